Context: an optimization exercise on an open-source flow, tuned for small area, a short achievable clock period and few clock cycles. The choices shown serve that exercise and are no tape-out recipe. In this exercise RTL edits were held to simulation tests only and were not proved equivalent to the original. Order is by start time. A run may have started before the one above it ended, and the first run may already hold edits. Not every run is shown, and edits may drop behaviour that the tests do not exercise.

<file path="flow/config.mk">
export PLATFORM = sky130hd
export DESIGN_NAME = go_to_point_steering_controller
export DESIGN_NICKNAME = go_to_point_steering_controller
export VERILOG_FILES = /design/flow/design.v
export SDC_FILE = /design/flow/constraint.sdc
export NUM_CORES = 4
export LEC_CHECK = 0
export CAP_MARGIN = 20
export CORE_MARGIN = 2
export CORE_UTILIZATION = 40
export SLEW_MARGIN = 20
</file>
<file path="flow/constraint.sdc">
create_clock -name core_clock -period 12.0 [get_ports {clk}]
set_input_delay 2.4000 -clock core_clock [delete_from_list [all_inputs] [get_ports {clk}]]
set_output_delay 2.4000 -clock core_clock [all_outputs]
set_load 0.01 [all_outputs]
</file>
<file path="flow/design.v">
package gtp_pkg;
    localparam int CFG_IDX_W  = 3;
    localparam int CFG_DATA_W = 16;
    typedef enum logic [1:0] {
        KIND_GOAL   = 2'd0,
        KIND_POSE   = 2'd1,
        KIND_TICK   = 2'd2,
        KIND_CANCEL = 2'd3
    } kind_t;
    typedef enum logic [2:0] {
        ST_RUNNING   = 3'd0,
        ST_ACCEPTED  = 3'd1,
        ST_REJECTED  = 3'd2,
        ST_SUCCEEDED = 3'd3,
        ST_CANCELED  = 3'd4,
        ST_ABORTED   = 3'd5,
        ST_IGNORED   = 3'd6,
        ST_WAITING   = 3'd7
    } status_t;
    typedef enum logic [2:0] {
        REG_ARRIVE_TOL  = 3'd0,
        REG_DEADBAND    = 3'd1,
        REG_GAIN        = 3'd2,
        REG_MAX_TURN    = 3'd3,
        REG_ALIGN       = 3'd4,
        REG_MIN_SPEED   = 3'd5,
        REG_MAX_SPEED   = 3'd6,
        REG_TIMEOUT     = 3'd7
    } reg_idx_t;
    typedef enum logic [3:0] {
        S_IDLE,
        S_PRE,
        S_ITER,
        S_MAG,
        S_ERR,
        S_WRAP,
        S_TURN,
        S_OUT0,
        S_OUT1
    } seq_state_t;
    localparam logic signed [33:0] PI_Q30 = 34'sd3373259426;
    localparam logic signed [33:0] HALF_PI_Q30 = 34'sd1686629713;
    localparam logic [15:0] INV_GAIN_Q16 = 16'd39797;
    localparam int CW = 28;
    localparam int ZW = 34;
    function automatic logic signed [ZW-1:0] atan_q30(input logic [4:0] i);
        logic signed [ZW-1:0] r;
        begin
            case (i)
                5'd0:  r = 34'sd843314857;
                5'd1:  r = 34'sd497837829;
                5'd2:  r = 34'sd263043837;
                5'd3:  r = 34'sd133525159;
                5'd4:  r = 34'sd67021687;
                5'd5:  r = 34'sd33543516;
                5'd6:  r = 34'sd16775851;
                5'd7:  r = 34'sd8388437;
                5'd8:  r = 34'sd4194283;
                5'd9:  r = 34'sd2097149;
                5'd10: r = 34'sd1048576;
                5'd11: r = 34'sd524288;
                5'd12: r = 34'sd262144;
                5'd13: r = 34'sd131072;
                5'd14: r = 34'sd65536;
                5'd15: r = 34'sd32768;
                5'd16: r = 34'sd16384;
                5'd17: r = 34'sd8192;
                5'd18: r = 34'sd4096;
                5'd19: r = 34'sd2048;
                default: r = '0;
            endcase
            atan_q30 = r;
        end
    endfunction
endpackage
module gtp_cordic #(
    parameter int STEPS = 14
) (
    input  logic                           clk,
    input  logic                           rst_n,
    input  logic                           start,
    input  logic signed [16:0]             dx,
    input  logic signed [16:0]             dy,
    output logic                           done,
    output logic signed [gtp_pkg::CW-1:0]  x_out,
    output logic signed [gtp_pkg::ZW-1:0]  z_out
);
    localparam int IW = $clog2(STEPS + 1);
    logic signed [gtp_pkg::CW-1:0] x_reg, y_reg, x_next, y_next;
    logic signed [gtp_pkg::ZW-1:0] z_reg, z_next;
    logic [IW-1:0] i_reg, i_next;
    logic busy_reg, busy_next;
    logic signed [gtp_pkg::CW-1:0] px, py, xs, ys;
    always_comb
    begin
        px = gtp_pkg::CW'(dx) <<< 8;
        py = gtp_pkg::CW'(dy) <<< 8;
        xs = x_reg >>> i_reg;
        ys = y_reg >>> i_reg;
        x_next = x_reg;
        y_next = y_reg;
        z_next = z_reg;
        i_next = i_reg;
        busy_next = busy_reg;
        if (start)
        begin
            i_next = '0;
            busy_next = (STEPS > 0);
            if (px < 0)
            begin
                if (py >= 0)
                begin
                    x_next = py; y_next = -px; z_next = gtp_pkg::HALF_PI_Q30;
                end
                else
                begin
                    x_next = -py; y_next = px; z_next = -gtp_pkg::HALF_PI_Q30;
                end
            end
            else
            begin
                x_next = px; y_next = py; z_next = '0;
            end
        end
        else if (busy_reg)
        begin
            if (y_reg > 0)
            begin
                x_next = x_reg + ys; y_next = y_reg - xs;
                z_next = z_reg + gtp_pkg::atan_q30(5'(i_reg));
            end
            else
            begin
                x_next = x_reg - ys; y_next = y_reg + xs;
                z_next = z_reg - gtp_pkg::atan_q30(5'(i_reg));
            end
            i_next = i_reg + 1'b1;
            if (i_reg == IW'(STEPS - 1))
                busy_next = 1'b0;
        end
    end
    always_ff @(posedge clk or negedge rst_n)
    begin
        if (!rst_n)
        begin
            busy_reg <= 1'b0;
            i_reg    <= '0;
        end
        else
        begin
            busy_reg <= busy_next;
            i_reg    <= i_next;
        end
    end
    always_ff @(posedge clk)
    begin
        x_reg <= x_next;
        y_reg <= y_next;
        z_reg <= z_next;
    end
    assign done  = busy_reg && !busy_next;
    assign x_out = x_next;
    assign z_out = z_next;
endmodule
module go_to_point_steering_controller #(
    parameter int FRAC_BITS    = 12,
    parameter int CORDIC_STEPS = 14
) (
    input  logic                              clk,
    input  logic                              rst_n,
    input  logic                              in_valid,
    output logic                              in_ready,
    input  logic [1:0]                        in_kind,
    input  logic signed [15:0]                in_waypoint_x,
    input  logic signed [15:0]                in_waypoint_y,
    input  logic signed [15:0]                in_pose_x,
    input  logic signed [15:0]                in_pose_y,
    input  logic signed [14:0]                in_pose_heading,
    output logic                              out_valid,
    input  logic                              out_ready,
    output logic [14:0]                       out_linear_speed,
    output logic signed [15:0]                out_turn_rate,
    output logic [16:0]                       out_distance,
    output logic [2:0]                        out_status,
    output logic                              out_last,
    input  logic                              cfg_we,
    input  logic [gtp_pkg::CFG_IDX_W-1:0]     cfg_index,
    input  logic [gtp_pkg::CFG_DATA_W-1:0]    cfg_data
);
    localparam int SH = 30 - FRAC_BITS;
    localparam logic signed [19:0] PI_Q = 20'((gtp_pkg::PI_Q30 + (34'sd1 <<< (SH-1))) >>> SH);
    localparam logic signed [19:0] TWO_PI_Q =
        20'((2 * gtp_pkg::PI_Q30 + (35'sd1 <<< (SH-1))) >>> SH);
    localparam longint LIM_RAW = (64'sd32 <<< FRAC_BITS) - 1;
    localparam logic [16:0] DIST_LIM = (LIM_RAW > 131071) ? 17'd131071 : 17'(LIM_RAW);
    logic [15:0] arrive_tol_reg, deadband_reg, gain_reg;
    logic [14:0] max_turn_reg, min_speed_reg, max_speed_reg;
    logic [13:0] align_reg;
    logic [7:0]  timeout_reg;
    always_ff @(posedge clk or negedge rst_n)
    begin
        if (!rst_n)
        begin
            arrive_tol_reg <= 16'd410;
            deadband_reg   <= 16'd205;
            gain_reg       <= 16'd16384;
            max_turn_reg   <= 15'd8192;
            align_reg      <= 14'd410;
            min_speed_reg  <= 15'd819;
            max_speed_reg  <= 15'd8192;
            timeout_reg    <= 8'd40;
        end
        else if (cfg_we)
        begin
            unique case (cfg_index)
                gtp_pkg::REG_ARRIVE_TOL: arrive_tol_reg <= cfg_data;
                gtp_pkg::REG_DEADBAND:   deadband_reg   <= cfg_data;
                gtp_pkg::REG_GAIN:       gain_reg       <= cfg_data;
                gtp_pkg::REG_MAX_TURN:   max_turn_reg   <= cfg_data[14:0];
                gtp_pkg::REG_ALIGN:      align_reg      <= cfg_data[13:0];
                gtp_pkg::REG_MIN_SPEED:  min_speed_reg  <= cfg_data[14:0];
                gtp_pkg::REG_MAX_SPEED:  max_speed_reg  <= cfg_data[14:0];
                gtp_pkg::REG_TIMEOUT:    timeout_reg    <= cfg_data[7:0];
                default: ;
            endcase
        end
    end
    gtp_pkg::seq_state_t state_reg, state_next;
    logic busy_reg, busy_next, seen_reg, seen_next;
    logic [7:0] wait_reg, wait_next;
    logic signed [15:0] gx_reg, gx_next, gy_reg, gy_next, rx_reg, rx_next, ry_reg, ry_next;
    logic signed [14:0] rh_reg, rh_next;
    logic signed [47:0] prod_reg, prod_next;    
    logic [16:0] dist_reg, dist_next;
    logic signed [19:0] err_reg, err_next;
    logic signed [15:0] turn_reg, turn_next;
    logic [14:0] lin_reg, lin_next;
    logic arrive_reg, arrive_next;
    logic ov_reg, ov_next;
    logic [14:0] olin_reg, olin_next;
    logic signed [15:0] oturn_reg, oturn_next;
    logic [16:0] odist_reg, odist_next;
    gtp_pkg::status_t ost_reg, ost_next;
    logic olast_reg, olast_next;
    logic cstart, cdone;
    logic signed [gtp_pkg::CW-1:0] cx;
    logic signed [gtp_pkg::ZW-1:0] cz;
    logic signed [16:0] dx, dy;
    assign dx = 17'(gx_reg) - 17'(rx_reg);
    assign dy = 17'(gy_reg) - 17'(ry_reg);
    gtp_cordic #(.STEPS(CORDIC_STEPS)) u_cordic (
        .clk(clk), .rst_n(rst_n), .start(cstart), .dx(dx), .dy(dy),
        .done(cdone), .x_out(cx), .z_out(cz)
    );
    logic in_fire, out_fire;
    assign in_fire  = in_valid && in_ready;
    assign out_fire = out_valid && out_ready;
    assign in_ready = (state_reg == gtp_pkg::S_IDLE) && !ov_reg;
    logic signed [47:0] mag_sh, ang_r, turn_r, mul_a, mul_b;
    logic mul_en;
    logic [7:0] wait_inc;
    logic signed [19:0] abs_err;
    logic signed [16:0] mt_s;
    always_comb
    begin
        state_next = state_reg;
        busy_next = busy_reg; seen_next = seen_reg; wait_next = wait_reg;
        gx_next = gx_reg; gy_next = gy_reg; rx_next = rx_reg; ry_next = ry_reg;
        rh_next = rh_reg;
        prod_next = prod_reg; dist_next = dist_reg; err_next = err_reg;
        turn_next = turn_reg; lin_next = lin_reg; arrive_next = arrive_reg;
        ov_next = ov_reg && !out_fire;
        olin_next = olin_reg; oturn_next = oturn_reg; odist_next = odist_reg;
        ost_next = ost_reg; olast_next = olast_reg;
        cstart = 1'b0;
        wait_inc = (wait_reg == 8'd255) ? wait_reg : wait_reg + 8'd1;
        mul_a = '0; mul_b = '0; mul_en = 1'b0;
        mag_sh = '0; ang_r = '0; turn_r = '0;
        abs_err = (err_reg < 0) ? -err_reg : err_reg;
        mt_s = 17'(max_turn_reg);
        unique case (state_reg)
            gtp_pkg::S_IDLE:
            begin
                if (in_fire)
                begin
                    olin_next = '0; oturn_next = '0; odist_next = '0; olast_next = 1'b1;
                    unique case (in_kind)
                        gtp_pkg::KIND_POSE:
                        begin
                            rx_next = in_pose_x; ry_next = in_pose_y;
                            rh_next = in_pose_heading; seen_next = 1'b1;
                        end
                        gtp_pkg::KIND_GOAL:
                        begin
                            ov_next = 1'b1;
                            if (busy_reg)
                                ost_next = gtp_pkg::ST_REJECTED;
                            else
                            begin
                                gx_next = in_waypoint_x; gy_next = in_waypoint_y;
                                busy_next = 1'b1; wait_next = '0;
                                ost_next = gtp_pkg::ST_ACCEPTED;
                            end
                        end
                        gtp_pkg::KIND_CANCEL:
                        begin
                            ov_next = 1'b1;
                            ost_next = busy_reg ? gtp_pkg::ST_CANCELED : gtp_pkg::ST_IGNORED;
                            busy_next = 1'b0;
                        end
                        default:
                        begin
                            if (!busy_reg)
                            begin
                                ov_next = 1'b1; ost_next = gtp_pkg::ST_IGNORED;
                            end
                            else if (!seen_reg)
                            begin
                                ov_next = 1'b1; wait_next = wait_inc;
                                if (wait_inc >= timeout_reg)
                                begin
                                    busy_next = 1'b0; ost_next = gtp_pkg::ST_ABORTED;
                                end
                                else
                                    ost_next = gtp_pkg::ST_WAITING;
                            end
                            else
                                state_next = gtp_pkg::S_PRE;
                        end
                    endcase
                end
            end
            gtp_pkg::S_PRE:
            begin
                cstart = 1'b1;
                state_next = gtp_pkg::S_ITER;
            end
            gtp_pkg::S_ITER:
            begin
                if (cdone)
                begin
                    ang_r = 48'(cz) + (48'sd1 <<< (SH-1));
                    err_next = 20'(ang_r >>> SH) - 20'(rh_reg);
                    mul_a = 48'(cx); mul_b = 48'(gtp_pkg::INV_GAIN_Q16);
                    mul_en = 1'b1;
                    state_next = gtp_pkg::S_MAG;
                end
            end
            gtp_pkg::S_MAG:
            begin
                mag_sh = (prod_reg + 48'sd8388608) >>> 24;
                dist_next = (mag_sh > 48'(DIST_LIM)) ? DIST_LIM : 17'(mag_sh);
                state_next = gtp_pkg::S_WRAP;
            end
            gtp_pkg::S_WRAP:
            begin
                if (err_reg > PI_Q)
                    err_next = err_reg - TWO_PI_Q;
                else if (err_reg < -PI_Q)
                    err_next = err_reg + TWO_PI_Q;
                if (err_next > PI_Q || err_next < -PI_Q)
                    state_next = gtp_pkg::S_WRAP;
                else
                    state_next = gtp_pkg::S_ERR;
            end
            gtp_pkg::S_ERR:
            begin
                mul_a = 48'(err_reg); mul_b = 48'(gain_reg);
                mul_en = 1'b1;
                state_next = gtp_pkg::S_TURN;
            end
            gtp_pkg::S_TURN:
            begin
                turn_r = (prod_reg + (48'sd1 <<< (FRAC_BITS-1))) >>> FRAC_BITS;
                turn_next = '0; lin_next = '0;
                if (dist_reg > 17'(deadband_reg))
                begin
                    if (turn_r > 48'(mt_s)) turn_next = 16'(mt_s);
                    else if (turn_r < -(48'(mt_s))) turn_next = -(16'(mt_s));
                    else turn_next = 16'(turn_r);
                    if (abs_err < 20'(align_reg))
                    begin
                        if (dist_reg < 17'(min_speed_reg)) lin_next = min_speed_reg;
                        else if (dist_reg > 17'(max_speed_reg)) lin_next = max_speed_reg;
                        else lin_next = 15'(dist_reg);
                        if (lin_next > max_speed_reg) lin_next = max_speed_reg;
                    end
                end
                arrive_next = dist_reg < 17'(arrive_tol_reg);
                state_next = gtp_pkg::S_OUT0;
            end
            gtp_pkg::S_OUT0:
            begin
                if (!ov_reg)
                begin
                    ov_next = 1'b1;
                    olin_next = lin_reg; oturn_next = turn_reg; odist_next = dist_reg;
                    ost_next = gtp_pkg::ST_RUNNING; olast_next = !arrive_reg;
                    state_next = arrive_reg ? gtp_pkg::S_OUT1 : gtp_pkg::S_IDLE;
                end
            end
            gtp_pkg::S_OUT1:
            begin
                if (!ov_reg || out_fire)
                begin
                    ov_next = 1'b1;
                    olin_next = '0; oturn_next = '0; odist_next = dist_reg;
                    ost_next = gtp_pkg::ST_SUCCEEDED; olast_next = 1'b1;
                    busy_next = 1'b0;
                    state_next = gtp_pkg::S_IDLE;
                end
            end
            default: state_next = gtp_pkg::S_IDLE;
        endcase
        if (mul_en)
            prod_next = 48'(mul_a * mul_b);
    end
    always_ff @(posedge clk or negedge rst_n)
    begin
        if (!rst_n)
        begin
            state_reg <= gtp_pkg::S_IDLE;
            busy_reg <= 1'b0; seen_reg <= 1'b0; wait_reg <= '0;
            gx_reg <= '0; gy_reg <= '0; rx_reg <= '0; ry_reg <= '0; rh_reg <= '0;
            ov_reg <= 1'b0;
        end
        else
        begin
            state_reg <= state_next;
            busy_reg <= busy_next; seen_reg <= seen_next; wait_reg <= wait_next;
            gx_reg <= gx_next; gy_reg <= gy_next; rx_reg <= rx_next; ry_reg <= ry_next;
            rh_reg <= rh_next;
            ov_reg <= ov_next;
        end
    end
    always_ff @(posedge clk)
    begin
        prod_reg <= prod_next; dist_reg <= dist_next; err_reg <= err_next;
        turn_reg <= turn_next; lin_reg <= lin_next; arrive_reg <= arrive_next;
        olin_reg <= olin_next; oturn_reg <= oturn_next; odist_reg <= odist_next;
        ost_reg <= ost_next; olast_reg <= olast_next;
    end
    assign out_valid        = ov_reg;
    assign out_linear_speed = olin_reg;
    assign out_turn_rate    = oturn_reg;
    assign out_distance     = odist_reg;
    assign out_status       = ost_reg;
    assign out_last         = olast_reg;
endmodule
</file>
<file path="flow/run.sh">
#!/bin/bash
# synth_recipe.tcl (not shown) runs the flow's synth.tcl, then flattens the netlist and writes it again
# the make line also repeats each setting of config.mk as NAME=value (left out here)
make -C /OpenROAD-flow-scripts/flow DESIGN_CONFIG=/design/flow/config.mk WORK_HOME=/design/flow/orfs CLKGATE_MAP_FILE= SYNTH_SCRIPT=/design/flow/synth_recipe.tcl finish
</file>
==> impl_results.rst, run 1 <==
.. list-table::
   :header-rows: 1

   * - Metric
     - Value
   * - Sequential area share after synthesis
     - 22.90%
   * - Global-route wire length before repair
     - 258000 um
   * - Clock tree from TritonCTS
     - done
   * - Worst rel slew slack
     - roughly 22%
   * - HPWL after DPL
     - around 130000 um
   * - Count of flip-flops with a built-in enable after synthesis
     - 203
   * - Kind of cell adding the most delay to the critical path
     - adder cells
   * - Final number of setup-violating endpoints
     - 0
   * - Worst endpoint required time
     - 12.39 ns
   * - Die X
     - 371.7 um
   * - Startpoint of the lowest-slack register-to-register path
     - u_cordic.i_reg[0]$_DFFE_PN0P_
   * - Hold crit path type
     - reg2reg
   * - Vias per cell
     - 5.618
   * - Number of buffers added by the clock tree synthesis step
     - 55
   * - Reg-to-reg setup timing slack
     - 0.53 ns
   * - R2R depth
     - 42
   * - Number of nets at the end of the flow
     - 7093
   * - Initial Utilization
     - 40.42%
   * - Status
     - no timing/DRC/antenna violations
   * - Die height
     - 371.7 um
   * - Count of TritonRoute iterations in the first routing pass
     - 6
   * - Total number of vias
     - around 45000
   * - Area growth from synthesis to layout
     - 10.49%
   * - Count of final max-slew check failures
     - 0
   * - Slowest cell on the critical path
     - sky130_fd_sc_hd__a22oi_1
   * - Antenna violations before repair
     - 1
   * - Remaining number of nets flagged by the antenna check after routing
     - 0
   * - Weighted congestion reported at the end of routability-driven placement
     - 0.9387
   * - Count of pins on the block boundary
     - 159
   * - Top-area cell type share of the netlist area
     - 15.70%
   * - Largest net degree at the start of global routing
     - 84
   * - Root buffer cell
     - sky130_fd_sc_hd__clkbuf_16
   * - Shortest clock period the worst path allows after layout
     - 11.47 ns
   * - Crit path DAT
     - 11.86 ns
   * - Cell accounting for the most synthesized area
     - sky130_fd_sc_hd__fa_1
   * - Total of flip-flops plus latches after synthesis
     - around 460
   * - Die Outline Area
     - 138200 sq um
   * - Wire length per cell
     - about 21 um
   * - Endpoint type of the worst setup path
     - flop
   * - Type of element launching the critical path
     - flop
   * - Cell area after technology mapping
     - 54080 sq um
   * - Worst-path clk slew
     - around 0.06 ns
   * - Top FF cell, synth
     - sky130_fd_sc_hd__edfxtp_1
   * - Worst hold endpoint
     - ry_reg[3]$_DFFE_PN0P_
   * - Setup TNS
     - 0 ns
   * - Endpoints failing hold
     - 0
   * - # port buffers
     - approximately 160
   * - Transition time at the pin with the least slew margin
     - 1.153 ns
   * - Maximum achievable frequency
     - 0.08719 GHz
   * - Critical path type
     - reg2reg
   * - Share of layout cells above drive strength 1
     - 9.617%
   * - H-tree depth
     - 2
   * - FF+latch area
     - between 10000 and 15000 sq um
   * - Post-Synthesis Cells
     - 6051
   * - Site Rows
     - 134
   * - Total wire length after detailed routing
     - 164800 um
   * - Number of sinks handled by clock tree synthesis
     - 462
   * - Sum of overflow across all layers after global routing
     - 0
   * - Number of warnings reported in the yosys synthesis log
     - 2
   * - Maximum fanout encountered on the critical timing path
     - 6
   * - Hold Path Stages
     - 1
   * - Remaining routing DRC violations
     - 0
   * - Area of the core
     - between 100000 and 150000 sq um
   * - Part of the cycle the worst path needs
     - 95.58%
   * - Multi-input logic area
     - 37840 sq um
   * - Count of maximum capacitance violations
     - 0
   * - Crit-path max cell delay
     - 0.63 ns
   * - Destination of the worst register-to-register timing path
     - prod_reg[34]$_DFFE_PP_
   * - Synthesized area divided by synthesized cell count
     - 8.937 sq um
   * - Setup repair after global routing missed its margin
     - false
   * - Worst hold path startpoint
     - ry_reg[3]$_DFFE_PN0P_
   * - Skew-Pair Late Insertion Delay
     - 0.66 ns
   * - Cell with the most instances after synthesis
     - sky130_fd_sc_hd__inv_1
   * - Share of flip-flops with an asynchronous set or reset after synthesis
     - a little under half
   * - Number of buffers and inverters on the critical path
     - 6
   * - Number of inserted filler cells in the final layout
     - 12960
   * - Overall routing resource usage
     - a little under a quarter
   * - Maximum buffer depth of the clock tree
     - 3
   * - Drt first-iter violations
     - 3645
   * - Cell types with the highest counts after synthesis
     - sky130_fd_sc_hd__inv_1, sky130_fd_sc_hd__nand2_1, sky130_fd_sc_hd__nor2_1, sky130_fd_sc_hd__ha_1, sky130_fd_sc_hd__fa_1
   * - Worst clock skew
     - between 0.03 and 0.04 ns
   * - Max reg flops
     - 37
   * - Via count of the first global-routing pass
     - between 40000 and 50000
   * - Cell variety after synth
     - 119
   * - Top area cells in the synthesized netlist
     - sky130_fd_sc_hd__fa_1, sky130_fd_sc_hd__edfxtp_1, sky130_fd_sc_hd__ha_1, sky130_fd_sc_hd__dfrtp_1, sky130_fd_sc_hd__inv_1
   * - Synthesized Nets
     - 7023
-- layer usage --
| layer | track usage [%] | up-vias | routed length (um) |
|---|---|---|---|
| met5 | 0 | - | 0 |
| met4 | 8.840 | 0 | 6723 |
| met3 | 3.431 | 311 | 10910 |
| met2 | 39.56 | 1506 | 76470 |
| met1 | 31.62 | 22000 | 70710 |
| li1 | - | 20760 | - |
-- logic make-up after synthesis --
logic type	count (synthesis)	share of synthesized area, %
AND/OR/NAND/NOR	1800	15.43
AO/OA/AOI/OAI	1140	13.75
buffers and inverters	1042	7.462
adder cells (fa/ha/maj)	874	26.08
flip-flops	462	22.90
XOR/XNOR	372	6.039
multiplexers	361	8.341
-- repair_timing --
| item | in CTS | in global routing |
|---|---|---|
| endpoints found under the hold margin | 0 | 0 |
| pin swaps | 0 | 2 |
| endpoints found under the setup margin | 1 | 14 |
| resized for setup | 1 | 25 |
| hold buffers | 0 | 0 |
| setup buffers | 0 | 9 |
-- how the worst max path moves through the flow --
stage                                       start                      to  slack (ns)  cells past startpoint
floorplan           u_cordic.i_reg[0]$_DFFE_PN0P_  prod_reg[47]$_DFFE_PP_        0.98                     44
global placement    u_cordic.i_reg[0]$_DFFE_PN0P_  prod_reg[47]$_DFFE_PP_        0.15                     43
detailed placement  u_cordic.i_reg[0]$_DFFE_PN0P_  prod_reg[47]$_DFFE_PP_        0.04                     42
CTS                 u_cordic.i_reg[1]$_DFFE_PN0P_  prod_reg[47]$_DFFE_PP_        0.09                     42
global route        u_cordic.i_reg[1]$_DFFE_PN0P_  prod_reg[47]$_DFFE_PP_       0.003                     45
finish              u_cordic.i_reg[0]$_DFFE_PN0P_  prod_reg[34]$_DFFE_PP_        0.53                     42
-- per-stage QoR --
step                cell area, sq um  hold slack, ns  util [%]  cells  setup WS (ns)
CTS                            59520          0.5071     44.49   7923        0.09407
floorplan                      54080          0.4722         -   6051         0.9825
finish                         59750          0.5056     44.66   7935         0.5302
global route                   59740          0.5221     44.65   7934       0.002810
detailed placement             57680          0.4937     43.11   7821        0.03626
global placement               57680          0.4879     43.11   7821         0.1466
-- placed cells by master (no fill, tap or decap), types with 26 or more instances in the layout --
master                            Yosys  routed
sky130_fd_sc_hd__and2_1              64      63
sky130_fd_sc_hd__xnor2_1            239     238
sky130_fd_sc_hd__inv_1              767     767
sky130_fd_sc_hd__dfxtp_1             45      45
sky130_fd_sc_hd__nand4_1             52      52
sky130_fd_sc_hd__nand2b_1            72      71
sky130_fd_sc_hd__nor2_1             502     497
sky130_fd_sc_hd__a31oi_1             40      40
sky130_fd_sc_hd__fa_1               424     424
sky130_fd_sc_hd__mux2i_1            128     123
sky130_fd_sc_hd__nand2_1            623     621
sky130_fd_sc_hd__dfrtp_1            188     183
sky130_fd_sc_hd__mux4_2              53      53
sky130_fd_sc_hd__nor3_1             100      95
sky130_fd_sc_hd__ha_1               443     443
sky130_fd_sc_hd__o211ai_1            37      37
sky130_fd_sc_hd__mux2_2             176     176
sky130_fd_sc_hd__nor4_1              42      42
sky130_fd_sc_hd__a211oi_1            46      46
sky130_fd_sc_hd__xor2_1             132     132
sky130_fd_sc_hd__nor2b_1             74      74
sky130_fd_sc_hd__a21o_1             110     110
sky130_fd_sc_hd__o21ai_0            243     243
sky130_fd_sc_hd__clkbuf_16            0      59
sky130_fd_sc_hd__nand3_1            126     126
sky130_fd_sc_hd__clkdlybuf4s50_1      0     157
sky130_fd_sc_hd__dfstp_2             26      26
sky130_fd_sc_hd__buf_4                6     111
sky130_fd_sc_hd__and3_1              52      52
sky130_fd_sc_hd__edfxtp_1           203     203
sky130_fd_sc_hd__o21a_1              56      56
sky130_fd_sc_hd__a21oi_1            321     315
-- layout make-up --
type | instances | share of cell area (%)
Multi-Input combinational cell | 4547 | 63.33
Sequential cell | 462 | 20.75
Clock buffer | 78 | 2.724
Timing Repair Buffer | 276 | 4.243
Inverter | 779 | 4.898
Antenna cell | 1 | 0.004188
Clock inverter | 24 | 0.3539
Tap cell | 1768 | 3.702
Testbench counts, summed over its fixed seeds: cycles 19,593.
Power of run 1 is not shown: the default activity estimate is doubtful for this run.
--- run 2: outline of the changes from run 1 ---
flow/design.v: 449 -> 2508 lines; modules unchanged: 0
  gtp_cordic_unit: new, 64 lines
  gtp_cordic_last: new, 31 lines
  gtp_zsum: new, 480 lines
  gtp_dmul: new, 570 lines, not shown
  gtp_gmul: new, 791 lines, shown in part
  go_to_point_steering_controller: edited, 285 -> 497 lines, not shown
  removed: gtp_cordic
==> module gtp_cordic_unit as of run 2 <==
module gtp_cordic_unit #(
    parameter int I  = 1,     
    parameter int WP = 25,    
    parameter int WR = 26     
) (
    input  logic                 clk,
    input  logic                 en,
    input  logic                 sec,
    input  logic [25:0]          xp,
    input  logic signed [WP-1:0] wp,
    input  logic [I-1:0]         sp,
    input  logic [16:0]          hp,
    output logic [25:0]          xr,
    output logic signed [WR-1:0] wr,
    output logic [I+1:0]         sr,
    output logic [16:0]          hr
);
    localparam int WM = (WP > WR) ? WP : WR;
    logic signed [WM-1:0] wi, ws;
    logic [25:0] xi, xs, wsx, x_new;
    logic [WR-1:0] xsw, w_new;
    logic s, c;
    always_comb
    begin
        if (sec)
        begin
            xi = xr;
            wi = WM'(wr);
            s  = !wr[WR-1];
            xs = xr >> (I + 1);
            ws = WM'(wr) >>> (I + 1);
            c  = &wr[I:0];
        end
        else
        begin
            xi = xp;
            wi = WM'(wp);
            s  = !wp[WP-1];
            xs = xp >> I;
            ws = WM'(wp) >>> I;
            c  = &wp[I-1:0];
        end
        wsx = 26'(ws);
        xsw = WR'(xs);
        x_new = xi + (s ? wsx : ~wsx) + 26'(s ? c : !c);
        w_new = WR'(wi) + (s ? ~xsw : xsw) + WR'(s);
    end
    always_ff @(posedge clk)
    begin
        if (en)
        begin
            xr <= x_new;
            wr <= w_new;
            if (!sec)
            begin
                sr[I-1:0] <= sp;
                sr[I]     <= s;
                hr        <= hp;
            end
            else
                sr[I+1] <= s;
        end
    end
endmodule
==> module gtp_cordic_last as of run 2 <==
module gtp_cordic_last #(
    parameter int WP = 16
) (
    input  logic                 clk,
    input  logic                 en,
    input  logic [25:0]          xp,
    input  logic signed [WP-1:0] wp,
    input  logic [12:0]          sp,
    input  logic [16:0]          hp,
    output logic [25:0]          xr,
    output logic [13:0]          sr,
    output logic [16:0]          hr
);
    logic s, c;
    logic [25:0] wsx;
    always_comb
    begin
        s   = !wp[WP-1];
        c   = &wp[12:0];
        wsx = 26'(wp >>> 13);
    end
    always_ff @(posedge clk)
    begin
        if (en)
        begin
            xr <= xp + (s ? wsx : ~wsx) + 26'(s ? c : !c);
            sr <= {s, sp};
            hr <= hp;
        end
    end
endmodule
==> module gtp_zsum as of run 2 <==
module gtp_zsum (
    input  logic [13:0] s,
    input  logic qp, qn,
    input  logic [14:0] rh,
    output logic signed [16:0] e
);
logic [35:0] ra, rb, r;
logic zs_w1;
logic zs_w2;
logic zs_w3;
logic zs_w4;
logic zs_w5;
logic zs_w6;
logic zs_w7;
logic zs_w8;
logic zs_w9;
logic zs_w10;
logic zs_w11;
logic zs_w12;
logic zs_w13;
logic zs_w14;
logic zs_w15;
logic zs_w16;
logic zs_w17;
logic zs_w18;
logic zs_w19;
logic zs_w20;
logic zs_w21;
logic zs_w22;
logic zs_w23;
logic zs_w24;
logic zs_w25;
logic zs_w26;
logic zs_w27;
logic zs_w28;
logic zs_w29;
logic zs_w30;
logic zs_w31;
logic zs_w32;
logic zs_w33;
logic zs_w34;
logic zs_w35;
logic zs_w36;
logic zs_w37;
logic zs_w38;
logic zs_w39;
logic zs_w40;
logic zs_w41;
logic zs_w42;
logic zs_w43;
logic zs_w44;
logic zs_w45;
logic zs_w46;
logic zs_w47;
logic zs_w48;
logic zs_w49;
logic zs_w50;
logic zs_w51;
logic zs_w52;
logic zs_w53;
logic zs_w54;
logic zs_w55;
logic zs_w56;
logic zs_w57;
logic zs_w58;
logic zs_w59;
logic zs_w60;
logic zs_w61;
logic zs_w62;
logic zs_w63;
logic zs_w64;
logic zs_w65;
logic zs_w66;
logic zs_w67;
logic zs_w68;
logic zs_w69;
logic zs_w70;
logic zs_w71;
logic zs_w72;
logic zs_w73;
logic zs_w74;
logic zs_w75;
logic zs_w76;
logic zs_w77;
logic zs_w78;
logic zs_w79;
logic zs_w80;
logic zs_w81;
logic zs_w82;
logic zs_w83;
logic zs_w84;
logic zs_w85;
logic zs_w86;
logic zs_w87;
logic zs_w88;
logic zs_w89;
logic zs_w90;
logic zs_w91;
logic zs_w92;
logic zs_w93;
logic zs_w94;
logic zs_w95;
logic zs_w96;
logic zs_w97;
logic zs_w98;
logic zs_w99;
logic zs_w100;
logic zs_w101;
logic zs_w102;
logic zs_w103;
logic zs_w104;
logic zs_w105;
logic zs_w106;
logic zs_w107;
logic zs_w108;
logic zs_w109;
logic zs_w110;
logic zs_w111;
logic zs_w112;
logic zs_w113;
logic zs_w114;
logic zs_w115;
logic zs_w116;
logic zs_w117;
logic zs_w118;
logic zs_w119;
logic zs_w120;
logic zs_w121;
logic zs_w122;
logic zs_w123;
logic zs_w124;
logic zs_w125;
logic zs_w126;
logic zs_w127;
logic zs_w128;
logic zs_w129;
logic zs_w130;
logic zs_w131;
logic zs_w132;
logic zs_w133;
logic zs_w134;
logic zs_w135;
logic zs_w136;
logic zs_w137;
logic zs_w138;
logic zs_w139;
logic zs_w140;
logic zs_w141;
logic zs_w142;
logic zs_w143;
logic zs_w144;
logic zs_w145;
logic zs_w146;
logic zs_w147;
logic zs_w148;
logic zs_w149;
logic zs_w150;
logic zs_w151;
logic zs_w152;
logic zs_w153;
logic zs_w154;
logic zs_w155;
logic zs_w156;
logic zs_w157;
logic zs_w158;
logic zs_w159;
logic zs_w160;
logic zs_w161;
logic zs_w162;
logic zs_w163;
logic zs_w164;
logic zs_w165;
logic zs_w166;
logic zs_w167;
logic zs_w168;
logic zs_w169;
logic zs_w170;
logic zs_w171;
logic zs_w172;
logic zs_w173;
logic zs_w174;
logic zs_w175;
logic zs_w176;
logic zs_w177;
logic zs_w178;
logic zs_w179;
logic zs_w180;
logic zs_w181;
logic zs_w182;
logic zs_w183;
logic zs_w184;
logic zs_w185;
logic zs_w186;
logic zs_w187;
logic zs_w188;
logic zs_w189;
logic zs_w190;
logic zs_w191;
logic zs_w192;
logic zs_w193;
logic zs_w194;
logic zs_w195;
logic zs_w196;
logic zs_w197;
logic zs_w198;
logic zs_w199;
logic zs_w200;
logic zs_w201;
logic zs_w202;
logic zs_w203;
logic zs_w204;
logic zs_w205;
logic zs_w206;
logic zs_w207;
logic zs_w208;
logic zs_w209;
logic zs_w210;
logic zs_w211;
logic zs_w212;
logic zs_w213;
logic zs_w214;
logic zs_w215;
logic zs_w216;
logic zs_w217;
logic zs_w218;
logic zs_w219;
logic zs_w220;
logic zs_w221;
logic zs_w222;
logic zs_w223;
logic zs_w224;
logic zs_w225;
logic zs_w226;
logic zs_w227;
logic zs_w228;
logic zs_w229;
logic zs_w230;
logic zs_w231;
logic zs_w232;
logic zs_w233;
logic zs_w234;
assign zs_w1 = s[1] ^ s[2];
assign zs_w2 = s[1] & s[2];
assign zs_w3 = s[0] ^ s[1];
assign zs_w4 = s[0] & s[1];
assign zs_w5 = s[0] ^ s[2] ^ s[3];
assign zs_w6 = (s[0] & s[2]) | (s[0] & s[3]) | (s[2] & s[3]);
assign zs_w7 = s[0] ^ s[1] ^ s[2];
assign zs_w8 = (s[0] & s[1]) | (s[0] & s[2]) | (s[1] & s[2]);
assign zs_w9 = s[3] ^ s[4];
assign zs_w10 = s[3] & s[4];
assign zs_w11 = s[0] ^ s[1] ^ s[3];
assign zs_w12 = (s[0] & s[1]) | (s[0] & s[3]) | (s[1] & s[3]);
assign zs_w13 = s[5] ^ s[6];
assign zs_w14 = s[5] & s[6];
assign zs_w15 = s[0] ^ s[2] ^ s[4];
assign zs_w16 = (s[0] & s[2]) | (s[0] & s[4]) | (s[2] & s[4]);
assign zs_w17 = s[5] ^ s[6];
assign zs_w18 = s[5] & s[6];
assign zs_w19 = s[0] ^ s[2] ^ s[3];
assign zs_w20 = (s[0] & s[2]) | (s[0] & s[3]) | (s[2] & s[3]);
assign zs_w21 = s[0] ^ s[4] ^ s[5];
assign zs_w22 = (s[0] & s[4]) | (s[0] & s[5]) | (s[4] & s[5]);
assign zs_w23 = s[6] ^ s[13];
assign zs_w24 = s[6] & s[13];
assign zs_w25 = s[1] ^ s[2] ^ s[3];
assign zs_w26 = (s[1] & s[2]) | (s[1] & s[3]) | (s[2] & s[3]);
assign zs_w27 = s[4] ^ s[5] ^ s[6];
assign zs_w28 = (s[4] & s[5]) | (s[4] & s[6]) | (s[5] & s[6]);
assign zs_w29 = s[12] ^ qn;
assign zs_w30 = s[12] & qn;
assign zs_w31 = s[1] ^ s[2] ^ s[4];
assign zs_w32 = (s[1] & s[2]) | (s[1] & s[4]) | (s[2] & s[4]);
assign zs_w33 = s[5] ^ s[6] ^ s[11];
assign zs_w34 = (s[5] & s[6]) | (s[5] & s[11]) | (s[6] & s[11]);
assign zs_w35 = qn ^ ~(rh[2]) ^ 1'b1;
assign zs_w36 = (qn & ~(rh[2])) | (qn & 1'b1) | (~(rh[2]) & 1'b1);
assign zs_w37 = s[3] ^ s[4] ^ s[5];
assign zs_w38 = (s[3] & s[4]) | (s[3] & s[5]) | (s[4] & s[5]);
assign zs_w39 = s[6] ^ s[10] ^ qn;
assign zs_w40 = (s[6] & s[10]) | (s[6] & qn) | (s[10] & qn);
assign zs_w41 = ~(rh[3]) ^ 1'b1;
assign zs_w42 = ~(rh[3]) & 1'b1;
assign zs_w43 = s[3] ^ s[4] ^ s[5];
assign zs_w44 = (s[3] & s[4]) | (s[3] & s[5]) | (s[4] & s[5]);
assign zs_w45 = s[6] ^ s[9] ^ qn;
assign zs_w46 = (s[6] & s[9]) | (s[6] & qn) | (s[9] & qn);
assign zs_w47 = ~(rh[4]) ^ 1'b1 ^ zs_w1;
assign zs_w48 = (~(rh[4]) & 1'b1) | (~(rh[4]) & zs_w1) | (1'b1 & zs_w1);
assign zs_w49 = s[0] ^ s[3] ^ s[4];
assign zs_w50 = (s[0] & s[3]) | (s[0] & s[4]) | (s[3] & s[4]);
assign zs_w51 = s[5] ^ s[6] ^ s[8];
assign zs_w52 = (s[5] & s[6]) | (s[5] & s[8]) | (s[6] & s[8]);
assign zs_w53 = qp ^ ~(rh[5]) ^ zs_w2;
assign zs_w54 = (qp & ~(rh[5])) | (qp & zs_w2) | (~(rh[5]) & zs_w2);
assign zs_w55 = s[1] ^ s[2] ^ s[3];
assign zs_w56 = (s[1] & s[2]) | (s[1] & s[3]) | (s[2] & s[3]);
assign zs_w57 = s[4] ^ s[5] ^ s[6];
assign zs_w58 = (s[4] & s[5]) | (s[4] & s[6]) | (s[5] & s[6]);
assign zs_w59 = s[7] ^ qn ^ ~(rh[6]);
assign zs_w60 = (s[7] & qn) | (s[7] & ~(rh[6])) | (qn & ~(rh[6]));
assign zs_w61 = s[1] ^ s[2] ^ s[3];
assign zs_w62 = (s[1] & s[2]) | (s[1] & s[3]) | (s[2] & s[3]);
assign zs_w63 = s[4] ^ s[5] ^ qn;
assign zs_w64 = (s[4] & s[5]) | (s[4] & qn) | (s[5] & qn);
assign zs_w65 = s[0] ^ s[2] ^ s[3];
assign zs_w66 = (s[0] & s[2]) | (s[0] & s[3]) | (s[2] & s[3]);
assign zs_w67 = s[2] ^ s[4];
assign zs_w68 = s[2] & s[4];
assign zs_w69 = s[2] ^ s[4] ^ s[6];
assign zs_w70 = (s[2] & s[4]) | (s[2] & s[6]) | (s[4] & s[6]);
assign zs_w71 = qn ^ 1'b1;
assign zs_w72 = qn & 1'b1;
assign zs_w73 = s[5] ^ s[6] ^ qp;
assign zs_w74 = (s[5] & s[6]) | (s[5] & qp) | (s[6] & qp);
assign zs_w75 = 1'b1 ^ zs_w4 ^ zs_w5;
assign zs_w76 = (1'b1 & zs_w4) | (1'b1 & zs_w5) | (zs_w4 & zs_w5);
assign zs_w77 = s[6] ^ qp ^ 1'b1;
assign zs_w78 = (s[6] & qp) | (s[6] & 1'b1) | (qp & 1'b1);
assign zs_w79 = zs_w6 ^ zs_w7 ^ zs_w9;
assign zs_w80 = (zs_w6 & zs_w7) | (zs_w6 & zs_w9) | (zs_w7 & zs_w9);
assign zs_w81 = qp ^ 1'b1 ^ zs_w8;
assign zs_w82 = (qp & 1'b1) | (qp & zs_w8) | (1'b1 & zs_w8);
assign zs_w83 = zs_w10 ^ zs_w11 ^ zs_w13;
assign zs_w84 = (zs_w10 & zs_w11) | (zs_w10 & zs_w13) | (zs_w11 & zs_w13);
assign zs_w85 = qp ^ 1'b1 ^ zs_w12;
assign zs_w86 = (qp & 1'b1) | (qp & zs_w12) | (1'b1 & zs_w12);
assign zs_w87 = zs_w14 ^ zs_w15 ^ zs_w17;
assign zs_w88 = (zs_w14 & zs_w15) | (zs_w14 & zs_w17) | (zs_w15 & zs_w17);
assign zs_w89 = s[5] ^ s[6] ^ qp;
assign zs_w90 = (s[5] & s[6]) | (s[5] & qp) | (s[6] & qp);
assign zs_w91 = zs_w16 ^ zs_w18 ^ zs_w19;
assign zs_w92 = (zs_w16 & zs_w18) | (zs_w16 & zs_w19) | (zs_w18 & zs_w19);
assign zs_w93 = qp ^ ~(rh[0]) ^ 1'b1;
assign zs_w94 = (qp & ~(rh[0])) | (qp & 1'b1) | (~(rh[0]) & 1'b1);
assign zs_w95 = zs_w20 ^ zs_w21 ^ zs_w23;
assign zs_w96 = (zs_w20 & zs_w21) | (zs_w20 & zs_w23) | (zs_w21 & zs_w23);
assign zs_w97 = ~(rh[1]) ^ zs_w22 ^ zs_w24;
assign zs_w98 = (~(rh[1]) & zs_w22) | (~(rh[1]) & zs_w24) | (zs_w22 & zs_w24);
assign zs_w99 = zs_w25 ^ zs_w27 ^ zs_w29;
assign zs_w100 = (zs_w25 & zs_w27) | (zs_w25 & zs_w29) | (zs_w27 & zs_w29);
assign zs_w101 = zs_w26 ^ zs_w28 ^ zs_w30;
assign zs_w102 = (zs_w26 & zs_w28) | (zs_w26 & zs_w30) | (zs_w28 & zs_w30);
assign zs_w103 = zs_w31 ^ zs_w33 ^ zs_w35;
assign zs_w104 = (zs_w31 & zs_w33) | (zs_w31 & zs_w35) | (zs_w33 & zs_w35);
assign zs_w105 = zs_w32 ^ zs_w34 ^ zs_w36;
assign zs_w106 = (zs_w32 & zs_w34) | (zs_w32 & zs_w36) | (zs_w34 & zs_w36);
assign zs_w107 = zs_w37 ^ zs_w39 ^ zs_w41;
assign zs_w108 = (zs_w37 & zs_w39) | (zs_w37 & zs_w41) | (zs_w39 & zs_w41);
assign zs_w109 = zs_w38 ^ zs_w40 ^ zs_w42;
assign zs_w110 = (zs_w38 & zs_w40) | (zs_w38 & zs_w42) | (zs_w40 & zs_w42);
assign zs_w111 = zs_w43 ^ zs_w45 ^ zs_w47;
assign zs_w112 = (zs_w43 & zs_w45) | (zs_w43 & zs_w47) | (zs_w45 & zs_w47);
assign zs_w113 = zs_w44 ^ zs_w46 ^ zs_w48;
assign zs_w114 = (zs_w44 & zs_w46) | (zs_w44 & zs_w48) | (zs_w46 & zs_w48);
assign zs_w115 = zs_w49 ^ zs_w51 ^ zs_w53;
assign zs_w116 = (zs_w49 & zs_w51) | (zs_w49 & zs_w53) | (zs_w51 & zs_w53);
assign zs_w117 = zs_w50 ^ zs_w52 ^ zs_w54;
assign zs_w118 = (zs_w50 & zs_w52) | (zs_w50 & zs_w54) | (zs_w52 & zs_w54);
assign zs_w119 = zs_w55 ^ zs_w57 ^ zs_w59;
assign zs_w120 = (zs_w55 & zs_w57) | (zs_w55 & zs_w59) | (zs_w57 & zs_w59);
assign zs_w121 = ~(rh[7]) ^ zs_w56 ^ zs_w58;
assign zs_w122 = (~(rh[7]) & zs_w56) | (~(rh[7]) & zs_w58) | (zs_w56 & zs_w58);
assign zs_w123 = zs_w60 ^ zs_w61 ^ zs_w63;
assign zs_w124 = (zs_w60 & zs_w61) | (zs_w60 & zs_w63) | (zs_w61 & zs_w63);
assign zs_w125 = s[4] ^ qp ^ ~(rh[8]);
assign zs_w126 = (s[4] & qp) | (s[4] & ~(rh[8])) | (qp & ~(rh[8]));
assign zs_w127 = zs_w62 ^ zs_w64 ^ zs_w65;
assign zs_w128 = (zs_w62 & zs_w64) | (zs_w62 & zs_w65) | (zs_w64 & zs_w65);
assign zs_w129 = s[1] ^ s[2] ^ s[3];
assign zs_w130 = (s[1] & s[2]) | (s[1] & s[3]) | (s[2] & s[3]);
assign zs_w131 = qn ^ ~(rh[9]) ^ zs_w66;
assign zs_w132 = (qn & ~(rh[9])) | (qn & zs_w66) | (~(rh[9]) & zs_w66);
assign zs_w133 = s[1] ^ s[2] ^ qn;
assign zs_w134 = (s[1] & s[2]) | (s[1] & qn) | (s[2] & qn);
assign zs_w135 = ~(rh[10]) ^ 1'b1;
assign zs_w136 = ~(rh[10]) & 1'b1;
assign zs_w137 = s[0] ^ s[1] ^ qp;
assign zs_w138 = (s[0] & s[1]) | (s[0] & qp) | (s[1] & qp);
assign zs_w139 = s[5] ^ s[6];
assign zs_w140 = s[5] & s[6];
assign zs_w141 = zs_w3 ^ zs_w68 ^ zs_w69;
assign zs_w142 = (zs_w3 & zs_w68) | (zs_w3 & zs_w69) | (zs_w68 & zs_w69);
assign zs_w143 = zs_w70 ^ zs_w72 ^ zs_w73;
assign zs_w144 = (zs_w70 & zs_w72) | (zs_w70 & zs_w73) | (zs_w72 & zs_w73);
assign zs_w145 = zs_w74 ^ zs_w76 ^ zs_w77;
assign zs_w146 = (zs_w74 & zs_w76) | (zs_w74 & zs_w77) | (zs_w76 & zs_w77);
assign zs_w147 = zs_w78 ^ zs_w80 ^ zs_w81;
assign zs_w148 = (zs_w78 & zs_w80) | (zs_w78 & zs_w81) | (zs_w80 & zs_w81);
assign zs_w149 = zs_w82 ^ zs_w84 ^ zs_w85;
assign zs_w150 = (zs_w82 & zs_w84) | (zs_w82 & zs_w85) | (zs_w84 & zs_w85);
assign zs_w151 = zs_w86 ^ zs_w88 ^ zs_w89;
assign zs_w152 = (zs_w86 & zs_w88) | (zs_w86 & zs_w89) | (zs_w88 & zs_w89);
assign zs_w153 = zs_w90 ^ zs_w92 ^ zs_w93;
assign zs_w154 = (zs_w90 & zs_w92) | (zs_w90 & zs_w93) | (zs_w92 & zs_w93);
assign zs_w155 = zs_w94 ^ zs_w96 ^ zs_w97;
assign zs_w156 = (zs_w94 & zs_w96) | (zs_w94 & zs_w97) | (zs_w96 & zs_w97);
assign zs_w157 = zs_w98 ^ zs_w100 ^ zs_w101;
assign zs_w158 = (zs_w98 & zs_w100) | (zs_w98 & zs_w101) | (zs_w100 & zs_w101);
assign zs_w159 = zs_w102 ^ zs_w104 ^ zs_w105;
assign zs_w160 = (zs_w102 & zs_w104) | (zs_w102 & zs_w105) | (zs_w104 & zs_w105);
assign zs_w161 = zs_w106 ^ zs_w108 ^ zs_w109;
assign zs_w162 = (zs_w106 & zs_w108) | (zs_w106 & zs_w109) | (zs_w108 & zs_w109);
assign zs_w163 = zs_w110 ^ zs_w112 ^ zs_w113;
assign zs_w164 = (zs_w110 & zs_w112) | (zs_w110 & zs_w113) | (zs_w112 & zs_w113);
assign zs_w165 = zs_w114 ^ zs_w116 ^ zs_w117;
assign zs_w166 = (zs_w114 & zs_w116) | (zs_w114 & zs_w117) | (zs_w116 & zs_w117);
assign zs_w167 = zs_w118 ^ zs_w120 ^ zs_w121;
assign zs_w168 = (zs_w118 & zs_w120) | (zs_w118 & zs_w121) | (zs_w120 & zs_w121);
assign zs_w169 = zs_w122 ^ zs_w124 ^ zs_w125;
assign zs_w170 = (zs_w122 & zs_w124) | (zs_w122 & zs_w125) | (zs_w124 & zs_w125);
assign zs_w171 = zs_w126 ^ zs_w128 ^ zs_w129;
assign zs_w172 = (zs_w126 & zs_w128) | (zs_w126 & zs_w129) | (zs_w128 & zs_w129);
assign zs_w173 = zs_w130 ^ zs_w132 ^ zs_w133;
assign zs_w174 = (zs_w130 & zs_w132) | (zs_w130 & zs_w133) | (zs_w132 & zs_w133);
assign zs_w175 = ~(rh[11]) ^ zs_w134 ^ zs_w136;
assign zs_w176 = (~(rh[11]) & zs_w134) | (~(rh[11]) & zs_w136) | (zs_w134 & zs_w136);
assign zs_w177 = s[0] ^ qp ^ ~(rh[12]);
assign zs_w178 = (s[0] & qp) | (s[0] & ~(rh[12])) | (qp & ~(rh[12]));
assign zs_w179 = qn ^ ~(rh[13]);
assign zs_w180 = qn & ~(rh[13]);
assign zs_w181 = qp ^ qn;
assign zs_w182 = qp & qn;
assign zs_w183 = qn ^ 1'b1;
assign zs_w184 = qn & 1'b1;
assign zs_w185 = qp ^ zs_w67;
assign zs_w186 = qp & zs_w67;
assign zs_w187 = zs_w71 ^ zs_w140 ^ zs_w141;
assign zs_w188 = (zs_w71 & zs_w140) | (zs_w71 & zs_w141) | (zs_w140 & zs_w141);
assign zs_w189 = zs_w75 ^ zs_w142 ^ zs_w143;
assign zs_w190 = (zs_w75 & zs_w142) | (zs_w75 & zs_w143) | (zs_w142 & zs_w143);
assign zs_w191 = zs_w79 ^ zs_w144 ^ zs_w145;
assign zs_w192 = (zs_w79 & zs_w144) | (zs_w79 & zs_w145) | (zs_w144 & zs_w145);
assign zs_w193 = zs_w83 ^ zs_w146 ^ zs_w147;
assign zs_w194 = (zs_w83 & zs_w146) | (zs_w83 & zs_w147) | (zs_w146 & zs_w147);
assign zs_w195 = zs_w87 ^ zs_w148 ^ zs_w149;
assign zs_w196 = (zs_w87 & zs_w148) | (zs_w87 & zs_w149) | (zs_w148 & zs_w149);
assign zs_w197 = zs_w91 ^ zs_w150 ^ zs_w151;
assign zs_w198 = (zs_w91 & zs_w150) | (zs_w91 & zs_w151) | (zs_w150 & zs_w151);
assign zs_w199 = zs_w95 ^ zs_w152 ^ zs_w153;
assign zs_w200 = (zs_w95 & zs_w152) | (zs_w95 & zs_w153) | (zs_w152 & zs_w153);
assign zs_w201 = zs_w99 ^ zs_w154 ^ zs_w155;
assign zs_w202 = (zs_w99 & zs_w154) | (zs_w99 & zs_w155) | (zs_w154 & zs_w155);
assign zs_w203 = zs_w103 ^ zs_w156 ^ zs_w157;
assign zs_w204 = (zs_w103 & zs_w156) | (zs_w103 & zs_w157) | (zs_w156 & zs_w157);
assign zs_w205 = zs_w107 ^ zs_w158 ^ zs_w159;
assign zs_w206 = (zs_w107 & zs_w158) | (zs_w107 & zs_w159) | (zs_w158 & zs_w159);
assign zs_w207 = zs_w111 ^ zs_w160 ^ zs_w161;
assign zs_w208 = (zs_w111 & zs_w160) | (zs_w111 & zs_w161) | (zs_w160 & zs_w161);
assign zs_w209 = zs_w115 ^ zs_w162 ^ zs_w163;
assign zs_w210 = (zs_w115 & zs_w162) | (zs_w115 & zs_w163) | (zs_w162 & zs_w163);
assign zs_w211 = zs_w119 ^ zs_w164 ^ zs_w165;
assign zs_w212 = (zs_w119 & zs_w164) | (zs_w119 & zs_w165) | (zs_w164 & zs_w165);
assign zs_w213 = zs_w123 ^ zs_w166 ^ zs_w167;
assign zs_w214 = (zs_w123 & zs_w166) | (zs_w123 & zs_w167) | (zs_w166 & zs_w167);
assign zs_w215 = zs_w127 ^ zs_w168 ^ zs_w169;
assign zs_w216 = (zs_w127 & zs_w168) | (zs_w127 & zs_w169) | (zs_w168 & zs_w169);
assign zs_w217 = zs_w131 ^ zs_w170 ^ zs_w171;
assign zs_w218 = (zs_w131 & zs_w170) | (zs_w131 & zs_w171) | (zs_w170 & zs_w171);
assign zs_w219 = zs_w135 ^ zs_w172 ^ zs_w173;
assign zs_w220 = (zs_w135 & zs_w172) | (zs_w135 & zs_w173) | (zs_w172 & zs_w173);
assign zs_w221 = zs_w137 ^ zs_w174 ^ zs_w175;
assign zs_w222 = (zs_w137 & zs_w174) | (zs_w137 & zs_w175) | (zs_w174 & zs_w175);
assign zs_w223 = zs_w138 ^ zs_w176 ^ zs_w177;
assign zs_w224 = (zs_w138 & zs_w176) | (zs_w138 & zs_w177) | (zs_w176 & zs_w177);
assign zs_w225 = 1'b1 ^ zs_w178 ^ zs_w179;
assign zs_w226 = (1'b1 & zs_w178) | (1'b1 & zs_w179) | (zs_w178 & zs_w179);
assign zs_w227 = qn ^ rh[14] ^ zs_w180;
assign zs_w228 = (qn & rh[14]) | (qn & zs_w180) | (rh[14] & zs_w180);
assign zs_w229 = qn ^ 1'b1;
assign zs_w230 = qn & 1'b1;
assign zs_w231 = qn ^ 1'b1;
assign zs_w232 = qn & 1'b1;
assign zs_w233 = qn ^ 1'b1;
assign zs_w234 = qn & 1'b1;
assign ra = {zs_w232, zs_w230, zs_w228, zs_w226, zs_w224, zs_w222, zs_w220, zs_w218, zs_w216, zs_w214, zs_w212, zs_w210, zs_w208, zs_w206, zs_w204, zs_w202, zs_w200, zs_w198, zs_w196, zs_w194, zs_w192, zs_w190, zs_w188, zs_w186, zs_w139, qp, qn, qp, qn, qp, qn, qp, qn, qn, zs_w182, 1'b1};
assign rb = {zs_w233, zs_w231, zs_w229, zs_w227, zs_w225, zs_w223, zs_w221, zs_w219, zs_w217, zs_w215, zs_w213, zs_w211, zs_w209, zs_w207, zs_w205, zs_w203, zs_w201, zs_w199, zs_w197, zs_w195, zs_w193, zs_w191, zs_w189, zs_w187, zs_w185, 1'b1, 1'b0, 1'b1, 1'b1, 1'b1, 1'b1, 1'b1, 1'b0, zs_w184, zs_w183, zs_w181};
assign r = ra + rb;
assign e = r[34:18];
endmodule
==> module gtp_gmul as of run 2, first 124 of 791 lines <==
module gtp_gmul (
    input  logic [14:0] e,
    input  logic [15:0] g,
    output logic signed [18:0] t
);
logic [30:0] ra, rb, r;
logic gm_w1;
logic gm_w2;
logic gm_w3;
logic gm_w4;
logic gm_w5;
logic gm_w6;
logic gm_w7;
logic gm_w8;
logic gm_w9;
logic gm_w10;
logic gm_w11;
logic gm_w12;
logic gm_w13;
logic gm_w14;
logic gm_w15;
logic gm_w16;
logic gm_w17;
logic gm_w18;
logic gm_w19;
logic gm_w20;
logic gm_w21;
logic gm_w22;
logic gm_w23;
logic gm_w24;
logic gm_w25;
logic gm_w26;
logic gm_w27;
logic gm_w28;
logic gm_w29;
logic gm_w30;
logic gm_w31;
logic gm_w32;
logic gm_w33;
logic gm_w34;
logic gm_w35;
logic gm_w36;
logic gm_w37;
logic gm_w38;
logic gm_w39;
logic gm_w40;
logic gm_w41;
logic gm_w42;
logic gm_w43;
logic gm_w44;
logic gm_w45;
logic gm_w46;
logic gm_w47;
logic gm_w48;
logic gm_w49;
logic gm_w50;
logic gm_w51;
logic gm_w52;
logic gm_w53;
logic gm_w54;
logic gm_w55;
logic gm_w56;
logic gm_w57;
logic gm_w58;
logic gm_w59;
logic gm_w60;
logic gm_w61;
logic gm_w62;
logic gm_w63;
logic gm_w64;
logic gm_w65;
logic gm_w66;
logic gm_w67;
logic gm_w68;
logic gm_w69;
logic gm_w70;
logic gm_w71;
logic gm_w72;
logic gm_w73;
logic gm_w74;
logic gm_w75;
logic gm_w76;
logic gm_w77;
logic gm_w78;
logic gm_w79;
logic gm_w80;
logic gm_w81;
logic gm_w82;
logic gm_w83;
logic gm_w84;
logic gm_w85;
logic gm_w86;
logic gm_w87;
logic gm_w88;
logic gm_w89;
logic gm_w90;
logic gm_w91;
logic gm_w92;
logic gm_w93;
logic gm_w94;
logic gm_w95;
logic gm_w96;
logic gm_w97;
logic gm_w98;
logic gm_w99;
logic gm_w100;
logic gm_w101;
logic gm_w102;
logic gm_w103;
logic gm_w104;
logic gm_w105;
logic gm_w106;
logic gm_w107;
logic gm_w108;
logic gm_w109;
logic gm_w110;
logic gm_w111;
logic gm_w112;
logic gm_w113;
logic gm_w114;
logic gm_w115;
logic gm_w116;
logic gm_w117;
logic gm_w118;
==> run 2 against run 1 <==
Compared with the run above: core utilization hardly changed; final area grew 55%; die area increased by 54%; synthesized cell count grew 35%; setup slack gained 4.6 ns; fmax increased by 67%; sequential cell count is 567 higher; non-clock buffer count decreased by 59; synthesized area up 55%; global-route usage shrank 4.3 points.
==> impl_results.rst, run 2 <==
.. list-table::
   :header-rows: 1

   * - Metric
     - Value
   * - Status
     - no timing/DRC/antenna violations
   * - Cts repair resizes
     - 0 (-1)
   * - Initial Utilization
     - 40.33% (-0.090 points)
   * - Synthesized area divided by synthesized cell count
     - 10.21 sq um (+14%)
   * - FF+latch area
     - 29530 sq um (+140%)
   * - Antenna Diode Count
     - 0 (-1)
   * - Remaining routing DRC violations
     - 0 (unchanged)
   * - Slowest cell on the critical path
     - sky130_fd_sc_hd__o41ai_1
   * - Endpoint type of the worst setup path
     - flop
   * - CP cell instances
     - inv_1, ha_1, inv_1, fa_1, a21o_1, a21oi_1, o21ai_1, a221o_1, nand3_1, a31o_2, buf_4, mux2i_1, nand2_1, o21a_1, ha_1, a21o_1, a21oi_1, o21ai_0, a21oi_1, o21a_1, o21ai_0, o41ai_1, o21ai_0, o311ai_1
   * - H-tree depth
     - 3 (+1)
   * - Critical path type
     - reg2reg
   * - Site Rows
     - 167 (+25%)
   * - Count of flip-flops with a built-in enable after synthesis
     - 783 (+290%)
   * - Worst-path clk slew
     - 0.06 ns (about the same)
   * - Maximum fanout encountered on the critical timing path
     - 33 (+27)
   * - Sum of overflow across all layers after global routing
     - 0 (unchanged)
   * - Worst rel slew slack
     - 28.85% (+6.4 points)
   * - Global-route wire length before repair
     - 333300 um (+29%)
   * - Maximum achievable frequency
     - 0.1459 GHz (+67%)
   * - Hold crit path type
     - reg2reg
   * - Die height
     - 461.4 um (+24%)
   * - Final design utilization
     - 44.64% (about the same)
   * - Via count of the first global-routing pass
     - 60130 (+35%)
   * - Count of final max-slew check failures
     - 0 (unchanged)
   * - Overall routing resource usage
     - 19.58% (-4.3 points)
   * - Multi-input logic area
     - 49480 sq um (+31%)
   * - Setup TNS
     - 0 ns (unchanged)
   * - Top-area cell type share of the netlist area
     - 28.10% (+12 points)
   * - Setup repair after global routing missed its margin
     - false
   * - Root buffer cell
     - sky130_fd_sc_hd__clkbuf_16
   * - Die Outline Area
     - 212900 sq um (+54%)
   * - Most frequent cells in the layout
     - sky130_fd_sc_hd__inv_1, sky130_fd_sc_hd__edfxtp_1, sky130_fd_sc_hd__ha_1
   * - Share of flip-flops with an asynchronous set or reset after synthesis
     - 20.12% (-26 points)
   * - Cell with the most instances after synthesis
     - sky130_fd_sc_hd__inv_1
   * - Hold Buf Count CTS
     - 0 (unchanged)
   * - Number of sinks handled by clock tree synthesis
     - 1029 (+120%)
   * - Post-Synthesis Cells
     - 8192 (+35%)
   * - Crit path DAT
     - 7.43 ns (-4.43 ns)
   * - Cell variety after synth
     - 89 (-25%)
   * - Cell area after technology mapping
     - 83680 sq um (+55%)
   * - Max reg flops
     - 48 (+30%)
   * - Worst endpoint required time
     - 12.58 ns (+0.19 ns)
   * - Top FF cell, synth
     - sky130_fd_sc_hd__edfxtp_1
   * - Endpoints failing hold
     - 0 (unchanged)
   * - Largest net degree at the start of global routing
     - 178 (+110%)
   * - Drt first-iter violations
     - 3685 (+1.1%)
   * - Sequential area share after synthesis
     - 35.26% (+12 points)
   * - Area of the core
     - 207500 sq um (+55%)
   * - Number of buffers added for setup after CTS
     - 0 (unchanged)
   * - Number of inserted filler cells in the final layout
     - 19460 (+50%)
   * - Transition time at the pin with the least slew margin
     - 1.067 ns (-0.08581 ns)
   * - Share of layout cells above drive strength 1
     - 7.735% (-1.9 points)
   * - Skew-Pair Late Insertion Delay
     - 0.78 ns (+0.12 ns)
   * - Count of pins on the block boundary
     - 159 (unchanged)
   * - Weighted congestion reported at the end of routability-driven placement
     - 0.8895 (-5.2%)
   * - Number of nets at the end of the flow
     - 9577 (+35%)
   * - HPWL after DPL
     - 159600 um (+22%)
   * - R2R depth
     - 24 (-43%)
   * - Maximum buffer depth of the clock tree
     - 3 (unchanged)
   * - Cell accounting for the most synthesized area
     - sky130_fd_sc_hd__edfxtp_1
   * - Synthesized Nets
     - 9509 (+35%)
   * - Number of buffers and inverters on the critical path
     - 3 (-3)
   * - # port buffers
     - 158 (unchanged)
   * - Final setup slack of the worst path
     - 5.144 ns (+4.614 ns)
   * - Number of buffers added by the clock tree synthesis step
     - 120 (+120%)
   * - Die X
     - 461.4 um (+24%)
   * - Hold Path Stages
     - 0 (-1)
   * - Top area cells in the synthesized netlist
     - sky130_fd_sc_hd__edfxtp_1, sky130_fd_sc_hd__fa_1, sky130_fd_sc_hd__ha_1, sky130_fd_sc_hd__dfrtp_1, sky130_fd_sc_hd__xnor2_1
   * - Number of warnings reported in the yosys synthesis log
     - 8 (+6)
   * - Vias per cell
     - 5.264 (-6.3%)
   * - Area growth from synthesis to layout
     - 10.68%
   * - Levels on crit path
     - 24 (-43%)
   * - Worst clock skew
     - 0.04833 ns (+0.01660 ns)
   * - Shortest clock period the worst path allows after layout
     - 6.856 ns (-4.614 ns)
   * - Kind of cell adding the most delay to the critical path
     - compound AO/OA/AOI/OAI gates
   * - Worst-case hold slack
     - 0.4014 ns (-0.1042 ns)
   * - Wire length per cell
     - 18.70 um (-10%)
   * - Total of flip-flops plus latches after synthesis
     - 1029 (+120%)
   * - Count of TritonRoute iterations in the first routing pass
     - 5 (-1)
   * - Type of element launching the critical path
     - flop
   * - Final number of setup-violating endpoints
     - 0 (unchanged)
   * - Crit-path max cell delay
     - 0.82 ns (+0.19 ns)
   * - Most common cell after layout, fill and taps aside
     - sky130_fd_sc_hd__inv_1
   * - Count of maximum capacitance violations
     - 0 (unchanged)
   * - Post-Place Worst Slack
     - 5.229 ns (+5.192 ns)
   * - Remaining number of nets flagged by the antenna check after routing
     - 0 (unchanged)
   * - Total number of vias
     - 58700 (+32%)
   * - Part of the cycle the worst path needs
     - 57.13% (-38 points)
   * - Total wire length after detailed routing
     - 208600 um (+27%)
   * - Clock tree from TritonCTS
     - done
   * - Antenna violations before repair
     - 8 (+7)
   * - Cell types with the highest counts after synthesis
     - sky130_fd_sc_hd__inv_1, sky130_fd_sc_hd__edfxtp_1, sky130_fd_sc_hd__ha_1, sky130_fd_sc_hd__nand2_1, sky130_fd_sc_hd__fa_1
[run 2: changes by cell type after synthesis, sizes merged, moves of 75 or more]
cell / before / now
xor2: 132 / 242
xnor2: 240 / 446
nor2: 503 / 384
edfxtp: 203 / 783
mux2: 178 / 282
ha: 443 / 728
and2: 64 / 188
a21oi: 325 / 441
inv: 777 / 1020
mux2i: 130 / 205
[run 2: worst paths after layout]
| check | startpoint | slack (ns) | to |
|---|---|---|---|
| worst max-delay path | gy[0]$_DFFE_PP_ | 5.14 | p_x1[15]$_DFFE_PN_ |
| worst min-delay path | r9_dist[11]$_DFFE_PN_ | 0.40 | r10_dist[11]$_DFFE_PN_ |
| worst max register to register | gy[0]$_DFFE_PP_ | 5.14 | p_x1[15]$_DFFE_PN_ |
| worst min register to register | r9_dist[11]$_DFFE_PN_ | 0.40 | r10_dist[11]$_DFFE_PN_ |
| max in group asynchronous | rst_n | 8.15 | align_reg[0]$_DFFE_PN0P_ |
| min in group asynchronous | rst_n | 1.61 | max_speed_reg[4]$_DFFE_PN0P_ |
[run 2: worst register-to-register path, delay by kind of cell, from the launching register on]
kind / cells / cell delay [ns]
and+or+nand+nor: 2 / 0.23
adders and majority gates: 3 / 0.92
muxes: 1 / 0.31
AOI/OAI and AO/OA: 15 / 4.23
DFF: 1 / 0.39
buffers and inverters: 3 / 0.58
[run 2: kinds of logic after synthesis]
| kind of cell | Yosys count | synth area share, % |
|---|---|---|
| flip-flops | 1029 | 35.26 |
| AND/OR/NAND/NOR | 2001 | 11.68 |
| adder cells (fa/ha/maj) | 1214 | 22.49 |
| buffers and inverters | 1291 | 5.809 |
| multiplexers | 487 | 6.252 |
| XOR/XNOR | 688 | 7.201 |
| AO/OA/AOI/OAI | 1482 | 11.30 |
[run 2: cell type report]
cell class	instances	share of cell area, %
clock inverters	80	1.131
clock buffers	147	3.417
well taps	2788	3.767
flip-flops and latches	1029	31.89
multi-input cells	5872	53.43
repair buffers	217	2.231
inverters	1020	4.142
[run 2: routing by layer]
layer / up-vias / wire length [um] / GRT usage (%)
met3: 260 / 7827 / 1.941
met4: 2 / 4810 / 5.160
met1: 28980 / 94860 / 26.35
met2: 1095 / 101100 / 33.57
li1: 28360 / - / -
met5: - / 13 / 0
[run 2: metrics by stage]
step           std cells  area, sq um
2_1_floorplan       8192        83680
3_3_place_gp       10920        88370
3_5_place_dp       10920        88380
4_1_cts            11150        92590
5_1_grt            11150        92610
6_report           11150        92610
Testbench counts for the RTL of run 2, summed over its fixed seeds: cycles 2,062.
Power of run 2 is left out: the tool's default activity adds up to more than one toggle a clock period on the data nets, which glitch-free logic cannot reach.
--- run 3: outline of the changes from run 2 ---
flow/design.v: 2508 -> 2262 lines; modules unchanged: 2
  gtp_cordic_unit: edited, 64 -> 72 lines
  gtp_cordic_last: edited, 31 -> 40 lines
  gtp_gmul: edited, 791 -> 519 lines, shown in part
  go_to_point_steering_controller: edited, 497 -> 506 lines
==> module gtp_cordic_unit, changes in run 3 <==
@@ -17,8 +17,11 @@
 );
     localparam int WM = (WP > WR) ? WP : WR;
+    localparam int LX = WM - I;    
     logic signed [WM-1:0] wi, ws;
     logic [25:0] xi, xs, wsx, x_new;
     logic [WR-1:0] xsw, w_new;
-    logic s, c;
+    logic s, c, xcy, xneg;
+    logic [LX-1:0] xlo;
+    logic [25-LX:0] xhi;
     always_comb
     begin
@@ -43,5 +46,10 @@
         wsx = 26'(ws);
         xsw = WR'(xs);
-        x_new = xi + (s ? wsx : ~wsx) + 26'(s ? c : !c);
+        {xcy, xlo} = {1'b0, xi[LX-1:0]} + {1'b0, (s ? wsx[LX-1:0] : ~wsx[LX-1:0])} + (LX+1)'(s ? c : !c);
+        xneg = s ? wsx[25] : !wsx[25];
+        if (xcy && !xneg)      xhi = xi[25:LX] + 1'b1;
+        else if (!xcy && xneg) xhi = xi[25:LX] - 1'b1;
+        else                   xhi = xi[25:LX];
+        x_new = {xhi, xlo};
         w_new = WR'(wi) + (s ? ~xsw : xsw) + WR'(s);
     end
==> module gtp_cordic_last as of run 3 <==
module gtp_cordic_last #(
    parameter int WP = 16
) (
    input  logic                 clk,
    input  logic                 en,
    input  logic [25:0]          xp,
    input  logic signed [WP-1:0] wp,
    input  logic [12:0]          sp,
    input  logic [16:0]          hp,
    output logic [25:0]          xr,
    output logic [13:0]          sr,
    output logic [16:0]          hr
);
    localparam int LX = WP - 13;
    logic s, c, xcy, xneg;
    logic [25:0] wsx, x_new;
    logic [LX-1:0] xlo;
    logic [25-LX:0] xhi;
    always_comb
    begin
        s   = !wp[WP-1];
        c   = &wp[12:0];
        wsx = 26'(wp >>> 13);
        {xcy, xlo} = {1'b0, xp[LX-1:0]} + {1'b0, (s ? wsx[LX-1:0] : ~wsx[LX-1:0])} + (LX+1)'(s ? c : !c);
        xneg = s ? wsx[25] : !wsx[25];
        if (xcy && !xneg)      xhi = xp[25:LX] + 1'b1;
        else if (!xcy && xneg) xhi = xp[25:LX] - 1'b1;
        else                   xhi = xp[25:LX];
        x_new = {xhi, xlo};
    end
    always_ff @(posedge clk)
    begin
        if (en)
        begin
            xr <= x_new;
            sr <= {s, sp};
            hr <= hp;
        end
    end
endmodule
==> module gtp_gmul as of run 3, first 123 of 519 lines <==
module gtp_gmul (
    input  logic [14:0] e,
    input  logic [8:0] bn, bo, bt,
    output logic signed [18:0] t
);
logic [30:0] ra, rb, r;
logic gb_w1;
logic gb_w2;
logic gb_w3;
logic gb_w4;
logic gb_w5;
logic gb_w6;
logic gb_w7;
logic gb_w8;
logic gb_w9;
logic gb_w10;
logic gb_w11;
logic gb_w12;
logic gb_w13;
logic gb_w14;
logic gb_w15;
logic gb_w16;
logic gb_w17;
logic gb_w18;
logic gb_w19;
logic gb_w20;
logic gb_w21;
logic gb_w22;
logic gb_w23;
logic gb_w24;
logic gb_w25;
logic gb_w26;
logic gb_w27;
logic gb_w28;
logic gb_w29;
logic gb_w30;
logic gb_w31;
logic gb_w32;
logic gb_w33;
logic gb_w34;
logic gb_w35;
logic gb_w36;
logic gb_w37;
logic gb_w38;
logic gb_w39;
logic gb_w40;
logic gb_w41;
logic gb_w42;
logic gb_w43;
logic gb_w44;
logic gb_w45;
logic gb_w46;
logic gb_w47;
logic gb_w48;
logic gb_w49;
logic gb_w50;
logic gb_w51;
logic gb_w52;
logic gb_w53;
logic gb_w54;
logic gb_w55;
logic gb_w56;
logic gb_w57;
logic gb_w58;
logic gb_w59;
logic gb_w60;
logic gb_w61;
logic gb_w62;
logic gb_w63;
logic gb_w64;
logic gb_w65;
logic gb_w66;
logic gb_w67;
logic gb_w68;
logic gb_w69;
logic gb_w70;
logic gb_w71;
logic gb_w72;
logic gb_w73;
logic gb_w74;
logic gb_w75;
logic gb_w76;
logic gb_w77;
logic gb_w78;
logic gb_w79;
logic gb_w80;
logic gb_w81;
logic gb_w82;
logic gb_w83;
logic gb_w84;
logic gb_w85;
logic gb_w86;
logic gb_w87;
logic gb_w88;
logic gb_w89;
logic gb_w90;
logic gb_w91;
logic gb_w92;
logic gb_w93;
logic gb_w94;
logic gb_w95;
logic gb_w96;
logic gb_w97;
logic gb_w98;
logic gb_w99;
logic gb_w100;
logic gb_w101;
logic gb_w102;
logic gb_w103;
logic gb_w104;
logic gb_w105;
logic gb_w106;
logic gb_w107;
logic gb_w108;
logic gb_w109;
logic gb_w110;
logic gb_w111;
logic gb_w112;
logic gb_w113;
logic gb_w114;
logic gb_w115;
logic gb_w116;
logic gb_w117;
==> module go_to_point_steering_controller, changes in run 3 <==
@@ -222,5 +222,5 @@
     end
     logic signed [16:0] dxa, dxb, dya, dyb;
-    logic [15:0] ax, ay, x0, m;
+    logic [15:0] ax, ay;
     logic dxneg, dyneg, ypos;
     always_comb
@@ -230,11 +230,9 @@
         dya = 17'(gy) - 17'(ry);
         dyb = 17'(ry) - 17'(gy);
-        dxneg = dxa[16];
-        dyneg = dya[16];
+        dxneg = gx < rx;
+        dyneg = gy < ry;
         ax = dxneg ? dxb[15:0] : dxa[15:0];
         ay = dyneg ? dyb[15:0] : dya[15:0];
-        x0 = dxneg ? ay : ax;
-        m  = dxneg ? ax : ay;
-        ypos = dxneg ? !dyneg : (!dyneg && (dya != 17'sd0));
+        ypos = dxneg ? !dyneg : (gy > ry);
     end
     always_ff @(posedge clk)
@@ -242,6 +240,6 @@
         if (!pre_lock_n)
         begin
-            p_x1   <= 17'(x0) + 17'(m);
-            p_v1   <= ypos ? (17'(m) + ~(17'(x0))) : (17'(x0) + ~(17'(m)));
+            p_x1   <= 17'(ax) + 17'(ay);
+            p_v1   <= (ypos ^ dxneg) ? (17'(ay) + ~(17'(ax))) : (17'(ax) + ~(17'(ay)));
             p_s0   <= ypos;
             p_qp   <= dxneg && !dyneg;
@@ -351,5 +349,16 @@
     logic [14:0] p3_ae;
     logic p3_al;
-    gtp_gmul u_gm (.e(r9_e), .g(gain_reg), .t(t_r));
+    logic [8:0] bn, bo, bt;
+    logic [18:0] gpad;
+    assign gpad = {2'b00, gain_reg, 1'b0};
+    always_ff @(posedge clk)
+        for (int j = 0; j < 9; j++)
+        begin
+            bn[j] <= gpad[2*j+2];
+            bo[j] <= gpad[2*j+1] ^ gpad[2*j];
+            bt[j] <= (gpad[2*j+2] && !gpad[2*j+1] && !gpad[2*j]) ||
+                     (!gpad[2*j+2] && gpad[2*j+1] && gpad[2*j]);
+        end
+    gtp_gmul u_gm (.e(r9_e), .bn(bn), .bo(bo), .bt(bt), .t(t_r));
     always_comb
     begin
==> run 3 against run 2 <==
Compared with the run above: cell count decreased by 4.6%; critical endpoint is now p_near2$_DFF_P_; core utilization decreased by 0.25 points; via count decreased by 4.6%; still clean; global-route usage shrank 0.14 points; synthesized cell count decreased by 5.2%; synthesized area decreased by 1.9%.
==> impl_results.rst, run 3 <==
.. list-table::
   :header-rows: 1

   * - Metric
     - Value
   * - Status
     - no timing/DRC/antenna violations
   * - Top FF cell, synth
     - sky130_fd_sc_hd__edfxtp_1
   * - Skew-Pair Late Insertion Delay
     - 0.79 ns (about the same)
   * - Total wire length after detailed routing
     - 204400 um (-2.0%)
   * - Kind of cell adding the most delay to the critical path
     - compound AO/OA/AOI/OAI gates
   * - Overall routing resource usage
     - 19.44% (-0.14 points)
   * - Endpoints failing hold
     - 0 (unchanged)
   * - Most common cell after layout, fill and taps aside
     - sky130_fd_sc_hd__inv_1
   * - Remaining number of nets flagged by the antenna check after routing
     - 0 (unchanged)
   * - Cell with the most instances after synthesis
     - sky130_fd_sc_hd__inv_1
   * - Number of sinks handled by clock tree synthesis
     - 1053 (+2.3%)
   * - Setup repair after global routing missed its margin
     - false
   * - Cell area after technology mapping
     - 82050 sq um (-1.9%)
   * - Fraction of met2 tracks used by global routing
     - 32.86% (-0.71 points)
   * - Hold crit path type
     - reg2reg
   * - Critical path type
     - reg2reg
   * - R2R depth
     - 25 (+4.2%)
   * - Cell types with the highest counts after synthesis
     - sky130_fd_sc_hd__inv_1, sky130_fd_sc_hd__edfxtp_1, sky130_fd_sc_hd__ha_1, sky130_fd_sc_hd__xnor2_1, sky130_fd_sc_hd__a21oi_1
   * - Number of nets at the end of the flow
     - 9098 (-5.0%)
   * - Reg-to-reg setup timing slack
     - 5.33 ns (+0.19 ns)
   * - Remaining routing DRC violations
     - 0 (unchanged)
   * - Setup TNS
     - 0 ns (unchanged)
   * - Number of inserted filler cells in the final layout
     - 19160 (-1.5%)
   * - Cts repair resizes
     - 0 (unchanged)
   * - Cell accounting for the most synthesized area
     - sky130_fd_sc_hd__edfxtp_1
   * - Maximum fanout encountered on the critical timing path
     - 8 (-76%)
   * - Hold Path Stages
     - 0 (unchanged)
   * - Wire length per cell
     - 19.21 um (+2.7%)
   * - Worst clock skew
     - 0.06154 ns (+0.01321 ns)
   * - Number of buffers added by the clock tree synthesis step
     - 120 (unchanged)
   * - Sequential area share after synthesis
     - 36.55% (+1.3 points)
   * - Initial Utilization
     - 40.19% (-0.14 points)
   * - Most Frequent Cell on Critical Path
     - sky130_fd_sc_hd__o21a_1
   * - Drt first-iter violations
     - 3990 (+8.3%)
   * - Die height
     - 456.9 um (-0.97%)
   * - Total of flip-flops plus latches after synthesis
     - 1053 (+2.3%)
   * - Final number of setup-violating endpoints
     - 0 (unchanged)
   * - Count of pins on the block boundary
     - 159 (unchanged)
   * - Shortest clock period the worst path allows after layout
     - 6.665 ns (-0.1907 ns)
   * - Most frequent cells in the layout
     - sky130_fd_sc_hd__inv_1, sky130_fd_sc_hd__edfxtp_1, sky130_fd_sc_hd__ha_1
   * - Count of TritonRoute iterations in the first routing pass
     - 8 (+3)
   * - Crit path DAT
     - 7.40 ns (-0.03 ns)
   * - Synthesized area divided by synthesized cell count
     - 10.56 sq um (+3.4%)
   * - Total number of vias
     - 56010 (-4.6%)
   * - Transition time at the pin with the least slew margin
     - 1.126 ns (+0.05870 ns)
   * - Worst endpoint required time
     - 12.73 ns (+0.15 ns)
   * - Cell variety after synth
     - 97 (+9.0%)
   * - Top area cells in the synthesized netlist
     - sky130_fd_sc_hd__edfxtp_1, sky130_fd_sc_hd__ha_1, sky130_fd_sc_hd__fa_1, sky130_fd_sc_hd__xnor2_1, sky130_fd_sc_hd__dfrtp_1
   * - Count of maximum capacitance violations
     - 0 (unchanged)
   * - # port buffers
     - 158 (unchanged)
   * - Endpoint type of the worst setup path
     - flop
   * - Number of buffers and inverters on the critical path
     - 2 (-1)
   * - Via count of the first global-routing pass
     - 56770 (-5.6%)
   * - Slowest cell on the critical path
     - sky130_fd_sc_hd__a311oi_1
   * - Largest net degree at the start of global routing
     - 130 (-27%)
   * - Type of element launching the critical path
     - flop
   * - Post-Synthesis Cells
     - 7770 (-5.2%)
   * - Maximum achievable frequency
     - 0.1500 GHz (+2.9%)
   * - HPWL after DPL
     - 158000 um (-0.98%)
   * - Busiest layer in global routing
     - met2
   * - Site Rows
     - 166 (-0.60%)
   * - H-tree depth
     - 3 (unchanged)
   * - Levels on crit path
     - 25 (+4.2%)
   * - Die X
     - 456.9 um (-0.97%)
   * - Die Outline Area
     - 208800 sq um (-1.9%)
   * - Area growth from synthesis to layout
     - 10.45%
   * - Root buffer cell
     - sky130_fd_sc_hd__clkbuf_16
   * - Number of warnings reported in the yosys synthesis log
     - 8 (unchanged)
   * - GR met1 Demand/Resource
     - 26.77% (+0.42 points)
   * - Count of flip-flops with a built-in enable after synthesis
     - 783 (unchanged)
   * - Synthesized Nets
     - 9023 (-5.1%)
   * - Share of layout cells above drive strength 1
     - 8.770% (+1.0 points)
   * - Worst-path clk slew
     - 0.07 ns (about the same)
   * - Part of the cycle the worst path needs
     - 55.54% (-1.6 points)
   * - Clock tree from TritonCTS
     - done
   * - Maximum buffer depth of the clock tree
     - 3 (unchanged)
   * - Area of the core
     - 204200 sq um (-1.6%)
   * - Crit-path max cell delay
     - 0.70 ns (-0.12 ns)
   * - Hold Buf Count CTS
     - 0 (unchanged)
   * - Count of final max-slew check failures
     - 0 (unchanged)
   * - Weighted congestion reported at the end of routability-driven placement
     - 0.9167 (+3.1%)
   * - Number of buffers added for setup after CTS
     - 0 (unchanged)
   * - Sum of overflow across all layers after global routing
     - 0 (unchanged)
   * - Share of flip-flops with an asynchronous set or reset after synthesis
     - 19.66% (-0.46 points)
   * - GR Util met3
     - 2.120% (+0.18 points)
   * - Global-route wire length before repair
     - 324200 um (-2.7%)
   * - Antenna violations before repair
     - 7 (-1)
   * - Max reg flops
     - 48 (unchanged)
   * - Top-area cell type share of the netlist area
     - 28.65% (+0.56 points)
   * - Vias per cell
     - 5.265 (about the same)
   * - Worst rel slew slack
     - 24.93% (-3.9 points)
[run 3: changes by cell type in the layout (fill, tap and decap cells not counted), sizes merged, moves of 44 or more]
cell	change
and2	-131
and3	-58
mux2	+51
xnor2	+97
xor2	+44
nand2	-282
nor2	-63
a22oi	+112
fa	-85
[run 3: worst register-to-register path: cells and delay by family, from the launching register on]
kind                     cells  cell delay, ns
AO/OA/AOI/OAI               13            2.94
adder cells (fa/ha/maj)      5            2.22
AND/OR/NAND/NOR              5            0.62
flip-flops                   1            0.61
buffers and inverters        2            0.24
[run 3: metrics by stage]
| stage | util, % | setup WS [ns] | std cells | area, sq um | hold slack, ns |
|---|---|---|---|---|---|
| 3_5_place_dp | 42.42 | 5.375 | 10410 | 86610 | 0.4045 |
| 3_3_place_gp | 42.41 | 5.448 | 10410 | 86600 | 0.3964 |
| 5_1_grt | 44.39 | 4.714 | 10640 | 90630 | 0.4093 |
| 2_1_floorplan | - | 1.862 | 7770 | 82060 | 0.3643 |
| 6_report | 44.39 | 5.335 | 10640 | 90630 | 0.3910 |
| 4_1_cts | 44.39 | 5.346 | 10640 | 90630 | 0.3890 |
[run 3: per-layer routing]
metal  vias to the layer above  wire, um
li1                      27190         -
met1                     27470     94890
met2                      1109     97140
met3                       247      7712
met4                         0      4646
met5                         -         0
[run 3: path summary, 6_finish.rpt]
| check | startpoint | end |
|---|---|---|
| setup / recovery | p_x1[1]$_DFFE_PN_ | p_near2$_DFF_P_ |
| hold / removal | u4.hr[14]$_DFFE_PP_ | u5.hr[14]$_DFFE_PP_ |
| setup reg to reg | p_x1[1]$_DFFE_PN_ | p_near2$_DFF_P_ |
| hold reg to reg | u4.hr[14]$_DFFE_PP_ | u5.hr[14]$_DFFE_PP_ |
| max in group asynchronous | rst_n | tgs[7]$_DFFE_PN0N_ |
| min in group asynchronous | rst_n | ov$_DFF_PN0_ |
[run 3: kinds of logic (layout without fill, tap and decap cells)]
kind of cell             after synthesis  in the layout  share of synthesized area (%)
AO/OA/AOI/OAI                       1543           1543                          12.06
AND/OR/NAND/NOR                     1378           1378                          8.304
buffers and inverters               1267           1445                          5.837
adder cells (fa/ha/maj)             1150           1150                          21.18
flip-flops                          1053           1053                          36.55
XOR/XNOR                             829            829                          8.849
multiplexers                         550            550                          7.226
other                                  0              1                              0
[run 3: cell type report]
cell class | count | area [sq um] | area share [%]
Clock buffer | 144 | 3166 | 3.493
Antenna cell | 1 | 2.502 | 0.002761
Multi-Input combinational cell | 5450 | 47440 | 52.35
Sequential cell | 1053 | 30010 | 33.11
Tap cell | 2688 | 3363 | 3.711
Inverter | 1010 | 3799 | 4.191
Clock inverter | 81 | 854.6 | 0.9429
Timing Repair Buffer | 210 | 1993 | 2.199
Testbench counts for the RTL of run 3, summed over its fixed seeds: cycles 2,062.
Power of run 3 is left out for the same reason.
==> run 4: changes to the inputs <==
--- a/flow/design.v
+++ b/flow/design.v
@@ -1755,4 +1755,1241 @@
 assign t = r[30:12];
 endmodule
+module gtp_near (
+    input  logic [16:0] s,
+    input  logic [16:0] nd,
+    input  logic nc,
+    input  logic [15:0] tol,
+    output logic near
+);
+logic [25:0] a0, b0, r0;
+logic nr0_w1;
+logic nr0_w2;
+logic nr0_w3;
+logic nr0_w4;
+logic nr0_w5;
+logic nr0_w6;
+logic nr0_w7;
+logic nr0_w8;
+logic nr0_w9;
+logic nr0_w10;
+logic nr0_w11;
+logic nr0_w12;
+logic nr0_w13;
+logic nr0_w14;
+logic nr0_w15;
+logic nr0_w16;
+logic nr0_w17;
+logic nr0_w18;
+logic nr0_w19;
+logic nr0_w20;
+logic nr0_w21;
+logic nr0_w22;
+logic nr0_w23;
+logic nr0_w24;
+logic nr0_w25;
+logic nr0_w26;
+logic nr0_w27;
+logic nr0_w28;
+logic nr0_w29;
+logic nr0_w30;
+logic nr0_w31;
+logic nr0_w32;
+logic nr0_w33;
+logic nr0_w34;
+logic nr0_w35;
+logic nr0_w36;
+logic nr0_w37;
+logic nr0_w38;
+logic nr0_w39;
+logic nr0_w40;
+logic nr0_w41;
+logic nr0_w42;
+logic nr0_w43;
+logic nr0_w44;
+logic nr0_w45;
+logic nr0_w46;
+logic nr0_w47;
+logic nr0_w48;
+logic nr0_w49;
+logic nr0_w50;
+logic nr0_w51;
+logic nr0_w52;
+logic nr0_w53;
+logic nr0_w54;
+logic nr0_w55;
+logic nr0_w56;
+logic nr0_w57;
+logic nr0_w58;
+logic nr0_w59;
+logic nr0_w60;
+logic nr0_w61;
+logic nr0_w62;
+logic nr0_w63;
+logic nr0_w64;
+logic nr0_w65;
+logic nr0_w66;
+logic nr0_w67;
+logic nr0_w68;
+logic nr0_w69;
+logic nr0_w70;
+logic nr0_w71;
+logic nr0_w72;
+logic nr0_w73;
+logic nr0_w74;
+logic nr0_w75;
+logic nr0_w76;
+logic nr0_w77;
+logic nr0_w78;
+logic nr0_w79;
+logic nr0_w80;
+logic nr0_w81;
+logic nr0_w82;
+logic nr0_w83;
+logic nr0_w84;
+logic nr0_w85;
+logic nr0_w86;
+logic nr0_w87;
+logic nr0_w88;
+logic nr0_w89;
+logic nr0_w90;
+logic nr0_w91;
+logic nr0_w92;
+logic nr0_w93;
+logic nr0_w94;
+logic nr0_w95;
+logic nr0_w96;
+logic nr0_w97;
+logic nr0_w98;
+logic nr0_w99;
+logic nr0_w100;
+logic nr0_w101;
+logic nr0_w102;
+logic nr0_w103;
+logic nr0_w104;
+logic nr0_w105;
+logic nr0_w106;
+logic nr0_w107;
+logic nr0_w108;
+logic nr0_w109;
+logic nr0_w110;
+logic nr0_w111;
+logic nr0_w112;
+logic nr0_w113;
+logic nr0_w114;
+logic nr0_w115;
+logic nr0_w116;
+logic nr0_w117;
+logic nr0_w118;
+logic nr0_w119;
+logic nr0_w120;
+logic nr0_w121;
+logic nr0_w122;
+logic nr0_w123;
+logic nr0_w124;
+logic nr0_w125;
+logic nr0_w126;
+logic nr0_w127;
+logic nr0_w128;
+logic nr0_w129;
+logic nr0_w130;
+logic nr0_w131;
+logic nr0_w132;
+logic nr0_w133;
+logic nr0_w134;
+logic nr0_w135;
+logic nr0_w136;
+logic nr0_w137;
+logic nr0_w138;
+logic nr0_w139;
+logic nr0_w140;
+logic nr0_w141;
+logic nr0_w142;
+logic nr0_w143;
+logic nr0_w144;
+logic nr0_w145;
+logic nr0_w146;
+logic nr0_w147;
+logic nr0_w148;
+logic nr0_w149;
+logic nr0_w150;
+logic nr0_w151;
+logic nr0_w152;
+logic nr0_w153;
+logic nr0_w154;
+logic nr0_w155;
+logic nr0_w156;
+logic nr0_w157;
+logic nr0_w158;
+logic nr0_w159;
+logic nr0_w160;
+logic nr0_w161;
+logic nr0_w162;
+logic nr0_w163;
+logic nr0_w164;
+logic nr0_w165;
+logic nr0_w166;
+logic nr0_w167;
+logic nr0_w168;
+assign nr0_w1 = s[4] ^ s[1];
+assign nr0_w2 = s[4] & s[1];
+assign nr0_w3 = s[5] ^ s[2] ^ nd[5];
+assign nr0_w4 = (s[5] & s[2]) | (s[5] & nd[5]) | (s[2] & nd[5]);
+assign nr0_w5 = s[6] ^ s[3];
+assign nr0_w6 = s[6] & s[3];
+assign nr0_w7 = s[7] ^ s[4];
+assign nr0_w8 = s[7] & s[4];
+assign nr0_w9 = s[8] ^ s[5];
+assign nr0_w10 = s[8] & s[5];
+assign nr0_w11 = s[9] ^ s[6];
+assign nr0_w12 = s[9] & s[6];
+assign nr0_w13 = s[10] ^ s[7];
+assign nr0_w14 = s[10] & s[7];
+assign nr0_w15 = s[11] ^ s[8];
+assign nr0_w16 = s[11] & s[8];
+assign nr0_w17 = s[12] ^ s[9];
+assign nr0_w18 = s[12] & s[9];
+assign nr0_w19 = s[13] ^ s[10];
+assign nr0_w20 = s[13] & s[10];
+assign nr0_w21 = s[14] ^ s[11];
+assign nr0_w22 = s[14] & s[11];
+assign nr0_w23 = s[15] ^ s[12];
+assign nr0_w24 = s[15] & s[12];
+assign nr0_w25 = s[16] ^ s[13];
+assign nr0_w26 = s[16] & s[13];
+assign nr0_w27 = s[2] ^ nd[2];
+assign nr0_w28 = s[2] & nd[2];
+assign nr0_w29 = s[3] ^ s[0] ^ nd[3];
+assign nr0_w30 = (s[3] & s[0]) | (s[3] & nd[3]) | (s[0] & nd[3]);
+assign nr0_w31 = nd[4] ^ nd[3] ^ nd[2];
+assign nr0_w32 = (nd[4] & nd[3]) | (nd[4] & nd[2]) | (nd[3] & nd[2]);
+assign nr0_w33 = ~(tol[0]) ^ 1'b1;
+assign nr0_w34 = ~(tol[0]) & 1'b1;
+assign nr0_w35 = nd[4] ^ nd[3] ^ ~(tol[1]);
+assign nr0_w36 = (nd[4] & nd[3]) | (nd[4] & ~(tol[1])) | (nd[3] & ~(tol[1]));
+assign nr0_w37 = 1'b1 ^ nr0_w2 ^ nr0_w3;
+assign nr0_w38 = (1'b1 & nr0_w2) | (1'b1 & nr0_w3) | (nr0_w2 & nr0_w3);
+assign nr0_w39 = nd[6] ^ nd[5] ^ nd[4];
+assign nr0_w40 = (nd[6] & nd[5]) | (nd[6] & nd[4]) | (nd[5] & nd[4]);
+assign nr0_w41 = ~(tol[2]) ^ nr0_w4 ^ nr0_w5;
+assign nr0_w42 = (~(tol[2]) & nr0_w4) | (~(tol[2]) & nr0_w5) | (nr0_w4 & nr0_w5);
+assign nr0_w43 = nd[7] ^ nd[6] ^ nd[5];
+assign nr0_w44 = (nd[7] & nd[6]) | (nd[7] & nd[5]) | (nd[6] & nd[5]);
+assign nr0_w45 = ~(tol[3]) ^ nr0_w6 ^ nr0_w7;
+assign nr0_w46 = (~(tol[3]) & nr0_w6) | (~(tol[3]) & nr0_w7) | (nr0_w6 & nr0_w7);
+assign nr0_w47 = nd[8] ^ nd[7] ^ nd[6];
+assign nr0_w48 = (nd[8] & nd[7]) | (nd[8] & nd[6]) | (nd[7] & nd[6]);
+assign nr0_w49 = ~(tol[4]) ^ nr0_w8 ^ nr0_w9;
+assign nr0_w50 = (~(tol[4]) & nr0_w8) | (~(tol[4]) & nr0_w9) | (nr0_w8 & nr0_w9);
+assign nr0_w51 = nd[9] ^ nd[8] ^ nd[7];
+assign nr0_w52 = (nd[9] & nd[8]) | (nd[9] & nd[7]) | (nd[8] & nd[7]);
+assign nr0_w53 = ~(tol[5]) ^ nr0_w10 ^ nr0_w11;
+assign nr0_w54 = (~(tol[5]) & nr0_w10) | (~(tol[5]) & nr0_w11) | (nr0_w10 & nr0_w11);
+assign nr0_w55 = nd[10] ^ nd[9] ^ nd[8];
+assign nr0_w56 = (nd[10] & nd[9]) | (nd[10] & nd[8]) | (nd[9] & nd[8]);
+assign nr0_w57 = ~(tol[6]) ^ nr0_w12 ^ nr0_w13;
+assign nr0_w58 = (~(tol[6]) & nr0_w12) | (~(tol[6]) & nr0_w13) | (nr0_w12 & nr0_w13);
+assign nr0_w59 = nd[11] ^ nd[10] ^ nd[9];
+assign nr0_w60 = (nd[11] & nd[10]) | (nd[11] & nd[9]) | (nd[10] & nd[9]);
+assign nr0_w61 = ~(tol[7]) ^ nr0_w14 ^ nr0_w15;
+assign nr0_w62 = (~(tol[7]) & nr0_w14) | (~(tol[7]) & nr0_w15) | (nr0_w14 & nr0_w15);
+assign nr0_w63 = nd[12] ^ nd[11] ^ nd[10];
+assign nr0_w64 = (nd[12] & nd[11]) | (nd[12] & nd[10]) | (nd[11] & nd[10]);
+assign nr0_w65 = ~(tol[8]) ^ nr0_w16 ^ nr0_w17;
+assign nr0_w66 = (~(tol[8]) & nr0_w16) | (~(tol[8]) & nr0_w17) | (nr0_w16 & nr0_w17);
+assign nr0_w67 = nd[13] ^ nd[12] ^ nd[11];
+assign nr0_w68 = (nd[13] & nd[12]) | (nd[13] & nd[11]) | (nd[12] & nd[11]);
+assign nr0_w69 = ~(tol[9]) ^ nr0_w18 ^ nr0_w19;
+assign nr0_w70 = (~(tol[9]) & nr0_w18) | (~(tol[9]) & nr0_w19) | (nr0_w18 & nr0_w19);
+assign nr0_w71 = nd[14] ^ nd[13] ^ nd[12];
+assign nr0_w72 = (nd[14] & nd[13]) | (nd[14] & nd[12]) | (nd[13] & nd[12]);
+assign nr0_w73 = ~(tol[10]) ^ nr0_w20 ^ nr0_w21;
+assign nr0_w74 = (~(tol[10]) & nr0_w20) | (~(tol[10]) & nr0_w21) | (nr0_w20 & nr0_w21);
+assign nr0_w75 = nd[15] ^ nd[14] ^ nd[13];
+assign nr0_w76 = (nd[15] & nd[14]) | (nd[15] & nd[13]) | (nd[14] & nd[13]);
+assign nr0_w77 = ~(tol[11]) ^ nr0_w22 ^ nr0_w23;
+assign nr0_w78 = (~(tol[11]) & nr0_w22) | (~(tol[11]) & nr0_w23) | (nr0_w22 & nr0_w23);
+assign nr0_w79 = nd[16] ^ nd[15] ^ nd[14];
+assign nr0_w80 = (nd[16] & nd[15]) | (nd[16] & nd[14]) | (nd[15] & nd[14]);
+assign nr0_w81 = ~(tol[12]) ^ nr0_w24 ^ nr0_w25;
+assign nr0_w82 = (~(tol[12]) & nr0_w24) | (~(tol[12]) & nr0_w25) | (nr0_w24 & nr0_w25);
+assign nr0_w83 = s[14] ^ nd[16] ^ nd[15];
+assign nr0_w84 = (s[14] & nd[16]) | (s[14] & nd[15]) | (nd[16] & nd[15]);
+assign nr0_w85 = ~(tol[13]) ^ nr0_w26;
+assign nr0_w86 = ~(tol[13]) & nr0_w26;
+assign nr0_w87 = s[15] ^ nd[16];
+assign nr0_w88 = s[15] & nd[16];
+assign nr0_w89 = s[1] ^ nd[1];
+assign nr0_w90 = s[1] & nd[1];
+assign nr0_w91 = nd[1] ^ nd[0] ^ nc;
+assign nr0_w92 = (nd[1] & nd[0]) | (nd[1] & nc) | (nd[0] & nc);
+assign nr0_w93 = nd[2] ^ nd[1] ^ nr0_w28;
+assign nr0_w94 = (nd[2] & nd[1]) | (nd[2] & nr0_w28) | (nd[1] & nr0_w28);
+assign nr0_w95 = nr0_w1 ^ nr0_w30 ^ nr0_w31;
+assign nr0_w96 = (nr0_w1 & nr0_w30) | (nr0_w1 & nr0_w31) | (nr0_w30 & nr0_w31);
+assign nr0_w97 = nr0_w32 ^ nr0_w34 ^ nr0_w35;
+assign nr0_w98 = (nr0_w32 & nr0_w34) | (nr0_w32 & nr0_w35) | (nr0_w34 & nr0_w35);
+assign nr0_w99 = nr0_w36 ^ nr0_w38 ^ nr0_w39;
+assign nr0_w100 = (nr0_w36 & nr0_w38) | (nr0_w36 & nr0_w39) | (nr0_w38 & nr0_w39);
+assign nr0_w101 = nr0_w40 ^ nr0_w42 ^ nr0_w43;
+assign nr0_w102 = (nr0_w40 & nr0_w42) | (nr0_w40 & nr0_w43) | (nr0_w42 & nr0_w43);
+assign nr0_w103 = nr0_w44 ^ nr0_w46 ^ nr0_w47;
+assign nr0_w104 = (nr0_w44 & nr0_w46) | (nr0_w44 & nr0_w47) | (nr0_w46 & nr0_w47);
+assign nr0_w105 = nr0_w48 ^ nr0_w50 ^ nr0_w51;
+assign nr0_w106 = (nr0_w48 & nr0_w50) | (nr0_w48 & nr0_w51) | (nr0_w50 & nr0_w51);
+assign nr0_w107 = nr0_w52 ^ nr0_w54 ^ nr0_w55;
+assign nr0_w108 = (nr0_w52 & nr0_w54) | (nr0_w52 & nr0_w55) | (nr0_w54 & nr0_w55);
+assign nr0_w109 = nr0_w56 ^ nr0_w58 ^ nr0_w59;
+assign nr0_w110 = (nr0_w56 & nr0_w58) | (nr0_w56 & nr0_w59) | (nr0_w58 & nr0_w59);
+assign nr0_w111 = nr0_w60 ^ nr0_w62 ^ nr0_w63;
+assign nr0_w112 = (nr0_w60 & nr0_w62) | (nr0_w60 & nr0_w63) | (nr0_w62 & nr0_w63);
+assign nr0_w113 = nr0_w64 ^ nr0_w66 ^ nr0_w67;
+assign nr0_w114 = (nr0_w64 & nr0_w66) | (nr0_w64 & nr0_w67) | (nr0_w66 & nr0_w67);
+assign nr0_w115 = nr0_w68 ^ nr0_w70 ^ nr0_w71;
+assign nr0_w116 = (nr0_w68 & nr0_w70) | (nr0_w68 & nr0_w71) | (nr0_w70 & nr0_w71);
+assign nr0_w117 = nr0_w72 ^ nr0_w74 ^ nr0_w75;
+assign nr0_w118 = (nr0_w72 & nr0_w74) | (nr0_w72 & nr0_w75) | (nr0_w74 & nr0_w75);
+assign nr0_w119 = nr0_w76 ^ nr0_w78 ^ nr0_w79;
+assign nr0_w120 = (nr0_w76 & nr0_w78) | (nr0_w76 & nr0_w79) | (nr0_w78 & nr0_w79);
+assign nr0_w121 = nr0_w80 ^ nr0_w82 ^ nr0_w83;
+assign nr0_w122 = (nr0_w80 & nr0_w82) | (nr0_w80 & nr0_w83) | (nr0_w82 & nr0_w83);
+assign nr0_w123 = ~(tol[14]) ^ nr0_w84 ^ nr0_w86;
+assign nr0_w124 = (~(tol[14]) & nr0_w84) | (~(tol[14]) & nr0_w86) | (nr0_w84 & nr0_w86);
+assign nr0_w125 = s[16] ^ ~(tol[15]);
+assign nr0_w126 = s[16] & ~(tol[15]);
+assign nr0_w127 = s[0] ^ nd[0];
+assign nr0_w128 = s[0] & nd[0];
+assign nr0_w129 = nd[0] ^ nc ^ nr0_w89;
+assign nr0_w130 = (nd[0] & nc) | (nd[0] & nr0_w89) | (nc & nr0_w89);
+assign nr0_w131 = nr0_w27 ^ nr0_w90 ^ nr0_w91;
+assign nr0_w132 = (nr0_w27 & nr0_w90) | (nr0_w27 & nr0_w91) | (nr0_w90 & nr0_w91);
+assign nr0_w133 = nr0_w29 ^ nr0_w92 ^ nr0_w93;
+assign nr0_w134 = (nr0_w29 & nr0_w92) | (nr0_w29 & nr0_w93) | (nr0_w92 & nr0_w93);
+assign nr0_w135 = nr0_w33 ^ nr0_w94 ^ nr0_w95;
+assign nr0_w136 = (nr0_w33 & nr0_w94) | (nr0_w33 & nr0_w95) | (nr0_w94 & nr0_w95);
+assign nr0_w137 = nr0_w37 ^ nr0_w96 ^ nr0_w97;
+assign nr0_w138 = (nr0_w37 & nr0_w96) | (nr0_w37 & nr0_w97) | (nr0_w96 & nr0_w97);
+assign nr0_w139 = nr0_w41 ^ nr0_w98 ^ nr0_w99;
+assign nr0_w140 = (nr0_w41 & nr0_w98) | (nr0_w41 & nr0_w99) | (nr0_w98 & nr0_w99);
+assign nr0_w141 = nr0_w45 ^ nr0_w100 ^ nr0_w101;
+assign nr0_w142 = (nr0_w45 & nr0_w100) | (nr0_w45 & nr0_w101) | (nr0_w100 & nr0_w101);
+assign nr0_w143 = nr0_w49 ^ nr0_w102 ^ nr0_w103;
+assign nr0_w144 = (nr0_w49 & nr0_w102) | (nr0_w49 & nr0_w103) | (nr0_w102 & nr0_w103);
+assign nr0_w145 = nr0_w53 ^ nr0_w104 ^ nr0_w105;
+assign nr0_w146 = (nr0_w53 & nr0_w104) | (nr0_w53 & nr0_w105) | (nr0_w104 & nr0_w105);
+assign nr0_w147 = nr0_w57 ^ nr0_w106 ^ nr0_w107;
+assign nr0_w148 = (nr0_w57 & nr0_w106) | (nr0_w57 & nr0_w107) | (nr0_w106 & nr0_w107);
+assign nr0_w149 = nr0_w61 ^ nr0_w108 ^ nr0_w109;
+assign nr0_w150 = (nr0_w61 & nr0_w108) | (nr0_w61 & nr0_w109) | (nr0_w108 & nr0_w109);
+assign nr0_w151 = nr0_w65 ^ nr0_w110 ^ nr0_w111;
+assign nr0_w152 = (nr0_w65 & nr0_w110) | (nr0_w65 & nr0_w111) | (nr0_w110 & nr0_w111);
+assign nr0_w153 = nr0_w69 ^ nr0_w112 ^ nr0_w113;
+assign nr0_w154 = (nr0_w69 & nr0_w112) | (nr0_w69 & nr0_w113) | (nr0_w112 & nr0_w113);
+assign nr0_w155 = nr0_w73 ^ nr0_w114 ^ nr0_w115;
+assign nr0_w156 = (nr0_w73 & nr0_w114) | (nr0_w73 & nr0_w115) | (nr0_w114 & nr0_w115);
+assign nr0_w157 = nr0_w77 ^ nr0_w116 ^ nr0_w117;
+assign nr0_w158 = (nr0_w77 & nr0_w116) | (nr0_w77 & nr0_w117) | (nr0_w116 & nr0_w117);
+assign nr0_w159 = nr0_w81 ^ nr0_w118 ^ nr0_w119;
+assign nr0_w160 = (nr0_w81 & nr0_w118) | (nr0_w81 & nr0_w119) | (nr0_w118 & nr0_w119);
+assign nr0_w161 = nr0_w85 ^ nr0_w120 ^ nr0_w121;
+assign nr0_w162 = (nr0_w85 & nr0_w120) | (nr0_w85 & nr0_w121) | (nr0_w120 & nr0_w121);
+assign nr0_w163 = nr0_w87 ^ nr0_w122 ^ nr0_w123;
+assign nr0_w164 = (nr0_w87 & nr0_w122) | (nr0_w87 & nr0_w123) | (nr0_w122 & nr0_w123);
+assign nr0_w165 = nr0_w88 ^ nr0_w124 ^ nr0_w125;
+assign nr0_w166 = (nr0_w88 & nr0_w124) | (nr0_w88 & nr0_w125) | (nr0_w124 & nr0_w125);
+assign nr0_w167 = 1'b1 ^ nr0_w126;
+assign nr0_w168 = 1'b1 & nr0_w126;
+assign a0 = {1'b1, 1'b1, 1'b1, 1'b1, 1'b1, nr0_w166, nr0_w164, nr0_w162, nr0_w160, nr0_w158, nr0_w156, nr0_w154, nr0_w152, nr0_w150, nr0_w148, nr0_w146, nr0_w144, nr0_w142, nr0_w140, nr0_w138, nr0_w136, nr0_w134, nr0_w132, nr0_w130, nr0_w128, nc};
+assign b0 = {1'b0, 1'b0, 1'b0, 1'b0, nr0_w168, nr0_w167, nr0_w165, nr0_w163, nr0_w161, nr0_w159, nr0_w157, nr0_w155, nr0_w153, nr0_w151, nr0_w149, nr0_w147, nr0_w145, nr0_w143, nr0_w141, nr0_w139, nr0_w137, nr0_w135, nr0_w133, nr0_w131, nr0_w129, nr0_w127};
+assign r0 = a0 + b0;
+logic [25:0] a1, b1, r1;
+logic nr1_w1;
+logic nr1_w2;
+logic nr1_w3;
+logic nr1_w4;
+logic nr1_w5;
+logic nr1_w6;
+logic nr1_w7;
+logic nr1_w8;
+logic nr1_w9;
+logic nr1_w10;
+logic nr1_w11;
+logic nr1_w12;
+logic nr1_w13;
+logic nr1_w14;
+logic nr1_w15;
+logic nr1_w16;
+logic nr1_w17;
+logic nr1_w18;
+logic nr1_w19;
+logic nr1_w20;
+logic nr1_w21;
+logic nr1_w22;
+logic nr1_w23;
+logic nr1_w24;
+logic nr1_w25;
+logic nr1_w26;
+logic nr1_w27;
+logic nr1_w28;
+logic nr1_w29;
+logic nr1_w30;
+logic nr1_w31;
+logic nr1_w32;
+logic nr1_w33;
+logic nr1_w34;
+logic nr1_w35;
+logic nr1_w36;
+logic nr1_w37;
+logic nr1_w38;
+logic nr1_w39;
+logic nr1_w40;
+logic nr1_w41;
+logic nr1_w42;
+logic nr1_w43;
+logic nr1_w44;
+logic nr1_w45;
+logic nr1_w46;
+logic nr1_w47;
+logic nr1_w48;
+logic nr1_w49;
+logic nr1_w50;
+logic nr1_w51;
+logic nr1_w52;
+logic nr1_w53;
+logic nr1_w54;
+logic nr1_w55;
+logic nr1_w56;
+logic nr1_w57;
+logic nr1_w58;
+logic nr1_w59;
+logic nr1_w60;
+logic nr1_w61;
+logic nr1_w62;
+logic nr1_w63;
+logic nr1_w64;
+logic nr1_w65;
+logic nr1_w66;
+logic nr1_w67;
+logic nr1_w68;
+logic nr1_w69;
+logic nr1_w70;
+logic nr1_w71;
+logic nr1_w72;
+logic nr1_w73;
+logic nr1_w74;
+logic nr1_w75;
+logic nr1_w76;
+logic nr1_w77;
+logic nr1_w78;
+logic nr1_w79;
+logic nr1_w80;
+logic nr1_w81;
+logic nr1_w82;
+logic nr1_w83;
+logic nr1_w84;
+logic nr1_w85;
+logic nr1_w86;
+logic nr1_w87;
+logic nr1_w88;
+logic nr1_w89;
+logic nr1_w90;
+logic nr1_w91;
+logic nr1_w92;
+logic nr1_w93;
+logic nr1_w94;
+logic nr1_w95;
+logic nr1_w96;
+logic nr1_w97;
+logic nr1_w98;
+logic nr1_w99;
+logic nr1_w100;
+logic nr1_w101;
+logic nr1_w102;
+logic nr1_w103;
+logic nr1_w104;
+logic nr1_w105;
+logic nr1_w106;
+logic nr1_w107;
+logic nr1_w108;
+logic nr1_w109;
+logic nr1_w110;
+logic nr1_w111;
+logic nr1_w112;
+logic nr1_w113;
+logic nr1_w114;
+logic nr1_w115;
+logic nr1_w116;
+logic nr1_w117;
+logic nr1_w118;
+logic nr1_w119;
+logic nr1_w120;
+logic nr1_w121;
+logic nr1_w122;
+logic nr1_w123;
+logic nr1_w124;
+logic nr1_w125;
+logic nr1_w126;
+logic nr1_w127;
+logic nr1_w128;
+logic nr1_w129;
+logic nr1_w130;
+logic nr1_w131;
+logic nr1_w132;
+logic nr1_w133;
+logic nr1_w134;
+logic nr1_w135;
+logic nr1_w136;
+logic nr1_w137;
+logic nr1_w138;
+logic nr1_w139;
+logic nr1_w140;
+logic nr1_w141;
+logic nr1_w142;
+logic nr1_w143;
+logic nr1_w144;
+logic nr1_w145;
+logic nr1_w146;
+logic nr1_w147;
+logic nr1_w148;
+logic nr1_w149;
+logic nr1_w150;
+logic nr1_w151;
+logic nr1_w152;
+logic nr1_w153;
+logic nr1_w154;
+logic nr1_w155;
+logic nr1_w156;
+logic nr1_w157;
+logic nr1_w158;
+assign nr1_w1 = s[5] ^ s[3];
+assign nr1_w2 = s[5] & s[3];
+assign nr1_w3 = s[6] ^ s[4] ^ s[2];
+assign nr1_w4 = (s[6] & s[4]) | (s[6] & s[2]) | (s[4] & s[2]);
+assign nr1_w5 = s[7] ^ s[5];
+assign nr1_w6 = s[7] & s[5];
+assign nr1_w7 = s[8] ^ s[6];
+assign nr1_w8 = s[8] & s[6];
+assign nr1_w9 = s[9] ^ s[7];
+assign nr1_w10 = s[9] & s[7];
+assign nr1_w11 = s[10] ^ s[8];
+assign nr1_w12 = s[10] & s[8];
+assign nr1_w13 = s[11] ^ s[9];
+assign nr1_w14 = s[11] & s[9];
+assign nr1_w15 = s[12] ^ s[10];
+assign nr1_w16 = s[12] & s[10];
+assign nr1_w17 = s[13] ^ s[11];
+assign nr1_w18 = s[13] & s[11];
+assign nr1_w19 = s[14] ^ s[12];
+assign nr1_w20 = s[14] & s[12];
+assign nr1_w21 = s[15] ^ s[13];
+assign nr1_w22 = s[15] & s[13];
+assign nr1_w23 = s[16] ^ s[14];
+assign nr1_w24 = s[16] & s[14];
+assign nr1_w25 = s[3] ^ s[1];
+assign nr1_w26 = s[3] & s[1];
+assign nr1_w27 = s[4] ^ s[2] ^ s[0];
+assign nr1_w28 = (s[4] & s[2]) | (s[4] & s[0]) | (s[2] & s[0]);
+assign nr1_w29 = s[1] ^ nd[5] ^ nd[2];
+assign nr1_w30 = (s[1] & nd[5]) | (s[1] & nd[2]) | (nd[5] & nd[2]);
+assign nr1_w31 = ~(tol[0]) ^ 1'b1;
+assign nr1_w32 = ~(tol[0]) & 1'b1;
+assign nr1_w33 = nd[6] ^ nd[3] ^ ~(tol[1]);
+assign nr1_w34 = (nd[6] & nd[3]) | (nd[6] & ~(tol[1])) | (nd[3] & ~(tol[1]));
+assign nr1_w35 = 1'b1 ^ nr1_w2 ^ nr1_w3;
+assign nr1_w36 = (1'b1 & nr1_w2) | (1'b1 & nr1_w3) | (nr1_w2 & nr1_w3);
+assign nr1_w37 = s[3] ^ nd[7] ^ nd[4];
+assign nr1_w38 = (s[3] & nd[7]) | (s[3] & nd[4]) | (nd[7] & nd[4]);
+assign nr1_w39 = ~(tol[2]) ^ nr1_w4 ^ nr1_w5;
+assign nr1_w40 = (~(tol[2]) & nr1_w4) | (~(tol[2]) & nr1_w5) | (nr1_w4 & nr1_w5);
+assign nr1_w41 = s[4] ^ nd[8] ^ nd[5];
+assign nr1_w42 = (s[4] & nd[8]) | (s[4] & nd[5]) | (nd[8] & nd[5]);
+assign nr1_w43 = ~(tol[3]) ^ nr1_w6 ^ nr1_w7;
+assign nr1_w44 = (~(tol[3]) & nr1_w6) | (~(tol[3]) & nr1_w7) | (nr1_w6 & nr1_w7);
+assign nr1_w45 = s[5] ^ nd[9] ^ nd[6];
+assign nr1_w46 = (s[5] & nd[9]) | (s[5] & nd[6]) | (nd[9] & nd[6]);
+assign nr1_w47 = ~(tol[4]) ^ nr1_w8 ^ nr1_w9;
+assign nr1_w48 = (~(tol[4]) & nr1_w8) | (~(tol[4]) & nr1_w9) | (nr1_w8 & nr1_w9);
+assign nr1_w49 = s[6] ^ nd[10] ^ nd[7];
+assign nr1_w50 = (s[6] & nd[10]) | (s[6] & nd[7]) | (nd[10] & nd[7]);
+assign nr1_w51 = ~(tol[5]) ^ nr1_w10 ^ nr1_w11;
+assign nr1_w52 = (~(tol[5]) & nr1_w10) | (~(tol[5]) & nr1_w11) | (nr1_w10 & nr1_w11);
+assign nr1_w53 = s[7] ^ nd[11] ^ nd[8];
+assign nr1_w54 = (s[7] & nd[11]) | (s[7] & nd[8]) | (nd[11] & nd[8]);
+assign nr1_w55 = ~(tol[6]) ^ nr1_w12 ^ nr1_w13;
+assign nr1_w56 = (~(tol[6]) & nr1_w12) | (~(tol[6]) & nr1_w13) | (nr1_w12 & nr1_w13);
+assign nr1_w57 = s[8] ^ nd[12] ^ nd[9];
+assign nr1_w58 = (s[8] & nd[12]) | (s[8] & nd[9]) | (nd[12] & nd[9]);
+assign nr1_w59 = ~(tol[7]) ^ nr1_w14 ^ nr1_w15;
+assign nr1_w60 = (~(tol[7]) & nr1_w14) | (~(tol[7]) & nr1_w15) | (nr1_w14 & nr1_w15);
+assign nr1_w61 = s[9] ^ nd[13] ^ nd[10];
+assign nr1_w62 = (s[9] & nd[13]) | (s[9] & nd[10]) | (nd[13] & nd[10]);
+assign nr1_w63 = ~(tol[8]) ^ nr1_w16 ^ nr1_w17;
+assign nr1_w64 = (~(tol[8]) & nr1_w16) | (~(tol[8]) & nr1_w17) | (nr1_w16 & nr1_w17);
+assign nr1_w65 = s[10] ^ nd[14] ^ nd[11];
+assign nr1_w66 = (s[10] & nd[14]) | (s[10] & nd[11]) | (nd[14] & nd[11]);
+assign nr1_w67 = ~(tol[9]) ^ nr1_w18 ^ nr1_w19;
+assign nr1_w68 = (~(tol[9]) & nr1_w18) | (~(tol[9]) & nr1_w19) | (nr1_w18 & nr1_w19);
+assign nr1_w69 = s[11] ^ nd[15] ^ nd[12];
+assign nr1_w70 = (s[11] & nd[15]) | (s[11] & nd[12]) | (nd[15] & nd[12]);
+assign nr1_w71 = ~(tol[10]) ^ nr1_w20 ^ nr1_w21;
+assign nr1_w72 = (~(tol[10]) & nr1_w20) | (~(tol[10]) & nr1_w21) | (nr1_w20 & nr1_w21);
+assign nr1_w73 = s[12] ^ nd[16] ^ nd[13];
+assign nr1_w74 = (s[12] & nd[16]) | (s[12] & nd[13]) | (nd[16] & nd[13]);
+assign nr1_w75 = ~(tol[11]) ^ nr1_w22 ^ nr1_w23;
+assign nr1_w76 = (~(tol[11]) & nr1_w22) | (~(tol[11]) & nr1_w23) | (nr1_w22 & nr1_w23);
+assign nr1_w77 = s[15] ^ s[13] ^ nd[14];
+assign nr1_w78 = (s[15] & s[13]) | (s[15] & nd[14]) | (s[13] & nd[14]);
+assign nr1_w79 = ~(tol[12]) ^ nr1_w24;
+assign nr1_w80 = ~(tol[12]) & nr1_w24;
+assign nr1_w81 = s[16] ^ s[14] ^ nd[15];
+assign nr1_w82 = (s[16] & s[14]) | (s[16] & nd[15]) | (s[14] & nd[15]);
+assign nr1_w83 = nd[3] ^ nd[0];
+assign nr1_w84 = nd[3] & nd[0];
+assign nr1_w85 = nd[4] ^ nd[1] ^ nr1_w26;
+assign nr1_w86 = (nd[4] & nd[1]) | (nd[4] & nr1_w26) | (nd[1] & nr1_w26);
+assign nr1_w87 = nr1_w1 ^ nr1_w28 ^ nr1_w29;
+assign nr1_w88 = (nr1_w1 & nr1_w28) | (nr1_w1 & nr1_w29) | (nr1_w28 & nr1_w29);
+assign nr1_w89 = nr1_w30 ^ nr1_w32 ^ nr1_w33;
+assign nr1_w90 = (nr1_w30 & nr1_w32) | (nr1_w30 & nr1_w33) | (nr1_w32 & nr1_w33);
+assign nr1_w91 = nr1_w34 ^ nr1_w36 ^ nr1_w37;
+assign nr1_w92 = (nr1_w34 & nr1_w36) | (nr1_w34 & nr1_w37) | (nr1_w36 & nr1_w37);
+assign nr1_w93 = nr1_w38 ^ nr1_w40 ^ nr1_w41;
+assign nr1_w94 = (nr1_w38 & nr1_w40) | (nr1_w38 & nr1_w41) | (nr1_w40 & nr1_w41);
+assign nr1_w95 = nr1_w42 ^ nr1_w44 ^ nr1_w45;
+assign nr1_w96 = (nr1_w42 & nr1_w44) | (nr1_w42 & nr1_w45) | (nr1_w44 & nr1_w45);
+assign nr1_w97 = nr1_w46 ^ nr1_w48 ^ nr1_w49;
+assign nr1_w98 = (nr1_w46 & nr1_w48) | (nr1_w46 & nr1_w49) | (nr1_w48 & nr1_w49);
+assign nr1_w99 = nr1_w50 ^ nr1_w52 ^ nr1_w53;
+assign nr1_w100 = (nr1_w50 & nr1_w52) | (nr1_w50 & nr1_w53) | (nr1_w52 & nr1_w53);
+assign nr1_w101 = nr1_w54 ^ nr1_w56 ^ nr1_w57;
+assign nr1_w102 = (nr1_w54 & nr1_w56) | (nr1_w54 & nr1_w57) | (nr1_w56 & nr1_w57);
+assign nr1_w103 = nr1_w58 ^ nr1_w60 ^ nr1_w61;
+assign nr1_w104 = (nr1_w58 & nr1_w60) | (nr1_w58 & nr1_w61) | (nr1_w60 & nr1_w61);
+assign nr1_w105 = nr1_w62 ^ nr1_w64 ^ nr1_w65;
+assign nr1_w106 = (nr1_w62 & nr1_w64) | (nr1_w62 & nr1_w65) | (nr1_w64 & nr1_w65);
+assign nr1_w107 = nr1_w66 ^ nr1_w68 ^ nr1_w69;
+assign nr1_w108 = (nr1_w66 & nr1_w68) | (nr1_w66 & nr1_w69) | (nr1_w68 & nr1_w69);
+assign nr1_w109 = nr1_w70 ^ nr1_w72 ^ nr1_w73;
+assign nr1_w110 = (nr1_w70 & nr1_w72) | (nr1_w70 & nr1_w73) | (nr1_w72 & nr1_w73);
+assign nr1_w111 = nr1_w74 ^ nr1_w76 ^ nr1_w77;
+assign nr1_w112 = (nr1_w74 & nr1_w76) | (nr1_w74 & nr1_w77) | (nr1_w76 & nr1_w77);
+assign nr1_w113 = ~(tol[13]) ^ nr1_w78 ^ nr1_w80;
+assign nr1_w114 = (~(tol[13]) & nr1_w78) | (~(tol[13]) & nr1_w80) | (nr1_w78 & nr1_w80);
+assign nr1_w115 = s[15] ^ nd[16] ^ ~(tol[14]);
+assign nr1_w116 = (s[15] & nd[16]) | (s[15] & ~(tol[14])) | (nd[16] & ~(tol[14]));
+assign nr1_w117 = s[0] ^ nd[0];
+assign nr1_w118 = s[0] & nd[0];
+assign nr1_w119 = s[1] ^ nd[1];
+assign nr1_w120 = s[1] & nd[1];
+assign nr1_w121 = s[2] ^ s[0] ^ nd[2];
+assign nr1_w122 = (s[2] & s[0]) | (s[2] & nd[2]) | (s[0] & nd[2]);
+assign nr1_w123 = nc ^ nr1_w25 ^ nr1_w83;
+assign nr1_w124 = (nc & nr1_w25) | (nc & nr1_w83) | (nr1_w25 & nr1_w83);
+assign nr1_w125 = nr1_w27 ^ nr1_w84 ^ nr1_w85;
+assign nr1_w126 = (nr1_w27 & nr1_w84) | (nr1_w27 & nr1_w85) | (nr1_w84 & nr1_w85);
+assign nr1_w127 = nr1_w31 ^ nr1_w86 ^ nr1_w87;
+assign nr1_w128 = (nr1_w31 & nr1_w86) | (nr1_w31 & nr1_w87) | (nr1_w86 & nr1_w87);
+assign nr1_w129 = nr1_w35 ^ nr1_w88 ^ nr1_w89;
+assign nr1_w130 = (nr1_w35 & nr1_w88) | (nr1_w35 & nr1_w89) | (nr1_w88 & nr1_w89);
+assign nr1_w131 = nr1_w39 ^ nr1_w90 ^ nr1_w91;
+assign nr1_w132 = (nr1_w39 & nr1_w90) | (nr1_w39 & nr1_w91) | (nr1_w90 & nr1_w91);
+assign nr1_w133 = nr1_w43 ^ nr1_w92 ^ nr1_w93;
+assign nr1_w134 = (nr1_w43 & nr1_w92) | (nr1_w43 & nr1_w93) | (nr1_w92 & nr1_w93);
+assign nr1_w135 = nr1_w47 ^ nr1_w94 ^ nr1_w95;
+assign nr1_w136 = (nr1_w47 & nr1_w94) | (nr1_w47 & nr1_w95) | (nr1_w94 & nr1_w95);
+assign nr1_w137 = nr1_w51 ^ nr1_w96 ^ nr1_w97;
+assign nr1_w138 = (nr1_w51 & nr1_w96) | (nr1_w51 & nr1_w97) | (nr1_w96 & nr1_w97);
+assign nr1_w139 = nr1_w55 ^ nr1_w98 ^ nr1_w99;
+assign nr1_w140 = (nr1_w55 & nr1_w98) | (nr1_w55 & nr1_w99) | (nr1_w98 & nr1_w99);
+assign nr1_w141 = nr1_w59 ^ nr1_w100 ^ nr1_w101;
+assign nr1_w142 = (nr1_w59 & nr1_w100) | (nr1_w59 & nr1_w101) | (nr1_w100 & nr1_w101);
+assign nr1_w143 = nr1_w63 ^ nr1_w102 ^ nr1_w103;
+assign nr1_w144 = (nr1_w63 & nr1_w102) | (nr1_w63 & nr1_w103) | (nr1_w102 & nr1_w103);
+assign nr1_w145 = nr1_w67 ^ nr1_w104 ^ nr1_w105;
+assign nr1_w146 = (nr1_w67 & nr1_w104) | (nr1_w67 & nr1_w105) | (nr1_w104 & nr1_w105);
+assign nr1_w147 = nr1_w71 ^ nr1_w106 ^ nr1_w107;
+assign nr1_w148 = (nr1_w71 & nr1_w106) | (nr1_w71 & nr1_w107) | (nr1_w106 & nr1_w107);
+assign nr1_w149 = nr1_w75 ^ nr1_w108 ^ nr1_w109;
+assign nr1_w150 = (nr1_w75 & nr1_w108) | (nr1_w75 & nr1_w109) | (nr1_w108 & nr1_w109);
+assign nr1_w151 = nr1_w79 ^ nr1_w110 ^ nr1_w111;
+assign nr1_w152 = (nr1_w79 & nr1_w110) | (nr1_w79 & nr1_w111) | (nr1_w110 & nr1_w111);
+assign nr1_w153 = nr1_w81 ^ nr1_w112 ^ nr1_w113;
+assign nr1_w154 = (nr1_w81 & nr1_w112) | (nr1_w81 & nr1_w113) | (nr1_w112 & nr1_w113);
+assign nr1_w155 = nr1_w82 ^ nr1_w114 ^ nr1_w115;
+assign nr1_w156 = (nr1_w82 & nr1_w114) | (nr1_w82 & nr1_w115) | (nr1_w114 & nr1_w115);
+assign nr1_w157 = s[16] ^ ~(tol[15]) ^ nr1_w116;
+assign nr1_w158 = (s[16] & ~(tol[15])) | (s[16] & nr1_w116) | (~(tol[15]) & nr1_w116);
+assign a1 = {1'b1, 1'b1, 1'b1, 1'b1, 1'b1, nr1_w156, nr1_w154, nr1_w152, nr1_w150, nr1_w148, nr1_w146, nr1_w144, nr1_w142, nr1_w140, nr1_w138, nr1_w136, nr1_w134, nr1_w132, nr1_w130, nr1_w128, nr1_w126, nr1_w124, nr1_w122, nr1_w120, nr1_w118, nc};
+assign b1 = {1'b0, 1'b0, 1'b0, 1'b0, nr1_w158, nr1_w157, nr1_w155, nr1_w153, nr1_w151, nr1_w149, nr1_w147, nr1_w145, nr1_w143, nr1_w141, nr1_w139, nr1_w137, nr1_w135, nr1_w133, nr1_w131, nr1_w129, nr1_w127, nr1_w125, nr1_w123, nr1_w121, nr1_w119, nr1_w117};
+assign r1 = a1 + b1;
+logic [25:0] a2, b2, r2;
+logic nr2_w1;
+logic nr2_w2;
+logic nr2_w3;
+logic nr2_w4;
+logic nr2_w5;
+logic nr2_w6;
+logic nr2_w7;
+logic nr2_w8;
+logic nr2_w9;
+logic nr2_w10;
+logic nr2_w11;
+logic nr2_w12;
+logic nr2_w13;
+logic nr2_w14;
+logic nr2_w15;
+logic nr2_w16;
+logic nr2_w17;
+logic nr2_w18;
+logic nr2_w19;
+logic nr2_w20;
+logic nr2_w21;
+logic nr2_w22;
+logic nr2_w23;
+logic nr2_w24;
+logic nr2_w25;
+logic nr2_w26;
+logic nr2_w27;
+logic nr2_w28;
+logic nr2_w29;
+logic nr2_w30;
+logic nr2_w31;
+logic nr2_w32;
+logic nr2_w33;
+logic nr2_w34;
+logic nr2_w35;
+logic nr2_w36;
+logic nr2_w37;
+logic nr2_w38;
+logic nr2_w39;
+logic nr2_w40;
+logic nr2_w41;
+logic nr2_w42;
+logic nr2_w43;
+logic nr2_w44;
+logic nr2_w45;
+logic nr2_w46;
+logic nr2_w47;
+logic nr2_w48;
+logic nr2_w49;
+logic nr2_w50;
+logic nr2_w51;
+logic nr2_w52;
+logic nr2_w53;
+logic nr2_w54;
+logic nr2_w55;
+logic nr2_w56;
+logic nr2_w57;
+logic nr2_w58;
+logic nr2_w59;
+logic nr2_w60;
+logic nr2_w61;
+logic nr2_w62;
+logic nr2_w63;
+logic nr2_w64;
+logic nr2_w65;
+logic nr2_w66;
+logic nr2_w67;
+logic nr2_w68;
+logic nr2_w69;
+logic nr2_w70;
+logic nr2_w71;
+logic nr2_w72;
+logic nr2_w73;
+logic nr2_w74;
+logic nr2_w75;
+logic nr2_w76;
+logic nr2_w77;
+logic nr2_w78;
+logic nr2_w79;
+logic nr2_w80;
+logic nr2_w81;
+logic nr2_w82;
+logic nr2_w83;
+logic nr2_w84;
+logic nr2_w85;
+logic nr2_w86;
+logic nr2_w87;
+logic nr2_w88;
+logic nr2_w89;
+logic nr2_w90;
+logic nr2_w91;
+logic nr2_w92;
+logic nr2_w93;
+logic nr2_w94;
+logic nr2_w95;
+logic nr2_w96;
+logic nr2_w97;
+logic nr2_w98;
+logic nr2_w99;
+logic nr2_w100;
+logic nr2_w101;
+logic nr2_w102;
+logic nr2_w103;
+logic nr2_w104;
+logic nr2_w105;
+logic nr2_w106;
+logic nr2_w107;
+logic nr2_w108;
+logic nr2_w109;
+logic nr2_w110;
+logic nr2_w111;
+logic nr2_w112;
+logic nr2_w113;
+logic nr2_w114;
+logic nr2_w115;
+logic nr2_w116;
+logic nr2_w117;
+logic nr2_w118;
+logic nr2_w119;
+logic nr2_w120;
+logic nr2_w121;
+logic nr2_w122;
+logic nr2_w123;
+logic nr2_w124;
+logic nr2_w125;
+logic nr2_w126;
+logic nr2_w127;
+logic nr2_w128;
+logic nr2_w129;
+logic nr2_w130;
+logic nr2_w131;
+logic nr2_w132;
+logic nr2_w133;
+logic nr2_w134;
+logic nr2_w135;
+logic nr2_w136;
+logic nr2_w137;
+logic nr2_w138;
+logic nr2_w139;
+logic nr2_w140;
+logic nr2_w141;
+logic nr2_w142;
+logic nr2_w143;
+logic nr2_w144;
+logic nr2_w145;
+logic nr2_w146;
+logic nr2_w147;
+logic nr2_w148;
+logic nr2_w149;
+logic nr2_w150;
+logic nr2_w151;
+logic nr2_w152;
+logic nr2_w153;
+logic nr2_w154;
+logic nr2_w155;
+logic nr2_w156;
+logic nr2_w157;
+logic nr2_w158;
+logic nr2_w159;
+logic nr2_w160;
+logic nr2_w161;
+logic nr2_w162;
+logic nr2_w163;
+logic nr2_w164;
+assign nr2_w1 = s[4] ^ s[3];
+assign nr2_w2 = s[4] & s[3];
+assign nr2_w3 = s[5] ^ s[4] ^ s[2];
+assign nr2_w4 = (s[5] & s[4]) | (s[5] & s[2]) | (s[4] & s[2]);
+assign nr2_w5 = s[6] ^ s[5];
+assign nr2_w6 = s[6] & s[5];
+assign nr2_w7 = s[7] ^ s[6];
+assign nr2_w8 = s[7] & s[6];
+assign nr2_w9 = s[8] ^ s[7];
+assign nr2_w10 = s[8] & s[7];
+assign nr2_w11 = s[9] ^ s[8];
+assign nr2_w12 = s[9] & s[8];
+assign nr2_w13 = s[10] ^ s[9];
+assign nr2_w14 = s[10] & s[9];
+assign nr2_w15 = s[11] ^ s[10];
+assign nr2_w16 = s[11] & s[10];
+assign nr2_w17 = s[12] ^ s[11];
+assign nr2_w18 = s[12] & s[11];
+assign nr2_w19 = s[13] ^ s[12];
+assign nr2_w20 = s[13] & s[12];
+assign nr2_w21 = s[14] ^ s[13];
+assign nr2_w22 = s[14] & s[13];
+assign nr2_w23 = s[15] ^ s[14];
+assign nr2_w24 = s[15] & s[14];
+assign nr2_w25 = s[16] ^ s[15];
+assign nr2_w26 = s[16] & s[15];
+assign nr2_w27 = s[1] ^ s[0];
+assign nr2_w28 = s[1] & s[0];
+assign nr2_w29 = s[2] ^ s[1];
+assign nr2_w30 = s[2] & s[1];
+assign nr2_w31 = s[3] ^ s[2] ^ s[0];
+assign nr2_w32 = (s[3] & s[2]) | (s[3] & s[0]) | (s[2] & s[0]);
+assign nr2_w33 = s[1] ^ nd[4] ^ nd[3];
+assign nr2_w34 = (s[1] & nd[4]) | (s[1] & nd[3]) | (nd[4] & nd[3]);
+assign nr2_w35 = ~(tol[0]) ^ 1'b1;
+assign nr2_w36 = ~(tol[0]) & 1'b1;
+assign nr2_w37 = nd[5] ^ nd[4] ^ ~(tol[1]);
+assign nr2_w38 = (nd[5] & nd[4]) | (nd[5] & ~(tol[1])) | (nd[4] & ~(tol[1]));
+assign nr2_w39 = 1'b1 ^ nr2_w2 ^ nr2_w3;
+assign nr2_w40 = (1'b1 & nr2_w2) | (1'b1 & nr2_w3) | (nr2_w2 & nr2_w3);
+assign nr2_w41 = s[3] ^ nd[6] ^ nd[5];
+assign nr2_w42 = (s[3] & nd[6]) | (s[3] & nd[5]) | (nd[6] & nd[5]);
+assign nr2_w43 = ~(tol[2]) ^ nr2_w4 ^ nr2_w5;
+assign nr2_w44 = (~(tol[2]) & nr2_w4) | (~(tol[2]) & nr2_w5) | (nr2_w4 & nr2_w5);
+assign nr2_w45 = s[4] ^ nd[7] ^ nd[6];
+assign nr2_w46 = (s[4] & nd[7]) | (s[4] & nd[6]) | (nd[7] & nd[6]);
+assign nr2_w47 = ~(tol[3]) ^ nr2_w6 ^ nr2_w7;
+assign nr2_w48 = (~(tol[3]) & nr2_w6) | (~(tol[3]) & nr2_w7) | (nr2_w6 & nr2_w7);
+assign nr2_w49 = s[5] ^ nd[8] ^ nd[7];
+assign nr2_w50 = (s[5] & nd[8]) | (s[5] & nd[7]) | (nd[8] & nd[7]);
+assign nr2_w51 = ~(tol[4]) ^ nr2_w8 ^ nr2_w9;
+assign nr2_w52 = (~(tol[4]) & nr2_w8) | (~(tol[4]) & nr2_w9) | (nr2_w8 & nr2_w9);
+assign nr2_w53 = s[6] ^ nd[9] ^ nd[8];
+assign nr2_w54 = (s[6] & nd[9]) | (s[6] & nd[8]) | (nd[9] & nd[8]);
+assign nr2_w55 = ~(tol[5]) ^ nr2_w10 ^ nr2_w11;
+assign nr2_w56 = (~(tol[5]) & nr2_w10) | (~(tol[5]) & nr2_w11) | (nr2_w10 & nr2_w11);
+assign nr2_w57 = s[7] ^ nd[10] ^ nd[9];
+assign nr2_w58 = (s[7] & nd[10]) | (s[7] & nd[9]) | (nd[10] & nd[9]);
+assign nr2_w59 = ~(tol[6]) ^ nr2_w12 ^ nr2_w13;
+assign nr2_w60 = (~(tol[6]) & nr2_w12) | (~(tol[6]) & nr2_w13) | (nr2_w12 & nr2_w13);
+assign nr2_w61 = s[8] ^ nd[11] ^ nd[10];
+assign nr2_w62 = (s[8] & nd[11]) | (s[8] & nd[10]) | (nd[11] & nd[10]);
+assign nr2_w63 = ~(tol[7]) ^ nr2_w14 ^ nr2_w15;
+assign nr2_w64 = (~(tol[7]) & nr2_w14) | (~(tol[7]) & nr2_w15) | (nr2_w14 & nr2_w15);
+assign nr2_w65 = s[9] ^ nd[12] ^ nd[11];
+assign nr2_w66 = (s[9] & nd[12]) | (s[9] & nd[11]) | (nd[12] & nd[11]);
+assign nr2_w67 = ~(tol[8]) ^ nr2_w16 ^ nr2_w17;
+assign nr2_w68 = (~(tol[8]) & nr2_w16) | (~(tol[8]) & nr2_w17) | (nr2_w16 & nr2_w17);
+assign nr2_w69 = s[10] ^ nd[13] ^ nd[12];
+assign nr2_w70 = (s[10] & nd[13]) | (s[10] & nd[12]) | (nd[13] & nd[12]);
+assign nr2_w71 = ~(tol[9]) ^ nr2_w18 ^ nr2_w19;
+assign nr2_w72 = (~(tol[9]) & nr2_w18) | (~(tol[9]) & nr2_w19) | (nr2_w18 & nr2_w19);
+assign nr2_w73 = s[11] ^ nd[14] ^ nd[13];
+assign nr2_w74 = (s[11] & nd[14]) | (s[11] & nd[13]) | (nd[14] & nd[13]);
+assign nr2_w75 = ~(tol[10]) ^ nr2_w20 ^ nr2_w21;
+assign nr2_w76 = (~(tol[10]) & nr2_w20) | (~(tol[10]) & nr2_w21) | (nr2_w20 & nr2_w21);
+assign nr2_w77 = s[12] ^ nd[15] ^ nd[14];
+assign nr2_w78 = (s[12] & nd[15]) | (s[12] & nd[14]) | (nd[15] & nd[14]);
+assign nr2_w79 = ~(tol[11]) ^ nr2_w22 ^ nr2_w23;
+assign nr2_w80 = (~(tol[11]) & nr2_w22) | (~(tol[11]) & nr2_w23) | (nr2_w22 & nr2_w23);
+assign nr2_w81 = s[13] ^ nd[16] ^ nd[15];
+assign nr2_w82 = (s[13] & nd[16]) | (s[13] & nd[15]) | (nd[16] & nd[15]);
+assign nr2_w83 = ~(tol[12]) ^ nr2_w24 ^ nr2_w25;
+assign nr2_w84 = (~(tol[12]) & nr2_w24) | (~(tol[12]) & nr2_w25) | (nr2_w24 & nr2_w25);
+assign nr2_w85 = s[16] ^ s[14] ^ nd[16];
+assign nr2_w86 = (s[16] & s[14]) | (s[16] & nd[16]) | (s[14] & nd[16]);
+assign nr2_w87 = ~(tol[13]) ^ nr2_w26;
+assign nr2_w88 = ~(tol[13]) & nr2_w26;
+assign nr2_w89 = nd[1] ^ nd[0];
+assign nr2_w90 = nd[1] & nd[0];
+assign nr2_w91 = nd[2] ^ nd[1] ^ nr2_w28;
+assign nr2_w92 = (nd[2] & nd[1]) | (nd[2] & nr2_w28) | (nd[1] & nr2_w28);
+assign nr2_w93 = nd[3] ^ nd[2] ^ nr2_w30;
+assign nr2_w94 = (nd[3] & nd[2]) | (nd[3] & nr2_w30) | (nd[2] & nr2_w30);
+assign nr2_w95 = nr2_w1 ^ nr2_w32 ^ nr2_w33;
+assign nr2_w96 = (nr2_w1 & nr2_w32) | (nr2_w1 & nr2_w33) | (nr2_w32 & nr2_w33);
+assign nr2_w97 = nr2_w34 ^ nr2_w36 ^ nr2_w37;
+assign nr2_w98 = (nr2_w34 & nr2_w36) | (nr2_w34 & nr2_w37) | (nr2_w36 & nr2_w37);
+assign nr2_w99 = nr2_w38 ^ nr2_w40 ^ nr2_w41;
+assign nr2_w100 = (nr2_w38 & nr2_w40) | (nr2_w38 & nr2_w41) | (nr2_w40 & nr2_w41);
+assign nr2_w101 = nr2_w42 ^ nr2_w44 ^ nr2_w45;
+assign nr2_w102 = (nr2_w42 & nr2_w44) | (nr2_w42 & nr2_w45) | (nr2_w44 & nr2_w45);
+assign nr2_w103 = nr2_w46 ^ nr2_w48 ^ nr2_w49;
+assign nr2_w104 = (nr2_w46 & nr2_w48) | (nr2_w46 & nr2_w49) | (nr2_w48 & nr2_w49);
+assign nr2_w105 = nr2_w50 ^ nr2_w52 ^ nr2_w53;
+assign nr2_w106 = (nr2_w50 & nr2_w52) | (nr2_w50 & nr2_w53) | (nr2_w52 & nr2_w53);
+assign nr2_w107 = nr2_w54 ^ nr2_w56 ^ nr2_w57;
+assign nr2_w108 = (nr2_w54 & nr2_w56) | (nr2_w54 & nr2_w57) | (nr2_w56 & nr2_w57);
+assign nr2_w109 = nr2_w58 ^ nr2_w60 ^ nr2_w61;
+assign nr2_w110 = (nr2_w58 & nr2_w60) | (nr2_w58 & nr2_w61) | (nr2_w60 & nr2_w61);
+assign nr2_w111 = nr2_w62 ^ nr2_w64 ^ nr2_w65;
+assign nr2_w112 = (nr2_w62 & nr2_w64) | (nr2_w62 & nr2_w65) | (nr2_w64 & nr2_w65);
+assign nr2_w113 = nr2_w66 ^ nr2_w68 ^ nr2_w69;
+assign nr2_w114 = (nr2_w66 & nr2_w68) | (nr2_w66 & nr2_w69) | (nr2_w68 & nr2_w69);
+assign nr2_w115 = nr2_w70 ^ nr2_w72 ^ nr2_w73;
+assign nr2_w116 = (nr2_w70 & nr2_w72) | (nr2_w70 & nr2_w73) | (nr2_w72 & nr2_w73);
+assign nr2_w117 = nr2_w74 ^ nr2_w76 ^ nr2_w77;
+assign nr2_w118 = (nr2_w74 & nr2_w76) | (nr2_w74 & nr2_w77) | (nr2_w76 & nr2_w77);
+assign nr2_w119 = nr2_w78 ^ nr2_w80 ^ nr2_w81;
+assign nr2_w120 = (nr2_w78 & nr2_w80) | (nr2_w78 & nr2_w81) | (nr2_w80 & nr2_w81);
+assign nr2_w121 = nr2_w82 ^ nr2_w84 ^ nr2_w85;
+assign nr2_w122 = (nr2_w82 & nr2_w84) | (nr2_w82 & nr2_w85) | (nr2_w84 & nr2_w85);
+assign nr2_w123 = s[15] ^ ~(tol[14]) ^ nr2_w86;
+assign nr2_w124 = (s[15] & ~(tol[14])) | (s[15] & nr2_w86) | (~(tol[14]) & nr2_w86);
+assign nr2_w125 = s[0] ^ nd[0];
+assign nr2_w126 = s[0] & nd[0];
+assign nr2_w127 = nc ^ nr2_w27 ^ nr2_w89;
+assign nr2_w128 = (nc & nr2_w27) | (nc & nr2_w89) | (nr2_w27 & nr2_w89);
+assign nr2_w129 = nr2_w29 ^ nr2_w90 ^ nr2_w91;
+assign nr2_w130 = (nr2_w29 & nr2_w90) | (nr2_w29 & nr2_w91) | (nr2_w90 & nr2_w91);
+assign nr2_w131 = nr2_w31 ^ nr2_w92 ^ nr2_w93;
+assign nr2_w132 = (nr2_w31 & nr2_w92) | (nr2_w31 & nr2_w93) | (nr2_w92 & nr2_w93);
+assign nr2_w133 = nr2_w35 ^ nr2_w94 ^ nr2_w95;
+assign nr2_w134 = (nr2_w35 & nr2_w94) | (nr2_w35 & nr2_w95) | (nr2_w94 & nr2_w95);
+assign nr2_w135 = nr2_w39 ^ nr2_w96 ^ nr2_w97;
+assign nr2_w136 = (nr2_w39 & nr2_w96) | (nr2_w39 & nr2_w97) | (nr2_w96 & nr2_w97);
+assign nr2_w137 = nr2_w43 ^ nr2_w98 ^ nr2_w99;
+assign nr2_w138 = (nr2_w43 & nr2_w98) | (nr2_w43 & nr2_w99) | (nr2_w98 & nr2_w99);
+assign nr2_w139 = nr2_w47 ^ nr2_w100 ^ nr2_w101;
+assign nr2_w140 = (nr2_w47 & nr2_w100) | (nr2_w47 & nr2_w101) | (nr2_w100 & nr2_w101);
+assign nr2_w141 = nr2_w51 ^ nr2_w102 ^ nr2_w103;
+assign nr2_w142 = (nr2_w51 & nr2_w102) | (nr2_w51 & nr2_w103) | (nr2_w102 & nr2_w103);
+assign nr2_w143 = nr2_w55 ^ nr2_w104 ^ nr2_w105;
+assign nr2_w144 = (nr2_w55 & nr2_w104) | (nr2_w55 & nr2_w105) | (nr2_w104 & nr2_w105);
+assign nr2_w145 = nr2_w59 ^ nr2_w106 ^ nr2_w107;
+assign nr2_w146 = (nr2_w59 & nr2_w106) | (nr2_w59 & nr2_w107) | (nr2_w106 & nr2_w107);
+assign nr2_w147 = nr2_w63 ^ nr2_w108 ^ nr2_w109;
+assign nr2_w148 = (nr2_w63 & nr2_w108) | (nr2_w63 & nr2_w109) | (nr2_w108 & nr2_w109);
+assign nr2_w149 = nr2_w67 ^ nr2_w110 ^ nr2_w111;
+assign nr2_w150 = (nr2_w67 & nr2_w110) | (nr2_w67 & nr2_w111) | (nr2_w110 & nr2_w111);
+assign nr2_w151 = nr2_w71 ^ nr2_w112 ^ nr2_w113;
+assign nr2_w152 = (nr2_w71 & nr2_w112) | (nr2_w71 & nr2_w113) | (nr2_w112 & nr2_w113);
+assign nr2_w153 = nr2_w75 ^ nr2_w114 ^ nr2_w115;
+assign nr2_w154 = (nr2_w75 & nr2_w114) | (nr2_w75 & nr2_w115) | (nr2_w114 & nr2_w115);
+assign nr2_w155 = nr2_w79 ^ nr2_w116 ^ nr2_w117;
+assign nr2_w156 = (nr2_w79 & nr2_w116) | (nr2_w79 & nr2_w117) | (nr2_w116 & nr2_w117);
+assign nr2_w157 = nr2_w83 ^ nr2_w118 ^ nr2_w119;
+assign nr2_w158 = (nr2_w83 & nr2_w118) | (nr2_w83 & nr2_w119) | (nr2_w118 & nr2_w119);
+assign nr2_w159 = nr2_w87 ^ nr2_w120 ^ nr2_w121;
+assign nr2_w160 = (nr2_w87 & nr2_w120) | (nr2_w87 & nr2_w121) | (nr2_w120 & nr2_w121);
+assign nr2_w161 = nr2_w88 ^ nr2_w122 ^ nr2_w123;
+assign nr2_w162 = (nr2_w88 & nr2_w122) | (nr2_w88 & nr2_w123) | (nr2_w122 & nr2_w123);
+assign nr2_w163 = s[16] ^ ~(tol[15]) ^ nr2_w124;
+assign nr2_w164 = (s[16] & ~(tol[15])) | (s[16] & nr2_w124) | (~(tol[15]) & nr2_w124);
+assign a2 = {1'b1, 1'b1, 1'b1, 1'b1, 1'b1, 1'b1, nr2_w162, nr2_w160, nr2_w158, nr2_w156, nr2_w154, nr2_w152, nr2_w150, nr2_w148, nr2_w146, nr2_w144, nr2_w142, nr2_w140, nr2_w138, nr2_w136, nr2_w134, nr2_w132, nr2_w130, nr2_w128, nr2_w126, nc};
+assign b2 = {1'b0, 1'b0, 1'b0, 1'b0, 1'b0, nr2_w164, nr2_w163, nr2_w161, nr2_w159, nr2_w157, nr2_w155, nr2_w153, nr2_w151, nr2_w149, nr2_w147, nr2_w145, nr2_w143, nr2_w141, nr2_w139, nr2_w137, nr2_w135, nr2_w133, nr2_w131, nr2_w129, nr2_w127, nr2_w125};
+assign r2 = a2 + b2;
+logic [25:0] a3, b3, r3;
+logic nr3_w1;
+logic nr3_w2;
+logic nr3_w3;
+logic nr3_w4;
+logic nr3_w5;
+logic nr3_w6;
+logic nr3_w7;
+logic nr3_w8;
+logic nr3_w9;
+logic nr3_w10;
+logic nr3_w11;
+logic nr3_w12;
+logic nr3_w13;
+logic nr3_w14;
+logic nr3_w15;
+logic nr3_w16;
+logic nr3_w17;
+logic nr3_w18;
+logic nr3_w19;
+logic nr3_w20;
+logic nr3_w21;
+logic nr3_w22;
+logic nr3_w23;
+logic nr3_w24;
+logic nr3_w25;
+logic nr3_w26;
+logic nr3_w27;
+logic nr3_w28;
+logic nr3_w29;
+logic nr3_w30;
+logic nr3_w31;
+logic nr3_w32;
+logic nr3_w33;
+logic nr3_w34;
+logic nr3_w35;
+logic nr3_w36;
+logic nr3_w37;
+logic nr3_w38;
+logic nr3_w39;
+logic nr3_w40;
+logic nr3_w41;
+logic nr3_w42;
+logic nr3_w43;
+logic nr3_w44;
+logic nr3_w45;
+logic nr3_w46;
+logic nr3_w47;
+logic nr3_w48;
+logic nr3_w49;
+logic nr3_w50;
+logic nr3_w51;
+logic nr3_w52;
+logic nr3_w53;
+logic nr3_w54;
+logic nr3_w55;
+logic nr3_w56;
+logic nr3_w57;
+logic nr3_w58;
+logic nr3_w59;
+logic nr3_w60;
+logic nr3_w61;
+logic nr3_w62;
+logic nr3_w63;
+logic nr3_w64;
+logic nr3_w65;
+logic nr3_w66;
+logic nr3_w67;
+logic nr3_w68;
+logic nr3_w69;
+logic nr3_w70;
+logic nr3_w71;
+logic nr3_w72;
+logic nr3_w73;
+logic nr3_w74;
+logic nr3_w75;
+logic nr3_w76;
+logic nr3_w77;
+logic nr3_w78;
+logic nr3_w79;
+logic nr3_w80;
+logic nr3_w81;
+logic nr3_w82;
+logic nr3_w83;
+logic nr3_w84;
+logic nr3_w85;
+logic nr3_w86;
+logic nr3_w87;
+logic nr3_w88;
+logic nr3_w89;
+logic nr3_w90;
+logic nr3_w91;
+logic nr3_w92;
+logic nr3_w93;
+logic nr3_w94;
+logic nr3_w95;
+logic nr3_w96;
+logic nr3_w97;
+logic nr3_w98;
+logic nr3_w99;
+logic nr3_w100;
+logic nr3_w101;
+logic nr3_w102;
+logic nr3_w103;
+logic nr3_w104;
+logic nr3_w105;
+logic nr3_w106;
+logic nr3_w107;
+logic nr3_w108;
+logic nr3_w109;
+logic nr3_w110;
+logic nr3_w111;
+logic nr3_w112;
+logic nr3_w113;
+logic nr3_w114;
+logic nr3_w115;
+logic nr3_w116;
+assign nr3_w1 = s[5] ^ s[4] ^ s[3];
+assign nr3_w2 = (s[5] & s[4]) | (s[5] & s[3]) | (s[4] & s[3]);
+assign nr3_w3 = s[6] ^ s[5] ^ s[4];
+assign nr3_w4 = (s[6] & s[5]) | (s[6] & s[4]) | (s[5] & s[4]);
+assign nr3_w5 = s[2] ^ ~(tol[1]);
+assign nr3_w6 = s[2] & ~(tol[1]);
+assign nr3_w7 = s[7] ^ s[6] ^ s[5];
+assign nr3_w8 = (s[7] & s[6]) | (s[7] & s[5]) | (s[6] & s[5]);
+assign nr3_w9 = s[3] ^ ~(tol[2]);
+assign nr3_w10 = s[3] & ~(tol[2]);
+assign nr3_w11 = s[8] ^ s[7] ^ s[6];
+assign nr3_w12 = (s[8] & s[7]) | (s[8] & s[6]) | (s[7] & s[6]);
+assign nr3_w13 = s[4] ^ ~(tol[3]);
+assign nr3_w14 = s[4] & ~(tol[3]);
+assign nr3_w15 = s[9] ^ s[8] ^ s[7];
+assign nr3_w16 = (s[9] & s[8]) | (s[9] & s[7]) | (s[8] & s[7]);
+assign nr3_w17 = s[5] ^ ~(tol[4]);
+assign nr3_w18 = s[5] & ~(tol[4]);
+assign nr3_w19 = s[10] ^ s[9] ^ s[8];
+assign nr3_w20 = (s[10] & s[9]) | (s[10] & s[8]) | (s[9] & s[8]);
+assign nr3_w21 = s[6] ^ ~(tol[5]);
+assign nr3_w22 = s[6] & ~(tol[5]);
+assign nr3_w23 = s[11] ^ s[10] ^ s[9];
+assign nr3_w24 = (s[11] & s[10]) | (s[11] & s[9]) | (s[10] & s[9]);
+assign nr3_w25 = s[7] ^ ~(tol[6]);
+assign nr3_w26 = s[7] & ~(tol[6]);
+assign nr3_w27 = s[12] ^ s[11] ^ s[10];
+assign nr3_w28 = (s[12] & s[11]) | (s[12] & s[10]) | (s[11] & s[10]);
+assign nr3_w29 = s[8] ^ ~(tol[7]);
+assign nr3_w30 = s[8] & ~(tol[7]);
+assign nr3_w31 = s[13] ^ s[12] ^ s[11];
+assign nr3_w32 = (s[13] & s[12]) | (s[13] & s[11]) | (s[12] & s[11]);
+assign nr3_w33 = s[9] ^ ~(tol[8]);
+assign nr3_w34 = s[9] & ~(tol[8]);
+assign nr3_w35 = s[14] ^ s[13] ^ s[12];
+assign nr3_w36 = (s[14] & s[13]) | (s[14] & s[12]) | (s[13] & s[12]);
+assign nr3_w37 = s[10] ^ ~(tol[9]);
+assign nr3_w38 = s[10] & ~(tol[9]);
+assign nr3_w39 = s[15] ^ s[14] ^ s[13];
+assign nr3_w40 = (s[15] & s[14]) | (s[15] & s[13]) | (s[14] & s[13]);
+assign nr3_w41 = s[11] ^ ~(tol[10]);
+assign nr3_w42 = s[11] & ~(tol[10]);
+assign nr3_w43 = s[16] ^ s[15] ^ s[14];
+assign nr3_w44 = (s[16] & s[15]) | (s[16] & s[14]) | (s[15] & s[14]);
+assign nr3_w45 = s[12] ^ ~(tol[11]);
+assign nr3_w46 = s[12] & ~(tol[11]);
+assign nr3_w47 = s[16] ^ s[15] ^ s[13];
+assign nr3_w48 = (s[16] & s[15]) | (s[16] & s[13]) | (s[15] & s[13]);
+assign nr3_w49 = s[4] ^ s[3];
+assign nr3_w50 = s[4] & s[3];
+assign nr3_w51 = s[1] ^ ~(tol[0]) ^ 1'b1;
+assign nr3_w52 = (s[1] & ~(tol[0])) | (s[1] & 1'b1) | (~(tol[0]) & 1'b1);
+assign nr3_w53 = 1'b1 ^ nr3_w2 ^ nr3_w3;
+assign nr3_w54 = (1'b1 & nr3_w2) | (1'b1 & nr3_w3) | (nr3_w2 & nr3_w3);
+assign nr3_w55 = nr3_w4 ^ nr3_w6 ^ nr3_w7;
+assign nr3_w56 = (nr3_w4 & nr3_w6) | (nr3_w4 & nr3_w7) | (nr3_w6 & nr3_w7);
+assign nr3_w57 = nr3_w8 ^ nr3_w10 ^ nr3_w11;
+assign nr3_w58 = (nr3_w8 & nr3_w10) | (nr3_w8 & nr3_w11) | (nr3_w10 & nr3_w11);
+assign nr3_w59 = nr3_w12 ^ nr3_w14 ^ nr3_w15;
+assign nr3_w60 = (nr3_w12 & nr3_w14) | (nr3_w12 & nr3_w15) | (nr3_w14 & nr3_w15);
+assign nr3_w61 = nr3_w16 ^ nr3_w18 ^ nr3_w19;
+assign nr3_w62 = (nr3_w16 & nr3_w18) | (nr3_w16 & nr3_w19) | (nr3_w18 & nr3_w19);
+assign nr3_w63 = nr3_w20 ^ nr3_w22 ^ nr3_w23;
+assign nr3_w64 = (nr3_w20 & nr3_w22) | (nr3_w20 & nr3_w23) | (nr3_w22 & nr3_w23);
+assign nr3_w65 = nr3_w24 ^ nr3_w26 ^ nr3_w27;
+assign nr3_w66 = (nr3_w24 & nr3_w26) | (nr3_w24 & nr3_w27) | (nr3_w26 & nr3_w27);
+assign nr3_w67 = nr3_w28 ^ nr3_w30 ^ nr3_w31;
+assign nr3_w68 = (nr3_w28 & nr3_w30) | (nr3_w28 & nr3_w31) | (nr3_w30 & nr3_w31);
+assign nr3_w69 = nr3_w32 ^ nr3_w34 ^ nr3_w35;
+assign nr3_w70 = (nr3_w32 & nr3_w34) | (nr3_w32 & nr3_w35) | (nr3_w34 & nr3_w35);
+assign nr3_w71 = nr3_w36 ^ nr3_w38 ^ nr3_w39;
+assign nr3_w72 = (nr3_w36 & nr3_w38) | (nr3_w36 & nr3_w39) | (nr3_w38 & nr3_w39);
+assign nr3_w73 = nr3_w40 ^ nr3_w42 ^ nr3_w43;
+assign nr3_w74 = (nr3_w40 & nr3_w42) | (nr3_w40 & nr3_w43) | (nr3_w42 & nr3_w43);
+assign nr3_w75 = ~(tol[12]) ^ nr3_w44 ^ nr3_w46;
+assign nr3_w76 = (~(tol[12]) & nr3_w44) | (~(tol[12]) & nr3_w46) | (nr3_w44 & nr3_w46);
+assign nr3_w77 = s[16] ^ s[14] ^ ~(tol[13]);
+assign nr3_w78 = (s[16] & s[14]) | (s[16] & ~(tol[13])) | (s[14] & ~(tol[13]));
+assign nr3_w79 = s[2] ^ s[1];
+assign nr3_w80 = s[2] & s[1];
+assign nr3_w81 = s[3] ^ s[2] ^ s[1];
+assign nr3_w82 = (s[3] & s[2]) | (s[3] & s[1]) | (s[2] & s[1]);
+assign nr3_w83 = s[2] ^ s[0] ^ nr3_w49;
+assign nr3_w84 = (s[2] & s[0]) | (s[2] & nr3_w49) | (s[0] & nr3_w49);
+assign nr3_w85 = nr3_w1 ^ nr3_w50 ^ nr3_w51;
+assign nr3_w86 = (nr3_w1 & nr3_w50) | (nr3_w1 & nr3_w51) | (nr3_w50 & nr3_w51);
+assign nr3_w87 = nr3_w5 ^ nr3_w52 ^ nr3_w53;
+assign nr3_w88 = (nr3_w5 & nr3_w52) | (nr3_w5 & nr3_w53) | (nr3_w52 & nr3_w53);
+assign nr3_w89 = nr3_w9 ^ nr3_w54 ^ nr3_w55;
+assign nr3_w90 = (nr3_w9 & nr3_w54) | (nr3_w9 & nr3_w55) | (nr3_w54 & nr3_w55);
+assign nr3_w91 = nr3_w13 ^ nr3_w56 ^ nr3_w57;
+assign nr3_w92 = (nr3_w13 & nr3_w56) | (nr3_w13 & nr3_w57) | (nr3_w56 & nr3_w57);
+assign nr3_w93 = nr3_w17 ^ nr3_w58 ^ nr3_w59;
+assign nr3_w94 = (nr3_w17 & nr3_w58) | (nr3_w17 & nr3_w59) | (nr3_w58 & nr3_w59);
+assign nr3_w95 = nr3_w21 ^ nr3_w60 ^ nr3_w61;
+assign nr3_w96 = (nr3_w21 & nr3_w60) | (nr3_w21 & nr3_w61) | (nr3_w60 & nr3_w61);
+assign nr3_w97 = nr3_w25 ^ nr3_w62 ^ nr3_w63;
+assign nr3_w98 = (nr3_w25 & nr3_w62) | (nr3_w25 & nr3_w63) | (nr3_w62 & nr3_w63);
+assign nr3_w99 = nr3_w29 ^ nr3_w64 ^ nr3_w65;
+assign nr3_w100 = (nr3_w29 & nr3_w64) | (nr3_w29 & nr3_w65) | (nr3_w64 & nr3_w65);
+assign nr3_w101 = nr3_w33 ^ nr3_w66 ^ nr3_w67;
+assign nr3_w102 = (nr3_w33 & nr3_w66) | (nr3_w33 & nr3_w67) | (nr3_w66 & nr3_w67);
+assign nr3_w103 = nr3_w37 ^ nr3_w68 ^ nr3_w69;
+assign nr3_w104 = (nr3_w37 & nr3_w68) | (nr3_w37 & nr3_w69) | (nr3_w68 & nr3_w69);
+assign nr3_w105 = nr3_w41 ^ nr3_w70 ^ nr3_w71;
+assign nr3_w106 = (nr3_w41 & nr3_w70) | (nr3_w41 & nr3_w71) | (nr3_w70 & nr3_w71);
+assign nr3_w107 = nr3_w45 ^ nr3_w72 ^ nr3_w73;
+assign nr3_w108 = (nr3_w45 & nr3_w72) | (nr3_w45 & nr3_w73) | (nr3_w72 & nr3_w73);
+assign nr3_w109 = nr3_w47 ^ nr3_w74 ^ nr3_w75;
+assign nr3_w110 = (nr3_w47 & nr3_w74) | (nr3_w47 & nr3_w75) | (nr3_w74 & nr3_w75);
+assign nr3_w111 = nr3_w48 ^ nr3_w76 ^ nr3_w77;
+assign nr3_w112 = (nr3_w48 & nr3_w76) | (nr3_w48 & nr3_w77) | (nr3_w76 & nr3_w77);
+assign nr3_w113 = s[15] ^ ~(tol[14]) ^ nr3_w78;
+assign nr3_w114 = (s[15] & ~(tol[14])) | (s[15] & nr3_w78) | (~(tol[14]) & nr3_w78);
+assign nr3_w115 = s[16] ^ ~(tol[15]);
+assign nr3_w116 = s[16] & ~(tol[15]);
+assign a3 = {1'b1, 1'b1, 1'b1, 1'b1, 1'b1, nr3_w114, nr3_w112, nr3_w110, nr3_w108, nr3_w106, nr3_w104, nr3_w102, nr3_w100, nr3_w98, nr3_w96, nr3_w94, nr3_w92, nr3_w90, nr3_w88, nr3_w86, nr3_w84, nr3_w82, nr3_w80, s[0], s[1], s[0]};
+assign b3 = {1'b0, 1'b0, 1'b0, 1'b0, nr3_w116, nr3_w115, nr3_w113, nr3_w111, nr3_w109, nr3_w107, nr3_w105, nr3_w103, nr3_w101, nr3_w99, nr3_w97, nr3_w95, nr3_w93, nr3_w91, nr3_w89, nr3_w87, nr3_w85, nr3_w83, nr3_w81, nr3_w79, s[0], 1'b0};
+assign r3 = a3 + b3;
+assign near = r0[25] & r1[25] & r2[25] & r3[25];
+endmodule
 module go_to_point_steering_controller (
     input  logic                              clk,
@@ -2005,22 +3242,10 @@
     end
     logic [16:0] nd;
-    logic nc;
-    logic signed [23:0] nf1, nf2, nf3, nt1, nt2, nt3;
-    always_comb
-    begin
-        nd = p_v1[16] ? ~p_v1 : p_v1;
-        nc = !p_v1[16];
-        nf1 = 24'({p_x1, 2'b00}) + 24'(p_x1) + 24'({nd, 1'b0}) + 24'(nd) + 24'({nc, nc});
-        nf2 = 24'({p_x1, 3'b000}) + 24'({p_x1, 1'b0}) + 24'(p_x1) + 24'({nd, 1'b0}) + 24'(nd) + 24'({nc, nc});
-        nf3 = 24'({p_x1, 4'b0000}) + 24'({p_x1, 2'b00}) + 24'({p_x1, 1'b0}) + 24'(p_x1);
-        nt1 = {5'b00000, arrive_tol_reg, 3'b000};
-        nt1 = nt1 - 24'sd16;
-        nt2 = {4'b0000, arrive_tol_reg, 4'b0000};
-        nt2 = nt2 - 24'sd32;
-        nt3 = {3'b000, arrive_tol_reg, 5'b00000};
-        nt3 = nt3 - 24'sd64;
-    end
+    logic nc, near_w;
+    assign nd = p_v1[16] ? ~p_v1 : p_v1;
+    assign nc = !p_v1[16];
+    gtp_near u_nr (.s(p_x1), .nd(nd), .nc(nc), .tol(arrive_tol_reg), .near(near_w));
     always_ff @(posedge clk)
-        p_near2 <= (nf1 < nt1) && (nf2 < nt2) && (nf3 < nt3);
+        p_near2 <= near_w;
     logic en;
     assign en = !freeze;
==> run 4 against run 3 <==
Compared with the run above: still clean on timing, DRC and antenna; critical path depth down 4; clock-buffer cell count down 3; register-to-register slack better by 0.28 ns; core utilization down 0.057 points; clock skew up 0.042 ns; via count up 1.9%; fmax up 4.4%; final area up 2.5%; sequential cell count unchanged; first-iteration DRC count up 1.4%; global-route usage up 0.33 points; non-clock buffer count up 1.
==> impl_results.rst, run 4 <==
.. list-table::
   :header-rows: 1

   * - Metric
     - Value
   * - Status
     - no timing/DRC/antenna violations
   * - Clock tree from TritonCTS
     - done
   * - Worst-path clk slew
     - 0.07 ns (about the same)
   * - Site Rows
     - 168 (+1.2%)
   * - Crit-path max cell delay
     - 0.96 ns (+0.26 ns)
   * - Crit path DAT
     - 6.92 ns (-0.48 ns)
   * - Initial Utilization
     - 40.24% (+0.047 points)
   * - Number of buffers added for setup after CTS
     - 0 (unchanged)
   * - Endpoints failing hold
     - 0 (unchanged)
   * - Transition time at the pin with the least slew margin
     - 1.082 ns (-0.04367 ns)
   * - Hold crit path type
     - reg2reg
   * - Critical path type
     - reg2reg
   * - Top area cells in the synthesized netlist
     - sky130_fd_sc_hd__edfxtp_1, sky130_fd_sc_hd__fa_1, sky130_fd_sc_hd__ha_1, sky130_fd_sc_hd__xnor2_1, sky130_fd_sc_hd__dfrtp_1
   * - Largest net degree at the start of global routing
     - 142 (+9.2%)
   * - Sequential area share after synthesis
     - 35.56% (-0.98 points)
   * - Max reg flops
     - 48 (unchanged)
   * - Wire length per cell
     - 19.53 um (+1.6%)
   * - Maximum achievable frequency
     - 0.1566 GHz (+4.4%)
   * - H-tree depth
     - 3 (unchanged)
   * - Most frequent cells in the layout
     - sky130_fd_sc_hd__inv_1, sky130_fd_sc_hd__edfxtp_1, sky130_fd_sc_hd__ha_1
   * - Number of inserted filler cells in the final layout
     - 19570 (+2.1%)
   * - Hold Buf Count CTS
     - 0 (unchanged)
   * - Cell accounting for the most synthesized area
     - sky130_fd_sc_hd__edfxtp_1
   * - Share of layout cells above drive strength 1
     - 8.029% (-0.74 points)
   * - Final number of setup-violating endpoints
     - 0 (unchanged)
   * - Die X
     - 463.1 um (+1.4%)
   * - Count of pins on the block boundary
     - 159 (unchanged)
   * - Remaining number of nets flagged by the antenna check after routing
     - 0 (unchanged)
   * - Shortest clock period the worst path allows after layout
     - 6.387 ns (-0.2786 ns)
   * - Weighted congestion reported at the end of routability-driven placement
     - 0.8836 (-3.6%)
   * - Worst endpoint required time
     - 12.53 ns (-0.20 ns)
   * - Number of nets at the end of the flow
     - 9442 (+3.8%)
   * - Count of maximum capacitance violations
     - 0 (unchanged)
   * - Remaining routing DRC violations
     - 0 (unchanged)
   * - FF+latch area
     - 30010 sq um (about the same)
   * - HPWL after DPL
     - 166300 um (+5.2%)
   * - Number of buffers added by the clock tree synthesis step
     - 117 (-2.5%)
   * - Cell variety after synth
     - 107 (+10%)
   * - Area growth from synthesis to layout
     - 10.18%
   * - Multi-input logic area
     - 49230 sq um (+3.8%)
   * - Global-route wire length before repair
     - 336900 um (+3.9%)
   * - Fraction of met2 tracks used by global routing
     - 31.89% (-0.97 points)
   * - Number of warnings reported in the yosys synthesis log
     - 8 (unchanged)
   * - Part of the cycle the worst path needs
     - 53.22% (-2.3 points)
   * - Slowest cell on the critical path
     - sky130_fd_sc_hd__edfxtp_1
   * - GR met1 Demand/Resource
     - 27.99% (+1.2 points)
   * - Synthesized Nets
     - 9390 (+4.1%)
   * - Count of TritonRoute iterations in the first routing pass
     - 6 (-2)
   * - Cell types with the highest counts after synthesis
     - sky130_fd_sc_hd__inv_1, sky130_fd_sc_hd__edfxtp_1, sky130_fd_sc_hd__ha_1, sky130_fd_sc_hd__xnor2_1, sky130_fd_sc_hd__fa_1
   * - Count of final max-slew check failures
     - 0 (unchanged)
   * - Total wire length after detailed routing
     - 213900 um (+4.7%)
   * - Area of the core
     - 209600 sq um (+2.6%)
   * - Type of element launching the critical path
     - flop
   * - Post-Synthesis Cells
     - 7994 (+2.9%)
   * - Busiest layer in global routing
     - met2
   * - Vias per cell
     - 5.209 (-1.1%)
   * - Total of flip-flops plus latches after synthesis
     - 1053 (unchanged)
   * - Root buffer cell
     - sky130_fd_sc_hd__clkbuf_16
   * - Die Outline Area
     - 214500 sq um (+2.7%)
   * - Synthesized area divided by synthesized cell count
     - 10.55 sq um (-0.11%)
   * - Via count of the first global-routing pass
     - 58110 (+2.4%)
   * - Count of flip-flops with a built-in enable after synthesis
     - 783 (unchanged)
   * - Maximum fanout encountered on the critical timing path
     - 22 (+14)
   * - Worst clock skew
     - 0.1031 ns (+0.04156 ns)
   * - Setup TNS
     - 0 ns (unchanged)
   * - GR Util met3
     - 2.085% (-0.035 points)
   * - Cts repair resizes
     - 0 (unchanged)
   * - Number of sinks handled by clock tree synthesis
     - 1053 (unchanged)
   * - CP cell instances
     - a22oi_1, xor2_1, fa_1, fa_1, inv_1, fa_1, inv_1, fa_1, inv_1, ha_1, a2111oi_0, o21ai_0, o21ai_0, o21ai_0, o31a_1, o21ai_0, or2_2, nand3_1, a31o_2, a21oi_1, xnor2_1
   * - Worst-case hold slack
     - 0.3951 ns (+0.004083 ns)
   * - Overall routing resource usage
     - 19.77% (+0.33 points)
   * - Top FF cell, synth
     - sky130_fd_sc_hd__edfxtp_1
   * - # port buffers
     - 158 (unchanged)
   * - Cell area after technology mapping
     - 84320 sq um (+2.8%)
   * - Most common cell after layout, fill and taps aside
     - sky130_fd_sc_hd__inv_1
   * - Sum of overflow across all layers after global routing
     - 0 (unchanged)
   * - Share of flip-flops with an asynchronous set or reset after synthesis
     - 19.66% (unchanged)
   * - Setup repair after global routing missed its margin
     - false
   * - Worst rel slew slack
     - 27.85% (+2.9 points)
   * - Cell with the most instances after synthesis
     - sky130_fd_sc_hd__inv_1
   * - Maximum buffer depth of the clock tree
     - 3 (unchanged)
   * - Antenna violations before repair
     - 6 (-1)
   * - Top-area cell type share of the netlist area
     - 27.88% (-0.77 points)
   * - Skew-Pair Late Insertion Delay
     - 0.80 ns (about the same)
   * - Total number of vias
     - 57060 (+1.9%)
   * - Die height
     - 463.1 um (+1.4%)
   * - Drt first-iter violations
     - 4045 (+1.4%)
   * - Endpoint type of the worst setup path
     - flop
## run 4: area by class of cell
cell class                      count  share of cell area, %
Sequential cell                  1053                  32.30
Multi-Input combinational cell   5556                  52.99
Inverter                         1107                  4.480
Antenna cell                        4                0.01077
Clock inverter                     77                 0.9144
Timing Repair Buffer              211                  2.187
Tap cell                         2805                  3.777
Clock buffer                      141                  3.347
## run 4: worst paths after layout
check | startpoint | end | slack (ns) | cells past startpoint
hold reg to reg | r9_dist[9]$_DFFE_PN_ | r10_dist[9]$_DFFE_PN_ | 0.40 | 0
setup reg to reg | r9_e[8]$_DFFE_PN_ | r10_t[18]$_DFFE_PN_ | 5.61 | 21
hold / removal | r9_dist[9]$_DFFE_PN_ | r10_dist[9]$_DFFE_PN_ | 0.40 | 0
setup / recovery | r9_e[8]$_DFFE_PN_ | r10_t[18]$_DFFE_PN_ | 5.61 | 21
min in group asynchronous | rst_n | unres[1]$_DFF_PN0_ | 1.67 | 1
max in group asynchronous | rst_n | tgs[9]$_DFFE_PN0N_ | 8.81 | 2
## run 4: cell families (layout without fill, tap and decap cells)
family	after synthesis	count (layout)	synth area share, %
AOI/OAI and AO/OA	1496	1496	11.46
and+or+nand+nor	1465	1465	8.333
buffers and inverters	1385	1536	6.244
adders and majority gates	1297	1297	23.78
DFF	1053	1053	35.56
xor gates and xnor gates	820	820	8.517
muxes	478	478	6.104
other	0	4	0
## run 4: stage by stage
step,instances,instance area [sq um],util [%],setup slack (ns)
after floorplan,7994,84330,-,2.171
after global placement,10730,88860,42.40,5.320
after detailed placement,10730,88890,42.42,5.241
after CTS,10950,92850,44.31,5.657
after global routing,10950,92900,44.33,5.013
final,10950,92910,44.33,5.613
## run 4: critical path: cells and delay by family (launching register included)
kind                       cells  cell delay (ns)
AOI/OAI and AO/OA              9             2.30
xor gates and xnor gates       2             0.29
adders and majority gates      5             2.22
buffers and inverters          3             0.14
DFF                            1             0.96
and+or+nand+nor                2             0.26
## run 4: per-layer routing
| metal | vias to the layer above | share of wire [%] |
|---|---|---|
| met5 | - | 0 |
| met4 | 0 | 3.0 |
| met3 | 253 | 4.0 |
| met2 | 1155 | 46 |
| met1 | 28130 | 47 |
| li1 | 27520 | - |
Testbench counts for the RTL of run 4, summed over its fixed seeds: cycles 1,998.
Power of run 4 is left out for the same reason.
==> run 5: changes to the inputs <==
--- a/flow/design.v
+++ b/flow/design.v
@@ -668,7 +668,6 @@
 module gtp_dmul (
     input  logic [25:0] x,
-    output logic [17:0] d
+    output logic [41:0] ra, rb
 );
-logic [41:0] ra, rb, r;
 logic dm_w1;
 logic dm_w2;
@@ -1233,13 +1232,10 @@
 assign ra = {1'b1, dm_w278, dm_w276, dm_w274, dm_w272, dm_w270, dm_w268, dm_w266, dm_w264, dm_w262, dm_w260, dm_w258, dm_w256, dm_w254, dm_w252, dm_w250, dm_w248, dm_w246, dm_w244, dm_w242, dm_w240, dm_w238, dm_w236, dm_w234, dm_w232, dm_w230, dm_w228, dm_w226, dm_w224, dm_w222, dm_w220, dm_w218, dm_w216, dm_w214, dm_w212, dm_w210, dm_w208, dm_w137, x[3], x[2], x[1], x[0]};
 assign rb = {dm_w280, dm_w279, dm_w277, dm_w275, dm_w273, dm_w271, dm_w269, dm_w267, dm_w265, dm_w263, dm_w261, dm_w259, dm_w257, dm_w255, dm_w253, dm_w251, dm_w249, dm_w247, dm_w245, dm_w243, dm_w241, dm_w239, dm_w237, dm_w235, dm_w233, dm_w231, dm_w229, dm_w227, dm_w225, dm_w223, dm_w221, dm_w219, dm_w217, dm_w215, dm_w213, dm_w211, dm_w209, dm_w207, x[1], x[0], 1'b0, 1'b0};
-assign r = ra + rb;
-assign d = r[41:24];
 endmodule
 module gtp_gmul (
     input  logic [14:0] e,
     input  logic [8:0] bn, bo, bt,
-    output logic signed [18:0] t
+    output logic [30:0] ra, rb
 );
-logic [30:0] ra, rb, r;
 logic gb_w1;
 logic gb_w2;
@@ -1752,6 +1748,4 @@
 assign ra = {gb_w252, gb_w250, gb_w248, gb_w246, gb_w244, gb_w242, gb_w240, gb_w238, gb_w236, gb_w234, gb_w232, gb_w230, gb_w228, gb_w226, gb_w224, gb_w222, gb_w220, gb_w218, gb_w216, gb_w214, gb_w212, gb_w210, gb_w208, gb_w206, gb_w204, gb_w202, gb_w200, gb_w198, bn[1], (((bo[0] & e[1]) | (bt[0] & e[0])) ^ bn[0]), (((bo[0] & e[0]) | (bt[0] & 1'b0)) ^ bn[0])};
 assign rb = {gb_w253, gb_w251, gb_w249, gb_w247, gb_w245, gb_w243, gb_w241, gb_w239, gb_w237, gb_w235, gb_w233, gb_w231, gb_w229, gb_w227, gb_w225, gb_w223, gb_w221, gb_w219, gb_w217, gb_w215, gb_w213, gb_w211, gb_w209, gb_w207, gb_w205, gb_w203, gb_w201, gb_w199, gb_w197, 1'b0, bn[0]};
-assign r = ra + rb;
-assign t = r[30:12];
 endmodule
 module gtp_near (
@@ -3290,21 +3284,28 @@
         .xp(x7s), .wp(w7s), .sp(s7s), .hp(h7s),
         .xr(x14), .sr(s8s), .hr(h8s));
-    logic [17:0] d18;
+    logic [41:0] dm_a, dm_b;
+    logic [24:0] dm_lo;
     logic signed [16:0] e_raw;
-    gtp_dmul u_dm (.x(x14), .d(d18));
+    gtp_dmul u_dm (.x(x14), .ra(dm_a), .rb(dm_b));
+    assign dm_lo = {1'b0, dm_a[23:0]} + {1'b0, dm_b[23:0]};
     gtp_zsum u_zs (.s(s8s), .qp(h8s[16]), .qn(h8s[15]), .rh(h8s[14:0]), .e(e_raw));
-    logic [17:0] r8_d;
+    logic [17:0] r8_da, r8_db;
+    logic r8_dc;
     logic signed [16:0] r8_e;
     always_ff @(posedge clk)
         if (en)
         begin
-            r8_d <= d18;
+            r8_da <= dm_a[41:24];
+            r8_db <= dm_b[41:24];
+            r8_dc <= dm_lo[24];
             r8_e <= e_raw;
         end
     logic [16:0] p2_dist;
+    logic [17:0] r8_d;
     logic signed [16:0] p2_em, p2_ep, p2_e;
     logic p2_db, p2_arr;
     always_comb
     begin
+        r8_d = r8_da + r8_db + 18'(r8_dc);
         p2_dist = r8_d[17] ? 17'd131071 : r8_d[16:0];
         p2_em = r8_e - TWO_PI_Q;
@@ -3327,5 +3328,6 @@
             r9_arr <= p2_arr;
         end
-    logic signed [18:0] t_r;
+    logic [30:0] g_ra, g_rb;
+    logic [12:0] g_lo;
     logic [14:0] p3_ae;
     logic p3_al;
@@ -3341,5 +3343,6 @@
                      (!gpad[2*j+2] && gpad[2*j+1] && gpad[2*j]);
         end
-    gtp_gmul u_gm (.e(r9_e), .bn(bn), .bo(bo), .bt(bt), .t(t_r));
+    gtp_gmul u_gm (.e(r9_e), .bn(bn), .bo(bo), .bt(bt), .ra(g_ra), .rb(g_rb));
+    assign g_lo = {1'b0, g_ra[11:0]} + {1'b0, g_rb[11:0]};
     always_comb
     begin
@@ -3347,5 +3350,6 @@
         p3_al = p3_ae < 15'(align_reg);
     end
-    logic signed [18:0] r10_t;
+    logic [18:0] r10_ta, r10_tb;
+    logic r10_tc;
     logic [16:0] r10_dist;
     logic r10_db, r10_al, r10_arr;
@@ -3353,5 +3357,7 @@
         if (en)
         begin
-            r10_t <= t_r;
+            r10_ta <= g_ra[30:12];
+            r10_tb <= g_rb[30:12];
+            r10_tc <= g_lo[12];
             r10_dist <= r9_dist;
             r10_db <= r9_db;
@@ -3359,9 +3365,10 @@
             r10_arr <= r9_arr;
         end
-    logic signed [18:0] mt_s;
+    logic signed [18:0] mt_s, r10_t;
     logic signed [15:0] p4_turn;
     logic [14:0] p4_lin;
     always_comb
     begin
+        r10_t = r10_ta + r10_tb + 19'(r10_tc);
         mt_s = 19'(max_turn_reg);
         if (!r10_db)               p4_turn = 16'sd0;
==> run 5 against run 4 <==
Compared with the run above: core utilization is 0.25 points higher; hold slack better by 0.0050 ns; non-clock buffer count is 2 higher; first-iteration DRC count grew 2.2%; via count rose by 0.74%; wire length up 0.82%; fmax decreased by 4.6%; highest routed layer is now met5.
==> impl_results.rst, run 5 <==
.. list-table::
   :header-rows: 1

   * - Metric
     - Value
   * - Maximum fanout encountered on the critical timing path
     - 15 (-32%)
   * - Post-Synthesis Cells
     - 7941 (-0.66%)
   * - Worst rel slew slack
     - 25.86% (-2.0 points)
   * - Post-Place Worst Slack
     - 5.033 ns (-0.2080 ns)
   * - Remaining number of nets flagged by the antenna check after routing
     - 0 (unchanged)
   * - Weighted congestion reported at the end of routability-driven placement
     - 0.9129 (+3.3%)
   * - Cell variety after synth
     - 88 (-18%)
   * - Remaining routing DRC violations
     - 0 (unchanged)
   * - Top FF cell, synth
     - sky130_fd_sc_hd__edfxtp_1
   * - Cell area after technology mapping
     - 84880 sq um (+0.66%)
   * - Startpoint of the lowest-slack register-to-register path
     - gy[0]$_DFFE_PP_
   * - Count of flip-flops with a built-in enable after synthesis
     - 821 (+4.9%)
   * - Number of sinks handled by clock tree synthesis
     - 1091 (+3.6%)
   * - Synthesized Nets
     - 9340 (-0.53%)
   * - Wire length per cell
     - 19.68 um (+0.76%)
   * - Vias per cell
     - 5.245 (+0.69%)
   * - Crit-path max cell delay
     - 0.60 ns (-0.36 ns)
   * - Skew-Pair Late Insertion Delay
     - 0.81 ns (about the same)
   * - Transition time at the pin with the least slew margin
     - 1.112 ns (+0.02978 ns)
   * - Hold Buf Count CTS
     - 0 (unchanged)
   * - Synthesized area divided by synthesized cell count
     - 10.69 sq um (+1.3%)
   * - Count of final max-slew check failures
     - 0 (unchanged)
   * - Cell with the most instances after synthesis
     - sky130_fd_sc_hd__inv_1
   * - Kind of cell adding the most delay to the critical path
     - compound AO/OA/AOI/OAI gates
   * - Area of the core
     - 211500 sq um (+0.90%)
   * - Largest net degree at the start of global routing
     - 142 (unchanged)
   * - WL met1
     - 99270 um (-1.8%)
   * - Sequential area share after synthesis
     - 36.67% (+1.1 points)
   * - Worst hold endpoint
     - u4.hr[10]$_DFFE_PP_
   * - Worst endpoint required time
     - 12.53 ns (about the same)
   * - Root buffer cell
     - sky130_fd_sc_hd__clkbuf_16
   * - Number of buffers added by the clock tree synthesis step
     - 131 (+12%)
   * - Drt first-iter violations
     - 4133 (+2.2%)
   * - Destination of the worst register-to-register timing path
     - p_x1[16]$_DFFE_PN_
   * - Cell accounting for the most synthesized area
     - sky130_fd_sc_hd__edfxtp_1
   * - Wire length on met3
     - 9450 um (+11%)
   * - Die height
     - 464.7 um (+0.33%)
   * - Global-route wire length before repair
     - 337300 um (+0.14%)
   * - Most common cell after layout, fill and taps aside
     - sky130_fd_sc_hd__inv_1
   * - Number of buffers added for setup after CTS
     - 0 (unchanged)
   * - Maximum buffer depth of the clock tree
     - 3 (unchanged)
   * - Die X
     - 464.7 um (+0.33%)
   * - Cell count after placement
     - 10710 (-0.17%)
   * - Number of buffers and inverters on the critical path
     - 3 (unchanged)
   * - Number of nets at the end of the flow
     - 9425 (-0.18%)
   * - Sum of overflow across all layers after global routing
     - 0 (unchanged)
   * - Total number of vias
     - 57490 (+0.74%)
   * - Setup repair after global routing missed its margin
     - false
   * - Overall routing resource usage
     - 19.85% (+0.080 points)
   * - Endpoint type of the worst setup path
     - flop
   * - Cts repair resizes
     - 0 (unchanged)
   * - Initial Utilization
     - 40.14% (-0.094 points)
   * - Top area cells in the synthesized netlist
     - sky130_fd_sc_hd__edfxtp_1, sky130_fd_sc_hd__fa_1, sky130_fd_sc_hd__ha_1, sky130_fd_sc_hd__xnor2_1, sky130_fd_sc_hd__dfrtp_1
   * - Worst-case hold slack
     - 0.4001 ns (+0.004953 ns)
   * - Top routing layer in use
     - met5
   * - Worst clock skew
     - 0.04675 ns (-0.05635 ns)
   * - Share of layout cells above drive strength 1
     - 8.063% (+0.033 points)
   * - Count of TritonRoute iterations in the first routing pass
     - 5 (-1)
   * - Max reg flops
     - 48 (unchanged)
   * - Area growth from synthesis to layout
     - 11.06%
   * - Via count of the first global-routing pass
     - 58400 (+0.50%)
   * - Die Outline Area
     - 215900 sq um (+0.66%)
   * - Final number of setup-violating endpoints
     - 0 (unchanged)
   * - Worst-path clk slew
     - 0.06 ns (about the same)
   * - Part of the cycle the worst path needs
     - 55.78% (+2.6 points)
   * - Status
     - no timing/DRC/antenna violations
   * - Shortest clock period the worst path allows after layout
     - 6.694 ns (+0.3073 ns)
   * - H-tree depth
     - 4 (+1)
   * - Most frequent cells in the layout
     - sky130_fd_sc_hd__inv_1, sky130_fd_sc_hd__edfxtp_1, sky130_fd_sc_hd__ha_1
   * - Endpoints failing hold
     - 0 (unchanged)
   * - Total of flip-flops plus latches after synthesis
     - 1091 (+3.6%)
   * - Antenna violations before repair
     - 7 (+1)
   * - Worst hold path startpoint
     - u3.hr[10]$_DFFE_PP_
   * - Final setup slack of the worst path
     - 5.306 ns (-0.3073 ns)
   * - Total wire length after detailed routing
     - 215600 um (+0.82%)
   * - R2R depth
     - 23 (+9.5%)
   * - Reg-to-reg setup timing slack
     - 5.31 ns (-0.31 ns)
   * - Met2 routed wirelength
     - 100300 um (+2.4%)
   * - Slowest cell on the critical path
     - sky130_fd_sc_hd__a32o_1
   * - Site Rows
     - 169 (+0.60%)
   * - # port buffers
     - 158 (unchanged)
   * - Setup TNS
     - 0 ns (unchanged)
   * - Number of warnings reported in the yosys synthesis log
     - 8 (unchanged)
   * - Top-area cell type share of the netlist area
     - 29.04% (+1.2 points)
   * - Count of maximum capacitance violations
     - 0 (unchanged)
   * - Critical path type
     - reg2reg
   * - Maximum achievable frequency
     - 0.1494 GHz (-4.6%)
   * - Share of flip-flops with an asynchronous set or reset after synthesis
     - 18.97% (-0.68 points)
   * - Crit path DAT
     - 7.22 ns (+0.30 ns)
   * - CP cell instances
     - inv_1, ha_1, inv_1, fa_1, a21o_1, a221oi_1, nor2_1, o21ai_0, a32o_1, buf_4, mux2i_1, xnor2_1, ha_1, a21o_1, a21oi_1, o21bai_1, a21oi_1, o21bai_1, a211o_1, a2111oi_0, o41ai_1, a21oi_1, o21bai_1
   * - Cell types with the highest counts after synthesis
     - sky130_fd_sc_hd__inv_1, sky130_fd_sc_hd__edfxtp_1, sky130_fd_sc_hd__ha_1, sky130_fd_sc_hd__xnor2_1, sky130_fd_sc_hd__fa_1
   * - Count of pins on the block boundary
     - 159 (unchanged)
   * - Type of element launching the critical path
     - flop
   * - Hold crit path type
     - reg2reg
   * - Clock tree from TritonCTS
     - done
   * - Number of non-filler instances in the completed layout
     - 10960 (+0.055%)
   * - Hold Path Stages
     - 0 (unchanged)
   * - HPWL after DPL
     - 167300 um (+0.62%)
-- run 5: logic make-up (layout without fill, tap and decap cells) --
kind of cell	Yosys count	count (layout)	share of synthesized area [%]
adder cells (fa/ha/maj)	1301	1301	23.73
flip-flops	1091	1091	36.67
XOR/XNOR	808	808	8.337
other	0	3	0
multiplexers	455	455	5.787
AND/OR/NAND/NOR	1468	1468	8.284
AO/OA/AOI/OAI	1491	1491	11.29
buffers and inverters	1327	1522	5.898
-- run 5: worst max path at each step --
stage / startpoint / to / slack (ns) / cells past startpoint
2_1_floorplan: out_ready / r10_al$_DFFE_PN_ / 1.42 / 8
3_3_place_gp: out_ready / u3.sr[6]$_DFFE_PP_ / 5.16 / 10
3_5_place_dp: out_ready / u3.sr[6]$_DFFE_PP_ / 5.03 / 10
4_1_cts: gy[0]$_DFFE_PP_ / p_x1[16]$_DFFE_PN_ / 5.45 / 23
5_1_grt: gy[0]$_DFFE_PP_ / p_x1[16]$_DFFE_PN_ / 4.89 / 23
6_report: gy[0]$_DFFE_PP_ / p_x1[16]$_DFFE_PN_ / 5.31 / 23
-- run 5: final cells by class --
type | count | area [sq um]
multi-input combinational | 5523 | 48900
clock inverter | 80 | 1044
inverter | 1066 | 4009
tap | 2821 | 3530
timing repair buffer | 213 | 2036
sequential | 1091 | 31150
fill | 19710 | 117200
antenna | 3 | 7.507
clock buffer | 163 | 3595
-- run 5: metal layers --
| layer | up-vias | GRT usage [%] |
|---|---|---|
| met2 | 1248 | 32.24 |
| met1 | 28440 | 27.44 |
| li1 | 27540 | - |
| met3 | 264 | 2.614 |
| met4 | 2 | 6.297 |
| met5 | - | 0 |
-- run 5: stage by stage --
stage	util, %	instance area (sq um)
final	44.58	94270
after global routing	44.58	94270
after CTS	44.56	94210
after detailed placement	42.36	89570
after global placement	42.36	89570
after floorplan	-	84890
Testbench counts for the RTL of run 5, summed over its fixed seeds: cycles 1,998.
Power of run 5 is left out for the same reason.
## Run 6: large edit since run 5, in outline
flow/design.v: 3494 -> 3492 lines; modules unchanged: 5
  gtp_near: edited, 1237 -> 1218 lines, shown in part
  go_to_point_steering_controller: edited, 507 -> 524 lines
==> module gtp_near, changes in run 6, first 102 of 1567 lines <==
@@ -1,10 +1,11 @@
 module gtp_near (
-    input  logic [16:0] s,
-    input  logic [16:0] nd,
-    input  logic nc,
+    input  logic [15:0] a,
+    input  logic [15:0] b,
+    input  logic [15:0] ax,
+    input  logic [15:0] ay,
     input  logic [15:0] tol,
     output logic near
 );
-logic [25:0] a0, b0, r0;
+logic [23:0] a0, b0, r0;
 logic nr0_w1;
 logic nr0_w2;
@@ -65,286 +66,66 @@
 logic nr0_w57;
 logic nr0_w58;
-logic nr0_w59;
-logic nr0_w60;
-logic nr0_w61;
-logic nr0_w62;
-logic nr0_w63;
-logic nr0_w64;
-logic nr0_w65;
-logic nr0_w66;
-logic nr0_w67;
-logic nr0_w68;
-logic nr0_w69;
-logic nr0_w70;
-logic nr0_w71;
-logic nr0_w72;
-logic nr0_w73;
-logic nr0_w74;
-logic nr0_w75;
-logic nr0_w76;
-logic nr0_w77;
-logic nr0_w78;
-logic nr0_w79;
-logic nr0_w80;
-logic nr0_w81;
-logic nr0_w82;
-logic nr0_w83;
-logic nr0_w84;
-logic nr0_w85;
-logic nr0_w86;
-logic nr0_w87;
-logic nr0_w88;
-logic nr0_w89;
-logic nr0_w90;
-logic nr0_w91;
-logic nr0_w92;
-logic nr0_w93;
-logic nr0_w94;
-logic nr0_w95;
-logic nr0_w96;
-logic nr0_w97;
-logic nr0_w98;
-logic nr0_w99;
-logic nr0_w100;
-logic nr0_w101;
-logic nr0_w102;
-logic nr0_w103;
-logic nr0_w104;
-logic nr0_w105;
-logic nr0_w106;
-logic nr0_w107;
-logic nr0_w108;
-logic nr0_w109;
-logic nr0_w110;
-logic nr0_w111;
-logic nr0_w112;
-logic nr0_w113;
-logic nr0_w114;
-logic nr0_w115;
-logic nr0_w116;
-logic nr0_w117;
-logic nr0_w118;
-logic nr0_w119;
-logic nr0_w120;
-logic nr0_w121;
-logic nr0_w122;
-logic nr0_w123;
-logic nr0_w124;
-logic nr0_w125;
-logic nr0_w126;
-logic nr0_w127;
-logic nr0_w128;
-logic nr0_w129;
-logic nr0_w130;
-logic nr0_w131;
-logic nr0_w132;
-logic nr0_w133;
-logic nr0_w134;
-logic nr0_w135;
-logic nr0_w136;
-logic nr0_w137;
-logic nr0_w138;
-logic nr0_w139;
-logic nr0_w140;
-logic nr0_w141;
==> module go_to_point_steering_controller, changes in run 6 <==
@@ -76,7 +76,4 @@
     logic [7:0] wcnt;
     logic pre_lock, g_chg;
-    logic [16:0] p_x1;
-    logic signed [16:0] p_v1;
-    logic p_s0, p_qp, p_qn;
     logic p_near2, last_steer, ln;
     logic signed [14:0] p_rh;
@@ -222,6 +219,7 @@
     end
     logic signed [16:0] dxa, dxb, dya, dyb;
+    logic signed [17:0] e1, e2;
     logic [15:0] ax, ay;
-    logic dxneg, dyneg, ypos;
+    logic dxneg, dyneg;
     always_comb
     begin
@@ -230,71 +228,90 @@
         dya = 17'(gy) - 17'(ry);
         dyb = 17'(ry) - 17'(gy);
+        e1 = 18'(gx) + 18'(ry) - 18'(rx) - 18'(gy);
+        e2 = 18'(gx) + 18'(gy) - 18'(rx) - 18'(ry);
         dxneg = gx < rx;
         dyneg = gy < ry;
         ax = dxneg ? dxb[15:0] : dxa[15:0];
         ay = dyneg ? dyb[15:0] : dya[15:0];
-        ypos = dxneg ? !dyneg : (gy > ry);
     end
+    logic [15:0] p_ax, p_ay;
+    logic p_dxn, p_dyn, p_dyp, p_sw;
     always_ff @(posedge clk)
     begin
         if (!pre_lock_n)
         begin
-            p_x1   <= 17'(ax) + 17'(ay);
-            p_v1   <= (ypos ^ dxneg) ? (17'(ay) + ~(17'(ax))) : (17'(ax) + ~(17'(ay)));
-            p_s0   <= ypos;
-            p_qp   <= dxneg && !dyneg;
-            p_qn   <= dxneg && dyneg;
-            p_rh   <= rh;
+            p_ax  <= ax;
+            p_ay  <= ay;
+            p_dxn <= dxneg;
+            p_dyn <= dyneg;
+            p_dyp <= gy > ry;
+            p_sw  <= e1[17] ^ e2[17];
+            p_rh  <= rh;
         end
     end
-    logic [16:0] nd;
-    logic nc, near_w;
-    assign nd = p_v1[16] ? ~p_v1 : p_v1;
-    assign nc = !p_v1[16];
-    gtp_near u_nr (.s(p_x1), .nd(nd), .nc(nc), .tol(arrive_tol_reg), .near(near_w));
+    logic [15:0] pa, pb;
+    assign pa = p_sw ? p_ay : p_ax;
+    assign pb = p_sw ? p_ax : p_ay;
+    logic near_w;
+    gtp_near u_nr (.a(pa), .b(pb), .ax(p_ax), .ay(p_ay), .tol(arrive_tol_reg), .near(near_w));
     always_ff @(posedge clk)
         p_near2 <= near_w;
     logic en;
     assign en = !freeze;
-    logic [25:0] x1s, x2s, x3s, x4s, x5s, x6s, x7s;
-    logic signed [24:0] w1s;
-    logic signed [25:0] w2s;
-    logic signed [23:0] w3s;
-    logic signed [21:0] w4s;
-    logic signed [19:0] w5s;
-    logic signed [17:0] w6s;
-    logic signed [15:0] w7s;
-    logic [2:0]  s2s;
-    logic [4:0]  s3s;
-    logic [6:0]  s4s;
-    logic [8:0]  s5s;
-    logic [10:0] s6s;
-    logic [12:0] s7s;
+    logic s0y, s1y;
+    logic [17:0] x2n;
+    logic signed [18:0] v2a, v2b;
+    logic [25:0] r1_x;
+    logic signed [25:0] r1_w;
+    logic [1:0] r1_s;
+    logic [16:0] r1_h;
+    always_comb
+    begin
+        s0y = p_dxn ? !p_dyn : p_dyp;                            
+        s1y = (s0y ^ p_dxn) ? (p_ay > p_ax) : (p_ax > p_ay);     
+        x2n = 18'(pa) + {1'b0, pa, 1'b0} + 18'(pb);
+        v2a = 19'(pa) + ~(19'(pb) + {2'b00, pb, 1'b0});         
+        v2b = 19'(pb) + {2'b00, pb, 1'b0} + ~(19'(pa));         
+    end
+    always_ff @(posedge clk)
+        if (en)
+        begin
+            r1_x <= {1'b0, x2n, 7'd0};
+            r1_w <= {(s1y ? v2a : v2b), 7'h7f};
+            r1_s <= {s1y, s0y};
+            r1_h <= {p_dxn && !p_dyn, p_dxn && p_dyn, p_rh};
+        end
+    logic [25:0] x2s, x3s, x4s, x5s, x6s, x14;
+    logic signed [24:0] w2s;
+    logic signed [22:0] w3s;
+    logic signed [20:0] w4s;
+    logic signed [18:0] w5s;
+    logic signed [16:0] w6s;
+    logic signed [14:0] w7s;
+    logic [3:0]  s2s;
+    logic [5:0]  s3s;
+    logic [7:0]  s4s;
+    logic [9:0]  s5s;
+    logic [11:0] s6s;
     logic [13:0] s8s;
-    logic [16:0] h2s, h3s, h4s, h5s, h6s, h7s, h8s;
-    assign x1s = {1'b0, p_x1, 8'd0};
-    assign w1s = {p_v1, 8'hff};
-    gtp_cordic_unit #(.I(1),  .WP(25), .WR(26)) u1 (.clk(clk), .en(en), .sec(tgs[1]),
-        .xp(x1s), .wp(w1s), .sp(p_s0), .hp({p_qp, p_qn, p_rh}),
+    logic [16:0] h2s, h3s, h4s, h5s, h6s, h8s;
+    gtp_cordic_unit #(.I(2),  .WP(26), .WR(25)) u1 (.clk(clk), .en(en), .sec(tgs[2]),
+        .xp(r1_x), .wp(r1_w), .sp(r1_s), .hp(r1_h),
         .xr(x2s), .wr(w2s), .sr(s2s), .hr(h2s));
-    gtp_cordic_unit #(.I(3),  .WP(26), .WR(24)) u2 (.clk(clk), .en(en), .sec(tgs[3]),
+    gtp_cordic_unit #(.I(4),  .WP(25), .WR(23)) u2 (.clk(clk), .en(en), .sec(tgs[4]),
         .xp(x2s), .wp(w2s), .sp(s2s), .hp(h2s),
         .xr(x3s), .wr(w3s), .sr(s3s), .hr(h3s));
-    gtp_cordic_unit #(.I(5),  .WP(24), .WR(22)) u3 (.clk(clk), .en(en), .sec(tgs[5]),
+    gtp_cordic_unit #(.I(6),  .WP(23), .WR(21)) u3 (.clk(clk), .en(en), .sec(tgs[6]),
         .xp(x3s), .wp(w3s), .sp(s3s), .hp(h3s),
         .xr(x4s), .wr(w4s), .sr(s4s), .hr(h4s));
-    gtp_cordic_unit #(.I(7),  .WP(22), .WR(20)) u4 (.clk(clk), .en(en), .sec(tgs[7]),
+    gtp_cordic_unit #(.I(8),  .WP(21), .WR(19)) u4 (.clk(clk), .en(en), .sec(tgs[8]),
         .xp(x4s), .wp(w4s), .sp(s4s), .hp(h4s),
         .xr(x5s), .wr(w5s), .sr(s5s), .hr(h5s));
-    gtp_cordic_unit #(.I(9),  .WP(20), .WR(18)) u5 (.clk(clk), .en(en), .sec(tgs[9]),
+    gtp_cordic_unit #(.I(10), .WP(19), .WR(17)) u5 (.clk(clk), .en(en), .sec(tgs[10]),
         .xp(x5s), .wp(w5s), .sp(s5s), .hp(h5s),
         .xr(x6s), .wr(w6s), .sr(s6s), .hr(h6s));
-    gtp_cordic_unit #(.I(11), .WP(18), .WR(16)) u6 (.clk(clk), .en(en), .sec(tgs[11]),
+    gtp_cordic_unit #(.I(12), .WP(17), .WR(15)) u6 (.clk(clk), .en(en), .sec(tgs[12]),
         .xp(x6s), .wp(w6s), .sp(s6s), .hp(h6s),
-        .xr(x7s), .wr(w7s), .sr(s7s), .hr(h7s));
-    logic [25:0] x14;
-    gtp_cordic_last #(.WP(16)) u7 (.clk(clk), .en(en),
-        .xp(x7s), .wp(w7s), .sp(s7s), .hp(h7s),
-        .xr(x14), .sr(s8s), .hr(h8s));
+        .xr(x14), .wr(w7s), .sr(s8s), .hr(h8s));
     logic [41:0] dm_a, dm_b;
     logic [24:0] dm_lo;
==> run 6 against run 5 <==
Compared with the run above: core utilization fell by 0.13 points; sequential cell count fell by 2; sequential share of layout area fell by 1.2 points; largest cell class unchanged; cell count rose by 3.5%; still clean on timing, DRC and antenna; die area rose by 4.0%; first-iteration DRC count fell by 4.5%; register-to-register slack improved by 1.0 ns.
==> impl_results.rst, run 6 <==
.. list-table::
   :header-rows: 1

   * - Metric
     - Value
   * - Status
     - no timing/DRC/antenna violations
   * - Remaining number of nets flagged by the antenna check after routing
     - 0 (unchanged)
   * - HPWL after DPL
     - 171400 um (+2.4%)
   * - Most common cell after layout, fill and taps aside
     - sky130_fd_sc_hd__inv_1
   * - Final number of setup-violating endpoints
     - 0 (unchanged)
   * - Cell types with the highest counts after synthesis
     - sky130_fd_sc_hd__inv_1, sky130_fd_sc_hd__ha_1, sky130_fd_sc_hd__edfxtp_1, sky130_fd_sc_hd__fa_1, sky130_fd_sc_hd__nand2_1
   * - Cell area after technology mapping
     - 88290 sq um (+4.0%)
   * - Top area cells in the synthesized netlist
     - sky130_fd_sc_hd__edfxtp_1, sky130_fd_sc_hd__fa_1, sky130_fd_sc_hd__ha_1, sky130_fd_sc_hd__dfrtp_1, sky130_fd_sc_hd__xnor2_1
   * - Setup repair after global routing missed its margin
     - false
   * - Hold Buf Count CTS
     - 0 (unchanged)
   * - Setup TNS
     - 0 ns (unchanged)
   * - Number of buffers added for setup after CTS
     - 0 (unchanged)
   * - Worst clock skew
     - 0.03356 ns (-0.01319 ns)
   * - Max reg flops
     - 48 (unchanged)
   * - Sum of overflow across all layers after global routing
     - 0 (unchanged)
   * - Post-Synthesis Cells
     - 8273 (+4.2%)
   * - Transition time at the pin with the least slew margin
     - 1.089 ns (-0.02297 ns)
   * - Initial Utilization
     - 40.22% (+0.076 points)
   * - Global-route wire length before repair
     - 352900 um (+4.6%)
   * - H-tree depth
     - 4 (unchanged)
   * - Die X
     - 473.8 um (+2.0%)
   * - Count of flip-flops with a built-in enable after synthesis
     - 819 (-0.24%)
   * - Total number of vias
     - 60270 (+4.8%)
   * - Area growth from synthesis to layout
     - 10.52%
   * - Shortest clock period the worst path allows after layout
     - 6.199 ns (-0.4952 ns)
   * - Maximum achievable frequency
     - 0.1613 GHz (+8.0%)
   * - Area of the core
     - 219500 sq um (+3.8%)
   * - Remaining routing DRC violations
     - 0 (unchanged)
   * - Number of sinks handled by clock tree synthesis
     - 1089 (-0.18%)
   * - Cts repair resizes
     - 0 (unchanged)
   * - Skew-Pair Late Insertion Delay
     - 0.80 ns (about the same)
   * - Synthesized Nets
     - 9801 (+4.9%)
   * - Drt first-iter violations
     - 3947 (-4.5%)
   * - Number of nets at the end of the flow
     - 9889 (+4.9%)
   * - Site Rows
     - 172 (+1.8%)
   * - Count of pins on the block boundary
     - 159 (unchanged)
   * - Part of the cycle the worst path needs
     - 51.66% (-4.1 points)
   * - Maximum buffer depth of the clock tree
     - 3 (unchanged)
   * - Number of non-filler instances in the completed layout
     - 11340 (+3.5%)
   * - Clock tree from TritonCTS
     - done
   * - Count of maximum capacitance violations
     - 0 (unchanged)
   * - Synthesized area divided by synthesized cell count
     - 10.67 sq um (-0.17%)
   * - Via count of the first global-routing pass
     - 62410 (+6.9%)
   * - Antenna violations before repair
     - 7 (unchanged)
   * - Count of final max-slew check failures
     - 0 (unchanged)
   * - Root buffer cell
     - sky130_fd_sc_hd__clkbuf_16
   * - Overall routing resource usage
     - 19.92% (+0.074 points)
   * - Hold crit path type
     - reg2reg
   * - Weighted congestion reported at the end of routability-driven placement
     - 0.9188 (+0.65%)
   * - Top-area cell type share of the netlist area
     - 27.86% (-1.2 points)
   * - Type of element launching the critical path
     - input port
   * - Total wire length after detailed routing
     - 222100 um (+3.0%)
   * - Wire length per cell
     - 19.58 um (-0.50%)
   * - Worst rel slew slack
     - 27.39% (+1.5 points)
   * - Largest net degree at the start of global routing
     - 164 (+15%)
   * - Cell accounting for the most synthesized area
     - sky130_fd_sc_hd__edfxtp_1
   * - Cell variety after synth
     - 102 (+16%)
   * - Die height
     - 473.8 um (+2.0%)
   * - Die Outline Area
     - 224500 sq um (+4.0%)
   * - Vias per cell
     - 5.313 (+1.3%)
   * - Crit path DAT
     - 6.70 ns (-0.52 ns)
   * - Top FF cell, synth
     - sky130_fd_sc_hd__edfxtp_1
   * - Final design utilization
     - 44.45% (-0.13 points)
   * - Number of warnings reported in the yosys synthesis log
     - 7 (-1)
   * - Total of flip-flops plus latches after synthesis
     - 1089 (-0.18%)
   * - Number of buffers added by the clock tree synthesis step
     - 133 (+1.5%)
   * - Share of layout cells above drive strength 1
     - 7.720% (-0.34 points)
   * - # port buffers
     - 158 (unchanged)
   * - Cell count after placement
     - 11100 (+3.6%)
   * - Endpoints failing hold
     - 0 (unchanged)
   * - Endpoint type of the worst setup path
     - flop
   * - Worst endpoint required time
     - 12.50 ns (-0.03 ns)
   * - Worst-path clk slew
     - 0.06 ns (about the same)
   * - Maximum fanout encountered on the critical timing path
     - 163 (+148)
   * - Critical path type
     - in2reg
   * - Sequential area share after synthesis
     - 35.19% (-1.5 points)
   * - Most frequent cells in the layout
     - sky130_fd_sc_hd__inv_1, sky130_fd_sc_hd__ha_1, sky130_fd_sc_hd__edfxtp_1
   * - Share of flip-flops with an asynchronous set or reset after synthesis
     - 19.01% (+0.035 points)
   * - Cell with the most instances after synthesis
     - sky130_fd_sc_hd__inv_1
   * - Count of TritonRoute iterations in the first routing pass
     - 6 (+1)
-- run 6: critical path, stage by stage --
cell and delay [ns]:
sky130_fd_sc_hd__clkdlybuf4s50_1 0.48, sky130_fd_sc_hd__nand2b_1 0.15, sky130_fd_sc_hd__nand2_1 0.13, sky130_fd_sc_hd__maj3_1 0.37
sky130_fd_sc_hd__and2_4 0.16, sky130_fd_sc_hd__buf_4 0.36, sky130_fd_sc_hd__inv_8 0.66, sky130_fd_sc_hd__buf_4 0.76
sky130_fd_sc_hd__buf_12 0.59, sky130_fd_sc_hd__and2_1 0.28
-- run 6: cell families (layout without fill, tap and decap cells) --
kind of cell / count (synthesis) / count (layout) / share of synthesized area (%)
simple gates: 1568 / 1568 / 8.598
buf+inv: 1403 / 1601 / 6.036
fa+ha+maj: 1426 / 1426 / 25.33
compound gates: 1556 / 1556 / 11.52
flops: 1089 / 1089 / 35.19
xor+xnor: 728 / 728 / 7.222
other cells: 0 / 1 / 0
mux: 503 / 503 / 6.101
-- run 6: final timing paths --
kind | to | depth (start not counted) | start | slack [ns]
max reg2reg | r1_w[24]$_DFFE_PN_ | 22 | p_sw$_DFFE_PN_ | 6.32
max | u5.sr[11]$_DFFE_PP_ | 10 | out_ready | 5.80
min in group asynchronous | ov$_DFF_PN0_ | 1 | rst_n | 1.56
min | bn[7]$_DFF_P_ | 0 | gain_reg[15]$_DFFE_PN0P_ | 0.40
min reg2reg | bn[7]$_DFF_P_ | 0 | gain_reg[15]$_DFFE_PN0P_ | 0.40
max in group asynchronous | tgs[6]$_DFFE_PN0N_ | 2 | rst_n | 8.97
-- run 6: stage by stage --
stage	cell area, sq um	hold slack (ns)	worst slack (ns)
after floorplan	88290	0.3643	1.937
after global placement	93050	0.3927	5.051
after detailed placement	93070	0.3945	4.982
after CTS	97570	0.4046	5.825
after global routing	97570	0.4187	5.526
final	97570	0.4026	5.801
-- run 6: layout make-up --
type,instances,area [sq um]
fill,20570,121900
multi-input combinational,5781,52070
sequential,1089,31090
inverter,1144,4302
clock buffer,173,3622
tap,2871,3592
timing repair buffer,212,2012
clock inverter,72,879.6
antenna,1,2.502
-- run 6: metal layers --
metal / share of wire [%] / track usage [%] / vias to the layer above
li1: - / - / 28720
met1: 45 / 26.86 / 30040
met2: 48 / 33.60 / 1210
met3: 4.4 / 2.793 / 299
met4: 2.4 / 5.102 / 0
met5: 0 / 0 / -
Testbench counts for the RTL of run 6, summed over its fixed seeds: cycles 1,998.
Power of run 6 is left out for the same reason.
==> run 7: changes to the inputs <==
--- a/flow/config.mk
+++ b/flow/config.mk
@@ -8,4 +8,4 @@
 export CAP_MARGIN = 20
 export CORE_MARGIN = 2
-export CORE_UTILIZATION = 40
+export CORE_UTILIZATION = 55
 export SLEW_MARGIN = 20
==> run 7 against run 6 <==
Compared with the run above: core utilization grew 16 points; wire length grew 3.1%; first-iteration DRC count grew 1.4%; synthesized cell count is the same; setup slack gained 0.29 ns; synthesized area is the same; hold slack gained 0.0059 ns; register-to-register slack lost 0.22 ns; critical endpoint is now u1.wr[20]$_DFFE_PN_; highest routed layer unchanged.
==> impl_results.rst, run 7 <==
.. list-table::
   :header-rows: 1

   * - Metric
     - Value
   * - Share of layout cells above drive strength 1
     - 7.783% (+0.063 points)
   * - FF+latch area
     - 31090 sq um (about the same)
   * - Cell variety after synth
     - 102 (unchanged)
   * - Final number of setup-violating endpoints
     - 0 (unchanged)
   * - Number of buffers and inverters on the critical path
     - 3 (-2)
   * - Maximum buffer depth of the clock tree
     - 3 (unchanged)
   * - Shortest clock period the worst path allows after layout
     - 5.904 ns (-0.2946 ns)
   * - Total number of vias
     - 60370 (+0.16%)
   * - Post-Synthesis Cells
     - 8273 (unchanged)
   * - Number of buffers added by the clock tree synthesis step
     - 133 (unchanged)
   * - Number of inserted filler cells in the final layout
     - 13570 (-34%)
   * - Reg-to-reg setup timing slack
     - 6.10 ns (-0.22 ns)
   * - Part of the cycle the worst path needs
     - 49.20% (-2.5 points)
   * - Number of buffers added for setup after CTS
     - 0 (unchanged)
   * - Hold Buf Count CTS
     - 0 (unchanged)
   * - Wire length per cell
     - 21.66 um (+11%)
   * - Via count of the first global-routing pass
     - 62210 (-0.33%)
   * - Multi-input logic area
     - 52080 sq um (about the same)
   * - Endpoints failing hold
     - 0 (unchanged)
   * - Total of flip-flops plus latches after synthesis
     - 1089 (unchanged)
   * - HPWL after DPL
     - 176900 um (+3.2%)
   * - Largest net degree at the start of global routing
     - 118 (-28%)
   * - Sequential area share after synthesis
     - 35.19% (unchanged)
   * - Number of sinks handled by clock tree synthesis
     - 1089 (unchanged)
   * - # port buffers
     - 158 (unchanged)
   * - Remaining number of nets flagged by the antenna check after routing
     - 0 (unchanged)
   * - Worst hold path startpoint
     - u2.sr[4]$_DFFE_PP_
   * - Startpoint of the lowest-slack register-to-register path
     - tgs[2]$_DFFE_PN0N_
   * - Overall routing resource usage
     - 28.36% (+8.4 points)
   * - Endpoint type of the worst setup path
     - flop
   * - Cts repair resizes
     - 0 (unchanged)
   * - Number of nets at the end of the flow
     - 9898 (+0.091%)
   * - Die height
     - 404.7 um (-15%)
   * - Worst clock skew
     - 0.04022 ns (+0.006662 ns)
   * - Site Rows
     - 147 (-15%)
   * - Total wire length after detailed routing
     - 228900 um (+3.1%)
   * - Top FF cell, synth
     - sky130_fd_sc_hd__edfxtp_1
   * - Die X
     - 404.7 um (-15%)
   * - Area growth from synthesis to layout
     - 9.457%
   * - Area of the core
     - 160000 sq um (-27%)
   * - Worst hold endpoint
     - u3.sr[4]$_DFFE_PP_
   * - R2R depth
     - 16 (-27%)
   * - Weighted congestion reported at the end of routability-driven placement
     - 0.9232 (+0.48%)
   * - Most Frequent Cell on Critical Path
     - sky130_fd_sc_hd__buf_4
   * - Destination of the worst register-to-register timing path
     - u1.wr[20]$_DFFE_PN_
   * - Remaining routing DRC violations
     - 0 (unchanged)
   * - Worst endpoint required time
     - 12.55 ns (+0.05 ns)
   * - Count of TritonRoute iterations in the first routing pass
     - 9 (+3)
   * - Count of maximum capacitance violations
     - 0 (unchanged)
   * - Max reg flops
     - 48 (unchanged)
   * - H-tree depth
     - 4 (unchanged)
   * - Kind of cell adding the most delay to the critical path
     - compound AO/OA/AOI/OAI gates
   * - Top area cells in the synthesized netlist
     - sky130_fd_sc_hd__edfxtp_1, sky130_fd_sc_hd__fa_1, sky130_fd_sc_hd__ha_1, sky130_fd_sc_hd__dfrtp_1, sky130_fd_sc_hd__xnor2_1
   * - Maximum fanout encountered on the critical timing path
     - 57 (-65%)
   * - Die Outline Area
     - 163700 sq um (-27%)
   * - Count of pins on the block boundary
     - 159 (unchanged)
   * - Crit path DAT
     - 6.45 ns (-0.25 ns)
   * - Synthesized area divided by synthesized cell count
     - 10.67 sq um (unchanged)
   * - Initial Utilization
     - 55.17% (+15 points)
   * - Cell area after technology mapping
     - 88290 sq um (unchanged)
   * - Setup repair after global routing missed its margin
     - false
   * - Worst rel slew slack
     - 13.51% (-14 points)
   * - Transition time at the pin with the least slew margin
     - 1.293 ns (+0.2042 ns)
   * - Count of flip-flops with a built-in enable after synthesis
     - 819 (unchanged)
   * - CP cell instances
     - buf_4, buf_4, a21oi_4, buf_4, mux2_2, fa_1, a21o_1, a21oi_1, o21a_1, o21ai_0, o31ai_1, o31ai_1, o31a_1, o21a_1, nor2_1, xnor2_1
   * - Hold Path Stages
     - 0 (unchanged)
   * - Crit-path max cell delay
     - 0.73 ns (-0.03 ns)
   * - Critical path type
     - reg2reg
   * - Cell accounting for the most synthesized area
     - sky130_fd_sc_hd__edfxtp_1
   * - Worst-path clk slew
     - 0.06 ns (about the same)
   * - Hold crit path type
     - reg2reg
   * - Maximum achievable frequency
     - 0.1694 GHz (+5.0%)
   * - Most frequent cells in the layout
     - sky130_fd_sc_hd__inv_1, sky130_fd_sc_hd__ha_1, sky130_fd_sc_hd__edfxtp_1
   * - Cell with the most instances after synthesis
     - sky130_fd_sc_hd__inv_1
   * - Count of final max-slew check failures
     - 0 (unchanged)
   * - Skew-Pair Late Insertion Delay
     - 0.81 ns (about the same)
   * - Most common cell after layout, fill and taps aside
     - sky130_fd_sc_hd__inv_1
   * - Setup TNS
     - 0 ns (unchanged)
   * - Type of element launching the critical path
     - flop
   * - Antenna violations before repair
     - 8 (+1)
   * - Top-area cell type share of the netlist area
     - 27.86% (unchanged)
   * - Root buffer cell
     - sky130_fd_sc_hd__clkbuf_16
   * - Drt first-iter violations
     - 4002 (+1.4%)
   * - Global-route wire length before repair
     - 358200 um (+1.5%)
   * - Cell types with the highest counts after synthesis
     - sky130_fd_sc_hd__inv_1, sky130_fd_sc_hd__ha_1, sky130_fd_sc_hd__edfxtp_1, sky130_fd_sc_hd__fa_1, sky130_fd_sc_hd__nand2_1
   * - Sum of overflow across all layers after global routing
     - 0 (unchanged)
   * - Share of flip-flops with an asynchronous set or reset after synthesis
     - 19.01% (unchanged)
   * - Number of warnings reported in the yosys synthesis log
     - 7 (unchanged)
   * - Status
     - no timing/DRC/antenna violations
   * - Slowest cell on the critical path
     - sky130_fd_sc_hd__buf_4
   * - Clock tree from TritonCTS
     - done
   * - Synthesized Nets
     - 9801 (unchanged)
   * - Vias per cell
     - 5.712 (+7.5%)
## run 7: cell type report
class                   count  share of cell area [%]
repair buffers            221                   2.149
inverters                1144                   4.451
flip-flops and latches   1089                   32.17
clock buffers             160                   3.559
well taps                2086                   2.701
diodes                      2                0.005179
multi-input cells        5781                   53.89
clock inverters            85                   1.068
## run 7: how the worst max path moves through the flow
stage	start	depth (start not counted)	to
after floorplan	out_ready	7	r10_al$_DFFE_PN_
after global placement	out_ready	9	u5.sr[11]$_DFFE_PP_
after detailed placement	out_ready	9	u5.sr[11]$_DFFE_PP_
after CTS	tgs[2]$_DFFE_PN0N_	16	u1.wr[20]$_DFFE_PN_
after global routing	tgs[2]$_DFFE_PN0N_	16	u1.xr[25]$_DFFE_PN_
final	tgs[2]$_DFFE_PN0N_	16	u1.wr[20]$_DFFE_PN_
## run 7: metrics by stage
step / instances / hold slack (ns) / worst slack (ns) / util, % / cell area [sq um]
2_1_floorplan: 8273 / 0.3643 / 1.937 / - / 88290
3_5_place_dp: 10320 / 0.4045 / 5.397 / 57.58 / 92130
4_1_cts: 10570 / 0.4059 / 6.101 / 60.37 / 96600
6_report: 10570 / 0.4085 / 6.096 / 60.39 / 96640
5_1_grt: 10570 / 0.4166 / 5.820 / 60.39 / 96630
3_3_place_gp: 10320 / 0.4002 / 5.475 / 57.58 / 92130
## run 7: layer usage
layer  up-vias  wire length, um  track usage (%)  share of wire (%)
met2      1276           113000            48.93                 49
met5         -                0                0                  0
met3       320             9361            3.411                4.1
met4         0             7500            9.132                3.3
li1      28750                -                -                  -
met1     30020            99040            37.17                 43
## run 7: cells by family after synthesis
kind of cell / Yosys count / share of synthesized area, %
and+or+nand+nor: 1568 / 8.598
muxes: 503 / 6.101
adders and majority gates: 1426 / 25.33
AOI/OAI and AO/OA: 1556 / 11.52
DFF: 1089 / 35.19
buffers and inverters: 1403 / 6.036
xor gates and xnor gates: 728 / 7.222
Power of run 7 is left out for the same reason.
==> run 8: changes to the inputs <==
--- a/flow/config.mk
+++ b/flow/config.mk
@@ -8,4 +8,6 @@
 export CAP_MARGIN = 20
 export CORE_MARGIN = 2
-export CORE_UTILIZATION = 55
+export CORE_UTILIZATION = 62
+export CTS_BUF_LIST = sky130_fd_sc_hd__clkbuf_8
+export CTS_CLUSTER_SIZE = 40
 export SLEW_MARGIN = 20
==> run 8 against run 7 <==
Compared with the run above: clock-buffer cell count grew 40; critical endpoint is now u3.sr[7]$_DFFE_PP_; final area shrank 0.65%; die area shrank 11%; synthesized cell count is the same.
==> impl_results.rst, run 8 <==
.. list-table::
   :header-rows: 1

   * - Metric
     - Value
   * - Number of warnings reported in the yosys synthesis log
     - 7 (unchanged)
   * - Top area cells in the synthesized netlist
     - sky130_fd_sc_hd__edfxtp_1, sky130_fd_sc_hd__fa_1, sky130_fd_sc_hd__ha_1, sky130_fd_sc_hd__dfrtp_1, sky130_fd_sc_hd__xnor2_1
   * - Root buffer cell
     - sky130_fd_sc_hd__clkbuf_8
   * - Top-area cell type share of the netlist area
     - 27.86% (unchanged)
   * - HPWL after DPL
     - 171700 um (-2.9%)
   * - Most common cell after layout, fill and taps aside
     - sky130_fd_sc_hd__inv_1
   * - # port buffers
     - 158 (unchanged)
   * - Die X
     - 381.4 um (-5.8%)
   * - Total wire length after detailed routing
     - 222000 um (-3.0%)
   * - H-tree depth
     - 4 (unchanged)
   * - Antenna violations before repair
     - 8 (unchanged)
   * - Overall routing resource usage
     - 30.95% (+2.6 points)
   * - Area of the core
     - 141400 sq um (-12%)
   * - Status
     - no timing/DRC/antenna violations
   * - Drt first-iter violations
     - 3970 (-0.80%)
   * - Area growth from synthesis to layout
     - 8.746%
   * - Cell area after technology mapping
     - 88290 sq um (unchanged)
   * - Cell accounting for the most synthesized area
     - sky130_fd_sc_hd__edfxtp_1
   * - Count of maximum capacitance violations
     - 0 (unchanged)
   * - Sum of overflow across all layers after global routing
     - 0 (unchanged)
   * - Worst rel slew slack
     - 24.86% (+11 points)
   * - Worst-path clk slew
     - 0.06 ns (about the same)
   * - CP cell instances
     - clkdlybuf4s50_1, nand2b_1, nand2_1, maj3_1, and2_4, inv_8, buf_4, buf_4, and2_1
   * - Count of TritonRoute iterations in the first routing pass
     - 6 (-3)
   * - Cell types with the highest counts after synthesis
     - sky130_fd_sc_hd__inv_1, sky130_fd_sc_hd__ha_1, sky130_fd_sc_hd__edfxtp_1, sky130_fd_sc_hd__fa_1, sky130_fd_sc_hd__nand2_1
   * - Worst endpoint required time
     - 12.63 ns (+0.08 ns)
   * - Share of flip-flops with an asynchronous set or reset after synthesis
     - 19.01% (unchanged)
   * - Crit path DAT
     - 6.47 ns (+0.02 ns)
   * - Maximum buffer depth of the clock tree
     - 3 (unchanged)
   * - Number of sinks handled by clock tree synthesis
     - 1089 (unchanged)
   * - Synthesized area divided by synthesized cell count
     - 10.67 sq um (unchanged)
   * - Slowest cell on the critical path
     - sky130_fd_sc_hd__buf_4
   * - Cts repair resizes
     - 0 (unchanged)
   * - Maximum achievable frequency
     - 0.1713 GHz (+1.1%)
   * - Count of flip-flops with a built-in enable after synthesis
     - 819 (unchanged)
   * - Kind of cell adding the most delay to the critical path
     - buffers and inverters
   * - Number of buffers and inverters on the critical path
     - 4 (+1)
   * - Post-Synthesis Cells
     - 8273 (unchanged)
   * - Hold crit path type
     - reg2reg
   * - Number of buffers added by the clock tree synthesis step
     - 187 (+41%)
   * - Most frequent cells in the layout
     - sky130_fd_sc_hd__inv_1, sky130_fd_sc_hd__ha_1, sky130_fd_sc_hd__edfxtp_1
   * - Initial Utilization
     - 62.43% (+7.3 points)
   * - Clock tree from TritonCTS
     - done
   * - Count of final max-slew check failures
     - 0 (unchanged)
   * - Shortest clock period the worst path allows after layout
     - 5.838 ns (-0.06633 ns)
   * - Hold Buf Count CTS
     - 0 (unchanged)
   * - Vias per cell
     - 5.859 (+2.6%)
   * - Maximum fanout encountered on the critical timing path
     - 86 (+51%)
   * - Type of element launching the critical path
     - input port
   * - Final design utilization
     - 67.89% (+7.5 points)
   * - Crit-path max cell delay
     - 0.81 ns (+0.08 ns)
   * - Die height
     - 381.4 um (-5.8%)
   * - Most Frequent Cell on Critical Path
     - sky130_fd_sc_hd__buf_4
   * - Transition time at the pin with the least slew margin
     - 1.126 ns (-0.1677 ns)
   * - Setup repair after global routing missed its margin
     - false
   * - Number of nets at the end of the flow
     - 9945 (+0.47%)
   * - Die Outline Area
     - 145400 sq um (-11%)
   * - Remaining number of nets flagged by the antenna check after routing
     - 0 (unchanged)
   * - Endpoints failing hold
     - 0 (unchanged)
   * - Final number of setup-violating endpoints
     - 0 (unchanged)
   * - Count of pins on the block boundary
     - 159 (unchanged)
   * - Via count of the first global-routing pass
     - 63350 (+1.8%)
   * - Setup TNS
     - 0 ns (unchanged)
   * - Wire length per cell
     - 21.19 um (-2.1%)
   * - Skew-Pair Late Insertion Delay
     - 0.94 ns (+0.13 ns)
   * - Worst clock skew
     - 0.06311 ns (+0.02289 ns)
   * - Critical path type
     - in2reg
   * - Max reg flops
     - 48 (unchanged)
   * - Weighted congestion reported at the end of routability-driven placement
     - 0.9192 (-0.43%)
   * - Number of buffers added for setup after CTS
     - 0 (unchanged)
   * - Global-route wire length before repair
     - 352300 um (-1.6%)
   * - Top FF cell, synth
     - sky130_fd_sc_hd__edfxtp_1
   * - Endpoint type of the worst setup path
     - flop
   * - Share of layout cells above drive strength 1
     - 8.391% (+0.61 points)
   * - Remaining routing DRC violations
     - 0 (unchanged)
   * - Part of the cycle the worst path needs
     - 48.65% (-0.55 points)
   * - Sequential area share after synthesis
     - 35.19% (unchanged)
   * - Largest net degree at the start of global routing
     - 89 (-25%)
   * - Worst-case hold slack
     - 0.3944 ns (-0.01406 ns)
   * - Site Rows
     - 138 (-6.1%)
   * - Total number of vias
     - 61370 (+1.7%)
   * - Cell variety after synth
     - 102 (unchanged)
   * - Total of flip-flops plus latches after synthesis
     - 1089 (unchanged)
   * - Cell with the most instances after synthesis
     - sky130_fd_sc_hd__inv_1
   * - Synthesized Nets
     - 9801 (unchanged)
[run 8: cell counts after synthesis]
Identical to the previous run, type by type.
[run 8: layout make-up]
class / count / area (sq um)
multi-input combinational: 5781 / 52080
fill: 10870 / 45410
sequential: 1089 / 31090
inverter: 1144 / 4302
clock buffer: 200 / 2753
tap: 1890 / 2365
timing repair buffer: 214 / 2007
clock inverter: 153 / 1401
antenna: 3 / 7.507
[run 8: cell families (layout without fill, tap and decap cells)]
| logic type | Yosys count | count (layout) | share of synthesized area (%) |
|---|---|---|---|
| and+or+nand+nor | 1568 | 1568 | 8.598 |
| AOI/OAI and AO/OA | 1556 | 1556 | 11.52 |
| adders and majority gates | 1426 | 1426 | 25.33 |
| buffers and inverters | 1403 | 1711 | 6.036 |
| DFF | 1089 | 1089 | 35.19 |
| xor gates and xnor gates | 728 | 728 | 7.222 |
| muxes | 503 | 503 | 6.101 |
| other | 0 | 3 | 0 |
[run 8: final timing paths]
| path | from | to | slack, ns | depth (start not counted) |
|---|---|---|---|---|
| max | out_ready | u3.sr[7]$_DFFE_PP_ | 6.16 | 9 |
| min | r9_dist[8]$_DFFE_PN_ | r10_dist[8]$_DFFE_PN_ | 0.39 | 0 |
| max reg2reg | tgs[2]$_DFFE_PN0N_ | u1.xr[25]$_DFFE_PN_ | 6.20 | 16 |
| min reg2reg | r9_dist[8]$_DFFE_PN_ | r10_dist[8]$_DFFE_PN_ | 0.39 | 0 |
| max in group asynchronous | rst_n | arrive_tol_reg[0]$_DFFE_PN0P_ | 8.29 | 3 |
| min in group asynchronous | rst_n | max_turn_reg[8]$_DFFE_PN0P_ | 1.42 | 1 |
[run 8: through the flow]
step | area [sq um] | instances | worst slack, ns
6_report | 96010 | 10470 | 6.162
5_1_grt | 96000 | 10470 | 5.885
4_1_cts | 95980 | 10470 | 6.237
3_5_place_dp | 91830 | 10120 | 5.225
3_3_place_gp | 91820 | 10120 | 5.296
2_1_floorplan | 88290 | 8273 | 1.937
[run 8: layer usage]
layer  routed length [um]  track usage, %
met5                    0               0
met4                 8786           12.12
met3                10970           3.611
met2               109400           52.83
met1                92840           40.43
[run 8: worst register-to-register path: stages, from the launching register on]
cell and delay, ns:
sky130_fd_sc_hd__dfrtp_4 0.80, sky130_fd_sc_hd__nor2b_1 0.28, sky130_fd_sc_hd__a21oi_4 0.16, sky130_fd_sc_hd__buf_4 0.60, sky130_fd_sc_hd__mux2i_1 0.23, sky130_fd_sc_hd__fa_1 0.48, sky130_fd_sc_hd__fa_1 0.42, sky130_fd_sc_hd__nand2b_1 0.17
sky130_fd_sc_hd__a21boi_0 0.26, sky130_fd_sc_hd__o21ai_0 0.17, sky130_fd_sc_hd__a21oi_1 0.22, sky130_fd_sc_hd__o2111a_1 0.27, sky130_fd_sc_hd__o21ai_0 0.26, sky130_fd_sc_hd__o31ai_1 0.59, sky130_fd_sc_hd__a311o_1 0.35, sky130_fd_sc_hd__a41oi_1 0.13
sky130_fd_sc_hd__nand3b_1 0.16
Power of run 8 is left out for the same reason.
==> run 9: changes to the inputs <==
--- a/flow/config.mk
+++ b/flow/config.mk
@@ -8,6 +8,4 @@
 export CAP_MARGIN = 20
 export CORE_MARGIN = 2
-export CORE_UTILIZATION = 62
-export CTS_BUF_LIST = sky130_fd_sc_hd__clkbuf_8
-export CTS_CLUSTER_SIZE = 40
+export CORE_UTILIZATION = 70
 export SLEW_MARGIN = 20
==> run 9 against run 8 <==
Compared with the run above: still clean on timing, DRC and antenna; via count grew 1.5%; core utilization is 8.2 points higher; register-to-register slack lost 0.04 ns; synthesized area did not move; fmax down 3.6%; highest routed layer is now met5.
==> impl_results.rst, run 9 <==
.. list-table::
   :header-rows: 1

   * - Metric
     - Value
   * - Endpoints failing hold
     - 0 (unchanged)
   * - Endpoint type of the worst setup path
     - flop
   * - Worst rel slew slack
     - 22.72% (-2.1 points)
   * - Top FF cell, synth
     - sky130_fd_sc_hd__edfxtp_1
   * - Part of the cycle the worst path needs
     - 50.48% (+1.8 points)
   * - Number of nets at the end of the flow
     - 9867 (-0.78%)
   * - Number of inserted filler cells in the final layout
     - 8461 (-22%)
   * - Vias per cell
     - 6.173 (+5.4%)
   * - Crit-path max cell delay
     - 0.89 ns (+0.08 ns)
   * - Hold crit path type
     - reg2reg
   * - H-tree depth
     - 3 (-1)
   * - Cell variety after synth
     - 102 (unchanged)
   * - Shortest clock period the worst path allows after layout
     - 6.058 ns (+0.2204 ns)
   * - Cell types with the highest counts after synthesis
     - sky130_fd_sc_hd__inv_1, sky130_fd_sc_hd__ha_1, sky130_fd_sc_hd__edfxtp_1, sky130_fd_sc_hd__fa_1, sky130_fd_sc_hd__nand2_1
   * - Area growth from synthesis to layout
     - 8.113%
   * - Via count of the first global-routing pass
     - 64420 (+1.7%)
   * - Total wire length after detailed routing
     - 223900 um (+0.86%)
   * - Site Rows
     - 130 (-5.8%)
   * - Antenna violations before repair
     - 4 (-4)
   * - Most Frequent Cell on Critical Path
     - sky130_fd_sc_hd__buf_4
   * - Remaining number of nets flagged by the antenna check after routing
     - 0 (unchanged)
   * - Top area cells in the synthesized netlist
     - sky130_fd_sc_hd__edfxtp_1, sky130_fd_sc_hd__fa_1, sky130_fd_sc_hd__ha_1, sky130_fd_sc_hd__dfrtp_1, sky130_fd_sc_hd__xnor2_1
   * - Final number of setup-violating endpoints
     - 0 (unchanged)
   * - Most frequent cells in the layout
     - sky130_fd_sc_hd__inv_1, sky130_fd_sc_hd__ha_1, sky130_fd_sc_hd__edfxtp_1
   * - Status
     - no timing/DRC/antenna violations
   * - Count of flip-flops with a built-in enable after synthesis
     - 819 (unchanged)
   * - Maximum achievable frequency
     - 0.1651 GHz (-3.6%)
   * - # port buffers
     - 158 (unchanged)
   * - Number of buffers added by the clock tree synthesis step
     - 116 (-38%)
   * - Synthesized Nets
     - 9801 (unchanged)
   * - Hold Buf Count CTS
     - 0 (unchanged)
   * - Share of flip-flops with an asynchronous set or reset after synthesis
     - 19.01% (unchanged)
   * - Weighted congestion reported at the end of routability-driven placement
     - 0.9479 (+3.1%)
   * - FF+latch area
     - 31090 sq um (unchanged)
   * - Top-area cell type share of the netlist area
     - 27.86% (unchanged)
   * - Count of final max-slew check failures
     - 0 (unchanged)
   * - Count of TritonRoute iterations in the first routing pass
     - 9 (+3)
   * - Largest net degree at the start of global routing
     - 185 (+110%)
   * - Type of element launching the critical path
     - input port
   * - Total of flip-flops plus latches after synthesis
     - 1089 (unchanged)
   * - Crit path DAT
     - 6.52 ns (+0.05 ns)
   * - Sum of overflow across all layers after global routing
     - 0 (unchanged)
   * - Cell with the most instances after synthesis
     - sky130_fd_sc_hd__inv_1
   * - Sequential area share after synthesis
     - 35.19% (unchanged)
   * - Number of warnings reported in the yosys synthesis log
     - 7 (unchanged)
   * - Worst clock skew
     - 0.04758 ns (-0.01553 ns)
   * - Area of the core
     - 125400 sq um (-11%)
   * - Cell accounting for the most synthesized area
     - sky130_fd_sc_hd__edfxtp_1
   * - Total number of vias
     - 62310 (+1.5%)
   * - Multi-input logic area
     - 52080 sq um (about the same)
   * - Root buffer cell
     - sky130_fd_sc_hd__clkbuf_16
   * - Worst endpoint required time
     - 12.47 ns (-0.16 ns)
   * - CP cell instances
     - clkdlybuf4s50_1, nand2b_1, nand2_1, maj3_1, and2_4, inv_8, buf_4, buf_4, and2_1
   * - Cell area after technology mapping
     - 88290 sq um (unchanged)
   * - Wire length per cell
     - 22.18 um (+4.7%)
   * - Maximum buffer depth of the clock tree
     - 3 (unchanged)
   * - Die X
     - 359.1 um (-5.8%)
   * - Critical path type
     - in2reg
   * - Post-Synthesis Cells
     - 8273 (unchanged)
   * - Initial Utilization
     - 70.40% (+8.0 points)
   * - Maximum fanout encountered on the critical timing path
     - 97 (+13%)
   * - Count of pins on the block boundary
     - 159 (unchanged)
   * - Cts repair resizes
     - 0 (unchanged)
   * - HPWL after DPL
     - 172300 um (+0.31%)
   * - Die Outline Area
     - 129000 sq um (-11%)
   * - Most common cell after layout, fill and taps aside
     - sky130_fd_sc_hd__inv_1
   * - Synthesized area divided by synthesized cell count
     - 10.67 sq um (unchanged)
   * - Count of maximum capacitance violations
     - 0 (unchanged)
   * - Global-route wire length before repair
     - 355000 um (+0.77%)
   * - Drt first-iter violations
     - 5235 (+32%)
   * - Clock tree from TritonCTS
     - done
   * - Max reg flops
     - 48 (unchanged)
   * - Setup TNS
     - 0 ns (unchanged)
   * - Overall routing resource usage
     - 35.11% (+4.2 points)
   * - Remaining routing DRC violations
     - 0 (unchanged)
   * - Number of buffers added for setup after CTS
     - 0 (unchanged)
   * - Number of sinks handled by clock tree synthesis
     - 1089 (unchanged)
   * - Worst-path clk slew
     - 0.06 ns (about the same)
   * - Slowest cell on the critical path
     - sky130_fd_sc_hd__buf_4
   * - Share of layout cells above drive strength 1
     - 7.417% (-0.97 points)
   * - Die height
     - 359.1 um (-5.8%)
   * - Transition time at the pin with the least slew margin
     - 1.159 ns (+0.03364 ns)
   * - Skew-Pair Late Insertion Delay
     - 0.77 ns (-0.17 ns)
   * - Setup repair after global routing missed its margin
     - false
==> run 9: cell types whose count changed in the layout (fill, tap and decap cells not counted), moves of 2 or more <==
cell	previous run	this run
sky130_fd_sc_hd__buf_4	56	47
sky130_fd_sc_hd__bufinv_16	18	9
sky130_fd_sc_hd__clkbuf_1	0	23
sky130_fd_sc_hd__clkbuf_16	0	118
sky130_fd_sc_hd__clkbuf_8	200	9
sky130_fd_sc_hd__clkinv_1	36	15
sky130_fd_sc_hd__clkinv_2	26	16
sky130_fd_sc_hd__clkinv_4	2	11
sky130_fd_sc_hd__inv_1	1191	1141
sky130_fd_sc_hd__inv_12	4	0
sky130_fd_sc_hd__inv_16	4	1
sky130_fd_sc_hd__inv_4	0	2
sky130_fd_sc_hd__inv_6	0	3
==> run 9: metal layers <==
metal  global-route usage [%]  wire (um)  part of all wire [%]
met1                    44.14      87730                    39
met2                    59.28     108900                    49
met3                    5.185      14070                   6.3
met4                    18.05      13160                   5.9
met5                        0         26                 0.012
==> run 9: final cells by class <==
class / instances / area share, %
clock inverters: 69 / 0.8049
flip-flops and latches: 1089 / 32.57
multi-input cells: 5781 / 54.57
inverters: 1144 / 4.507
diodes: 4 / 0.01049
well taps: 1650 / 2.163
clock buffers: 150 / 3.314
repair buffers: 207 / 2.065
==> run 9: path summary, 6_finish.rpt <==
| kind | startpoint | to | cells past startpoint | slack, ns |
|---|---|---|---|---|
| worst max-delay path | out_ready | u5.sr[11]$_DFFE_PP_ | 9 | 5.94 |
| worst min-delay path | gain_reg[0]$_DFFE_PN0P_ | bo[0]$_DFF_P_ | 0 | 0.39 |
| worst max register to register | tgs[6]$_DFFE_PN0N_ | u3.xr[24]$_DFFE_PN_ | 15 | 6.16 |
| worst min register to register | gain_reg[0]$_DFFE_PN0P_ | bo[0]$_DFF_P_ | 0 | 0.39 |
| max in group asynchronous | rst_n | arrive_tol_reg[5]$_DFFE_PN0P_ | 2 | 8.88 |
| min in group asynchronous | rst_n | max_turn_reg[4]$_DFFE_PN0P_ | 1 | 1.61 |
==> run 9: through the flow <==
stage / std cells / util (%) / cell area, sq um / setup WS, ns / hold slack [ns]
final: 10090 / 76.11 / 95450 / 5.942 / 0.3930
after global routing: 10090 / 76.10 / 95440 / 5.689 / 0.4199
after CTS: 10090 / 76.08 / 95410 / 5.989 / 0.3947
after detailed placement: 9870 / 72.94 / 91480 / 5.181 / 0.3804
after global placement: 9870 / 72.94 / 91480 / 5.247 / 0.3786
after floorplan: 8273 / - / 88290 / 1.937 / 0.3643
==> run 9: kinds of logic (layout without fill, tap and decap cells) <==
family	Yosys count	after routing	share of synthesized area, %
fa+ha+maj	1426	1426	25.33
compound gates	1556	1556	11.52
other cells	0	4	0
xor+xnor	728	728	7.222
mux	503	503	6.101
simple gates	1568	1568	8.598
flops	1089	1089	35.19
buf+inv	1403	1570	6.036
==> run 9: critical path: cells and delay by family <==
kind | cells | cell delay, ns
fa+ha+maj | 1 | 0.36
simple gates | 4 | 0.86
buf+inv | 4 | 2.69
Power of run 9 is left out for the same reason.
==> run 10: changes to the inputs <==
--- a/flow/design.v
+++ b/flow/design.v
@@ -82,4 +82,5 @@
     input  logic                 en,
     input  logic                 sec,
+    input  logic                 secp,    
     input  logic [25:0]          xp,
     input  logic signed [WP-1:0] wp,
@@ -99,22 +100,25 @@
     logic [LX-1:0] xlo;
     logic [25-LX:0] xhi;
+    logic sec_x, sec_wn;
+    always_ff @(posedge clk)
+        if (en)
+        begin
+            sec_x  <= secp;
+            sec_wn <= !secp;
+        end
     always_comb
     begin
+        xi = sec_x ? xr : xp;
+        ws = sec_x ? (WM'(wr) >>> (I + 1)) : (WM'(wp) >>> I);
+        wi = sec_wn ? WM'(wp) : WM'(wr);
+        xs = sec_wn ? (xp >> I) : (xr >> (I + 1));
         if (sec)
         begin
-            xi = xr;
-            wi = WM'(wr);
             s  = !wr[WR-1];
-            xs = xr >> (I + 1);
-            ws = WM'(wr) >>> (I + 1);
             c  = &wr[I:0];
         end
         else
         begin
-            xi = xp;
-            wi = WM'(wp);
             s  = !wp[WP-1];
-            xs = xp >> I;
-            ws = WM'(wp) >>> I;
             c  = &wp[I-1:0];
         end
@@ -3264,20 +3268,20 @@
     logic [13:0] s8s;
     logic [16:0] h2s, h3s, h4s, h5s, h6s, h8s;
-    gtp_cordic_unit #(.I(2),  .WP(26), .WR(25)) u1 (.clk(clk), .en(en), .sec(tgs[2]),
+    gtp_cordic_unit #(.I(2),  .WP(26), .WR(25)) u1 (.clk(clk), .en(en), .sec(tgs[2]), .secp(tgs[1]),
         .xp(r1_x), .wp(r1_w), .sp(r1_s), .hp(r1_h),
         .xr(x2s), .wr(w2s), .sr(s2s), .hr(h2s));
-    gtp_cordic_unit #(.I(4),  .WP(25), .WR(23)) u2 (.clk(clk), .en(en), .sec(tgs[4]),
+    gtp_cordic_unit #(.I(4),  .WP(25), .WR(23)) u2 (.clk(clk), .en(en), .sec(tgs[4]), .secp(tgs[3]),
         .xp(x2s), .wp(w2s), .sp(s2s), .hp(h2s),
         .xr(x3s), .wr(w3s), .sr(s3s), .hr(h3s));
-    gtp_cordic_unit #(.I(6),  .WP(23), .WR(21)) u3 (.clk(clk), .en(en), .sec(tgs[6]),
+    gtp_cordic_unit #(.I(6),  .WP(23), .WR(21)) u3 (.clk(clk), .en(en), .sec(tgs[6]), .secp(tgs[5]),
         .xp(x3s), .wp(w3s), .sp(s3s), .hp(h3s),
         .xr(x4s), .wr(w4s), .sr(s4s), .hr(h4s));
-    gtp_cordic_unit #(.I(8),  .WP(21), .WR(19)) u4 (.clk(clk), .en(en), .sec(tgs[8]),
+    gtp_cordic_unit #(.I(8),  .WP(21), .WR(19)) u4 (.clk(clk), .en(en), .sec(tgs[8]), .secp(tgs[7]),
         .xp(x4s), .wp(w4s), .sp(s4s), .hp(h4s),
         .xr(x5s), .wr(w5s), .sr(s5s), .hr(h5s));
-    gtp_cordic_unit #(.I(10), .WP(19), .WR(17)) u5 (.clk(clk), .en(en), .sec(tgs[10]),
+    gtp_cordic_unit #(.I(10), .WP(19), .WR(17)) u5 (.clk(clk), .en(en), .sec(tgs[10]), .secp(tgs[9]),
         .xp(x5s), .wp(w5s), .sp(s5s), .hp(h5s),
         .xr(x6s), .wr(w6s), .sr(s6s), .hr(h6s));
-    gtp_cordic_unit #(.I(12), .WP(17), .WR(15)) u6 (.clk(clk), .en(en), .sec(tgs[12]),
+    gtp_cordic_unit #(.I(12), .WP(17), .WR(15)) u6 (.clk(clk), .en(en), .sec(tgs[12]), .secp(tgs[11]),
         .xp(x6s), .wp(w6s), .sp(s6s), .hp(h6s),
         .xr(x14), .wr(w7s), .sr(s8s), .hr(h8s));
--- a/flow/config.mk
+++ b/flow/config.mk
@@ -8,4 +8,6 @@
 export CAP_MARGIN = 20
 export CORE_MARGIN = 2
-export CORE_UTILIZATION = 70
+export CORE_UTILIZATION = 62
+export CTS_BUF_LIST = sky130_fd_sc_hd__clkbuf_8
+export CTS_CLUSTER_SIZE = 40
 export SLEW_MARGIN = 20
==> run 10 against run 9 <==
Compared with the run above: still clean; global-route usage decreased by 4.4 points; die area is 14% higher; setup slack gained 0.16 ns; synthesized area is 1.4% higher; critical path type is now reg2reg; register-to-register slack worse by 0.06 ns; clock skew increased by 0.014 ns; first-iteration DRC count fell by 5.1%; via count is 0.27% higher.
==> impl_results.rst, run 10 <==
.. list-table::
   :header-rows: 1

   * - Metric
     - Value
   * - Drt first-iter violations
     - 4969 (-5.1%)
   * - Type of element launching the critical path
     - flop
   * - Worst rel slew slack
     - 26.82% (+4.1 points)
   * - Skew-Pair Late Insertion Delay
     - 0.97 ns (+0.20 ns)
   * - Kind of cell adding the most delay to the critical path
     - compound AO/OA/AOI/OAI gates
   * - Hold Path Stages
     - 0 (unchanged)
   * - Status
     - no timing/DRC/antenna violations
   * - Setup repair after global routing missed its margin
     - false
   * - Share of flip-flops with an asynchronous set or reset after synthesis
     - 18.80% (-0.21 points)
   * - Crit path DAT
     - 6.57 ns (+0.05 ns)
   * - Count of maximum capacitance violations
     - 0 (unchanged)
   * - Mux contribution to synthesized area
     - 6.812% (+0.71 points)
   * - Maximum achievable frequency
     - 0.1694 GHz (+2.6%)
   * - Final number of setup-violating endpoints
     - 0 (unchanged)
   * - Top FF cell, synth
     - sky130_fd_sc_hd__edfxtp_1
   * - Via count of the first global-routing pass
     - 63110 (-2.0%)
   * - Top-area cell type share of the netlist area
     - 27.86% (about the same)
   * - Cell variety after synth
     - 100 (-2.0%)
   * - Levels on crit path
     - 16 (+7)
   * - Cts repair resizes
     - 0 (unchanged)
   * - H-tree depth
     - 4 (+1)
   * - Number of inserted filler cells in the final layout
     - 11130 (+31%)
   * - Endpoint type of the worst setup path
     - flop
   * - Remaining number of nets flagged by the antenna check after routing
     - 0 (unchanged)
   * - Max reg flops
     - 48 (unchanged)
   * - Simple-Gate Fraction of Synth Area
     - 8.105% (-0.49 points)
   * - Share of layout cells above drive strength 1
     - 8.130% (+0.71 points)
   * - Hold Buf Count CTS
     - 0 (unchanged)
   * - Startpoint of the lowest-slack register-to-register path
     - u6.sr[0]$_DFFE_PP_
   * - Count of pins on the block boundary
     - 159 (unchanged)
   * - Compound-gate portion of the synthesized area
     - 11.54% (+0.020 points)
   * - Most common cell after layout, fill and taps aside
     - sky130_fd_sc_hd__inv_1
   * - CP cell instances
     - fa_1, fa_1, fa_1, inv_1, fa_1, inv_1, ha_1, a21o_1, a21oi_1, a21o_1, a21boi_1, o41a_1, a2111oi_2, o221ai_1, o41ai_1, xnor2_1
   * - Number of sinks handled by clock tree synthesis
     - 1101 (+1.1%)
   * - Die X
     - 384.1 um (+6.9%)
   * - Total number of vias
     - 62480 (+0.27%)
   * - Largest net degree at the start of global routing
     - 165 (-11%)
   * - Cell types with the highest counts after synthesis
     - sky130_fd_sc_hd__inv_1, sky130_fd_sc_hd__edfxtp_1, sky130_fd_sc_hd__ha_1, sky130_fd_sc_hd__fa_1, sky130_fd_sc_hd__xnor2_1
   * - Worst endpoint required time
     - 12.67 ns (+0.20 ns)
   * - R2R depth
     - 16 (+1)
   * - Wire length per cell
     - 21.19 um (-4.4%)
   * - Cell with the most instances after synthesis
     - sky130_fd_sc_hd__inv_1
   * - Clock tree from TritonCTS
     - done
   * - HPWL after DPL
     - 173200 um (+0.52%)
   * - Busiest layer in global routing
     - met2
   * - Cell accounting for the most synthesized area
     - sky130_fd_sc_hd__edfxtp_1
   * - Weighted congestion reported at the end of routability-driven placement
     - 0.9335 (-1.5%)
   * - Maximum fanout encountered on the critical timing path
     - 9 (-91%)
   * - Combinational family with the most area after synthesis
     - adder cells
   * - Worst-path clk slew
     - 0.07 ns (about the same)
   * - Initial Utilization
     - 62.42% (-8.0 points)
   * - Part of the cycle the worst path needs
     - 49.19% (-1.3 points)
   * - Vias per cell
     - 5.907 (-4.3%)
   * - Count of final max-slew check failures
     - 0 (unchanged)
   * - Post-Synthesis Cells
     - 8351 (+0.94%)
   * - Count of TritonRoute iterations in the first routing pass
     - 6 (-3)
   * - Crit-path max cell delay
     - 0.64 ns (-0.25 ns)
   * - Number of nets at the end of the flow
     - 10040 (+1.8%)
   * - Number of buffers added for setup after CTS
     - 0 (unchanged)
   * - Number of buffers added by the clock tree synthesis step
     - 190 (+64%)
   * - Site Rows
     - 139 (+6.9%)
   * - Total wire length after detailed routing
     - 224200 um (+0.13%)
   * - Total of flip-flops plus latches after synthesis
     - 1101 (+1.1%)
   * - Overall routing resource usage
     - 30.73% (-4.4 points)
   * - Area growth from synthesis to layout
     - 8.240%
   * - Worst hold path startpoint
     - u5.hr[3]$_DFFE_PP_
   * - Synthesized Nets
     - 9885 (+0.86%)
   * - Shortest clock period the worst path allows after layout
     - 5.902 ns (-0.1557 ns)
   * - Sum of overflow across all layers after global routing
     - 0 (unchanged)
   * - GR Util met3
     - 4.881% (-0.30 points)
   * - Fraction of met2 tracks used by global routing
     - 48.90% (-10 points)
   * - Maximum buffer depth of the clock tree
     - 3 (unchanged)
   * - Antenna violations before repair
     - 9 (+5)
   * - Die height
     - 384.1 um (+6.9%)
   * - Die Outline Area
     - 147500 sq um (+14%)
   * - Number of buffers and inverters on the critical path
     - 2 (-2)
   * - GR met1 Demand/Resource
     - 43.25% (-0.89 points)
   * - Adder-Cell Fraction of Synth Area
     - 25.05% (-0.28 points)
   * - Startpoint of the most critical setup path
     - u6.sr[0]$_DFFE_PP_
   * - Slowest cell on the critical path
     - sky130_fd_sc_hd__edfxtp_1
   * - # port buffers
     - 158 (unchanged)
   * - Number of warnings reported in the yosys synthesis log
     - 7 (unchanged)
   * - Remaining routing DRC violations
     - 0 (unchanged)
   * - Transition time at the pin with the least slew margin
     - 1.096 ns (-0.06299 ns)
   * - Critical path type
     - reg2reg
   * - Worst clock skew
     - 0.06143 ns (+0.01385 ns)
   * - Cell area after technology mapping
     - 89550 sq um (+1.4%)
   * - Most frequent cells in the layout
     - sky130_fd_sc_hd__inv_1, sky130_fd_sc_hd__edfxtp_1, sky130_fd_sc_hd__ha_1
   * - Most Frequent Cell on Critical Path
     - sky130_fd_sc_hd__fa_1
   * - Parity-gate share of the synthesized area counting xor and xnor cells
     - 7.431% (+0.21 points)
   * - Sequential area share after synthesis
     - 35.09% (-0.096 points)
   * - Count of flip-flops with a built-in enable after synthesis
     - 831 (+1.5%)
   * - Global-route wire length before repair
     - 353400 um (-0.46%)
   * - Top area cells in the synthesized netlist
     - sky130_fd_sc_hd__edfxtp_1, sky130_fd_sc_hd__fa_1, sky130_fd_sc_hd__ha_1, sky130_fd_sc_hd__xnor2_1, sky130_fd_sc_hd__dfrtp_1
   * - Hold crit path type
     - reg2reg
   * - Setup TNS
     - 0 ns (unchanged)
   * - Area of the core
     - 143500 sq um (+14%)
   * - Root buffer cell
     - sky130_fd_sc_hd__clkbuf_8
   * - Endpoints failing hold
     - 0 (unchanged)
   * - Synthesized area divided by synthesized cell count
     - 10.72 sq um (+0.49%)
==> run 10: cell types whose count changed after synthesis, moves of 18 or more <==
cell                      change
sky130_fd_sc_hd__a21oi_1     -95
sky130_fd_sc_hd__mux2i_1     +77
sky130_fd_sc_hd__xnor2_1     +73
sky130_fd_sc_hd__nor2b_1     -68
sky130_fd_sc_hd__xor2_1      -43
sky130_fd_sc_hd__o21ai_1     +28
sky130_fd_sc_hd__nand3_1     -20
sky130_fd_sc_hd__nand2_1     -18
==> run 10: area by class of cell <==
class                           count  area [sq um]  share of cell area [%]
Multi-Input combinational cell   5839         52920                   54.60
Inverter                         1155          4343                   4.480
Timing Repair Buffer              223          2091                   2.157
Tap cell                         1903          2381                   2.456
Clock inverter                    153         994.7                   1.026
Sequential cell                  1101         31430                   32.42
Clock buffer                      201          2766                   2.854
Antenna cell                        2         5.005                0.005163
==> run 10: per-layer routing <==
| metal | up-vias | wire, um |
|---|---|---|
| met5 | - | 23 |
| met4 | 4 | 6753 |
| met3 | 429 | 14660 |
| met2 | 1924 | 103600 |
| met1 | 30830 | 99150 |
| li1 | 29290 | - |
==> run 10: cells by family after synthesis <==
family          after synthesis
compound gates             1557
mux                         575
buf+inv                    1411
fa+ha+maj                  1432
xor+xnor                    759
simple gates               1516
flops                      1101
==> run 10: stage by stage <==
stage               cell area (sq um)  instances  worst slack, ns  utilization [%]  hold WS (ns)
finish                          96930      10580            6.098            67.56        0.4016
global route                    96930      10580            5.715            67.56        0.4102
CTS                             96910      10570            6.096            67.54        0.3989
detailed placement              93150      10220            5.380            64.92        0.3936
global placement                93150      10220            5.437            64.92        0.3775
floorplan                       89560       8351            1.890                -        0.3643
==> run 10: worst paths after layout <==
path                                                   to  slack (ns)
max in group asynchronous              tg[15]$_DFFE_PN0N_        9.21
worst min register to register         u6.hr[3]$_DFFE_PP_        0.40
min in group asynchronous       align_reg[12]$_DFFE_PN0P_        1.46
worst max register to register         r8_e[15]$_DFFE_PN_        6.10
worst max-delay path                   r8_e[15]$_DFFE_PN_        6.10
worst min-delay path                   u6.hr[3]$_DFFE_PP_        0.40
Testbench counts for the RTL of run 10, summed over its fixed seeds: cycles 1,998.
Power of run 10 is left out for the same reason.
==> run 11: changes to the inputs <==
--- a/flow/design.v
+++ b/flow/design.v
@@ -139,12 +139,8 @@
             xr <= x_new;
             wr <= w_new;
-            if (!sec)
-            begin
-                sr[I-1:0] <= sp;
-                sr[I]     <= s;
-                hr        <= hp;
-            end
-            else
-                sr[I+1] <= s;
+            sr[I-1:0] <= sec_x ? sr[I-1:0] : sp;
+            sr[I]     <= sec_x ? sr[I] : s;
+            sr[I+1]   <= s;
+            hr        <= sec_x ? hr : hp;
         end
     end
@@ -3207,24 +3203,22 @@
         ay = dyneg ? dyb[15:0] : dya[15:0];
     end
-    logic [15:0] p_ax, p_ay;
-    logic p_dxn, p_dyn, p_dyp, p_sw;
+    logic [15:0] pa, pb;
+    logic p_dxn, p_dyn, p_dyp, p_sw, sw_n;
+    assign sw_n = e1[17] ^ e2[17];
     always_ff @(posedge clk)
     begin
         if (!pre_lock_n)
         begin
-            p_ax  <= ax;
-            p_ay  <= ay;
+            pa    <= sw_n ? ay : ax;
+            pb    <= sw_n ? ax : ay;
             p_dxn <= dxneg;
             p_dyn <= dyneg;
             p_dyp <= gy > ry;
-            p_sw  <= e1[17] ^ e2[17];
+            p_sw  <= sw_n;
             p_rh  <= rh;
         end
     end
-    logic [15:0] pa, pb;
-    assign pa = p_sw ? p_ay : p_ax;
-    assign pb = p_sw ? p_ax : p_ay;
     logic near_w;
-    gtp_near u_nr (.a(pa), .b(pb), .ax(p_ax), .ay(p_ay), .tol(arrive_tol_reg), .near(near_w));
+    gtp_near u_nr (.a(pa), .b(pb), .ax(pa), .ay(pb), .tol(arrive_tol_reg), .near(near_w));
     always_ff @(posedge clk)
         p_near2 <= near_w;
@@ -3241,5 +3235,5 @@
     begin
         s0y = p_dxn ? !p_dyn : p_dyp;                            
-        s1y = (s0y ^ p_dxn) ? (p_ay > p_ax) : (p_ax > p_ay);     
+        s1y = (pa > pb) && ((s0y ^ p_dxn) ? p_sw : !p_sw);
         x2n = 18'(pa) + {1'b0, pa, 1'b0} + 18'(pb);
         v2a = 19'(pa) + ~(19'(pb) + {2'b00, pb, 1'b0});         
==> run 11 against run 10 <==
Compared with the run above: critical endpoint is now u4.xr[14]$_DFFE_PN_; hold slack gained 0.0090 ns; largest cell class unchanged; register-to-register slack improved by 0.06 ns; fmax fell by 8.6%; sequential cell count unchanged; setup slack worse by 0.55 ns; synthesized area shrank 1.0%; core utilization increased by 0.22 points; sequential share of layout area rose by 0.29 points.
==> impl_results.rst, run 11 <==
.. list-table::
   :header-rows: 1

   * - Metric
     - Value
   * - Root buffer cell
     - sky130_fd_sc_hd__clkbuf_8
   * - Type of element launching the critical path
     - input port
   * - Initial Utilization
     - 62.51% (+0.097 points)
   * - Worst-case hold slack
     - 0.4106 ns (+0.009043 ns)
   * - Clock tree from TritonCTS
     - done
   * - Worst endpoint required time
     - 12.53 ns (-0.14 ns)
   * - Count of maximum capacitance violations
     - 0 (unchanged)
   * - Die height
     - 382.1 um (-0.52%)
   * - Most common cell after layout, fill and taps aside
     - sky130_fd_sc_hd__inv_1
   * - Number of buffers added for setup after CTS
     - 0 (unchanged)
   * - Setup repair after global routing missed its margin
     - false
   * - Antenna violations before repair
     - 6 (-3)
   * - Skew-Pair Late Insertion Delay
     - 0.96 ns (about the same)
   * - Worst-path clk slew
     - 0.06 ns (about the same)
   * - Area of the core
     - 141800 sq um (-1.2%)
   * - Cell variety after synth
     - 94 (-6.0%)
   * - Most Frequent Cell on Critical Path
     - sky130_fd_sc_hd__buf_4
   * - Share of layout cells above drive strength 1
     - 8.191% (+0.062 points)
   * - Largest net degree at the start of global routing
     - 184 (+12%)
   * - Kind of cell adding the most delay to the critical path
     - buffers and inverters
   * - Synthesized area divided by synthesized cell count
     - 10.77 sq um (+0.42%)
   * - Critical path type
     - in2reg
   * - Site Rows
     - 138 (-0.72%)
   * - Post-Place Worst Slack
     - 4.457 ns (-0.9237 ns)
   * - Vias per cell
     - 5.853 (-0.91%)
   * - Cell types with the highest counts after synthesis
     - sky130_fd_sc_hd__inv_1, sky130_fd_sc_hd__edfxtp_1, sky130_fd_sc_hd__ha_1, sky130_fd_sc_hd__fa_1, sky130_fd_sc_hd__xnor2_1
   * - Crit path DAT
     - 6.99 ns (+0.42 ns)
   * - CP cell instances
     - clkdlybuf4s50_1, nand2b_1, nor2b_1, a21oi_1, nor2_1, nor2_4, buf_4, inv_8, buf_4, buf_12
   * - Die Outline Area
     - 146000 sq um (-1.0%)
   * - Number of nets at the end of the flow
     - 9915 (-1.3%)
   * - Top FF cell, synth
     - sky130_fd_sc_hd__edfxtp_1
   * - Die X
     - 382.1 um (-0.52%)
   * - Overall routing resource usage
     - 29.74% (-0.99 points)
   * - Setup TNS
     - 0 ns (unchanged)
   * - H-tree depth
     - 4 (unchanged)
   * - Maximum buffer depth of the clock tree
     - 3 (unchanged)
   * - Count of TritonRoute iterations in the first routing pass
     - 6 (unchanged)
   * - Shortest clock period the worst path allows after layout
     - 6.457 ns (+0.5543 ns)
   * - Max reg flops
     - 48 (unchanged)
   * - Final setup slack of the worst path
     - 5.543 ns (-0.5543 ns)
   * - Hold crit path type
     - reg2reg
   * - Number of warnings reported in the yosys synthesis log
     - 7 (unchanged)
   * - Worst rel slew slack
     - 28.04% (+1.2 points)
   * - Remaining routing DRC violations
     - 0 (unchanged)
   * - Synthesized Nets
     - 9753 (-1.3%)
   * - Drt first-iter violations
     - 4183 (-16%)
   * - Count of flip-flops with a built-in enable after synthesis
     - 831 (unchanged)
   * - # port buffers
     - 158 (unchanged)
   * - Top area cells in the synthesized netlist
     - sky130_fd_sc_hd__edfxtp_1, sky130_fd_sc_hd__fa_1, sky130_fd_sc_hd__ha_1, sky130_fd_sc_hd__xnor2_1, sky130_fd_sc_hd__dfrtp_1
   * - Top-area cell type share of the netlist area
     - 28.16% (+0.30 points)
   * - Cell accounting for the most synthesized area
     - sky130_fd_sc_hd__edfxtp_1
   * - Worst clock skew
     - 0.04865 ns (-0.01278 ns)
   * - Remaining number of nets flagged by the antenna check after routing
     - 0 (unchanged)
   * - Total of flip-flops plus latches after synthesis
     - 1101 (unchanged)
   * - HPWL after DPL
     - 165100 um (-4.6%)
   * - Global-route wire length before repair
     - 341400 um (-3.4%)
   * - Maximum fanout encountered on the critical timing path
     - 183 (+174)
   * - Status
     - no timing/DRC/antenna violations
   * - Cell area after technology mapping
     - 88620 sq um (-1.0%)
   * - Count of pins on the block boundary
     - 159 (unchanged)
   * - Cell with the most instances after synthesis
     - sky130_fd_sc_hd__inv_1
   * - Number of buffers added by the clock tree synthesis step
     - 193 (+1.6%)
   * - Crit-path max cell delay
     - 0.86 ns (+0.22 ns)
   * - Slowest cell on the critical path
     - sky130_fd_sc_hd__buf_4
   * - Post-Synthesis Cells
     - 8229 (-1.5%)
   * - Hold Buf Count CTS
     - 0 (unchanged)
   * - Number of inserted filler cells in the final layout
     - 11070 (-0.47%)
   * - Total number of vias
     - 61180 (-2.1%)
   * - Area growth from synthesis to layout
     - 8.425%
   * - Number of sinks handled by clock tree synthesis
     - 1101 (unchanged)
   * - Share of flip-flops with an asynchronous set or reset after synthesis
     - 18.80% (unchanged)
   * - Endpoint type of the worst setup path
     - flop
   * - Cts repair resizes
     - 0 (unchanged)
   * - Transition time at the pin with the least slew margin
     - 1.079 ns (-0.01689 ns)
   * - Weighted congestion reported at the end of routability-driven placement
     - 0.9153 (-1.9%)
   * - Via count of the first global-routing pass
     - 62190 (-1.5%)
   * - Total wire length after detailed routing
     - 215600 um (-3.8%)
   * - Sequential area share after synthesis
     - 35.47% (+0.37 points)
   * - Endpoints failing hold
     - 0 (unchanged)
   * - Sum of overflow across all layers after global routing
     - 0 (unchanged)
   * - Most frequent cells in the layout
     - sky130_fd_sc_hd__inv_1, sky130_fd_sc_hd__edfxtp_1, sky130_fd_sc_hd__ha_1
   * - Final number of setup-violating endpoints
     - 0 (unchanged)
   * - Count of final max-slew check failures
     - 0 (unchanged)
   * - Wire length per cell
     - 20.63 um (-2.7%)
   * - Part of the cycle the worst path needs
     - 53.81% (+4.6 points)
   * - Maximum achievable frequency
     - 0.1549 GHz (-8.6%)
   * - Number of buffers and inverters on the critical path
     - 5 (+3)
-- run 11: cell count changes after synthesis, sizes merged, moves of 17 or more --
| cell | change |
|---|---|
| nor2b | +18 |
| o21bai | -17 |
| a21o | -70 |
| o21a | -25 |
| nor2 | +29 |
| inv | -35 |
| a211oi | -17 |
| mux2 | +17 |
| o21ai | +39 |
| mux2i | +25 |
-- run 11: cell type report --
cell class | count | area [sq um] | area share [%]
multi-input combinational | 5764 | 52180 | 54.31
sequential | 1101 | 31430 | 32.71
inverter | 1119 | 4208 | 4.379
clock buffer | 209 | 2877 | 2.994
tap | 1890 | 2365 | 2.461
timing repair buffer | 212 | 2017 | 2.099
clock inverter | 153 | 998.5 | 1.039
antenna | 4 | 10.01 | 0.01042
-- run 11: logic make-up after synthesis --
| family | after synthesis | share of synthesized area (%) |
|---|---|---|
| AOI/OAI and AO/OA | 1424 | 10.40 |
| xor gates and xnor gates | 766 | 7.571 |
| adders and majority gates | 1423 | 25.14 |
| buffers and inverters | 1364 | 5.810 |
| DFF | 1101 | 35.47 |
| muxes | 617 | 7.387 |
| and+or+nand+nor | 1534 | 8.229 |
-- run 11: layer usage --
layer	global-route usage (%)	wire length [um]	part of all wire (%)	vias to the layer above
met4	10.97	7868	3.6	4
met2	49.41	103400	48	1679
met1	40.17	92890	43	30290
li1	-	-	-	28790
met5	0	26	0.012	-
met3	3.682	11400	5.3	419
-- run 11: worst paths after layout --
kind,from,end,slack (ns),cells past startpoint
max,out_ready,u4.xr[14]$_DFFE_PN_,5.54,10
min,p_rh[5]$_DFFE_PN_,r1_h[5]$_DFFE_PN_,0.41,0
max reg2reg,r10_ta[0]$_DFFE_PN_,oturn[5]$_SDFFE_PP0P_,6.16,19
min reg2reg,p_rh[5]$_DFFE_PN_,r1_h[5]$_DFFE_PN_,0.41,0
max in group asynchronous,rst_n,tg[1]$_DFFE_PN0N_,8.31,3
min in group asynchronous,rst_n,max_speed_reg[11]$_DFFE_PN0P_,1.43,1
-- run 11: stage by stage --
stage               util (%)  cells  cell area, sq um
finish                 67.78  10450             96080
global route           67.78  10450             96080
CTS                    67.77  10450             96060
detailed placement     65.03  10090             92190
global placement       65.03  10090             92190
floorplan                  -   8229             88620
Testbench counts for the RTL of run 11, summed over its fixed seeds: cycles 1,998.
Power of run 11 is left out for the same reason.
==> run 12: changes to the inputs <==
--- a/flow/design.v
+++ b/flow/design.v
@@ -190,7 +190,6 @@
     input  logic qp, qn,
     input  logic [14:0] rh,
-    output logic signed [16:0] e
+    output logic [35:0] ra, rb
 );
-logic [35:0] ra, rb, r;
 logic zs_w1;
 logic zs_w2;
@@ -663,6 +662,4 @@
 assign ra = {zs_w232, zs_w230, zs_w228, zs_w226, zs_w224, zs_w222, zs_w220, zs_w218, zs_w216, zs_w214, zs_w212, zs_w210, zs_w208, zs_w206, zs_w204, zs_w202, zs_w200, zs_w198, zs_w196, zs_w194, zs_w192, zs_w190, zs_w188, zs_w186, zs_w139, qp, qn, qp, qn, qp, qn, qp, qn, qn, zs_w182, 1'b1};
 assign rb = {zs_w233, zs_w231, zs_w229, zs_w227, zs_w225, zs_w223, zs_w221, zs_w219, zs_w217, zs_w215, zs_w213, zs_w211, zs_w209, zs_w207, zs_w205, zs_w203, zs_w201, zs_w199, zs_w197, zs_w195, zs_w193, zs_w191, zs_w189, zs_w187, zs_w185, 1'b1, 1'b0, 1'b1, 1'b1, 1'b1, 1'b1, 1'b1, 1'b0, zs_w184, zs_w183, zs_w181};
-assign r = ra + rb;
-assign e = r[34:18];
 endmodule
 module gtp_dmul (
@@ -3282,11 +3279,14 @@
     logic [41:0] dm_a, dm_b;
     logic [24:0] dm_lo;
-    logic signed [16:0] e_raw;
     gtp_dmul u_dm (.x(x14), .ra(dm_a), .rb(dm_b));
     assign dm_lo = {1'b0, dm_a[23:0]} + {1'b0, dm_b[23:0]};
-    gtp_zsum u_zs (.s(s8s), .qp(h8s[16]), .qn(h8s[15]), .rh(h8s[14:0]), .e(e_raw));
+    logic [35:0] zs_a, zs_b;
+    logic [18:0] zs_lo;
+    gtp_zsum u_zs (.s(s8s), .qp(h8s[16]), .qn(h8s[15]), .rh(h8s[14:0]), .ra(zs_a), .rb(zs_b));
+    assign zs_lo = {1'b0, zs_a[17:0]} + {1'b0, zs_b[17:0]};
     logic [17:0] r8_da, r8_db;
     logic r8_dc;
-    logic signed [16:0] r8_e;
+    logic [16:0] r8_ea, r8_eb;
+    logic r8_ec;
     always_ff @(posedge clk)
         if (en)
@@ -3295,8 +3295,11 @@
             r8_db <= dm_b[41:24];
             r8_dc <= dm_lo[24];
-            r8_e <= e_raw;
+            r8_ea <= zs_a[34:18];
+            r8_eb <= zs_b[34:18];
+            r8_ec <= zs_lo[18];
         end
     logic [16:0] p2_dist;
     logic [17:0] r8_d;
+    logic signed [16:0] r8_e;
     logic signed [16:0] p2_em, p2_ep, p2_e;
     logic p2_db, p2_arr;
@@ -3304,4 +3307,5 @@
     begin
         r8_d = r8_da + r8_db + 18'(r8_dc);
+        r8_e = r8_ea + r8_eb + 17'(r8_ec);
         p2_dist = r8_d[17] ? 17'd131071 : r8_d[16:0];
         p2_em = r8_e - TWO_PI_Q;
==> run 12 against run 11 <==
Compared with the run above: first-iteration DRC count is 3.9% higher; largest cell class unchanged; synthesized area increased by 0.69%; via count is 0.14% lower; wire length is 1.1% higher; non-clock buffer count is 11 higher; sequential cell count increased by 17; setup slack improved by 0.59 ns.
==> impl_results.rst, run 12 <==
.. list-table::
   :header-rows: 1

   * - Metric
     - Value
   * - Status
     - no timing/DRC/antenna violations
   * - Endpoint type of the worst setup path
     - flop
   * - Crit-path max cell delay
     - 0.62 ns (-0.24 ns)
   * - Worst clock skew
     - 0.05561 ns (+0.006957 ns)
   * - Die X
     - 383.4 um (+0.34%)
   * - Remaining routing DRC violations
     - 0 (unchanged)
   * - Antenna violations before repair
     - 6 (unchanged)
   * - Count of TritonRoute iterations in the first routing pass
     - 6 (unchanged)
   * - Top routing layer in use
     - met5
   * - Hold Buf Count CTS
     - 0 (unchanged)
   * - Worst rel slew slack
     - 25.52% (-2.5 points)
   * - Max reg flops
     - 48 (unchanged)
   * - Top area cells in the synthesized netlist
     - sky130_fd_sc_hd__edfxtp_1, sky130_fd_sc_hd__fa_1, sky130_fd_sc_hd__ha_1, sky130_fd_sc_hd__xnor2_1, sky130_fd_sc_hd__dfrtp_1
   * - Setup repair after global routing missed its margin
     - false
   * - Cell Area, Placed
     - 92850 sq um (+0.72%)
   * - Cell with the most instances after synthesis
     - sky130_fd_sc_hd__inv_1
   * - Startpoint of the lowest-slack register-to-register path
     - r10_ta[0]$_DFFE_PN_
   * - Maximum buffer depth of the clock tree
     - 3 (unchanged)
   * - Most Frequent Cell on Critical Path
     - sky130_fd_sc_hd__buf_4
   * - Vias per cell
     - 5.855 (about the same)
   * - Slowest cell on the critical path
     - sky130_fd_sc_hd__buf_4
   * - Share of flip-flops with an asynchronous set or reset after synthesis
     - 18.52% (-0.29 points)
   * - Endpoints failing hold
     - 0 (unchanged)
   * - Cts repair resizes
     - 0 (unchanged)
   * - Cell accounting for the most synthesized area
     - sky130_fd_sc_hd__edfxtp_1
   * - Crit path DAT
     - 6.47 ns (-0.52 ns)
   * - Count of final max-slew check failures
     - 0 (unchanged)
   * - Overall routing resource usage
     - 30.03% (+0.29 points)
   * - Shortest clock period the worst path allows after layout
     - 5.867 ns (-0.5897 ns)
   * - Transition time at the pin with the least slew margin
     - 1.117 ns (+0.03768 ns)
   * - Cell variety after synth
     - 103 (+9.6%)
   * - Clock tree from TritonCTS
     - done
   * - Reg-to-reg setup timing slack
     - 6.67 ns (+0.51 ns)
   * - Number of nets at the end of the flow
     - 9895 (-0.20%)
   * - Largest net degree at the start of global routing
     - 186 (+1.1%)
   * - Site Rows
     - 139 (+0.72%)
   * - Number of warnings reported in the yosys synthesis log
     - 7 (unchanged)
   * - Top-area cell type share of the netlist area
     - 28.54% (+0.38 points)
   * - Total of flip-flops plus latches after synthesis
     - 1118 (+1.5%)
   * - Maximum achievable frequency
     - 0.1704 GHz (+10%)
   * - Die height
     - 383.4 um (+0.34%)
   * - Final number of setup-violating endpoints
     - 0 (unchanged)
   * - Synthesized Nets
     - 9719 (-0.35%)
   * - Number of buffers added for setup after CTS
     - 0 (unchanged)
   * - Critical path type
     - in2reg
   * - Total wire length after detailed routing
     - 217900 um (+1.1%)
   * - R2R depth
     - 19 (unchanged)
   * - Part of the cycle the worst path needs
     - 48.89% (-4.9 points)
   * - Maximum fanout encountered on the critical timing path
     - 92 (-50%)
   * - Worst hold path startpoint
     - gain_reg[0]$_DFFE_PN0P_
   * - Wire length on met3
     - 13470 um (+18%)
   * - Top FF cell, synth
     - sky130_fd_sc_hd__edfxtp_1
   * - HPWL after DPL
     - 166400 um (+0.75%)
   * - Hold Path Stages
     - 0 (unchanged)
   * - Cell types with the highest counts after synthesis
     - sky130_fd_sc_hd__inv_1, sky130_fd_sc_hd__edfxtp_1, sky130_fd_sc_hd__ha_1, sky130_fd_sc_hd__fa_1, sky130_fd_sc_hd__xnor2_1
   * - Area growth from synthesis to layout
     - 8.464% (about the same)
   * - Number of buffers and inverters on the critical path
     - 7 (+2)
   * - Number of buffers added by the clock tree synthesis step
     - 192 (-0.52%)
   * - Drt first-iter violations
     - 4348 (+3.9%)
   * - H-tree depth
     - 4 (unchanged)
   * - CP cell instances
     - clkdlybuf4s50_1, nor2b_1, buf_4, nor2_2, maj3_1, nor2_4, buf_4, inv_8, buf_4, buf_4, buf_12
   * - Worst-path clk slew
     - 0.06 ns (about the same)
   * - Number of sinks handled by clock tree synthesis
     - 1118 (+1.5%)
   * - Total number of vias
     - 61090 (-0.14%)
   * - Worst endpoint required time
     - 12.61 ns (+0.08 ns)
   * - Worst hold endpoint
     - bo[0]$_DFF_P_
   * - Wire length per cell
     - 20.88 um (+1.2%)
   * - WL met1
     - 96000 um (+3.3%)
   * - Die Outline Area
     - 147000 sq um (+0.69%)
   * - Count of flip-flops with a built-in enable after synthesis
     - 848 (+2.0%)
   * - Sum of overflow across all layers after global routing
     - 0 (unchanged)
   * - Synthesized area divided by synthesized cell count
     - 10.89 sq um (+1.1%)
   * - Weighted congestion reported at the end of routability-driven placement
     - 0.9250 (+1.1%)
   * - Post-Layout Inst Area
     - 96780 sq um (+0.73%)
   * - Skew-Pair Late Insertion Delay
     - 0.96 ns (about the same)
   * - Count of pins on the block boundary
     - 159 (unchanged)
   * - Most common cell after layout, fill and taps aside
     - sky130_fd_sc_hd__inv_1
   * - Cell area after technology mapping
     - 89230 sq um (+0.69%)
   * - Global-route wire length before repair
     - 346100 um (+1.4%)
   * - Share of layout cells above drive strength 1
     - 8.386% (+0.19 points)
   * - Sequential area share after synthesis
     - 35.79% (+0.33 points)
   * - Via count of the first global-routing pass
     - 62090 (-0.16%)
   * - Root buffer cell
     - sky130_fd_sc_hd__clkbuf_8
   * - Destination of the worst register-to-register timing path
     - oturn[3]$_SDFFE_PP0P_
   * - Count of maximum capacitance violations
     - 0 (unchanged)
   * - Kind of cell adding the most delay to the critical path
     - buffers and inverters
   * - Post-Synthesis Cells
     - 8194 (-0.43%)
   * - Hold crit path type
     - reg2reg
   * - # port buffers
     - 158 (unchanged)
   * - Initial Utilization
     - 62.27% (-0.25 points)
   * - Setup TNS
     - 0 ns (unchanged)
   * - Type of element launching the critical path
     - input port
   * - Most frequent cells in the layout
     - sky130_fd_sc_hd__inv_1, sky130_fd_sc_hd__edfxtp_1, sky130_fd_sc_hd__ha_1
   * - Remaining number of nets flagged by the antenna check after routing
     - 0 (unchanged)
   * - Met2 routed wirelength
     - 101600 um (-1.8%)
   * - Area of the core
     - 143300 sq um (+1.1%)
[run 12: changes by cell type after synthesis, sizes merged, moves of 15 or more]
cell,change
inv,-50
a21o,+40
o21ai,-32
nor2,-31
a21oi,+29
nor2b,-26
o221ai,+23
o22ai,-18
edfxtp,+17
and3,+15
[run 12: metal layers]
metal,vias up,global-route usage (%)
met1,30020,41.72
li1,28850,-
met4,2,9.695
met3,388,4.403
met5,-,0
met2,1836,48.77
[run 12: how the worst max path moves through the flow]
stage | to | cells past startpoint | start | slack [ns]
2_1_floorplan | r10_al$_DFFE_PN_ | 7 | out_ready | 1.53
3_3_place_gp | u2.xr[20]$_DFFE_PN_ | 10 | out_ready | 5.21
3_5_place_dp | u3.xr[23]$_DFFE_PN_ | 10 | out_ready | 5.16
4_1_cts | u1.xr[1]$_DFFE_PN_ | 10 | out_ready | 6.20
5_1_grt | u2.wr[1]$_DFFE_PN_ | 11 | out_ready | 5.93
6_report | u2.xr[2]$_DFFE_PN_ | 11 | out_ready | 6.13
[run 12: layout make-up]
class / count / area, sq um
diodes: 5 / 12.51
clock buffers: 208 / 2863
clock inverters: 142 / 1003
fillers: 11210 / 46520
inverters: 1069 / 4020
multi-input cells: 5766 / 52460
flip-flops and latches: 1118 / 31940
well taps: 1903 / 2381
repair buffers: 223 / 2107
[run 12: cell families (layout without fill, tap and decap cells)]
family / count (synthesis) / count (layout) / synth area share [%]
flip-flops: 1118 / 1118 / 35.79
AO/OA/AOI/OAI: 1481 / 1481 / 10.95
AND/OR/NAND/NOR: 1487 / 1487 / 7.962
XOR/XNOR: 775 / 775 / 7.607
multiplexers: 599 / 599 / 7.125
adder cells (fa/ha/maj): 1424 / 1424 / 25.00
other: 0 / 5 / 0
buffers and inverters: 1310 / 1642 / 5.563
[run 12: metrics by stage]
step	setup slack (ns)	cells	hold WS, ns	utilization, %
6_report	6.133	10430	0.3993	67.54
5_1_grt	5.933	10430	0.4033	67.54
4_1_cts	6.196	10430	0.4003	67.49
3_5_place_dp	5.162	10080	0.3877	64.79
3_3_place_gp	5.212	10080	0.3851	64.79
2_1_floorplan	1.530	8194	0.3643	-
Testbench counts for the RTL of run 12, summed over its fixed seeds: cycles 1,998.
Power of run 12 is left out for the same reason.
==> run 13: changes to the inputs <==
--- a/flow/design.v
+++ b/flow/design.v
@@ -3365,5 +3365,5 @@
             r10_arr <= r9_arr;
         end
-    logic signed [18:0] mt_s, r10_t;
+    logic [18:0] r10_t, p4_hi, p4_lo;
     logic signed [15:0] p4_turn;
     logic [14:0] p4_lin;
@@ -3371,8 +3371,9 @@
     begin
         r10_t = r10_ta + r10_tb + 19'(r10_tc);
-        mt_s = 19'(max_turn_reg);
+        p4_hi = r10_ta + r10_tb + 19'(r10_tc) + ~(19'(max_turn_reg));    
+        p4_lo = r10_ta + r10_tb + 19'(r10_tc) + 19'(max_turn_reg);       
         if (!r10_db)               p4_turn = 16'sd0;
-        else if (r10_t > mt_s)     p4_turn = 16'(mt_s);
-        else if (r10_t < -mt_s)    p4_turn = -(16'(mt_s));
+        else if (!p4_hi[18])       p4_turn = 16'(max_turn_reg);
+        else if (p4_lo[18])        p4_turn = -(16'(max_turn_reg));
         else                       p4_turn = 16'(r10_t);
         if (!(r10_db && r10_al))
==> run 13 against run 12 <==
Compared with the run above: hold slack worse by 0.0022 ns; critical path depth down 2; final area up 0.20%; synthesized area about the same; global-route usage down 0.32 points; synthesized cell count up 0.15%; die area about the same; first-iteration DRC count down 2.6%.
==> impl_results.rst, run 13 <==
.. list-table::
   :header-rows: 1

   * - Metric
     - Value
   * - Status
     - no timing/DRC/antenna violations
   * - Worst endpoint required time
     - 12.55 ns (-0.06 ns)
   * - Parity-gate share of the synthesized area counting xor and xnor cells
     - 7.438% (-0.17 points)
   * - Count of final max-slew check failures
     - 0 (unchanged)
   * - Die height
     - 383.4 um (about the same)
   * - Startpoint of the most critical setup path
     - out_ready
   * - Site Rows
     - 139 (unchanged)
   * - Wire length per cell
     - 20.68 um (-1.0%)
   * - Total of flip-flops plus latches after synthesis
     - 1118 (unchanged)
   * - Remaining routing DRC violations
     - 0 (unchanged)
   * - Most Frequent Cell on Critical Path
     - sky130_fd_sc_hd__nand2b_1
   * - Mux contribution to synthesized area
     - 7.470% (+0.35 points)
   * - Sequential area share after synthesis
     - 35.78% (about the same)
   * - Part of the cycle the worst path needs
     - 50.31% (+1.4 points)
   * - Hold Path Stages
     - 0 (unchanged)
   * - Cts repair resizes
     - 0 (unchanged)
   * - Number of buffers and inverters on the critical path
     - 3 (-4)
   * - Reg-to-reg setup timing slack
     - 6.09 ns (-0.58 ns)
   * - Number of warnings reported in the yosys synthesis log
     - 7 (unchanged)
   * - Total number of vias
     - 61170 (+0.12%)
   * - Count of TritonRoute iterations in the first routing pass
     - 7 (+1)
   * - Count of flip-flops with a built-in enable after synthesis
     - 848 (unchanged)
   * - Skew-Pair Late Insertion Delay
     - 0.96 ns (about the same)
   * - Worst rel slew slack
     - 25.88% (+0.36 points)
   * - Destination of the worst register-to-register timing path
     - u2.xr[20]$_DFFE_PN_
   * - Most common cell after layout, fill and taps aside
     - sky130_fd_sc_hd__inv_1
   * - Startpoint of the lowest-slack register-to-register path
     - tgs[4]$_DFFE_PN0N_
   * - Cell area after technology mapping
     - 89260 sq um (about the same)
   * - Endpoints failing hold
     - 0 (unchanged)
   * - H-tree depth
     - 4 (unchanged)
   * - Top area cells in the synthesized netlist
     - sky130_fd_sc_hd__edfxtp_1, sky130_fd_sc_hd__fa_1, sky130_fd_sc_hd__ha_1, sky130_fd_sc_hd__xnor2_1, sky130_fd_sc_hd__dfrtp_1
   * - Critical path type
     - in2reg
   * - Number of buffers added by the clock tree synthesis step
     - 192 (unchanged)
   * - Overall routing resource usage
     - 29.71% (-0.32 points)
   * - Die Outline Area
     - 147000 sq um (about the same)
   * - Slowest cell on the critical path
     - sky130_fd_sc_hd__nand3_2
   * - Most frequent cells in the layout
     - sky130_fd_sc_hd__inv_1, sky130_fd_sc_hd__edfxtp_1, sky130_fd_sc_hd__ha_1
   * - Cell types with the highest counts after synthesis
     - sky130_fd_sc_hd__inv_1, sky130_fd_sc_hd__edfxtp_1, sky130_fd_sc_hd__ha_1, sky130_fd_sc_hd__fa_1, sky130_fd_sc_hd__xnor2_1
   * - CP cell instances
     - clkdlybuf4s50_1, nand2b_1, nand2b_1, maj3_1, and2_4, inv_8, o2111ai_2, nand3_2, buf_4
   * - Area growth from synthesis to layout
     - 8.650%
   * - Hold crit path type
     - reg2reg
   * - Worst hold endpoint
     - r10_dist[11]$_DFFE_PN_
   * - Total wire length after detailed routing
     - 216000 um (-0.88%)
   * - Shortest clock period the worst path allows after layout
     - 6.037 ns (+0.1699 ns)
   * - Max reg flops
     - 48 (unchanged)
   * - Synthesized Nets
     - 9733 (+0.14%)
   * - Kind of cell adding the most delay to the critical path
     - buffers and inverters
   * - Largest net degree at the start of global routing
     - 161 (-13%)
   * - Final number of setup-violating endpoints
     - 0 (unchanged)
   * - Transition time at the pin with the least slew margin
     - 1.112 ns (-0.005192 ns)
   * - Number of inserted filler cells in the final layout
     - 11130 (-0.69%)
   * - Sum of overflow across all layers after global routing
     - 0 (unchanged)
   * - HPWL after DPL
     - 165900 um (-0.29%)
   * - Compound-gate portion of the synthesized area
     - 10.58% (-0.37 points)
   * - Weighted congestion reported at the end of routability-driven placement
     - 0.9104 (-1.6%)
   * - Global-route wire length before repair
     - 343900 um (-0.63%)
   * - Cell with the most instances after synthesis
     - sky130_fd_sc_hd__inv_1
   * - Setup TNS
     - 0 ns (unchanged)
   * - Cell accounting for the most synthesized area
     - sky130_fd_sc_hd__edfxtp_1
   * - Area of the core
     - 143300 sq um (unchanged)
   * - Multi-input logic area
     - 52410 sq um (about the same)
   * - Crit-path max cell delay
     - 0.64 ns (+0.02 ns)
   * - R2R depth
     - 17 (-2)
   * - Hold Buf Count CTS
     - 0 (unchanged)
   * - Maximum buffer depth of the clock tree
     - 3 (unchanged)
   * - Type of element launching the critical path
     - input port
   * - Synthesized area divided by synthesized cell count
     - 10.88 sq um (-0.11%)
   * - Via count of the first global-routing pass
     - 62110 (+0.042%)
   * - Post-Synthesis Cells
     - 8206 (+0.15%)
   * - Adder-Cell Fraction of Synth Area
     - 25.04% (+0.042 points)
   * - Initial Utilization
     - 62.29% (about the same)
   * - Worst hold path startpoint
     - r9_dist[11]$_DFFE_PN_
   * - Worst-path clk slew
     - 0.07 ns (about the same)
   * - Count of maximum capacitance violations
     - 0 (unchanged)
   * - Top-area cell type share of the netlist area
     - 28.53% (about the same)
   * - Combinational family with the most area after synthesis
     - adder cells
   * - Share of flip-flops with an asynchronous set or reset after synthesis
     - 18.52% (unchanged)
   * - Remaining number of nets flagged by the antenna check after routing
     - 0 (unchanged)
   * - Setup repair after global routing missed its margin
     - false
   * - Root buffer cell
     - sky130_fd_sc_hd__clkbuf_8
   * - Crit path DAT
     - 6.58 ns (+0.11 ns)
   * - Cell variety after synth
     - 103 (unchanged)
   * - # port buffers
     - 158 (unchanged)
   * - Die X
     - 383.4 um (about the same)
   * - Endpoint type of the worst setup path
     - flop
   * - Count of pins on the block boundary
     - 159 (unchanged)
   * - Worst clock skew
     - 0.06282 ns (+0.007216 ns)
   * - Number of nets at the end of the flow
     - 9907 (+0.12%)
   * - Clock tree from TritonCTS
     - done
   * - Drt first-iter violations
     - 4237 (-2.6%)
   * - Maximum fanout encountered on the critical timing path
     - 134 (+46%)
   * - Vias per cell
     - 5.855 (about the same)
   * - Maximum achievable frequency
     - 0.1656 GHz (-2.8%)
   * - Number of sinks handled by clock tree synthesis
     - 1118 (unchanged)
   * - Top FF cell, synth
     - sky130_fd_sc_hd__edfxtp_1
   * - Antenna violations before repair
     - 9 (+3)
   * - Share of layout cells above drive strength 1
     - 8.723% (+0.34 points)
   * - Number of buffers added for setup after CTS
     - 0 (unchanged)
   * - Simple-Gate Fraction of Synth Area
     - 8.035% (+0.073 points)
   * - FF+latch area
     - 31940 sq um (unchanged)
## run 13: cell count changes after synthesis, sizes merged, moves of 13 or more
cell	previous run	this run
a211oi	48	35
a21o	200	161
a21oi	348	361
inv	1068	1096
mux2	283	297
mux2i	316	332
nand2	525	504
nand3	99	116
nor2b	56	87
o21ai	321	335
o221ai	27	6
xnor2	562	583
xor2	213	172
## run 13: cell families after synthesis
kind of cell / count (synthesis)
flops: 1118
simple gates: 1492
compound gates: 1450
xor+xnor: 755
fa+ha+maj: 1428
buf+inv: 1334
mux: 629
## run 13: per-layer routing
metal | share of wire (%) | up-vias | GRT usage [%]
met1 | 45 | 30250 | 41.69
met5 | 0.0069 | - | 0
met3 | 5.7 | 400 | 4.320
met2 | 47 | 1652 | 47.77
li1 | - | 28860 | -
met4 | 3.2 | 4 | 9.579
## run 13: area by class of cell
cell class              instances  area share [%]
diodes                          3        0.007741
clock buffers                 215           3.051
clock inverters               140           1.147
inverters                    1098           4.258
multi-input cells            5754           54.04
flip-flops and latches       1118           32.93
well taps                    1903           2.455
repair buffers                216           2.111
## run 13: worst max path at each step
stage / cells after the start / slack [ns] / end
floorplan: 7 / 1.33 / r10_al$_DFFE_PN_
detailed placement: 9 / 5.04 / p_dxn$_DFFE_PN_
finish: 9 / 5.96 / pa[13]$_DFFE_PN_
CTS: 9 / 6.03 / pa[13]$_DFFE_PN_
global placement: 9 / 5.13 / p_dxn$_DFFE_PN_
global route: 9 / 5.75 / pa[13]$_DFFE_PN_
## run 13: per-stage QoR
| stage | instance area [sq um] | setup WS (ns) | utilization (%) | std cells | hold slack (ns) |
|---|---|---|---|---|---|
| after detailed placement | 92890 | 5.039 | 64.82 | 10090 | 0.4045 |
| after global routing | 96980 | 5.753 | 67.67 | 10450 | 0.4035 |
| after floorplan | 89260 | 1.331 | - | 8206 | 0.3643 |
| after global placement | 92880 | 5.134 | 64.81 | 10090 | 0.4010 |
| final | 96980 | 5.963 | 67.67 | 10450 | 0.3971 |
| after CTS | 96960 | 6.029 | 67.66 | 10440 | 0.3913 |
Testbench counts for the RTL of run 13, summed over its fixed seeds: cycles 1,998.
Power of run 13 is left out for the same reason.
==> run 14: changes to the inputs <==
--- a/flow/design.v
+++ b/flow/design.v
@@ -187,5 +187,5 @@
 endmodule
 module gtp_zsum (
-    input  logic [13:0] s,
+    input  logic [9:0] s,
     input  logic qp, qn,
     input  logic [14:0] rh,
@@ -418,12 +418,4 @@
 logic zs_w225;
 logic zs_w226;
-logic zs_w227;
-logic zs_w228;
-logic zs_w229;
-logic zs_w230;
-logic zs_w231;
-logic zs_w232;
-logic zs_w233;
-logic zs_w234;
 assign zs_w1 = s[1] ^ s[2];
 assign zs_w2 = s[1] & s[2];
@@ -448,218 +440,210 @@
 assign zs_w21 = s[0] ^ s[4] ^ s[5];
 assign zs_w22 = (s[0] & s[4]) | (s[0] & s[5]) | (s[4] & s[5]);
-assign zs_w23 = s[6] ^ s[13];
-assign zs_w24 = s[6] & s[13];
-assign zs_w25 = s[1] ^ s[2] ^ s[3];
-assign zs_w26 = (s[1] & s[2]) | (s[1] & s[3]) | (s[2] & s[3]);
-assign zs_w27 = s[4] ^ s[5] ^ s[6];
-assign zs_w28 = (s[4] & s[5]) | (s[4] & s[6]) | (s[5] & s[6]);
-assign zs_w29 = s[12] ^ qn;
-assign zs_w30 = s[12] & qn;
-assign zs_w31 = s[1] ^ s[2] ^ s[4];
-assign zs_w32 = (s[1] & s[2]) | (s[1] & s[4]) | (s[2] & s[4]);
-assign zs_w33 = s[5] ^ s[6] ^ s[11];
-assign zs_w34 = (s[5] & s[6]) | (s[5] & s[11]) | (s[6] & s[11]);
-assign zs_w35 = qn ^ ~(rh[2]) ^ 1'b1;
-assign zs_w36 = (qn & ~(rh[2])) | (qn & 1'b1) | (~(rh[2]) & 1'b1);
-assign zs_w37 = s[3] ^ s[4] ^ s[5];
-assign zs_w38 = (s[3] & s[4]) | (s[3] & s[5]) | (s[4] & s[5]);
-assign zs_w39 = s[6] ^ s[10] ^ qn;
-assign zs_w40 = (s[6] & s[10]) | (s[6] & qn) | (s[10] & qn);
-assign zs_w41 = ~(rh[3]) ^ 1'b1;
-assign zs_w42 = ~(rh[3]) & 1'b1;
-assign zs_w43 = s[3] ^ s[4] ^ s[5];
-assign zs_w44 = (s[3] & s[4]) | (s[3] & s[5]) | (s[4] & s[5]);
-assign zs_w45 = s[6] ^ s[9] ^ qn;
-assign zs_w46 = (s[6] & s[9]) | (s[6] & qn) | (s[9] & qn);
-assign zs_w47 = ~(rh[4]) ^ 1'b1 ^ zs_w1;
-assign zs_w48 = (~(rh[4]) & 1'b1) | (~(rh[4]) & zs_w1) | (1'b1 & zs_w1);
-assign zs_w49 = s[0] ^ s[3] ^ s[4];
-assign zs_w50 = (s[0] & s[3]) | (s[0] & s[4]) | (s[3] & s[4]);
-assign zs_w51 = s[5] ^ s[6] ^ s[8];
-assign zs_w52 = (s[5] & s[6]) | (s[5] & s[8]) | (s[6] & s[8]);
-assign zs_w53 = qp ^ ~(rh[5]) ^ zs_w2;
-assign zs_w54 = (qp & ~(rh[5])) | (qp & zs_w2) | (~(rh[5]) & zs_w2);
-assign zs_w55 = s[1] ^ s[2] ^ s[3];
-assign zs_w56 = (s[1] & s[2]) | (s[1] & s[3]) | (s[2] & s[3]);
-assign zs_w57 = s[4] ^ s[5] ^ s[6];
-assign zs_w58 = (s[4] & s[5]) | (s[4] & s[6]) | (s[5] & s[6]);
-assign zs_w59 = s[7] ^ qn ^ ~(rh[6]);
-assign zs_w60 = (s[7] & qn) | (s[7] & ~(rh[6])) | (qn & ~(rh[6]));
-assign zs_w61 = s[1] ^ s[2] ^ s[3];
-assign zs_w62 = (s[1] & s[2]) | (s[1] & s[3]) | (s[2] & s[3]);
-assign zs_w63 = s[4] ^ s[5] ^ qn;
-assign zs_w64 = (s[4] & s[5]) | (s[4] & qn) | (s[5] & qn);
-assign zs_w65 = s[0] ^ s[2] ^ s[3];
-assign zs_w66 = (s[0] & s[2]) | (s[0] & s[3]) | (s[2] & s[3]);
-assign zs_w67 = s[2] ^ s[4];
-assign zs_w68 = s[2] & s[4];
-assign zs_w69 = s[2] ^ s[4] ^ s[6];
-assign zs_w70 = (s[2] & s[4]) | (s[2] & s[6]) | (s[4] & s[6]);
-assign zs_w71 = qn ^ 1'b1;
-assign zs_w72 = qn & 1'b1;
-assign zs_w73 = s[5] ^ s[6] ^ qp;
-assign zs_w74 = (s[5] & s[6]) | (s[5] & qp) | (s[6] & qp);
-assign zs_w75 = 1'b1 ^ zs_w4 ^ zs_w5;
-assign zs_w76 = (1'b1 & zs_w4) | (1'b1 & zs_w5) | (zs_w4 & zs_w5);
-assign zs_w77 = s[6] ^ qp ^ 1'b1;
-assign zs_w78 = (s[6] & qp) | (s[6] & 1'b1) | (qp & 1'b1);
-assign zs_w79 = zs_w6 ^ zs_w7 ^ zs_w9;
-assign zs_w80 = (zs_w6 & zs_w7) | (zs_w6 & zs_w9) | (zs_w7 & zs_w9);
-assign zs_w81 = qp ^ 1'b1 ^ zs_w8;
-assign zs_w82 = (qp & 1'b1) | (qp & zs_w8) | (1'b1 & zs_w8);
-assign zs_w83 = zs_w10 ^ zs_w11 ^ zs_w13;
-assign zs_w84 = (zs_w10 & zs_w11) | (zs_w10 & zs_w13) | (zs_w11 & zs_w13);
-assign zs_w85 = qp ^ 1'b1 ^ zs_w12;
-assign zs_w86 = (qp & 1'b1) | (qp & zs_w12) | (1'b1 & zs_w12);
-assign zs_w87 = zs_w14 ^ zs_w15 ^ zs_w17;
-assign zs_w88 = (zs_w14 & zs_w15) | (zs_w14 & zs_w17) | (zs_w15 & zs_w17);
-assign zs_w89 = s[5] ^ s[6] ^ qp;
-assign zs_w90 = (s[5] & s[6]) | (s[5] & qp) | (s[6] & qp);
-assign zs_w91 = zs_w16 ^ zs_w18 ^ zs_w19;
-assign zs_w92 = (zs_w16 & zs_w18) | (zs_w16 & zs_w19) | (zs_w18 & zs_w19);
-assign zs_w93 = qp ^ ~(rh[0]) ^ 1'b1;
-assign zs_w94 = (qp & ~(rh[0])) | (qp & 1'b1) | (~(rh[0]) & 1'b1);
-assign zs_w95 = zs_w20 ^ zs_w21 ^ zs_w23;
-assign zs_w96 = (zs_w20 & zs_w21) | (zs_w20 & zs_w23) | (zs_w21 & zs_w23);
-assign zs_w97 = ~(rh[1]) ^ zs_w22 ^ zs_w24;
-assign zs_w98 = (~(rh[1]) & zs_w22) | (~(rh[1]) & zs_w24) | (zs_w22 & zs_w24);
-assign zs_w99 = zs_w25 ^ zs_w27 ^ zs_w29;
-assign zs_w100 = (zs_w25 & zs_w27) | (zs_w25 & zs_w29) | (zs_w27 & zs_w29);
-assign zs_w101 = zs_w26 ^ zs_w28 ^ zs_w30;
-assign zs_w102 = (zs_w26 & zs_w28) | (zs_w26 & zs_w30) | (zs_w28 & zs_w30);
-assign zs_w103 = zs_w31 ^ zs_w33 ^ zs_w35;
-assign zs_w104 = (zs_w31 & zs_w33) | (zs_w31 & zs_w35) | (zs_w33 & zs_w35);
-assign zs_w105 = zs_w32 ^ zs_w34 ^ zs_w36;
-assign zs_w106 = (zs_w32 & zs_w34) | (zs_w32 & zs_w36) | (zs_w34 & zs_w36);
-assign zs_w107 = zs_w37 ^ zs_w39 ^ zs_w41;
-assign zs_w108 = (zs_w37 & zs_w39) | (zs_w37 & zs_w41) | (zs_w39 & zs_w41);
-assign zs_w109 = zs_w38 ^ zs_w40 ^ zs_w42;
-assign zs_w110 = (zs_w38 & zs_w40) | (zs_w38 & zs_w42) | (zs_w40 & zs_w42);
-assign zs_w111 = zs_w43 ^ zs_w45 ^ zs_w47;
-assign zs_w112 = (zs_w43 & zs_w45) | (zs_w43 & zs_w47) | (zs_w45 & zs_w47);
-assign zs_w113 = zs_w44 ^ zs_w46 ^ zs_w48;
-assign zs_w114 = (zs_w44 & zs_w46) | (zs_w44 & zs_w48) | (zs_w46 & zs_w48);
-assign zs_w115 = zs_w49 ^ zs_w51 ^ zs_w53;
-assign zs_w116 = (zs_w49 & zs_w51) | (zs_w49 & zs_w53) | (zs_w51 & zs_w53);
-assign zs_w117 = zs_w50 ^ zs_w52 ^ zs_w54;
-assign zs_w118 = (zs_w50 & zs_w52) | (zs_w50 & zs_w54) | (zs_w52 & zs_w54);
-assign zs_w119 = zs_w55 ^ zs_w57 ^ zs_w59;
-assign zs_w120 = (zs_w55 & zs_w57) | (zs_w55 & zs_w59) | (zs_w57 & zs_w59);
-assign zs_w121 = ~(rh[7]) ^ zs_w56 ^ zs_w58;
-assign zs_w122 = (~(rh[7]) & zs_w56) | (~(rh[7]) & zs_w58) | (zs_w56 & zs_w58);
-assign zs_w123 = zs_w60 ^ zs_w61 ^ zs_w63;
-assign zs_w124 = (zs_w60 & zs_w61) | (zs_w60 & zs_w63) | (zs_w61 & zs_w63);
-assign zs_w125 = s[4] ^ qp ^ ~(rh[8]);
-assign zs_w126 = (s[4] & qp) | (s[4] & ~(rh[8])) | (qp & ~(rh[8]));
-assign zs_w127 = zs_w62 ^ zs_w64 ^ zs_w65;
-assign zs_w128 = (zs_w62 & zs_w64) | (zs_w62 & zs_w65) | (zs_w64 & zs_w65);
-assign zs_w129 = s[1] ^ s[2] ^ s[3];
-assign zs_w130 = (s[1] & s[2]) | (s[1] & s[3]) | (s[2] & s[3]);
-assign zs_w131 = qn ^ ~(rh[9]) ^ zs_w66;
-assign zs_w132 = (qn & ~(rh[9])) | (qn & zs_w66) | (~(rh[9]) & zs_w66);
-assign zs_w133 = s[1] ^ s[2] ^ qn;
-assign zs_w134 = (s[1] & s[2]) | (s[1] & qn) | (s[2] & qn);
-assign zs_w135 = ~(rh[10]) ^ 1'b1;
-assign zs_w136 = ~(rh[10]) & 1'b1;
-assign zs_w137 = s[0] ^ s[1] ^ qp;
-assign zs_w138 = (s[0] & s[1]) | (s[0] & qp) | (s[1] & qp);
-assign zs_w139 = s[5] ^ s[6];
-assign zs_w140 = s[5] & s[6];
-assign zs_w141 = zs_w3 ^ zs_w68 ^ zs_w69;
-assign zs_w142 = (zs_w3 & zs_w68) | (zs_w3 & zs_w69) | (zs_w68 & zs_w69);
-assign zs_w143 = zs_w70 ^ zs_w72 ^ zs_w73;
-assign zs_w144 = (zs_w70 & zs_w72) | (zs_w70 & zs_w73) | (zs_w72 & zs_w73);
-assign zs_w145 = zs_w74 ^ zs_w76 ^ zs_w77;
-assign zs_w146 = (zs_w74 & zs_w76) | (zs_w74 & zs_w77) | (zs_w76 & zs_w77);
-assign zs_w147 = zs_w78 ^ zs_w80 ^ zs_w81;
-assign zs_w148 = (zs_w78 & zs_w80) | (zs_w78 & zs_w81) | (zs_w80 & zs_w81);
-assign zs_w149 = zs_w82 ^ zs_w84 ^ zs_w85;
-assign zs_w150 = (zs_w82 & zs_w84) | (zs_w82 & zs_w85) | (zs_w84 & zs_w85);
-assign zs_w151 = zs_w86 ^ zs_w88 ^ zs_w89;
-assign zs_w152 = (zs_w86 & zs_w88) | (zs_w86 & zs_w89) | (zs_w88 & zs_w89);
-assign zs_w153 = zs_w90 ^ zs_w92 ^ zs_w93;
-assign zs_w154 = (zs_w90 & zs_w92) | (zs_w90 & zs_w93) | (zs_w92 & zs_w93);
-assign zs_w155 = zs_w94 ^ zs_w96 ^ zs_w97;
-assign zs_w156 = (zs_w94 & zs_w96) | (zs_w94 & zs_w97) | (zs_w96 & zs_w97);
-assign zs_w157 = zs_w98 ^ zs_w100 ^ zs_w101;
-assign zs_w158 = (zs_w98 & zs_w100) | (zs_w98 & zs_w101) | (zs_w100 & zs_w101);
-assign zs_w159 = zs_w102 ^ zs_w104 ^ zs_w105;
-assign zs_w160 = (zs_w102 & zs_w104) | (zs_w102 & zs_w105) | (zs_w104 & zs_w105);
-assign zs_w161 = zs_w106 ^ zs_w108 ^ zs_w109;
-assign zs_w162 = (zs_w106 & zs_w108) | (zs_w106 & zs_w109) | (zs_w108 & zs_w109);
-assign zs_w163 = zs_w110 ^ zs_w112 ^ zs_w113;
-assign zs_w164 = (zs_w110 & zs_w112) | (zs_w110 & zs_w113) | (zs_w112 & zs_w113);
-assign zs_w165 = zs_w114 ^ zs_w116 ^ zs_w117;
-assign zs_w166 = (zs_w114 & zs_w116) | (zs_w114 & zs_w117) | (zs_w116 & zs_w117);
-assign zs_w167 = zs_w118 ^ zs_w120 ^ zs_w121;
-assign zs_w168 = (zs_w118 & zs_w120) | (zs_w118 & zs_w121) | (zs_w120 & zs_w121);
-assign zs_w169 = zs_w122 ^ zs_w124 ^ zs_w125;
-assign zs_w170 = (zs_w122 & zs_w124) | (zs_w122 & zs_w125) | (zs_w124 & zs_w125);
-assign zs_w171 = zs_w126 ^ zs_w128 ^ zs_w129;
-assign zs_w172 = (zs_w126 & zs_w128) | (zs_w126 & zs_w129) | (zs_w128 & zs_w129);
-assign zs_w173 = zs_w130 ^ zs_w132 ^ zs_w133;
-assign zs_w174 = (zs_w130 & zs_w132) | (zs_w130 & zs_w133) | (zs_w132 & zs_w133);
-assign zs_w175 = ~(rh[11]) ^ zs_w134 ^ zs_w136;
-assign zs_w176 = (~(rh[11]) & zs_w134) | (~(rh[11]) & zs_w136) | (zs_w134 & zs_w136);
-assign zs_w177 = s[0] ^ qp ^ ~(rh[12]);
-assign zs_w178 = (s[0] & qp) | (s[0] & ~(rh[12])) | (qp & ~(rh[12]));
-assign zs_w179 = qn ^ ~(rh[13]);
-assign zs_w180 = qn & ~(rh[13]);
-assign zs_w181 = qp ^ qn;
-assign zs_w182 = qp & qn;
-assign zs_w183 = qn ^ 1'b1;
-assign zs_w184 = qn & 1'b1;
-assign zs_w185 = qp ^ zs_w67;
-assign zs_w186 = qp & zs_w67;
-assign zs_w187 = zs_w71 ^ zs_w140 ^ zs_w141;
-assign zs_w188 = (zs_w71 & zs_w140) | (zs_w71 & zs_w141) | (zs_w140 & zs_w141);
-assign zs_w189 = zs_w75 ^ zs_w142 ^ zs_w143;
-assign zs_w190 = (zs_w75 & zs_w142) | (zs_w75 & zs_w143) | (zs_w142 & zs_w143);
-assign zs_w191 = zs_w79 ^ zs_w144 ^ zs_w145;
-assign zs_w192 = (zs_w79 & zs_w144) | (zs_w79 & zs_w145) | (zs_w144 & zs_w145);
-assign zs_w193 = zs_w83 ^ zs_w146 ^ zs_w147;
-assign zs_w194 = (zs_w83 & zs_w146) | (zs_w83 & zs_w147) | (zs_w146 & zs_w147);
-assign zs_w195 = zs_w87 ^ zs_w148 ^ zs_w149;
-assign zs_w196 = (zs_w87 & zs_w148) | (zs_w87 & zs_w149) | (zs_w148 & zs_w149);
-assign zs_w197 = zs_w91 ^ zs_w150 ^ zs_w151;
-assign zs_w198 = (zs_w91 & zs_w150) | (zs_w91 & zs_w151) | (zs_w150 & zs_w151);
-assign zs_w199 = zs_w95 ^ zs_w152 ^ zs_w153;
-assign zs_w200 = (zs_w95 & zs_w152) | (zs_w95 & zs_w153) | (zs_w152 & zs_w153);
-assign zs_w201 = zs_w99 ^ zs_w154 ^ zs_w155;
-assign zs_w202 = (zs_w99 & zs_w154) | (zs_w99 & zs_w155) | (zs_w154 & zs_w155);
-assign zs_w203 = zs_w103 ^ zs_w156 ^ zs_w157;
-assign zs_w204 = (zs_w103 & zs_w156) | (zs_w103 & zs_w157) | (zs_w156 & zs_w157);
-assign zs_w205 = zs_w107 ^ zs_w158 ^ zs_w159;
-assign zs_w206 = (zs_w107 & zs_w158) | (zs_w107 & zs_w159) | (zs_w158 & zs_w159);
-assign zs_w207 = zs_w111 ^ zs_w160 ^ zs_w161;
-assign zs_w208 = (zs_w111 & zs_w160) | (zs_w111 & zs_w161) | (zs_w160 & zs_w161);
-assign zs_w209 = zs_w115 ^ zs_w162 ^ zs_w163;
-assign zs_w210 = (zs_w115 & zs_w162) | (zs_w115 & zs_w163) | (zs_w162 & zs_w163);
-assign zs_w211 = zs_w119 ^ zs_w164 ^ zs_w165;
-assign zs_w212 = (zs_w119 & zs_w164) | (zs_w119 & zs_w165) | (zs_w164 & zs_w165);
-assign zs_w213 = zs_w123 ^ zs_w166 ^ zs_w167;
-assign zs_w214 = (zs_w123 & zs_w166) | (zs_w123 & zs_w167) | (zs_w166 & zs_w167);
-assign zs_w215 = zs_w127 ^ zs_w168 ^ zs_w169;
-assign zs_w216 = (zs_w127 & zs_w168) | (zs_w127 & zs_w169) | (zs_w168 & zs_w169);
-assign zs_w217 = zs_w131 ^ zs_w170 ^ zs_w171;
-assign zs_w218 = (zs_w131 & zs_w170) | (zs_w131 & zs_w171) | (zs_w170 & zs_w171);
-assign zs_w219 = zs_w135 ^ zs_w172 ^ zs_w173;
-assign zs_w220 = (zs_w135 & zs_w172) | (zs_w135 & zs_w173) | (zs_w172 & zs_w173);
-assign zs_w221 = zs_w137 ^ zs_w174 ^ zs_w175;
-assign zs_w222 = (zs_w137 & zs_w174) | (zs_w137 & zs_w175) | (zs_w174 & zs_w175);
-assign zs_w223 = zs_w138 ^ zs_w176 ^ zs_w177;
-assign zs_w224 = (zs_w138 & zs_w176) | (zs_w138 & zs_w177) | (zs_w176 & zs_w177);
-assign zs_w225 = 1'b1 ^ zs_w178 ^ zs_w179;
-assign zs_w226 = (1'b1 & zs_w178) | (1'b1 & zs_w179) | (zs_w178 & zs_w179);
-assign zs_w227 = qn ^ rh[14] ^ zs_w180;
-assign zs_w228 = (qn & rh[14]) | (qn & zs_w180) | (rh[14] & zs_w180);
-assign zs_w229 = qn ^ 1'b1;
-assign zs_w230 = qn & 1'b1;
-assign zs_w231 = qn ^ 1'b1;
-assign zs_w232 = qn & 1'b1;
-assign zs_w233 = qn ^ 1'b1;
-assign zs_w234 = qn & 1'b1;
-assign ra = {zs_w232, zs_w230, zs_w228, zs_w226, zs_w224, zs_w222, zs_w220, zs_w218, zs_w216, zs_w214, zs_w212, zs_w210, zs_w208, zs_w206, zs_w204, zs_w202, zs_w200, zs_w198, zs_w196, zs_w194, zs_w192, zs_w190, zs_w188, zs_w186, zs_w139, qp, qn, qp, qn, qp, qn, qp, qn, qn, zs_w182, 1'b1};
-assign rb = {zs_w233, zs_w231, zs_w229, zs_w227, zs_w225, zs_w223, zs_w221, zs_w219, zs_w217, zs_w215, zs_w213, zs_w211, zs_w209, zs_w207, zs_w205, zs_w203, zs_w201, zs_w199, zs_w197, zs_w195, zs_w193, zs_w191, zs_w189, zs_w187, zs_w185, 1'b1, 1'b0, 1'b1, 1'b1, 1'b1, 1'b1, 1'b1, 1'b0, zs_w184, zs_w183, zs_w181};
+assign zs_w23 = s[1] ^ s[2] ^ s[3];
+assign zs_w24 = (s[1] & s[2]) | (s[1] & s[3]) | (s[2] & s[3]);
+assign zs_w25 = s[4] ^ s[5];
+assign zs_w26 = s[4] & s[5];
+assign zs_w27 = s[1] ^ s[2] ^ s[4];
+assign zs_w28 = (s[1] & s[2]) | (s[1] & s[4]) | (s[2] & s[4]);
+assign zs_w29 = s[5] ^ s[6] ^ qn;
+assign zs_w30 = (s[5] & s[6]) | (s[5] & qn) | (s[6] & qn);
+assign zs_w31 = s[3] ^ s[4] ^ s[5];
+assign zs_w32 = (s[3] & s[4]) | (s[3] & s[5]) | (s[4] & s[5]);
+assign zs_w33 = s[6] ^ qn;
+assign zs_w34 = s[6] & qn;
+assign zs_w35 = s[3] ^ s[4] ^ s[5];
+assign zs_w36 = (s[3] & s[4]) | (s[3] & s[5]) | (s[4] & s[5]);
+assign zs_w37 = s[6] ^ s[9] ^ qn;
+assign zs_w38 = (s[6] & s[9]) | (s[6] & qn) | (s[9] & qn);
+assign zs_w39 = ~(rh[4]) ^ 1'b1;
+assign zs_w40 = ~(rh[4]) & 1'b1;
+assign zs_w41 = s[0] ^ s[3] ^ s[4];
+assign zs_w42 = (s[0] & s[3]) | (s[0] & s[4]) | (s[3] & s[4]);
+assign zs_w43 = s[5] ^ s[6] ^ s[8];
+assign zs_w44 = (s[5] & s[6]) | (s[5] & s[8]) | (s[6] & s[8]);
+assign zs_w45 = qp ^ ~(rh[5]) ^ zs_w2;
+assign zs_w46 = (qp & ~(rh[5])) | (qp & zs_w2) | (~(rh[5]) & zs_w2);
+assign zs_w47 = s[1] ^ s[2] ^ s[3];
+assign zs_w48 = (s[1] & s[2]) | (s[1] & s[3]) | (s[2] & s[3]);
+assign zs_w49 = s[4] ^ s[5] ^ s[6];
+assign zs_w50 = (s[4] & s[5]) | (s[4] & s[6]) | (s[5] & s[6]);
+assign zs_w51 = s[7] ^ qn ^ ~(rh[6]);
+assign zs_w52 = (s[7] & qn) | (s[7] & ~(rh[6])) | (qn & ~(rh[6]));
+assign zs_w53 = s[1] ^ s[2] ^ s[3];
+assign zs_w54 = (s[1] & s[2]) | (s[1] & s[3]) | (s[2] & s[3]);
+assign zs_w55 = s[4] ^ s[5] ^ qn;
+assign zs_w56 = (s[4] & s[5]) | (s[4] & qn) | (s[5] & qn);
+assign zs_w57 = s[0] ^ s[2] ^ s[3];
+assign zs_w58 = (s[0] & s[2]) | (s[0] & s[3]) | (s[2] & s[3]);
+assign zs_w59 = s[2] ^ s[4];
+assign zs_w60 = s[2] & s[4];
+assign zs_w61 = s[2] ^ s[4] ^ s[6];
+assign zs_w62 = (s[2] & s[4]) | (s[2] & s[6]) | (s[4] & s[6]);
+assign zs_w63 = qn ^ 1'b1;
+assign zs_w64 = qn & 1'b1;
+assign zs_w65 = s[5] ^ s[6] ^ qp;
+assign zs_w66 = (s[5] & s[6]) | (s[5] & qp) | (s[6] & qp);
+assign zs_w67 = 1'b1 ^ zs_w4 ^ zs_w5;
+assign zs_w68 = (1'b1 & zs_w4) | (1'b1 & zs_w5) | (zs_w4 & zs_w5);
+assign zs_w69 = s[6] ^ qp ^ 1'b1;
+assign zs_w70 = (s[6] & qp) | (s[6] & 1'b1) | (qp & 1'b1);
+assign zs_w71 = zs_w6 ^ zs_w7 ^ zs_w9;
+assign zs_w72 = (zs_w6 & zs_w7) | (zs_w6 & zs_w9) | (zs_w7 & zs_w9);
+assign zs_w73 = qp ^ 1'b1 ^ zs_w8;
+assign zs_w74 = (qp & 1'b1) | (qp & zs_w8) | (1'b1 & zs_w8);
+assign zs_w75 = zs_w10 ^ zs_w11 ^ zs_w13;
+assign zs_w76 = (zs_w10 & zs_w11) | (zs_w10 & zs_w13) | (zs_w11 & zs_w13);
+assign zs_w77 = qp ^ 1'b1 ^ zs_w12;
+assign zs_w78 = (qp & 1'b1) | (qp & zs_w12) | (1'b1 & zs_w12);
+assign zs_w79 = zs_w14 ^ zs_w15 ^ zs_w17;
+assign zs_w80 = (zs_w14 & zs_w15) | (zs_w14 & zs_w17) | (zs_w15 & zs_w17);
+assign zs_w81 = s[5] ^ s[6] ^ qp;
+assign zs_w82 = (s[5] & s[6]) | (s[5] & qp) | (s[6] & qp);
+assign zs_w83 = zs_w16 ^ zs_w18 ^ zs_w19;
+assign zs_w84 = (zs_w16 & zs_w18) | (zs_w16 & zs_w19) | (zs_w18 & zs_w19);
+assign zs_w85 = s[6] ^ qp ^ ~(rh[0]);
+assign zs_w86 = (s[6] & qp) | (s[6] & ~(rh[0])) | (qp & ~(rh[0]));
+assign zs_w87 = 1'b1 ^ zs_w20 ^ zs_w21;
+assign zs_w88 = (1'b1 & zs_w20) | (1'b1 & zs_w21) | (zs_w20 & zs_w21);
+assign zs_w89 = s[6] ^ qn ^ ~(rh[1]);
+assign zs_w90 = (s[6] & qn) | (s[6] & ~(rh[1])) | (qn & ~(rh[1]));
+assign zs_w91 = zs_w22 ^ zs_w23 ^ zs_w25;
+assign zs_w92 = (zs_w22 & zs_w23) | (zs_w22 & zs_w25) | (zs_w23 & zs_w25);
+assign zs_w93 = ~(rh[2]) ^ 1'b1 ^ zs_w24;
+assign zs_w94 = (~(rh[2]) & 1'b1) | (~(rh[2]) & zs_w24) | (1'b1 & zs_w24);
+assign zs_w95 = zs_w26 ^ zs_w27 ^ zs_w29;
+assign zs_w96 = (zs_w26 & zs_w27) | (zs_w26 & zs_w29) | (zs_w27 & zs_w29);
+assign zs_w97 = ~(rh[3]) ^ 1'b1 ^ zs_w28;
+assign zs_w98 = (~(rh[3]) & 1'b1) | (~(rh[3]) & zs_w28) | (1'b1 & zs_w28);
+assign zs_w99 = zs_w30 ^ zs_w31 ^ zs_w33;
+assign zs_w100 = (zs_w30 & zs_w31) | (zs_w30 & zs_w33) | (zs_w31 & zs_w33);
+assign zs_w101 = zs_w1 ^ zs_w32 ^ zs_w34;
+assign zs_w102 = (zs_w1 & zs_w32) | (zs_w1 & zs_w34) | (zs_w32 & zs_w34);
+assign zs_w103 = zs_w35 ^ zs_w37 ^ zs_w39;
+assign zs_w104 = (zs_w35 & zs_w37) | (zs_w35 & zs_w39) | (zs_w37 & zs_w39);
+assign zs_w105 = zs_w36 ^ zs_w38 ^ zs_w40;
+assign zs_w106 = (zs_w36 & zs_w38) | (zs_w36 & zs_w40) | (zs_w38 & zs_w40);
+assign zs_w107 = zs_w41 ^ zs_w43 ^ zs_w45;
+assign zs_w108 = (zs_w41 & zs_w43) | (zs_w41 & zs_w45) | (zs_w43 & zs_w45);
+assign zs_w109 = zs_w42 ^ zs_w44 ^ zs_w46;
+assign zs_w110 = (zs_w42 & zs_w44) | (zs_w42 & zs_w46) | (zs_w44 & zs_w46);
+assign zs_w111 = zs_w47 ^ zs_w49 ^ zs_w51;
+assign zs_w112 = (zs_w47 & zs_w49) | (zs_w47 & zs_w51) | (zs_w49 & zs_w51);
+assign zs_w113 = ~(rh[7]) ^ zs_w48 ^ zs_w50;
+assign zs_w114 = (~(rh[7]) & zs_w48) | (~(rh[7]) & zs_w50) | (zs_w48 & zs_w50);
+assign zs_w115 = zs_w52 ^ zs_w53 ^ zs_w55;
+assign zs_w116 = (zs_w52 & zs_w53) | (zs_w52 & zs_w55) | (zs_w53 & zs_w55);
+assign zs_w117 = s[4] ^ qp ^ ~(rh[8]);
+assign zs_w118 = (s[4] & qp) | (s[4] & ~(rh[8])) | (qp & ~(rh[8]));
+assign zs_w119 = zs_w54 ^ zs_w56 ^ zs_w57;
+assign zs_w120 = (zs_w54 & zs_w56) | (zs_w54 & zs_w57) | (zs_w56 & zs_w57);
+assign zs_w121 = s[1] ^ s[2] ^ s[3];
+assign zs_w122 = (s[1] & s[2]) | (s[1] & s[3]) | (s[2] & s[3]);
+assign zs_w123 = qn ^ ~(rh[9]) ^ zs_w58;
+assign zs_w124 = (qn & ~(rh[9])) | (qn & zs_w58) | (~(rh[9]) & zs_w58);
+assign zs_w125 = s[1] ^ s[2] ^ qn;
+assign zs_w126 = (s[1] & s[2]) | (s[1] & qn) | (s[2] & qn);
+assign zs_w127 = ~(rh[10]) ^ 1'b1;
+assign zs_w128 = ~(rh[10]) & 1'b1;
+assign zs_w129 = s[0] ^ s[1] ^ qp;
+assign zs_w130 = (s[0] & s[1]) | (s[0] & qp) | (s[1] & qp);
+assign zs_w131 = s[5] ^ s[6];
+assign zs_w132 = s[5] & s[6];
+assign zs_w133 = zs_w3 ^ zs_w60 ^ zs_w61;
+assign zs_w134 = (zs_w3 & zs_w60) | (zs_w3 & zs_w61) | (zs_w60 & zs_w61);
+assign zs_w135 = zs_w62 ^ zs_w64 ^ zs_w65;
+assign zs_w136 = (zs_w62 & zs_w64) | (zs_w62 & zs_w65) | (zs_w64 & zs_w65);
+assign zs_w137 = zs_w66 ^ zs_w68 ^ zs_w69;
+assign zs_w138 = (zs_w66 & zs_w68) | (zs_w66 & zs_w69) | (zs_w68 & zs_w69);
+assign zs_w139 = zs_w70 ^ zs_w72 ^ zs_w73;
+assign zs_w140 = (zs_w70 & zs_w72) | (zs_w70 & zs_w73) | (zs_w72 & zs_w73);
+assign zs_w141 = zs_w74 ^ zs_w76 ^ zs_w77;
+assign zs_w142 = (zs_w74 & zs_w76) | (zs_w74 & zs_w77) | (zs_w76 & zs_w77);
+assign zs_w143 = zs_w78 ^ zs_w80 ^ zs_w81;
+assign zs_w144 = (zs_w78 & zs_w80) | (zs_w78 & zs_w81) | (zs_w80 & zs_w81);
+assign zs_w145 = zs_w82 ^ zs_w84 ^ zs_w85;
+assign zs_w146 = (zs_w82 & zs_w84) | (zs_w82 & zs_w85) | (zs_w84 & zs_w85);
+assign zs_w147 = zs_w86 ^ zs_w88 ^ zs_w89;
+assign zs_w148 = (zs_w86 & zs_w88) | (zs_w86 & zs_w89) | (zs_w88 & zs_w89);
+assign zs_w149 = zs_w90 ^ zs_w92 ^ zs_w93;
+assign zs_w150 = (zs_w90 & zs_w92) | (zs_w90 & zs_w93) | (zs_w92 & zs_w93);
+assign zs_w151 = zs_w94 ^ zs_w96 ^ zs_w97;
+assign zs_w152 = (zs_w94 & zs_w96) | (zs_w94 & zs_w97) | (zs_w96 & zs_w97);
+assign zs_w153 = zs_w98 ^ zs_w100 ^ zs_w101;
+assign zs_w154 = (zs_w98 & zs_w100) | (zs_w98 & zs_w101) | (zs_w100 & zs_w101);
+assign zs_w155 = zs_w102 ^ zs_w104 ^ zs_w105;
+assign zs_w156 = (zs_w102 & zs_w104) | (zs_w102 & zs_w105) | (zs_w104 & zs_w105);
+assign zs_w157 = zs_w106 ^ zs_w108 ^ zs_w109;
+assign zs_w158 = (zs_w106 & zs_w108) | (zs_w106 & zs_w109) | (zs_w108 & zs_w109);
+assign zs_w159 = zs_w110 ^ zs_w112 ^ zs_w113;
+assign zs_w160 = (zs_w110 & zs_w112) | (zs_w110 & zs_w113) | (zs_w112 & zs_w113);
+assign zs_w161 = zs_w114 ^ zs_w116 ^ zs_w117;
+assign zs_w162 = (zs_w114 & zs_w116) | (zs_w114 & zs_w117) | (zs_w116 & zs_w117);
+assign zs_w163 = zs_w118 ^ zs_w120 ^ zs_w121;
+assign zs_w164 = (zs_w118 & zs_w120) | (zs_w118 & zs_w121) | (zs_w120 & zs_w121);
+assign zs_w165 = zs_w122 ^ zs_w124 ^ zs_w125;
+assign zs_w166 = (zs_w122 & zs_w124) | (zs_w122 & zs_w125) | (zs_w124 & zs_w125);
+assign zs_w167 = ~(rh[11]) ^ zs_w126 ^ zs_w128;
+assign zs_w168 = (~(rh[11]) & zs_w126) | (~(rh[11]) & zs_w128) | (zs_w126 & zs_w128);
+assign zs_w169 = s[0] ^ qp ^ ~(rh[12]);
+assign zs_w170 = (s[0] & qp) | (s[0] & ~(rh[12])) | (qp & ~(rh[12]));
+assign zs_w171 = qn ^ ~(rh[13]);
+assign zs_w172 = qn & ~(rh[13]);
+assign zs_w173 = qp ^ qn;
+assign zs_w174 = qp & qn;
+assign zs_w175 = qn ^ 1'b1;
+assign zs_w176 = qn & 1'b1;
+assign zs_w177 = qp ^ zs_w59;
+assign zs_w178 = qp & zs_w59;
+assign zs_w179 = zs_w63 ^ zs_w132 ^ zs_w133;
+assign zs_w180 = (zs_w63 & zs_w132) | (zs_w63 & zs_w133) | (zs_w132 & zs_w133);
+assign zs_w181 = zs_w67 ^ zs_w134 ^ zs_w135;
+assign zs_w182 = (zs_w67 & zs_w134) | (zs_w67 & zs_w135) | (zs_w134 & zs_w135);
+assign zs_w183 = zs_w71 ^ zs_w136 ^ zs_w137;
+assign zs_w184 = (zs_w71 & zs_w136) | (zs_w71 & zs_w137) | (zs_w136 & zs_w137);
+assign zs_w185 = zs_w75 ^ zs_w138 ^ zs_w139;
+assign zs_w186 = (zs_w75 & zs_w138) | (zs_w75 & zs_w139) | (zs_w138 & zs_w139);
+assign zs_w187 = zs_w79 ^ zs_w140 ^ zs_w141;
+assign zs_w188 = (zs_w79 & zs_w140) | (zs_w79 & zs_w141) | (zs_w140 & zs_w141);
+assign zs_w189 = zs_w83 ^ zs_w142 ^ zs_w143;
+assign zs_w190 = (zs_w83 & zs_w142) | (zs_w83 & zs_w143) | (zs_w142 & zs_w143);
+assign zs_w191 = zs_w87 ^ zs_w144 ^ zs_w145;
+assign zs_w192 = (zs_w87 & zs_w144) | (zs_w87 & zs_w145) | (zs_w144 & zs_w145);
+assign zs_w193 = zs_w91 ^ zs_w146 ^ zs_w147;
+assign zs_w194 = (zs_w91 & zs_w146) | (zs_w91 & zs_w147) | (zs_w146 & zs_w147);
+assign zs_w195 = zs_w95 ^ zs_w148 ^ zs_w149;
+assign zs_w196 = (zs_w95 & zs_w148) | (zs_w95 & zs_w149) | (zs_w148 & zs_w149);
+assign zs_w197 = zs_w99 ^ zs_w150 ^ zs_w151;
+assign zs_w198 = (zs_w99 & zs_w150) | (zs_w99 & zs_w151) | (zs_w150 & zs_w151);
+assign zs_w199 = zs_w103 ^ zs_w152 ^ zs_w153;
+assign zs_w200 = (zs_w103 & zs_w152) | (zs_w103 & zs_w153) | (zs_w152 & zs_w153);
+assign zs_w201 = zs_w107 ^ zs_w154 ^ zs_w155;
+assign zs_w202 = (zs_w107 & zs_w154) | (zs_w107 & zs_w155) | (zs_w154 & zs_w155);
+assign zs_w203 = zs_w111 ^ zs_w156 ^ zs_w157;
+assign zs_w204 = (zs_w111 & zs_w156) | (zs_w111 & zs_w157) | (zs_w156 & zs_w157);
+assign zs_w205 = zs_w115 ^ zs_w158 ^ zs_w159;
+assign zs_w206 = (zs_w115 & zs_w158) | (zs_w115 & zs_w159) | (zs_w158 & zs_w159);
+assign zs_w207 = zs_w119 ^ zs_w160 ^ zs_w161;
+assign zs_w208 = (zs_w119 & zs_w160) | (zs_w119 & zs_w161) | (zs_w160 & zs_w161);
+assign zs_w209 = zs_w123 ^ zs_w162 ^ zs_w163;
+assign zs_w210 = (zs_w123 & zs_w162) | (zs_w123 & zs_w163) | (zs_w162 & zs_w163);
+assign zs_w211 = zs_w127 ^ zs_w164 ^ zs_w165;
+assign zs_w212 = (zs_w127 & zs_w164) | (zs_w127 & zs_w165) | (zs_w164 & zs_w165);
+assign zs_w213 = zs_w129 ^ zs_w166 ^ zs_w167;
+assign zs_w214 = (zs_w129 & zs_w166) | (zs_w129 & zs_w167) | (zs_w166 & zs_w167);
+assign zs_w215 = zs_w130 ^ zs_w168 ^ zs_w169;
+assign zs_w216 = (zs_w130 & zs_w168) | (zs_w130 & zs_w169) | (zs_w168 & zs_w169);
+assign zs_w217 = 1'b1 ^ zs_w170 ^ zs_w171;
+assign zs_w218 = (1'b1 & zs_w170) | (1'b1 & zs_w171) | (zs_w170 & zs_w171);
+assign zs_w219 = qn ^ rh[14] ^ zs_w172;
+assign zs_w220 = (qn & rh[14]) | (qn & zs_w172) | (rh[14] & zs_w172);
+assign zs_w221 = qn ^ 1'b1;
+assign zs_w222 = qn & 1'b1;
+assign zs_w223 = qn ^ 1'b1;
+assign zs_w224 = qn & 1'b1;
+assign zs_w225 = qn ^ 1'b1;
+assign zs_w226 = qn & 1'b1;
+assign ra = {zs_w224, zs_w222, zs_w220, zs_w218, zs_w216, zs_w214, zs_w212, zs_w210, zs_w208, zs_w206, zs_w204, zs_w202, zs_w200, zs_w198, zs_w196, zs_w194, zs_w192, zs_w190, zs_w188, zs_w186, zs_w184, zs_w182, zs_w180, zs_w178, zs_w131, qp, qn, qp, qn, qp, qn, qp, qn, qn, zs_w174, 1'b1};
+assign rb = {zs_w225, zs_w223, zs_w221, zs_w219, zs_w217, zs_w215, zs_w213, zs_w211, zs_w209, zs_w207, zs_w205, zs_w203, zs_w201, zs_w199, zs_w197, zs_w195, zs_w193, zs_w191, zs_w189, zs_w187, zs_w185, zs_w183, zs_w181, zs_w179, zs_w177, 1'b1, 1'b0, 1'b1, 1'b1, 1'b1, 1'b1, 1'b1, 1'b0, zs_w176, zs_w175, zs_w173};
 endmodule
 module gtp_dmul (
@@ -2988,5 +2972,5 @@
     localparam logic signed [16:0] PI_Q     = 17'sd12868;
     localparam logic signed [16:0] TWO_PI_Q = 17'sd25736;
-    localparam int TL = 16;      
+    localparam int TL = 15;      
     logic [15:0] arrive_tol_reg, deadband_reg, gain_reg;
     logic [14:0] max_turn_reg, min_speed_reg, max_speed_reg;
@@ -3277,16 +3261,36 @@
         .xp(x6s), .wp(w6s), .sp(s6s), .hp(h6s),
         .xr(x14), .wr(w7s), .sr(s8s), .hr(h8s));
+    logic [35:0] zs_a, zs_b;
+    logic [18:0] zs_lo;
+    gtp_zsum u_zs (.s(s5s), .qp(h5s[16]), .qn(h5s[15]), .rh(h5s[14:0]), .ra(zs_a), .rb(zs_b));
+    assign zs_lo = {1'b0, zs_a[17:0]} + {1'b0, zs_b[17:0]};
+    logic [16:0] z1a, z1b, z2;
+    logic z1c;
+    always_ff @(posedge clk)
+    begin
+        if (en && tgs[9])
+        begin
+            z1a <= zs_a[34:18];
+            z1b <= zs_b[34:18];
+            z1c <= zs_lo[18];
+        end
+        if (en && tgs[11])
+            z2 <= z1a + z1b + 17'(z1c);
+    end
     logic [41:0] dm_a, dm_b;
     logic [24:0] dm_lo;
     gtp_dmul u_dm (.x(x14), .ra(dm_a), .rb(dm_b));
     assign dm_lo = {1'b0, dm_a[23:0]} + {1'b0, dm_b[23:0]};
-    logic [35:0] zs_a, zs_b;
-    logic [18:0] zs_lo;
-    gtp_zsum u_zs (.s(s8s), .qp(h8s[16]), .qn(h8s[15]), .rh(h8s[14:0]), .ra(zs_a), .rb(zs_b));
-    assign zs_lo = {1'b0, zs_a[17:0]} + {1'b0, zs_b[17:0]};
+    logic signed [16:0] p1_er, p1_e;
+    always_comb
+    begin
+        p1_er = z2 + {13'd0, s8s[10], s8s[11], s8s[12], s8s[13]};
+        if (p1_er > PI_Q)       p1_e = p1_er - TWO_PI_Q;
+        else if (p1_er < -PI_Q) p1_e = p1_er + TWO_PI_Q;
+        else                    p1_e = p1_er;
+    end
     logic [17:0] r8_da, r8_db;
     logic r8_dc;
-    logic [16:0] r8_ea, r8_eb;
-    logic r8_ec;
+    logic signed [14:0] r8_e;
     always_ff @(posedge clk)
         if (en)
@@ -3295,41 +3299,13 @@
             r8_db <= dm_b[41:24];
             r8_dc <= dm_lo[24];
-            r8_ea <= zs_a[34:18];
-            r8_eb <= zs_b[34:18];
-            r8_ec <= zs_lo[18];
+            r8_e  <= p1_e[14:0];
         end
     logic [16:0] p2_dist;
     logic [17:0] r8_d;
-    logic signed [16:0] r8_e;
-    logic signed [16:0] p2_em, p2_ep, p2_e;
     logic p2_db, p2_arr;
-    always_comb
-    begin
-        r8_d = r8_da + r8_db + 18'(r8_dc);
-        r8_e = r8_ea + r8_eb + 17'(r8_ec);
-        p2_dist = r8_d[17] ? 17'd131071 : r8_d[16:0];
-        p2_em = r8_e - TWO_PI_Q;
-        p2_ep = r8_e + TWO_PI_Q;
-        if (r8_e > PI_Q)       p2_e = p2_em;
-        else if (r8_e < -PI_Q) p2_e = p2_ep;
-        else                   p2_e = r8_e;
-        p2_db  = p2_dist > 17'(deadband_reg);
-        p2_arr = p2_dist < 17'(arrive_tol_reg);
-    end
-    logic signed [14:0] r9_e;
-    logic [16:0] r9_dist;
-    logic r9_db, r9_arr;
-    always_ff @(posedge clk)
-        if (en)
-        begin
-            r9_e <= p2_e[14:0];
-            r9_dist <= p2_dist;
-            r9_db <= p2_db;
-            r9_arr <= p2_arr;
-        end
     logic [30:0] g_ra, g_rb;
     logic [12:0] g_lo;
-    logic [14:0] p3_ae;
-    logic p3_al;
+    logic [14:0] p2_ae;
+    logic p2_al;
     logic [8:0] bn, bo, bt;
     logic [18:0] gpad;
@@ -3343,10 +3319,14 @@
                      (!gpad[2*j+2] && gpad[2*j+1] && gpad[2*j]);
         end
-    gtp_gmul u_gm (.e(r9_e), .bn(bn), .bo(bo), .bt(bt), .ra(g_ra), .rb(g_rb));
+    gtp_gmul u_gm (.e(r8_e), .bn(bn), .bo(bo), .bt(bt), .ra(g_ra), .rb(g_rb));
     assign g_lo = {1'b0, g_ra[11:0]} + {1'b0, g_rb[11:0]};
     always_comb
     begin
-        p3_ae = r9_e[14] ? 15'(-r9_e) : 15'(r9_e);
-        p3_al = p3_ae < 15'(align_reg);
+        r8_d = r8_da + r8_db + 18'(r8_dc);
+        p2_dist = r8_d[17] ? 17'd131071 : r8_d[16:0];
+        p2_db  = p2_dist > 17'(deadband_reg);
+        p2_arr = p2_dist < 17'(arrive_tol_reg);
+        p2_ae = r8_e[14] ? 15'(-r8_e) : 15'(r8_e);
+        p2_al = p2_ae < 15'(align_reg);
     end
     logic [18:0] r10_ta, r10_tb;
@@ -3360,8 +3340,8 @@
             r10_tb <= g_rb[30:12];
             r10_tc <= g_lo[12];
-            r10_dist <= r9_dist;
-            r10_db <= r9_db;
-            r10_al <= p3_al;
-            r10_arr <= r9_arr;
+            r10_dist <= p2_dist;
+            r10_db <= p2_db;
+            r10_al <= p2_al;
+            r10_arr <= p2_arr;
         end
     logic [18:0] r10_t, p4_hi, p4_lo;
==> run 14 against run 13 <==
Compared with the run above: cell count is 0.92% lower; critical path depth is 1 higher; via count is 0.74% lower; global-route usage is 1.2 points higher; setup slack worse by 0.0080 ns; synthesized area is 2.2% lower; final area is 2.3% lower; sequential cell count is 60 lower; wire length is 1.8% higher; clock-buffer cell count is 17 lower; non-clock buffer count is 12 higher; synthesized cell count is 0.77% lower.
==> impl_results.rst, run 14 <==
.. list-table::
   :header-rows: 1

   * - Metric
     - Value
   * - Cell variety after synth
     - 91 (-12%)
   * - Final number of setup-violating endpoints
     - 0 (unchanged)
   * - Number of buffers added by the clock tree synthesis step
     - 182 (-5.2%)
   * - Cell with the most instances after synthesis
     - sky130_fd_sc_hd__inv_1
   * - Synthesized Nets
     - 9672 (-0.63%)
   * - Count of maximum capacitance violations
     - 0 (unchanged)
   * - Maximum buffer depth of the clock tree
     - 3 (unchanged)
   * - Worst rel slew slack
     - 22.15% (-3.7 points)
   * - Count of final max-slew check failures
     - 0 (unchanged)
   * - Count of TritonRoute iterations in the first routing pass
     - 5 (-2)
   * - Remaining routing DRC violations
     - 0 (unchanged)
   * - Remaining number of nets flagged by the antenna check after routing
     - 0 (unchanged)
   * - Top FF cell, synth
     - sky130_fd_sc_hd__edfxtp_1
   * - HPWL after DPL
     - 168100 um (+1.3%)
   * - Endpoints failing hold
     - 0 (unchanged)
   * - Cts repair resizes
     - 0 (unchanged)
   * - Share of flip-flops with an asynchronous set or reset after synthesis
     - 19.19% (+0.67 points)
   * - Die Outline Area
     - 143800 sq um (-2.2%)
   * - Vias per cell
     - 5.865 (+0.18%)
   * - Setup repair after global routing missed its margin
     - false
   * - Antenna violations before repair
     - 4 (-5)
   * - Weighted congestion reported at the end of routability-driven placement
     - 0.8953 (-1.7%)
   * - Shortest clock period the worst path allows after layout
     - 6.045 ns (+0.007990 ns)
   * - Drt first-iter violations
     - 4550 (+7.4%)
   * - Number of sinks handled by clock tree synthesis
     - 1058 (-5.4%)
   * - Global-route wire length before repair
     - 344900 um (+0.28%)
   * - Post-Layout Inst Area
     - 94710 sq um (-2.3%)
   * - Total number of vias
     - 60710 (-0.74%)
   * - Area growth from synthesis to layout
     - 8.523%
   * - Top-area cell type share of the netlist area
     - 27.25% (-1.3 points)
   * - Site Rows
     - 137 (-1.4%)
   * - Skew-Pair Late Insertion Delay
     - 0.93 ns (-0.03 ns)
   * - Cell area after technology mapping
     - 87270 sq um (-2.2%)
   * - Worst-path clk slew
     - 0.06 ns (about the same)
   * - Sequential area share after synthesis
     - 34.56% (-1.2 points)
   * - Area of the core
     - 139500 sq um (-2.6%)
   * - Root buffer cell
     - sky130_fd_sc_hd__clkbuf_8
   * - Hold crit path type
     - reg2reg
   * - Clock tree from TritonCTS
     - done
   * - Overall routing resource usage
     - 30.96% (+1.2 points)
   * - Most frequent cells in the layout
     - sky130_fd_sc_hd__inv_1, sky130_fd_sc_hd__ha_1, sky130_fd_sc_hd__edfxtp_1
   * - Via count of the first global-routing pass
     - 61010 (-1.8%)
   * - Synthesized area divided by synthesized cell count
     - 10.72 sq um (-1.5%)
   * - Initial Utilization
     - 62.55% (+0.26 points)
   * - # port buffers
     - 158 (unchanged)
   * - Cell Area, Placed
     - 90950 sq um (-2.1%)
   * - Total of flip-flops plus latches after synthesis
     - 1058 (-5.4%)
   * - Multi-input logic area
     - 52290 sq um (-0.22%)
   * - Part of the cycle the worst path needs
     - 50.38% (+0.067 points)
   * - Number of inserted filler cells in the final layout
     - 10980 (-1.4%)
   * - Hold Buf Count CTS
     - 0 (unchanged)
   * - Top area cells in the synthesized netlist
     - sky130_fd_sc_hd__edfxtp_1, sky130_fd_sc_hd__fa_1, sky130_fd_sc_hd__ha_1, sky130_fd_sc_hd__xnor2_1, sky130_fd_sc_hd__dfrtp_1
   * - Total wire length after detailed routing
     - 219900 um (+1.8%)
   * - Max reg flops
     - 45 (-6.3%)
   * - Cell accounting for the most synthesized area
     - sky130_fd_sc_hd__edfxtp_1
   * - Cell types with the highest counts after synthesis
     - sky130_fd_sc_hd__inv_1, sky130_fd_sc_hd__ha_1, sky130_fd_sc_hd__edfxtp_1, sky130_fd_sc_hd__fa_1, sky130_fd_sc_hd__xnor2_1
   * - Status
     - no timing/DRC/antenna violations
   * - Critical path type
     - in2reg
   * - Count of flip-flops with a built-in enable after synthesis
     - 792 (-6.6%)
   * - Worst clock skew
     - 0.09353 ns (+0.03070 ns)
   * - Worst endpoint required time
     - 12.52 ns (-0.03 ns)
   * - Count of pins on the block boundary
     - 159 (unchanged)
   * - Transition time at the pin with the least slew margin
     - 1.168 ns (+0.05587 ns)
   * - Number of buffers added for setup after CTS
     - 0 (unchanged)
   * - H-tree depth
     - 4 (unchanged)
   * - Type of element launching the critical path
     - input port
   * - Maximum fanout encountered on the critical timing path
     - 96 (-28%)
   * - Post-Synthesis Cells
     - 8143 (-0.77%)
   * - Die X
     - 379.2 um (-1.1%)
   * - FF+latch area
     - 30160 sq um (-5.6%)
   * - Largest net degree at the start of global routing
     - 97 (-40%)
   * - Setup TNS
     - 0 ns (unchanged)
   * - Number of warnings reported in the yosys synthesis log
     - 7 (unchanged)
   * - Endpoint type of the worst setup path
     - flop
   * - Die height
     - 379.2 um (-1.1%)
   * - Wire length per cell
     - 21.24 um (+2.7%)
   * - Crit path DAT
     - 6.56 ns (-0.02 ns)
   * - Number of nets at the end of the flow
     - 9847 (-0.61%)
   * - Most common cell after layout, fill and taps aside
     - sky130_fd_sc_hd__inv_1
   * - Sum of overflow across all layers after global routing
     - 0 (unchanged)
   * - Share of layout cells above drive strength 1
     - 8.651% (-0.072 points)
   * - Maximum achievable frequency
     - 0.1654 GHz (-0.13%)
-- run 14: changes by cell type after synthesis, moves of 14 or more --
cell and delta:
sky130_fd_sc_hd__nand3_1 -14, sky130_fd_sc_hd__nor2_1 +44, sky130_fd_sc_hd__o211ai_1 -17, sky130_fd_sc_hd__o221ai_1 +14, sky130_fd_sc_hd__edfxtp_1 -56, sky130_fd_sc_hd__mux2i_1 -23
sky130_fd_sc_hd__o21ai_0 +15, sky130_fd_sc_hd__a211o_1 -15, sky130_fd_sc_hd__inv_1 -16, sky130_fd_sc_hd__a21o_1 +28
-- run 14: kinds of logic (layout without fill, tap and decap cells) --
family / Yosys count / after routing / synth area share (%)
flip-flops: 1058 / 1058 / 34.56
other: 0 / 2 / 0
XOR/XNOR: 770 / 770 / 7.736
AND/OR/NAND/NOR: 1499 / 1499 / 8.145
AO/OA/AOI/OAI: 1470 / 1470 / 10.97
adder cells (fa/ha/maj): 1431 / 1431 / 25.63
buffers and inverters: 1318 / 1648 / 5.698
multiplexers: 597 / 597 / 7.260
-- run 14: worst max-delay path: stages --
cell,delay [ns]
sky130_fd_sc_hd__clkdlybuf4s50_1,0.45
sky130_fd_sc_hd__nand2b_1,0.14
sky130_fd_sc_hd__nand2b_1,0.23
sky130_fd_sc_hd__maj3_1,0.46
sky130_fd_sc_hd__nor2_1,0.10
sky130_fd_sc_hd__buf_4,0.19
sky130_fd_sc_hd__nor2_4,0.15
sky130_fd_sc_hd__inv_8,0.48
sky130_fd_sc_hd__buf_4,0.93
sky130_fd_sc_hd__buf_4,0.94
-- run 14: area by class of cell --
| cell class | count | area share (%) |
|---|---|---|
| Multi-Input combinational cell | 5767 | 55.21 |
| Antenna cell | 2 | 0.005284 |
| Timing Repair Buffer | 228 | 2.230 |
| Tap cell | 1876 | 2.478 |
| Sequential cell | 1058 | 31.84 |
| Clock buffer | 198 | 2.877 |
| Clock inverter | 141 | 1.065 |
| Inverter | 1081 | 4.292 |
-- run 14: path summary, 6_finish.rpt --
path	startpoint	cells past startpoint	end	slack, ns
max	out_ready	10	u2.xr[13]$_DFFE_PN_	5.96
min	gain_reg[0]$_DFFE_PN0P_	0	bo[0]$_DFF_P_	0.40
max reg2reg	u1.wr[24]$_DFFE_PN_	16	u2.xr[18]$_DFFE_PN_	6.28
min reg2reg	gain_reg[0]$_DFFE_PN0P_	0	bo[0]$_DFF_P_	0.40
max in group asynchronous	rst_n	2	gain_reg[7]$_DFFE_PN0P_	9.05
min in group asynchronous	rst_n	1	max_speed_reg[8]$_DFFE_PN0P_	1.46
-- run 14: routing by layer --
metal | global-route usage [%] | up-vias | wire length, um
met5 | 0 | - | 0
met4 | 9.015 | 0 | 6118
met3 | 4.979 | 321 | 14730
met2 | 49.34 | 1815 | 101300
met1 | 43.78 | 29980 | 97680
li1 | - | 28590 | -
-- run 14: stage by stage --
step	util, %	instances	hold WS, ns	worst slack (ns)
global route	67.87	10350	0.4136	5.730
finish	67.88	10350	0.3999	5.955
detailed placement	65.19	10010	0.3977	5.025
global placement	65.18	10010	0.3910	5.080
CTS	67.86	10350	0.4059	6.016
floorplan	-	8143	0.3643	1.709
Testbench counts for the RTL of run 14, summed over its fixed seeds: cycles 1,986.
Power of run 14 is left out for the same reason.
==> run 15: changes to the inputs <==
--- a/flow/design.v
+++ b/flow/design.v
@@ -97,5 +97,5 @@
     logic [25:0] xi, xs, wsx, x_new;
     logic [WR-1:0] xsw, w_new;
-    logic s, c, xcy, xneg;
+    logic s, sw, c, xcy, xneg;
     logic [LX-1:0] xlo;
     logic [25-LX:0] xhi;
@@ -113,14 +113,7 @@
         wi = sec_wn ? WM'(wp) : WM'(wr);
         xs = sec_wn ? (xp >> I) : (xr >> (I + 1));
-        if (sec)
-        begin
-            s  = !wr[WR-1];
-            c  = &wr[I:0];
-        end
-        else
-        begin
-            s  = !wp[WP-1];
-            c  = &wp[I-1:0];
-        end
+        s  = sec_x ? !wr[WR-1] : !wp[WP-1];
+        sw = sec_wn ? !wp[WP-1] : !wr[WR-1];
+        c  = sec_x ? (&wr[I:0]) : (&wp[I-1:0]);
         wsx = 26'(ws);
         xsw = WR'(xs);
@@ -131,5 +124,5 @@
         else                   xhi = xi[25:LX];
         x_new = {xhi, xlo};
-        w_new = WR'(wi) + (s ? ~xsw : xsw) + WR'(s);
+        w_new = WR'(wi) + (sw ? ~xsw : xsw) + WR'(sw);
     end
     always_ff @(posedge clk)
==> run 15 against run 14 <==
Compared with the run above: critical path depth unchanged; fmax down 3.8%; still clean on timing, DRC and antenna; synthesized area down 1.4%; hold slack worse by 0.014 ns; core utilization down 0.22 points; cell count down 2.7%; clock skew down 0.044 ns; sequential cell count unchanged; via count down 3.6%; first-iteration DRC count down 7.6%; wire length down 5.2%; sequential share of layout area up 0.54 points.
==> impl_results.rst, run 15 <==
.. list-table::
   :header-rows: 1

   * - Metric
     - Value
   * - Status
     - no timing/DRC/antenna violations
   * - Site Rows
     - 136 (-0.73%)
   * - Cts repair resizes
     - 0 (unchanged)
   * - Vias per cell
     - 5.811 (-0.92%)
   * - Maximum fanout encountered on the critical timing path
     - 77 (-20%)
   * - Hold Path Stages
     - 0 (unchanged)
   * - Top area cells in the synthesized netlist
     - sky130_fd_sc_hd__edfxtp_1, sky130_fd_sc_hd__fa_1, sky130_fd_sc_hd__ha_1, sky130_fd_sc_hd__dfrtp_1, sky130_fd_sc_hd__xnor2_1
   * - Remaining routing DRC violations
     - 0 (unchanged)
   * - Post-Synthesis Cells
     - 7960 (-2.2%)
   * - Cell area after technology mapping
     - 86010 sq um (-1.4%)
   * - H-tree depth
     - 4 (unchanged)
   * - # port buffers
     - 158 (unchanged)
   * - Area growth from synthesis to layout
     - 8.285%
   * - Wire length per cell
     - 20.69 um (-2.6%)
   * - Number of buffers added for setup after CTS
     - 0 (unchanged)
   * - Die height
     - 376.5 um (-0.72%)
   * - Count of pins on the block boundary
     - 159 (unchanged)
   * - Worst-path clk slew
     - 0.06 ns (about the same)
   * - Drt first-iter violations
     - 4206 (-7.6%)
   * - Antenna violations before repair
     - 3 (-1)
   * - Total number of vias
     - 58530 (-3.6%)
   * - Part of the cycle the worst path needs
     - 52.35% (+2.0 points)
   * - Area of the core
     - 137700 sq um (-1.3%)
   * - Largest net degree at the start of global routing
     - 170 (+75%)
   * - Setup repair after global routing missed its margin
     - false
   * - Maximum achievable frequency
     - 0.1592 GHz (-3.8%)
   * - Most frequent cells in the layout
     - sky130_fd_sc_hd__inv_1, sky130_fd_sc_hd__ha_1, sky130_fd_sc_hd__edfxtp_1
   * - Final number of setup-violating endpoints
     - 0 (unchanged)
   * - Remaining number of nets flagged by the antenna check after routing
     - 0 (unchanged)
   * - Busiest layer in global routing
     - met2
   * - Compound-gate portion of the synthesized area
     - 10.52% (-0.45 points)
   * - Crit path DAT
     - 6.79 ns (+0.23 ns)
   * - Type of element launching the critical path
     - input port
   * - GR met1 Demand/Resource
     - 40.84% (-2.9 points)
   * - HPWL after DPL
     - 159800 um (-5.0%)
   * - Startpoint of the lowest-slack register-to-register path
     - r10_ta[0]$_DFFE_PN_
   * - Cell with the most instances after synthesis
     - sky130_fd_sc_hd__inv_1
   * - Top-area cell type share of the netlist area
     - 27.65% (+0.40 points)
   * - Startpoint of the most critical setup path
     - out_ready
   * - Max reg flops
     - 45 (unchanged)
   * - Weighted congestion reported at the end of routability-driven placement
     - 0.9357 (+4.5%)
   * - Cell types with the highest counts after synthesis
     - sky130_fd_sc_hd__inv_1, sky130_fd_sc_hd__ha_1, sky130_fd_sc_hd__edfxtp_1, sky130_fd_sc_hd__fa_1, sky130_fd_sc_hd__xnor2_1
   * - Cell accounting for the most synthesized area
     - sky130_fd_sc_hd__edfxtp_1
   * - Top FF cell, synth
     - sky130_fd_sc_hd__edfxtp_1
   * - Number of buffers added by the clock tree synthesis step
     - 182 (unchanged)
   * - Share of flip-flops with an asynchronous set or reset after synthesis
     - 19.19% (unchanged)
   * - Worst rel slew slack
     - 28.13% (+6.0 points)
   * - Parity-gate share of the synthesized area counting xor and xnor cells
     - 7.717% (-0.019 points)
   * - Endpoint type of the worst setup path
     - flop
   * - Hold Buf Count CTS
     - 0 (unchanged)
   * - Maximum buffer depth of the clock tree
     - 3 (unchanged)
   * - Total wire length after detailed routing
     - 208400 um (-5.2%)
   * - Die X
     - 376.5 um (-0.72%)
   * - Synthesized area divided by synthesized cell count
     - 10.81 sq um (+0.82%)
   * - Total of flip-flops plus latches after synthesis
     - 1058 (unchanged)
   * - Number of sinks handled by clock tree synthesis
     - 1058 (unchanged)
   * - Synthesized Nets
     - 9483 (-2.0%)
   * - Die Outline Area
     - 141700 sq um (-1.4%)
   * - Worst hold path startpoint
     - gnx[14]$_DFFE_PP_
   * - Most common cell after layout, fill and taps aside
     - sky130_fd_sc_hd__inv_1
   * - Worst endpoint required time
     - 12.51 ns (about the same)
   * - Sum of overflow across all layers after global routing
     - 0 (unchanged)
   * - Multi-input logic area
     - 51050 sq um (-2.4%)
   * - Skew-Pair Late Insertion Delay
     - 0.91 ns (-0.02 ns)
   * - Share of layout cells above drive strength 1
     - 8.277% (-0.37 points)
   * - Adder-Cell Fraction of Synth Area
     - 25.90% (+0.26 points)
   * - Overall routing resource usage
     - 29.76% (-1.2 points)
   * - Hold crit path type
     - reg2reg
   * - Clock tree from TritonCTS
     - done
   * - Worst clock skew
     - 0.04948 ns (-0.04404 ns)
   * - Number of nets at the end of the flow
     - 9650 (-2.0%)
   * - FF+latch area
     - 30160 sq um (unchanged)
   * - Number of warnings reported in the yosys synthesis log
     - 7 (unchanged)
   * - Fraction of met2 tracks used by global routing
     - 49.14% (-0.20 points)
   * - Transition time at the pin with the least slew margin
     - 1.077 ns (-0.09086 ns)
   * - Root buffer cell
     - sky130_fd_sc_hd__clkbuf_8
   * - Number of non-filler instances in the completed layout
     - 10070 (-2.7%)
   * - Cell count after placement
     - 9737 (-2.7%)
   * - Initial Utilization
     - 62.48% (-0.066 points)
   * - Number of inserted filler cells in the final layout
     - 10650 (-2.9%)
   * - R2R depth
     - 18 (+2)
   * - Count of flip-flops with a built-in enable after synthesis
     - 792 (unchanged)
   * - Count of TritonRoute iterations in the first routing pass
     - 6 (+1)
   * - Count of maximum capacitance violations
     - 0 (unchanged)
   * - Setup TNS
     - 0 ns (unchanged)
   * - Cell variety after synth
     - 96 (+5.5%)
   * - Mux contribution to synthesized area
     - 6.954% (-0.31 points)
   * - Endpoints failing hold
     - 0 (unchanged)
   * - GR Util met3
     - 4.988% (+0.0087 points)
   * - Shortest clock period the worst path allows after layout
     - 6.282 ns (+0.2372 ns)
   * - Via count of the first global-routing pass
     - 59580 (-2.4%)
   * - Global-route wire length before repair
     - 329300 um (-4.5%)
   * - Combinational family with the most area after synthesis
     - adder cells
   * - Sequential area share after synthesis
     - 35.06% (+0.51 points)
   * - Count of final max-slew check failures
     - 0 (unchanged)
   * - Critical path type
     - in2reg
   * - Simple-Gate Fraction of Synth Area
     - 8.084% (-0.061 points)
   * - Worst-case hold slack
     - 0.3859 ns (-0.01407 ns)
run 15: changes by cell type after synthesis, sizes merged, moves of 21 or more:
| cell | delta |
|---|---|
| nor2b | +29 |
| xnor2 | -89 |
| o221ai | -27 |
| nor2 | -21 |
| mux2i | -22 |
| xor2 | +76 |
| o21ai | -38 |
run 15: final cells by class:
cell class / instances / area share (%)
sequential: 1058 / 32.38
multi-input combinational: 5594 / 54.81
inverter: 1073 / 4.333
clock inverter: 130 / 0.8383
clock buffer: 203 / 3.000
timing repair buffer: 218 / 2.222
antenna: 1 / 0.002687
tap: 1794 / 2.410
run 15: path summary, 6_finish.rpt:
| path | slack, ns | end |
|---|---|---|
| max | 5.72 | r8_e[13]$_DFFE_PN_ |
| min | 0.39 | gx[14]$_DFFE_PP_ |
| max reg2reg | 5.98 | oturn[6]$_SDFFE_PP0P_ |
| min reg2reg | 0.39 | gx[14]$_DFFE_PP_ |
| max in group asynchronous | 9.12 | arrive_tol_reg[14]$_DFFE_PN0P_ |
| min in group asynchronous | 1.53 | max_speed_reg[4]$_DFFE_PN0P_ |
run 15: per-stage QoR:
| step | util (%) | setup slack, ns | cell area (sq um) |
|---|---|---|---|
| after floorplan | - | 2.021 | 86010 |
| after global placement | 65.03 | 4.904 | 89530 |
| after detailed placement | 65.05 | 4.844 | 89550 |
| after CTS | 67.65 | 5.819 | 93130 |
| after global routing | 67.66 | 5.511 | 93140 |
| final | 67.66 | 5.718 | 93140 |
run 15: cells by family (layout without fill, tap and decap cells):
logic type / count (synthesis) / after routing
adder cells (fa/ha/maj): 1423 / 1423
flip-flops: 1058 / 1058
buffers and inverters: 1308 / 1624
AO/OA/AOI/OAI: 1392 / 1392
other: 0 / 1
AND/OR/NAND/NOR: 1459 / 1459
XOR/XNOR: 757 / 757
multiplexers: 563 / 563
run 15: critical path, stage by stage:
cell	delay [ns]
sky130_fd_sc_hd__clkdlybuf4s50_1	0.48
sky130_fd_sc_hd__nand2b_1	0.21
sky130_fd_sc_hd__nand2_1	0.16
sky130_fd_sc_hd__maj3_1	0.40
sky130_fd_sc_hd__nor2_2	0.31
sky130_fd_sc_hd__nor2_4	0.03
sky130_fd_sc_hd__buf_4	0.39
sky130_fd_sc_hd__inv_8	0.44
sky130_fd_sc_hd__buf_4	0.86
sky130_fd_sc_hd__buf_4	0.94
run 15: routing by layer:
metal | vias up | part of all wire (%)
met5 | - | 0
li1 | 27780 | -
met3 | 319 | 5.8
met4 | 0 | 2.4
met2 | 1469 | 48
met1 | 28960 | 44
Testbench counts for the RTL of run 15, summed over its fixed seeds: cycles 1,986.
Power of run 15 is left out for the same reason.
==> run 16: changes to the inputs <==
--- a/flow/config.mk
+++ b/flow/config.mk
@@ -6,4 +6,5 @@
 export NUM_CORES = 4
 export LEC_CHECK = 0
+export ABC_AREA = 1
 export CAP_MARGIN = 20
 export CORE_MARGIN = 2
==> run 16 against run 15 <==
Compared with the run above: wire length rose by 14%; register-to-register slack improved by 0.88 ns; global-route usage rose by 3.0 points; sequential share of layout area fell by 0.86 points; cell count rose by 20%; first-iteration DRC count rose by 34%; setup slack improved by 0.27 ns; still clean on timing, DRC and antenna; synthesized cell count rose by 25%; critical path depth rose by 1; clock-buffer cell count fell by 2.
==> impl_results.rst, run 16 <==
.. list-table::
   :header-rows: 1

   * - Metric
     - Value
   * - Die X
     - 382.0 um (+1.5%)
   * - Clock tree from TritonCTS
     - done
   * - Cell Area, Placed
     - 91920 sq um (+2.6%)
   * - Area of the core
     - 141800 sq um (+3.0%)
   * - Top area cells in the synthesized netlist
     - sky130_fd_sc_hd__edfxtp_1, sky130_fd_sc_hd__fa_1, sky130_fd_sc_hd__ha_1, sky130_fd_sc_hd__nand2_1, sky130_fd_sc_hd__inv_1
   * - Maximum achievable frequency
     - 0.1664 GHz (+4.5%)
   * - Maximum fanout encountered on the critical timing path
     - 86 (+12%)
   * - Wire length per cell
     - 19.52 um (-5.7%)
   * - Vias per cell
     - 5.666 (-2.5%)
   * - Die height
     - 382.0 um (+1.5%)
   * - Number of buffers added for setup after CTS
     - 0 (unchanged)
   * - Total of flip-flops plus latches after synthesis
     - 1058 (unchanged)
   * - H-tree depth
     - 4 (unchanged)
   * - Synthesized area divided by synthesized cell count
     - 8.905 sq um (-18%)
   * - Endpoint type of the worst setup path
     - flop
   * - Post-Layout Inst Area
     - 95690 sq um (+2.7%)
   * - Share of layout cells above drive strength 1
     - 4.196% (-4.1 points)
   * - Skew-Pair Late Insertion Delay
     - 0.93 ns (+0.02 ns)
   * - Maximum buffer depth of the clock tree
     - 3 (unchanged)
   * - Crit path DAT
     - 6.51 ns (-0.28 ns)
   * - Overall routing resource usage
     - 32.73% (+3.0 points)
   * - Most common cell after layout, fill and taps aside
     - sky130_fd_sc_hd__nand2_1
   * - Count of TritonRoute iterations in the first routing pass
     - 6 (unchanged)
   * - Global-route wire length before repair
     - 376300 um (+14%)
   * - Site Rows
     - 138 (+1.5%)
   * - Largest net degree at the start of global routing
     - 144 (-15%)
   * - Worst endpoint required time
     - 12.50 ns (about the same)
   * - Count of final max-slew check failures
     - 0 (unchanged)
   * - Post-Synthesis Cells
     - 9948 (+25%)
   * - Count of pins on the block boundary
     - 159 (unchanged)
   * - Number of inserted filler cells in the final layout
     - 11690 (+9.7%)
   * - Status
     - no timing/DRC/antenna violations
   * - Max reg flops
     - 45 (unchanged)
   * - Cell variety after synth
     - 75 (-22%)
   * - Critical path type
     - in2reg
   * - Hold Buf Count CTS
     - 0 (unchanged)
   * - Number of buffers added by the clock tree synthesis step
     - 183 (+0.55%)
   * - Count of maximum capacitance violations
     - 0 (unchanged)
   * - Worst rel slew slack
     - 27.30% (-0.83 points)
   * - Most frequent cells in the layout
     - sky130_fd_sc_hd__nand2_1, sky130_fd_sc_hd__inv_1, sky130_fd_sc_hd__o21ai_0
   * - Via count of the first global-routing pass
     - 69530 (+17%)
   * - Cell types with the highest counts after synthesis
     - sky130_fd_sc_hd__nand2_1, sky130_fd_sc_hd__inv_1, sky130_fd_sc_hd__o21ai_0, sky130_fd_sc_hd__ha_1, sky130_fd_sc_hd__edfxtp_1
   * - Cts repair resizes
     - 0 (unchanged)
   * - Transition time at the pin with the least slew margin
     - 1.091 ns (+0.01367 ns)
   * - Sequential area share after synthesis
     - 34.04% (-1.0 points)
   * - Drt first-iter violations
     - 5617 (+34%)
   * - Number of warnings reported in the yosys synthesis log
     - 7 (unchanged)
   * - Cell area after technology mapping
     - 88590 sq um (+3.0%)
   * - Share of flip-flops with an asynchronous set or reset after synthesis
     - 19.19% (unchanged)
   * - Top-area cell type share of the netlist area
     - 26.85% (-0.80 points)
   * - Shortest clock period the worst path allows after layout
     - 6.011 ns (-0.2716 ns)
   * - Post-Place Worst Slack
     - 4.703 ns (-0.1406 ns)
   * - Type of element launching the critical path
     - input port
   * - FF+latch area
     - 30160 sq um (unchanged)
   * - Top FF cell, synth
     - sky130_fd_sc_hd__edfxtp_1
   * - Number of sinks handled by clock tree synthesis
     - 1058 (unchanged)
   * - Total wire length after detailed routing
     - 236600 um (+14%)
   * - Antenna violations before repair
     - 9 (+6)
   * - Endpoints failing hold
     - 0 (unchanged)
   * - Part of the cycle the worst path needs
     - 50.09% (-2.3 points)
   * - Synthesized Nets
     - 11470 (+21%)
   * - Worst-path clk slew
     - 0.06 ns (about the same)
   * - Hold crit path type
     - reg2reg
   * - Cell accounting for the most synthesized area
     - sky130_fd_sc_hd__edfxtp_1
   * - Setup repair after global routing missed its margin
     - false
   * - Weighted congestion reported at the end of routability-driven placement
     - 0.9849 (+5.3%)
   * - Remaining routing DRC violations
     - 0 (unchanged)
   * - Total number of vias
     - 68640 (+17%)
   * - Remaining number of nets flagged by the antenna check after routing
     - 0 (unchanged)
   * - Root buffer cell
     - sky130_fd_sc_hd__clkbuf_8
   * - Multi-input logic area
     - 50820 sq um (-0.45%)
   * - Worst clock skew
     - 0.06446 ns (+0.01498 ns)
   * - Sum of overflow across all layers after global routing
     - 0 (unchanged)
   * - HPWL after DPL
     - 184300 um (+15%)
   * - # port buffers
     - 158 (unchanged)
   * - Area growth from synthesis to layout
     - 8.017%
   * - Die Outline Area
     - 145900 sq um (+3.0%)
   * - Final setup slack of the worst path
     - 5.989 ns (+0.2716 ns)
   * - Cell with the most instances after synthesis
     - sky130_fd_sc_hd__nand2_1
   * - Count of flip-flops with a built-in enable after synthesis
     - 792 (unchanged)
   * - Setup TNS
     - 0 ns (unchanged)
   * - Number of nets at the end of the flow
     - 11600 (+20%)
   * - Initial Utilization
     - 62.49% (about the same)
   * - Final design utilization
     - 67.50% (-0.15 points)
   * - Final number of setup-violating endpoints
     - 0 (unchanged)
## run 16: changes by cell type in the layout (fill, tap and decap cells not counted), sizes merged, moves of 104 or more
cell   change
o21ai    +638
inv      +665
xnor2    -314
xor2     +303
a21o     -152
a22oi    -112
mux2i    -283
mux2     -269
nor2b    -104
nand3    +185
a21oi    +227
nand2   +1393
## run 16: cell type report
class | instances | area share (%)
Clock inverter | 135 | 1.043
Multi-Input combinational cell | 6866 | 53.11
Timing Repair Buffer | 209 | 2.071
Inverter | 1755 | 6.888
Antenna cell | 2 | 0.005230
Sequential cell | 1058 | 31.52
Tap cell | 1890 | 2.471
Clock buffer | 201 | 2.891
## run 16: worst max-delay path, stage by stage
cell and delay (ns):
sky130_fd_sc_hd__clkdlybuf4s50_1 0.47, sky130_fd_sc_hd__inv_1 0.04, sky130_fd_sc_hd__nand2_1 0.09, sky130_fd_sc_hd__nand2_1 0.12, sky130_fd_sc_hd__nor2_2 0.19, sky130_fd_sc_hd__nand2_2 0.43, sky130_fd_sc_hd__nand2_1 0.28, sky130_fd_sc_hd__inv_1 0.14
sky130_fd_sc_hd__nand2_8 0.46, sky130_fd_sc_hd__buf_4 0.81, sky130_fd_sc_hd__buf_4 0.91
## run 16: metal layers
| layer | up-vias | GRT usage [%] | wire, um | share of wire, % |
|---|---|---|---|---|
| met4 | 4 | 12.20 | 9249 | 3.9 |
| met5 | - | 0 | 27 | 0.011 |
| li1 | 32820 | - | - | - |
| met3 | 541 | 4.194 | 14120 | 6.0 |
| met1 | 33060 | 43.40 | 99600 | 42 |
| met2 | 2221 | 55.10 | 113600 | 48 |
## run 16: path summary, 6_finish.rpt
check	slack (ns)	endpoint	depth (start not counted)	startpoint
worst min-delay path	0.40	u6.sr[11]$_DFFE_PP_	0	u5.sr[11]$_DFFE_PN_
min in group asynchronous	1.45	max_turn_reg[6]$_DFFE_PN0P_	1	rst_n
worst min register to register	0.40	u6.sr[11]$_DFFE_PP_	0	u5.sr[11]$_DFFE_PN_
worst max-delay path	5.99	u3.wr[0]$_DFFE_PN_	11	out_ready
worst max register to register	6.86	oturn[12]$_SDFFE_PP0P_	24	r10_ta[0]$_DFFE_PN_
max in group asynchronous	9.11	tg[30]$_DFFE_PN0N_	2	rst_n
## run 16: logic make-up after synthesis
family | after synthesis | share of synthesized area (%)
fa+ha+maj | 1418 | 25.09
buf+inv | 2024 | 8.651
xor+xnor | 746 | 7.431
flops | 1058 | 34.04
simple gates | 2829 | 13.22
mux | 11 | 0.1342
compound gates | 1862 | 11.43
## run 16: through the flow
step / cells / hold WS, ns
floorplan: 9948 / 0.3683
global placement: 11780 / 0.4004
detailed placement: 11780 / 0.4045
CTS: 12110 / 0.3957
global route: 12120 / 0.4099
finish: 12120 / 0.4010
Power of run 16 is left out for the same reason.
==> run 17: changes to the inputs <==
--- a/flow/design.v
+++ b/flow/design.v
@@ -2965,5 +2965,5 @@
     localparam logic signed [16:0] PI_Q     = 17'sd12868;
     localparam logic signed [16:0] TWO_PI_Q = 17'sd25736;
-    localparam int TL = 15;      
+    localparam int TL = 16;      
     logic [15:0] arrive_tol_reg, deadband_reg, gain_reg;
     logic [14:0] max_turn_reg, min_speed_reg, max_speed_reg;
@@ -3359,4 +3359,16 @@
             p4_lin = r10_dist[14:0];
     end
+    logic signed [15:0] r11_turn;
+    logic [14:0] r11_lin;
+    logic [16:0] r11_dist;
+    logic r11_arr;
+    always_ff @(posedge clk)
+        if (en)
+        begin
+            r11_turn <= p4_turn;
+            r11_lin  <= p4_lin;
+            r11_dist <= r10_dist;
+            r11_arr  <= r10_arr;
+        end
     always_ff @(posedge clk or negedge rst_n)
     begin
@@ -3404,5 +3416,5 @@
         freeze = e_valid && !e_take;
         rep_fire = e_take && e_steer;
-        rep_end = gae && r10_arr;
+        rep_end = gae && r11_arr;
     end
     always_ff @(posedge clk or negedge rst_n)
@@ -3417,5 +3429,5 @@
             if (o_sb)
                 sb_pend <= 1'b0;
-            else if (o_e && e_run && r10_arr)
+            else if (o_e && e_run && r11_arr)
                 sb_pend <= 1'b1;
             if (to_sk)
@@ -3425,5 +3437,5 @@
             if (e_take)
             begin
-                if (e_run && r10_arr)
+                if (e_run && r11_arr)
                     gae <= 1'b0;
                 else if (!e_steer && tge == 3'd1)
@@ -3450,6 +3462,6 @@
             if (e_run)
             begin
-                olin <= p4_lin; oturn <= p4_turn; odist <= r10_dist;
-                ost <= 3'd0; olast <= !r10_arr;
+                olin <= r11_lin; oturn <= r11_turn; odist <= r11_dist;
+                ost <= 3'd0; olast <= !r11_arr;
             end
             else
--- a/flow/config.mk
+++ b/flow/config.mk
@@ -6,5 +6,4 @@
 export NUM_CORES = 4
 export LEC_CHECK = 0
-export ABC_AREA = 1
 export CAP_MARGIN = 20
 export CORE_MARGIN = 2
==> run 17 against run 16 <==
Compared with the run above: still clean on timing, DRC and antenna; hold slack improved by 0.00062 ns; sequential share of layout area rose by 1.3 points; global-route usage fell by 1.2 points; synthesized cell count fell by 17%; largest cell class unchanged.
==> impl_results.rst, run 17 <==
.. list-table::
   :header-rows: 1

   * - Metric
     - Value
   * - Status
     - no timing/DRC/antenna violations
   * - Shortest clock period the worst path allows after layout
     - 6.119 ns (+0.1080 ns)
   * - Max reg flops
     - 48 (+6.7%)
   * - Worst rel slew slack
     - 21.88% (-5.4 points)
   * - Post-Synthesis Cells
     - 8264 (-17%)
   * - Most frequent cells in the layout
     - sky130_fd_sc_hd__inv_1, sky130_fd_sc_hd__edfxtp_1, sky130_fd_sc_hd__ha_1
   * - Global-route wire length before repair
     - 359300 um (-4.5%)
   * - Largest net degree at the start of global routing
     - 123 (-15%)
   * - Crit-path max cell delay
     - 0.72 ns (-0.19 ns)
   * - Area growth from synthesis to layout
     - 8.387%
   * - Share of layout cells above drive strength 1
     - 8.964% (+4.8 points)
   * - Weighted congestion reported at the end of routability-driven placement
     - 0.9255 (-6.0%)
   * - Maximum fanout encountered on the critical timing path
     - 11 (-87%)
   * - Met2 routed wirelength
     - 105000 um (-7.5%)
   * - WL met1
     - 99600 um (about the same)
   * - Worst endpoint required time
     - 12.75 ns (+0.25 ns)
   * - Cell with the most instances after synthesis
     - sky130_fd_sc_hd__inv_1
   * - Maximum achievable frequency
     - 0.1634 GHz (-1.8%)
   * - Cell accounting for the most synthesized area
     - sky130_fd_sc_hd__edfxtp_1
   * - Via count of the first global-routing pass
     - 62980 (-9.4%)
   * - Number of nets at the end of the flow
     - 9964 (-14%)
   * - Critical path type
     - reg2reg
   * - Site Rows
     - 139 (+0.72%)
   * - Cell variety after synth
     - 111 (+48%)
   * - Maximum buffer depth of the clock tree
     - 3 (unchanged)
   * - Root buffer cell
     - sky130_fd_sc_hd__clkbuf_8
   * - Cts repair resizes
     - 0 (unchanged)
   * - Remaining number of nets flagged by the antenna check after routing
     - 0 (unchanged)
   * - Cell types with the highest counts after synthesis
     - sky130_fd_sc_hd__inv_1, sky130_fd_sc_hd__edfxtp_1, sky130_fd_sc_hd__ha_1, sky130_fd_sc_hd__fa_1, sky130_fd_sc_hd__nand2_1
   * - Wire length on met3
     - 16770 um (+19%)
   * - Wire length per cell
     - 21.76 um (+11%)
   * - Skew-Pair Late Insertion Delay
     - 0.97 ns (+0.04 ns)
   * - Endpoints failing hold
     - 0 (unchanged)
   * - Count of pins on the block boundary
     - 159 (unchanged)
   * - # port buffers
     - 158 (unchanged)
   * - Remaining routing DRC violations
     - 0 (unchanged)
   * - Type of element launching the critical path
     - flop
   * - Startpoint of the most critical setup path
     - r10_ta[0]$_DFFE_PN_
   * - Cell area after technology mapping
     - 89180 sq um (+0.67%)
   * - Vias per cell
     - 5.905 (+4.2%)
   * - Startpoint of the lowest-slack register-to-register path
     - r10_ta[0]$_DFFE_PN_
   * - Synthesized area divided by synthesized cell count
     - 10.79 sq um (+21%)
   * - H-tree depth
     - 4 (unchanged)
   * - Worst-path clk slew
     - 0.07 ns (about the same)
   * - HPWL after DPL
     - 175800 um (-4.6%)
   * - Number of buffers added by the clock tree synthesis step
     - 190 (+3.8%)
   * - Worst clock skew
     - 0.06896 ns (+0.004496 ns)
   * - Die height
     - 383.3 um (+0.33%)
   * - Slowest cell on the critical path
     - sky130_fd_sc_hd__nor2_1
   * - Hold crit path type
     - reg2reg
   * - Total number of vias
     - 62040 (-9.6%)
   * - Number of sinks handled by clock tree synthesis
     - 1111 (+5.0%)
   * - Transition time at the pin with the least slew margin
     - 1.160 ns (+0.06904 ns)
   * - Top routing layer in use
     - met5
   * - Clock tree from TritonCTS
     - done
   * - Count of final max-slew check failures
     - 0 (unchanged)
   * - Antenna violations before repair
     - 7 (-2)
   * - Cell Area, Placed
     - 92890 sq um (+1.1%)
   * - Final setup slack of the worst path
     - 5.881 ns (-0.1080 ns)
   * - Number of buffers added for setup after CTS
     - 0 (unchanged)
   * - Most Frequent Cell on Critical Path
     - sky130_fd_sc_hd__a21oi_1
   * - Initial Utilization
     - 62.31% (-0.19 points)
   * - Most common cell after layout, fill and taps aside
     - sky130_fd_sc_hd__inv_1
   * - Share of flip-flops with an asynchronous set or reset after synthesis
     - 18.63% (-0.56 points)
   * - Final number of setup-violating endpoints
     - 0 (unchanged)
   * - Sequential area share after synthesis
     - 35.58% (+1.5 points)
   * - Count of TritonRoute iterations in the first routing pass
     - 6 (unchanged)
   * - Hold Buf Count CTS
     - 0 (unchanged)
   * - Die Outline Area
     - 146900 sq um (+0.66%)
   * - Area of the core
     - 143100 sq um (+0.97%)
   * - Count of maximum capacitance violations
     - 0 (unchanged)
   * - Endpoint type of the worst setup path
     - flop
   * - CP cell instances
     - fa_1, inv_1, fa_1, nor2b_1, o31ai_1, a21oi_1, o21ai_0, o21ai_0, a21oi_1, ha_1, or4_1, or4_1, a21oi_1, or4_1, nand4_1, nor2_1, a22oi_1, a21oi_1
   * - Setup repair after global routing missed its margin
     - false
   * - Top FF cell, synth
     - sky130_fd_sc_hd__edfxtp_1
   * - Sum of overflow across all layers after global routing
     - 0 (unchanged)
   * - Overall routing resource usage
     - 31.57% (-1.2 points)
   * - Total wire length after detailed routing
     - 228600 um (-3.4%)
   * - Total of flip-flops plus latches after synthesis
     - 1111 (+5.0%)
   * - Die X
     - 383.3 um (+0.33%)
   * - Number of inserted filler cells in the final layout
     - 11260 (-3.6%)
   * - Crit path DAT
     - 6.87 ns (+0.36 ns)
   * - Worst hold path startpoint
     - u3.hr[11]$_DFFE_PP_
   * - Setup TNS
     - 0 ns (unchanged)
   * - Post-Place Worst Slack
     - 5.205 ns (+0.5021 ns)
   * - Part of the cycle the worst path needs
     - 50.99% (+0.90 points)
   * - Post-Layout Inst Area
     - 96660 sq um (+1.0%)
   * - Count of flip-flops with a built-in enable after synthesis
     - 841 (+6.2%)
   * - Synthesized Nets
     - 9788 (-15%)
   * - Top area cells in the synthesized netlist
     - sky130_fd_sc_hd__edfxtp_1, sky130_fd_sc_hd__fa_1, sky130_fd_sc_hd__ha_1, sky130_fd_sc_hd__dfrtp_1, sky130_fd_sc_hd__xnor2_1
   * - Number of warnings reported in the yosys synthesis log
     - 7 (unchanged)
   * - Top-area cell type share of the netlist area
     - 28.32% (+1.5 points)
   * - Drt first-iter violations
     - 4940 (-12%)
==> run 17: changes by cell type after synthesis, moves of 166 or more <==
| cell | delta |
|---|---|
| sky130_fd_sc_hd__xnor2_1 | +317 |
| sky130_fd_sc_hd__a21oi_1 | -177 |
| sky130_fd_sc_hd__nand2_1 | -1335 |
| sky130_fd_sc_hd__a21o_1 | +166 |
| sky130_fd_sc_hd__o21ai_0 | -634 |
| sky130_fd_sc_hd__mux2i_1 | +285 |
| sky130_fd_sc_hd__inv_1 | -657 |
| sky130_fd_sc_hd__mux2_2 | +275 |
| sky130_fd_sc_hd__xor2_1 | -309 |
==> run 17: critical path, delay by kind of cell (launching register included) <==
kind | cells | cell delay, ns
DFF | 1 | 0.39
buffers and inverters | 1 | 0.10
adders and majority gates | 3 | 1.05
and+or+nand+nor | 6 | 2.39
AOI/OAI and AO/OA | 8 | 2.01
==> run 17: layer usage <==
layer  track usage [%]  up-vias
met5                 0        -
li1                  -    29060
met4             10.45        2
met3             5.914      421
met2             49.61     2005
met1             44.22    30550
==> run 17: per-stage QoR <==
stage               utilization [%]  std cells  hold slack [ns]
floorplan                         -       8264           0.3643
global placement              64.88      10150           0.3950
detailed placement            64.90      10150           0.4019
CTS                           67.48      10500           0.4070
global route                  67.53      10510           0.4144
finish                        67.53      10510           0.4017
==> run 17: kinds of logic after synthesis <==
logic type | after synthesis | synth area share [%]
AND/OR/NAND/NOR | 1597 | 8.547
buffers and inverters | 1324 | 5.639
multiplexers | 573 | 6.833
XOR/XNOR | 751 | 7.392
adder cells (fa/ha/maj) | 1423 | 24.98
AO/OA/AOI/OAI | 1485 | 11.03
flip-flops | 1111 | 35.58
==> run 17: area by class of cell <==
| type | instances | area, sq um | share of cell area (%) |
|---|---|---|---|
| multi-input combinational | 5829 | 52590 | 54.41 |
| sequential | 1111 | 31730 | 32.83 |
| inverter | 1067 | 4013 | 4.151 |
| clock buffer | 201 | 2766 | 2.862 |
| tap | 1903 | 2381 | 2.463 |
| timing repair buffer | 241 | 2252 | 2.330 |
| clock inverter | 152 | 925.9 | 0.9579 |
| antenna | 1 | 2.502 | 0.002589 |
==> run 17: worst paths after layout <==
| kind | to | depth (start not counted) | slack, ns |
|---|---|---|---|
| max | r11_turn[13]$_SDFFCE_PN0N_ | 18 | 5.88 |
| min reg2reg | u4.hr[11]$_DFFE_PP_ | 0 | 0.40 |
| min | u4.hr[11]$_DFFE_PP_ | 0 | 0.40 |
| min in group asynchronous | ign[0]$_DFF_PN0_ | 1 | 1.42 |
| max reg2reg | r11_turn[13]$_SDFFCE_PN0N_ | 18 | 5.88 |
| max in group asynchronous | max_turn_reg[14]$_DFFE_PN0P_ | 4 | 8.44 |
Testbench counts for the RTL of run 17, summed over its fixed seeds: cycles 1,998.
Power of run 17 is left out for the same reason.
==> run 18: changes to the inputs <==
--- a/flow/design.v
+++ b/flow/design.v
@@ -3338,37 +3338,41 @@
             r10_arr <= p2_arr;
         end
-    logic [18:0] r10_t, p4_hi, p4_lo;
-    logic signed [15:0] p4_turn;
-    logic [14:0] p4_lin;
+    logic [18:0] p3_t;
+    logic [14:0] p3_lin;
     always_comb
     begin
-        r10_t = r10_ta + r10_tb + 19'(r10_tc);
-        p4_hi = r10_ta + r10_tb + 19'(r10_tc) + ~(19'(max_turn_reg));    
-        p4_lo = r10_ta + r10_tb + 19'(r10_tc) + 19'(max_turn_reg);       
-        if (!r10_db)               p4_turn = 16'sd0;
-        else if (!p4_hi[18])       p4_turn = 16'(max_turn_reg);
-        else if (p4_lo[18])        p4_turn = -(16'(max_turn_reg));
-        else                       p4_turn = 16'(r10_t);
+        p3_t = r10_ta + r10_tb + 19'(r10_tc);
         if (!(r10_db && r10_al))
-            p4_lin = 15'd0;
+            p3_lin = 15'd0;
         else if (r10_dist < 17'(min_speed_reg))
-            p4_lin = (min_speed_reg > max_speed_reg) ? max_speed_reg : min_speed_reg;
+            p3_lin = (min_speed_reg > max_speed_reg) ? max_speed_reg : min_speed_reg;
         else if (r10_dist > 17'(max_speed_reg))
-            p4_lin = max_speed_reg;
+            p3_lin = max_speed_reg;
         else
-            p4_lin = r10_dist[14:0];
+            p3_lin = r10_dist[14:0];
     end
-    logic signed [15:0] r11_turn;
+    logic signed [18:0] r11_t;
     logic [14:0] r11_lin;
     logic [16:0] r11_dist;
-    logic r11_arr;
+    logic r11_db, r11_arr;
     always_ff @(posedge clk)
         if (en)
         begin
-            r11_turn <= p4_turn;
-            r11_lin  <= p4_lin;
+            r11_t    <= p3_t;
+            r11_lin  <= p3_lin;
             r11_dist <= r10_dist;
+            r11_db   <= r10_db;
             r11_arr  <= r10_arr;
         end
+    logic signed [18:0] mt_s;
+    logic signed [15:0] r11_turn;
+    always_comb
+    begin
+        mt_s = 19'(max_turn_reg);
+        if (!r11_db)               r11_turn = 16'sd0;
+        else if (r11_t > mt_s)     r11_turn = 16'(mt_s);
+        else if (r11_t < -mt_s)    r11_turn = -(16'(mt_s));
+        else                       r11_turn = 16'(r11_t);
+    end
     always_ff @(posedge clk or negedge rst_n)
     begin
==> run 18 against run 17 <==
Compared with the run above: synthesized area is 0.91% lower; final area fell by 0.88%; non-clock buffer count shrank 14; hold slack better by 0.0094 ns; core utilization rose by 0.14 points; still clean on timing, DRC and antenna; cell count fell by 1.9%.
==> impl_results.rst, run 18 <==
.. list-table::
   :header-rows: 1

   * - Metric
     - Value
   * - Status
     - no timing/DRC/antenna violations
   * - CP cell instances
     - clkdlybuf4s50_1, nand2b_1, nor2b_1, o21ai_0, o21ai_1, nor2_4, buf_4, inv_8, buf_4, buf_12
   * - Cell area after technology mapping
     - 88360 sq um (-0.91%)
   * - Clock tree from TritonCTS
     - done
   * - Setup repair after global routing missed its margin
     - false
   * - H-tree depth
     - 4 (unchanged)
   * - Cell with the most instances after synthesis
     - sky130_fd_sc_hd__inv_1
   * - Hold crit path type
     - reg2reg
   * - WL met1
     - 94030 um (-5.6%)
   * - Max reg flops
     - 48 (unchanged)
   * - R2R depth
     - 21 (+3)
   * - Worst clock skew
     - 0.05277 ns (-0.01618 ns)
   * - Total of flip-flops plus latches after synthesis
     - 1115 (+0.36%)
   * - Slowest cell on the critical path
     - sky130_fd_sc_hd__buf_4
   * - Remaining routing DRC violations
     - 0 (unchanged)
   * - Startpoint of the lowest-slack register-to-register path
     - pa[5]$_DFFE_PN_
   * - Count of maximum capacitance violations
     - 0 (unchanged)
   * - Endpoints failing hold
     - 0 (unchanged)
   * - Cell variety after synth
     - 112 (+0.90%)
   * - Area of the core
     - 141600 sq um (-1.1%)
   * - Antenna violations before repair
     - 6 (-1)
   * - Maximum achievable frequency
     - 0.1632 GHz (-0.13%)
   * - Final setup slack of the worst path
     - 5.873 ns (-0.008240 ns)
   * - Root buffer cell
     - sky130_fd_sc_hd__clkbuf_8
   * - Top area cells in the synthesized netlist
     - sky130_fd_sc_hd__edfxtp_1, sky130_fd_sc_hd__fa_1, sky130_fd_sc_hd__ha_1, sky130_fd_sc_hd__dfrtp_1, sky130_fd_sc_hd__xnor2_1
   * - Skew-Pair Late Insertion Delay
     - 0.94 ns (-0.03 ns)
   * - Largest net degree at the start of global routing
     - 159 (+29%)
   * - Count of flip-flops with a built-in enable after synthesis
     - 845 (+0.48%)
   * - Maximum buffer depth of the clock tree
     - 3 (unchanged)
   * - FF+latch area
     - 31850 sq um (+0.38%)
   * - Sequential area share after synthesis
     - 36.04% (+0.46 points)
   * - Sum of overflow across all layers after global routing
     - 0 (unchanged)
   * - Cell types with the highest counts after synthesis
     - sky130_fd_sc_hd__inv_1, sky130_fd_sc_hd__edfxtp_1, sky130_fd_sc_hd__ha_1, sky130_fd_sc_hd__fa_1, sky130_fd_sc_hd__xnor2_1
   * - Site Rows
     - 138 (-0.72%)
   * - Startpoint of the most critical setup path
     - out_ready
   * - Count of TritonRoute iterations in the first routing pass
     - 7 (+1)
   * - Number of sinks handled by clock tree synthesis
     - 1115 (+0.36%)
   * - Type of element launching the critical path
     - input port
   * - Number of nets at the end of the flow
     - 9771 (-1.9%)
   * - Shortest clock period the worst path allows after layout
     - 6.127 ns (+0.008240 ns)
   * - HPWL after DPL
     - 166000 um (-5.6%)
   * - Number of non-filler instances in the completed layout
     - 10310 (-1.9%)
   * - Cts repair resizes
     - 0 (unchanged)
   * - Die X
     - 381.5 um (-0.45%)
   * - Most Frequent Cell on Critical Path
     - sky130_fd_sc_hd__buf_4
   * - Crit-path max cell delay
     - 0.86 ns (+0.14 ns)
   * - Met2 routed wirelength
     - 101900 um (-3.0%)
   * - Die height
     - 381.5 um (-0.45%)
   * - Worst-path clk slew
     - 0.06 ns (about the same)
   * - Worst rel slew slack
     - 26.94% (+5.1 points)
   * - Wire length per cell
     - 20.90 um (-3.9%)
   * - Crit path DAT
     - 6.65 ns (-0.22 ns)
   * - Number of buffers added for setup after CTS
     - 0 (unchanged)
   * - Critical path type
     - in2reg
   * - Post-Synthesis Cells
     - 8085 (-2.2%)
   * - Levels on crit path
     - 10 (-8)
   * - Most common cell after layout, fill and taps aside
     - sky130_fd_sc_hd__inv_1
   * - Remaining number of nets flagged by the antenna check after routing
     - 0 (unchanged)
   * - Top FF cell, synth
     - sky130_fd_sc_hd__edfxtp_1
   * - Worst endpoint required time
     - 12.53 ns (-0.22 ns)
   * - Initial Utilization
     - 62.41% (+0.10 points)
   * - # port buffers
     - 158 (unchanged)
   * - Global-route wire length before repair
     - 340700 um (-5.2%)
   * - Post-Layout Inst Area
     - 95810 sq um (-0.88%)
   * - Number of buffers added by the clock tree synthesis step
     - 190 (unchanged)
   * - Count of final max-slew check failures
     - 0 (unchanged)
   * - Capturing instance or port of the critical path
     - u6.wr[10]$_DFFE_PN_
   * - Final number of setup-violating endpoints
     - 0 (unchanged)
   * - Hold Buf Count CTS
     - 0 (unchanged)
   * - Overall routing resource usage
     - 29.88% (-1.7 points)
   * - Weighted congestion reported at the end of routability-driven placement
     - 0.9205 (-0.54%)
   * - Transition time at the pin with the least slew margin
     - 1.085 ns (-0.07508 ns)
   * - Endpoint type of the worst setup path
     - flop
   * - Die Outline Area
     - 145600 sq um (-0.90%)
   * - Kind of cell adding the most delay to the critical path
     - buffers and inverters
   * - Synthesized area divided by synthesized cell count
     - 10.93 sq um (+1.3%)
   * - Top-area cell type share of the netlist area
     - 28.72% (+0.40 points)
   * - Number of inserted filler cells in the final layout
     - 10990 (-2.4%)
   * - Synthesized Nets
     - 9607 (-1.8%)
   * - Multi-input logic area
     - 51610 sq um (-1.9%)
   * - Drt first-iter violations
     - 4511 (-8.7%)
   * - Total number of vias
     - 60020 (-3.2%)
   * - Cell Area, Placed
     - 91970 sq um (-1.0%)
   * - Total wire length after detailed routing
     - 215500 um (-5.7%)
   * - Number of warnings reported in the yosys synthesis log
     - 7 (unchanged)
   * - Area growth from synthesis to layout
     - 8.422% (about the same)
   * - Cell accounting for the most synthesized area
     - sky130_fd_sc_hd__edfxtp_1
   * - Destination of the worst register-to-register timing path
     - p_near2$_DFF_P_
   * - Number of buffers and inverters on the critical path
     - 5 (+4)
   * - Part of the cycle the worst path needs
     - 51.06% (+0.069 points)
   * - Cell count after placement
     - 9947 (-2.0%)
   * - Top routing layer in use
     - met4
   * - Vias per cell
     - 5.823 (-1.4%)
   * - Share of flip-flops with an asynchronous set or reset after synthesis
     - 18.57% (-0.067 points)
   * - Maximum fanout encountered on the critical timing path
     - 158 (+147)
   * - Share of layout cells above drive strength 1
     - 8.842% (-0.12 points)
   * - Reg-to-reg setup timing slack
     - 6.58 ns (+0.70 ns)
   * - Most frequent cells in the layout
     - sky130_fd_sc_hd__inv_1, sky130_fd_sc_hd__edfxtp_1, sky130_fd_sc_hd__ha_1
   * - Via count of the first global-routing pass
     - 61260 (-2.7%)
   * - Setup TNS
     - 0 ns (unchanged)
   * - Wire length on met3
     - 12430 um (-26%)
   * - Post-Place Worst Slack
     - 4.983 ns (-0.2225 ns)
   * - Count of pins on the block boundary
     - 159 (unchanged)
==> run 18: how the worst min path moves through the flow <==
stage                            start                  end  slack [ns]  depth (start not counted)
5_1_grt            u3.hr[12]$_DFFE_PP_  u4.hr[12]$_DFFE_PP_        0.42                          0
3_3_place_gp   gain_reg[0]$_DFFE_PN0P_        bo[0]$_DFF_P_        0.38                          0
6_report       gain_reg[0]$_DFFE_PN0P_        bo[0]$_DFF_P_        0.41                          0
2_1_floorplan  gain_reg[0]$_DFFE_PN0P_        bo[0]$_DFF_P_        0.36                          0
3_5_place_dp   gain_reg[0]$_DFFE_PN0P_        bo[0]$_DFF_P_        0.38                          0
4_1_cts        gain_reg[0]$_DFFE_PN0P_        bo[0]$_DFF_P_        0.41                          0
==> run 18: cell families (layout without fill, tap and decap cells) <==
family / Yosys count / count (layout) / synth area share (%)
multiplexers: 569 / 569 / 6.849
AND/OR/NAND/NOR: 1437 / 1437 / 7.819
flip-flops: 1115 / 1115 / 36.04
other: 0 / 4 / 0
buffers and inverters: 1329 / 1658 / 5.726
AO/OA/AOI/OAI: 1447 / 1447 / 10.77
XOR/XNOR: 766 / 766 / 7.601
adder cells (fa/ha/maj): 1422 / 1422 / 25.19
==> run 18: per-stage QoR <==
| step | util [%] | hold WS, ns |
|---|---|---|
| 3_5_place_dp | 64.95 | 0.3827 |
| 2_1_floorplan | - | 0.3643 |
| 5_1_grt | 67.67 | 0.4203 |
| 6_report | 67.67 | 0.4110 |
| 3_3_place_gp | 64.94 | 0.3778 |
| 4_1_cts | 67.65 | 0.4105 |
==> run 18: metal layers <==
metal  vias up  GRT usage [%]
met5         -              0
met4         0          10.05
met3       379          4.965
met2      1565          48.88
met1     29730          40.61
li1      28350              -
==> run 18: layout make-up <==
type / count / share of cell area (%)
Sequential cell: 1115 / 33.24
Inverter: 1074 / 4.216
Timing Repair Buffer: 227 / 2.218
Multi-Input combinational cell: 5641 / 53.87
Clock inverter: 157 / 1.106
Clock buffer: 200 / 2.873
Tap cell: 1890 / 2.468
Antenna cell: 4 / 0.01045
Testbench counts for the RTL of run 18, summed over its fixed seeds: cycles 1,998.
Power of run 18 is left out for the same reason.
==> run 19: changes to the inputs <==
--- a/flow/config.mk
+++ b/flow/config.mk
@@ -6,4 +6,5 @@
 export NUM_CORES = 4
 export LEC_CHECK = 0
+export ABC_AREA = 1
 export CAP_MARGIN = 20
 export CORE_MARGIN = 2
==> run 19 against run 18 <==
Compared with the run above: still clean on timing, DRC and antenna; core utilization down 0.27 points; first-iteration DRC count grew 22%; sequential share of layout area down 0.74 points.
==> impl_results.rst, run 19 <==
.. list-table::
   :header-rows: 1

   * - Metric
     - Value
   * - Endpoint type of the worst setup path
     - flop
   * - Count of maximum capacitance violations
     - 0 (unchanged)
   * - Startpoint of the lowest-slack register-to-register path
     - u1.sec_x$_DFFE_PN_
   * - Root buffer cell
     - sky130_fd_sc_hd__clkbuf_8
   * - Synthesized Nets
     - 11610 (+21%)
   * - Max reg flops
     - 48 (unchanged)
   * - Number of nets at the end of the flow
     - 11740 (+20%)
   * - Top area cells in the synthesized netlist
     - sky130_fd_sc_hd__edfxtp_1, sky130_fd_sc_hd__fa_1, sky130_fd_sc_hd__ha_1, sky130_fd_sc_hd__nand2_1, sky130_fd_sc_hd__inv_1
   * - Mux contribution to synthesized area
     - 0.1423% (-6.7 points)
   * - Final number of setup-violating endpoints
     - 0 (unchanged)
   * - Die X
     - 386.2 um (+1.2%)
   * - Count of pins on the block boundary
     - 159 (unchanged)
   * - Cell types with the highest counts after synthesis
     - sky130_fd_sc_hd__nand2_1, sky130_fd_sc_hd__inv_1, sky130_fd_sc_hd__o21ai_0, sky130_fd_sc_hd__edfxtp_1, sky130_fd_sc_hd__ha_1
   * - Capturing instance or port of the critical path
     - r1_x[12]$_DFFE_PN_
   * - Compound-gate portion of the synthesized area
     - 11.31% (+0.54 points)
   * - R2R depth
     - 14 (-33%)
   * - Critical path type
     - in2reg
   * - Cell accounting for the most synthesized area
     - sky130_fd_sc_hd__edfxtp_1
   * - Top FF cell, synth
     - sky130_fd_sc_hd__edfxtp_1
   * - Shortest clock period the worst path allows after layout
     - 6.240 ns (+0.1131 ns)
   * - HPWL after DPL
     - 180300 um (+8.7%)
   * - Count of flip-flops with a built-in enable after synthesis
     - 845 (unchanged)
   * - Part of the cycle the worst path needs
     - 52.00% (+0.94 points)
   * - Cell area after technology mapping
     - 90560 sq um (+2.5%)
   * - Count of final max-slew check failures
     - 0 (unchanged)
   * - Count of TritonRoute iterations in the first routing pass
     - 6 (-1)
   * - Drt first-iter violations
     - 5522 (+22%)
   * - Worst-path clk slew
     - 0.07 ns (about the same)
   * - Cell variety after synth
     - 74 (-34%)
   * - Worst endpoint required time
     - 12.53 ns (about the same)
   * - Crit path DAT
     - 6.77 ns (+0.12 ns)
   * - Number of buffers added for setup after CTS
     - 0 (unchanged)
   * - Sequential area share after synthesis
     - 35.17% (-0.87 points)
   * - Total number of vias
     - 69330 (+16%)
   * - Simple-Gate Fraction of Synth Area
     - 13.43% (+5.6 points)
   * - Skew-Pair Late Insertion Delay
     - 0.94 ns (about the same)
   * - Parity-gate share of the synthesized area counting xor and xnor cells
     - 7.137% (-0.46 points)
   * - Top-area cell type share of the netlist area
     - 28.02% (-0.70 points)
   * - Hold crit path type
     - reg2reg
   * - Total wire length after detailed routing
     - 230500 um (+7.0%)
   * - Cts repair resizes
     - 0 (unchanged)
   * - Sum of overflow across all layers after global routing
     - 0 (unchanged)
   * - Share of layout cells above drive strength 1
     - 4.497% (-4.3 points)
   * - Combinational family with the most area after synthesis
     - adder cells
   * - Wire length per cell
     - 18.73 um (-10%)
   * - Cell with the most instances after synthesis
     - sky130_fd_sc_hd__nand2_1
   * - Post-Synthesis Cells
     - 10090 (+25%)
   * - Maximum fanout encountered on the critical timing path
     - 145 (-8.2%)
   * - Most common cell after layout, fill and taps aside
     - sky130_fd_sc_hd__nand2_1
   * - Startpoint of the most critical setup path
     - out_ready
   * - Area of the core
     - 145400 sq um (+2.7%)
   * - Post-Place Worst Slack
     - 4.894 ns (-0.08808 ns)
   * - Site Rows
     - 140 (+1.4%)
   * - Hold Buf Count CTS
     - 0 (unchanged)
   * - Most frequent cells in the layout
     - sky130_fd_sc_hd__nand2_1, sky130_fd_sc_hd__inv_1, sky130_fd_sc_hd__o21ai_0
   * - Worst clock skew
     - 0.04501 ns (-0.007760 ns)
   * - Via count of the first global-routing pass
     - 68260 (+11%)
   * - Total of flip-flops plus latches after synthesis
     - 1115 (unchanged)
   * - Maximum buffer depth of the clock tree
     - 3 (unchanged)
   * - # port buffers
     - 158 (unchanged)
   * - Destination of the worst register-to-register timing path
     - u1.xr[22]$_DFFE_PN_
   * - Remaining routing DRC violations
     - 0 (unchanged)
   * - Type of element launching the critical path
     - input port
   * - Endpoints failing hold
     - 0 (unchanged)
   * - Status
     - no timing/DRC/antenna violations
   * - Maximum achievable frequency
     - 0.1603 GHz (-1.8%)
   * - Weighted congestion reported at the end of routability-driven placement
     - 0.9688 (+5.2%)
   * - Remaining number of nets flagged by the antenna check after routing
     - 0 (unchanged)
   * - Largest net degree at the start of global routing
     - 146 (-8.2%)
   * - Synthesized area divided by synthesized cell count
     - 8.975 sq um (-18%)
   * - Reg-to-reg setup timing slack
     - 7.18 ns (+0.60 ns)
   * - H-tree depth
     - 4 (unchanged)
   * - Global-route wire length before repair
     - 364700 um (+7.1%)
   * - Overall routing resource usage
     - 31.06% (+1.2 points)
   * - Transition time at the pin with the least slew margin
     - 1.048 ns (-0.03610 ns)
   * - Worst rel slew slack
     - 29.94% (+3.0 points)
   * - Setup TNS
     - 0 ns (unchanged)
   * - Final setup slack of the worst path
     - 5.760 ns (-0.1131 ns)
   * - Clock tree from TritonCTS
     - done
   * - Vias per cell
     - 5.635 (-3.2%)
   * - Number of buffers added by the clock tree synthesis step
     - 190 (unchanged)
   * - Antenna violations before repair
     - 8 (+2)
   * - Setup repair after global routing missed its margin
     - false
   * - Number of sinks handled by clock tree synthesis
     - 1115 (unchanged)
   * - Die height
     - 386.2 um (+1.2%)
   * - Number of warnings reported in the yosys synthesis log
     - 7 (unchanged)
   * - Die Outline Area
     - 149100 sq um (+2.5%)
   * - Share of flip-flops with an asynchronous set or reset after synthesis
     - 18.57% (unchanged)
   * - Adder-Cell Fraction of Synth Area
     - 24.53% (-0.67 points)
   * - Area growth from synthesis to layout
     - 8.191%
   * - Initial Utilization
     - 62.29% (-0.12 points)
## run 19: cell types whose count changed in the layout (fill, tap and decap cells not counted), sizes merged, moves of 97 or more
cell	before	now
nand2	474	1975
inv	1139	1744
o21ai	302	876
xnor2	507	224
mux2i	287	5
mux2	282	7
xor2	259	511
a21oi	378	620
nand3	121	273
nor2	311	458
a21o	169	37
a22oi	122	6
nor2b	97	0
## run 19: cell type report
| cell class | instances | area [sq um] |
|---|---|---|
| Antenna cell | 2 | 5.005 |
| Clock buffer | 210 | 2890 |
| Clock inverter | 150 | 1224 |
| Fill cell | 11870 | 47410 |
| Inverter | 1709 | 6415 |
| Multi-Input combinational cell | 6998 | 51260 |
| Sequential cell | 1115 | 31850 |
| Tap cell | 1917 | 2399 |
| Timing Repair Buffer | 203 | 1937 |
## run 19: cell families after synthesis
| kind of cell | count (synthesis) |
|---|---|
| simple gates | 2960 |
| buf+inv | 1978 |
| compound gates | 1874 |
| fa+ha+maj | 1417 |
| flops | 1115 |
| xor+xnor | 735 |
| mux | 12 |
## run 19: worst min path at each step
| stage | startpoint | end | slack, ns | cells past startpoint |
|---|---|---|---|---|
| 5_1_grt | u1.hr[2]$_DFFE_PP_ | u2.hr[2]$_DFFE_PP_ | 0.41 | 0 |
| 6_report | gnx[2]$_DFFE_PP_ | gx[2]$_DFFE_PP_ | 0.41 | 0 |
| 3_5_place_dp | gain_reg[15]$_DFFE_PN0P_ | bn[7]$_DFF_P_ | 0.39 | 0 |
| 4_1_cts | gnx[2]$_DFFE_PP_ | gx[2]$_DFFE_PP_ | 0.41 | 0 |
| 3_3_place_gp | gain_reg[15]$_DFFE_PN0P_ | bn[7]$_DFF_P_ | 0.39 | 0 |
| 2_1_floorplan | gain_reg[0]$_DFFE_PN0P_ | bo[0]$_DFF_P_ | 0.37 | 0 |
## run 19: stage by stage
step / cells / area, sq um / hold slack (ns) / util (%)
6_report: 12300 / 97980 / 0.4060 / 67.39
4_1_cts: 12300 / 97970 / 0.4089 / 67.38
2_1_floorplan: 10090 / 90560 / 0.3683 / -
5_1_grt: 12300 / 97980 / 0.4085 / 67.39
3_3_place_gp: 11940 / 93860 / 0.3914 / 64.56
3_5_place_dp: 11940 / 93860 / 0.3946 / 64.56
## run 19: critical path: stages
cell and delay, ns:
sky130_fd_sc_hd__clkdlybuf4s50_1 0.46, sky130_fd_sc_hd__inv_1 0.04, sky130_fd_sc_hd__nand2_1 0.14, sky130_fd_sc_hd__nand3_1 0.12, sky130_fd_sc_hd__inv_1 0.10, sky130_fd_sc_hd__nand2_2 0.40
sky130_fd_sc_hd__nand2_1 0.33, sky130_fd_sc_hd__inv_2 0.11, sky130_fd_sc_hd__nand2_4 0.36, sky130_fd_sc_hd__buf_4 0.53, sky130_fd_sc_hd__buf_4 0.88, sky130_fd_sc_hd__buf_12 0.65
## run 19: routing by layer
layer	wire length (um)	vias up	track usage [%]	part of all wire (%)
li1	-	33360	-	-
met1	100000	33370	42.71	43
met2	108700	2203	51.14	47
met3	15530	387	4.799	6.7
met4	6248	2	8.979	2.7
met5	12	-	0	0.0052
Power of run 19 is left out for the same reason.
==> run 20: changes to the inputs <==
--- a/flow/config.mk
+++ b/flow/config.mk
@@ -6,9 +6,6 @@
 export NUM_CORES = 4
 export LEC_CHECK = 0
-export ABC_AREA = 1
 export CAP_MARGIN = 20
 export CORE_MARGIN = 2
-export CORE_UTILIZATION = 62
-export CTS_BUF_LIST = sky130_fd_sc_hd__clkbuf_8
-export CTS_CLUSTER_SIZE = 40
+export CORE_UTILIZATION = 55
 export SLEW_MARGIN = 20
==> run 20 against run 19 <==
Compared with the run above: still clean; cell count down 16%; setup slack better by 0.13 ns; final area down 1.4%; synthesized area down 2.4%; hold slack about the same; fmax up 2.2%; sequential cell count unchanged; largest cell class unchanged.
==> impl_results.rst, run 20 <==
.. list-table::
   :header-rows: 1

   * - Metric
     - Value
   * - Status
     - no timing/DRC/antenna violations
   * - Part of the cycle the worst path needs
     - 50.88% (-1.1 points)
   * - Number of warnings reported in the yosys synthesis log
     - 7 (unchanged)
   * - Synthesized area divided by synthesized cell count
     - 10.93 sq um (+22%)
   * - Antenna violations before repair
     - 3 (-5)
   * - Remaining routing DRC violations
     - 0 (unchanged)
   * - Drt first-iter violations
     - 4107 (-26%)
   * - Top-area cell type share of the netlist area
     - 28.72% (+0.70 points)
   * - Startpoint of the lowest-slack register-to-register path
     - u3.sec_x$_DFFE_PN_
   * - Number of sinks handled by clock tree synthesis
     - 1115 (unchanged)
   * - Vias per cell
     - 5.675 (+0.71%)
   * - Area growth from synthesis to layout
     - 9.345%
   * - Skew-Pair Late Insertion Delay
     - 0.78 ns (-0.16 ns)
   * - Die Outline Area
     - 163900 sq um (+9.9%)
   * - Clock tree from TritonCTS
     - done
   * - R2R depth
     - 17 (+3)
   * - Wire length per cell
     - 21.06 um (+12%)
   * - Area of the core
     - 160000 sq um (+10%)
   * - Final number of setup-violating endpoints
     - 0 (unchanged)
   * - Total of flip-flops plus latches after synthesis
     - 1115 (unchanged)
   * - Transition time at the pin with the least slew margin
     - 1.224 ns (+0.1759 ns)
   * - Site Rows
     - 147 (+5.0%)
   * - Destination of the worst register-to-register timing path
     - u3.xr[16]$_DFFE_PN_
   * - Sequential area share after synthesis
     - 36.04% (+0.87 points)
   * - Cell accounting for the most synthesized area
     - sky130_fd_sc_hd__edfxtp_1
   * - Count of final max-slew check failures
     - 0 (unchanged)
   * - Number of buffers added for setup after CTS
     - 0 (unchanged)
   * - Cell with the most instances after synthesis
     - sky130_fd_sc_hd__inv_1
   * - Worst clock skew
     - 0.02828 ns (-0.01674 ns)
   * - HPWL after DPL
     - 170200 um (-5.6%)
   * - Overall routing resource usage
     - 27.00% (-4.1 points)
   * - Maximum buffer depth of the clock tree
     - 3 (unchanged)
   * - Cts repair resizes
     - 0 (unchanged)
   * - Max reg flops
     - 48 (unchanged)
   * - Via count of the first global-routing pass
     - 59910 (-12%)
   * - Endpoint type of the worst setup path
     - flop
   * - Total wire length after detailed routing
     - 218800 um (-5.1%)
   * - Total number of vias
     - 58970 (-15%)
   * - Crit path DAT
     - 6.48 ns (-0.29 ns)
   * - Die height
     - 404.8 um (+4.8%)
   * - Global-route wire length before repair
     - 342200 um (-6.2%)
   * - Worst rel slew slack
     - 17.52% (-12 points)
   * - Cell area after technology mapping
     - 88360 sq um (-2.4%)
   * - Initial Utilization
     - 55.22% (-7.1 points)
   * - Share of layout cells above drive strength 1
     - 8.215% (+3.7 points)
   * - Number of buffers added by the clock tree synthesis step
     - 133 (-30%)
   * - Number of nets at the end of the flow
     - 9715 (-17%)
   * - Synthesized Nets
     - 9607 (-17%)
   * - Endpoints failing hold
     - 0 (unchanged)
   * - Root buffer cell
     - sky130_fd_sc_hd__clkbuf_16
   * - Most common cell after layout, fill and taps aside
     - sky130_fd_sc_hd__inv_1
   * - Post-Synthesis Cells
     - 8085 (-20%)
   * - Weighted congestion reported at the end of routability-driven placement
     - 0.9009 (-7.0%)
   * - Shortest clock period the worst path allows after layout
     - 6.105 ns (-0.1348 ns)
   * - Count of maximum capacitance violations
     - 0 (unchanged)
   * - H-tree depth
     - 4 (unchanged)
   * - Count of flip-flops with a built-in enable after synthesis
     - 845 (unchanged)
   * - Worst-path clk slew
     - 0.06 ns (about the same)
   * - Most frequent cells in the layout
     - sky130_fd_sc_hd__inv_1, sky130_fd_sc_hd__edfxtp_1, sky130_fd_sc_hd__ha_1
   * - Startpoint of the most critical setup path
     - out_ready
   * - Count of pins on the block boundary
     - 159 (unchanged)
   * - Top FF cell, synth
     - sky130_fd_sc_hd__edfxtp_1
   * - # port buffers
     - 158 (unchanged)
   * - Largest net degree at the start of global routing
     - 176 (+21%)
   * - Hold crit path type
     - reg2reg
   * - Hold Buf Count CTS
     - 0 (unchanged)
   * - Critical path type
     - in2reg
   * - Maximum achievable frequency
     - 0.1638 GHz (+2.2%)
   * - Worst hold path startpoint
     - u3.sr[1]$_DFFE_PP_
   * - Count of TritonRoute iterations in the first routing pass
     - 5 (-1)
   * - Setup TNS
     - 0 ns (unchanged)
   * - Sum of overflow across all layers after global routing
     - 0 (unchanged)
   * - Remaining number of nets flagged by the antenna check after routing
     - 0 (unchanged)
   * - Worst endpoint required time
     - 12.38 ns (-0.15 ns)
   * - Cell types with the highest counts after synthesis
     - sky130_fd_sc_hd__inv_1, sky130_fd_sc_hd__edfxtp_1, sky130_fd_sc_hd__ha_1, sky130_fd_sc_hd__fa_1, sky130_fd_sc_hd__xnor2_1
   * - Die X
     - 404.8 um (+4.8%)
   * - Capturing instance or port of the critical path
     - u4.wr[12]$_DFFE_PN_
   * - Reg-to-reg setup timing slack
     - 6.33 ns (-0.85 ns)
   * - Maximum fanout encountered on the critical timing path
     - 175 (+21%)
   * - Type of element launching the critical path
     - input port
   * - Setup repair after global routing missed its margin
     - false
   * - Cell variety after synth
     - 112 (+51%)
   * - Share of flip-flops with an asynchronous set or reset after synthesis
     - 18.57% (unchanged)
   * - Top area cells in the synthesized netlist
     - sky130_fd_sc_hd__edfxtp_1, sky130_fd_sc_hd__fa_1, sky130_fd_sc_hd__ha_1, sky130_fd_sc_hd__dfrtp_1, sky130_fd_sc_hd__xnor2_1
==> run 20: how the worst min path moves through the flow <==
stage	end	slack [ns]	cells after the start
after floorplan	bo[0]$_DFF_P_	0.36	0
after global placement	u1.hr[14]$_DFFE_PP_	0.40	0
after detailed placement	p_rh[12]$_DFFE_PN_	0.40	0
after CTS	u4.sr[1]$_DFFE_PP_	0.40	0
after global routing	u4.sr[1]$_DFFE_PP_	0.42	0
final	u4.sr[1]$_DFFE_PP_	0.41	0
==> run 20: cells by family (layout without fill, tap and decap cells) <==
logic type / Yosys count / count (layout) / share of synthesized area, %
adders and majority gates: 1422 / 1422 / 25.19
buffers and inverters: 1329 / 1546 / 5.726
AOI/OAI and AO/OA: 1447 / 1447 / 10.77
and+or+nand+nor: 1437 / 1437 / 7.819
muxes: 569 / 569 / 6.849
other: 0 / 3 / 0
xor gates and xnor gates: 766 / 766 / 7.601
DFF: 1115 / 1115 / 36.04
==> run 20: metal layers <==
metal	share of wire (%)	track usage (%)	routed length, um
met4	2.6	7.469	5636
met5	0	0	0
met1	44	36.64	97260
met2	48	45.20	105300
met3	4.8	3.943	10600
==> run 20: cell type report <==
class / count / area (sq um)
well taps: 2086 / 2610
repair buffers: 228 / 2125
flip-flops and latches: 1115 / 31850
multi-input cells: 5641 / 51590
diodes: 3 / 7.507
inverters: 1074 / 4039
clock buffers: 172 / 3627
clock inverters: 72 / 773.2
fillers: 13380 / 63390
==> run 20: per-stage QoR <==
step / setup slack, ns / instances / instance area (sq um) / utilization (%) / hold slack, ns
CTS: 5.933 / 10390 / 96610 / 60.38 / 0.4025
finish: 5.895 / 10390 / 96620 / 60.38 / 0.4063
floorplan: 1.516 / 8085 / 88370 / - / 0.3643
global placement: 5.129 / 10140 / 92210 / 57.63 / 0.4016
global route: 5.545 / 10390 / 96620 / 60.38 / 0.4156
detailed placement: 5.111 / 10140 / 92210 / 57.63 / 0.4045
==> run 20: worst max-delay path: stages <==
cell and delay, ns:
sky130_fd_sc_hd__clkdlybuf4s50_1 0.47, sky130_fd_sc_hd__nand2b_1 0.30, sky130_fd_sc_hd__nor2b_1 0.40, sky130_fd_sc_hd__o21ai_0 0.13, sky130_fd_sc_hd__o21ai_1 0.20, sky130_fd_sc_hd__nor2_4 0.04, sky130_fd_sc_hd__buf_4 0.26, sky130_fd_sc_hd__inv_8 0.44
sky130_fd_sc_hd__buf_12 0.68, sky130_fd_sc_hd__buf_4 0.88
Power of run 20 is left out for the same reason.

separate check: timing with driven ports:
No port has a modelled driver above. Below, the same layouts with a new extraction and two added sets of constraints. Step 1 assumes that a clkbuf_16 drives the clock port and a buf_2 every other input. Step 2, shift: input delay + t, output delay - t, t = (earliest + latest rising clock arrival at the registers) / 2. This alone moves slack from input paths to output paths. Three values: ideal, step 1, step 2; two values: the first two.
run	t, ns	setup WS [ns]	worst hold slack (ns)
run 1	0.724	0.530 / 0.530 / 0.530	0.506 / 0.506 / 0.506
run 2	0.841	5.144 / 5.144 / 5.144	0.401 / 0.401 / 0.401
run 3	0.845	5.335 / 5.335 / 5.335	0.391 / 0.391 / 0.391
run 4	0.835	5.613 / 5.613 / 5.146	0.395 / 0.395 / 0.395
run 5	0.866	5.306 / 5.306 / 4.935	0.400 / 0.400 / 0.400
run 6	0.869	5.801 / 5.856 / 4.987	0.403 / 0.403 / 0.403
run 7	0.872	6.096 / 6.096 / 5.408	0.408 / 0.408 / 0.408
run 8	0.998	6.162 / 6.185 / 5.187	0.394 / 0.394 / 0.394
run 9	0.828	5.942 / 5.970 / 5.142	0.393 / 0.393 / 0.393
run 10	1.022	6.098 / 6.098 / 5.223	0.402 / 0.402 / 0.402
run 11	0.998	5.543 / 5.594 / 4.596	0.411 / 0.411 / 0.411
run 12	1.008	6.133 / 6.178 / 5.170	0.399 / 0.399 / 0.399
run 13	1.004	5.963 / 6.002 / 4.998	0.397 / 0.397 / 0.397
run 14	0.965	5.955 / 6.001 / 5.037	0.400 / 0.400 / 0.400
run 15	0.958	5.718 / 5.770 / 4.812	0.386 / 0.386 / 0.386
run 16	0.976	5.989 / 6.039 / 5.063	0.401 / 0.401 / 0.401
run 17	1.007	5.881 / 5.881 / 5.183	0.402 / 0.402 / 0.402
run 18	0.988	5.873 / 5.923 / 4.935	0.411 / 0.411 / 0.411
run 19	0.988	5.760 / 5.808 / 4.819	0.406 / 0.406 / 0.406
run 20	0.847	5.895 / 5.946 / 5.099	0.406 / 0.406 / 0.406
After both steps every run listed still meets setup and hold. The setup slack of run 8, which loses most, moves by +0.023 ns with the drivers and by -0.975 ns with both steps.
